Context: an optimization exercise on an open-source flow, tuned for small area, a short achievable clock period and few clock cycles per item. The choices shown serve that exercise and are no tape-out recipe.
Where RTL was checked, it was by simulation tests only, not by an equivalence proof against the original.
Runs are listed by start time; runs that overlapped did not see each other's results, and the first one shown may already differ from the original design.
Some runs may be left out. An edit can pass the tests and still lose a function that they never use.
No functional check of the RTL was part of runs 1 to 5, 16, 23 and 24.

===== flow/run.sh =====
#!/bin/bash
# synth_recipe.tcl (not shown) runs the flow's synth.tcl, then flattens the netlist and writes it again
# the make line also repeats each setting of config.mk as NAME=value (left out here)
make -C /OpenROAD-flow-scripts/flow DESIGN_CONFIG=/design/flow/config.mk WORK_HOME=/design/flow/orfs CLKGATE_MAP_FILE= SYNTH_SCRIPT=/design/flow/synth_recipe.tcl finish

===== flow/config.mk =====
export PLATFORM = sky130hd
export DESIGN_NAME = aud_ima_adpcm_stream_decoder_unit
export DESIGN_NICKNAME = aud_ima_adpcm_stream_decoder_unit
export VERILOG_FILES = /design/flow/design.v
export SDC_FILE = /design/flow/constraint.sdc
export NUM_CORES = 4
export LEC_CHECK = 0
export CAP_MARGIN = 20
export CORE_MARGIN = 2
export CORE_UTILIZATION = 40
export SLEW_MARGIN = 20

===== flow/constraint.sdc =====
create_clock -name core_clock -period 11.0 [get_ports {clk}]
set_input_delay 2.2000 -clock core_clock [delete_from_list [all_inputs] [get_ports {clk}]]
set_output_delay 2.2000 -clock core_clock [all_outputs]
set_load 0.01 [all_outputs]

===== flow/design.v =====
`default_nettype none
package aima_pkg;
  localparam logic [1:0] MODE_FILE_HDR  = 2'd0;
  localparam logic [1:0] MODE_CHUNK_HDR = 2'd1;
  localparam logic [1:0] MODE_DATA      = 2'd2;
  localparam logic [1:0] MODE_SCAN      = 2'd3;
  localparam logic [6:0] MAX_INDEX = 7'd88;
  function automatic logic [14:0] step_lookup(input logic [6:0] idx);
    logic [14:0] s;
    case (idx)
      7'd0: s = 15'd7;       7'd1: s = 15'd8;       7'd2: s = 15'd9;
      7'd3: s = 15'd10;      7'd4: s = 15'd11;      7'd5: s = 15'd12;
      7'd6: s = 15'd13;      7'd7: s = 15'd14;      7'd8: s = 15'd16;
      7'd9: s = 15'd17;      7'd10: s = 15'd19;     7'd11: s = 15'd21;
      7'd12: s = 15'd23;     7'd13: s = 15'd25;     7'd14: s = 15'd28;
      7'd15: s = 15'd31;     7'd16: s = 15'd34;     7'd17: s = 15'd37;
      7'd18: s = 15'd41;     7'd19: s = 15'd45;     7'd20: s = 15'd50;
      7'd21: s = 15'd55;     7'd22: s = 15'd60;     7'd23: s = 15'd66;
      7'd24: s = 15'd73;     7'd25: s = 15'd80;     7'd26: s = 15'd88;
      7'd27: s = 15'd97;     7'd28: s = 15'd107;    7'd29: s = 15'd118;
      7'd30: s = 15'd130;    7'd31: s = 15'd143;    7'd32: s = 15'd157;
      7'd33: s = 15'd173;    7'd34: s = 15'd190;    7'd35: s = 15'd209;
      7'd36: s = 15'd230;    7'd37: s = 15'd253;    7'd38: s = 15'd279;
      7'd39: s = 15'd307;    7'd40: s = 15'd337;    7'd41: s = 15'd371;
      7'd42: s = 15'd408;    7'd43: s = 15'd449;    7'd44: s = 15'd494;
      7'd45: s = 15'd544;    7'd46: s = 15'd598;    7'd47: s = 15'd658;
      7'd48: s = 15'd724;    7'd49: s = 15'd796;    7'd50: s = 15'd876;
      7'd51: s = 15'd963;    7'd52: s = 15'd1060;   7'd53: s = 15'd1166;
      7'd54: s = 15'd1282;   7'd55: s = 15'd1411;   7'd56: s = 15'd1552;
      7'd57: s = 15'd1707;   7'd58: s = 15'd1878;   7'd59: s = 15'd2066;
      7'd60: s = 15'd2272;   7'd61: s = 15'd2499;   7'd62: s = 15'd2749;
      7'd63: s = 15'd3024;   7'd64: s = 15'd3327;   7'd65: s = 15'd3660;
      7'd66: s = 15'd4026;   7'd67: s = 15'd4428;   7'd68: s = 15'd4871;
      7'd69: s = 15'd5358;   7'd70: s = 15'd5894;   7'd71: s = 15'd6484;
      7'd72: s = 15'd7132;   7'd73: s = 15'd7845;   7'd74: s = 15'd8630;
      7'd75: s = 15'd9493;   7'd76: s = 15'd10442;  7'd77: s = 15'd11487;
      7'd78: s = 15'd12635;  7'd79: s = 15'd13899;  7'd80: s = 15'd15289;
      7'd81: s = 15'd16818;  7'd82: s = 15'd18500;  7'd83: s = 15'd20350;
      7'd84: s = 15'd22385;  7'd85: s = 15'd24623;  7'd86: s = 15'd27086;
      7'd87: s = 15'd29794;  7'd88: s = 15'd32767;
      default: s = 15'd32767;
    endcase
    step_lookup = s;
  endfunction
  function automatic logic signed [4:0] index_adjust(input logic [2:0] mag);
    logic signed [4:0] a;
    case (mag)
      3'd4: a = 5'sd2;
      3'd5: a = 5'sd4;
      3'd6: a = 5'sd6;
      3'd7: a = 5'sd8;
      default: a = -5'sd1;
    endcase
    index_adjust = a;
  endfunction
endpackage
`default_nettype wire
`default_nettype none
module aima_datapath (
  input  wire logic               clk,
  input  wire logic               dec,        
  input  wire logic [3:0]         nib,
  input  wire logic               refresh,    
  input  wire logic               ld_idx,     
  input  wire logic               ld_lo,      
  input  wire logic               ld_hi,      
  input  wire logic [7:0]         byte_in,
  output logic signed [15:0]      pred
);
  logic [6:0]  idx;
  logic [14:0] step;
  logic [16:0] t0, t1, t2, t3, sum;
  logic [6:0]  idx_n;
  logic signed [7:0] idx_sum;
  logic signed [4:0] adj;
  logic [15:0] pred_n;
  always_comb begin
    t0 = {5'd0, step[14:3]};
    t1 = nib[0] ? {4'd0, step[14:2]} : 17'd0;
    t2 = nib[1] ? {3'd0, step[14:1]} : 17'd0;
    t3 = nib[2] ? {2'd0, step} : 17'd0;
    if (nib[3]) begin
      t0 = ~t0; t1 = ~t1; t2 = ~t2; t3 = ~t3;
    end
    sum = {pred[15], pred} + t0 + t1 + t2 + t3 + {14'd0, nib[3], 2'b00};
    if (sum[16] != sum[15]) pred_n = nib[3] ? 16'h8000 : 16'h7FFF;
    else                    pred_n = sum[15:0];
  end
  always_comb begin
    adj = refresh ? 5'sd0 : aima_pkg::index_adjust(nib[2:0]);
    idx_sum = $signed({1'b0, idx}) + 8'(adj);
    if (idx_sum < 8'sd0)                                     idx_n = 7'd0;
    else if (idx_sum > $signed({1'b0, aima_pkg::MAX_INDEX})) idx_n = aima_pkg::MAX_INDEX;
    else                                                     idx_n = idx_sum[6:0];
  end
  always_ff @(posedge clk) begin
    if (dec) pred <= pred_n;
    else begin
      if (ld_lo) pred[7:0]  <= byte_in;
      if (ld_hi) pred[15:8] <= byte_in;
    end
    if (ld_idx) idx <= (byte_in > {1'b0, aima_pkg::MAX_INDEX}) ? aima_pkg::MAX_INDEX
                                                               : byte_in[6:0];
    else if (dec || refresh) idx <= idx_n;
    if (dec || refresh) step <= aima_pkg::step_lookup(idx_n);
  end
endmodule
`default_nettype wire
`default_nettype none
module aima_control (
  input  wire logic               clk,
  input  wire logic               rst,
  input  wire logic               in_valid,
  output logic                    in_ready,
  input  wire logic [7:0]         in_byte,
  input  wire logic               in_end,
  output logic                    out_valid,
  input  wire logic               out_ready,
  output logic                    out_last,
  output logic [15:0]             rate,
  output logic                    dec,
  output logic [3:0]              nib,
  output logic                    refresh,
  output logic                    ld_idx,
  output logic                    ld_lo,
  output logic                    ld_hi,
  output logic [7:0]              hbyte
);
  logic [3:0][7:0] h;        
  logic        bv;           
  logic        blast;        
  logic [15:0] cand;         
  logic [1:0]  mode;
  logic [3:0]  bpos;
  logic [15:0] left;
  logic [4:1]  mh;           
  logic        rpl;          
  logic [1:0]  rp;           
  logic [3:0]  hn;           
  logic        hv;
  logic        hlast;        
  logic        take, adv, act, match, prior, dec_byte;
  logic [2:0]  k;            
  logic [7:0]  rb;           
  logic        last_byte;
  logic        bv_n, rpl_n, uncond_n;
  logic [1:0]  mode_n;
  logic [3:0]  bpos_n;
  logic [4:1]  mh_n;
  assign take  = in_valid && in_ready;
  assign adv   = !out_valid || out_ready;
  assign match = h[3] == 8'hAF && h[2] == 8'hDE && h[1] == 8'h00 && h[0] == 8'h00;
  assign prior = |mh;
  always_comb begin
    if (mh[1])      k = 3'd1;
    else if (mh[2]) k = 3'd2;
    else if (mh[3]) k = 3'd3;
    else            k = 3'd4;
  end
  assign rb    = h[rp];
  assign hbyte = h[0];
  always_comb begin
    unique case (mode)
      aima_pkg::MODE_FILE_HDR: act = bv && (bpos != 4'd0 || (!hv && !out_valid));
      aima_pkg::MODE_DATA:     act = bv && adv && !hv && !rpl;
      default:       act = bv;
    endcase
  end
  assign dec_byte = adv && !hv && (rpl || (act && mode == aima_pkg::MODE_DATA));
  assign dec      = adv && (hv || dec_byte);
  assign nib      = hv ? hn : rb[3:0];
  assign last_byte = (left == 16'd1) || !rpl || rp == 2'd0;
  assign refresh = act && mode == aima_pkg::MODE_FILE_HDR && bpos == 4'd9;
  assign ld_idx  = act && mode == aima_pkg::MODE_FILE_HDR && bpos == 4'd8;
  assign ld_lo   = act && mode == aima_pkg::MODE_FILE_HDR && bpos == 4'd6;
  assign ld_hi   = act && mode == aima_pkg::MODE_FILE_HDR && bpos == 4'd7;
  always_comb begin
    mode_n = mode;
    bpos_n = bpos;
    rpl_n  = rpl;
    mh_n   = mh;
    if (act) begin
      mh_n = {mh[3:1], match};
      unique case (mode)
        aima_pkg::MODE_FILE_HDR: begin
          if (bpos == 4'd11) begin
            mode_n = aima_pkg::MODE_CHUNK_HDR; bpos_n = 4'd0;
          end else bpos_n = bpos + 4'd1;
        end
        aima_pkg::MODE_CHUNK_HDR: begin
          bpos_n = bpos + 4'd1;
          if (bpos == 4'd7) begin
            bpos_n = 4'd0;
            if (match) mode_n = (cand != 16'd0) ? aima_pkg::MODE_DATA : aima_pkg::MODE_CHUNK_HDR;
            else if (prior) begin
              if (left == 16'd0) bpos_n = {1'b0, k};
              else rpl_n = 1'b1;
            end else mode_n = aima_pkg::MODE_SCAN;
          end
        end
        aima_pkg::MODE_SCAN: begin
          if (match) begin
            mode_n = (cand != 16'd0) ? aima_pkg::MODE_DATA : aima_pkg::MODE_CHUNK_HDR; bpos_n = 4'd0;
          end
        end
        default: begin   
          if (left == 16'd1) begin
            mode_n = aima_pkg::MODE_CHUNK_HDR; bpos_n = 4'd0;
          end
        end
      endcase
      if (blast && !rpl_n) begin
        mode_n = aima_pkg::MODE_FILE_HDR; bpos_n = 4'd0;
      end
    end
    if (rpl && dec_byte && last_byte) begin
      rpl_n  = 1'b0;
      mode_n = (left != 16'd1) ? aima_pkg::MODE_DATA : aima_pkg::MODE_CHUNK_HDR;
      bpos_n = (left != 16'd1) ? 4'd0 : {2'b00, rp};
      if (blast) begin
        mode_n = aima_pkg::MODE_FILE_HDR; bpos_n = 4'd0;
      end
    end
  end
  always_comb begin
    bv_n = take || (bv && !act);
    unique case (mode_n)
      aima_pkg::MODE_FILE_HDR:  uncond_n = bpos_n != 4'd0;
      aima_pkg::MODE_CHUNK_HDR: uncond_n = !(bpos_n == 4'd7 && (|mh_n));
      aima_pkg::MODE_SCAN:      uncond_n = 1'b1;
      default:        uncond_n = 1'b0;
    endcase
  end
  always_ff @(posedge clk) begin
    if (rst) begin
      mode      <= aima_pkg::MODE_FILE_HDR;
      bpos      <= 4'd0;
      bv        <= 1'b0;
      hv        <= 1'b0;
      rpl       <= 1'b0;
      rp        <= 2'd0;
      out_valid <= 1'b0;
      in_ready  <= 1'b0;
    end else begin
      mode     <= mode_n;
      bpos     <= bpos_n;
      bv       <= bv_n;
      rpl      <= rpl_n;
      in_ready <= !rpl_n && (!bv_n || uncond_n);
      if (adv) out_valid <= dec || (act && mode == aima_pkg::MODE_FILE_HDR && bpos == 4'd11);
      if (dec) hv <= dec_byte;
      if (act && mode == aima_pkg::MODE_CHUNK_HDR && bpos == 4'd7 && !match && prior && left != 16'd0)
        rp <= k[1:0] - 2'd1;
      else if (rpl && dec_byte)
        rp <= last_byte ? 2'd0 : rp - 2'd1;
    end
  end
  always_ff @(posedge clk) begin
    if (take) begin
      h     <= {h[2:0], in_byte};
      blast <= in_end;
      if (in_byte == 8'hAF) cand <= {h[2], h[3]};
    end
    if (act) mh <= mh_n[4:1];
    if (act && mode == aima_pkg::MODE_FILE_HDR && bpos == 4'd0) rate[7:0]  <= h[0];
    if (act && mode == aima_pkg::MODE_FILE_HDR && bpos == 4'd1) rate[15:8] <= h[0];
    if (act && mode == aima_pkg::MODE_FILE_HDR && bpos == 4'd11) out_last <= 1'b1;
    else if (dec) out_last <= !dec_byte && hlast;
    if (dec_byte) begin
      hn    <= rb[7:4];
      hlast <= last_byte;
    end
    if (act && (mode == aima_pkg::MODE_CHUNK_HDR || mode == aima_pkg::MODE_SCAN) && match) left <= cand;
    else if (dec_byte) left <= left - 16'd1;
  end
endmodule
`default_nettype wire
`default_nettype none
module aud_ima_adpcm_stream_decoder_unit (
  input  wire logic        clk,
  input  wire logic        rst,
  input  wire logic        s_axis_tvalid,
  output logic             s_axis_tready,
  input  wire logic [7:0]  s_axis_tdata,    
  input  wire logic        s_axis_tlast,    
  output logic             m_axis_tvalid,
  input  wire logic        m_axis_tready,
  output logic [31:0]      m_axis_tdata,    
  output logic             m_axis_tlast     
);
  logic        dec, refresh, ld_idx, ld_lo, ld_hi;
  logic [3:0]  nib;
  logic [7:0]  hbyte;
  logic [15:0] rate;
  logic signed [15:0] pred;
  aima_control u_ctrl (
    .clk(clk), .rst(rst),
    .in_valid(s_axis_tvalid), .in_ready(s_axis_tready),
    .in_byte(s_axis_tdata), .in_end(s_axis_tlast),
    .out_valid(m_axis_tvalid), .out_ready(m_axis_tready), .out_last(m_axis_tlast),
    .rate(rate),
    .dec(dec), .nib(nib), .refresh(refresh), .ld_idx(ld_idx), .ld_lo(ld_lo),
    .ld_hi(ld_hi), .hbyte(hbyte)
  );
  aima_datapath u_dp (
    .clk(clk), .dec(dec), .nib(nib), .refresh(refresh), .ld_idx(ld_idx),
    .ld_lo(ld_lo), .ld_hi(ld_hi), .byte_in(hbyte), .pred(pred)
  );
  assign m_axis_tdata = {rate, pred};
endmodule
`default_nettype wire

==> results.txt, run 1 <==
status finished clean; Reg-to-Reg End u_dp.pred[13]$_DFFE_PP_; Clock Tree Buf Depth 2; HP Class reg2reg; Skew-Pair Late Insertion Delay 0.43 ns; CP bufs+invs 2; Async SR Flop Fraction 0%; post-detail-place hpwl 21700 um; Post-synth top cells edfxtp_1 (128), nand2_1 (119), a21oi_1 (91), nor2_1 (91), xnor2_1 (77); mapped cell area 10600 sq um; ant diodes 0; min cycle time layout ~7.8 ns; sequential fraction of the synthesis area about two fifths; YS warnings 2; most used cell, CP fa_1; mux contribution to synthesized area ~3.0%; Via density 6.00; Worst-path clk slew roughly 0.070 ns; die area approximately 28000 sq um; row count 59; Worst Reg2Reg Path Length in Cells 20; Post-synth EDFFs 128; worst-path cell chain mux2_2, or3_1, nand2_1, buf_4, clkinv_2, xnor2_1, fa_1, fa_1, fa_1, ha_1, a21o_1, a21o_1, a31oi_1, o21a_1, o21ai_0, a211oi_1, xnor3_1, a21oi_2, or2_2, o31ai_1; clk_skew about 0.014 ns; slowest CP cell clkinv_2; final worst-path cycle share 71.2%; TritonRoute pass-1 iters 16; RSZ-0062 raised after global routing no; post-synth cell types 79; WHS 0.484 ns; # IOs 48; fill cell count between 2000 and 2500; post-synthesis cell type with the largest combined area edfxtp_1; TritonCTS Buffers 17; setup slack, reg-to-reg about 3.2 ns; endpoints failing setup 0; Final nets around 1200; worst min-delay path startpoint u_ctrl.h[10]$_DFFE_PP_; XOR/XNOR share of the synthesized area roughly 7.5%; DRT Wirelength 29600 um; die width 167 um; vias in the first global route roughly 8500; Max-cap violations 0; post-synth top area share 36.1%; Syn-to-layout area delta 13.0%; Max FO, Critical Path 45; slew margin rel. 32.8%; CP Data Arrival Time ~8.0 ns; drt wl/cell roughly 20 um; post-synthesis simple-gate area fraction ~16%; clock root buffer master clkbuf_16; overall routing resource usage a little over a fifth; first-pass GRT wire length about 48000 um; Area contributors post-synth edfxtp_1 (36%), fa_1 (8.1%), xnor2_1 (6.3%); antenna viol nets, final 0; Compound-Gate Fraction of Synth Area 18.5%; clock sink total 142; Post-Syn Nets ~1200; Iteration-0 DRC Markers 904; H-tree depth 4; Mapped Cells 1096; Top FF cell, synth edfxtp_1; multi-input logic area just over 6000 sq um; Synth Register Bits 142; die height around 170 um; most common cell in the netlist edfxtp_1; Final Max Slew Viols 0; CTS tree done; Crit path largest cell delay between 0.7 and 0.8 ns; WS Path Type reg2reg; element type at the critical path end flop; Avg Inst Size Synth 9.72 sq um; CTS Hold Bufs 0; DRC violations left 0; initial antenna violation count 0; I/O Buffers 47; Hold Path End u_ctrl.h[18]$_DFFE_PP_; Max Freq around 130 MHz; Routability Congestion roughly 0.94; Sum Neg Setup Slack 0 ns; adder-cell area share of the yosys netlist ~12%; R2R Path Start u_ctrl.rp[0]$_SDFFE_PP0P_; Critical Path Source Type flop; Worst Tran Pin Value 1.01 ns; postcts setup bufs 0; Hold Path Stages 0; largest family of logic cells by synthesized area compound AO/OA/AOI/OAI gates; cts repair resizes 0; core area between 20000 and 30000 sq um; Worst Path Required around 11 ns; vias 8811; largest net degree at the start of global routing 46; initial core utilization 40.7%; Final Hold Viols 0; share of cells above drive strength 1 8.20%; sequential cell area 4120 sq um; Crit path max-delay family compound AO/OA/AOI/OAI gates; total congestion overflow 0
## per-layer routing
| metal | vias to the layer above | track usage, % | part of all wire (%) |
|---|---|---|---|
| li1 | 4128 | - | - |
| met1 | 4258 | 30.4 | 45 |
| met2 | 365 | 34.1 | 47 |
| met3 | 60 | 2.84 | 5.6 |
| met4 | 0 | 7.33 | 2.5 |
| met5 | - | 0 | 0 |
## cells in the final DEF, fill, tap and decap left out, types with 5 or more instances in the layout
cell type | netlist | routed
ha_1 | 36 | 36
a211oi_1 | 11 | 11
inv_1 | 35 | 35
nor4_1 | 13 | 13
a31oi_1 | 22 | 22
nand3_1 | 36 | 36
inv_6 | 0 | 7
nor2_1 | 91 | 91
o221ai_1 | 6 | 6
nand2b_1 | 8 | 8
dfxtp_1 | 14 | 14
nor3_1 | 25 | 24
a311oi_1 | 8 | 8
clkbuf_16 | 0 | 17
nor2b_1 | 6 | 6
edfxtp_1 | 128 | 128
and3_1 | 13 | 13
o2111ai_1 | 5 | 5
nand2_1 | 119 | 119
xor2_1 | 12 | 12
xnor2_1 | 77 | 77
o31ai_1 | 6 | 5
nand4_1 | 18 | 18
mux2i_1 | 6 | 6
a2111oi_0 | 5 | 5
fa_1 | 43 | 43
or3_1 | 9 | 9
nand3b_1 | 5 | 5
clkdlybuf4s50_1 | 0 | 47
o21a_1 | 8 | 8
or2_2 | 7 | 7
a21oi_1 | 91 | 91
o211ai_1 | 13 | 13
mux2_2 | 8 | 8
mux4_2 | 7 | 7
a21o_1 | 17 | 17
o21ai_0 | 55 | 55
buf_4 | 1 | 15
## how the worst max path moves through the flow
stage                                         start                 endpoint  slack, ns  depth (start not counted)
after floorplan           u_ctrl.rp[0]$_SDFFE_PP0P_  u_dp.pred[13]$_DFFE_PP_       4.68                         21
after global placement    u_ctrl.rp[0]$_SDFFE_PP0P_  u_dp.pred[13]$_DFFE_PP_       3.80                         21
after detailed placement  u_ctrl.rp[0]$_SDFFE_PP0P_  u_dp.pred[13]$_DFFE_PP_       3.63                         21
after CTS                 u_ctrl.rp[0]$_SDFFE_PP0P_  u_dp.pred[13]$_DFFE_PP_       3.62                         20
after global routing      u_ctrl.rp[0]$_SDFFE_PP0P_  u_dp.pred[13]$_DFFE_PP_       2.68                         20
final                     u_ctrl.rp[0]$_SDFFE_PP0P_  u_dp.pred[13]$_DFFE_PP_       3.17                         20
## cell families after synthesis
group | Yosys count
simple gates | 368
xor+xnor | 90
mux | 22
fa+ha+maj | 79
compound gates | 300
flops | 142
buf+inv | 95
## state kept, by name, summed over array words and instances, names as in the netlist, 7 cells and up
name,flops
u_ctrl.h,32
u_dp.idx,7
u_ctrl.left,16
u_ctrl.rate,16
u_ctrl.cand,16
u_dp.pred,16
u_dp.step,15
## through the flow
stage          cells  util [%]  worst slack, ns  instance area (sq um)
6_report        1469      46.0             3.17                  12000
5_1_grt         1469      46.0             2.68                  12000
4_1_cts         1469      46.0             3.62                  12000
3_5_place_dp    1437      43.8             3.63                  11400
3_3_place_gp    1437      43.8             3.80                  11400
2_1_floorplan   1096         -             4.68                  10600
## layout make-up
class,count,area share (%)
Sequential cell,142,34.3
Clock buffer,17,3.54
Clock inverter,15,1.37
Tap cell,335,3.48
Timing Repair Buffer,62,4.85
Inverter,39,1.23
Multi-Input combinational cell,859,51.2
Power of run 1 is not shown: the default activity estimate is doubtful for this run.
==> run 2: changes to the inputs <==
--- a/flow/design.v
+++ b/flow/design.v
@@ -58,54 +58,646 @@
 `default_nettype none
 module aima_datapath (
   input  wire logic               clk,
-  input  wire logic               dec,        
-  input  wire logic [3:0]         nib,
+  input  wire logic               rst,
+  input  wire logic               adv,        
+  input  wire logic               src_v,      
+  input  wire logic [3:0]         src_n,
+  input  wire logic               src_last,
+  input  wire logic               emit,       
   input  wire logic               refresh,    
   input  wire logic               ld_idx,     
   input  wire logic               ld_lo,      
   input  wire logic               ld_hi,      
   input  wire logic [7:0]         byte_in,
+  output logic                    busy,       
+  output logic                    out_valid,
+  output logic                    out_last,
   output logic signed [15:0]      pred
 );
+  logic        v1, l1;
+  logic [3:0]  n1;
   logic [6:0]  idx;
+  logic        v2, l2, s2;
+  logic [15:0] da, db;
   logic [14:0] step;
-  logic [16:0] t0, t1, t2, t3, sum;
+  logic [15:0] t0, t1, t2, t3, x, y, a, b;
+  logic [16:0] p, fs, fc, sum;
   logic [6:0]  idx_n;
   logic signed [7:0] idx_sum;
   logic signed [4:0] adj;
   logic [15:0] pred_n;
+  assign busy = v1 || v2 || out_valid;
+  aima_step_rom u_rom (.idx(idx), .step(step));
+  always_comb begin
+    t0 = {4'd0, step[14:3]};
+    t1 = n1[0] ? {3'd0, step[14:2]} : 16'd0;
+    t2 = n1[1] ? {2'd0, step[14:1]} : 16'd0;
+    t3 = n1[2] ? {1'd0, step} : 16'd0;
+    x = t0 ^ t1 ^ t2;
+    y = {(t0[14:0] & t1[14:0]) | (t0[14:0] & t2[14:0]) | (t1[14:0] & t2[14:0]), 1'b0};
+    a = x ^ y ^ t3;
+    b = {(x[14:0] & y[14:0]) | (x[14:0] & t3[14:0]) | (y[14:0] & t3[14:0]), 1'b0};
+  end
   always_comb begin
-    t0 = {5'd0, step[14:3]};
-    t1 = nib[0] ? {4'd0, step[14:2]} : 17'd0;
-    t2 = nib[1] ? {3'd0, step[14:1]} : 17'd0;
-    t3 = nib[2] ? {2'd0, step} : 17'd0;
-    if (nib[3]) begin
-      t0 = ~t0; t1 = ~t1; t2 = ~t2; t3 = ~t3;
-    end
-    sum = {pred[15], pred} + t0 + t1 + t2 + t3 + {14'd0, nib[3], 2'b00};
-    if (sum[16] != sum[15]) pred_n = nib[3] ? 16'h8000 : 16'h7FFF;
-    else                    pred_n = sum[15:0];
+    p   = {pred[15], pred} ^ {17{s2}};
+    fs  = p ^ {1'b0, da} ^ {1'b0, db};
+    fc  = {(p[15:0] & da) | (p[15:0] & db) | (da & db), 1'b0};
+    sum = fs + fc;
+    if (sum[16] != sum[15]) pred_n = s2 ? 16'h8000 : 16'h7FFF;
+    else                    pred_n = sum[15:0] ^ {16{s2}};
   end
   always_comb begin
-    adj = refresh ? 5'sd0 : aima_pkg::index_adjust(nib[2:0]);
+    adj = aima_pkg::index_adjust(n1[2:0]);
     idx_sum = $signed({1'b0, idx}) + 8'(adj);
     if (idx_sum < 8'sd0)                                     idx_n = 7'd0;
     else if (idx_sum > $signed({1'b0, aima_pkg::MAX_INDEX})) idx_n = aima_pkg::MAX_INDEX;
     else                                                     idx_n = idx_sum[6:0];
   end
   always_ff @(posedge clk) begin
-    if (dec) pred <= pred_n;
+    if (rst) begin
+      v1 <= 1'b0; v2 <= 1'b0; out_valid <= 1'b0;
+    end else if (adv) begin
+      v1 <= src_v; v2 <= v1; out_valid <= v2 || emit;
+    end
+  end
+  always_ff @(posedge clk) begin
+    if (adv) begin
+      if (src_v) begin
+        n1 <= src_n; l1 <= src_last;
+      end
+      da <= a;
+      db <= b;
+      s2 <= n1[3];
+      l2 <= l1;
+      if (emit)    out_last <= 1'b1;
+      else if (v2) out_last <= l2;
+    end
+    if (adv && v2) pred <= pred_n;
     else begin
       if (ld_lo) pred[7:0]  <= byte_in;
       if (ld_hi) pred[15:8] <= byte_in;
     end
     if (ld_idx) idx <= (byte_in > {1'b0, aima_pkg::MAX_INDEX}) ? aima_pkg::MAX_INDEX
                                                                : byte_in[6:0];
-    else if (dec || refresh) idx <= idx_n;
-    if (dec || refresh) step <= aima_pkg::step_lookup(idx_n);
+    else if (adv && v1) idx <= idx_n;
   end
 endmodule
 `default_nettype wire
+module aima_step_rom(idx, step);
+  input [6:0] idx;
+  wire [6:0] idx;
+  output [14:0] step;
+  wire [14:0] step;
+  wire _000_;
+  wire _001_;
+  wire _002_;
+  wire _003_;
+  wire _004_;
+  wire _005_;
+  wire _006_;
+  wire _007_;
+  wire _008_;
+  wire _009_;
+  wire _010_;
+  wire _011_;
+  wire _012_;
+  wire _013_;
+  wire _014_;
+  wire _015_;
+  wire _016_;
+  wire _017_;
+  wire _018_;
+  wire _019_;
+  wire _020_;
+  wire _021_;
+  wire _022_;
+  wire _023_;
+  wire _024_;
+  wire _025_;
+  wire _026_;
+  wire _027_;
+  wire _028_;
+  wire _029_;
+  wire _030_;
+  wire _031_;
+  wire _032_;
+  wire _033_;
+  wire _034_;
+  wire _035_;
+  wire _036_;
+  wire _037_;
+  wire _038_;
+  wire _039_;
+  wire _040_;
+  wire _041_;
+  wire _042_;
+  wire _043_;
+  wire _044_;
+  wire _045_;
+  wire _046_;
+  wire _047_;
+  wire _048_;
+  wire _049_;
+  wire _050_;
+  wire _051_;
+  wire _052_;
+  wire _053_;
+  wire _054_;
+  wire _055_;
+  wire _056_;
+  wire _057_;
+  wire _058_;
+  wire _059_;
+  wire _060_;
+  wire _061_;
+  wire _062_;
+  wire _063_;
+  wire _064_;
+  wire _065_;
+  wire _066_;
+  wire _067_;
+  wire _068_;
+  wire _069_;
+  wire _070_;
+  wire _071_;
+  wire _072_;
+  wire _073_;
+  wire _074_;
+  wire _075_;
+  wire _076_;
+  wire _077_;
+  wire _078_;
+  wire _079_;
+  wire _080_;
+  wire _081_;
+  wire _082_;
+  wire _083_;
+  wire _084_;
+  wire _085_;
+  wire _086_;
+  wire _087_;
+  wire _088_;
+  wire _089_;
+  wire _090_;
+  wire _091_;
+  wire _092_;
+  wire _093_;
+  wire _094_;
+  wire _095_;
+  wire _096_;
+  wire _097_;
+  wire _098_;
+  wire _099_;
+  wire _100_;
+  wire _101_;
+  wire _102_;
+  wire _103_;
+  wire _104_;
+  wire _105_;
+  wire _106_;
+  wire _107_;
+  wire _108_;
+  wire _109_;
+  wire _110_;
+  wire _111_;
+  wire _112_;
+  wire _113_;
+  wire _114_;
+  wire _115_;
+  wire _116_;
+  wire _117_;
+  wire _118_;
+  wire _119_;
+  wire _120_;
+  wire _121_;
+  wire _122_;
+  wire _123_;
+  wire _124_;
+  wire _125_;
+  wire _126_;
+  wire _127_;
+  wire _128_;
+  wire _129_;
+  wire _130_;
+  wire _131_;
+  wire _132_;
+  wire _133_;
+  wire _134_;
+  wire _135_;
+  wire _136_;
+  wire _137_;
+  wire _138_;
+  wire _139_;
+  wire _140_;
+  wire _141_;
+  wire _142_;
+  wire _143_;
+  wire _144_;
+  wire _145_;
+  wire _146_;
+  wire _147_;
+  wire _148_;
+  wire _149_;
+  wire _150_;
+  wire _151_;
+  wire _152_;
+  wire _153_;
+  wire _154_;
+  wire _155_;
+  wire _156_;
+  wire _157_;
+  wire _158_;
+  wire _159_;
+  wire _160_;
+  wire _161_;
+  wire _162_;
+  wire _163_;
+  wire _164_;
+  wire _165_;
+  wire _166_;
+  wire _167_;
+  wire _168_;
+  wire _169_;
+  wire _170_;
+  wire _171_;
+  wire _172_;
+  wire _173_;
+  wire _174_;
+  wire _175_;
+  wire _176_;
+  wire _177_;
+  wire _178_;
+  wire _179_;
+  wire _180_;
+  wire _181_;
+  wire _182_;
+  wire _183_;
+  wire _184_;
+  wire _185_;
+  wire _186_;
+  wire _187_;
+  wire _188_;
+  wire _189_;
+  wire _190_;
+  wire _191_;
+  wire _192_;
+  wire _193_;
+  wire _194_;
+  wire _195_;
+  wire _196_;
+  wire _197_;
+  wire _198_;
+  wire _199_;
+  wire _200_;
+  wire _201_;
+  wire _202_;
+  wire _203_;
+  wire _204_;
+  wire _205_;
+  wire _206_;
+  wire _207_;
+  wire _208_;
+  wire _209_;
+  wire _210_;
+  wire _211_;
+  wire _212_;
+  wire _213_;
+  wire _214_;
+  wire _215_;
+  wire _216_;
+  wire _217_;
+  wire _218_;
+  wire _219_;
+  wire _220_;
+  wire _221_;
+  wire _222_;
+  wire _223_;
+  wire _224_;
+  wire _225_;
+  wire _226_;
+  wire _227_;
+  wire _228_;
+  wire _229_;
+  wire _230_;
+  wire _231_;
+  wire _232_;
+  wire _233_;
+  wire _234_;
+  wire _235_;
+  wire _236_;
+  wire _237_;
+  wire _238_;
+  wire _239_;
+  wire _240_;
+  wire _241_;
+  wire _242_;
+  wire _243_;
+  wire _244_;
+  wire _245_;
+  wire _246_;
+  wire _247_;
+  wire _248_;
+  wire _249_;
+  wire _250_;
+  wire _251_;
+  wire _252_;
+  wire _253_;
+  wire _254_;
+  wire _255_;
+  wire _256_;
+  wire _257_;
+  wire _258_;
+  wire _259_;
+  wire _260_;
+  wire _261_;
+  wire _262_;
+  wire _263_;
+  wire _264_;
+  wire _265_;
+  wire _266_;
+  assign _124_ = ~idx[4];
+  assign _135_ = ~idx[3];
+  assign _145_ = idx[1] | idx[2];
+  assign _156_ = idx[1] & idx[2];
+  assign _166_ = idx[1] | idx[0];
+  assign _177_ = idx[0] | idx[2];
+  assign _187_ = ~(idx[0] | _156_);
+  assign _198_ = idx[1] & ~(idx[0]);
+  assign _202_ = idx[0] | ~(idx[2]);
+  assign _203_ = idx[0] | ~(_145_);
+  assign _204_ = _156_ | _203_;
+  assign _205_ = idx[0] | ~(_204_);
+  assign _206_ = ~(idx[0] & idx[2]);
+  assign _207_ = _135_ & _206_;
+  assign _208_ = ~(_205_ & _207_);
+  assign _209_ = ~(idx[2] & idx[3]);
+  assign _210_ = ~(idx[1] & idx[3]);
+  assign _211_ = idx[3] & _145_;
+  assign _212_ = idx[4] | _211_;
+  assign _213_ = idx[6] & _212_;
+  assign step[13] = _208_ & _213_;
+  assign _214_ = ~(idx[1] & idx[0]);
+  assign _215_ = ~(idx[0] & _156_);
+  assign _216_ = _135_ & _166_;
+  assign _217_ = ~(_215_ & _216_);
+  assign _218_ = ~(idx[4] & _217_);
+  assign _219_ = idx[4] | idx[3];
+  assign _220_ = idx[1] & _209_;
+  assign _221_ = idx[4] | _220_;
+  assign _222_ = ~(_219_ & _221_);
+  assign _223_ = idx[2] | _214_;
+  assign _224_ = _210_ & _223_;
+  assign _225_ = idx[2] | idx[3];
+  assign _226_ = ~(_209_ & _225_);
+  assign _227_ = ~(_224_ & _226_);
+  assign _228_ = ~(_222_ & _227_);
+  assign _229_ = ~(_218_ & _228_);
+  assign step[12] = idx[6] & _229_;
+  assign _230_ = idx[5] & ~(idx[6]);
+  assign _231_ = idx[4] & _225_;
+  assign _232_ = _230_ & _231_;
+  assign _233_ = _177_ & _211_;
+  assign _234_ = ~(_232_ & _233_);
+  assign _235_ = _124_ & _224_;
+  assign _236_ = _135_ & _214_;
+  assign _237_ = ~(idx[2] & _236_);
+  assign _238_ = ~(_235_ & _237_);
+  assign _239_ = idx[0] & ~(idx[1]);
+  assign _240_ = ~(idx[2] | _239_);
+  assign _241_ = idx[3] | _240_;
+  assign _242_ = idx[4] & idx[3];
+  assign _243_ = ~(idx[4] & _241_);
+  assign _244_ = idx[4] & ~(idx[3]);
+  assign _245_ = ~(_198_ & _244_);
+  assign _246_ = _243_ & _245_;
+  assign _247_ = ~(_238_ & _246_);
+  assign _248_ = ~(idx[6] & _247_);
+  assign step[11] = ~(_234_ & _248_);
+  assign _249_ = _233_ | ~(_232_);
+  assign _250_ = ~(_198_ | _239_);
+  assign _251_ = ~(idx[2] & _250_);
+  assign _252_ = ~(_236_ & _251_);
+  assign _253_ = ~(idx[0] & idx[3]);
+  assign _254_ = _124_ & _253_;
+  assign _255_ = ~(_252_ & _254_);
+  assign _256_ = idx[4] & _236_;
+  assign _257_ = ~(_251_ & _256_);
+  assign _258_ = idx[6] & _255_;
+  assign _259_ = ~(_257_ & _258_);
+  assign step[10] = ~(_249_ & _259_);
+  assign _260_ = _156_ | ~(_250_);
+  assign _261_ = ~(_244_ & _260_);
+  assign _262_ = idx[6] & _261_;
+  assign _263_ = idx[2] | ~(_239_);
+  assign _264_ = ~(_203_ & _263_);
+  assign _265_ = ~(_135_ & _264_);
+  assign _266_ = ~(_145_ & _215_);
+  assign _000_ = ~(idx[3] & _266_);
+  assign _001_ = _124_ & _000_;
+  assign _002_ = ~(_265_ & _001_);
+  assign _003_ = ~(_262_ & _002_);
+  assign _004_ = ~(idx[3] & _198_);
+  assign _005_ = _000_ & _004_;
+  assign _006_ = ~(_231_ & _005_);
+  assign _007_ = idx[2] | ~(idx[3]);
+  assign _008_ = _187_ | ~(_007_);
+  assign _009_ = _124_ & _008_;
+  assign _010_ = ~(_265_ & _009_);
+  assign _011_ = ~(_219_ & _010_);
+  assign _012_ = ~(_230_ & _006_);
+  assign _013_ = _011_ | _012_;
+  assign step[9] = ~(_003_ & _013_);
+  assign _014_ = _145_ & _244_;
+  assign _015_ = ~(_205_ & _014_);
+  assign _016_ = ~(idx[6] & _015_);
+  assign _017_ = _262_ | ~(_016_);
+  assign _018_ = _135_ | _205_;
+  assign _019_ = _203_ | _226_;
+  assign _020_ = _019_ & ~(_221_);
+  assign _021_ = ~(_018_ & _020_);
+  assign _022_ = ~(_017_ & _021_);
+  assign _023_ = ~(_225_ & _239_);
+  assign _024_ = ~(_216_ & _023_);
+  assign _025_ = ~(idx[4] & _024_);
+  assign _026_ = idx[0] & ~(_007_);
+  assign _027_ = _018_ & ~(_026_);
+  assign _028_ = idx[3] & _202_;
+  assign _029_ = ~(_027_ & _028_);
+  assign _030_ = _025_ | ~(_029_);
+  assign _031_ = idx[3] & ~(_156_);
+  assign _032_ = ~(_206_ & _031_);
+  assign _033_ = ~(_135_ & _156_);
+  assign _034_ = _124_ & _033_;
+  assign _035_ = ~(_032_ & _034_);
+  assign _036_ = _230_ & _035_;
+  assign _037_ = ~(_030_ & _036_);
+  assign step[8] = ~(_022_ & _037_);
+  assign _038_ = _236_ & _263_;
+  assign _039_ = ~(_202_ & _038_);
+  assign _040_ = _124_ & _039_;
+  assign _041_ = ~(_214_ & _031_);
+  assign _042_ = ~(_040_ & _041_);
+  assign _043_ = _016_ | ~(_042_);
+  assign _044_ = ~(_156_ & _242_);
+  assign _045_ = idx[4] & _209_;
+  assign _046_ = ~(_198_ & _226_);
+  assign _047_ = ~(_209_ & _239_);
+  assign _048_ = _046_ & _047_;
+  assign _049_ = ~(idx[3] & _048_);
+  assign _050_ = ~(_265_ & _049_);
+  assign _051_ = ~(_045_ & _050_);
+  assign _052_ = idx[3] & ~(_239_);
+  assign _053_ = ~(_205_ & _052_);
+  assign _054_ = idx[3] | _156_;
+  assign _055_ = _124_ & _054_;
+  assign _056_ = ~(_053_ & _055_);
+  assign _057_ = idx[5] & _056_;
+  assign _058_ = ~(_051_ & _057_);
+  assign _059_ = _044_ & _058_;
+  assign _060_ = idx[6] | _059_;
+  assign step[7] = ~(_043_ & _060_);
+  assign _061_ = _243_ | ~(_027_);
+  assign _062_ = _225_ | ~(_214_);
+  assign _063_ = _034_ & _062_;
+  assign _064_ = ~(_029_ & _063_);
+  assign _065_ = ~(_061_ & _064_);
+  assign _066_ = ~(_230_ & _065_);
+  assign _067_ = idx[3] | _215_;
+  assign _068_ = _031_ | ~(_067_);
+  assign _069_ = ~(idx[6] | idx[5]);
+  assign _070_ = idx[4] & _069_;
+  assign _071_ = ~(_068_ & _070_);
+  assign _072_ = ~(_203_ & _253_);
+  assign _073_ = ~(_209_ & _072_);
+  assign _074_ = idx[4] | _073_;
+  assign _075_ = ~(_256_ & _073_);
+  assign _076_ = idx[6] & _075_;
+  assign _077_ = ~(_074_ & _076_);
+  assign _078_ = _071_ & _077_;
+  assign step[6] = ~(_066_ & _078_);
+  assign _079_ = _240_ | ~(_008_);
+  assign _080_ = ~(_046_ & _079_);
+  assign _081_ = ~(idx[4] & _080_);
+  assign _082_ = ~(_205_ & _235_);
+  assign _083_ = ~(_081_ & _082_);
+  assign _084_ = ~(_230_ & _083_);
+  assign _085_ = _215_ & _070_;
+  assign _086_ = ~(_005_ & _085_);
+  assign _087_ = _250_ | _007_;
+  assign _088_ = ~(_040_ & _087_);
+  assign _089_ = idx[6] & _245_;
+  assign _090_ = ~(_088_ & _089_);
+  assign _091_ = _086_ & _090_;
+  assign step[5] = ~(_084_ & _091_);
+  assign _092_ = ~(_260_ & _014_);
+  assign _093_ = _206_ | ~(_068_);
+  assign _094_ = _177_ & _004_;
+  assign _095_ = _222_ & _094_;
+  assign _096_ = ~(_093_ & _095_);
+  assign _097_ = ~(_092_ & _096_);
+  assign _098_ = ~(idx[6] & _097_);
+  assign _099_ = _001_ & ~(_198_);
+  assign _100_ = ~(_050_ & _099_);
+  assign _101_ = idx[5] & ~(_014_);
+  assign _102_ = _242_ & ~(idx[1]);
+  assign _103_ = ~(_177_ & _102_);
+  assign _104_ = _101_ & _103_;
+  assign _105_ = ~(_100_ & _104_);
+  assign _106_ = idx[4] & _023_;
+  assign _107_ = ~(_019_ & _106_);
+  assign _108_ = idx[5] | ~(_219_);
+  assign _109_ = _107_ & ~(_108_);
+  assign _110_ = ~(idx[6] | _109_);
+  assign _111_ = ~(_105_ & _110_);
+  assign step[4] = _098_ & _111_;
+  assign _112_ = ~(_228_ & _253_);
+  assign _113_ = ~(_040_ & _112_);
+  assign _114_ = ~(idx[4] & _048_);
+  assign _115_ = ~(idx[3] & _250_);
+  assign _116_ = _220_ | ~(_115_);
+  assign _117_ = idx[0] & ~(_226_);
+  assign _118_ = _116_ & ~(_117_);
+  assign _119_ = idx[4] & ~(_118_);
+  assign _120_ = idx[5] & _114_;
+  assign _121_ = _113_ & _120_;
+  assign _122_ = idx[5] | ~(_010_);
+  assign _123_ = _119_ | _122_;
+  assign _125_ = ~(idx[6] | _121_);
+  assign _126_ = ~(_123_ & _125_);
+  assign _127_ = idx[4] & _166_;
+  assign _128_ = _044_ & _062_;
+  assign _129_ = ~(_127_ & _128_);
+  assign _130_ = ~(_025_ & _129_);
+  assign _131_ = idx[3] | _251_;
+  assign _132_ = ~(_130_ & _131_);
+  assign _133_ = _226_ | ~(_072_);
+  assign _134_ = ~(_034_ & _133_);
+  assign _136_ = idx[6] & _134_;
+  assign _137_ = ~(_132_ & _136_);
+  assign step[3] = _126_ & _137_;
+  assign _138_ = idx[4] | _028_;
+  assign _139_ = ~(_042_ & _138_);
+  assign _140_ = ~(_208_ & _139_);
+  assign _141_ = idx[4] & _004_;
+  assign _142_ = ~(_067_ & _141_);
+  assign _143_ = ~(_008_ | _142_);
+  assign _144_ = ~(idx[5] | _143_);
+  assign _146_ = ~(_140_ & _144_);
+  assign _147_ = ~(_156_ & _141_);
+  assign _148_ = ~(_236_ & _147_);
+  assign _149_ = _124_ & _202_;
+  assign _150_ = _141_ | _149_;
+  assign _151_ = idx[5] & _150_;
+  assign _152_ = _148_ & _151_;
+  assign _153_ = ~(idx[6] | _152_);
+  assign _154_ = ~(_146_ & _153_);
+  assign _155_ = _226_ & _072_;
+  assign _157_ = ~(_139_ & _155_);
+  assign _158_ = _266_ | ~(_166_);
+  assign _159_ = ~(_244_ & _158_);
+  assign _160_ = idx[6] & _159_;
+  assign _161_ = ~(_157_ & _160_);
+  assign step[2] = ~(_154_ & _161_);
+  assign _162_ = _250_ | ~(_007_);
+  assign _163_ = ~(_027_ & _162_);
+  assign _164_ = ~(_124_ & _163_);
+  assign _165_ = idx[3] | _166_;
+  assign _167_ = _206_ & _045_;
+  assign _168_ = ~(_165_ & _167_);
+  assign _169_ = _164_ & _168_;
+  assign _170_ = idx[5] | _169_;
+  assign _171_ = _156_ | _080_;
+  assign _172_ = ~(_124_ & _171_);
+  assign _173_ = idx[5] & _129_;
+  assign _174_ = _172_ & _173_;
+  assign _175_ = ~(idx[6] | _174_);
+  assign _176_ = ~(_170_ & _175_);
+  assign _178_ = _204_ & _011_;
+  assign _179_ = _038_ | ~(_178_);
+  assign _180_ = ~(_187_ & _244_);
+  assign _181_ = idx[6] & _180_;
+  assign _182_ = ~(_179_ & _181_);
+  assign step[1] = ~(_176_ & _182_);
+  assign _183_ = idx[0] | ~(_018_);
+  assign _184_ = ~(_254_ & _183_);
+  assign _185_ = ~(_218_ & _147_);
+  assign _186_ = ~(_115_ & _185_);
+  assign _188_ = _184_ & _186_;
+  assign _189_ = idx[5] | _188_;
+  assign _190_ = _127_ & ~(_236_);
+  assign _191_ = ~(_053_ & _190_);
+  assign _192_ = ~(idx[5] & _191_);
+  assign _193_ = _178_ | _192_;
+  assign _194_ = ~(_189_ & _193_);
+  assign _195_ = idx[3] & _187_;
+  assign _196_ = _216_ | _195_;
+  assign _197_ = ~(_025_ & _196_);
+  assign _199_ = ~(idx[6] & _197_);
+  assign _200_ = idx[6] | _194_;
+  assign step[0] = ~(_199_ & _200_);
+  assign _201_ = _231_ | _127_;
+  assign step[14] = idx[6] & _201_;
+endmodule
 `default_nettype none
 module aima_control (
   input  wire logic               clk,
@@ -114,12 +706,13 @@
   output logic                    in_ready,
   input  wire logic [7:0]         in_byte,
   input  wire logic               in_end,
-  output logic                    out_valid,
-  input  wire logic               out_ready,
-  output logic                    out_last,
+  input  wire logic               adv,
+  input  wire logic               busy,
   output logic [15:0]             rate,
-  output logic                    dec,
-  output logic [3:0]              nib,
+  output logic                    src_v,
+  output logic [3:0]              src_n,
+  output logic                    src_last,
+  output logic                    emit,
   output logic                    refresh,
   output logic                    ld_idx,
   output logic                    ld_lo,
@@ -139,7 +732,7 @@
   logic [3:0]  hn;           
   logic        hv;
   logic        hlast;        
-  logic        take, adv, act, match, prior, dec_byte;
+  logic        take, act, match, prior, dec_byte, hdr;
   logic [2:0]  k;            
   logic [7:0]  rb;           
   logic        last_byte;
@@ -148,7 +741,6 @@
   logic [3:0]  bpos_n;
   logic [4:1]  mh_n;
   assign take  = in_valid && in_ready;
-  assign adv   = !out_valid || out_ready;
   assign match = h[3] == 8'hAF && h[2] == 8'hDE && h[1] == 8'h00 && h[0] == 8'h00;
   assign prior = |mh;
   always_comb begin
@@ -159,21 +751,24 @@
   end
   assign rb    = h[rp];
   assign hbyte = h[0];
+  assign hdr   = mode == aima_pkg::MODE_FILE_HDR;
   always_comb begin
     unique case (mode)
-      aima_pkg::MODE_FILE_HDR: act = bv && (bpos != 4'd0 || (!hv && !out_valid));
+      aima_pkg::MODE_FILE_HDR: act = bv && (bpos != 4'd0 || (!hv && !busy));
       aima_pkg::MODE_DATA:     act = bv && adv && !hv && !rpl;
-      default:       act = bv;
+      default:                 act = bv;
     endcase
   end
-  assign dec_byte = adv && !hv && (rpl || (act && mode == aima_pkg::MODE_DATA));
-  assign dec      = adv && (hv || dec_byte);
-  assign nib      = hv ? hn : rb[3:0];
+  assign dec_byte  = adv && !hv && (rpl || (act && mode == aima_pkg::MODE_DATA));
+  assign src_v     = adv && (hv || dec_byte);
+  assign src_n     = hv ? hn : rb[3:0];
+  assign src_last  = hv && hlast;
   assign last_byte = (left == 16'd1) || !rpl || rp == 2'd0;
-  assign refresh = act && mode == aima_pkg::MODE_FILE_HDR && bpos == 4'd9;
-  assign ld_idx  = act && mode == aima_pkg::MODE_FILE_HDR && bpos == 4'd8;
-  assign ld_lo   = act && mode == aima_pkg::MODE_FILE_HDR && bpos == 4'd6;
-  assign ld_hi   = act && mode == aima_pkg::MODE_FILE_HDR && bpos == 4'd7;
+  assign refresh = act && hdr && bpos == 4'd9;
+  assign ld_idx  = act && hdr && bpos == 4'd8;
+  assign ld_lo   = act && hdr && bpos == 4'd6;
+  assign ld_hi   = act && hdr && bpos == 4'd7;
+  assign emit    = act && hdr && bpos == 4'd11;
   always_comb begin
     mode_n = mode;
     bpos_n = bpos;
@@ -200,7 +795,8 @@
         end
         aima_pkg::MODE_SCAN: begin
           if (match) begin
-            mode_n = (cand != 16'd0) ? aima_pkg::MODE_DATA : aima_pkg::MODE_CHUNK_HDR; bpos_n = 4'd0;
+            mode_n = (cand != 16'd0) ? aima_pkg::MODE_DATA : aima_pkg::MODE_CHUNK_HDR;
+            bpos_n = 4'd0;
           end
         end
         default: begin   
@@ -228,28 +824,27 @@
       aima_pkg::MODE_FILE_HDR:  uncond_n = bpos_n != 4'd0;
       aima_pkg::MODE_CHUNK_HDR: uncond_n = !(bpos_n == 4'd7 && (|mh_n));
       aima_pkg::MODE_SCAN:      uncond_n = 1'b1;
-      default:        uncond_n = 1'b0;
+      default:                  uncond_n = 1'b0;
     endcase
   end
   always_ff @(posedge clk) begin
     if (rst) begin
-      mode      <= aima_pkg::MODE_FILE_HDR;
-      bpos      <= 4'd0;
-      bv        <= 1'b0;
-      hv        <= 1'b0;
-      rpl       <= 1'b0;
-      rp        <= 2'd0;
-      out_valid <= 1'b0;
-      in_ready  <= 1'b0;
+      mode     <= aima_pkg::MODE_FILE_HDR;
+      bpos     <= 4'd0;
+      bv       <= 1'b0;
+      hv       <= 1'b0;
+      rpl      <= 1'b0;
+      rp       <= 2'd0;
+      in_ready <= 1'b0;
     end else begin
       mode     <= mode_n;
       bpos     <= bpos_n;
       bv       <= bv_n;
       rpl      <= rpl_n;
       in_ready <= !rpl_n && (!bv_n || uncond_n);
-      if (adv) out_valid <= dec || (act && mode == aima_pkg::MODE_FILE_HDR && bpos == 4'd11);
-      if (dec) hv <= dec_byte;
-      if (act && mode == aima_pkg::MODE_CHUNK_HDR && bpos == 4'd7 && !match && prior && left != 16'd0)
+      if (src_v) hv <= dec_byte;
+      if (act && mode == aima_pkg::MODE_CHUNK_HDR && bpos == 4'd7 && !match && prior &&
+          left != 16'd0)
         rp <= k[1:0] - 2'd1;
       else if (rpl && dec_byte)
         rp <= last_byte ? 2'd0 : rp - 2'd1;
@@ -262,15 +857,14 @@
       if (in_byte == 8'hAF) cand <= {h[2], h[3]};
     end
     if (act) mh <= mh_n[4:1];
-    if (act && mode == aima_pkg::MODE_FILE_HDR && bpos == 4'd0) rate[7:0]  <= h[0];
-    if (act && mode == aima_pkg::MODE_FILE_HDR && bpos == 4'd1) rate[15:8] <= h[0];
-    if (act && mode == aima_pkg::MODE_FILE_HDR && bpos == 4'd11) out_last <= 1'b1;
-    else if (dec) out_last <= !dec_byte && hlast;
+    if (act && hdr && bpos == 4'd0) rate[7:0]  <= h[0];
+    if (act && hdr && bpos == 4'd1) rate[15:8] <= h[0];
     if (dec_byte) begin
       hn    <= rb[7:4];
       hlast <= last_byte;
     end
-    if (act && (mode == aima_pkg::MODE_CHUNK_HDR || mode == aima_pkg::MODE_SCAN) && match) left <= cand;
+    if (act && (mode == aima_pkg::MODE_CHUNK_HDR || mode == aima_pkg::MODE_SCAN) && match)
+      left <= cand;
     else if (dec_byte) left <= left - 16'd1;
   end
 endmodule
@@ -288,23 +882,25 @@
   output logic [31:0]      m_axis_tdata,    
   output logic             m_axis_tlast     
 );
-  logic        dec, refresh, ld_idx, ld_lo, ld_hi;
-  logic [3:0]  nib;
+  logic        adv, busy, src_v, src_last, emit, refresh, ld_idx, ld_lo, ld_hi;
+  logic [3:0]  src_n;
   logic [7:0]  hbyte;
   logic [15:0] rate;
   logic signed [15:0] pred;
+  assign adv = !m_axis_tvalid || m_axis_tready;
   aima_control u_ctrl (
     .clk(clk), .rst(rst),
     .in_valid(s_axis_tvalid), .in_ready(s_axis_tready),
     .in_byte(s_axis_tdata), .in_end(s_axis_tlast),
-    .out_valid(m_axis_tvalid), .out_ready(m_axis_tready), .out_last(m_axis_tlast),
-    .rate(rate),
-    .dec(dec), .nib(nib), .refresh(refresh), .ld_idx(ld_idx), .ld_lo(ld_lo),
-    .ld_hi(ld_hi), .hbyte(hbyte)
+    .adv(adv), .busy(busy), .rate(rate),
+    .src_v(src_v), .src_n(src_n), .src_last(src_last), .emit(emit),
+    .refresh(refresh), .ld_idx(ld_idx), .ld_lo(ld_lo), .ld_hi(ld_hi), .hbyte(hbyte)
   );
   aima_datapath u_dp (
-    .clk(clk), .dec(dec), .nib(nib), .refresh(refresh), .ld_idx(ld_idx),
-    .ld_lo(ld_lo), .ld_hi(ld_hi), .byte_in(hbyte), .pred(pred)
+    .clk(clk), .rst(rst), .adv(adv), .src_v(src_v), .src_n(src_n),
+    .src_last(src_last), .emit(emit), .refresh(refresh), .ld_idx(ld_idx),
+    .ld_lo(ld_lo), .ld_hi(ld_hi), .byte_in(hbyte), .busy(busy),
+    .out_valid(m_axis_tvalid), .out_last(m_axis_tlast), .pred(pred)
   );
   assign m_axis_tdata = {rate, pred};
 endmodule
==> run 2 against run 1 <==
Count of clock-buffer cells in the layout is the same. Clock skew rose by 0.0019 ns. Flip-flop and latch count up 23.
==> results.txt, run 2 <==
status finished clean (unchanged); postcts setup bufs 0 (unchanged); setup slack, reg-to-reg 5.74 ns (was 3.17 ns); Async SR Flop Fraction 0% (unchanged); min cycle time layout 5.26 ns (was 7.83 ns); Worst Setup SP u_dp.s2$_DFFE_PN_ (was u_ctrl.rp[0]$_SDFFE_PP0P_); Sum Neg Setup Slack 0 ns (unchanged); slew margin rel. 31.2% (was 32.8%); CP Depth 14 (was 20); clock root buffer master clkbuf_16 (unchanged); CTS tree done (unchanged); ant diodes 0 (unchanged); Final nets 1237 (was 1213); initial antenna violation count 0 (unchanged); final worst-path cycle share 47.8% (was 71.2%); worst-path cell chain buf_4, xnor2_1, fa_1, inv_1, ha_1, fa_1, a211oi_1, o21ai_0, nand3_1, nand2_1, o311ai_0, xor2_4, nor3_1, o31ai_1 (was mux2_2, or3_1, nand2_1, buf_4, clkinv_2, xnor2_1, fa_1, fa_1, fa_1, ha_1, a21o_1, a21o_1, a31oi_1, o21a_1, o21ai_0, a211oi_1, xnor3_1, a21oi_2, or2_2, o31ai_1); vias in the first global route 8141 (was 8454); Iteration-0 DRC Markers 724 (was 904); die area 28800 sq um (was 27900 sq um); Area contributors post-synth edfxtp_1 (41%), fa_1 (7.5%), ha_1 (4.6%) (was edfxtp_1 (36%), fa_1 (8.1%), xnor2_1 (6.3%)); Synth Register Bits 165 (was 142); WS Path Type reg2reg (unchanged); RSZ-0062 raised after global routing no (unchanged); Worst-path clk slew 0.08 ns (was 0.07 ns); # IOs 48 (unchanged); Crit path max-delay family compound AO/OA/AOI/OAI gates (unchanged); fill cell count 2478 (was 2485); overall routing resource usage 20.2% (was 21.5%); post-synth cell types 78 (was 79); post-detail-place hpwl 20800 um (was 21700 um); endpoints failing setup 0 (unchanged); core area 27000 sq um (was 26100 sq um); H-tree depth 4 (unchanged); Post-Syn Nets 1210 (was 1188); initial core utilization 40.7% (about the same); post-synth top area share 41.0% (was 36.1%); most frequent cells in the layout edfxtp_1 (150), inv_1 (121), nand2_1 (119) (was edfxtp_1 (128), nand2_1 (119), a21oi_1 (91), nor2_1 (91), xnor2_1 (77)); slowest CP cell o311ai_0 (was clkinv_2); clk_skew 0.0162 ns (was 0.0144 ns); total congestion overflow 0 (unchanged); largest net degree at the start of global routing 48 (was 46); Worst Reg2Reg Path Length in Cells 14 (was 20); Post-synth EDFFs 150 (was 128); Max Freq 190 MHz (was 128 MHz); Via density 5.81 (was 6.00); Routability Congestion 0.908 (was 0.938); post-synthesis cell type with the largest combined area edfxtp_1 (unchanged); Avg Inst Size Synth 9.83 sq um (was 9.72 sq um); CP bufs+invs 2 (unchanged); Max FO, Critical Path 47 (was 45); Clock Tree Buf Depth 2 (unchanged); vias 8694 (was 8811); Crit path largest cell delay 0.88 ns (was 0.76 ns); clock sink total 165 (was 142); cts repair resizes 0 (unchanged); HP Class reg2reg (unchanged); number of flip-flops in the largest register 32 (unchanged); I/O Buffers 47 (unchanged); TritonCTS Buffers 17 (unchanged); Skew-Pair Late Insertion Delay 0.43 ns (about the same); Reg-to-Reg End u_dp.pred[12]$_DFFE_PP_ (was u_dp.pred[13]$_DFFE_PP_); CTS Hold Bufs 0 (unchanged); die height 170 um (was 167 um); share of cells above drive strength 1 6.14% (was 8.20%); Post-synth top cells edfxtp_1 (150), inv_1 (121), nand2_1 (119), nor2_1 (87), a21oi_1 (67) (was edfxtp_1 (128), nand2_1 (119), a21oi_1 (91), nor2_1 (91), xnor2_1 (77)); DRC violations left 0 (unchanged); CP endpoint u_dp.pred[12]$_DFFE_PP_ (was u_dp.pred[13]$_DFFE_PP_); Syn-to-layout area delta 13.2% (was 13.0%); drt wl/cell 19.0 um (was 20.1 um); antenna viol nets, final 0 (unchanged); sequential fraction of the synthesis area 43.8% (was 38.7%); die width 170 um (was 167 um); Critical Path Source Type flop (unchanged); row count 60 (was 59); Top FF cell, synth edfxtp_1 (unchanged); CP Data Arrival Time 5.50 ns (was 7.99 ns); met2 Use GR 30.6% (was 34.1%); element type at the critical path end flop (unchanged); Final Max Slew Viols 0 (unchanged); most crowded layer after global routing met2 (unchanged); most common cell after layout, fill and taps aside edfxtp_1 (unchanged); YS warnings 2 (unchanged); DRT Wirelength 28400 um (was 29600 um); Worst Tran Pin Value 1.02 ns (was 1.01 ns); Final Hold Viols 0 (unchanged); Most flops, register u_ctrl.h (unchanged); most common cell in the netlist edfxtp_1 (unchanged); GRT met1 Usage 30.3% (was 30.4%); Worst Path Required 11.24 ns (was 11.16 ns); met3 Use GR 2.92% (was 2.84%); TritonRoute pass-1 iters 5 (was 16); R2R Path Start u_dp.s2$_DFFE_PN_ (was u_ctrl.rp[0]$_SDFFE_PP0P_); mapped cell area 11000 sq um (was 10600 sq um); Mapped Cells 1116 (was 1096); Max-cap violations 0 (unchanged); first-pass GRT wire length 45400 um (was 47600 um); most used cell, CP fa_1 (unchanged)
[run 2: metal layers]
metal,share of wire (%),vias to the layer above
li1,-,4061
met1,47,4239
met2,45,366
met3,6.1,28
met4,1.3,0
met5,0,-
[run 2: worst register-to-register path, cell delays in order (launching register included)]
cell and delay [ns]:
edfxtp_1 0.32, buf_4 0.47, xnor2_1 0.22, fa_1 0.55
inv_1 0.04, ha_1 0.22, fa_1 0.44, a211oi_1 0.39
o21ai_0 0.28, nand3_1 0.18, nand2_1 0.08, o311ai_0 0.89
xor2_4 0.63, nor3_1 0.12, o31ai_1 0.28
[run 2: worst min-delay path by stage]
stage | from | endpoint | slack (ns) | cells past startpoint
2_1_floorplan | u_dp.l1$_DFFE_PP_ | u_dp.l2$_DFFE_PN_ | 0.40 | 0
3_3_place_gp | u_dp.l1$_DFFE_PP_ | u_dp.l2$_DFFE_PN_ | 0.41 | 0
3_5_place_dp | u_dp.l1$_DFFE_PP_ | u_dp.l2$_DFFE_PN_ | 0.41 | 0
4_1_cts | u_dp.n1[3]$_DFFE_PP_ | u_dp.s2$_DFFE_PN_ | 0.43 | 0
5_1_grt | u_dp.n1[3]$_DFFE_PP_ | u_dp.s2$_DFFE_PN_ | 0.43 | 0
6_report | u_dp.l1$_DFFE_PP_ | u_dp.l2$_DFFE_PN_ | 0.42 | 0
[run 2: area by class of cell]
cell class	instances	area (sq um)	share of cell area, %
Multi-Input combinational cell	778	5550	44.7
Sequential cell	165	4800	38.7
Timing Repair Buffer	57	546	4.39
Inverter	124	465	3.75
Tap cell	341	427	3.43
Clock buffer	17	425	3.42
Clock inverter	15	206	1.66
[run 2: cells by family after synthesis]
logic type | synth area share (%)
AO/OA/AOI/OAI | 15.7
XOR/XNOR | 3.91
adder cells (fa/ha/maj) | 12.0
buffers and inverters | 5.95
flip-flops | 43.8
multiplexers | 2.18
AND/OR/NAND/NOR | 16.5
[run 2: stage by stage]
stage	worst slack (ns)	area, sq um	instances	util [%]	hold slack (ns)
floorplan	6.27	11000	1116	-	0.400
global placement	5.72	11800	1465	43.7	0.405
detailed placement	5.67	11800	1465	43.7	0.407
CTS	5.70	12400	1497	46.0	0.426
global route	5.37	12400	1497	46.1	0.432
finish	5.74	12400	1497	46.1	0.422
Power of run 2 is not shown: the default activity estimate is doubtful for this run.
==> run 3: changes to the inputs <==
--- a/flow/config.mk
+++ b/flow/config.mk
@@ -5,7 +5,8 @@
 export SDC_FILE = /design/flow/constraint.sdc
 export NUM_CORES = 4
 export LEC_CHECK = 0
-export CAP_MARGIN = 20
+export CAP_MARGIN = 70
 export CORE_MARGIN = 2
 export CORE_UTILIZATION = 40
-export SLEW_MARGIN = 20
+export SETUP_SLACK_MARGIN = 5
+export SLEW_MARGIN = 70
==> run 3 against run 2 <==
Highest routed layer unchanged. First-iteration DRC count is 5.4% higher. Wire length is 1.1% higher. Largest cell class unchanged. Via count is 0.47% higher. Critical path type unchanged. Global-route usage is 0.29 points higher.
==> results.txt, run 3 <==
status finished clean (unchanged); slowest CP cell fa_1 (was o311ai_0); Finished Layout Cells 1520 (was 1497); # IOs 48 (unchanged); TritonRoute pass-1 iters 5 (unchanged); final worst-path cycle share 42.2% (was 47.8%); Critical Path Source Type flop (unchanged); CP Depth 16 (was 14); Most flops, register u_ctrl.h (unchanged); met3 Use GR 2.87% (was 2.92%); Worst Path Required 11.26 ns (was 11.24 ns); post-place setup slack 5.96 ns (was 5.67 ns); min cycle time layout 4.64 ns (was 5.26 ns); post-detail-place hpwl 21300 um (was 20800 um); CTS Hold Bufs 0 (unchanged); number of flip-flops in the largest register 32 (unchanged); I/O Buffers 47 (unchanged); clock sink total 165 (unchanged); Area contributors post-synth edfxtp_1 (41%), fa_1 (7.5%), ha_1 (4.6%) (unchanged); most crowded layer after global routing met2 (unchanged); HP Class reg2reg (unchanged); RSZ-0062 raised after global routing no (unchanged); sequential fraction of the synthesis area 43.8% (unchanged); fill cell count 2464 (was 2478); Max Freq 216 MHz (was 190 MHz); DRC violations left 0 (unchanged); TritonCTS Buffers 17 (unchanged); post-synth top area share 41.0% (unchanged); endpoints failing setup 0 (unchanged); Avg Inst Size Synth 9.83 sq um (unchanged); Post-synth EDFFs 150 (unchanged); overall routing resource usage 20.5% (was 20.2%); R2R Path Start u_dp.s2$_DFFE_PN_ (unchanged); Max-cap violations 0 (unchanged); Clock Tree Buf Depth 2 (unchanged); most common cell after layout, fill and taps aside edfxtp_1 (unchanged); cts repair resizes 0 (unchanged); Async SR Flop Fraction 0% (unchanged); Via density 5.75 (was 5.81); die height 170 um (unchanged); H-tree depth 4 (unchanged); worst-path cell chain buf_6, xnor2_1, fa_1, inv_1, ha_1, fa_1, a211oi_1, o21ai_1, nand3_1, nand2_1, o311ai_4, xor2_4, buf_4, buf_4, nor3_1, o31ai_1 (was buf_4, xnor2_1, fa_1, inv_1, ha_1, fa_1, a211oi_1, o21ai_0, nand3_1, nand2_1, o311ai_0, xor2_4, nor3_1, o31ai_1); setup slack, reg-to-reg 6.36 ns (was 5.74 ns); YS warnings 2 (unchanged); Routability Congestion 0.908 (unchanged); Final Max Slew Viols 0 (unchanged); post-synthesis cell type with the largest combined area edfxtp_1 (unchanged); postcts setup bufs 0 (unchanged); die width 170 um (unchanged); final setup margin 6.36 ns (was 5.74 ns); Max FO, Critical Path 47 (unchanged); CTS tree done (unchanged); Worst-path clk slew 0.08 ns (about the same); Top FF cell, synth edfxtp_1 (unchanged); Crit path max-delay family compound AO/OA/AOI/OAI gates (unchanged); WS Path Type reg2reg (unchanged); Reg-to-Reg End u_dp.pred[3]$_DFFE_PP_ (was u_dp.pred[12]$_DFFE_PP_); initial core utilization 40.7% (unchanged); post-synth cell types 78 (unchanged); row count 60 (unchanged); CP endpoint u_dp.pred[3]$_DFFE_PP_ (was u_dp.pred[12]$_DFFE_PP_); largest net degree at the start of global routing 48 (unchanged); first-pass GRT wire length 45800 um (was 45400 um); Synth Register Bits 165 (unchanged); initial antenna violation count 0 (unchanged); multi-input logic area 5690 sq um (was 5550 sq um); Final Hold Viols 0 (unchanged); element type at the critical path end flop (unchanged); most common cell in the netlist edfxtp_1 (unchanged); die area 28800 sq um (unchanged); total congestion overflow 0 (unchanged); CP bufs+invs 4 (was 2); placed cell count 1484 (was 1465); vias 8735 (was 8694); DRT Wirelength 28800 um (was 28400 um); drt wl/cell 18.9 um (was 19.0 um); clock root buffer master clkbuf_16 (unchanged); Worst Reg2Reg Path Length in Cells 16 (was 14); Sum Neg Setup Slack 0 ns (unchanged); CP Data Arrival Time 4.89 ns (was 5.50 ns); met2 Use GR 31.7% (was 30.6%); Worst Tran Pin Value 0.454 ns (was 1.02 ns); slew margin rel. 69.7% (was 31.2%); Skew-Pair Late Insertion Delay 0.44 ns (was 0.43 ns); sequential cell area 4810 sq um (was 4800 sq um); Worst Setup SP u_dp.s2$_DFFE_PN_ (unchanged); vias in the first global route 8266 (was 8141); share of cells above drive strength 1 10.9% (was 6.14%); Post-synth top cells edfxtp_1 (150), inv_1 (121), nand2_1 (119), nor2_1 (87), a21oi_1 (67) (unchanged); Final nets 1260 (was 1237); Crit path largest cell delay 0.55 ns (was 0.88 ns); Iteration-0 DRC Markers 763 (was 724); most frequent cells in the layout edfxtp_1 (150), inv_1 (119), nand2_1 (118) (was edfxtp_1 (150), inv_1 (121), nand2_1 (119)); core area 27000 sq um (unchanged); ant diodes 0 (unchanged); Mapped Cells 1116 (unchanged); clk_skew 0.0270 ns (was 0.0162 ns); GRT met1 Usage 30.3% (about the same); Post-Syn Nets 1210 (unchanged); Syn-to-layout area delta 15.8% (was 13.2%); antenna viol nets, final 0 (unchanged); mapped cell area 11000 sq um (unchanged)
## run 3: changes by cell type in the layout (fill, tap and decap cells not counted), sizes merged
cell,previous run,this run
buf,10,32
clkdlybuf4s50,47,46
clkbuf,17,19
## run 3: area by class of cell
cell class,count,area share [%]
clock inverter,15,1.60
inverter,124,3.66
tap,341,3.36
multi-input combinational,778,44.8
timing repair buffer,80,5.40
sequential,165,37.9
clock buffer,17,3.35
## run 3: worst min path at each step
stage	startpoint	endpoint	slack, ns	cells after the start
after floorplan	u_dp.l1$_DFFE_PP_	u_dp.l2$_DFFE_PN_	0.40	0
after global placement	u_dp.l1$_DFFE_PP_	u_dp.l2$_DFFE_PN_	0.41	0
after detailed placement	u_dp.l1$_DFFE_PP_	u_dp.l2$_DFFE_PN_	0.41	0
after CTS	u_dp.l1$_DFFE_PP_	u_dp.l2$_DFFE_PN_	0.42	0
after global routing	u_dp.n1[3]$_DFFE_PP_	u_dp.s2$_DFFE_PN_	0.44	0
final	u_dp.l1$_DFFE_PP_	u_dp.l2$_DFFE_PN_	0.42	0
## run 3: layer usage
metal	up-vias	part of all wire (%)	wire length, um
met3	37	5.7	1630
met2	336	45	13100
met5	-	0	0
li1	4106	-	-
met1	4256	47	13600
met4	0	1.6	468
## run 3: cell families after synthesis
| family | count (synthesis) | synth area share [%] |
|---|---|---|
| AO/OA/AOI/OAI | 264 | 15.7 |
| multiplexers | 13 | 2.18 |
| AND/OR/NAND/NOR | 371 | 16.5 |
| flip-flops | 165 | 43.8 |
| XOR/XNOR | 49 | 3.91 |
| buffers and inverters | 173 | 5.95 |
| adder cells (fa/ha/maj) | 81 | 12.0 |
## run 3: through the flow
| stage | instance area [sq um] | util [%] | hold WS [ns] |
|---|---|---|---|
| global placement | 11800 | 43.7 | 0.405 |
| global route | 12700 | 47.1 | 0.439 |
| detailed placement | 12000 | 44.6 | 0.405 |
| CTS | 12600 | 46.9 | 0.423 |
| floorplan | 11000 | - | 0.400 |
| finish | 12700 | 47.1 | 0.422 |
## run 3: worst register-to-register path, cell delays in order, from the launching register on
cell	delay, ns
edfxtp_1	0.35
buf_6	0.35
xnor2_1	0.19
fa_1	0.55
inv_1	0.04
ha_1	0.21
fa_1	0.44
a211oi_1	0.40
o21ai_1	0.21
nand3_1	0.15
nand2_1	0.13
o311ai_4	0.40
xor2_4	0.32
buf_4	0.23
buf_4	0.19
nor3_1	0.06
o31ai_1	0.25
Power of run 3 is not shown: the default activity estimate is doubtful for this run.
==> run 4: changes to the inputs <==
==> flow/flow/run.sh (new file) <==
#!/bin/bash
set -euo pipefail
bash standard.sh SETUP_SLACK_MARGIN=7 finish > make_finish.log 2>&1
==> flow/standard.sh (new file) <==
#!/bin/bash
# synth_recipe.tcl (not shown) runs the flow's synth.tcl, then flattens the netlist and writes it again
# the make line also repeats each setting of config.mk as NAME=value (left out here)
make -C /OpenROAD-flow-scripts/flow DESIGN_CONFIG=/design/flow/config.mk WORK_HOME=/design/flow/orfs CLKGATE_MAP_FILE= SYNTH_SCRIPT=/design/flow/synth_recipe.tcl "${@:-finish}"
removed: flow/run.sh
==> run 4 against run 3 <==
Still clean. Worst hold slack improved by 0.017 ns. First-iteration DRC count increased by 28%. Worst setup slack improved by 0.69 ns. Synthesized cell count unchanged. Non-clock buffer count increased by 32. Count of clock-buffer cells in the layout unchanged. Maximum frequency increased by 17%. Core utilization increased by 2.7 points. Critical path type unchanged. Critical endpoint is now u_dp.pred[1]$_DFFE_PP_. Largest cell class unchanged. Highest routed layer unchanged.
==> results.txt, run 4 <==
status finished clean (unchanged); Worst Tran Pin Value 0.442 ns (was 0.454 ns); CTS tree done (unchanged); core area 27000 sq um (unchanged); TritonCTS Buffers 17 (unchanged); largest net degree at the start of global routing 39 (was 48); total congestion overflow 0 (unchanged); TritonRoute pass-1 iters 6 (was 5); WS Path Type reg2reg (unchanged); Avg Inst Size Synth 9.83 sq um (unchanged); setup slack, reg-to-reg 7.05 ns (was 6.36 ns); post-synth top area share 41.0% (unchanged); # IOs 48 (unchanged); clock root buffer master clkbuf_16 (unchanged); I/O Buffers 47 (unchanged); Final Hold Viols 0 (unchanged); die width 170 um (unchanged); Syn-to-layout area delta 22.5% (was 15.8%); Mapped Cells 1116 (unchanged); RSZ-0062 raised after global routing yes (was no); YS warnings 2 (unchanged); Worst-path clk slew 0.08 ns (about the same); initial antenna violation count 0 (unchanged); clk_skew 0.0223 ns (was 0.0270 ns); Sum Neg Setup Slack 0 ns (unchanged); final worst-path cycle share 35.9% (was 42.2%); ant diodes 0 (unchanged); DRC violations left 0 (unchanged); post-synthesis cell type with the largest combined area edfxtp_1 (unchanged); post-detail-place hpwl 21300 um (about the same); Via density 5.79 (was 5.75); drt wl/cell 19.3 um (was 18.9 um); Routability Congestion 0.929 (was 0.908); Post-Syn Nets 1210 (unchanged); sequential fraction of the synthesis area 43.8% (unchanged); Skew-Pair Late Insertion Delay 0.44 ns (about the same); Max Freq 253 MHz (was 216 MHz); clock sink total 165 (unchanged); Worst Path Required 11.25 ns (was 11.26 ns); DRT Wirelength 30000 um (was 28800 um); Worst Reg2Reg Path Length in Cells 17 (was 16); H-tree depth 4 (unchanged); Reg-to-Reg End u_dp.pred[1]$_DFFE_PP_ (was u_dp.pred[3]$_DFFE_PP_); Most flops, register u_ctrl.h (unchanged); vias 8999 (was 8735); Crit path max-delay family buffers and inverters (was compound AO/OA/AOI/OAI gates); Max FO, Critical Path 12 (was 47); most common cell in the netlist edfxtp_1 (unchanged); Post-synth EDFFs 150 (unchanged); Critical Path Source Type flop (unchanged); Clock Tree Buf Depth 2 (unchanged); Post-synth top cells edfxtp_1 (150), inv_1 (121), nand2_1 (119), nor2_1 (87), a21oi_1 (67) (unchanged); antenna viol nets, final 0 (unchanged); mapped cell area 11000 sq um (unchanged); first-pass GRT wire length 45900 um (was 45800 um); fill cell count 2417 (was 2464); CP endpoint u_dp.pred[1]$_DFFE_PP_ (was u_dp.pred[3]$_DFFE_PP_); endpoints failing setup 0 (unchanged); element type at the critical path end flop (unchanged); Final nets 1293 (was 1260); number of flip-flops in the largest register 32 (unchanged); initial core utilization 40.7% (unchanged); share of cells above drive strength 1 17.0% (was 10.9%); Synth Register Bits 165 (unchanged); HP Class reg2reg (unchanged); die area 28800 sq um (unchanged); min cycle time layout 3.95 ns (was 4.64 ns); CP Data Arrival Time 4.20 ns (was 4.89 ns); Crit path largest cell delay 0.53 ns (was 0.55 ns); most frequent cells in the layout edfxtp_1 (150), nand2_1 (116), inv_1 (116) (was edfxtp_1 (150), inv_1 (119), nand2_1 (118)); slew margin rel. 70.5% (was 69.7%); row count 60 (unchanged); Area contributors post-synth edfxtp_1 (41%), fa_1 (7.5%), ha_1 (4.6%) (unchanged); Top FF cell, synth edfxtp_1 (unchanged); vias in the first global route 8218 (was 8266); slowest CP cell edfxtp_1 (was fa_1); Iteration-0 DRC Markers 979 (was 763); CP bufs+invs 7 (was 4); worst-path cell chain buf_6, buf_4, clkbuf_16, xnor2_2, fa_1, inv_1, ha_4, and2_4, a311oi_2, a31oi_4, xor2_2, buf_4, xor2_4, buf_6, clkbuf_16, o21a_1, o31ai_1 (was buf_6, xnor2_1, fa_1, inv_1, ha_1, fa_1, a211oi_1, o21ai_1, nand3_1, nand2_1, o311ai_4, xor2_4, buf_4, buf_4, nor3_1, o31ai_1); R2R Path Start u_dp.s2$_DFFE_PN_ (unchanged); Max-cap violations 0 (unchanged); Worst Setup SP u_dp.s2$_DFFE_PN_ (unchanged); CP Depth 17 (was 16); most common cell after layout, fill and taps aside edfxtp_1 (unchanged); post-synth cell types 78 (unchanged); Async SR Flop Fraction 0% (unchanged); Final Max Slew Viols 0 (unchanged); overall routing resource usage 20.5% (about the same); die height 170 um (unchanged)
-- run 4: area by class of cell --
class | instances | area [sq um] | share of cell area, %
well taps | 341 | 427 | 3.17
clock buffers | 17 | 425 | 3.16
flip-flops and latches | 165 | 4810 | 35.8
inverters | 124 | 482 | 3.58
clock inverters | 15 | 211 | 1.57
multi-input cells | 779 | 6010 | 44.7
repair buffers | 112 | 1080 | 8.02
-- run 4: worst min path at each step --
stage                             end                 start  cells after the start
finish              u_dp.l2$_DFFE_PN_     u_dp.l1$_DFFE_PP_                      0
global route        u_dp.s2$_DFFE_PN_  u_dp.n1[3]$_DFFE_PP_                      0
CTS                 u_dp.s2$_DFFE_PN_  u_dp.n1[3]$_DFFE_PP_                      0
detailed placement  u_dp.s2$_DFFE_PN_  u_dp.n1[3]$_DFFE_PP_                      0
global placement    u_dp.s2$_DFFE_PN_  u_dp.n1[3]$_DFFE_PP_                      0
floorplan           u_dp.l2$_DFFE_PN_     u_dp.l1$_DFFE_PP_                      0
-- run 4: logic make-up (layout without fill, tap and decap cells) --
kind of cell	after synthesis	in the layout	share of synthesized area (%)
compound gates	264	264	15.7
simple gates	371	372	16.5
buf+inv	173	268	5.95
fa+ha+maj	81	81	12.0
flops	165	165	43.8
mux	13	13	2.18
xor+xnor	49	49	3.91
-- run 4: repair_timing --
action | CTS | global route
hold buffers | 0 | 0
pin swaps | 6 | 23
endpoints found under the setup margin | 57 | 19
setup buffers | 8 | 18
cloned | 2 | 5
gates resized for setup | 26 | 52
-- run 4: stage by stage --
stage | std cells | worst slack [ns] | util (%) | hold WS (ns) | area (sq um)
floorplan | 1116 | 6.64 | - | 0.400 | 11000
CTS | 1528 | 7.01 | 47.9 | 0.439 | 12900
finish | 1553 | 7.05 | 49.9 | 0.438 | 13400
global route | 1553 | 6.90 | 49.9 | 0.457 | 13400
detailed placement | 1486 | 6.07 | 44.7 | 0.406 | 12100
global placement | 1462 | 5.34 | 43.7 | 0.403 | 11800
-- run 4: routing by layer --
| layer | track usage [%] | wire length [um] |
|---|---|---|
| met5 | 0 | 0 |
| met1 | 29.8 | 13500 |
| met3 | 2.85 | 2010 |
| met2 | 32.2 | 13900 |
| met4 | 5.20 | 602 |
Power of run 4 is not shown: the default activity estimate is doubtful for this run.
==> run 5: changes to the inputs <==
--- a/flow/design.v
+++ b/flow/design.v
@@ -60,25 +60,28 @@
   input  wire logic               clk,
   input  wire logic               rst,
   input  wire logic               adv,        
-  input  wire logic               src_v,      
-  input  wire logic [3:0]         src_n,
-  input  wire logic               src_last,
+  input  wire logic               push,       
+  input  wire logic [7:0]         push_byte,
+  input  wire logic               push_last,  
   input  wire logic               emit,       
-  input  wire logic               refresh,    
   input  wire logic               ld_idx,     
   input  wire logic               ld_lo,      
   input  wire logic               ld_hi,      
   input  wire logic [7:0]         byte_in,
+  output logic                    room,       
   output logic                    busy,       
   output logic                    out_valid,
   output logic                    out_last,
   output logic signed [15:0]      pred
 );
-  logic        v1, l1;
-  logic [3:0]  n1;
+  logic        v1, qv1, qv2;
+  logic [4:0]  e1, q1, q2;
   logic [6:0]  idx;
   logic        v2, l2, s2;
   logic [15:0] da, db;
+  logic        pop;
+  logic [4:0]  lo, hi;
+  logic [3:0]  n1;
   logic [14:0] step;
   logic [15:0] t0, t1, t2, t3, x, y, a, b;
   logic [16:0] p, fs, fc, sum;
@@ -86,7 +89,12 @@
   logic signed [7:0] idx_sum;
   logic signed [4:0] adj;
   logic [15:0] pred_n;
+  assign room = !qv1;
   assign busy = v1 || v2 || out_valid;
+  assign pop  = adv && v1;
+  assign lo   = {1'b0, push_byte[3:0]};
+  assign hi   = {push_last, push_byte[7:4]};
+  assign n1   = e1[3:0];
   aima_step_rom u_rom (.idx(idx), .step(step));
   always_comb begin
     t0 = {4'd0, step[14:3]};
@@ -115,20 +123,37 @@
   end
   always_ff @(posedge clk) begin
     if (rst) begin
-      v1 <= 1'b0; v2 <= 1'b0; out_valid <= 1'b0;
+      v1 <= 1'b0; qv1 <= 1'b0; qv2 <= 1'b0;
+    end else if (push) begin
+      v1 <= 1'b1; qv1 <= 1'b1; qv2 <= v1 && !pop;
+    end else if (pop) begin
+      v1 <= qv1; qv1 <= qv2; qv2 <= 1'b0;
+    end
+  end
+  always_ff @(posedge clk) begin
+    if (push) begin
+      if (!v1 || pop) begin
+        e1 <= lo; q1 <= hi;
+      end else begin
+        q1 <= lo; q2 <= hi;
+      end
+    end else if (pop) begin
+      e1 <= q1; q1 <= q2;
+    end
+  end
+  always_ff @(posedge clk) begin
+    if (rst) begin
+      v2 <= 1'b0; out_valid <= 1'b0;
     end else if (adv) begin
-      v1 <= src_v; v2 <= v1; out_valid <= v2 || emit;
+      v2 <= v1; out_valid <= v2 || emit;
     end
   end
   always_ff @(posedge clk) begin
     if (adv) begin
-      if (src_v) begin
-        n1 <= src_n; l1 <= src_last;
-      end
       da <= a;
       db <= b;
       s2 <= n1[3];
-      l2 <= l1;
+      l2 <= e1[4];
       if (emit)    out_last <= 1'b1;
       else if (v2) out_last <= l2;
     end
@@ -139,7 +164,7 @@
     end
     if (ld_idx) idx <= (byte_in > {1'b0, aima_pkg::MAX_INDEX}) ? aima_pkg::MAX_INDEX
                                                                : byte_in[6:0];
-    else if (adv && v1) idx <= idx_n;
+    else if (pop) idx <= idx_n;
   end
 endmodule
 `default_nettype wire
@@ -706,14 +731,13 @@
   output logic                    in_ready,
   input  wire logic [7:0]         in_byte,
   input  wire logic               in_end,
-  input  wire logic               adv,
+  input  wire logic               room,
   input  wire logic               busy,
   output logic [15:0]             rate,
-  output logic                    src_v,
-  output logic [3:0]              src_n,
-  output logic                    src_last,
+  output logic                    push,
+  output logic [7:0]              push_byte,
+  output logic                    push_last,
   output logic                    emit,
-  output logic                    refresh,
   output logic                    ld_idx,
   output logic                    ld_lo,
   output logic                    ld_hi,
@@ -729,9 +753,6 @@
   logic [4:1]  mh;           
   logic        rpl;          
   logic [1:0]  rp;           
-  logic [3:0]  hn;           
-  logic        hv;
-  logic        hlast;        
   logic        take, act, match, prior, dec_byte, hdr;
   logic [2:0]  k;            
   logic [7:0]  rb;           
@@ -754,17 +775,16 @@
   assign hdr   = mode == aima_pkg::MODE_FILE_HDR;
   always_comb begin
     unique case (mode)
-      aima_pkg::MODE_FILE_HDR: act = bv && (bpos != 4'd0 || (!hv && !busy));
-      aima_pkg::MODE_DATA:     act = bv && adv && !hv && !rpl;
+      aima_pkg::MODE_FILE_HDR: act = bv && (bpos != 4'd0 || !busy);
+      aima_pkg::MODE_DATA:     act = bv && room && !rpl;
       default:                 act = bv;
     endcase
   end
-  assign dec_byte  = adv && !hv && (rpl || (act && mode == aima_pkg::MODE_DATA));
-  assign src_v     = adv && (hv || dec_byte);
-  assign src_n     = hv ? hn : rb[3:0];
-  assign src_last  = hv && hlast;
+  assign dec_byte  = room && (rpl || (act && mode == aima_pkg::MODE_DATA));
+  assign push      = dec_byte;
+  assign push_byte = rb;
+  assign push_last = last_byte;
   assign last_byte = (left == 16'd1) || !rpl || rp == 2'd0;
-  assign refresh = act && hdr && bpos == 4'd9;
   assign ld_idx  = act && hdr && bpos == 4'd8;
   assign ld_lo   = act && hdr && bpos == 4'd6;
   assign ld_hi   = act && hdr && bpos == 4'd7;
@@ -832,7 +852,6 @@
       mode     <= aima_pkg::MODE_FILE_HDR;
       bpos     <= 4'd0;
       bv       <= 1'b0;
-      hv       <= 1'b0;
       rpl      <= 1'b0;
       rp       <= 2'd0;
       in_ready <= 1'b0;
@@ -842,7 +861,6 @@
       bv       <= bv_n;
       rpl      <= rpl_n;
       in_ready <= !rpl_n && (!bv_n || uncond_n);
-      if (src_v) hv <= dec_byte;
       if (act && mode == aima_pkg::MODE_CHUNK_HDR && bpos == 4'd7 && !match && prior &&
           left != 16'd0)
         rp <= k[1:0] - 2'd1;
@@ -859,10 +877,6 @@
     if (act) mh <= mh_n[4:1];
     if (act && hdr && bpos == 4'd0) rate[7:0]  <= h[0];
     if (act && hdr && bpos == 4'd1) rate[15:8] <= h[0];
-    if (dec_byte) begin
-      hn    <= rb[7:4];
-      hlast <= last_byte;
-    end
     if (act && (mode == aima_pkg::MODE_CHUNK_HDR || mode == aima_pkg::MODE_SCAN) && match)
       left <= cand;
     else if (dec_byte) left <= left - 16'd1;
@@ -882,9 +896,8 @@
   output logic [31:0]      m_axis_tdata,    
   output logic             m_axis_tlast     
 );
-  logic        adv, busy, src_v, src_last, emit, refresh, ld_idx, ld_lo, ld_hi;
-  logic [3:0]  src_n;
-  logic [7:0]  hbyte;
+  logic        adv, room, busy, push, push_last, emit, ld_idx, ld_lo, ld_hi;
+  logic [7:0]  push_byte, hbyte;
   logic [15:0] rate;
   logic signed [15:0] pred;
   assign adv = !m_axis_tvalid || m_axis_tready;
@@ -892,14 +905,14 @@
     .clk(clk), .rst(rst),
     .in_valid(s_axis_tvalid), .in_ready(s_axis_tready),
     .in_byte(s_axis_tdata), .in_end(s_axis_tlast),
-    .adv(adv), .busy(busy), .rate(rate),
-    .src_v(src_v), .src_n(src_n), .src_last(src_last), .emit(emit),
-    .refresh(refresh), .ld_idx(ld_idx), .ld_lo(ld_lo), .ld_hi(ld_hi), .hbyte(hbyte)
+    .room(room), .busy(busy), .rate(rate),
+    .push(push), .push_byte(push_byte), .push_last(push_last), .emit(emit),
+    .ld_idx(ld_idx), .ld_lo(ld_lo), .ld_hi(ld_hi), .hbyte(hbyte)
   );
   aima_datapath u_dp (
-    .clk(clk), .rst(rst), .adv(adv), .src_v(src_v), .src_n(src_n),
-    .src_last(src_last), .emit(emit), .refresh(refresh), .ld_idx(ld_idx),
-    .ld_lo(ld_lo), .ld_hi(ld_hi), .byte_in(hbyte), .busy(busy),
+    .clk(clk), .rst(rst), .adv(adv), .push(push), .push_byte(push_byte),
+    .push_last(push_last), .emit(emit), .ld_idx(ld_idx), .ld_lo(ld_lo),
+    .ld_hi(ld_hi), .byte_in(hbyte), .room(room), .busy(busy),
     .out_valid(m_axis_tvalid), .out_last(m_axis_tlast), .pred(pred)
   );
   assign m_axis_tdata = {rate, pred};
==> flow/flow/run.sh (replaced) <==
#!/bin/bash
set -euo pipefail
bash standard.sh SETUP_SLACK_MARGIN=7.5 finish > make_finish.log 2>&1
==> run 5 against run 4 <==
Register-to-register slack lost 0.21 ns. Worst hold slack lost 0.024 ns. Wire length shrank 1.8%. Flip-flop and latch count grew 6. Critical path type unchanged.
==> results.txt, run 5 <==
status finished clean (unchanged); total congestion overflow 0 (unchanged); Avg Inst Size Synth 9.95 sq um (was 9.83 sq um); Post-synth EDFFs 155 (was 150); Post-synth top cells edfxtp_1 (155), nand2_1 (122), inv_1 (119), a21oi_1 (88), nor2_1 (84) (was edfxtp_1 (150), inv_1 (121), nand2_1 (119), nor2_1 (87), a21oi_1 (67)); overall routing resource usage 20.3% (was 20.5%); vias 8752 (was 8999); post-synthesis cell type with the largest combined area edfxtp_1 (unchanged); clk_skew 0.0175 ns (was 0.0223 ns); die height 170 um (about the same); met2 Use GR 32.2% (about the same); Routability Congestion 0.920 (was 0.929); Iteration-0 DRC Markers 1112 (was 979); post-detail-place hpwl 21100 um (was 21300 um); Sum Neg Setup Slack 0 ns (unchanged); Synth Register Bits 171 (was 165); post-synth cell types 70 (was 78); most used cell, CP buf_6; Worst-path clk slew 0.07 ns (was 0.08 ns); most frequent cells in the layout edfxtp_1 (155), nand2_1 (113), inv_1 (110) (was edfxtp_1 (150), nand2_1 (116), inv_1 (116)); Async SR Flop Fraction 0% (unchanged); clock sink total 171 (was 165); Via density 5.50 (was 5.79); Finished Layout Cells 1591 (was 1553); TritonRoute pass-1 iters 6 (unchanged); post-synth top area share 42.0% (was 41.0%); most common cell after layout, fill and taps aside edfxtp_1 (unchanged); RSZ-0062 raised after global routing yes (unchanged); row count 60 (unchanged); Worst Tran Pin Value 0.409 ns (was 0.442 ns); Max FO, Critical Path 8 (was 12); HP Class reg2reg (unchanged); sequential fraction of the synthesis area 44.9% (was 43.8%); mapped cell area 11100 sq um (was 11000 sq um); WS Path Type reg2reg (unchanged); final worst-path cycle share 37.9% (was 35.9%); share of cells above drive strength 1 18.9% (was 17.0%); H-tree depth 4 (unchanged); Final Max Slew Viols 0 (unchanged); endpoints failing setup 0 (unchanged); Skew-Pair Late Insertion Delay 0.44 ns (about the same); Critical Path Source Type flop (unchanged); core area 27100 sq um (was 27000 sq um); vias in the first global route 8245 (was 8218); Worst Path Required 11.26 ns (was 11.25 ns); Final nets 1300 (was 1293); # IOs 48 (unchanged); Most flops, register u_ctrl.h (unchanged); number of flip-flops in the largest register 32 (unchanged); CP Data Arrival Time 4.42 ns (was 4.20 ns); Syn-to-layout area delta 23.3% (was 22.5%); first-pass GRT wire length 45900 um (about the same); ant diodes 0 (unchanged); CTS tree done (unchanged); worst-path cell chain buf_12, xnor2_4, fa_1, inv_2, ha_4, fa_2, a21oi_4, o211ai_1, buf_2, a2111oi_4, nor2_2, o311ai_2, nand4_1, buf_6, buf_6, and2_4, o21a_1, o31ai_1 (was buf_6, buf_4, clkbuf_16, xnor2_2, fa_1, inv_1, ha_4, and2_4, a311oi_2, a31oi_4, xor2_2, buf_4, xor2_4, buf_6, clkbuf_16, o21a_1, o31ai_1); Top FF cell, synth edfxtp_1 (unchanged); initial antenna violation count 0 (unchanged); placed cell count 1515 (was 1486); DRT Wirelength 29500 um (was 30000 um); most common cell in the netlist edfxtp_1 (unchanged); TritonCTS Buffers 17 (unchanged); slew margin rel. 72.4% (was 70.5%); min cycle time layout 4.16 ns (was 3.95 ns); fill cell count 2460 (was 2417); slowest CP cell fa_1 (was edfxtp_1); die area 29000 sq um (was 28800 sq um); Clock Tree Buf Depth 2 (unchanged); clock root buffer master clkbuf_16 (unchanged); Mapped Cells 1113 (was 1116); Post-Syn Nets 1207 (was 1210); most crowded layer after global routing met2 (unchanged); element type at the critical path end flop (unchanged); Area contributors post-synth edfxtp_1 (42%), fa_1 (7.4%), ha_1 (4.5%) (was edfxtp_1 (41%), fa_1 (7.5%), ha_1 (4.6%)); largest net degree at the start of global routing 36 (was 39); die width 170 um (about the same); I/O Buffers 47 (unchanged); GRT met1 Usage 28.9% (was 29.8%); DRC violations left 0 (unchanged); Max Freq 240 MHz (was 253 MHz); antenna viol nets, final 0 (unchanged); met3 Use GR 3.26% (was 2.85%); Max-cap violations 0 (unchanged); initial core utilization 40.9% (was 40.7%); Final Hold Viols 0 (unchanged); Crit path largest cell delay 0.49 ns (was 0.53 ns); WHS 0.414 ns (was 0.438 ns); YS warnings 2 (unchanged); drt wl/cell 18.5 um (was 19.3 um)
[run 5: logic make-up (layout without fill, tap and decap cells)]
group / after synthesis / count (layout) / share of synthesized area (%)
simple gates: 343 / 343 / 14.8
xor+xnor: 61 / 61 / 4.82
buf+inv: 169 / 274 / 5.77
fa+ha+maj: 81 / 81 / 11.9
compound gates: 274 / 275 / 15.5
mux: 14 / 14 / 2.24
flops: 171 / 171 / 44.9
[run 5: area by class of cell]
cell class	count	area [sq um]	share of cell area, %
Timing Repair Buffer	120	1060	7.78
Tap cell	372	465	3.41
Sequential cell	171	4980	36.5
Inverter	122	492	3.60
Clock inverter	13	134	0.980
Clock buffer	19	433	3.17
Multi-Input combinational cell	774	6090	44.6
[run 5: repair_timing]
action,4_1_cts,5_1_grt
cloned,2,1
hold buffers,0,0
setup buffers,15,22
pin swaps,17,33
resized for setup,86,67
endpoints found under the setup margin,96,74
[run 5: stage by stage]
| step | util, % | area (sq um) | setup slack (ns) |
|---|---|---|---|
| 2_1_floorplan | - | 11300 | 7.12 |
| 3_3_place_gp | 44.2 | 12000 | 6.08 |
| 3_5_place_dp | 45.4 | 12300 | 6.59 |
| 4_1_cts | 48.7 | 13200 | 6.78 |
| 5_1_grt | 50.4 | 13700 | 6.73 |
| 6_report | 50.4 | 13700 | 6.84 |
[run 5: worst paths after layout]
| check | from | end | slack, ns | cells past startpoint |
|---|---|---|---|---|
| setup / recovery | u_dp.s2$_DFFE_PP_ | u_dp.pred[0]$_DFFE_PP_ | 6.84 | 18 |
| hold / removal | u_dp.e1[3]$_DFFE_PP_ | u_dp.s2$_DFFE_PP_ | 0.41 | 0 |
| setup reg to reg | u_dp.s2$_DFFE_PP_ | u_dp.pred[0]$_DFFE_PP_ | 6.84 | 18 |
| hold reg to reg | u_dp.e1[3]$_DFFE_PP_ | u_dp.s2$_DFFE_PP_ | 0.41 | 0 |
[run 5: per-layer routing]
metal  vias to the layer above  part of all wire [%]  wire, um
li1                       4148                     -         -
met1                      4227                    47     13900
met2                       317                    45     13400
met3                        60                   5.3      1570
met4                         0                   2.3       679
met5                         -                     0         0
[run 5: worst max-delay path, delay by kind of cell, from the launching register on]
kind / cells / cell delay (ns)
adder cells (fa/ha/maj): 3 / 1.04
flip-flops: 1 / 0.43
buffers and inverters: 5 / 0.67
AO/OA/AOI/OAI: 6 / 1.29
XOR/XNOR: 1 / 0.12
AND/OR/NAND/NOR: 3 / 0.45
Power of run 5 is not shown: the default activity estimate is doubtful for this run.
==> run 6: changes to the inputs <==
--- a/flow/design.v
+++ b/flow/design.v
@@ -65,8 +65,8 @@
   input  wire logic               push_last,  
   input  wire logic               emit,       
   input  wire logic               ld_idx,     
-  input  wire logic               ld_lo,      
-  input  wire logic               ld_hi,      
+  input  wire logic               ld_pred,    
+  input  wire logic [15:0]        pred_in,
   input  wire logic [7:0]         byte_in,
   output logic                    room,       
   output logic                    busy,       
@@ -78,13 +78,15 @@
   logic [4:0]  e1, q1, q2;
   logic [6:0]  idx;
   logic        v2, l2, s2;
-  logic [15:0] da, db;
+  logic [16:0] da, db;
   logic        pop;
   logic [4:0]  lo, hi;
   logic [3:0]  n1;
   logic [14:0] step;
-  logic [15:0] t0, t1, t2, t3, x, y, a, b;
+  logic        sg;
+  logic [16:0] t0, t1, t2, t3, x, y, a, b;
   logic [16:0] p, fs, fc, sum;
+  logic [17:0] sum2;
   logic [6:0]  idx_n;
   logic signed [7:0] idx_sum;
   logic signed [4:0] adj;
@@ -97,22 +99,24 @@
   assign n1   = e1[3:0];
   aima_step_rom u_rom (.idx(idx), .step(step));
   always_comb begin
-    t0 = {4'd0, step[14:3]};
-    t1 = n1[0] ? {3'd0, step[14:2]} : 16'd0;
-    t2 = n1[1] ? {2'd0, step[14:1]} : 16'd0;
-    t3 = n1[2] ? {1'd0, step} : 16'd0;
+    sg = n1[3];
+    t0 = {5'd0, step[14:3]} ^ {17{sg}};
+    t1 = (n1[0] ? {4'd0, step[14:2]} : 17'd0) ^ {17{sg}};
+    t2 = (n1[1] ? {3'd0, step[14:1]} : 17'd0) ^ {17{sg}};
+    t3 = (n1[2] ? {2'd0, step} : 17'd0) ^ {17{sg}};
     x = t0 ^ t1 ^ t2;
-    y = {(t0[14:0] & t1[14:0]) | (t0[14:0] & t2[14:0]) | (t1[14:0] & t2[14:0]), 1'b0};
+    y = {(t0[15:0] & t1[15:0]) | (t0[15:0] & t2[15:0]) | (t1[15:0] & t2[15:0]), sg};
     a = x ^ y ^ t3;
-    b = {(x[14:0] & y[14:0]) | (x[14:0] & t3[14:0]) | (y[14:0] & t3[14:0]), 1'b0};
+    b = {(x[15:0] & y[15:0]) | (x[15:0] & t3[15:0]) | (y[15:0] & t3[15:0]), sg};
   end
   always_comb begin
-    p   = {pred[15], pred} ^ {17{s2}};
-    fs  = p ^ {1'b0, da} ^ {1'b0, db};
-    fc  = {(p[15:0] & da) | (p[15:0] & db) | (da & db), 1'b0};
-    sum = fs + fc;
+    p   = {pred[15], pred};
+    fs  = p ^ da ^ db;
+    fc  = {(p[15:0] & da[15:0]) | (p[15:0] & db[15:0]) | (da[15:0] & db[15:0]), s2};
+    sum2 = {fs, 1'b1} + {fc, s2};
+    sum  = sum2[17:1];
     if (sum[16] != sum[15]) pred_n = s2 ? 16'h8000 : 16'h7FFF;
-    else                    pred_n = sum[15:0] ^ {16{s2}};
+    else                    pred_n = sum[15:0];
   end
   always_comb begin
     adj = aima_pkg::index_adjust(n1[2:0]);
@@ -158,10 +162,7 @@
       else if (v2) out_last <= l2;
     end
     if (adv && v2) pred <= pred_n;
-    else begin
-      if (ld_lo) pred[7:0]  <= byte_in;
-      if (ld_hi) pred[15:8] <= byte_in;
-    end
+    else if (ld_pred) pred <= pred_in;
     if (ld_idx) idx <= (byte_in > {1'b0, aima_pkg::MAX_INDEX}) ? aima_pkg::MAX_INDEX
                                                                : byte_in[6:0];
     else if (pop) idx <= idx_n;
@@ -739,9 +740,9 @@
   output logic                    push_last,
   output logic                    emit,
   output logic                    ld_idx,
-  output logic                    ld_lo,
-  output logic                    ld_hi,
-  output logic [7:0]              hbyte
+  output logic                    ld_pred,
+  output logic [7:0]              hbyte,
+  output logic [15:0]             hpair       
 );
   logic [3:0][7:0] h;        
   logic        bv;           
@@ -772,10 +773,11 @@
   end
   assign rb    = h[rp];
   assign hbyte = h[0];
+  assign hpair = {h[0], h[1]};
   assign hdr   = mode == aima_pkg::MODE_FILE_HDR;
   always_comb begin
     unique case (mode)
-      aima_pkg::MODE_FILE_HDR: act = bv && (bpos != 4'd0 || !busy);
+      aima_pkg::MODE_FILE_HDR: act = bv && (bpos != 4'd3 || !busy);
       aima_pkg::MODE_DATA:     act = bv && room && !rpl;
       default:                 act = bv;
     endcase
@@ -786,8 +788,7 @@
   assign push_last = last_byte;
   assign last_byte = (left == 16'd1) || !rpl || rp == 2'd0;
   assign ld_idx  = act && hdr && bpos == 4'd8;
-  assign ld_lo   = act && hdr && bpos == 4'd6;
-  assign ld_hi   = act && hdr && bpos == 4'd7;
+  assign ld_pred = act && hdr && bpos == 4'd7;
   assign emit    = act && hdr && bpos == 4'd11;
   always_comb begin
     mode_n = mode;
@@ -841,7 +842,7 @@
   always_comb begin
     bv_n = take || (bv && !act);
     unique case (mode_n)
-      aima_pkg::MODE_FILE_HDR:  uncond_n = bpos_n != 4'd0;
+      aima_pkg::MODE_FILE_HDR:  uncond_n = bpos_n != 4'd3;
       aima_pkg::MODE_CHUNK_HDR: uncond_n = !(bpos_n == 4'd7 && (|mh_n));
       aima_pkg::MODE_SCAN:      uncond_n = 1'b1;
       default:                  uncond_n = 1'b0;
@@ -854,7 +855,7 @@
       bv       <= 1'b0;
       rpl      <= 1'b0;
       rp       <= 2'd0;
-      in_ready <= 1'b0;
+      in_ready <= 1'b1;
     end else begin
       mode     <= mode_n;
       bpos     <= bpos_n;
@@ -875,8 +876,7 @@
       if (in_byte == 8'hAF) cand <= {h[2], h[3]};
     end
     if (act) mh <= mh_n[4:1];
-    if (act && hdr && bpos == 4'd0) rate[7:0]  <= h[0];
-    if (act && hdr && bpos == 4'd1) rate[15:8] <= h[0];
+    if (act && hdr && bpos == 4'd3) rate <= {h[2], h[3]};
     if (act && (mode == aima_pkg::MODE_CHUNK_HDR || mode == aima_pkg::MODE_SCAN) && match)
       left <= cand;
     else if (dec_byte) left <= left - 16'd1;
@@ -896,8 +896,9 @@
   output logic [31:0]      m_axis_tdata,    
   output logic             m_axis_tlast     
 );
-  logic        adv, room, busy, push, push_last, emit, ld_idx, ld_lo, ld_hi;
+  logic        adv, room, busy, push, push_last, emit, ld_idx, ld_pred;
   logic [7:0]  push_byte, hbyte;
+  logic [15:0] hpair;
   logic [15:0] rate;
   logic signed [15:0] pred;
   assign adv = !m_axis_tvalid || m_axis_tready;
@@ -907,12 +908,12 @@
     .in_byte(s_axis_tdata), .in_end(s_axis_tlast),
     .room(room), .busy(busy), .rate(rate),
     .push(push), .push_byte(push_byte), .push_last(push_last), .emit(emit),
-    .ld_idx(ld_idx), .ld_lo(ld_lo), .ld_hi(ld_hi), .hbyte(hbyte)
+    .ld_idx(ld_idx), .ld_pred(ld_pred), .hbyte(hbyte), .hpair(hpair)
   );
   aima_datapath u_dp (
     .clk(clk), .rst(rst), .adv(adv), .push(push), .push_byte(push_byte),
-    .push_last(push_last), .emit(emit), .ld_idx(ld_idx), .ld_lo(ld_lo),
-    .ld_hi(ld_hi), .byte_in(hbyte), .room(room), .busy(busy),
+    .push_last(push_last), .emit(emit), .ld_idx(ld_idx), .ld_pred(ld_pred),
+    .pred_in(hpair), .byte_in(hbyte), .room(room), .busy(busy),
     .out_valid(m_axis_tvalid), .out_last(m_axis_tlast), .pred(pred)
   );
   assign m_axis_tdata = {rate, pred};
==> flow/flow/run.sh (replaced) <==
#!/bin/bash
set -euo pipefail
bash standard.sh SETUP_SLACK_MARGIN=8 finish > make_finish.log 2>&1
==> run 6 against run 5 <==
Largest cell class unchanged. Flip-flop and latch count rose by 1. Maximum frequency grew 23%. Wire length grew 17%. Critical endpoint is now u_dp.da[7]$_DFFE_PP_. Still clean. Synthesized cell count rose by 0.81%. Design area rose by 14%.
==> results.txt, run 6 <==
status finished clean (unchanged); setup slack, reg-to-reg 7.63 ns (was 6.84 ns); Final Max Slew Viols 0 (unchanged); Post-synth EDFFs 156 (was 155); fill cell count 2311 (was 2460); Sum Neg Setup Slack 0 ns (unchanged); drt wl/cell 20.3 um (was 18.5 um); most common cell after layout, fill and taps aside edfxtp_1 (unchanged); largest net degree at the start of global routing 35 (was 36); Worst Reg2Reg Path Length in Cells 12 (was 18); RSZ-0062 raised after global routing yes (unchanged); Final Hold Viols 0 (unchanged); met2 Use GR 36.2% (was 32.2%); Async SR Flop Fraction 0% (unchanged); Worst-path clk slew 0.07 ns (about the same); Post-Route Utilization 55.8% (was 50.4%); number of flip-flops in the largest register 32 (unchanged); die width 172 um (was 170 um); initial core utilization 40.7% (was 40.9%); overall routing resource usage 23.0% (was 20.3%); GRT met1 Usage 33.0% (was 28.9%); CP bufs+invs 3 (was 5); mapped cell area 11300 sq um (was 11100 sq um); Reg-to-Reg End u_dp.da[7]$_DFFE_PP_ (was u_dp.pred[0]$_DFFE_PP_); DRC violations left 0 (unchanged); worst min-delay path startpoint u_dp.e1[4]$_SDFFCE_PN0P_ (was u_dp.e1[3]$_DFFE_PP_); die area 29700 sq um (was 29000 sq um); CTS Hold Bufs 0 (unchanged); Post-Syn Nets 1217 (was 1207); vias in the first global route 9322 (was 8245); Max FO, Critical Path 8 (unchanged); Via density 5.78 (was 5.50); Clock Tree Buf Depth 2 (unchanged); slowest CP cell fa_1 (unchanged); clock sink total 172 (was 171); Max-cap violations 0 (unchanged); Crit path largest cell delay 0.56 ns (was 0.49 ns); slew margin rel. 69.1% (was 72.4%); placed cell count 1526 (was 1515); Worst Tran Pin Value 0.463 ns (was 0.409 ns); worst-path cell chain buf_12, clkinv_8, ha_4, nand2b_4, nand2b_1, xnor2_1, o221ai_2, o21ai_2, xnor2_2, buf_4, fa_1, fa_2 (was buf_12, xnor2_4, fa_1, inv_2, ha_4, fa_2, a21oi_4, o211ai_1, buf_2, a2111oi_4, nor2_2, o311ai_2, nand4_1, buf_6, buf_6, and2_4, o21a_1, o31ai_1); die height 172 um (was 170 um); most frequent cells in the layout edfxtp_1 (156), nand2_1 (144), buf_4 (122) (was edfxtp_1 (155), nand2_1 (113), inv_1 (110)); Area contributors post-synth edfxtp_1 (41%), fa_1 (7.4%), nand2_1 (5.3%) (was edfxtp_1 (42%), fa_1 (7.4%), ha_1 (4.5%)); HP Class reg2reg (unchanged); sequential fraction of the synthesis area 44.1% (was 44.9%); post-synth top area share 41.3% (was 42.0%); min cycle time layout 3.37 ns (was 4.16 ns); Worst Path Required 11.17 ns (was 11.26 ns); Hold Path End u_dp.l2$_DFFE_PP_ (was u_dp.s2$_DFFE_PP_); Synth Register Bits 172 (was 171); Iteration-0 DRC Markers 905 (was 1112); most common cell in the netlist nand2_1 (was edfxtp_1); H-tree depth 4 (unchanged); TritonRoute pass-1 iters 9 (was 6); antenna viol nets, final 0 (unchanged); Finished Layout Cells 1702 (was 1591); post-detail-place hpwl 22600 um (was 21100 um); Crit path max-delay family adder cells (was compound AO/OA/AOI/OAI gates); Post-synth top cells nand2_1 (160), edfxtp_1 (156), nor2_1 (93), a21oi_1 (79), o21ai_0 (56) (was edfxtp_1 (155), nand2_1 (122), inv_1 (119), a21oi_1 (88), nor2_1 (84)); post-synthesis cell type with the largest combined area edfxtp_1 (unchanged); total congestion overflow 0 (unchanged); row count 61 (was 60); vias 9836 (was 8752); CTS tree done (unchanged); Routability Congestion 0.934 (was 0.920); endpoints failing setup 0 (unchanged); clock root buffer master clkbuf_16 (unchanged); core area 27900 sq um (was 27100 sq um); Top FF cell, synth edfxtp_1 (unchanged); initial antenna violation count 0 (unchanged); Critical Path Source Type flop (unchanged); Avg Inst Size Synth 10.1 sq um (was 9.95 sq um); clk_skew 0.0192 ns (was 0.0175 ns); CP Data Arrival Time 3.54 ns (was 4.42 ns); element type at the critical path end flop (unchanged); Mapped Cells 1122 (was 1113); DRT Wirelength 34600 um (was 29500 um); Syn-to-layout area delta 36.9% (was 23.3%); # IOs 48 (unchanged); Most flops, register u_ctrl.h (unchanged); most crowded layer after global routing met2 (unchanged); Max Freq 296 MHz (was 240 MHz); Hold Path Stages 0 (unchanged); Skew-Pair Late Insertion Delay 0.44 ns (about the same); share of cells above drive strength 1 36.6% (was 18.9%); post-synth cell types 86 (was 70); final worst-path cycle share 30.7% (was 37.9%); Final nets 1407 (was 1300); met3 Use GR 3.20% (was 3.26%); WS Path Type reg2reg (unchanged); ant diodes 0 (unchanged); TritonCTS Buffers 17 (unchanged); YS warnings 2 (unchanged); R2R Path Start u_dp.idx[0]$_DFFE_PP_ (was u_dp.s2$_DFFE_PP_); I/O Buffers 47 (unchanged); first-pass GRT wire length 52600 um (was 45900 um)
run 6: changes by cell type after synthesis, moves of 8 or more:
cell	change
xnor2_1	+9
a21oi_1	-9
nand2_1	+38
o22ai_1	+8
xor2_1	-12
inv_1	-78
nor2_1	+9
a211o_1	+10
and3_1	+8
o21ai_0	-14
nand2b_1	+10
run 6: how the worst max path moves through the flow:
| stage | startpoint | to | cells after the start |
|---|---|---|---|
| after floorplan | m_axis_tready | u_dp.pred[1]$_DFFE_PP_ | 6 |
| after global placement | m_axis_tready | u_dp.pred[0]$_DFFE_PP_ | 6 |
| after detailed placement | m_axis_tready | u_dp.pred[0]$_DFFE_PP_ | 8 |
| after CTS | u_dp.pred[11]$_DFFE_PP_ | m_axis_tdata[11] | 2 |
| after global routing | u_dp.idx[2]$_DFFE_PP_ | u_dp.da[1]$_DFFE_PP_ | 14 |
| final | u_dp.idx[0]$_DFFE_PP_ | u_dp.da[7]$_DFFE_PP_ | 12 |
run 6: cell type report:
cell class | instances | area (sq um) | area share, %
Clock inverter | 14 | 150 | 0.967
Clock buffer | 17 | 425 | 2.74
Tap cell | 378 | 473 | 3.04
Multi-Input combinational cell | 857 | 7300 | 47.0
Timing Repair Buffer | 221 | 1920 | 12.4
Inverter | 43 | 231 | 1.49
Sequential cell | 172 | 5030 | 32.4
run 6: metrics by stage:
| step | setup WS, ns | hold WS, ns | cell area [sq um] |
|---|---|---|---|
| CTS | 7.63 | 0.462 | 14600 |
| detailed placement | 6.42 | 0.424 | 12700 |
| global placement | 6.05 | 0.452 | 12500 |
| global route | 7.54 | 0.464 | 15500 |
| floorplan | 7.17 | 0.400 | 11800 |
| finish | 7.63 | 0.459 | 15500 |
run 6: timing repair:
item / CTS / global route
setup endpoints to repair: 218 / 143
endpoints found under the hold margin: 0 / 0
resized for setup: 314 / 101
pin swaps: 94 / 48
gates cloned: 6 / 2
setup buffers: 86 / 50
run 6: kinds of logic after synthesis:
group                      share of synthesized area, %
AOI/OAI and AO/OA                                  15.8
xor gates and xnor gates                           4.48
adders and majority gates                          11.9
buffers and inverters                              3.23
DFF                                                44.1
muxes                                              2.32
and+or+nand+nor                                    18.2
run 6: layer usage:
metal | share of wire (%) | up-vias
met1 | 45 | 4841
met4 | 3.1 | 0
met3 | 5.8 | 94
li1 | - | 4502
met5 | 0 | -
met2 | 46 | 399
Testbench counts for the RTL of run 6, summed over its fixed seeds: cycles 33,056, samples 31,880.
Power of run 6 is not shown: the default activity estimate is doubtful for this run.
==> run 7: changes to the inputs <==
==> flow/flow/run.sh (replaced) <==
#!/bin/bash
set -euo pipefail
bash standard.sh SETUP_SLACK_MARGIN=7.5 finish > make_finish.log 2>&1
==> run 7 against run 6 <==
Highest routed layer unchanged. Count of clock-buffer cells in the layout unchanged. Critical path depth is 9 lower. Die area unchanged. Design area fell by 6.6%. Final cell count fell by 3.3%. First-iteration DRC count is 9.7% higher. Still clean. Core utilization shrank 3.7 points. Critical path type is now reg2out. Wire length fell by 5.6%. Worst setup slack lost 0.18 ns. Sequential share of layout area is 2.2 points higher.
==> results.txt, run 7 <==
initial core utilization 40.7% (unchanged); Clock Tree Buf Depth 2 (unchanged); clk_skew 0.0131 ns (was 0.0192 ns); core area 27900 sq um (unchanged); most common cell after layout, fill and taps aside edfxtp_1 (unchanged); drt wl/cell 19.8 um (was 20.3 um); # IOs 48 (unchanged); post-synthesis cell type with the largest combined area edfxtp_1 (unchanged); Worst Reg2Reg Path Length in Cells 14 (was 12); Post-synth top cells nand2_1 (160), edfxtp_1 (156), nor2_1 (93), a21oi_1 (79), o21ai_0 (56) (unchanged); antenna viol nets, final 0 (unchanged); H-tree depth 4 (unchanged); Iteration-0 DRC Markers 993 (was 905); slew margin rel. 74.0% (was 69.1%); total congestion overflow 0 (unchanged); Max FO, Critical Path 2 (was 8); Final Hold Viols 0 (unchanged); YS warnings 2 (unchanged); overall routing resource usage 21.9% (was 23.0%); Synth Register Bits 172 (unchanged); Area contributors post-synth edfxtp_1 (41%), fa_1 (7.4%), nand2_1 (5.3%) (unchanged); WHS 0.443 ns (was 0.459 ns); Final Max Slew Viols 0 (unchanged); status finished clean (unchanged); post-detail-place hpwl 22200 um (was 22600 um); largest net degree at the start of global routing 35 (unchanged); Max Freq 281 MHz (was 296 MHz); post-place setup slack 6.74 ns (was 6.42 ns); CP Data Arrival Time 1.36 ns (was 3.54 ns); mapped cell area 11300 sq um (unchanged); Hold Path End u_dp.l2$_DFFE_PP_ (unchanged); post-synth cell types 86 (unchanged); vias 9498 (was 9836); Async SR Flop Fraction 0% (unchanged); TritonCTS Buffers 17 (unchanged); Worst Tran Pin Value 0.380 ns (was 0.463 ns); I/O Buffers 47 (unchanged); HP Class reg2reg (unchanged); first-pass GRT wire length 50100 um (was 52600 um); row count 61 (unchanged); R2R Path Start u_dp.pred[3]$_DFFE_PP_ (was u_dp.idx[0]$_DFFE_PP_); endpoints failing setup 0 (unchanged); vias in the first global route 8858 (was 9322); element type at the critical path end output pin (was flop); die area 29700 sq um (unchanged); Top FF cell, synth edfxtp_1 (unchanged); setup slack, reg-to-reg 7.48 ns (was 7.63 ns); min cycle time layout 3.56 ns (was 3.37 ns); Sum Neg Setup Slack 0 ns (unchanged); TritonRoute pass-1 iters 5 (was 9); Post-synth EDFFs 156 (unchanged); Avg Inst Size Synth 10.1 sq um (unchanged); final worst-path cycle share 32.3% (was 30.7%); Hold Path Stages 0 (unchanged); DRT Wirelength 32700 um (was 34600 um); Final nets 1348 (was 1407); Max-cap violations 0 (unchanged); number of flip-flops in the largest register 32 (unchanged); post-synth top area share 41.3% (unchanged); clock sink total 172 (unchanged); die height 172 um (unchanged); Routability Congestion 0.897 (was 0.934); CTS tree done (unchanged); worst min-delay path startpoint u_dp.e1[4]$_SDFFCE_PN0P_ (unchanged); Critical Path Source Type flop (unchanged); DRC violations left 0 (unchanged); Post-Syn Nets 1217 (unchanged); Mapped Cells 1122 (unchanged); initial antenna violation count 2 (was 0); die width 172 um (unchanged); Worst-path clk slew 0.08 ns (was 0.07 ns); sequential fraction of the synthesis area 44.1% (unchanged); Most flops, register u_ctrl.h (unchanged); clock root buffer master clkbuf_16 (unchanged); RSZ-0062 raised after global routing yes (unchanged); Via density 5.77 (was 5.78); Syn-to-layout area delta 27.9% (was 36.9%); Skew-Pair Late Insertion Delay 0.43 ns (was 0.44 ns); most frequent cells in the layout edfxtp_1 (156), nand2_1 (154), nor2_1 (87) (was edfxtp_1 (156), nand2_1 (144), buf_4 (122)); CTS Hold Bufs 0 (unchanged); most common cell in the netlist nand2_1 (unchanged); WS Path Type reg2out (was reg2reg); Worst Path Required 8.80 ns (was 11.17 ns); final setup margin 7.44 ns (was 7.63 ns); Reg-to-Reg End u_dp.pred[8]$_DFFE_PP_ (was u_dp.da[7]$_DFFE_PP_); share of cells above drive strength 1 23.4% (was 36.6%)
run 7: cell families (layout without fill, tap and decap cells):
logic type / after synthesis / count (layout) / synth area share [%]
and+or+nand+nor: 424 / 426 / 18.2
AOI/OAI and AO/OA: 273 / 273 / 15.8
DFF: 172 / 172 / 44.1
buffers and inverters: 96 / 238 / 3.23
adders and majority gates: 83 / 83 / 11.9
xor gates and xnor gates: 58 / 58 / 4.48
muxes: 16 / 16 / 2.32
other: 0 / 1 / 0
run 7: how the worst max path moves through the flow:
stage,startpoint,to,slack [ns]
6_report,u_dp.pred[2]$_DFFE_PP_,m_axis_tdata[2],7.44
5_1_grt,u_dp.idx[3]$_DFFE_PP_,u_dp.da[1]$_DFFE_PP_,7.32
4_1_cts,u_dp.pred[1]$_DFFE_PP_,u_dp.pred[0]$_DFFE_PP_,7.46
3_5_place_dp,m_axis_tready,u_dp.pred[8]$_DFFE_PP_,6.74
3_3_place_gp,m_axis_tready,u_dp.pred[0]$_DFFE_PP_,6.10
2_1_floorplan,m_axis_tready,u_dp.pred[1]$_DFFE_PP_,7.12
run 7: per-layer routing:
metal	GRT usage [%]	share of wire (%)
met2	34.7	46
met1	31.6	44
met4	5.63	2.3
met5	0	0
met3	3.11	7.1
run 7: metrics by stage:
| stage | util, % | std cells | area, sq um |
|---|---|---|---|
| after CTS | 49.9 | 1612 | 13900 |
| after floorplan | - | 1122 | 11400 |
| after global placement | 43.9 | 1505 | 12200 |
| after detailed placement | 44.8 | 1527 | 12500 |
| after global routing | 52.1 | 1644 | 14500 |
| final | 52.1 | 1645 | 14500 |
run 7: area by class of cell:
class	instances	area, sq um
multi-input combinational	856	6700
clock inverter	15	211
sequential	172	5010
inverter	43	190
timing repair buffer	163	1490
clock buffer	17	425
fill	2413	13400
antenna	1	2.50
tap	378	473
run 7: worst max-delay path, cell delays in order, from the launching register on:
cell and delay (ns):
edfxtp_1 0.43, buf_4 0.16, buf_6 0.11, clkdlybuf4s15_1 0.22
run 7: timing repair:
action | CTS | global route
endpoints found under the setup margin | 88 | 46
hold endpoints to repair | 0 | 0
gates resized for setup | 103 | 68
gates cloned | 6 | 0
setup buffers | 47 | 31
pin swaps | 20 | 54
Power of run 7 is not shown: the default activity estimate is doubtful for this run.
==> run 8: changes to the inputs <==
--- a/flow/config.mk
+++ b/flow/config.mk
@@ -7,6 +7,9 @@
 export LEC_CHECK = 0
 export CAP_MARGIN = 70
 export CORE_MARGIN = 2
-export CORE_UTILIZATION = 40
+export CORE_UTILIZATION = 65
+export CTS_BUF_LIST = sky130_fd_sc_hd__clkbuf_8
+export CTS_CLUSTER_DIAMETER = 60
+export CTS_CLUSTER_SIZE = 30
 export SETUP_SLACK_MARGIN = 5
 export SLEW_MARGIN = 70
==> run 8 against run 7 <==
Still clean on timing, DRC and antenna. Sequential share of layout area is 0.95 points higher. Die area shrank 38%. Worst setup slack got worse by 0.21 ns. Register-to-register slack got worse by 0.25 ns. Maximum frequency decreased by 5.6%. Core utilization increased by 30 points. Count of clock-buffer cells in the layout stayed put. Global-route usage grew 12 points. Final cell count down 10%. Highest routed layer unchanged.
==> results.txt, run 8 <==
Final Max Slew Viols 0 (unchanged); Final nets 1337 (was 1348); row count 48 (was 61); Crit path max-delay family adder cells (was buffers and inverters); Via density 6.85 (was 5.77); slew margin rel. 67.4% (was 74.0%); number of flip-flops in the largest register 32 (unchanged); R2R Path Start u_dp.pred[9]$_DFFE_PP_ (was u_dp.pred[3]$_DFFE_PP_); I/O Buffers 47 (unchanged); Skew-Pair Late Insertion Delay 0.48 ns (was 0.43 ns); die width 136 um (was 172 um); ant diodes 0 (was 1); TritonCTS Buffers 17 (unchanged); Final Hold Viols 0 (unchanged); Post-Syn Nets 1217 (unchanged); Worst Tran Pin Value 0.488 ns (was 0.380 ns); die height 136 um (was 172 um); Sum Neg Setup Slack 0 ns (unchanged); Mapped Cells 1122 (unchanged); # IOs 48 (unchanged); post-synth cell types 86 (unchanged); Max Freq 266 MHz (was 281 MHz); CTS Hold Bufs 0 (unchanged); status finished clean (unchanged); total congestion overflow 0 (unchanged); most common cell in the netlist nand2_1 (unchanged); vias 10100 (was 9498); sequential fraction of the synthesis area 44.1% (unchanged); Routability Congestion 0.999 (was 0.897); most frequent cells in the layout edfxtp_1 (156), nand2_1 (154), nor2_1 (86) (was edfxtp_1 (156), nand2_1 (154), nor2_1 (87)); TritonRoute pass-1 iters 6 (was 5); share of cells above drive strength 1 24.6% (was 23.4%); min cycle time layout 3.77 ns (was 3.56 ns); worst-path cell chain buf_4, fa_1, ha_2, and3_4, and3_4, a22oi_2, nand3b_1, nand3b_1, buf_4, nand3_4, a211oi_4, buf_4, buf_6, a211o_1 (was buf_4, buf_6, clkdlybuf4s15_1); mapped cell area 11300 sq um (unchanged); clock sink total 172 (unchanged); Async SR Flop Fraction 0% (unchanged); overall routing resource usage 33.5% (was 21.9%); slowest CP cell fa_1 (was edfxtp_1); most common cell after layout, fill and taps aside edfxtp_1 (unchanged); post-detail-place hpwl 21100 um (was 22200 um); DRC violations left 0 (unchanged); endpoints failing setup 0 (unchanged); vias in the first global route 8746 (was 8858); WS Path Type reg2reg (was reg2out); Avg Inst Size Synth 10.1 sq um (unchanged); fill cell count 988 (was 2413); initial antenna violation count 1 (was 2); CP Data Arrival Time 3.98 ns (was 1.36 ns); HP Class reg2reg (unchanged); Post-synth EDFFs 156 (unchanged); drt wl/cell 23.1 um (was 19.8 um); Worst-path clk slew 0.10 ns (was 0.08 ns); Area contributors post-synth edfxtp_1 (41%), fa_1 (7.4%), nand2_1 (5.3%) (unchanged); die area 18500 sq um (was 29700 sq um); YS warnings 2 (unchanged); Post-synth top cells nand2_1 (160), edfxtp_1 (156), nor2_1 (93), a21oi_1 (79), o21ai_0 (56) (unchanged); Crit path largest cell delay 0.57 ns (was 0.43 ns); DRT Wirelength 34200 um (was 32700 um); Clock Tree Buf Depth 2 (unchanged); Syn-to-layout area delta 24.5% (was 27.9%); RSZ-0062 raised after global routing yes (unchanged); Top FF cell, synth edfxtp_1 (unchanged); Max-cap violations 0 (unchanged); first-pass GRT wire length 47500 um (was 50100 um); most used cell, CP buf_4; worst min-delay path startpoint u_dp.e1[4]$_SDFFCE_PN0P_ (unchanged); clk_skew 0.0185 ns (was 0.0131 ns); largest net degree at the start of global routing 39 (was 35); CTS tree done (unchanged); Most flops, register u_ctrl.h (unchanged); Max FO, Critical Path 6 (was 2); Iteration-0 DRC Markers 1391 (was 993); clock root buffer master clkbuf_8 (was clkbuf_16); antenna viol nets, final 0 (unchanged); post-synth top area share 41.3% (unchanged); Worst Path Required 11.21 ns (was 8.80 ns); initial core utilization 66.0% (was 40.7%); post-synthesis cell type with the largest combined area edfxtp_1 (unchanged); H-tree depth 4 (unchanged); core area 17200 sq um (was 27900 sq um); CP bufs+invs 4 (was 3); Synth Register Bits 172 (unchanged); Worst Setup SP u_dp.pred[9]$_DFFE_PP_ (was u_dp.pred[2]$_DFFE_PP_); element type at the critical path end flop (was output pin); final worst-path cycle share 34.2% (was 32.3%); Critical Path Source Type flop (unchanged)
run 8: final cells by class:
| type | instances | area (sq um) | area share [%] |
|---|---|---|---|
| clock buffers | 17 | 234 | 1.66 |
| clock inverters | 15 | 218 | 1.54 |
| inverters | 43 | 193 | 1.36 |
| multi-input cells | 856 | 6830 | 48.3 |
| flip-flops and latches | 172 | 5010 | 35.5 |
| well taps | 225 | 282 | 1.99 |
| repair buffers | 152 | 1360 | 9.61 |
run 8: layer usage:
layer / global-route usage, % / wire length (um) / vias up
met4: 10.5 / 1370 / 0
met2: 49.8 / 15200 / 804
met1: 50.3 / 13600 / 4790
met3: 6.08 / 3970 / 181
met5: 0 / 0 / -
li1: - / - / 4370
run 8: timing repair:
action	4_1_cts	5_1_grt
endpoints found under the setup margin	101	63
setup buffers	41	34
endpoints found under the hold margin	0	0
gates resized for setup	92	99
pin swaps	20	46
cloned	2	4
run 8: stage by stage:
step / instances / setup slack [ns] / hold slack, ns / util, % / area, sq um
detailed placement: 1367 / 6.66 / 0.414 / 71.3 / 12300
global placement: 1351 / 6.18 / 0.429 / 70.0 / 12000
floorplan: 1122 / 7.12 / 0.400 / - / 11400
global route: 1480 / 7.24 / 0.481 / 82.2 / 14100
finish: 1480 / 7.23 / 0.437 / 82.2 / 14100
CTS: 1442 / 7.44 / 0.438 / 77.4 / 13300
run 8: worst register-to-register path: cells and delay by family, from the launching register on:
family / cells / cell delay (ns)
fa+ha+maj: 2 / 0.89
simple gates: 5 / 0.88
buf+inv: 4 / 0.65
compound gates: 3 / 0.56
flops: 1 / 0.52
run 8: path summary, 6_finish.rpt:
check / endpoint / slack [ns] / cells after the start
setup / recovery: u_dp.pred[12]$_DFFE_PP_ / 7.23 / 14
hold / removal: u_dp.l2$_DFFE_PP_ / 0.44 / 0
setup reg to reg: u_dp.pred[12]$_DFFE_PP_ / 7.23 / 14
hold reg to reg: u_dp.l2$_DFFE_PP_ / 0.44 / 0
run 8: cell families (layout without fill, tap and decap cells):
family,count (synthesis),in the layout,share of synthesized area [%]
DFF,172,172,44.1
xor gates and xnor gates,58,58,4.48
muxes,16,16,2.32
and+or+nand+nor,424,426,18.2
AOI/OAI and AO/OA,273,273,15.8
adders and majority gates,83,83,11.9
buffers and inverters,96,227,3.23
Power of run 8 is not shown: the default activity estimate is doubtful for this run.
==> run 9: changes to the inputs <==
==> flow/flow/run.sh (replaced) <==
#!/bin/bash
set -euo pipefail
bash standard.sh SETUP_SLACK_MARGIN=7 finish > make_finish.log 2>&1
--- a/flow/config.mk
+++ b/flow/config.mk
@@ -7,9 +7,6 @@
 export LEC_CHECK = 0
 export CAP_MARGIN = 70
 export CORE_MARGIN = 2
-export CORE_UTILIZATION = 65
-export CTS_BUF_LIST = sky130_fd_sc_hd__clkbuf_8
-export CTS_CLUSTER_DIAMETER = 60
-export CTS_CLUSTER_SIZE = 30
+export CORE_UTILIZATION = 40
 export SETUP_SLACK_MARGIN = 5
 export SLEW_MARGIN = 70
==> run 9 against run 8 <==
Still clean on timing, DRC and antenna. Die area up 60%. Design area down 6.4%. Global-route usage down 13 points. Largest cell class unchanged.
==> results.txt, run 9 <==
Final Max Slew Viols 0 (unchanged); antenna viol nets, final 0 (unchanged); status finished clean (unchanged); share of cells above drive strength 1 12.7% (was 24.6%); Worst-path clk slew 0.08 ns (was 0.10 ns); Max Freq 263 MHz (was 266 MHz); Max FO, Critical Path 28 (was 6); mapped cell area 11300 sq um (unchanged); Post-synth EDFFs 156 (unchanged); post-synth top area share 41.3% (unchanged); XOR/XNOR share of the synthesized area 4.48% (unchanged); HP Class reg2reg (unchanged); Skew-Pair Late Insertion Delay 0.44 ns (was 0.48 ns); Clock Tree Buf Depth 2 (unchanged); final worst-path cycle share 34.6% (was 34.2%); initial antenna violation count 0 (was 1); first-pass GRT wire length 47300 um (was 47500 um); most common cell in the netlist nand2_1 (unchanged); endpoints failing setup 0 (unchanged); element type at the critical path end flop (unchanged); H-tree depth 4 (unchanged); Post-Syn Nets 1217 (unchanged); Avg Inst Size Synth 10.1 sq um (unchanged); area post-placement 12400 sq um (was 12300 sq um); Worst Tran Pin Value 0.455 ns (was 0.488 ns); Routability Congestion 0.875 (was 0.999); Worst Reg2Reg Path Length in Cells 12 (was 14); die width 172 um (was 136 um); CTS tree done (unchanged); min cycle time layout 3.81 ns (was 3.77 ns); TritonRoute pass-1 iters 5 (was 6); mux contribution to synthesized area 2.32% (unchanged); most common cell after layout, fill and taps aside nand2_1 (was edfxtp_1); Iteration-0 DRC Markers 909 (was 1391); clock root buffer master clkbuf_16 (was clkbuf_8); Critical Path Source Type input port (was flop); Compound-Gate Fraction of Synth Area 15.8% (unchanged); Hold Path Stages 0 (unchanged); most frequent cells in the layout nand2_1 (158), edfxtp_1 (156), nor2_1 (89) (was edfxtp_1 (156), nand2_1 (154), nor2_1 (86)); overall routing resource usage 20.8% (was 33.5%); largest net degree at the start of global routing 39 (unchanged); Post-synth top cells nand2_1 (160), edfxtp_1 (156), nor2_1 (93), a21oi_1 (79), o21ai_0 (56) (unchanged); YS warnings 2 (unchanged); Syn-to-layout area delta 16.5% (was 24.5%); Mapped Cells 1122 (unchanged); I/O Buffers 47 (unchanged); vias 8958 (was 10100); Most flops, register u_ctrl.h (unchanged); post-detail-place hpwl 22200 um (was 21100 um); WS Path Type in2reg (was reg2reg); total congestion overflow 0 (unchanged); post-synthesis cell type with the largest combined area edfxtp_1 (unchanged); clock sink total 172 (unchanged); Worst Path Required 11.17 ns (was 11.21 ns); Final Hold Viols 0 (unchanged); TritonCTS Buffers 17 (unchanged); core area 27900 sq um (was 17200 sq um); post-synth cell types 86 (unchanged); Design Area, Final 13200 sq um (was 14100 sq um); adder-cell area share of the yosys netlist 11.9% (unchanged); fill cell count 2535 (was 988); die height 172 um (was 136 um); vias in the first global route 8342 (was 8746); # IOs 48 (unchanged); DRT Wirelength 30000 um (was 34200 um); Max-cap violations 0 (unchanged); Area contributors post-synth edfxtp_1 (41%), fa_1 (7.4%), nand2_1 (5.3%) (unchanged); sequential fraction of the synthesis area 44.1% (unchanged); slew margin rel. 69.3% (was 67.4%); Top FF cell, synth edfxtp_1 (unchanged); drt wl/cell 19.2 um (was 23.1 um); largest family of logic cells by synthesized area simple AND/OR/NAND/NOR gates (unchanged); DRC violations left 0 (unchanged); Synth Register Bits 172 (unchanged); row count 61 (was 48); Via density 5.73 (was 6.85); initial core utilization 40.7% (was 66.0%); RSZ-0062 raised after global routing no (was yes); Sum Neg Setup Slack 0 ns (unchanged); post-synthesis simple-gate area fraction 18.2% (unchanged); CP Data Arrival Time 3.98 ns (about the same); die area 29700 sq um (was 18500 sq um); Final nets 1267 (was 1337); number of flip-flops in the largest register 32 (unchanged); clk_skew 0.0156 ns (was 0.0185 ns); ant diodes 0 (unchanged); Async SR Flop Fraction 0% (unchanged)
run 9: area by class of cell:
type                            count  area [sq um]  area share (%)
Tap cell                          378           473            3.58
Clock inverter                     14           190            1.44
Clock buffer                       18           429            3.25
Sequential cell                   172          5010            37.9
Inverter                           43           173            1.31
Multi-Input combinational cell    854          6190            46.9
Timing Repair Buffer               84           741            5.61
run 9: cell families after synthesis:
logic type               after synthesis
AO/OA/AOI/OAI                        273
XOR/XNOR                              58
adder cells (fa/ha/maj)               83
buffers and inverters                 96
flip-flops                           172
multiplexers                          16
AND/OR/NAND/NOR                      424
run 9: per-layer routing:
metal / GRT usage (%) / routed length [um] / vias to the layer above
met1: 31.7 / 14400 / 4425
li1: - / - / 4216
met4: 4.90 / 376 / 0
met5: 0 / 0 / -
met3: 2.95 / 1580 / 24
met2: 31.1 / 13700 / 293
run 9: worst paths after layout:
check / start / to / slack (ns)
hold / removal: u_dp.e1[4]$_SDFFCE_PN0P_ / u_dp.l2$_DFFE_PP_ / 0.44
setup reg to reg: u_dp.idx[2]$_DFFE_PP_ / u_dp.da[3]$_DFFE_PP_ / 7.20
hold reg to reg: u_dp.e1[4]$_SDFFCE_PN0P_ / u_dp.l2$_DFFE_PP_ / 0.44
setup / recovery: m_axis_tready / u_dp.pred[9]$_DFFE_PP_ / 7.19
run 9: metrics by stage:
stage          utilization (%)  hold WS, ns  setup WS, ns  instances
5_1_grt                   47.4        0.446          7.01       1563
3_3_place_gp              43.8        0.408          6.01       1506
2_1_floorplan                -        0.400          7.01       1122
3_5_place_dp              44.5        0.429          6.61       1521
6_report                  47.4        0.443          7.19       1563
4_1_cts                   46.8        0.443          7.00       1553
run 9: worst max-delay path, cell delays in order:
cell             delay (ns)
clkdlybuf4s50_1        0.41
nor2b_2                0.30
clkinvlp_4             0.25
nand2_4                0.27
a211oi_4               0.07
buf_2                  0.19
a311o_1                0.27
run 9: what timing repair did:
action | CTS | global route
pin swaps | 0 | 3
endpoints found under the setup margin | 8 | 26
resized for setup | 4 | 16
hold buffers | 0 | 0
setup buffers | 0 | 6
Power of run 9 is not shown: the default activity estimate is doubtful for this run.
==> run 10: changes to the inputs <==
==> flow/flow/run.sh (replaced) <==
#!/bin/bash
set -euo pipefail
bash standard.sh SETUP_SLACK_MARGIN=6.5 finish > make_finish.log 2>&1
==> run 10 against run 9 <==
Still clean on timing, DRC and antenna. Non-clock buffer count fell by 7. Final cell count fell by 0.45%. Critical path depth rose by 7. Worst setup slack got worse by 0.42 ns. Synthesized cell count did not move. Global-route usage rose by 0.18 points. Critical path type is now reg2reg. Critical endpoint is now u_dp.da[1]$_DFFE_PP_. Largest cell class unchanged. Highest routed layer unchanged.
==> results.txt, run 10 <==
status finished clean (unchanged); most common cell after layout, fill and taps aside nand2_1 (unchanged); Post-synth EDFFs 156 (unchanged); Post-synth top cells nand2_1 (160), edfxtp_1 (156), nor2_1 (93), a21oi_1 (79), o21ai_0 (56) (unchanged); initial antenna violation count 0 (unchanged); Routability Congestion 0.897 (was 0.875); die width 172 um (unchanged); Worst-path clk slew 0.08 ns (about the same); endpoints failing setup 0 (unchanged); final worst-path cycle share 38.4% (was 34.6%); antenna viol nets, final 0 (unchanged); drt wl/cell 19.3 um (was 19.2 um); DRT Wirelength 30000 um (about the same); Clock Tree Buf Depth 2 (unchanged); slew margin rel. 72.0% (was 69.3%); Async SR Flop Fraction 0% (unchanged); Area contributors post-synth edfxtp_1 (41%), fa_1 (7.4%), nand2_1 (5.3%) (unchanged); RSZ-0062 raised after global routing no (unchanged); I/O Buffers 47 (unchanged); ant diodes 0 (unchanged); core area 27900 sq um (unchanged); row count 61 (unchanged); TritonRoute pass-1 iters 5 (unchanged); Top FF cell, synth edfxtp_1 (unchanged); fill cell count 2581 (was 2535); DRC violations left 0 (unchanged); H-tree depth 4 (unchanged); Max Freq 237 MHz (was 263 MHz); # IOs 48 (unchanged); mapped cell area 11300 sq um (unchanged); Post-Syn Nets 1217 (unchanged); die area 29700 sq um (unchanged); total congestion overflow 0 (unchanged); Worst Tran Pin Value 0.415 ns (was 0.455 ns); vias in the first global route 8523 (was 8342); Most flops, register u_ctrl.h (unchanged); Mapped Cells 1122 (unchanged); WS Path Type reg2reg (was in2reg); worst-path cell chain buf_4, clkinvlp_4, ha_1, nor2_1, a21oi_1, o22ai_1, nand2b_1, a221oi_1, clkdlybuf4s25_1, xnor2_1, a21boi_1, fa_1, inv_1, fa_1 (was clkdlybuf4s50_1, nor2b_2, clkinvlp_4, nand2_4, a211oi_4, buf_2, a311o_1); CP Data Arrival Time 4.40 ns (was 3.98 ns); Finished Layout Cells 1556 (was 1563); Crit path largest cell delay 0.52 ns (was 0.41 ns); post-synth top area share 41.3% (unchanged); clock root buffer master clkbuf_16 (unchanged); Via density 5.72 (was 5.73); first-pass GRT wire length 48200 um (was 47300 um); overall routing resource usage 21.0% (was 20.8%); min cycle time layout 4.23 ns (was 3.81 ns); CP bufs+invs 4 (was 3); initial core utilization 40.7% (unchanged); YS warnings 2 (unchanged); Max-cap violations 0 (unchanged); Critical Path Source Type flop (was input port); HP Class reg2reg (unchanged); Worst Path Required 11.17 ns (about the same); number of flip-flops in the largest register 32 (unchanged); vias 8900 (was 8958); most common cell in the netlist nand2_1 (unchanged); placed cell count 1522 (was 1521); element type at the critical path end flop (unchanged); Final nets 1260 (was 1267); die height 172 um (unchanged); CTS tree done (unchanged); clock sink total 172 (unchanged); largest net degree at the start of global routing 39 (unchanged); Sum Neg Setup Slack 0 ns (unchanged); CTS Hold Bufs 0 (unchanged); Max FO, Critical Path 28 (unchanged); most frequent cells in the layout nand2_1 (158), edfxtp_1 (156), nor2_1 (89) (unchanged); Synth Register Bits 172 (unchanged); WHS 0.465 ns (was 0.443 ns); Avg Inst Size Synth 10.1 sq um (unchanged); post-synthesis cell type with the largest combined area edfxtp_1 (unchanged); most used cell, CP fa_1; clk_skew 0.0165 ns (was 0.0156 ns); Skew-Pair Late Insertion Delay 0.44 ns (about the same); TritonCTS Buffers 17 (unchanged); Iteration-0 DRC Markers 885 (was 909); Final Hold Viols 0 (unchanged); share of cells above drive strength 1 11.9% (was 12.7%); post-detail-place hpwl 22100 um (was 22200 um); Crit path max-delay family adder cells (was buffers and inverters); sequential fraction of the synthesis area 44.1% (unchanged); Final Max Slew Viols 0 (unchanged); Syn-to-layout area delta 16.0% (was 16.5%); post-synth cell types 86 (unchanged); slowest CP cell fa_1 (was clkdlybuf4s50_1)
==> run 10: cell types whose count changed in the layout (fill, tap and decap cells not counted), moves of 3 or more <==
cell,delta
inv_12,+6
a21oi_2,-3
buf_4,-3
buf_8,-3
==> run 10: final timing paths <==
check | endpoint | cells past startpoint | start | slack [ns]
max | u_dp.da[1]$_DFFE_PP_ | 14 | u_dp.idx[0]$_DFFE_PP_ | 6.77
min reg2reg | u_dp.l2$_DFFE_PP_ | 0 | u_dp.e1[4]$_SDFFCE_PN0P_ | 0.46
max reg2reg | u_dp.da[1]$_DFFE_PP_ | 14 | u_dp.idx[0]$_DFFE_PP_ | 6.77
min | u_dp.l2$_DFFE_PP_ | 0 | u_dp.e1[4]$_SDFFCE_PN0P_ | 0.46
==> run 10: metal layers <==
| metal | vias up | track usage, % | share of wire [%] | wire, um |
|---|---|---|---|---|
| met5 | - | 0 | 0 | 0 |
| met4 | 0 | 4.64 | 1.4 | 410 |
| met3 | 28 | 3.59 | 5.8 | 1750 |
| met2 | 296 | 32.6 | 46 | 13900 |
| met1 | 4385 | 30.7 | 46 | 13900 |
| li1 | 4191 | - | - | - |
==> run 10: repair_timing <==
action,CTS,global route
setup endpoints to repair,0,3
resized for setup,0,2
setup buffers,0,0
==> run 10: final cells by class <==
class	instances	area (sq um)	share of cell area (%)
multi-input combinational	854	6210	47.1
sequential	172	5010	38.1
timing repair buffer	77	667	5.07
tap	378	473	3.59
clock buffer	17	425	3.23
clock inverter	15	214	1.63
inverter	43	165	1.25
==> run 10: worst register-to-register path: stages (launching register included) <==
cell,delay [ns]
edfxtp_1,0.33
buf_4,0.31
clkinvlp_4,0.29
ha_1,0.40
nor2_1,0.22
a21oi_1,0.18
o22ai_1,0.26
nand2b_1,0.08
a221oi_1,0.24
clkdlybuf4s25_1,0.34
xnor2_1,0.17
a21boi_1,0.13
fa_1,0.52
inv_1,0.06
fa_1,0.46
==> run 10: stage by stage <==
| step | utilization, % | worst slack, ns | cell area, sq um |
|---|---|---|---|
| after CTS | 46.8 | 6.88 | 13000 |
| after detailed placement | 44.5 | 6.65 | 12400 |
| after global placement | 43.8 | 5.85 | 12200 |
| final | 47.2 | 6.77 | 13200 |
| after global routing | 47.2 | 6.51 | 13200 |
| after floorplan | - | 6.63 | 11300 |
==> run 10: kinds of logic (layout without fill, tap and decap cells) <==
kind of cell,Yosys count,after routing,synth area share (%)
and+or+nand+nor,424,424,18.2
DFF,172,172,44.1
xor gates and xnor gates,58,58,4.48
adders and majority gates,83,83,11.9
AOI/OAI and AO/OA,273,273,15.8
buffers and inverters,96,152,3.23
muxes,16,16,2.32
Power of run 10 is not shown: the default activity estimate is doubtful for this run.
==> run 11: changes to the inputs <==
==> flow/flow/run.sh (replaced) <==
#!/bin/bash
set -euo pipefail
bash standard.sh SETUP_SLACK_MARGIN=7 \
  CTS_ARGS="-sink_clustering_enable -repair_clock_nets -dont_use_dummy_load" \
  finish > make_finish.log 2>&1
--- a/flow/config.mk
+++ b/flow/config.mk
@@ -7,6 +7,6 @@
 export LEC_CHECK = 0
 export CAP_MARGIN = 70
 export CORE_MARGIN = 2
-export CORE_UTILIZATION = 40
+export CORE_UTILIZATION = 60
 export SETUP_SLACK_MARGIN = 5
 export SLEW_MARGIN = 70
==> run 11 against run 10 <==
Count of clock-buffer cells in the layout unchanged. Worst hold slack got worse by 0.015 ns. Worst setup slack better by 0.37 ns. Flip-flop and latch count is the same. Global-route usage increased by 8.8 points. Area after synthesis is the same. Final cell count is 9.7% lower. Design area down 1.8%. Critical path type unchanged.
==> results.txt, run 11 <==
status finished clean (unchanged); slowest CP cell fa_1 (unchanged); Critical Path Source Type flop (unchanged); vias in the first global route 8328 (was 8523); clock sink total 172 (unchanged); Clock Tree Buf Depth 2 (unchanged); Skew-Pair Late Insertion Delay 0.44 ns (about the same); Post-synth top cells nand2_1 (160), edfxtp_1 (156), nor2_1 (93), a21oi_1 (79), o21ai_0 (56) (unchanged); sequential fraction of the synthesis area 44.1% (unchanged); Async SR Flop Fraction 0% (unchanged); CP Data Arrival Time 4.00 ns (was 4.40 ns); Max FO, Critical Path 10 (was 28); most common cell in the netlist nand2_1 (unchanged); CTS tree done (unchanged); TritonRoute pass-1 iters 5 (unchanged); clk_skew 0.0315 ns (was 0.0165 ns); GRT met1 Usage 47.7% (was 30.7%); core area 18600 sq um (was 27900 sq um); first-pass GRT wire length 46200 um (was 48200 um); Routability Congestion 0.987 (was 0.897); post-detail-place hpwl 21400 um (was 22100 um); Synth Register Bits 172 (unchanged); post-synthesis simple-gate area fraction 18.2% (unchanged); Post-Syn Nets 1217 (unchanged); most common cell after layout, fill and taps aside nand2_1 (unchanged); die area 20000 sq um (was 29700 sq um); antenna viol nets, final 0 (unchanged); ant diodes 0 (unchanged); Via density 6.34 (was 5.72); mux contribution to synthesized area 2.32% (unchanged); slew margin rel. 67.3% (was 72.0%); Post-synth EDFFs 156 (unchanged); element type at the critical path end flop (unchanged); Worst-path clk slew 0.05 ns (was 0.08 ns); HP Class reg2reg (unchanged); drt wl/cell 20.8 um (was 19.3 um); CTS Hold Bufs 0 (unchanged); post-synth cell types 86 (unchanged); RSZ-0062 raised after global routing no (unchanged); Mapped Cells 1122 (unchanged); most crowded layer after global routing met1 (was met2); met2 Use GR 43.6% (was 32.6%); initial core utilization 60.8% (was 40.7%); H-tree depth 4 (unchanged); Final nets 1268 (was 1260); min cycle time layout 3.85 ns (was 4.23 ns); Max-cap violations 0 (unchanged); area post-placement 12200 sq um (was 12400 sq um); I/O Buffers 47 (unchanged); # IOs 48 (unchanged); largest family of logic cells by synthesized area simple AND/OR/NAND/NOR gates (unchanged); vias 8911 (was 8900); die height 141 um (was 172 um); Most flops, register u_ctrl.h (unchanged); Final Hold Viols 0 (unchanged); adder-cell area share of the yosys netlist 11.9% (unchanged); Worst Path Required 11.15 ns (was 11.17 ns); Crit path largest cell delay 0.54 ns (was 0.52 ns); row count 50 (was 61); total congestion overflow 0 (unchanged); post-synthesis cell type with the largest combined area edfxtp_1 (unchanged); Worst Tran Pin Value 0.491 ns (was 0.415 ns); number of flip-flops in the largest register 32 (unchanged); XOR/XNOR share of the synthesized area 4.48% (unchanged); Avg Inst Size Synth 10.1 sq um (unchanged); most used cell, CP buf_2 (was fa_1); TritonCTS Buffers 17 (unchanged); share of cells above drive strength 1 12.1% (was 11.9%); most frequent cells in the layout nand2_1 (158), edfxtp_1 (156), nor2_1 (89) (unchanged); YS warnings 2 (unchanged); die width 141 um (was 172 um); worst-path cell chain buf_2, buf_2, buf_2, ha_2, nor2b_1, a211oi_2, nor2_1, nor3_1, o311ai_1, xnor2_1, inv_1, fa_1, inv_1, fa_1 (was buf_4, clkinvlp_4, ha_1, nor2_1, a21oi_1, o22ai_1, nand2b_1, a221oi_1, clkdlybuf4s25_1, xnor2_1, a21boi_1, fa_1, inv_1, fa_1); Area contributors post-synth edfxtp_1 (41%), fa_1 (7.4%), nand2_1 (5.3%) (unchanged); Post-Route Utilization 69.3% (was 47.2%); Final Max Slew Viols 0 (unchanged); DRT Wirelength 29200 um (was 30000 um); Compound-Gate Fraction of Synth Area 15.8% (unchanged); Design Area, Final 12900 sq um (was 13200 sq um); Max Freq 260 MHz (was 237 MHz); post-synth top area share 41.3% (unchanged); initial antenna violation count 0 (unchanged); DRC violations left 0 (unchanged); WS Path Type reg2reg (unchanged); mapped cell area 11300 sq um (unchanged); Top FF cell, synth edfxtp_1 (unchanged); largest net degree at the start of global routing 39 (unchanged); clock root buffer master clkbuf_16 (unchanged); final worst-path cycle share 35.0% (was 38.4%); endpoints failing setup 0 (unchanged); Sum Neg Setup Slack 0 ns (unchanged); met3 Use GR 3.71% (was 3.59%); Iteration-0 DRC Markers 904 (was 885); Syn-to-layout area delta 14.0% (was 16.0%); overall routing resource usage 29.8% (was 21.0%)
run 11: routing by layer:
metal | wire length, um | vias to the layer above | part of all wire, %
met5 | 0 | - | 0
met4 | 452 | 0 | 1.5
met3 | 2130 | 40 | 7.3
met2 | 12900 | 411 | 44
met1 | 13800 | 4266 | 47
li1 | - | 4194 | -
run 11: through the flow:
stage	worst slack (ns)	instances	hold slack, ns
after CTS	7.05	1398	0.444
after global placement	6.10	1359	0.435
after detailed placement	6.67	1379	0.433
after global routing	7.00	1405	0.453
after floorplan	7.01	1122	0.400
final	7.15	1405	0.450
run 11: worst max-delay path: cells and delay by family, from the launching register on:
| kind | cells | cell delay (ns) |
|---|---|---|
| buf+inv | 5 | 0.84 |
| xor+xnor | 1 | 0.23 |
| fa+ha+maj | 3 | 1.30 |
| compound gates | 2 | 0.41 |
| simple gates | 3 | 0.44 |
| flops | 1 | 0.35 |
run 11: logic make-up (layout without fill, tap and decap cells):
kind of cell	Yosys count	count (layout)
xor+xnor	58	58
fa+ha+maj	83	83
mux	16	16
compound gates	273	273
simple gates	424	424
flops	172	172
buf+inv	96	145
run 11: what timing repair did:
item / CTS / global route
setup buffers: 2 / 3
setup endpoints to repair: 10 / 27
gates resized for setup: 4 / 19
pin swaps: 0 / 1
run 11: final timing paths:
path | start | end | slack [ns] | cells past startpoint
worst max-delay path | u_dp.idx[1]$_DFFE_PP_ | u_dp.da[1]$_DFFE_PP_ | 7.15 | 14
worst min register to register | u_dp.e1[4]$_SDFFCE_PN0P_ | u_dp.l2$_DFFE_PP_ | 0.45 | 0
worst max register to register | u_dp.idx[1]$_DFFE_PP_ | u_dp.da[1]$_DFFE_PP_ | 7.15 | 14
worst min-delay path | u_dp.e1[4]$_SDFFCE_PN0P_ | u_dp.l2$_DFFE_PP_ | 0.45 | 0
run 11: area by class of cell:
type | count | area [sq um]
well taps | 234 | 293
clock buffers | 17 | 425
repair buffers | 85 | 756
multi-input cells | 854 | 6270
flip-flops and latches | 172 | 5010
inverters | 43 | 175
fillers | 1465 | 5720
Power of run 11 is not shown: the default activity estimate is doubtful for this run.
==> run 12: changes to the inputs <==
--- a/flow/config.mk
+++ b/flow/config.mk
@@ -7,6 +7,6 @@
 export LEC_CHECK = 0
 export CAP_MARGIN = 70
 export CORE_MARGIN = 2
-export CORE_UTILIZATION = 60
+export CORE_UTILIZATION = 40
 export SETUP_SLACK_MARGIN = 5
 export SLEW_MARGIN = 70
==> run 12 against run 11 <==
Still clean on timing, DRC and antenna. Via count decreased by 0.22%. Synthesized cell count stayed put. Critical path depth fell by 2. First-iteration DRC count grew 1.0%. Global-route usage shrank 9.1 points. Final cell count increased by 10%. Critical path type unchanged.
==> results.txt, run 12 <==
status finished clean (unchanged); Via density 5.75 (was 6.34); most common cell after layout, fill and taps aside nand2_1 (unchanged); clk_skew 0.0321 ns (was 0.0315 ns); Worst-path clk slew 0.07 ns (was 0.05 ns); share of cells above drive strength 1 11.6% (was 12.1%); total congestion overflow 0 (unchanged); Mapped Cells 1122 (unchanged); Design Area, Final 13000 sq um (was 12900 sq um); HP Class reg2reg (unchanged); Post-synth top cells nand2_1 (160), edfxtp_1 (156), nor2_1 (93), a21oi_1 (79), o21ai_0 (56) (unchanged); I/O Buffers 47 (unchanged); Syn-to-layout area delta 14.7% (was 14.0%); WS Path Type reg2reg (unchanged); Routability Congestion 0.875 (was 0.987); largest net degree at the start of global routing 39 (unchanged); mapped cell area 11300 sq um (unchanged); post-detail-place hpwl 22200 um (was 21400 um); die width 172 um (was 141 um); Max-cap violations 0 (unchanged); first-pass GRT wire length 47300 um (was 46200 um); post-synth top area share 41.3% (unchanged); # IOs 48 (unchanged); fill cell count 2543 (was 1465); Avg Inst Size Synth 10.1 sq um (unchanged); post-synth cell types 86 (unchanged); Post-Route Utilization 46.7% (was 69.3%); Final Hold Viols 0 (unchanged); CTS tree done (unchanged); row count 61 (was 50); Worst Path Required 11.13 ns (was 11.15 ns); Post-Syn Nets 1217 (unchanged); DRC violations left 0 (unchanged); slew margin rel. 70.0% (was 67.3%); most common cell in the netlist nand2_1 (unchanged); Max FO, Critical Path 29 (was 10); Skew-Pair Late Insertion Delay 0.44 ns (about the same); vias 8891 (was 8911); min cycle time layout 3.85 ns (about the same); core area 27900 sq um (was 18600 sq um); Iteration-0 DRC Markers 913 (was 904); endpoints failing setup 0 (unchanged); Clock Tree Buf Depth 2 (unchanged); Worst Tran Pin Value 0.443 ns (was 0.491 ns); initial core utilization 40.7% (was 60.8%); Top FF cell, synth edfxtp_1 (unchanged); CP Data Arrival Time 3.98 ns (was 4.00 ns); vias in the first global route 8339 (was 8328); area post-placement 12400 sq um (was 12200 sq um); TritonRoute pass-1 iters 6 (was 5); overall routing resource usage 20.7% (was 29.8%); element type at the critical path end flop (unchanged); DRT Wirelength 29900 um (was 29200 um); RSZ-0062 raised after global routing yes (was no); number of flip-flops in the largest register 32 (unchanged); antenna viol nets, final 0 (unchanged); final setup margin 7.15 ns (about the same); Most flops, register u_ctrl.h (unchanged); Max Freq 260 MHz (about the same); ant diodes 0 (unchanged); die area 29700 sq um (was 20000 sq um); sequential fraction of the synthesis area 44.1% (unchanged); post-place setup slack 6.61 ns (was 6.67 ns); Sum Neg Setup Slack 0 ns (unchanged); YS warnings 2 (unchanged); initial antenna violation count 0 (unchanged); Synth Register Bits 172 (unchanged); Post-synth EDFFs 156 (unchanged); Final nets 1266 (was 1268); most frequent cells in the layout nand2_1 (158), edfxtp_1 (156), nor2_1 (89) (unchanged); TritonCTS Buffers 17 (unchanged); clock root buffer master clkbuf_16 (unchanged); H-tree depth 4 (unchanged); die height 172 um (was 141 um); final worst-path cycle share 35.0% (about the same); Area contributors post-synth edfxtp_1 (41%), fa_1 (7.4%), nand2_1 (5.3%) (unchanged); multi-input logic area 6190 sq um (was 6270 sq um); post-synthesis cell type with the largest combined area edfxtp_1 (unchanged); Final Max Slew Viols 0 (unchanged); sequential cell area 5010 sq um (about the same); drt wl/cell 19.3 um (was 20.8 um); Async SR Flop Fraction 0% (unchanged); CTS Hold Bufs 0 (unchanged); clock sink total 172 (unchanged); Critical Path Source Type flop (unchanged)
==> run 12: cell counts after synthesis <==
Identical to the previous run, type by type.
==> run 12: layer usage <==
layer  track usage (%)  wire [um]  part of all wire [%]
met3              2.54       1690                   5.7
met2              31.1      13600                    45
met4              4.71        501                   1.7
met1              31.8      14100                    47
met5                 0          0                     0
==> run 12: cell families after synthesis <==
kind of cell,after synthesis,synth area share [%]
and+or+nand+nor,424,18.2
muxes,16,2.32
AOI/OAI and AO/OA,273,15.8
adders and majority gates,83,11.9
xor gates and xnor gates,58,4.48
DFF,172,44.1
buffers and inverters,96,3.23
==> run 12: timing repair <==
item / 4_1_cts / 5_1_grt
pin swaps: 0 / 2
endpoints found under the hold margin: 0 / 0
setup buffers: 0 / 6
resized for setup: 4 / 16
setup endpoints to repair: 8 / 32
==> run 12: critical path: stages, from the launching register on <==
cell and delay [ns]:
edfxtp_1 0.35, buf_6 0.23, inv_1 0.19, ha_2 0.28, or2_2 0.36, a21oi_1 0.28
a211oi_1 0.14, a311oi_2 0.35, xnor2_2 0.21, nand2_1 0.10, nand2_1 0.09, fa_1 0.46
fa_1 0.50
==> run 12: final timing paths <==
| check | from | end | slack [ns] | cells after the start |
|---|---|---|---|---|
| worst max-delay path | u_dp.idx[2]$_DFFE_PP_ | u_dp.da[3]$_DFFE_PP_ | 7.15 | 12 |
| worst min-delay path | u_dp.e1[4]$_SDFFCE_PN0P_ | u_dp.l2$_DFFE_PP_ | 0.44 | 0 |
| worst max register to register | u_dp.idx[2]$_DFFE_PP_ | u_dp.da[3]$_DFFE_PP_ | 7.15 | 12 |
| worst min register to register | u_dp.e1[4]$_SDFFCE_PN0P_ | u_dp.l2$_DFFE_PP_ | 0.44 | 0 |
==> run 12: cell type report <==
cell class / instances / share of cell area [%]
Clock buffer: 17 / 3.27
Inverter: 43 / 1.33
Multi-Input combinational cell: 854 / 47.6
Sequential cell: 172 / 38.5
Tap cell: 378 / 3.63
Timing Repair Buffer: 83 / 5.64
==> run 12: stage by stage <==
step | cells | hold slack, ns
floorplan | 1122 | 0.400
global placement | 1506 | 0.408
detailed placement | 1521 | 0.429
CTS | 1538 | 0.440
global route | 1547 | 0.443
finish | 1547 | 0.441
Power of run 12 is not shown: the default activity estimate is doubtful for this run.
==> run 13: changes to the inputs <==
--- a/flow/config.mk
+++ b/flow/config.mk
@@ -10,3 +10,4 @@
 export CORE_UTILIZATION = 40
 export SETUP_SLACK_MARGIN = 5
 export SLEW_MARGIN = 70
+export TNS_END_PERCENT = 5
==> run 13 against run 12 <==
Non-clock buffer count fell by 3. Final cell count fell by 0.19%. Synthesized cell count did not move. Critical path type unchanged. Count of clock-buffer cells in the layout did not move. Global-route usage did not move. Largest cell class unchanged.
==> results.txt, run 13 <==
Routability Congestion 0.875 (unchanged); XOR/XNOR share of the synthesized area 4.48% (unchanged); ant diodes 0 (unchanged); post-synth cell types 86 (unchanged); Final Max Slew Viols 0 (unchanged); R2R Path Start u_dp.idx[2]$_DFFE_PP_ (unchanged); most common cell in the netlist nand2_1 (unchanged); Compound-Gate Fraction of Synth Area 15.8% (unchanged); post-synthesis cell type with the largest combined area edfxtp_1 (unchanged); Worst Path Required 11.13 ns (about the same); initial core utilization 40.7% (unchanged); most frequent cells in the layout nand2_1 (158), edfxtp_1 (156), nor2_1 (89) (unchanged); clk_skew 0.0373 ns (was 0.0321 ns); total congestion overflow 0 (unchanged); Post-synth EDFFs 156 (unchanged); die area 29700 sq um (unchanged); overall routing resource usage 20.7% (unchanged); Worst Reg2Reg Path Length in Cells 12 (unchanged); final setup margin 7.15 ns (about the same); largest net degree at the start of global routing 39 (unchanged); post-detail-place hpwl 22200 um (unchanged); row count 61 (unchanged); Crit path largest cell delay 0.50 ns (about the same); H-tree depth 4 (unchanged); adder-cell area share of the yosys netlist 11.9% (unchanged); die height 172 um (unchanged); Post-Syn Nets 1217 (unchanged); Max-cap violations 0 (unchanged); final worst-path cycle share 35.0% (about the same); Avg Inst Size Synth 10.1 sq um (unchanged); Clock Tree Buf Depth 2 (unchanged); first-pass GRT wire length 47300 um (unchanged); Top FF cell, synth edfxtp_1 (unchanged); Skew-Pair Late Insertion Delay 0.44 ns (about the same); mux contribution to synthesized area 2.32% (unchanged); I/O Buffers 47 (unchanged); vias in the first global route 8339 (unchanged); Final Hold Viols 0 (unchanged); TritonCTS Buffers 17 (unchanged); drt wl/cell 19.3 um (about the same); clock sink total 172 (unchanged); antenna viol nets, final 0 (unchanged); Most flops, register u_ctrl.h (unchanged); Syn-to-layout area delta 14.4% (was 14.7%); TritonRoute pass-1 iters 5 (was 6); core area 27900 sq um (unchanged); Max FO, Critical Path 29 (unchanged); Hold Path End u_dp.l2$_DFFE_PP_ (unchanged); Sum Neg Setup Slack 0 ns (unchanged); post-place setup slack 6.61 ns (unchanged); Worst-path clk slew 0.07 ns (about the same); Via density 5.78 (was 5.75); endpoints failing setup 0 (unchanged); Hold Path Stages 0 (unchanged); vias 8923 (was 8891); most common cell after layout, fill and taps aside nand2_1 (unchanged); WHS 0.439 ns (was 0.441 ns); min cycle time layout 3.85 ns (about the same); # IOs 48 (unchanged); share of cells above drive strength 1 11.2% (was 11.6%); YS warnings 2 (unchanged); DRT Wirelength 29800 um (was 29900 um); DRC violations left 0 (unchanged); post-synthesis simple-gate area fraction 18.2% (unchanged); Final nets 1263 (was 1266); status finished clean (unchanged); Max Freq 260 MHz (about the same); CTS tree done (unchanged); element type at the critical path end flop (unchanged); largest family of logic cells by synthesized area simple AND/OR/NAND/NOR gates (unchanged); Async SR Flop Fraction 0% (unchanged); setup slack, reg-to-reg 7.15 ns (about the same); clock root buffer master clkbuf_16 (unchanged); Crit path max-delay family adder cells (unchanged); worst-path cell chain buf_6, inv_1, ha_2, or2_2, a21oi_1, a211oi_1, a311oi_2, xnor2_2, nand2_1, nand2_1, fa_1, fa_1 (unchanged); Critical Path Source Type flop (unchanged); Synth Register Bits 172 (unchanged); mapped cell area 11300 sq um (unchanged); die width 172 um (unchanged); slew margin rel. 70.6% (was 70.0%); Post-synth top cells nand2_1 (160), edfxtp_1 (156), nor2_1 (93), a21oi_1 (79), o21ai_0 (56) (unchanged); initial antenna violation count 0 (unchanged); Area contributors post-synth edfxtp_1 (41%), fa_1 (7.4%), nand2_1 (5.3%) (unchanged); Reg-to-Reg End u_dp.da[3]$_DFFE_PP_ (unchanged); Worst Tran Pin Value 0.434 ns (was 0.443 ns); WS Path Type reg2reg (unchanged); Iteration-0 DRC Markers 949 (was 913); post-synth top area share 41.3% (unchanged); worst min-delay path startpoint u_dp.e1[4]$_SDFFCE_PN0P_ (unchanged); number of flip-flops in the largest register 32 (unchanged); CP Data Arrival Time 3.98 ns (about the same); Mapped Cells 1122 (unchanged); CTS Hold Bufs 0 (unchanged); RSZ-0062 raised after global routing yes (unchanged); CP bufs+invs 2 (unchanged); HP Class reg2reg (unchanged); slowest CP cell fa_1 (unchanged); sequential fraction of the synthesis area 44.1% (unchanged)
-- run 13: layout make-up --
class                      count  area [sq um]
clock buffer                  17           425
timing repair buffer          80           708
multi-input combinational    854          6190
inverter                      43           166
fill                        2542         14900
sequential                   172          5010
tap                          378           473
-- run 13: worst max-delay path by stage --
| stage | startpoint | end | slack [ns] | cells after the start |
|---|---|---|---|---|
| finish | u_dp.idx[2]$_DFFE_PP_ | u_dp.da[3]$_DFFE_PP_ | 7.15 | 12 |
| global route | u_dp.idx[0]$_DFFE_PP_ | u_dp.da[5]$_DFFE_PP_ | 6.91 | 13 |
| CTS | u_dp.idx[2]$_DFFE_PP_ | u_dp.da[1]$_DFFE_PP_ | 6.99 | 12 |
| detailed placement | m_axis_tready | u_dp.pred[9]$_DFFE_PP_ | 6.61 | 7 |
| global placement | m_axis_tready | u_dp.pred[0]$_DFFE_PP_ | 6.01 | 6 |
| floorplan | m_axis_tready | u_dp.pred[0]$_DFFE_PP_ | 7.01 | 5 |
-- run 13: metrics by stage --
stage,util [%],area [sq um],instances
after floorplan,-,11400,1122
after global placement,43.8,12200,1506
after detailed placement,44.5,12400,1521
after CTS,46.1,12800,1538
after global routing,46.6,13000,1544
final,46.6,13000,1544
-- run 13: kinds of logic (layout without fill, tap and decap cells) --
| kind of cell | count (synthesis) | count (layout) |
|---|---|---|
| XOR/XNOR | 58 | 58 |
| AND/OR/NAND/NOR | 424 | 424 |
| multiplexers | 16 | 16 |
| flip-flops | 172 | 172 |
| buffers and inverters | 96 | 140 |
| adder cells (fa/ha/maj) | 83 | 83 |
| AO/OA/AOI/OAI | 273 | 273 |
-- run 13: repair_timing --
item / 4_1_cts / 5_1_grt
pin swaps: 0 / 1
setup buffers: 0 / 3
endpoints found under the setup margin: 8 / 32
cloned: 0 / 0
resized for setup: 4 / 10
-- run 13: layer usage --
layer  track usage [%]  vias to the layer above  wire length [um]  share of wire, %
met2              31.1                      295             13700                46
met3              2.54                       29              1610               5.4
met1              31.8                     4408             14200                48
met5                 0                        -                 0                 0
met4              4.71                        0               357               1.2
li1                  -                     4191                 -                 -
Power of run 13 is not shown: the default activity estimate is doubtful for this run.
==> run 14: changes to the inputs <==
--- a/flow/config.mk
+++ b/flow/config.mk
@@ -8,6 +8,8 @@
 export CAP_MARGIN = 70
 export CORE_MARGIN = 2
 export CORE_UTILIZATION = 40
+export GPL_ROUTABILITY_DRIVEN = 0
+export GPL_TIMING_DRIVEN = 1
 export SETUP_SLACK_MARGIN = 5
 export SLEW_MARGIN = 70
 export TNS_END_PERCENT = 5
==> run 14 against run 13 <==
Highest routed layer unchanged. Sequential share of layout area is 0.43 points lower. Via count is 0.25% higher. Die area stayed put. Maximum frequency is 1.9% lower. Largest cell class unchanged. Area after synthesis stayed put. Worst setup slack worse by 0.074 ns. Critical endpoint is now u_dp.pred[0]$_DFFE_PP_. Critical path depth is 4 lower.
==> results.txt, run 14 <==
worst-path cell chain clkdlybuf4s50_1, nor2b_2, clkinvlp_4, nand2_8, a211oi_4, buf_2, buf_2, a311o_1 (was buf_6, inv_1, ha_2, or2_2, a21oi_1, a211oi_1, a311oi_2, xnor2_2, nand2_1, nand2_1, fa_1, fa_1); CTS tree done (unchanged); adder-cell area share of the yosys netlist 11.9% (unchanged); clock root buffer master clkbuf_16 (unchanged); most common cell after layout, fill and taps aside nand2_1 (unchanged); HP Class reg2reg (unchanged); DRC violations left 0 (unchanged); Syn-to-layout area delta 15.6% (was 14.4%); initial core utilization 40.7% (unchanged); row count 61 (unchanged); Avg Inst Size Synth 10.1 sq um (unchanged); ant diodes 0 (unchanged); Sum Neg Setup Slack 0 ns (unchanged); Compound-Gate Fraction of Synth Area 15.8% (unchanged); Final nets 1271 (was 1263); drt wl/cell 19.1 um (was 19.3 um); Most flops, register u_ctrl.h (unchanged); Via density 5.76 (was 5.78); initial antenna violation count 0 (unchanged); clock sink total 172 (unchanged); fill cell count 2598 (was 2542); antenna viol nets, final 0 (unchanged); die area 29700 sq um (unchanged); largest net degree at the start of global routing 39 (unchanged); I/O Buffers 47 (unchanged); Worst Path Required 11.15 ns (was 11.13 ns); clk_skew 0.0431 ns (was 0.0373 ns); Final Hold Viols 0 (unchanged); post-synth cell types 86 (unchanged); most used cell, CP buf_2; Final Max Slew Viols 0 (unchanged); min cycle time layout 3.92 ns (was 3.85 ns); mapped cell area 11300 sq um (unchanged); # IOs 48 (unchanged); total congestion overflow 0 (unchanged); Area contributors post-synth edfxtp_1 (41%), fa_1 (7.4%), nand2_1 (5.3%) (unchanged); post-synth top area share 41.3% (unchanged); vias in the first global route 8616 (was 8339); H-tree depth 4 (unchanged); post-synthesis cell type with the largest combined area edfxtp_1 (unchanged); Iteration-0 DRC Markers 995 (was 949); Post-synth top cells nand2_1 (160), edfxtp_1 (156), nor2_1 (93), a21oi_1 (79), o21ai_0 (56) (unchanged); Critical Path Source Type input port (was flop); first-pass GRT wire length 47500 um (was 47300 um); post-detail-place hpwl 22100 um (was 22200 um); Max Freq 255 MHz (was 260 MHz); XOR/XNOR share of the synthesized area 4.48% (unchanged); Max-cap violations 0 (unchanged); core area 27900 sq um (unchanged); Crit path largest cell delay 0.41 ns (was 0.50 ns); TritonRoute pass-1 iters 5 (unchanged); element type at the critical path end flop (unchanged); most common cell in the netlist nand2_1 (unchanged); sequential fraction of the synthesis area 44.1% (unchanged); Clock Tree Buf Depth 2 (unchanged); Worst-path clk slew 0.05 ns (was 0.07 ns); post-synthesis simple-gate area fraction 18.2% (unchanged); Async SR Flop Fraction 0% (unchanged); Worst Reg2Reg Path Length in Cells 14 (was 12); Top FF cell, synth edfxtp_1 (unchanged); endpoints failing setup 0 (unchanged); largest family of logic cells by synthesized area simple AND/OR/NAND/NOR gates (unchanged); Hold Path Stages 0 (unchanged); share of cells above drive strength 1 12.8% (was 11.2%); TritonCTS Buffers 17 (unchanged); CP Depth 8 (was 12); Post-Syn Nets 1217 (unchanged); slowest CP cell clkdlybuf4s50_1 (was fa_1); die width 172 um (unchanged); final worst-path cycle share 35.7% (was 35.0%); CP bufs+invs 4 (was 2); RSZ-0062 raised after global routing yes (unchanged); Post-synth EDFFs 156 (unchanged); overall routing resource usage 20.5% (was 20.7%); Synth Register Bits 172 (unchanged); Mapped Cells 1122 (unchanged); YS warnings 2 (unchanged); Worst Tran Pin Value 0.423 ns (was 0.434 ns); number of flip-flops in the largest register 32 (unchanged); mux contribution to synthesized area 2.32% (unchanged); Skew-Pair Late Insertion Delay 0.44 ns (about the same); Max FO, Critical Path 28 (was 29); vias 8945 (was 8923); WS Path Type in2reg (was reg2reg); DRT Wirelength 29600 um (was 29800 um); CP Data Arrival Time 4.07 ns (was 3.98 ns); die height 172 um (unchanged); slew margin rel. 71.8% (was 70.6%); CTS Hold Bufs 0 (unchanged); status finished clean (unchanged); most frequent cells in the layout nand2_1 (158), edfxtp_1 (156), nor2_1 (88) (was nand2_1 (158), edfxtp_1 (156), nor2_1 (89)); Crit path max-delay family buffers and inverters (was adder cells)
-- run 14: path summary, 6_finish.rpt --
| kind | startpoint | to | slack (ns) |
|---|---|---|---|
| worst max-delay path | m_axis_tready | u_dp.pred[0]$_DFFE_PP_ | 7.08 |
| worst min-delay path | u_dp.e1[4]$_SDFFCE_PN0P_ | u_dp.l2$_DFFE_PP_ | 0.45 |
| worst max register to register | u_dp.idx[1]$_DFFE_PP_ | u_dp.da[1]$_DFFE_PP_ | 7.09 |
| worst min register to register | u_dp.e1[4]$_SDFFCE_PN0P_ | u_dp.l2$_DFFE_PP_ | 0.45 |
-- run 14: repair_timing --
| action | CTS | global route |
|---|---|---|
| pin swaps | 0 | 2 |
| gates resized for setup | 5 | 20 |
| endpoints found under the setup margin | 11 | 22 |
| gates cloned | 0 | 0 |
| setup buffers | 1 | 3 |
-- run 14: cell families (layout without fill, tap and decap cells) --
family                     after synthesis  after routing
AOI/OAI and AO/OA                      273            273
xor gates and xnor gates                58             58
adders and majority gates               83             83
buffers and inverters                   96            148
DFF                                    172            172
muxes                                   16             16
and+or+nand+nor                        424            424
-- run 14: area by class of cell --
type	count	area [sq um]	share of cell area, %
clock buffers	17	425	3.24
inverters	43	173	1.32
multi-input cells	854	6280	47.9
flip-flops and latches	172	5010	38.2
well taps	378	473	3.61
repair buffers	88	756	5.76
-- run 14: per-layer routing --
| metal | GRT usage (%) | part of all wire [%] | up-vias |
|---|---|---|---|
| met5 | 0 | 0 | - |
| met4 | 5.74 | 1.6 | 0 |
| met3 | 2.45 | 5.3 | 36 |
| met2 | 31.2 | 45 | 295 |
| met1 | 30.9 | 49 | 4411 |
| li1 | - | - | 4203 |
-- run 14: metrics by stage --
step	worst slack, ns	cell area [sq um]	hold slack [ns]	utilization, %	std cells
6_report	7.08	13100	0.451	47.1	1552
5_1_grt	6.96	13100	0.460	47.1	1552
4_1_cts	6.97	12900	0.441	46.4	1547
3_5_place_dp	6.52	12500	0.429	44.7	1529
3_3_place_gp	5.96	12200	0.408	43.7	1503
2_1_floorplan	7.01	11400	0.400	-	1122
Power of run 14 is not shown: the default activity estimate is doubtful for this run.
==> run 15: changes to the inputs <==
==> flow/config.mk (replaced) <==
export PLATFORM = sky130hd
export DESIGN_NAME = aud_ima_adpcm_stream_decoder_unit
export DESIGN_NICKNAME = aud_ima_adpcm_stream_decoder_unit
export VERILOG_FILES = /design/flow/design.v
export SDC_FILE = /design/flow/constraint.sdc
export NUM_CORES = 4
export LEC_CHECK = 0
export CAP_MARGIN = 20
export CORE_MARGIN = 2
export CORE_UTILIZATION = 40
export SETUP_SLACK_MARGIN = 5
export SLEW_MARGIN = 20
==> run 15 against run 14 <==
Worst setup slack gained 0.022 ns. Register-to-register slack about the same. Final cell count fell by 1.2%. Critical endpoint is now u_dp.da[1]$_DFFE_PP_. Largest cell class unchanged.
==> results.txt, run 15 <==
total congestion overflow 0 (unchanged); Crit path largest cell delay 0.55 ns (was 0.41 ns); WS Path Type reg2reg (was in2reg); vias in the first global route 8458 (was 8616); mapped cell area 11300 sq um (unchanged); Via density 5.78 (was 5.76); sequential fraction of the synthesis area 44.1% (unchanged); CP Data Arrival Time 4.05 ns (was 4.07 ns); final worst-path cycle share 35.5% (was 35.7%); row count 61 (unchanged); first-pass GRT wire length 47800 um (was 47500 um); TritonCTS Buffers 17 (unchanged); Syn-to-layout area delta 13.3% (was 15.6%); # IOs 48 (unchanged); clk_skew 0.0353 ns (was 0.0431 ns); initial antenna violation count 0 (unchanged); Critical Path Source Type flop (was input port); TritonRoute pass-1 iters 5 (unchanged); die height 172 um (unchanged); HP Class reg2reg (unchanged); overall routing resource usage 20.8% (was 20.5%); ant diodes 0 (unchanged); die width 172 um (unchanged); WHS 0.424 ns (was 0.451 ns); Top FF cell, synth edfxtp_1 (unchanged); largest net degree at the start of global routing 39 (unchanged); Final Hold Viols 0 (unchanged); Sum Neg Setup Slack 0 ns (unchanged); Post-Route Utilization 46.1% (was 47.1%); Avg Inst Size Synth 10.1 sq um (unchanged); Routability Congestion roughly 0.87; Mapped Cells 1122 (unchanged); status finished clean (unchanged); die area 29700 sq um (unchanged); RSZ-0062 raised after global routing no (was yes); post-synth top area share 41.3% (unchanged); most common cell after layout, fill and taps aside nand2_1 (unchanged); Max FO, Critical Path 38 (was 28); antenna viol nets, final 0 (unchanged); Post-synth EDFFs 156 (unchanged); Worst Path Required 11.15 ns (about the same); share of cells above drive strength 1 8.74% (was 12.8%); endpoints failing setup 0 (unchanged); core area 27900 sq um (unchanged); slowest CP cell fa_1 (was clkdlybuf4s50_1); DRC violations left 0 (unchanged); CTS tree done (unchanged); H-tree depth 4 (unchanged); Synth Register Bits 172 (unchanged); I/O Buffers 47 (unchanged); Area contributors post-synth edfxtp_1 (41%), fa_1 (7.4%), nand2_1 (5.3%) (unchanged); Skew-Pair Late Insertion Delay 0.43 ns (was 0.44 ns); Worst-path clk slew 0.06 ns (was 0.05 ns); slew margin rel. 45.0% (was 71.8%); Worst Tran Pin Value 0.820 ns (was 0.423 ns); post-synth cell types 86 (unchanged); CTS Hold Bufs 0 (unchanged); Clock Tree Buf Depth 2 (unchanged); most frequent cells in the layout nand2_1 (159), edfxtp_1 (156), nor2_1 (91) (was nand2_1 (158), edfxtp_1 (156), nor2_1 (88)); clock sink total 172 (unchanged); most common cell in the netlist nand2_1 (unchanged); Post-Syn Nets 1217 (unchanged); Async SR Flop Fraction 0% (unchanged); min cycle time layout 3.90 ns (was 3.92 ns); fill cell count 2599 (was 2598); drt wl/cell 19.5 um (was 19.1 um); Most flops, register u_ctrl.h (unchanged); initial core utilization 40.7% (unchanged); Max-cap violations 0 (unchanged); most used cell, CP inv_1 (was buf_2); number of flip-flops in the largest register 32 (unchanged); YS warnings 2 (unchanged); Iteration-0 DRC Markers 895 (was 995); vias 8864 (was 8945); Final Max Slew Viols 0 (unchanged); post-synthesis cell type with the largest combined area edfxtp_1 (unchanged); post-detail-place hpwl 21800 um (was 22100 um); clock root buffer master clkbuf_16 (unchanged); worst-path cell chain buf_8, clkinvlp_4, ha_1, inv_1, o311ai_0, o211ai_1, o311ai_1, xnor2_1, inv_1, fa_1, inv_1, fa_1 (was clkdlybuf4s50_1, nor2b_2, clkinvlp_4, nand2_8, a211oi_4, buf_2, buf_2, a311o_1); element type at the critical path end flop (unchanged); Max Freq 256 MHz (was 255 MHz); DRT Wirelength 30000 um (was 29600 um); Final nets 1253 (was 1271); Post-synth top cells nand2_1 (160), edfxtp_1 (156), nor2_1 (93), a21oi_1 (79), o21ai_0 (56) (unchanged)
run 15: cell types whose count changed in the layout (fill, tap and decap cells not counted), moves of 3 or more:
cell and delta:
buf_2 -15, nor3_2 -3, xnor2_2 -4, nor4_4 -3
xnor2_1 +4, nor3_1 +3, nor2b_2 -3, ha_1 +4
dfxtp_1 +5, dfxtp_2 -5, nor2_1 +3, ha_2 -3
run 15: timing repair:
action,CTS,global route
setup buffers,2,8
resized for setup,10,23
cloned,1,0
pin swaps,0,2
endpoints found under the setup margin,68,59
run 15: worst max-delay path: cells and delay by family (launching register included):
kind	cells	cell delay [ns]
adders and majority gates	3	1.39
AOI/OAI and AO/OA	3	0.88
buffers and inverters	5	0.73
DFF	1	0.36
xor gates and xnor gates	1	0.24
run 15: cell type report:
| type | instances | area [sq um] | share of cell area, % |
|---|---|---|---|
| multi-input combinational | 854 | 6100 | 47.4 |
| sequential | 172 | 5000 | 38.9 |
| timing repair buffer | 69 | 671 | 5.22 |
| tap | 378 | 473 | 3.68 |
| clock buffer | 17 | 425 | 3.31 |
| inverter | 43 | 174 | 1.35 |
| timing repair inverter | 1 | 5.00 | 0.0389 |
run 15: path summary, 6_finish.rpt:
kind	slack [ns]	cells past startpoint	endpoint	from
max	7.10	12	u_dp.da[1]$_DFFE_PP_	u_dp.idx[3]$_DFFE_PP_
min	0.42	0	u_dp.l2$_DFFE_PP_	u_dp.e1[4]$_SDFFCE_PN0P_
max reg2reg	7.10	12	u_dp.da[1]$_DFFE_PP_	u_dp.idx[3]$_DFFE_PP_
min reg2reg	0.42	0	u_dp.l2$_DFFE_PP_	u_dp.e1[4]$_SDFFCE_PN0P_
run 15: cells by family after synthesis:
family	share of synthesized area, %
simple gates	18.2
compound gates	15.8
xor+xnor	4.48
flops	44.1
fa+ha+maj	11.9
buf+inv	3.23
mux	2.32
run 15: per-stage QoR:
step,setup slack [ns],cell area [sq um],instances
2_1_floorplan,7.01,11400,1122
3_3_place_gp,6.01,12200,1506
3_5_place_dp,6.01,12200,1506
4_1_cts,7.01,12700,1526
5_1_grt,7.00,12800,1534
6_report,7.10,12800,1534
run 15: per-layer routing:
metal,routed length (um),share of wire [%],track usage [%],vias to the layer above
met2,13400,45,31.1,299
met4,537,1.8,5.59,0
li1,-,-,-,4164
met1,14300,48,31.3,4358
met5,0,0,0,-
met3,1740,5.8,3.30,43
Power of run 15 is not shown: the default activity estimate is doubtful for this run.
==> run 16: changes to the inputs <==
--- a/flow/design.v
+++ b/flow/design.v
@@ -441,288 +441,304 @@
   wire _264_;
   wire _265_;
   wire _266_;
-  assign _124_ = ~idx[4];
-  assign _135_ = ~idx[3];
-  assign _145_ = idx[1] | idx[2];
-  assign _156_ = idx[1] & idx[2];
-  assign _166_ = idx[1] | idx[0];
-  assign _177_ = idx[0] | idx[2];
-  assign _187_ = ~(idx[0] | _156_);
-  assign _198_ = idx[1] & ~(idx[0]);
-  assign _202_ = idx[0] | ~(idx[2]);
-  assign _203_ = idx[0] | ~(_145_);
-  assign _204_ = _156_ | _203_;
-  assign _205_ = idx[0] | ~(_204_);
-  assign _206_ = ~(idx[0] & idx[2]);
-  assign _207_ = _135_ & _206_;
-  assign _208_ = ~(_205_ & _207_);
-  assign _209_ = ~(idx[2] & idx[3]);
-  assign _210_ = ~(idx[1] & idx[3]);
-  assign _211_ = idx[3] & _145_;
-  assign _212_ = idx[4] | _211_;
-  assign _213_ = idx[6] & _212_;
-  assign step[13] = _208_ & _213_;
-  assign _214_ = ~(idx[1] & idx[0]);
-  assign _215_ = ~(idx[0] & _156_);
-  assign _216_ = _135_ & _166_;
-  assign _217_ = ~(_215_ & _216_);
-  assign _218_ = ~(idx[4] & _217_);
-  assign _219_ = idx[4] | idx[3];
-  assign _220_ = idx[1] & _209_;
-  assign _221_ = idx[4] | _220_;
-  assign _222_ = ~(_219_ & _221_);
-  assign _223_ = idx[2] | _214_;
-  assign _224_ = _210_ & _223_;
-  assign _225_ = idx[2] | idx[3];
-  assign _226_ = ~(_209_ & _225_);
-  assign _227_ = ~(_224_ & _226_);
-  assign _228_ = ~(_222_ & _227_);
-  assign _229_ = ~(_218_ & _228_);
-  assign step[12] = idx[6] & _229_;
-  assign _230_ = idx[5] & ~(idx[6]);
-  assign _231_ = idx[4] & _225_;
-  assign _232_ = _230_ & _231_;
-  assign _233_ = _177_ & _211_;
-  assign _234_ = ~(_232_ & _233_);
-  assign _235_ = _124_ & _224_;
-  assign _236_ = _135_ & _214_;
-  assign _237_ = ~(idx[2] & _236_);
-  assign _238_ = ~(_235_ & _237_);
-  assign _239_ = idx[0] & ~(idx[1]);
-  assign _240_ = ~(idx[2] | _239_);
-  assign _241_ = idx[3] | _240_;
-  assign _242_ = idx[4] & idx[3];
-  assign _243_ = ~(idx[4] & _241_);
-  assign _244_ = idx[4] & ~(idx[3]);
-  assign _245_ = ~(_198_ & _244_);
-  assign _246_ = _243_ & _245_;
-  assign _247_ = ~(_238_ & _246_);
-  assign _248_ = ~(idx[6] & _247_);
-  assign step[11] = ~(_234_ & _248_);
-  assign _249_ = _233_ | ~(_232_);
-  assign _250_ = ~(_198_ | _239_);
-  assign _251_ = ~(idx[2] & _250_);
-  assign _252_ = ~(_236_ & _251_);
-  assign _253_ = ~(idx[0] & idx[3]);
-  assign _254_ = _124_ & _253_;
-  assign _255_ = ~(_252_ & _254_);
-  assign _256_ = idx[4] & _236_;
-  assign _257_ = ~(_251_ & _256_);
-  assign _258_ = idx[6] & _255_;
-  assign _259_ = ~(_257_ & _258_);
-  assign step[10] = ~(_249_ & _259_);
-  assign _260_ = _156_ | ~(_250_);
-  assign _261_ = ~(_244_ & _260_);
-  assign _262_ = idx[6] & _261_;
-  assign _263_ = idx[2] | ~(_239_);
-  assign _264_ = ~(_203_ & _263_);
-  assign _265_ = ~(_135_ & _264_);
-  assign _266_ = ~(_145_ & _215_);
-  assign _000_ = ~(idx[3] & _266_);
-  assign _001_ = _124_ & _000_;
-  assign _002_ = ~(_265_ & _001_);
-  assign _003_ = ~(_262_ & _002_);
-  assign _004_ = ~(idx[3] & _198_);
-  assign _005_ = _000_ & _004_;
-  assign _006_ = ~(_231_ & _005_);
-  assign _007_ = idx[2] | ~(idx[3]);
-  assign _008_ = _187_ | ~(_007_);
-  assign _009_ = _124_ & _008_;
-  assign _010_ = ~(_265_ & _009_);
-  assign _011_ = ~(_219_ & _010_);
-  assign _012_ = ~(_230_ & _006_);
-  assign _013_ = _011_ | _012_;
-  assign step[9] = ~(_003_ & _013_);
-  assign _014_ = _145_ & _244_;
-  assign _015_ = ~(_205_ & _014_);
-  assign _016_ = ~(idx[6] & _015_);
-  assign _017_ = _262_ | ~(_016_);
-  assign _018_ = _135_ | _205_;
-  assign _019_ = _203_ | _226_;
-  assign _020_ = _019_ & ~(_221_);
-  assign _021_ = ~(_018_ & _020_);
-  assign _022_ = ~(_017_ & _021_);
-  assign _023_ = ~(_225_ & _239_);
-  assign _024_ = ~(_216_ & _023_);
-  assign _025_ = ~(idx[4] & _024_);
-  assign _026_ = idx[0] & ~(_007_);
-  assign _027_ = _018_ & ~(_026_);
-  assign _028_ = idx[3] & _202_;
-  assign _029_ = ~(_027_ & _028_);
-  assign _030_ = _025_ | ~(_029_);
-  assign _031_ = idx[3] & ~(_156_);
-  assign _032_ = ~(_206_ & _031_);
-  assign _033_ = ~(_135_ & _156_);
-  assign _034_ = _124_ & _033_;
-  assign _035_ = ~(_032_ & _034_);
-  assign _036_ = _230_ & _035_;
-  assign _037_ = ~(_030_ & _036_);
-  assign step[8] = ~(_022_ & _037_);
-  assign _038_ = _236_ & _263_;
-  assign _039_ = ~(_202_ & _038_);
-  assign _040_ = _124_ & _039_;
-  assign _041_ = ~(_214_ & _031_);
-  assign _042_ = ~(_040_ & _041_);
-  assign _043_ = _016_ | ~(_042_);
-  assign _044_ = ~(_156_ & _242_);
-  assign _045_ = idx[4] & _209_;
-  assign _046_ = ~(_198_ & _226_);
-  assign _047_ = ~(_209_ & _239_);
-  assign _048_ = _046_ & _047_;
-  assign _049_ = ~(idx[3] & _048_);
-  assign _050_ = ~(_265_ & _049_);
-  assign _051_ = ~(_045_ & _050_);
-  assign _052_ = idx[3] & ~(_239_);
-  assign _053_ = ~(_205_ & _052_);
-  assign _054_ = idx[3] | _156_;
-  assign _055_ = _124_ & _054_;
-  assign _056_ = ~(_053_ & _055_);
-  assign _057_ = idx[5] & _056_;
-  assign _058_ = ~(_051_ & _057_);
-  assign _059_ = _044_ & _058_;
-  assign _060_ = idx[6] | _059_;
-  assign step[7] = ~(_043_ & _060_);
-  assign _061_ = _243_ | ~(_027_);
-  assign _062_ = _225_ | ~(_214_);
-  assign _063_ = _034_ & _062_;
-  assign _064_ = ~(_029_ & _063_);
-  assign _065_ = ~(_061_ & _064_);
-  assign _066_ = ~(_230_ & _065_);
-  assign _067_ = idx[3] | _215_;
-  assign _068_ = _031_ | ~(_067_);
-  assign _069_ = ~(idx[6] | idx[5]);
-  assign _070_ = idx[4] & _069_;
-  assign _071_ = ~(_068_ & _070_);
-  assign _072_ = ~(_203_ & _253_);
-  assign _073_ = ~(_209_ & _072_);
-  assign _074_ = idx[4] | _073_;
-  assign _075_ = ~(_256_ & _073_);
-  assign _076_ = idx[6] & _075_;
-  assign _077_ = ~(_074_ & _076_);
-  assign _078_ = _071_ & _077_;
-  assign step[6] = ~(_066_ & _078_);
-  assign _079_ = _240_ | ~(_008_);
-  assign _080_ = ~(_046_ & _079_);
-  assign _081_ = ~(idx[4] & _080_);
-  assign _082_ = ~(_205_ & _235_);
-  assign _083_ = ~(_081_ & _082_);
-  assign _084_ = ~(_230_ & _083_);
-  assign _085_ = _215_ & _070_;
-  assign _086_ = ~(_005_ & _085_);
-  assign _087_ = _250_ | _007_;
-  assign _088_ = ~(_040_ & _087_);
-  assign _089_ = idx[6] & _245_;
-  assign _090_ = ~(_088_ & _089_);
-  assign _091_ = _086_ & _090_;
-  assign step[5] = ~(_084_ & _091_);
-  assign _092_ = ~(_260_ & _014_);
-  assign _093_ = _206_ | ~(_068_);
-  assign _094_ = _177_ & _004_;
-  assign _095_ = _222_ & _094_;
-  assign _096_ = ~(_093_ & _095_);
-  assign _097_ = ~(_092_ & _096_);
-  assign _098_ = ~(idx[6] & _097_);
-  assign _099_ = _001_ & ~(_198_);
-  assign _100_ = ~(_050_ & _099_);
-  assign _101_ = idx[5] & ~(_014_);
-  assign _102_ = _242_ & ~(idx[1]);
-  assign _103_ = ~(_177_ & _102_);
-  assign _104_ = _101_ & _103_;
-  assign _105_ = ~(_100_ & _104_);
-  assign _106_ = idx[4] & _023_;
-  assign _107_ = ~(_019_ & _106_);
-  assign _108_ = idx[5] | ~(_219_);
-  assign _109_ = _107_ & ~(_108_);
-  assign _110_ = ~(idx[6] | _109_);
-  assign _111_ = ~(_105_ & _110_);
-  assign step[4] = _098_ & _111_;
-  assign _112_ = ~(_228_ & _253_);
-  assign _113_ = ~(_040_ & _112_);
-  assign _114_ = ~(idx[4] & _048_);
-  assign _115_ = ~(idx[3] & _250_);
-  assign _116_ = _220_ | ~(_115_);
-  assign _117_ = idx[0] & ~(_226_);
-  assign _118_ = _116_ & ~(_117_);
-  assign _119_ = idx[4] & ~(_118_);
-  assign _120_ = idx[5] & _114_;
-  assign _121_ = _113_ & _120_;
-  assign _122_ = idx[5] | ~(_010_);
-  assign _123_ = _119_ | _122_;
-  assign _125_ = ~(idx[6] | _121_);
-  assign _126_ = ~(_123_ & _125_);
-  assign _127_ = idx[4] & _166_;
-  assign _128_ = _044_ & _062_;
-  assign _129_ = ~(_127_ & _128_);
-  assign _130_ = ~(_025_ & _129_);
-  assign _131_ = idx[3] | _251_;
-  assign _132_ = ~(_130_ & _131_);
-  assign _133_ = _226_ | ~(_072_);
-  assign _134_ = ~(_034_ & _133_);
-  assign _136_ = idx[6] & _134_;
-  assign _137_ = ~(_132_ & _136_);
-  assign step[3] = _126_ & _137_;
-  assign _138_ = idx[4] | _028_;
-  assign _139_ = ~(_042_ & _138_);
-  assign _140_ = ~(_208_ & _139_);
-  assign _141_ = idx[4] & _004_;
-  assign _142_ = ~(_067_ & _141_);
-  assign _143_ = ~(_008_ | _142_);
-  assign _144_ = ~(idx[5] | _143_);
-  assign _146_ = ~(_140_ & _144_);
-  assign _147_ = ~(_156_ & _141_);
-  assign _148_ = ~(_236_ & _147_);
-  assign _149_ = _124_ & _202_;
-  assign _150_ = _141_ | _149_;
-  assign _151_ = idx[5] & _150_;
-  assign _152_ = _148_ & _151_;
-  assign _153_ = ~(idx[6] | _152_);
-  assign _154_ = ~(_146_ & _153_);
-  assign _155_ = _226_ & _072_;
-  assign _157_ = ~(_139_ & _155_);
-  assign _158_ = _266_ | ~(_166_);
-  assign _159_ = ~(_244_ & _158_);
-  assign _160_ = idx[6] & _159_;
+  wire _267_;
+  wire _268_;
+  wire _269_;
+  wire _270_;
+  wire _271_;
+  wire _272_;
+  wire _273_;
+  wire _274_;
+  assign _123_ = ~idx[2];
+  assign _134_ = ~idx[3];
+  assign _144_ = ~idx[4];
+  assign _155_ = ~(idx[0] & idx[4]);
+  assign _165_ = ~(idx[2] & idx[4]);
+  assign _176_ = _123_ | _155_;
+  assign _186_ = idx[4] & ~(idx[3]);
+  assign _196_ = ~(idx[2] & _186_);
+  assign _207_ = idx[3] | _176_;
+  assign _209_ = idx[0] | idx[3];
+  assign _210_ = idx[0] | ~(_186_);
+  assign _211_ = idx[1] & ~(idx[0]);
+  assign _212_ = ~(_186_ & _211_);
+  assign _213_ = idx[2] | ~(idx[4]);
+  assign _214_ = _209_ | _213_;
+  assign _215_ = idx[2] | _212_;
+  assign _216_ = ~(idx[2] | idx[4]);
+  assign _217_ = idx[1] | ~(_216_);
+  assign _218_ = idx[1] | idx[3];
+  assign _219_ = idx[0] | ~(_216_);
+  assign _220_ = _218_ | _219_;
+  assign _221_ = idx[2] & ~(idx[4]);
+  assign _222_ = idx[3] & ~(idx[4]);
+  assign _223_ = ~(idx[2] & _222_);
+  assign _224_ = _211_ | _223_;
+  assign _225_ = idx[1] | ~(idx[0]);
+  assign _226_ = idx[4] | _225_;
+  assign _227_ = idx[6] & _226_;
+  assign _228_ = _215_ & _224_;
+  assign _229_ = _220_ & _227_;
+  assign _230_ = _228_ & _229_;
+  assign _231_ = ~(_207_ & _230_);
+  assign _232_ = idx[5] & ~(idx[6]);
+  assign _233_ = ~(_221_ & _225_);
+  assign _234_ = ~(_209_ & _213_);
+  assign _235_ = ~(idx[1] & _234_);
+  assign _236_ = ~(_233_ & _235_);
+  assign _237_ = ~(_211_ & _236_);
+  assign _238_ = idx[2] | _155_;
+  assign _239_ = idx[3] & ~(idx[2]);
+  assign _240_ = _211_ | ~(_239_);
+  assign _241_ = _226_ & _240_;
+  assign _242_ = _238_ & _241_;
+  assign _243_ = ~(_237_ & _242_);
+  assign _244_ = ~(_186_ & _243_);
+  assign _245_ = _123_ & _222_;
+  assign _246_ = idx[0] | ~(_222_);
+  assign _247_ = idx[1] | idx[0];
+  assign _248_ = _222_ & ~(_247_);
+  assign _249_ = ~(_245_ | _248_);
+  assign _250_ = ~(_211_ & _239_);
+  assign _251_ = ~(idx[1] & idx[2]);
+  assign _252_ = idx[3] | _251_;
+  assign _253_ = _134_ ? _251_ : _176_;
+  assign _254_ = _249_ & _253_;
+  assign _255_ = _250_ & _254_;
+  assign _256_ = ~(_244_ & _255_);
+  assign _257_ = ~(_232_ & _256_);
+  assign step[8] = ~(_231_ & _257_);
+  assign _258_ = idx[1] & idx[0];
+  assign _259_ = idx[2] | _258_;
+  assign _260_ = idx[3] & idx[4];
+  assign _261_ = _259_ & _260_;
+  assign _262_ = ~(_232_ & _261_);
+  assign _263_ = _209_ | ~(_165_);
+  assign _264_ = ~(_218_ & _263_);
+  assign _265_ = ~(idx[2] & _264_);
+  assign _266_ = ~(idx[0] & _216_);
+  assign _267_ = _222_ | ~(_266_);
+  assign _268_ = ~(idx[1] & _267_);
+  assign _269_ = _155_ | _218_;
+  assign _270_ = idx[6] & _269_;
+  assign _271_ = _207_ & _270_;
+  assign _272_ = _268_ & _271_;
+  assign _273_ = ~(_265_ & _272_);
+  assign step[11] = ~(_262_ & _273_);
+  assign _274_ = _123_ | _247_;
+  assign _000_ = idx[3] | _274_;
+  assign _001_ = ~(_134_ & _247_);
+  assign _002_ = ~(idx[2] | idx[3]);
+  assign _003_ = ~(_247_ & _002_);
+  assign _004_ = ~(idx[3] | idx[4]);
+  assign _005_ = idx[6] & ~(_004_);
+  assign _006_ = _217_ & _005_;
+  assign _007_ = _003_ & _006_;
+  assign step[13] = _000_ & _007_;
+  assign _008_ = _134_ | _251_;
+  assign _009_ = ~(idx[4] & _001_);
+  assign _010_ = idx[1] | ~(idx[3]);
+  assign _011_ = _134_ | _217_;
+  assign _012_ = _009_ & _011_;
+  assign _013_ = ~(idx[2] & _258_);
+  assign _014_ = ~(_259_ & _004_);
+  assign _015_ = _013_ & _014_;
+  assign _016_ = _012_ & _015_;
+  assign _017_ = ~(_008_ & _016_);
+  assign step[12] = idx[6] & _017_;
+  assign _018_ = _221_ & ~(_247_);
+  assign _019_ = _246_ & ~(_018_);
+  assign _020_ = ~(idx[0] & _004_);
+  assign _021_ = ~(_258_ & _004_);
+  assign _022_ = _213_ | _218_;
+  assign _023_ = _021_ & _022_;
+  assign _024_ = _019_ & _023_;
+  assign _025_ = _212_ & _270_;
+  assign _026_ = ~(_024_ & _025_);
+  assign _027_ = idx[4] & ~(_002_);
+  assign _028_ = ~(_232_ & _027_);
+  assign _029_ = _261_ | _028_;
+  assign step[10] = ~(_026_ & _029_);
+  assign _030_ = _230_ & ~(_263_);
+  assign _031_ = ~(idx[0] & _232_);
+  assign _032_ = ~(_223_ | _031_);
+  assign _033_ = ~(_030_ | _032_);
+  assign _034_ = idx[2] | _226_;
+  assign _035_ = ~(_012_ & _034_);
+  assign _036_ = ~(idx[6] & _035_);
+  assign _037_ = _232_ | ~(_026_);
+  assign _038_ = ~(_213_ & _008_);
+  assign _039_ = ~(idx[0] & _239_);
+  assign _040_ = idx[1] & ~(_039_);
+  assign _041_ = _038_ & ~(_040_);
+  assign _042_ = ~(_037_ & _041_);
+  assign _043_ = _036_ & _042_;
+  assign step[9] = ~(_033_ & _043_);
+  assign _044_ = step[11] | _002_;
+  assign _045_ = ~(_211_ & _044_);
+  assign _046_ = _232_ & _045_;
+  assign _047_ = _123_ | _021_;
+  assign _048_ = _225_ | ~(_239_);
+  assign _049_ = _226_ & _274_;
+  assign _050_ = _048_ & _049_;
+  assign _051_ = _047_ & _050_;
+  assign _052_ = ~(_046_ & _051_);
+  assign _053_ = ~(idx[1] & _216_);
+  assign _054_ = ~(_223_ & _053_);
+  assign _055_ = _211_ | ~(_054_);
+  assign _056_ = idx[3] | _266_;
+  assign _057_ = _212_ & ~(_248_);
+  assign _058_ = _055_ & _057_;
+  assign _059_ = _233_ & _058_;
+  assign _060_ = ~(_056_ & _059_);
+  assign _061_ = ~(idx[6] & _060_);
+  assign _062_ = _258_ | ~(_027_);
+  assign _063_ = _213_ | ~(_062_);
+  assign _064_ = idx[1] | _165_;
+  assign _065_ = ~(idx[5] | idx[6]);
+  assign _066_ = _210_ & _065_;
+  assign _067_ = _064_ & _066_;
+  assign _068_ = ~(_063_ & _067_);
+  assign _069_ = _061_ & _068_;
+  assign step[5] = _052_ & _069_;
+  assign _070_ = _004_ & ~(idx[1]);
+  assign _071_ = step[5] & _070_;
+  assign _072_ = ~(_186_ & _258_);
+  assign _073_ = _225_ | ~(_260_);
+  assign _074_ = _072_ & _073_;
+  assign _075_ = ~(_274_ & _074_);
+  assign _076_ = ~(_209_ & _075_);
+  assign _077_ = _247_ ? _002_ : idx[2];
+  assign _078_ = _218_ | _077_;
+  assign _079_ = ~(_222_ & _258_);
+  assign _080_ = _053_ & _079_;
+  assign _081_ = _078_ & _080_;
+  assign _082_ = ~(_076_ & _081_);
+  assign _083_ = ~(_232_ & _082_);
+  assign _084_ = idx[6] & idx[4];
+  assign _085_ = _084_ & ~(idx[0]);
+  assign _086_ = ~(_260_ | _085_);
+  assign _087_ = _251_ | _086_;
+  assign _088_ = _260_ | ~(_010_);
+  assign _089_ = _219_ & ~(_088_);
+  assign _090_ = ~(_022_ & _089_);
+  assign _091_ = ~(idx[6] & _090_);
+  assign _092_ = _087_ & _091_;
+  assign _093_ = ~(_083_ & _092_);
+  assign step[7] = _071_ | _093_;
+  assign _094_ = _123_ | _072_;
+  assign _095_ = _022_ | ~(step[8]);
+  assign _096_ = _196_ | step[8];
+  assign _097_ = ~(_251_ & _260_);
+  assign _098_ = idx[6] & _247_;
+  assign _099_ = _245_ & _098_;
+  assign _100_ = _065_ | _099_;
+  assign _101_ = ~(_097_ & _100_);
+  assign _102_ = _096_ & _101_;
+  assign _103_ = ~(_095_ & _102_);
+  assign _104_ = ~(_094_ & _103_);
+  assign _105_ = _219_ & _225_;
+  assign _106_ = _010_ & ~(_105_);
+  assign _107_ = ~(_216_ & _106_);
+  assign _108_ = idx[0] | _008_;
+  assign _109_ = _144_ | _108_;
+  assign _110_ = _155_ & _247_;
+  assign _111_ = _123_ & ~(_110_);
+  assign _112_ = ~(_260_ & _111_);
+  assign _113_ = _252_ & _112_;
+  assign _114_ = _109_ & _113_;
+  assign _115_ = ~(_107_ & _114_);
+  assign _116_ = ~(_232_ & _115_);
+  assign _117_ = _033_ & _116_;
+  assign step[6] = _104_ & _117_;
+  assign _118_ = idx[6] | _016_;
+  assign _119_ = ~(_233_ & _005_);
+  assign _120_ = _055_ | _119_;
+  assign _121_ = _219_ & ~(_065_);
+  assign _122_ = _009_ & _121_;
+  assign _124_ = _123_ ? _110_ : _021_;
+  assign _125_ = _108_ & _124_;
+  assign _126_ = _122_ & _125_;
+  assign _127_ = _120_ & _126_;
+  assign _128_ = ~(_118_ & _127_);
+  assign _129_ = ~(_247_ & _251_);
+  assign _130_ = ~(idx[3] & _129_);
+  assign _131_ = _062_ | ~(_130_);
+  assign _132_ = _065_ & ~(_222_);
+  assign _133_ = ~(_131_ & _132_);
+  assign _135_ = ~(_232_ & _075_);
+  assign _136_ = _133_ & _135_;
+  assign step[4] = _128_ & _136_;
+  assign _137_ = _123_ | _246_;
+  assign _138_ = idx[2] ? _246_ : _155_;
+  assign _139_ = ~(idx[1] | _138_);
+  assign _140_ = ~(_106_ | _139_);
+  assign _141_ = ~(_046_ & _140_);
+  assign _142_ = _022_ | ~(_209_);
+  assign _143_ = _252_ | ~(_210_);
+  assign _145_ = _000_ & _142_;
+  assign _146_ = _215_ & _145_;
+  assign _147_ = ~(_143_ & _146_);
+  assign _148_ = ~(idx[6] & _147_);
+  assign _149_ = _110_ | ~(_130_);
+  assign _150_ = _236_ | _149_;
+  assign _151_ = _249_ & _039_;
+  assign _152_ = _109_ & _151_;
+  assign _153_ = ~(_150_ & _152_);
+  assign _154_ = ~(_100_ & _153_);
+  assign _156_ = _148_ & _154_;
+  assign step[3] = _141_ & _156_;
+  assign _157_ = ~(_236_ & _054_);
+  assign _158_ = _186_ & ~(_247_);
+  assign _159_ = idx[6] & ~(_158_);
+  assign _160_ = _022_ & _159_;
   assign _161_ = ~(_157_ & _160_);
-  assign step[2] = ~(_154_ & _161_);
-  assign _162_ = _250_ | ~(_007_);
-  assign _163_ = ~(_027_ & _162_);
-  assign _164_ = ~(_124_ & _163_);
-  assign _165_ = idx[3] | _166_;
-  assign _167_ = _206_ & _045_;
-  assign _168_ = ~(_165_ & _167_);
-  assign _169_ = _164_ & _168_;
-  assign _170_ = idx[5] | _169_;
-  assign _171_ = _156_ | _080_;
-  assign _172_ = ~(_124_ & _171_);
-  assign _173_ = idx[5] & _129_;
-  assign _174_ = _172_ & _173_;
-  assign _175_ = ~(idx[6] | _174_);
-  assign _176_ = ~(_170_ & _175_);
-  assign _178_ = _204_ & _011_;
-  assign _179_ = _038_ | ~(_178_);
-  assign _180_ = ~(_187_ & _244_);
-  assign _181_ = idx[6] & _180_;
-  assign _182_ = ~(_179_ & _181_);
-  assign step[1] = ~(_176_ & _182_);
-  assign _183_ = idx[0] | ~(_018_);
-  assign _184_ = ~(_254_ & _183_);
-  assign _185_ = ~(_218_ & _147_);
-  assign _186_ = ~(_115_ & _185_);
-  assign _188_ = _184_ & _186_;
-  assign _189_ = idx[5] | _188_;
-  assign _190_ = _127_ & ~(_236_);
-  assign _191_ = ~(_053_ & _190_);
-  assign _192_ = ~(idx[5] & _191_);
-  assign _193_ = _178_ | _192_;
-  assign _194_ = ~(_189_ & _193_);
-  assign _195_ = idx[3] & _187_;
-  assign _196_ = _216_ | _195_;
-  assign _197_ = ~(_025_ & _196_);
-  assign _199_ = ~(idx[6] & _197_);
-  assign _200_ = idx[6] | _194_;
-  assign step[0] = ~(_199_ & _200_);
-  assign _201_ = _231_ | _127_;
-  assign step[14] = idx[6] & _201_;
+  assign _162_ = ~(_211_ & _260_);
+  assign _163_ = _137_ & ~(_264_);
+  assign _164_ = ~(_162_ & _163_);
+  assign _166_ = ~(idx[5] & _164_);
+  assign _167_ = _220_ & _166_;
+  assign _168_ = ~(_246_ & _001_);
+  assign _169_ = ~(_123_ & _155_);
+  assign _170_ = ~(_168_ & _169_);
+  assign _171_ = _176_ & _079_;
+  assign _172_ = ~(_170_ & _171_);
+  assign _173_ = idx[6] | _167_;
+  assign _174_ = ~(_065_ & _172_);
+  assign _175_ = _161_ & _174_;
+  assign _177_ = ~(_173_ & _175_);
+  assign step[2] = _094_ & _177_;
+  assign _178_ = _243_ | ~(_065_);
+  assign _179_ = _266_ & _021_;
+  assign _180_ = _011_ & _179_;
+  assign _181_ = ~(_159_ & _180_);
+  assign _182_ = _048_ & _073_;
+  assign _183_ = ~(_207_ & _182_);
+  assign _184_ = _236_ | _183_;
+  assign _185_ = ~(_232_ & _184_);
+  assign _187_ = ~(_181_ & _185_);
+  assign _188_ = ~(_214_ & _187_);
+  assign step[1] = ~(_178_ & _188_);
+  assign _189_ = _217_ & _266_;
+  assign _190_ = _072_ & _189_;
+  assign _191_ = _020_ & _073_;
+  assign _192_ = _143_ & _191_;
+  assign _193_ = _190_ & _192_;
+  assign _194_ = ~(_109_ & _193_);
+  assign _195_ = ~(_232_ & _194_);
+  assign _197_ = _008_ & _064_;
+  assign _198_ = ~(_168_ & _197_);
+  assign _199_ = ~(idx[6] & _198_);
+  assign _200_ = _144_ ? _239_ : _134_;
+  assign _201_ = ~(_129_ & _200_);
+  assign _202_ = _065_ & _162_;
+  assign _203_ = _108_ & _202_;
+  assign _204_ = _191_ & _203_;
+  assign _205_ = ~(_201_ & _204_);
+  assign _206_ = _199_ & _205_;
+  assign step[0] = ~(_195_ & _206_);
+  assign _208_ = _247_ | ~(_002_);
+  assign step[14] = _084_ & _208_;
 endmodule
 `default_nettype none
 module aima_control (
==> run 16 against run 15 <==
Worst setup slack better by 0.062 ns. Highest routed layer unchanged. Global-route usage down 1.4 points. Core utilization rose by 0.19 points. Synthesized cell count is 0.45% higher. Die area rose by 0.72%. Sequential share of layout area decreased by 0.26 points. Clock skew shrank 0.0081 ns. Largest cell class unchanged.
==> results.txt, run 16 <==
status finished clean (unchanged); met1 WL 13600 um (was 14300 um); initial core utilization 40.9% (was 40.7%); ant diodes 0 (unchanged); setup slack, reg-to-reg 7.16 ns (was 7.10 ns); YS warnings 2 (unchanged); Post-Syn Nets 1215 (was 1217); RSZ-0062 raised after global routing yes (was no); clock root buffer master clkbuf_16 (unchanged); Hold Path End u_dp.l2$_DFFE_PP_ (unchanged); fill cell count 2698 (was 2599); post-synth cell types 77 (was 86); die height 173 um (was 172 um); initial antenna violation count 0 (unchanged); Max-cap violations 0 (unchanged); CP Data Arrival Time 3.97 ns (was 4.05 ns); H-tree depth 4 (unchanged); Finished Layout Cells 1541 (was 1534); Final Max Slew Viols 0 (unchanged); post-synthesis cell type with the largest combined area edfxtp_1 (unchanged); Most flops, register u_ctrl.h (unchanged); Skew-Pair Late Insertion Delay 0.42 ns (was 0.43 ns); endpoints failing setup 0 (unchanged); Worst-path clk slew 0.06 ns (about the same); Clock Tree Buf Depth 2 (unchanged); antenna viol nets, final 0 (unchanged); TritonCTS Buffers 17 (unchanged); Via density 5.78 (about the same); core area 27900 sq um (about the same); overall routing resource usage 19.4% (was 20.8%); slew margin rel. 40.5% (was 45.0%); R2R Path Start u_dp.idx[1]$_DFFE_PP_ (was u_dp.idx[3]$_DFFE_PP_); row count 61 (unchanged); Met2 Routed Length 13300 um (was 13400 um); worst min-delay path startpoint u_dp.e1[4]$_SDFFCE_PN0P_ (unchanged); most common cell after layout, fill and taps aside edfxtp_1 (was nand2_1); sequential cell area 5000 sq um (unchanged); Synth Register Bits 172 (unchanged); sequential fraction of the synthesis area 43.8% (was 44.1%); Final Hold Viols 0 (unchanged); die width 173 um (was 172 um); first-pass GRT wire length 46900 um (was 47800 um); top sig layer met4 (unchanged); # IOs 48 (unchanged); Post-synth EDFFs 156 (unchanged); Sum Neg Setup Slack 0 ns (unchanged); Iteration-0 DRC Markers 1082 (was 895); post-detail-place hpwl 20800 um (was 21800 um); Post-synth top cells edfxtp_1 (156), nand2_1 (128), nor2_1 (92), a21oi_1 (82), o21ai_0 (68) (was nand2_1 (160), edfxtp_1 (156), nor2_1 (93), a21oi_1 (79), o21ai_0 (56)); most common cell in the netlist edfxtp_1 (was nand2_1); clock sink total 172 (unchanged); largest net degree at the start of global routing 51 (was 39); share of cells above drive strength 1 8.43% (was 8.74%); I/O Buffers 47 (unchanged); TritonRoute pass-1 iters 6 (was 5); Max FO, Critical Path 33 (was 38); Hold Path Stages 0 (unchanged); drt wl/cell 18.9 um (was 19.5 um); DRT Wirelength 29100 um (was 30000 um); Critical Path Source Type flop (unchanged); Reg-to-Reg End u_dp.da[1]$_DFFE_PP_ (unchanged); min cycle time layout 3.84 ns (was 3.90 ns); Async SR Flop Fraction 0% (unchanged); HP Class reg2reg (unchanged); vias in the first global route 8268 (was 8458); Area contributors post-synth edfxtp_1 (41%), fa_1 (7.4%), nand2_1 (4.2%) (was edfxtp_1 (41%), fa_1 (7.4%), nand2_1 (5.3%)); die area 29900 sq um (was 29700 sq um); vias 8907 (was 8864); Syn-to-layout area delta 13.2% (was 13.3%); DRC violations left 0 (unchanged); total congestion overflow 0 (unchanged); Mapped Cells 1127 (was 1122); Post-Route Utilization 46.3% (was 46.1%); multi-input logic area 6100 sq um (about the same); Routability Congestion 0.923 (was 0.875); post-synth top area share 41.0% (was 41.3%); Worst Path Required 11.13 ns (was 11.15 ns); post-place setup slack 6.08 ns (was 6.01 ns); Worst Tran Pin Value 0.888 ns (was 0.820 ns); WS Path Type reg2reg (unchanged); Max Freq 261 MHz (was 256 MHz); most frequent cells in the layout edfxtp_1 (156), nand2_1 (127), nor2_1 (88) (was nand2_1 (159), edfxtp_1 (156), nor2_1 (91)); placed cell count 1504 (was 1506); element type at the critical path end flop (unchanged); clk_skew 0.0272 ns (was 0.0353 ns); Final nets 1253 (unchanged); mapped cell area 11400 sq um (was 11300 sq um); Top FF cell, synth edfxtp_1 (unchanged); final setup margin 7.16 ns (was 7.10 ns); Detail Route met3 WL 1800 um (was 1740 um); Avg Inst Size Synth 10.1 sq um (about the same); Worst Reg2Reg Path Length in Cells 13 (was 12); final worst-path cycle share 34.9% (was 35.5%); CTS tree done (unchanged); number of flip-flops in the largest register 32 (unchanged)
[run 16: changes by cell type after synthesis, sizes merged, moves of 7 or more]
| cell | delta |
|---|---|
| xor2 | +14 |
| nand2 | -32 |
| nand2b | -10 |
| a31oi | +11 |
| ha | -7 |
| xnor2 | +7 |
| clkbuf | +7 |
| and3 | -8 |
| a211o | -7 |
| o21ai | +18 |
| a21o | +11 |
[run 16: cell type report]
class                      count  share of cell area [%]
multi-input combinational    849                    47.2
sequential                   172                    38.7
timing repair buffer          77                    5.62
tap                          378                    3.66
clock buffer                  17                    3.29
inverter                      47                    1.51
timing repair inverter         1                  0.0580
[run 16: critical path, cell delays in order (launching register included)]
cell and delay [ns]:
edfxtp_1 0.33, buf_4 0.34, inv_1 0.32, nor2_4 0.26, a21boi_0 0.11, o21ai_0 0.18
a222oi_1 0.08, o21ai_0 0.30, a31oi_1 0.10, xnor2_1 0.24, a21o_1 0.25, fa_1 0.50
inv_1 0.06, fa_1 0.49
[run 16: worst max-delay path by stage]
stage	end	startpoint	slack [ns]	cells after the start
floorplan	u_ctrl.cand[0]$_DFFE_PP_	s_axis_tdata[6]	7.06	2
global placement	u_dp.pred[8]$_DFFE_PP_	m_axis_tready	6.15	6
detailed placement	u_dp.pred[14]$_DFFE_PP_	m_axis_tready	6.08	6
CTS	u_dp.da[1]$_DFFE_PP_	m_axis_tready	6.93	3
global route	u_dp.da[1]$_DFFE_PP_	u_dp.idx[1]$_DFFE_PP_	6.99	13
finish	u_dp.da[1]$_DFFE_PP_	u_dp.idx[1]$_DFFE_PP_	7.16	13
[run 16: logic make-up (layout without fill, tap and decap cells)]
group	after synthesis	after routing	share of synthesized area [%]
compound gates	316	316	17.8
xor+xnor	79	79	6.06
fa+ha+maj	82	82	11.6
buf+inv	106	142	3.53
flops	172	172	43.8
mux	15	15	2.20
simple gates	357	357	15.0
[run 16: repair_timing]
item / in CTS / in global routing
endpoints found under the setup margin: 74 / 48
hold buffers: 0 / 0
cloned: 1 / 0
pin swaps: 0 / 2
setup buffers: 3 / 16
resized for setup: 8 / 19
[run 16: through the flow]
step           hold WS [ns]  area (sq um)
5_1_grt               0.457         12900
3_5_place_dp          0.417         12200
2_1_floorplan         0.400         11400
4_1_cts               0.453         12700
3_3_place_gp          0.439         12200
6_report              0.470         12900
[run 16: layer usage]
metal,up-vias,global-route usage [%]
met4,0,4.41
li1,4211,-
met5,-,0
met3,32,2.07
met1,4317,29.1
met2,347,30.3
Power of run 16 is not shown: the default activity estimate is doubtful for this run.
==> run 17: changes to the inputs <==
--- a/flow/design.v
+++ b/flow/design.v
@@ -444,301 +444,291 @@
   wire _267_;
   wire _268_;
   wire _269_;
-  wire _270_;
-  wire _271_;
-  wire _272_;
-  wire _273_;
-  wire _274_;
-  assign _123_ = ~idx[2];
-  assign _134_ = ~idx[3];
-  assign _144_ = ~idx[4];
-  assign _155_ = ~(idx[0] & idx[4]);
-  assign _165_ = ~(idx[2] & idx[4]);
-  assign _176_ = _123_ | _155_;
-  assign _186_ = idx[4] & ~(idx[3]);
-  assign _196_ = ~(idx[2] & _186_);
-  assign _207_ = idx[3] | _176_;
-  assign _209_ = idx[0] | idx[3];
-  assign _210_ = idx[0] | ~(_186_);
-  assign _211_ = idx[1] & ~(idx[0]);
-  assign _212_ = ~(_186_ & _211_);
-  assign _213_ = idx[2] | ~(idx[4]);
-  assign _214_ = _209_ | _213_;
-  assign _215_ = idx[2] | _212_;
-  assign _216_ = ~(idx[2] | idx[4]);
-  assign _217_ = idx[1] | ~(_216_);
-  assign _218_ = idx[1] | idx[3];
-  assign _219_ = idx[0] | ~(_216_);
-  assign _220_ = _218_ | _219_;
-  assign _221_ = idx[2] & ~(idx[4]);
-  assign _222_ = idx[3] & ~(idx[4]);
-  assign _223_ = ~(idx[2] & _222_);
-  assign _224_ = _211_ | _223_;
-  assign _225_ = idx[1] | ~(idx[0]);
-  assign _226_ = idx[4] | _225_;
+  assign _124_ = idx[3] | ~(idx[2]);
+  assign _135_ = idx[3] & ~(idx[2]);
+  assign _145_ = idx[0] | idx[1];
+  assign _156_ = _135_ | ~(_145_);
+  assign _167_ = _124_ & _156_;
+  assign _177_ = ~(idx[0] & idx[2]);
+  assign _188_ = idx[1] & idx[2];
+  assign _198_ = idx[2] & _145_;
+  assign _205_ = _167_ | _198_;
+  assign _206_ = ~(idx[1] | idx[2]);
+  assign _207_ = ~_206_;
+  assign _208_ = idx[3] & ~(_206_);
+  assign _209_ = idx[4] | _208_;
+  assign _210_ = idx[6] & _209_;
+  assign step[13] = _205_ & _210_;
+  assign _211_ = ~(idx[3] | _206_);
+  assign _212_ = idx[0] & idx[1];
+  assign _213_ = ~_212_;
+  assign _214_ = idx[0] | idx[2];
+  assign _215_ = idx[2] ? idx[1] : _213_;
+  assign _216_ = ~(idx[3] & _215_);
+  assign _217_ = idx[3] ? _215_ : _207_;
+  assign _218_ = idx[0] | ~(idx[1]);
+  assign _219_ = idx[2] | _218_;
+  assign _220_ = _217_ & _219_;
+  assign _221_ = idx[4] | _220_;
+  assign _222_ = ~(idx[2] & _212_);
+  assign _223_ = idx[4] & _222_;
+  assign _224_ = idx[4] & ~(idx[3]);
+  assign _225_ = _145_ & _224_;
+  assign _226_ = ~(_222_ & _225_);
   assign _227_ = idx[6] & _226_;
-  assign _228_ = _215_ & _224_;
-  assign _229_ = _220_ & _227_;
-  assign _230_ = _228_ & _229_;
-  assign _231_ = ~(_207_ & _230_);
-  assign _232_ = idx[5] & ~(idx[6]);
-  assign _233_ = ~(_221_ & _225_);
-  assign _234_ = ~(_209_ & _213_);
-  assign _235_ = ~(idx[1] & _234_);
-  assign _236_ = ~(_233_ & _235_);
-  assign _237_ = ~(_211_ & _236_);
-  assign _238_ = idx[2] | _155_;
-  assign _239_ = idx[3] & ~(idx[2]);
-  assign _240_ = _211_ | ~(_239_);
-  assign _241_ = _226_ & _240_;
-  assign _242_ = _238_ & _241_;
-  assign _243_ = ~(_237_ & _242_);
-  assign _244_ = ~(_186_ & _243_);
-  assign _245_ = _123_ & _222_;
-  assign _246_ = idx[0] | ~(_222_);
-  assign _247_ = idx[1] | idx[0];
-  assign _248_ = _222_ & ~(_247_);
-  assign _249_ = ~(_245_ | _248_);
-  assign _250_ = ~(_211_ & _239_);
-  assign _251_ = ~(idx[1] & idx[2]);
-  assign _252_ = idx[3] | _251_;
-  assign _253_ = _134_ ? _251_ : _176_;
-  assign _254_ = _249_ & _253_;
-  assign _255_ = _250_ & _254_;
-  assign _256_ = ~(_244_ & _255_);
-  assign _257_ = ~(_232_ & _256_);
-  assign step[8] = ~(_231_ & _257_);
-  assign _258_ = idx[1] & idx[0];
-  assign _259_ = idx[2] | _258_;
-  assign _260_ = idx[3] & idx[4];
-  assign _261_ = _259_ & _260_;
-  assign _262_ = ~(_232_ & _261_);
-  assign _263_ = _209_ | ~(_165_);
-  assign _264_ = ~(_218_ & _263_);
-  assign _265_ = ~(idx[2] & _264_);
-  assign _266_ = ~(idx[0] & _216_);
-  assign _267_ = _222_ | ~(_266_);
-  assign _268_ = ~(idx[1] & _267_);
-  assign _269_ = _155_ | _218_;
-  assign _270_ = idx[6] & _269_;
-  assign _271_ = _207_ & _270_;
-  assign _272_ = _268_ & _271_;
-  assign _273_ = ~(_265_ & _272_);
-  assign step[11] = ~(_262_ & _273_);
-  assign _274_ = _123_ | _247_;
-  assign _000_ = idx[3] | _274_;
-  assign _001_ = ~(_134_ & _247_);
-  assign _002_ = ~(idx[2] | idx[3]);
-  assign _003_ = ~(_247_ & _002_);
-  assign _004_ = ~(idx[3] | idx[4]);
-  assign _005_ = idx[6] & ~(_004_);
-  assign _006_ = _217_ & _005_;
-  assign _007_ = _003_ & _006_;
-  assign step[13] = _000_ & _007_;
-  assign _008_ = _134_ | _251_;
-  assign _009_ = ~(idx[4] & _001_);
-  assign _010_ = idx[1] | ~(idx[3]);
-  assign _011_ = _134_ | _217_;
-  assign _012_ = _009_ & _011_;
-  assign _013_ = ~(idx[2] & _258_);
-  assign _014_ = ~(_259_ & _004_);
-  assign _015_ = _013_ & _014_;
-  assign _016_ = _012_ & _015_;
-  assign _017_ = ~(_008_ & _016_);
-  assign step[12] = idx[6] & _017_;
-  assign _018_ = _221_ & ~(_247_);
-  assign _019_ = _246_ & ~(_018_);
-  assign _020_ = ~(idx[0] & _004_);
-  assign _021_ = ~(_258_ & _004_);
-  assign _022_ = _213_ | _218_;
-  assign _023_ = _021_ & _022_;
-  assign _024_ = _019_ & _023_;
-  assign _025_ = _212_ & _270_;
-  assign _026_ = ~(_024_ & _025_);
-  assign _027_ = idx[4] & ~(_002_);
-  assign _028_ = ~(_232_ & _027_);
-  assign _029_ = _261_ | _028_;
-  assign step[10] = ~(_026_ & _029_);
-  assign _030_ = _230_ & ~(_263_);
-  assign _031_ = ~(idx[0] & _232_);
-  assign _032_ = ~(_223_ | _031_);
-  assign _033_ = ~(_030_ | _032_);
-  assign _034_ = idx[2] | _226_;
-  assign _035_ = ~(_012_ & _034_);
-  assign _036_ = ~(idx[6] & _035_);
-  assign _037_ = _232_ | ~(_026_);
-  assign _038_ = ~(_213_ & _008_);
-  assign _039_ = ~(idx[0] & _239_);
-  assign _040_ = idx[1] & ~(_039_);
-  assign _041_ = _038_ & ~(_040_);
-  assign _042_ = ~(_037_ & _041_);
-  assign _043_ = _036_ & _042_;
-  assign step[9] = ~(_033_ & _043_);
-  assign _044_ = step[11] | _002_;
-  assign _045_ = ~(_211_ & _044_);
-  assign _046_ = _232_ & _045_;
-  assign _047_ = _123_ | _021_;
-  assign _048_ = _225_ | ~(_239_);
-  assign _049_ = _226_ & _274_;
-  assign _050_ = _048_ & _049_;
-  assign _051_ = _047_ & _050_;
-  assign _052_ = ~(_046_ & _051_);
-  assign _053_ = ~(idx[1] & _216_);
-  assign _054_ = ~(_223_ & _053_);
-  assign _055_ = _211_ | ~(_054_);
-  assign _056_ = idx[3] | _266_;
-  assign _057_ = _212_ & ~(_248_);
-  assign _058_ = _055_ & _057_;
-  assign _059_ = _233_ & _058_;
-  assign _060_ = ~(_056_ & _059_);
-  assign _061_ = ~(idx[6] & _060_);
-  assign _062_ = _258_ | ~(_027_);
-  assign _063_ = _213_ | ~(_062_);
-  assign _064_ = idx[1] | _165_;
-  assign _065_ = ~(idx[5] | idx[6]);
-  assign _066_ = _210_ & _065_;
-  assign _067_ = _064_ & _066_;
-  assign _068_ = ~(_063_ & _067_);
-  assign _069_ = _061_ & _068_;
-  assign step[5] = _052_ & _069_;
-  assign _070_ = _004_ & ~(idx[1]);
-  assign _071_ = step[5] & _070_;
-  assign _072_ = ~(_186_ & _258_);
-  assign _073_ = _225_ | ~(_260_);
-  assign _074_ = _072_ & _073_;
-  assign _075_ = ~(_274_ & _074_);
-  assign _076_ = ~(_209_ & _075_);
-  assign _077_ = _247_ ? _002_ : idx[2];
-  assign _078_ = _218_ | _077_;
-  assign _079_ = ~(_222_ & _258_);
-  assign _080_ = _053_ & _079_;
-  assign _081_ = _078_ & _080_;
-  assign _082_ = ~(_076_ & _081_);
-  assign _083_ = ~(_232_ & _082_);
-  assign _084_ = idx[6] & idx[4];
-  assign _085_ = _084_ & ~(idx[0]);
-  assign _086_ = ~(_260_ | _085_);
-  assign _087_ = _251_ | _086_;
-  assign _088_ = _260_ | ~(_010_);
-  assign _089_ = _219_ & ~(_088_);
-  assign _090_ = ~(_022_ & _089_);
-  assign _091_ = ~(idx[6] & _090_);
-  assign _092_ = _087_ & _091_;
-  assign _093_ = ~(_083_ & _092_);
-  assign step[7] = _071_ | _093_;
-  assign _094_ = _123_ | _072_;
-  assign _095_ = _022_ | ~(step[8]);
-  assign _096_ = _196_ | step[8];
-  assign _097_ = ~(_251_ & _260_);
-  assign _098_ = idx[6] & _247_;
-  assign _099_ = _245_ & _098_;
-  assign _100_ = _065_ | _099_;
-  assign _101_ = ~(_097_ & _100_);
-  assign _102_ = _096_ & _101_;
-  assign _103_ = ~(_095_ & _102_);
-  assign _104_ = ~(_094_ & _103_);
-  assign _105_ = _219_ & _225_;
-  assign _106_ = _010_ & ~(_105_);
-  assign _107_ = ~(_216_ & _106_);
-  assign _108_ = idx[0] | _008_;
-  assign _109_ = _144_ | _108_;
-  assign _110_ = _155_ & _247_;
-  assign _111_ = _123_ & ~(_110_);
-  assign _112_ = ~(_260_ & _111_);
-  assign _113_ = _252_ & _112_;
-  assign _114_ = _109_ & _113_;
-  assign _115_ = ~(_107_ & _114_);
-  assign _116_ = ~(_232_ & _115_);
-  assign _117_ = _033_ & _116_;
-  assign step[6] = _104_ & _117_;
-  assign _118_ = idx[6] | _016_;
-  assign _119_ = ~(_233_ & _005_);
-  assign _120_ = _055_ | _119_;
-  assign _121_ = _219_ & ~(_065_);
-  assign _122_ = _009_ & _121_;
-  assign _124_ = _123_ ? _110_ : _021_;
-  assign _125_ = _108_ & _124_;
-  assign _126_ = _122_ & _125_;
-  assign _127_ = _120_ & _126_;
-  assign _128_ = ~(_118_ & _127_);
-  assign _129_ = ~(_247_ & _251_);
-  assign _130_ = ~(idx[3] & _129_);
-  assign _131_ = _062_ | ~(_130_);
-  assign _132_ = _065_ & ~(_222_);
-  assign _133_ = ~(_131_ & _132_);
-  assign _135_ = ~(_232_ & _075_);
-  assign _136_ = _133_ & _135_;
-  assign step[4] = _128_ & _136_;
-  assign _137_ = _123_ | _246_;
-  assign _138_ = idx[2] ? _246_ : _155_;
-  assign _139_ = ~(idx[1] | _138_);
-  assign _140_ = ~(_106_ | _139_);
-  assign _141_ = ~(_046_ & _140_);
-  assign _142_ = _022_ | ~(_209_);
-  assign _143_ = _252_ | ~(_210_);
-  assign _145_ = _000_ & _142_;
-  assign _146_ = _215_ & _145_;
-  assign _147_ = ~(_143_ & _146_);
-  assign _148_ = ~(idx[6] & _147_);
-  assign _149_ = _110_ | ~(_130_);
-  assign _150_ = _236_ | _149_;
-  assign _151_ = _249_ & _039_;
-  assign _152_ = _109_ & _151_;
-  assign _153_ = ~(_150_ & _152_);
-  assign _154_ = ~(_100_ & _153_);
-  assign _156_ = _148_ & _154_;
-  assign step[3] = _141_ & _156_;
-  assign _157_ = ~(_236_ & _054_);
-  assign _158_ = _186_ & ~(_247_);
-  assign _159_ = idx[6] & ~(_158_);
-  assign _160_ = _022_ & _159_;
-  assign _161_ = ~(_157_ & _160_);
-  assign _162_ = ~(_211_ & _260_);
-  assign _163_ = _137_ & ~(_264_);
-  assign _164_ = ~(_162_ & _163_);
-  assign _166_ = ~(idx[5] & _164_);
-  assign _167_ = _220_ & _166_;
-  assign _168_ = ~(_246_ & _001_);
-  assign _169_ = ~(_123_ & _155_);
-  assign _170_ = ~(_168_ & _169_);
-  assign _171_ = _176_ & _079_;
-  assign _172_ = ~(_170_ & _171_);
-  assign _173_ = idx[6] | _167_;
-  assign _174_ = ~(_065_ & _172_);
-  assign _175_ = _161_ & _174_;
-  assign _177_ = ~(_173_ & _175_);
-  assign step[2] = _094_ & _177_;
-  assign _178_ = _243_ | ~(_065_);
-  assign _179_ = _266_ & _021_;
-  assign _180_ = _011_ & _179_;
-  assign _181_ = ~(_159_ & _180_);
-  assign _182_ = _048_ & _073_;
-  assign _183_ = ~(_207_ & _182_);
-  assign _184_ = _236_ | _183_;
-  assign _185_ = ~(_232_ & _184_);
-  assign _187_ = ~(_181_ & _185_);
-  assign _188_ = ~(_214_ & _187_);
-  assign step[1] = ~(_178_ & _188_);
-  assign _189_ = _217_ & _266_;
-  assign _190_ = _072_ & _189_;
-  assign _191_ = _020_ & _073_;
-  assign _192_ = _143_ & _191_;
-  assign _193_ = _190_ & _192_;
-  assign _194_ = ~(_109_ & _193_);
-  assign _195_ = ~(_232_ & _194_);
-  assign _197_ = _008_ & _064_;
-  assign _198_ = ~(_168_ & _197_);
-  assign _199_ = ~(idx[6] & _198_);
-  assign _200_ = _144_ ? _239_ : _134_;
-  assign _201_ = ~(_129_ & _200_);
-  assign _202_ = _065_ & _162_;
-  assign _203_ = _108_ & _202_;
-  assign _204_ = _191_ & _203_;
-  assign _205_ = ~(_201_ & _204_);
-  assign _206_ = _199_ & _205_;
-  assign step[0] = ~(_195_ & _206_);
-  assign _208_ = _247_ | ~(_002_);
-  assign step[14] = _084_ & _208_;
+  assign step[12] = _221_ & _227_;
+  assign _228_ = ~(_177_ & _214_);
+  assign _229_ = ~(_211_ & _228_);
+  assign _230_ = ~(idx[1] & _229_);
+  assign _231_ = idx[6] & ~(idx[4]);
+  assign _232_ = idx[1] | _124_;
+  assign _233_ = _231_ & _232_;
+  assign _234_ = ~(_230_ & _233_);
+  assign _235_ = idx[5] & ~(idx[6]);
+  assign _236_ = idx[4] & _235_;
+  assign _237_ = _208_ & _214_;
+  assign _238_ = ~(_236_ & _237_);
+  assign _239_ = idx[4] & idx[6];
+  assign _240_ = idx[1] | ~(_214_);
+  assign _241_ = idx[1] | ~(idx[0]);
+  assign _242_ = idx[2] | ~(_241_);
+  assign _243_ = _177_ & _240_;
+  assign _244_ = idx[3] | _243_;
+  assign _245_ = ~(_239_ & _244_);
+  assign _246_ = _234_ & _245_;
+  assign step[11] = ~(_238_ & _246_);
+  assign _247_ = idx[2] & ~(_145_);
+  assign _248_ = idx[3] | _212_;
+  assign _249_ = _247_ | _248_;
+  assign _250_ = idx[0] & idx[3];
+  assign _251_ = idx[4] | _250_;
+  assign _252_ = idx[6] & _251_;
+  assign _253_ = idx[3] | idx[2];
+  assign _254_ = idx[4] & _253_;
+  assign _255_ = _235_ & _254_;
+  assign _256_ = _255_ & ~(_237_);
+  assign _257_ = _249_ ? _252_ : _231_;
+  assign step[10] = _256_ | _257_;
+  assign _258_ = idx[0] | idx[3];
+  assign _259_ = idx[3] | _218_;
+  assign _260_ = ~(idx[2] & _241_);
+  assign _261_ = ~(_259_ & _260_);
+  assign _262_ = ~(idx[2] & _250_);
+  assign _263_ = idx[3] | ~(_177_);
+  assign _264_ = ~(_262_ & _263_);
+  assign _265_ = _261_ & _264_;
+  assign _266_ = _206_ & _258_;
+  assign _267_ = idx[4] | _266_;
+  assign _268_ = _265_ | _267_;
+  assign _269_ = idx[2] | ~(_212_);
+  assign _000_ = _145_ & _269_;
+  assign _001_ = ~(_225_ & _269_);
+  assign _002_ = idx[6] & _001_;
+  assign _003_ = ~(_268_ & _002_);
+  assign _004_ = ~(_216_ & _254_);
+  assign _005_ = idx[3] & _198_;
+  assign _006_ = idx[4] | _005_;
+  assign _007_ = _235_ & _006_;
+  assign _008_ = ~(_004_ & _007_);
+  assign step[9] = ~(_003_ & _008_);
+  assign _009_ = ~(_208_ & _228_);
+  assign _010_ = idx[1] & _214_;
+  assign _011_ = ~(idx[1] & _214_);
+  assign _012_ = ~(_224_ & _010_);
+  assign _013_ = ~(idx[3] | _188_);
+  assign _014_ = ~(_145_ & _013_);
+  assign _015_ = idx[4] & _014_;
+  assign _016_ = _254_ | _015_;
+  assign _017_ = _012_ & _016_;
+  assign _018_ = ~(_009_ & _017_);
+  assign _019_ = _235_ & ~(_013_);
+  assign _020_ = _019_ & ~(_005_);
+  assign _021_ = _236_ | _020_;
+  assign _022_ = ~(_018_ & _021_);
+  assign _023_ = ~(_229_ & _239_);
+  assign _024_ = idx[3] | _265_;
+  assign _025_ = ~(idx[1] | _024_);
+  assign _026_ = _243_ | ~(idx[3]);
+  assign _027_ = ~(_231_ & _026_);
+  assign _028_ = _025_ | _027_;
+  assign _029_ = _023_ & _028_;
+  assign step[8] = ~(_022_ & _029_);
+  assign _030_ = _145_ | _253_;
+  assign _031_ = _258_ ? idx[2] : _206_;
+  assign _032_ = idx[0] | ~(_188_);
+  assign _033_ = idx[3] & _241_;
+  assign _034_ = ~(_032_ & _033_);
+  assign _035_ = ~(_248_ & _034_);
+  assign _036_ = ~(_236_ & _035_);
+  assign _037_ = _031_ | _036_;
+  assign _038_ = ~(idx[3] & _011_);
+  assign _039_ = ~(_228_ & _013_);
+  assign _040_ = _231_ & _039_;
+  assign _041_ = ~(_038_ & _040_);
+  assign _042_ = ~(_218_ & _241_);
+  assign _043_ = ~(idx[2] & _042_);
+  assign _044_ = ~(_208_ & _043_);
+  assign _045_ = _019_ & ~(idx[4]);
+  assign _046_ = ~(_044_ & _045_);
+  assign _047_ = ~(idx[5] | idx[6]);
+  assign _048_ = idx[3] & idx[4];
+  assign _049_ = ~(_188_ & _048_);
+  assign _050_ = ~(_047_ & _049_);
+  assign _051_ = idx[6] & _224_;
+  assign _052_ = _207_ & _051_;
+  assign _053_ = ~(_032_ & _052_);
+  assign _054_ = _050_ & _053_;
+  assign _055_ = _041_ & _054_;
+  assign _056_ = _037_ & _055_;
+  assign step[7] = _046_ & _056_;
+  assign _057_ = ~(idx[1] & _264_);
+  assign _058_ = _248_ & _032_;
+  assign _059_ = _057_ & _058_;
+  assign _060_ = idx[5] | _059_;
+  assign _061_ = idx[5] & _009_;
+  assign _062_ = idx[4] | _061_;
+  assign _063_ = _060_ & _062_;
+  assign _064_ = idx[6] | _063_;
+  assign _065_ = _177_ & _048_;
+  assign _066_ = ~(idx[0] | _188_);
+  assign _067_ = ~(_207_ & _066_);
+  assign _068_ = ~(_065_ & _067_);
+  assign _069_ = ~(_224_ & _242_);
+  assign _070_ = ~(idx[3] | idx[4]);
+  assign _071_ = ~(_215_ & _070_);
+  assign _072_ = _069_ & _071_;
+  assign _073_ = ~(_068_ & _072_);
+  assign _074_ = ~(_235_ & _073_);
+  assign _075_ = idx[2] | ~(_145_);
+  assign _076_ = ~(idx[3] & _075_);
+  assign _077_ = _231_ & _076_;
+  assign _078_ = ~(_024_ & _077_);
+  assign _079_ = ~(_239_ & _025_);
+  assign _080_ = _078_ & _079_;
+  assign _081_ = _064_ & _080_;
+  assign step[6] = _074_ & _081_;
+  assign _082_ = _135_ & ~(_241_);
+  assign _083_ = _261_ | _082_;
+  assign _084_ = _223_ & _012_;
+  assign _085_ = ~(_083_ & _084_);
+  assign _086_ = _229_ & _240_;
+  assign _087_ = idx[4] | _086_;
+  assign _088_ = _235_ & _085_;
+  assign _089_ = ~(_087_ & _088_);
+  assign _090_ = ~(_216_ & _223_);
+  assign _091_ = ~(_047_ & _090_);
+  assign _092_ = _218_ | ~(_051_);
+  assign _093_ = ~(_135_ & _042_);
+  assign _094_ = ~(_040_ & _093_);
+  assign _095_ = _092_ & _094_;
+  assign _096_ = _091_ & _095_;
+  assign step[5] = _089_ & _096_;
+  assign _097_ = ~(_000_ & _052_);
+  assign _098_ = idx[4] | ~(idx[3]);
+  assign _099_ = _098_ | ~(_215_);
+  assign _100_ = idx[1] | _228_;
+  assign _101_ = ~(_070_ & _100_);
+  assign _102_ = ~(_240_ & _048_);
+  assign _103_ = ~(_206_ & _224_);
+  assign _104_ = _235_ & _103_;
+  assign _105_ = _102_ & _104_;
+  assign _106_ = _101_ & _105_;
+  assign _107_ = ~(_099_ & _106_);
+  assign _108_ = _097_ & _107_;
+  assign _109_ = _145_ & _011_;
+  assign _110_ = _258_ & ~(_109_);
+  assign _111_ = _110_ | ~(_254_);
+  assign _112_ = _047_ & _098_;
+  assign _113_ = ~(_111_ & _112_);
+  assign _114_ = ~(idx[0] & _038_);
+  assign _115_ = ~(_228_ & _114_);
+  assign _116_ = idx[1] & ~(_264_);
+  assign _117_ = _231_ & ~(_116_);
+  assign _118_ = ~(_115_ & _117_);
+  assign _119_ = _113_ & _118_;
+  assign step[4] = _108_ & _119_;
+  assign _120_ = _098_ | ~(_067_);
+  assign _121_ = idx[4] | _214_;
+  assign _122_ = ~(idx[3] | _109_);
+  assign _123_ = ~(_121_ & _122_);
+  assign _125_ = ~(_120_ & _123_);
+  assign _126_ = ~(_235_ & _125_);
+  assign _127_ = ~(idx[3] & _066_);
+  assign _128_ = ~(_057_ & _127_);
+  assign _129_ = ~(idx[4] & _128_);
+  assign _130_ = idx[4] | _167_;
+  assign _131_ = _047_ & _130_;
+  assign _132_ = ~(_129_ & _131_);
+  assign _133_ = ~(_262_ & _034_);
+  assign _134_ = ~(_236_ & _133_);
+  assign _136_ = idx[3] | ~(_260_);
+  assign _137_ = ~(_077_ & _136_);
+  assign _138_ = ~(_043_ & _051_);
+  assign _139_ = _086_ | _138_;
+  assign _140_ = _134_ & _139_;
+  assign _141_ = _137_ & _140_;
+  assign _142_ = _126_ & _141_;
+  assign step[3] = _132_ & _142_;
+  assign _143_ = _114_ | ~(_253_);
+  assign _144_ = ~(idx[4] | _247_);
+  assign _146_ = ~(_058_ & _144_);
+  assign _147_ = _130_ & _146_;
+  assign _148_ = ~(_188_ | _147_);
+  assign _149_ = ~(_143_ & _148_);
+  assign _150_ = _222_ & ~(_066_);
+  assign _151_ = _150_ | ~(_224_);
+  assign _152_ = ~(idx[5] | _065_);
+  assign _153_ = _151_ & _152_;
+  assign _154_ = ~(_149_ & _153_);
+  assign _155_ = ~(_218_ & _048_);
+  assign _157_ = idx[5] & _155_;
+  assign _158_ = _012_ & _157_;
+  assign _159_ = _146_ & _158_;
+  assign _160_ = ~(idx[6] | _159_);
+  assign _161_ = ~(_154_ & _160_);
+  assign _162_ = idx[1] | ~(_177_);
+  assign _163_ = ~(_222_ & _162_);
+  assign _164_ = ~(_051_ & _163_);
+  assign _165_ = _231_ & _261_;
+  assign _166_ = _165_ & ~(_122_);
+  assign _168_ = _164_ & ~(_166_);
+  assign step[2] = _161_ & _168_;
+  assign _169_ = idx[3] ? idx[2] : _218_;
+  assign _170_ = ~(_016_ & _169_);
+  assign _171_ = ~(_135_ & _218_);
+  assign _172_ = _135_ ? _218_ : _042_;
+  assign _173_ = idx[4] | _172_;
+  assign _174_ = _047_ & _173_;
+  assign _175_ = ~(_170_ & _174_);
+  assign _176_ = _212_ | _253_;
+  assign _178_ = _145_ & _049_;
+  assign _179_ = ~(_176_ & _178_);
+  assign _180_ = ~(_236_ & _179_);
+  assign _181_ = ~(_051_ & _066_);
+  assign _182_ = _180_ & _181_;
+  assign _183_ = ~(idx[3] & _171_);
+  assign _184_ = _233_ & _258_;
+  assign _185_ = ~(_183_ & _184_);
+  assign _186_ = _235_ & ~(idx[4]);
+  assign _187_ = _083_ | ~(_186_);
+  assign _189_ = _185_ & _187_;
+  assign _190_ = _182_ & _189_;
+  assign step[1] = _175_ & _190_;
+  assign _191_ = idx[3] & ~(_042_);
+  assign _192_ = _191_ | ~(_015_);
+  assign _193_ = _258_ & ~(_251_);
+  assign _194_ = ~(_067_ & _193_);
+  assign _195_ = ~(_192_ & _194_);
+  assign _196_ = ~(_047_ & _195_);
+  assign _197_ = idx[3] ? _066_ : _145_;
+  assign _199_ = ~(idx[6] & _197_);
+  assign _200_ = _017_ | _199_;
+  assign _201_ = ~(_067_ & _183_);
+  assign _202_ = ~(_186_ & _201_);
+  assign _203_ = _036_ & _202_;
+  assign _204_ = _196_ & _203_;
+  assign step[0] = _200_ & _204_;
+  assign step[14] = _239_ & _030_;
 endmodule
 `default_nettype none
 module aima_control (
--- a/flow/config.mk
+++ b/flow/config.mk
@@ -10,3 +10,4 @@
 export CORE_UTILIZATION = 40
 export SETUP_SLACK_MARGIN = 5
 export SLEW_MARGIN = 20
+export TNS_END_PERCENT = 5
==> run 17 against run 16 <==
Still clean on timing, DRC and antenna. Maximum frequency down 2.5%. Design area down 3.9%. First-iteration DRC count down 19%. Critical path depth down 1. Worst setup slack worse by 0.099 ns. Core utilization down 0.31 points. Worst hold slack worse by 0.019 ns. Non-clock buffer count down 6. Synthesized cell count down 7.5%. Critical endpoint is now u_dp.da[3]$_DFFE_PP_.
==> results.txt, run 17 <==
post-synth cell types 83 (was 77); final setup margin 7.06 ns (was 7.16 ns); Skew-Pair Late Insertion Delay 0.43 ns (was 0.42 ns); post-synthesis cell type with the largest combined area edfxtp_1 (unchanged); most common cell after layout, fill and taps aside edfxtp_1 (unchanged); Worst Tran Pin Value 0.905 ns (was 0.888 ns); vias 8219 (was 8907); Worst-path clk slew 0.06 ns (about the same); Via density 5.78 (about the same); Max FO, Critical Path 31 (was 33); vias in the first global route 7751 (was 8268); clk_skew 0.0218 ns (was 0.0272 ns); YS warnings 2 (unchanged); WS Path Type reg2reg (unchanged); setup slack, reg-to-reg 7.06 ns (was 7.16 ns); I/O Buffers 47 (unchanged); most frequent cells in the layout edfxtp_1 (156), nand2_1 (110), a21oi_1 (93) (was edfxtp_1 (156), nand2_1 (127), nor2_1 (88)); XOR/XNOR share of the synthesized area 5.69% (was 6.05%); Max-cap violations 0 (unchanged); die width 170 um (was 173 um); Compound-Gate Fraction of Synth Area 16.5% (was 17.8%); DRC violations left 0 (unchanged); Routability Congestion 0.914 (was 0.923); area post-placement 11800 sq um (was 12200 sq um); CTS Hold Bufs 0 (unchanged); Final Max Slew Viols 0 (unchanged); initial core utilization 40.8% (was 40.9%); endpoints failing setup 0 (unchanged); most common cell in the netlist edfxtp_1 (unchanged); total congestion overflow 0 (unchanged); worst min-delay path startpoint u_dp.e1[4]$_SDFFCE_PN0P_ (unchanged); Post-synth EDFFs 156 (unchanged); Most flops, register u_ctrl.h (unchanged); post-synth top area share 42.5% (was 41.0%); overall routing resource usage 19.9% (was 19.4%); HP Class reg2reg (unchanged); post-synthesis simple-gate area fraction 14.3% (was 15.0%); post-place setup slack 6.05 ns (was 6.08 ns); Area contributors post-synth edfxtp_1 (42%), fa_1 (7.6%), ha_1 (4.4%) (was edfxtp_1 (41%), fa_1 (7.4%), nand2_1 (4.2%)); share of cells above drive strength 1 8.69% (was 8.43%); status finished clean (unchanged); first-pass GRT wire length 44200 um (was 46900 um); Post-synth top cells edfxtp_1 (156), nand2_1 (113), a21oi_1 (93), nor2_1 (85) (was edfxtp_1 (156), nand2_1 (128), nor2_1 (92), a21oi_1 (82), o21ai_0 (68)); # IOs 48 (unchanged); sequential fraction of the synthesis area 45.4% (was 43.8%); element type at the critical path end flop (unchanged); post-detail-place hpwl 20400 um (was 20800 um); Avg Inst Size Synth 10.6 sq um (was 10.1 sq um); slew margin rel. 38.9% (was 40.5%); RSZ-0062 raised after global routing yes (unchanged); Clock Tree Buf Depth 2 (unchanged); clock root buffer master clkbuf_16 (unchanged); Hold Path Stages 0 (unchanged); number of flip-flops in the largest register 32 (unchanged); initial antenna violation count 0 (unchanged); Mapped Cells 1043 (was 1127); mux contribution to synthesized area 2.70% (was 2.20%); Post-Syn Nets 1137 (was 1215); Final Hold Viols 0 (unchanged); Top FF cell, synth edfxtp_1 (unchanged); H-tree depth 4 (unchanged); DRT Wirelength 28300 um (was 29100 um); Syn-to-layout area delta 12.7% (was 13.2%); adder-cell area share of the yosys netlist 12.1% (was 11.6%); CTS tree done (unchanged); die height 170 um (was 173 um); Max Freq 254 MHz (was 261 MHz); core area 27000 sq um (was 27900 sq um); clock sink total 172 (unchanged); TritonRoute pass-1 iters 7 (was 6); Worst Path Required 11.16 ns (was 11.13 ns); R2R Path Start u_dp.idx[2]$_DFFE_PP_ (was u_dp.idx[1]$_DFFE_PP_); Final nets 1178 (was 1253); Reg-to-Reg End u_dp.da[3]$_DFFE_PP_ (was u_dp.da[1]$_DFFE_PP_); Iteration-0 DRC Markers 872 (was 1082); Worst Reg2Reg Path Length in Cells 12 (was 13); die area 28900 sq um (was 29900 sq um); Hold Path End u_dp.l2$_DFFE_PP_ (unchanged); final worst-path cycle share 35.8% (was 34.9%); min cycle time layout 3.94 ns (was 3.84 ns); largest net degree at the start of global routing 54 (was 51); CP Data Arrival Time 4.10 ns (was 3.97 ns); Async SR Flop Fraction 0% (unchanged); mapped cell area 11000 sq um (was 11400 sq um); Critical Path Source Type flop (unchanged); antenna viol nets, final 0 (unchanged); Synth Register Bits 172 (unchanged); largest family of logic cells by synthesized area compound AO/OA/AOI/OAI gates (unchanged); Design Area, Final 12400 sq um (was 12900 sq um); ant diodes 0 (unchanged); row count 60 (was 61); Sum Neg Setup Slack 0 ns (unchanged); TritonCTS Buffers 17 (unchanged); drt wl/cell 19.9 um (was 18.9 um)
## run 17: cell count changes after synthesis, moves of 6 or more
cell,change
nand2_1,-15
a21oi_1,+11
nor4_1,-7
a22oi_1,-6
o21ai_0,-19
nor2_1,-7
a221o_1,+10
xor2_1,-7
a31oi_1,-7
o21ai_1,-9
ha_1,+6
a211oi_1,-8
a221oi_1,-7
## run 17: kinds of logic after synthesis
kind of cell,Yosys count
simple gates,329
compound gates,277
flops,172
buf+inv,95
fa+ha+maj,82
xor+xnor,70
mux,18
## run 17: how the worst max path moves through the flow
stage / cells after the start / slack, ns / startpoint / end
floorplan: 7 / 6.93 / m_axis_tready / u_dp.pred[12]$_DFFE_PP_
global placement: 6 / 6.14 / m_axis_tready / u_dp.pred[2]$_DFFE_PP_
detailed placement: 6 / 6.05 / m_axis_tready / u_dp.pred[0]$_DFFE_PP_
CTS: 9 / 6.98 / u_dp.idx[3]$_DFFE_PP_ / u_dp.da[2]$_DFFE_PP_
global route: 11 / 6.88 / u_dp.idx[2]$_DFFE_PP_ / u_dp.da[4]$_DFFE_PP_
finish: 12 / 7.06 / u_dp.idx[2]$_DFFE_PP_ / u_dp.da[3]$_DFFE_PP_
## run 17: layout make-up
type / instances / area [sq um]
flip-flops and latches: 172 / 5000
inverters: 45 / 180
repair buffers: 71 / 654
clock buffers: 17 / 425
repair inverters: 1 / 5.00
multi-input cells: 776 / 5740
fillers: 2521 / 14600
well taps: 341 / 427
## run 17: layer usage
| layer | part of all wire (%) | up-vias | track usage [%] |
|---|---|---|---|
| met5 | 0 | - | 0 |
| li1 | - | 3902 | - |
| met3 | 5.7 | 43 | 3.44 |
| met4 | 2.0 | 0 | 5.57 |
| met2 | 45 | 293 | 30.4 |
| met1 | 47 | 3981 | 29.3 |
## run 17: critical path: stages (launching register included)
cell,delay (ns)
edfxtp_1,0.35
buf_6,0.27
clkinvlp_4,0.25
ha_1,0.48
nor3_1,0.10
nor2_1,0.19
o21ai_0,0.14
o21ai_0,0.41
xnor2_1,0.22
a21o_1,0.23
fa_1,0.50
inv_1,0.05
fa_1,0.47
## run 17: metrics by stage
stage                     util (%)  std cells  hold WS, ns
after floorplan                  -       1043        0.400
after global placement        43.7       1388        0.434
after detailed placement      43.7       1388        0.433
after CTS                     45.6       1413        0.457
after global routing          46.0       1423        0.450
final                         46.0       1423        0.451
## run 17: timing repair
item | CTS | global route
setup buffers | 7 | 10
gates cloned | 1 | 0
pin swaps | 0 | 2
gates resized for setup | 4 | 7
hold endpoints to repair | 0 | 0
endpoints found under the setup margin | 89 | 34
Testbench counts for the RTL of run 17, summed over its fixed seeds: cycles 33,056, samples 31,880.
Power of run 17 is not shown: the default activity estimate is doubtful for this run.
==> run 18: changes to the inputs <==
==> flow/flow/run.sh (replaced) <==
#!/bin/bash
set -euo pipefail
bash standard.sh SETUP_SLACK_MARGIN=7.25 \
  CTS_ARGS="-sink_clustering_enable -repair_clock_nets -dont_use_dummy_load" \
  finish > make_finish.log 2>&1
==> run 18 against run 17 <==
Still clean. Non-clock buffer count rose by 3. Global-route usage rose by 0.34 points. Design area rose by 1.0%.
==> results.txt, run 18 <==
status finished clean (unchanged); slew margin rel. 43.6% (was 38.9%); Iteration-0 DRC Markers 819 (was 872); vias in the first global route 8037 (was 7751); Top FF cell, synth edfxtp_1 (unchanged); most common cell in the netlist edfxtp_1 (unchanged); top sig layer met4 (unchanged); Avg Inst Size Synth 10.6 sq um (unchanged); Synth Register Bits 172 (unchanged); Post-Route Utilization 46.5% (was 46.0%); core area 27000 sq um (unchanged); CP Data Arrival Time 1.62 ns (was 4.10 ns); initial antenna violation count 0 (unchanged); DRC violations left 0 (unchanged); Final Max Slew Viols 0 (unchanged); # IOs 48 (unchanged); YS warnings 2 (unchanged); Max Freq 262 MHz (was 254 MHz); post-synth cell types 83 (unchanged); Mapped Cells 1043 (unchanged); Max FO, Critical Path 2 (was 31); clock sink total 172 (unchanged); Final nets 1181 (was 1178); clk_skew 0.0333 ns (was 0.0218 ns); Post-Syn Nets 1137 (unchanged); Finished Layout Cells 1426 (was 1423); Skew-Pair Late Insertion Delay 0.44 ns (was 0.43 ns); CTS Hold Bufs 0 (unchanged); endpoints failing setup 0 (unchanged); Via density 5.88 (was 5.78); Most flops, register u_ctrl.h (unchanged); Max-cap violations 0 (unchanged); Post-synth EDFFs 156 (unchanged); Worst Path Required 8.80 ns (was 11.16 ns); WS Path Type reg2out (was reg2reg); Met2 Routed Length 12700 um (about the same); placed cell count 1389 (was 1388); TritonCTS Buffers 17 (unchanged); Final Hold Viols 0 (unchanged); clock root buffer master clkbuf_16 (unchanged); Critical Path Source Type flop (unchanged); share of cells above drive strength 1 10.7% (was 8.69%); post-synth top area share 42.5% (unchanged); post-synthesis cell type with the largest combined area edfxtp_1 (unchanged); TritonRoute pass-1 iters 5 (was 7); Clock Tree Buf Depth 2 (unchanged); first-pass GRT wire length 45100 um (was 44200 um); Area contributors post-synth edfxtp_1 (42%), fa_1 (7.6%), ha_1 (4.4%) (unchanged); post-detail-place hpwl 20400 um (about the same); largest net degree at the start of global routing 54 (unchanged); I/O Buffers 47 (unchanged); Detail Route met3 WL 1560 um (was 1620 um); element type at the critical path end output pin (was flop); ant diodes 0 (unchanged); sequential fraction of the synthesis area 45.4% (unchanged); most frequent cells in the layout edfxtp_1 (156), nand2_1 (110), a21oi_1 (89) (was edfxtp_1 (156), nand2_1 (110), a21oi_1 (93)); Design Area, Final 12600 sq um (was 12400 sq um); vias 8383 (was 8219); H-tree depth 4 (unchanged); area post-placement 11800 sq um (about the same); number of flip-flops in the largest register 32 (unchanged); final worst-path cycle share 34.8% (was 35.8%); Async SR Flop Fraction 0% (unchanged); Routability Congestion 0.920 (was 0.914); antenna viol nets, final 0 (unchanged); DRT Wirelength 28600 um (was 28300 um); initial core utilization 40.8% (unchanged); Worst-path clk slew 0.06 ns (about the same); HP Class reg2reg (unchanged); total congestion overflow 0 (unchanged); met1 WL 13700 um (was 13400 um); die area 28900 sq um (unchanged); die height 170 um (unchanged); Sum Neg Setup Slack 0 ns (unchanged); mapped cell area 11000 sq um (unchanged); overall routing resource usage 20.3% (was 19.9%); Syn-to-layout area delta 13.8% (was 12.7%); Worst Tran Pin Value 0.842 ns (was 0.905 ns); RSZ-0062 raised after global routing yes (unchanged); CTS tree done (unchanged); row count 60 (unchanged); Post-synth top cells edfxtp_1 (156), nand2_1 (113), a21oi_1 (93), nor2_1 (85) (unchanged); die width 170 um (unchanged); drt wl/cell 20.1 um (was 19.9 um); most common cell after layout, fill and taps aside edfxtp_1 (unchanged); min cycle time layout 3.82 ns (was 3.94 ns)
run 18: logic make-up (layout without fill, tap and decap cells):
family                   count (synthesis)  after routing  synth area share (%)
XOR/XNOR                                70             70                  5.69
AND/OR/NAND/NOR                        329            329                  14.3
adder cells (fa/ha/maj)                 82             82                  12.1
buffers and inverters                   95            137                  3.31
AO/OA/AOI/OAI                          277            277                  16.5
multiplexers                            18             18                  2.70
flip-flops                             172            172                  45.4
run 18: cell type report:
class,instances,area [sq um]
Sequential cell,172,5000
Tap cell,341,427
Multi-Input combinational cell,776,5830
Clock buffer,17,425
Inverter,45,183
Fill cell,2486,14500
Timing Repair Buffer,74,684
Timing Repair inverter,1,5.00
run 18: worst paths after layout:
| path | cells after the start | start | slack [ns] | to |
|---|---|---|---|---|
| setup / recovery | 3 | u_dp.pred[6]$_DFFE_PP_ | 7.18 | m_axis_tdata[6] |
| hold / removal | 0 | u_dp.e1[4]$_SDFFCE_PN0P_ | 0.44 | u_dp.l2$_DFFE_PP_ |
| setup reg to reg | 11 | u_dp.db[3]$_DFFE_PP_ | 7.30 | u_dp.pred[0]$_DFFE_PP_ |
| hold reg to reg | 0 | u_dp.e1[4]$_SDFFCE_PN0P_ | 0.44 | u_dp.l2$_DFFE_PP_ |
run 18: timing repair:
action,CTS,global route
pin swaps,3,8
setup endpoints to repair,95,39
setup buffers,16,3
resized for setup,25,19
gates cloned,1,0
run 18: through the flow:
stage	hold slack (ns)	setup WS (ns)
2_1_floorplan	0.400	6.93
3_3_place_gp	0.429	6.13
3_5_place_dp	0.417	6.09
4_1_cts	0.441	7.25
5_1_grt	0.442	7.14
6_report	0.437	7.18
run 18: routing by layer:
metal / vias to the layer above / GRT usage, %
li1: 3928 / -
met1: 4089 / 30.1
met2: 317 / 30.8
met3: 49 / 2.51
met4: 0 / 6.54
met5: - / 0
run 18: critical path, stage by stage, from the launching register on:
cell	delay (ns)
edfxtp_1	0.44
buf_4	0.16
buf_4	0.12
clkdlybuf4s50_1	0.48
Power of run 18 is not shown: the default activity estimate is doubtful for this run.
==> run 19: changes to the inputs <==
==> flow/flow/run.sh (replaced) <==
#!/bin/bash
set -euo pipefail
bash standard.sh SETUP_SLACK_MARGIN=7.5 \
  CTS_ARGS="-sink_clustering_enable -repair_clock_nets -dont_use_dummy_load" \
  finish > make_finish.log 2>&1
==> run 19 against run 18 <==
Design area is 3.1% higher. Count of clock-buffer cells in the layout stayed put. Sequential share of layout area down 1.2 points. Still clean on timing, DRC and antenna. Wire length is 2.0% higher. Area after synthesis stayed put. Critical endpoint unchanged.
==> results.txt, run 19 <==
status finished clean (unchanged); Area contributors post-synth edfxtp_1 (42%), fa_1 (7.6%), ha_1 (4.4%) (unchanged); element type at the critical path end output pin (unchanged); post-synth top area share 42.5% (unchanged); slew margin rel. 44.2% (was 43.6%); vias 8455 (was 8383); Worst Path Required 8.80 ns (about the same); post-place setup slack 6.09 ns (unchanged); Final Max Slew Viols 0 (unchanged); Iteration-0 DRC Markers 858 (was 819); CP Data Arrival Time 1.49 ns (was 1.62 ns); overall routing resource usage 20.7% (was 20.3%); final worst-path cycle share 33.5% (was 34.8%); Async SR Flop Fraction 0% (unchanged); post-synthesis cell type with the largest combined area edfxtp_1 (unchanged); min cycle time layout 3.69 ns (was 3.82 ns); DRC violations left 0 (unchanged); most common cell in the netlist edfxtp_1 (unchanged); Max FO, Critical Path 2 (unchanged); clock root buffer master clkbuf_16 (unchanged); WS Path Type reg2out (unchanged); CTS tree done (unchanged); Clock Tree Buf Depth 2 (unchanged); Via density 5.84 (was 5.88); largest net degree at the start of global routing 54 (unchanged); DRT Wirelength 29200 um (was 28600 um); Post-Syn Nets 1137 (unchanged); CTS Hold Bufs 0 (unchanged); Worst Reg2Reg Path Length in Cells 11 (unchanged); HP Class reg2reg (unchanged); I/O Buffers 47 (unchanged); Final Hold Viols 0 (unchanged); Post-Route Utilization 47.9% (was 46.5%); Top FF cell, synth edfxtp_1 (unchanged); number of flip-flops in the largest register 32 (unchanged); initial antenna violation count 0 (unchanged); antenna viol nets, final 0 (unchanged); TritonRoute pass-1 iters 5 (unchanged); Hold Path Stages 0 (unchanged); Hold Path End u_dp.l2$_DFFE_PP_ (unchanged); TritonCTS Buffers 17 (unchanged); core area 27000 sq um (unchanged); fill cell count 2457 (was 2486); die height 170 um (unchanged); die width 170 um (unchanged); Worst Tran Pin Value 0.833 ns (was 0.842 ns); first-pass GRT wire length 46100 um (was 45100 um); clock sink total 172 (unchanged); Most flops, register u_ctrl.h (unchanged); most frequent cells in the layout edfxtp_1 (156), nand2_1 (109), a21oi_1 (86) (was edfxtp_1 (156), nand2_1 (110), a21oi_1 (89)); Post-synth EDFFs 156 (unchanged); most common cell after layout, fill and taps aside edfxtp_1 (unchanged); H-tree depth 4 (unchanged); Max-cap violations 0 (unchanged); final setup margin 7.31 ns (was 7.18 ns); initial core utilization 40.8% (unchanged); Synth Register Bits 172 (unchanged); clk_skew 0.0312 ns (was 0.0333 ns); vias in the first global route 8207 (was 8037); total congestion overflow 0 (unchanged); share of cells above drive strength 1 14.5% (was 10.7%); mapped cell area 11000 sq um (unchanged); row count 60 (unchanged); worst min-delay path startpoint u_dp.e1[4]$_SDFFCE_PN0P_ (unchanged); Skew-Pair Late Insertion Delay 0.44 ns (about the same); endpoints failing setup 0 (unchanged); Avg Inst Size Synth 10.6 sq um (unchanged); drt wl/cell 20.2 um (was 20.1 um); Post-synth top cells edfxtp_1 (156), nand2_1 (113), a21oi_1 (93), nor2_1 (85) (unchanged); post-synth cell types 83 (unchanged); Syn-to-layout area delta 17.3% (was 13.8%); post-detail-place hpwl 20400 um (unchanged); Critical Path Source Type flop (unchanged); RSZ-0062 raised after global routing yes (unchanged); Routability Congestion 0.920 (unchanged); sequential fraction of the synthesis area 45.4% (unchanged); R2R Path Start u_dp.da[5]$_DFFE_PP_ (was u_dp.db[3]$_DFFE_PP_); # IOs 48 (unchanged); die area 28900 sq um (unchanged); Final nets 1202 (was 1181); Mapped Cells 1043 (unchanged); Max Freq 271 MHz (was 262 MHz); Worst-path clk slew 0.06 ns (about the same); YS warnings 2 (unchanged); Sum Neg Setup Slack 0 ns (unchanged); ant diodes 0 (unchanged); Reg-to-Reg End u_dp.pred[2]$_DFFE_PP_ (was u_dp.pred[0]$_DFFE_PP_); setup slack, reg-to-reg 7.40 ns (was 7.30 ns)
==> run 19: how the worst max path moves through the flow <==
| stage | startpoint | depth (start not counted) | slack, ns | to |
|---|---|---|---|---|
| floorplan | m_axis_tready | 7 | 6.93 | u_dp.pred[12]$_DFFE_PP_ |
| global placement | m_axis_tready | 6 | 6.13 | u_dp.pred[2]$_DFFE_PP_ |
| detailed placement | m_axis_tready | 6 | 6.09 | u_dp.pred[2]$_DFFE_PP_ |
| CTS | u_dp.pred[15]$_DFFE_PP_ | 1 | 7.25 | m_axis_tdata[15] |
| global route | u_dp.pred[6]$_DFFE_PP_ | 2 | 7.27 | m_axis_tdata[6] |
| finish | u_dp.pred[6]$_DFFE_PP_ | 2 | 7.31 | m_axis_tdata[6] |
==> run 19: stage by stage <==
stage	cells	cell area [sq um]	hold WS, ns
after floorplan	1043	11100	0.400
after CTS	1439	12800	0.441
after global routing	1447	12900	0.442
final	1447	12900	0.445
after global placement	1389	11800	0.429
after detailed placement	1389	11800	0.417
==> run 19: what timing repair did <==
action,CTS,global route
pin swaps,21,7
setup buffers,30,8
resized for setup,66,17
gates cloned,3,0
setup endpoints to repair,158,159
endpoints found under the hold margin,0,0
==> run 19: critical path, stage by stage, from the launching register on <==
cell             delay [ns]
edfxtp_1               0.43
buf_4                  0.16
clkdlybuf4s50_1        0.48
==> run 19: cell type report <==
| type | count | area [sq um] | area share (%) |
|---|---|---|---|
| clock buffer | 17 | 425 | 3.29 |
| inverter | 45 | 188 | 1.45 |
| multi-input combinational | 777 | 6020 | 46.5 |
| sequential | 172 | 5000 | 38.7 |
| tap | 341 | 427 | 3.30 |
| timing repair buffer | 94 | 870 | 6.72 |
| timing repair inverter | 1 | 5.00 | 0.0387 |
==> run 19: logic make-up after synthesis <==
family / Yosys count / synth area share [%]
AND/OR/NAND/NOR: 329 / 14.3
AO/OA/AOI/OAI: 277 / 16.5
flip-flops: 172 / 45.4
buffers and inverters: 95 / 3.31
adder cells (fa/ha/maj): 82 / 12.1
XOR/XNOR: 70 / 5.69
multiplexers: 18 / 2.70
==> run 19: per-layer routing <==
metal,wire (um),track usage [%],vias up,part of all wire (%)
met3,1860,2.88,58,6.4
met2,13100,31.6,336,45
met1,13600,30.4,4089,46
met4,680,6.84,0,2.3
met5,0,0,-,0
li1,-,-,3972,-
Power of run 19 is not shown: the default activity estimate is doubtful for this run.
==> run 20: changes to the inputs <==
==> flow/flow/run.sh (replaced) <==
#!/bin/bash
# The standard layout, with: timing repair aiming for 7.25 ns of setup slack at
# the design's clock period; every port buffered with buf_4 (the standard
# flow's choice is a delay buffer); clock tree synthesis without dummy loads.
# config.mk's settings otherwise. ORFS's per-step logs stay under orfs/logs;
# make's own output goes to make_finish.log.
set -euo pipefail
bash standard.sh SETUP_SLACK_MARGIN=7.25 \
  BUFFER_PORTS_ARGS="-buffer_cell sky130_fd_sc_hd__buf_4" \
  CTS_ARGS="-sink_clustering_enable -repair_clock_nets -dont_use_dummy_load" \
  finish > make_finish.log 2>&1
==> run 20 against run 19 <==
Still clean on timing, DRC and antenna. Register-to-register slack worse by 0.15 ns. Wire length down 0.40%. Maximum frequency down 1.7%. Sequential share of layout area up 1.5 points. Synthesized cell count unchanged. Die area unchanged. Global-route usage down 0.21 points. Area after synthesis unchanged. Count of clock-buffer cells in the layout unchanged. Clock skew down 0.0078 ns. First-iteration DRC count up 5.7%. Worst hold slack better by 0.015 ns. Critical path type is now reg2reg. Largest cell class unchanged.
==> results.txt, run 20 <==
status finished clean (unchanged); fill cell count 2518 (was 2457); CP bufs+invs 2 (unchanged); row count 60 (unchanged); clock root buffer master clkbuf_16 (unchanged); Crit path largest cell delay 0.50 ns (was 0.48 ns); Worst-path clk slew 0.06 ns (about the same); post-detail-place hpwl 20700 um (was 20400 um); setup slack, reg-to-reg 7.25 ns (was 7.40 ns); Post-synth EDFFs 156 (unchanged); core area 27000 sq um (unchanged); first-pass GRT wire length 46000 um (was 46100 um); most frequent cells in the layout edfxtp_1 (156), nand2_1 (111), a21oi_1 (88) (was edfxtp_1 (156), nand2_1 (109), a21oi_1 (86)); Worst Reg2Reg Path Length in Cells 11 (unchanged); CP endpoint u_dp.da[3]$_DFFE_PP_ (was m_axis_tdata[6]); WS Path Type reg2reg (was reg2out); slowest CP cell edfxtp_1 (was clkdlybuf4s50_1); endpoints failing setup 0 (unchanged); Final Hold Viols 0 (unchanged); Syn-to-layout area delta 12.9% (was 17.3%); post-synth top area share 42.5% (unchanged); vias 8429 (was 8455); Sum Neg Setup Slack 0 ns (unchanged); Crit path max-delay family adder cells (was buffers and inverters); clock sink total 172 (unchanged); final worst-path cycle share 34.1% (was 33.5%); drt wl/cell 20.3 um (was 20.2 um); RSZ-0062 raised after global routing yes (unchanged); post-synth cell types 83 (unchanged); Most flops, register u_ctrl.h (unchanged); Synth Register Bits 172 (unchanged); post-synthesis cell type with the largest combined area edfxtp_1 (unchanged); CP Depth 11 (was 2); Via density 5.89 (was 5.84); Final nets 1186 (was 1202); # IOs 48 (unchanged); CTS Hold Bufs 0 (unchanged); Worst Path Required 11.16 ns (was 8.80 ns); Max-cap violations 0 (unchanged); CTS tree done (unchanged); most common cell in the netlist edfxtp_1 (unchanged); initial antenna violation count 0 (unchanged); TritonCTS Buffers 17 (unchanged); YS warnings 2 (unchanged); ant diodes 0 (unchanged); Top FF cell, synth edfxtp_1 (unchanged); CP Data Arrival Time 3.91 ns (was 1.49 ns); vias in the first global route 8086 (was 8207); overall routing resource usage 20.5% (was 20.7%); die width 170 um (unchanged); clk_skew 0.0234 ns (was 0.0312 ns); DRT Wirelength 29100 um (was 29200 um); H-tree depth 4 (unchanged); DRC violations left 0 (unchanged); Skew-Pair Late Insertion Delay 0.43 ns (was 0.44 ns); HP Class reg2reg (unchanged); worst-path cell chain inv_1, ha_2, nor3_1, nor2_1, o21ai_0, o21ai_1, xnor2_1, a21o_1, fa_1, inv_1, fa_1 (was buf_4, clkdlybuf4s50_1); Iteration-0 DRC Markers 907 (was 858); Critical Path Source Type flop (unchanged); Reg-to-Reg End u_dp.da[3]$_DFFE_PP_ (was u_dp.pred[2]$_DFFE_PP_); Avg Inst Size Synth 10.6 sq um (unchanged); largest net degree at the start of global routing 54 (unchanged); I/O Buffers 47 (unchanged); most common cell after layout, fill and taps aside edfxtp_1 (unchanged); Mapped Cells 1043 (unchanged); die height 170 um (unchanged); share of cells above drive strength 1 15.0% (was 14.5%); Max Freq 266 MHz (was 271 MHz); total congestion overflow 0 (unchanged); Post-synth top cells edfxtp_1 (156), nand2_1 (113), a21oi_1 (93), nor2_1 (85) (unchanged); slew margin rel. 43.2% (was 44.2%); antenna viol nets, final 0 (unchanged); TritonRoute pass-1 iters 6 (was 5); R2R Path Start u_dp.idx[0]$_DFFE_PP_ (was u_dp.da[5]$_DFFE_PP_); initial core utilization 40.8% (unchanged); Post-Syn Nets 1137 (unchanged); mapped cell area 11000 sq um (unchanged); Max FO, Critical Path 7 (was 2); min cycle time layout 3.75 ns (was 3.69 ns); element type at the critical path end flop (was output pin); Routability Congestion 0.915 (was 0.920); Final Max Slew Viols 0 (unchanged); number of flip-flops in the largest register 32 (unchanged); sequential fraction of the synthesis area 45.4% (unchanged); die area 28900 sq um (unchanged); Async SR Flop Fraction 0% (unchanged); Area contributors post-synth edfxtp_1 (42%), fa_1 (7.6%), ha_1 (4.4%) (unchanged); Worst Tran Pin Value 0.852 ns (was 0.833 ns); Clock Tree Buf Depth 2 (unchanged); Worst Setup SP u_dp.idx[0]$_DFFE_PP_ (was u_dp.pred[6]$_DFFE_PP_)
==> run 20: cell counts after synthesis <==
Identical to the previous run, type by type.
==> run 20: area by class of cell <==
class	count	area, sq um	share of cell area (%)
Timing Repair inverter	1	5.00	0.0402
Clock buffer	17	425	3.42
Multi-Input combinational cell	776	5800	46.6
Timing Repair Buffer	79	608	4.88
Inverter	45	183	1.47
Tap cell	341	427	3.43
Sequential cell	172	5000	40.2
==> run 20: what timing repair did <==
action | in CTS | in global routing
setup buffers | 17 | 7
cloned | 1 | 0
endpoints found under the setup margin | 71 | 39
resized for setup | 19 | 16
pin swaps | 2 | 5
==> run 20: how the worst min path moves through the flow <==
stage | from | end | slack, ns | depth (start not counted)
2_1_floorplan | u_dp.e1[4]$_SDFFCE_PN0P_ | u_dp.l2$_DFFE_PP_ | 0.40 | 0
3_3_place_gp | u_dp.e1[4]$_SDFFCE_PN0P_ | u_dp.l2$_DFFE_PP_ | 0.43 | 0
3_5_place_dp | u_dp.e1[4]$_SDFFCE_PN0P_ | u_dp.l2$_DFFE_PP_ | 0.44 | 0
4_1_cts | u_dp.e1[4]$_SDFFCE_PN0P_ | u_dp.l2$_DFFE_PP_ | 0.47 | 0
5_1_grt | u_dp.e1[4]$_SDFFCE_PN0P_ | u_dp.l2$_DFFE_PP_ | 0.47 | 0
6_report | u_dp.e1[4]$_SDFFCE_PN0P_ | u_dp.l2$_DFFE_PP_ | 0.46 | 0
==> run 20: layer usage <==
| layer | wire [um] | track usage, % |
|---|---|---|
| met1 | 13400 | 30.0 |
| met2 | 12800 | 31.0 |
| met3 | 2160 | 3.72 |
| met4 | 701 | 6.24 |
| met5 | 0 | 0 |
==> run 20: cells by family after synthesis <==
group                      count (synthesis)  synth area share (%)
xor gates and xnor gates                  70                  5.69
muxes                                     18                  2.70
DFF                                      172                  45.4
AOI/OAI and AO/OA                        277                  16.5
buffers and inverters                     95                  3.31
adders and majority gates                 82                  12.1
and+or+nand+nor                          329                  14.3
==> run 20: metrics by stage <==
stage                     hold slack (ns)  area, sq um  setup WS [ns]  instances  util (%)
final                               0.460        12500           7.25       1431      46.1
after global routing                0.469        12500           7.15       1431      46.1
after CTS                           0.467        12300           7.25       1424      45.6
after detailed placement            0.435        11700           6.43       1389      43.3
after global placement              0.427        11700           6.50       1389      43.3
after floorplan                     0.400        11100           6.93       1043         -
Power of run 20 is not shown: the default activity estimate is doubtful for this run.
==> run 21: changes to the inputs <==
==> flow/flow/run.sh (replaced) <==
#!/bin/bash
# The standard layout, with: timing repair aiming for 7.25 ns of setup slack at
# the design's clock period; every port buffered with buf_2 (the standard
# flow's choice is a delay buffer); clock tree synthesis without dummy loads.
# config.mk's settings otherwise. ORFS's per-step logs stay under orfs/logs;
# make's own output goes to make_finish.log.
set -euo pipefail
bash standard.sh SETUP_SLACK_MARGIN=7.25 \
  BUFFER_PORTS_ARGS="-buffer_cell sky130_fd_sc_hd__buf_2" \
  CTS_ARGS="-sink_clustering_enable -repair_clock_nets -dont_use_dummy_load" \
  finish > make_finish.log 2>&1
==> run 21 against run 20 <==
Non-clock buffer count down 9. Design area down 1.0%. Count of clock-buffer cells in the layout unchanged. Flip-flop and latch count unchanged. Sequential share of layout area up 0.42 points. Via count down 1.4%. Clock skew up 0.0040 ns. Worst hold slack worse by 0.011 ns. Highest routed layer unchanged.
==> results.txt, run 21 <==
TritonCTS Buffers 17 (unchanged); Max FO, Critical Path 12 (was 7); vias in the first global route 7748 (was 8086); final worst-path cycle share 33.8% (was 34.1%); slew margin rel. 41.1% (was 43.2%); setup slack, reg-to-reg 7.29 ns (was 7.25 ns); first-pass GRT wire length 45100 um (was 46000 um); endpoints failing setup 0 (unchanged); drt wl/cell 20.5 um (was 20.3 um); met1 WL 13600 um (was 13400 um); I/O Buffers 47 (unchanged); die width 170 um (unchanged); post-detail-place hpwl 20900 um (was 20700 um); worst-path cell chain fa_1, ha_1, or3_1, o311ai_4, o21ai_2, a21o_1, a21o_1, xnor3_2, and2_4, a221o_2 (was inv_1, ha_2, nor3_1, nor2_1, o21ai_0, o21ai_1, xnor2_1, a21o_1, fa_1, inv_1, fa_1); Detail Route met3 WL 1970 um (was 2160 um); area post-placement 11600 sq um (was 11700 sq um); Final nets 1177 (was 1186); die height 170 um (unchanged); most common cell after layout, fill and taps aside edfxtp_1 (unchanged); Hold Path End u_dp.l2$_DFFE_PP_ (unchanged); Critical Path Source Type flop (unchanged); Sum Neg Setup Slack 0 ns (unchanged); Top FF cell, synth edfxtp_1 (unchanged); Post-synth EDFFs 156 (unchanged); Reg-to-Reg End u_dp.pred[2]$_DFFE_PP_ (was u_dp.da[3]$_DFFE_PP_); final setup margin 7.29 ns (was 7.25 ns); core area 27000 sq um (unchanged); CTS tree done (unchanged); CP Data Arrival Time 3.87 ns (was 3.91 ns); Max-cap violations 0 (unchanged); Design Area, Final 12300 sq um (was 12500 sq um); H-tree depth 4 (unchanged); DRT Wirelength 29100 um (about the same); vias 8310 (was 8429); Max Freq 269 MHz (was 266 MHz); RSZ-0062 raised after global routing yes (unchanged); Most flops, register u_ctrl.h (unchanged); post-place setup slack 6.47 ns (was 6.43 ns); overall routing resource usage 20.4% (was 20.5%); Area contributors post-synth edfxtp_1 (42%), fa_1 (7.6%), ha_1 (4.4%) (unchanged); largest net degree at the start of global routing 54 (unchanged); status finished clean (unchanged); number of flip-flops in the largest register 32 (unchanged); Final Hold Viols 0 (unchanged); top sig layer met4 (unchanged); Avg Inst Size Synth 10.6 sq um (unchanged); Met2 Routed Length 13100 um (was 12800 um); ant diodes 0 (unchanged); antenna viol nets, final 0 (unchanged); post-synth top area share 42.5% (unchanged); Skew-Pair Late Insertion Delay 0.43 ns (about the same); most frequent cells in the layout edfxtp_1 (156), nand2_1 (110), a21oi_1 (89) (was edfxtp_1 (156), nand2_1 (111), a21oi_1 (88)); clk_skew 0.0274 ns (was 0.0234 ns); slowest CP cell fa_1 (was edfxtp_1); sequential fraction of the synthesis area 45.4% (unchanged); HP Class reg2reg (unchanged); total congestion overflow 0 (unchanged); Worst-path clk slew 0.07 ns (was 0.06 ns); Crit path largest cell delay 0.50 ns (about the same); row count 60 (unchanged); CTS Hold Bufs 0 (unchanged); initial core utilization 40.8% (unchanged); Synth Register Bits 172 (unchanged); worst min-delay path startpoint u_dp.e1[4]$_SDFFCE_PN0P_ (unchanged); clock sink total 172 (unchanged); clock root buffer master clkbuf_16 (unchanged); TritonRoute pass-1 iters 5 (was 6); Syn-to-layout area delta 11.7% (was 12.9%); # IOs 48 (unchanged); Mapped Cells 1043 (unchanged); min cycle time layout 3.71 ns (was 3.75 ns); post-synthesis cell type with the largest combined area edfxtp_1 (unchanged); YS warnings 2 (unchanged); Via density 5.84 (was 5.89); Clock Tree Buf Depth 2 (unchanged); most used cell, CP a21o_1; element type at the critical path end flop (unchanged); WS Path Type reg2reg (unchanged); DRC violations left 0 (unchanged); initial antenna violation count 0 (unchanged); most common cell in the netlist edfxtp_1 (unchanged); post-synth cell types 83 (unchanged); Hold Path Stages 0 (unchanged); Worst Tran Pin Value 0.884 ns (was 0.852 ns); mapped cell area 11000 sq um (unchanged); Final Max Slew Viols 0 (unchanged); die area 28900 sq um (unchanged); Post-synth top cells edfxtp_1 (156), nand2_1 (113), a21oi_1 (93), nor2_1 (85) (unchanged); Post-Syn Nets 1137 (unchanged); WHS 0.449 ns (was 0.460 ns); Worst Reg2Reg Path Length in Cells 10 (was 11); share of cells above drive strength 1 14.8% (was 15.0%); Async SR Flop Fraction 0% (unchanged); Iteration-0 DRC Markers 934 (was 907); Routability Congestion 0.935 (was 0.915); Worst Path Required 11.15 ns (was 11.16 ns); R2R Path Start u_dp.pred[6]$_DFFE_PP_ (was u_dp.idx[0]$_DFFE_PP_)
-- run 21: metrics by stage --
step | utilization, % | std cells
final | 45.6 | 1422
after CTS | 44.9 | 1413
after global routing | 45.6 | 1422
after floorplan | - | 1043
after detailed placement | 42.9 | 1390
after global placement | 42.9 | 1390
-- run 21: critical path: cells and delay by family, from the launching register on --
kind            cells  cell delay (ns)
compound gates      5             1.18
xor+xnor            1             0.43
fa+ha+maj           2             0.73
flops               1             0.44
simple gates        2             0.66
-- run 21: area by class of cell --
| type | instances | area, sq um |
|---|---|---|
| clock buffers | 17 | 425 |
| fillers | 2510 | 14700 |
| inverters | 45 | 189 |
| multi-input cells | 776 | 5850 |
| flip-flops and latches | 172 | 5000 |
| well taps | 341 | 427 |
| repair buffers | 70 | 427 |
| repair inverters | 1 | 5.00 |
-- run 21: worst max-delay path by stage --
stage                           start                       to  depth (start not counted)
5_1_grt          u_dp.db[2]$_DFFE_PP_   u_dp.pred[2]$_DFFE_PP_                         11
4_1_cts          u_dp.db[2]$_DFFE_PP_   u_dp.pred[2]$_DFFE_PP_                         11
3_5_place_dp            m_axis_tready   u_dp.pred[2]$_DFFE_PP_                          6
6_report       u_dp.pred[6]$_DFFE_PP_   u_dp.pred[2]$_DFFE_PP_                         10
2_1_floorplan           m_axis_tready  u_dp.pred[12]$_DFFE_PP_                          7
3_3_place_gp            m_axis_tready   u_dp.pred[2]$_DFFE_PP_                          6
-- run 21: cells by family (layout without fill, tap and decap cells) --
group / Yosys count / in the layout / synth area share, %
adder cells (fa/ha/maj): 82 / 82 / 12.1
XOR/XNOR: 70 / 70 / 5.69
buffers and inverters: 95 / 133 / 3.31
AND/OR/NAND/NOR: 329 / 329 / 14.3
multiplexers: 18 / 18 / 2.70
flip-flops: 172 / 172 / 45.4
AO/OA/AOI/OAI: 277 / 277 / 16.5
-- run 21: what timing repair did --
action,in CTS,in global routing
endpoints found under the hold margin,0,0
gates resized for setup,19,30
pin swaps,2,6
endpoints found under the setup margin,81,52
gates cloned,1,0
setup buffers,5,9
-- run 21: routing by layer --
metal	vias to the layer above	track usage, %
met5	-	0
met4	0	5.46
met3	27	3.12
met2	321	30.6
met1	4054	30.6
li1	3908	-
Power of run 21 is not shown: the default activity estimate is doubtful for this run.
==> run 22: changes to the inputs <==
==> flow/flow/run.sh (replaced) <==
#!/bin/bash
# The standard layout, with: timing repair aiming for 7.75 ns of setup slack at
# the design's clock period; every port buffered with buf_2 (the standard
# flow's choice is a delay buffer); clock tree synthesis without dummy loads.
# config.mk's settings otherwise. ORFS's per-step logs stay under orfs/logs;
# make's own output goes to make_finish.log.
set -euo pipefail
bash standard.sh SETUP_SLACK_MARGIN=7.75 \
  BUFFER_PORTS_ARGS="-buffer_cell sky130_fd_sc_hd__buf_2" \
  CTS_ARGS="-sink_clustering_enable -repair_clock_nets -dont_use_dummy_load" \
  finish > make_finish.log 2>&1
==> run 22 against run 21 <==
Design area is 3.7% higher. Clock skew fell by 0.0022 ns. Wire length is 3.0% higher.
==> results.txt, run 22 <==
antenna viol nets, final 0 (unchanged); worst-path cell chain fa_1, ha_4, buf_6, o21a_1, o31ai_4, o2111a_2, nor2_4, a211o_1, a21oi_2, xnor3_2, and2_4, a221o_2 (was fa_1, ha_1, or3_1, o311ai_4, o21ai_2, a21o_1, a21o_1, xnor3_2, and2_4, a221o_2); fill cell count 2461 (was 2510); CP Depth 12 (was 10); post-synthesis cell type with the largest combined area edfxtp_1 (unchanged); Post-Syn Nets 1137 (unchanged); die height 170 um (unchanged); Worst Path Required 11.15 ns (about the same); post-synth top area share 42.5% (unchanged); sequential fraction of the synthesis area 45.4% (unchanged); sequential cell area 5000 sq um (unchanged); YS warnings 2 (unchanged); RSZ-0062 raised after global routing yes (unchanged); Final nets 1207 (was 1177); Worst-path clk slew 0.07 ns (about the same); Max FO, Critical Path 6 (was 12); Via density 5.90 (was 5.84); Worst Reg2Reg Path Length in Cells 12 (was 10); Crit path max-delay family compound AO/OA/AOI/OAI gates (unchanged); final worst-path cycle share 33.2% (was 33.8%); clock root buffer master clkbuf_16 (unchanged); most common cell in the netlist edfxtp_1 (unchanged); DRC violations left 0 (unchanged); clk_skew 0.0252 ns (was 0.0274 ns); die width 170 um (unchanged); Skew-Pair Late Insertion Delay 0.43 ns (about the same); initial antenna violation count 0 (unchanged); share of cells above drive strength 1 19.0% (was 14.8%); Avg Inst Size Synth 10.6 sq um (unchanged); WS Path Type reg2reg (unchanged); most common cell after layout, fill and taps aside edfxtp_1 (unchanged); drt wl/cell 20.7 um (was 20.5 um); Most flops, register u_ctrl.h (unchanged); DRT Wirelength 30000 um (was 29100 um); Hold Path Stages 0 (unchanged); initial core utilization 40.8% (unchanged); Sum Neg Setup Slack 0 ns (unchanged); TritonCTS Buffers 17 (unchanged); Clock Tree Buf Depth 2 (unchanged); post-place setup slack 6.47 ns (unchanged); # IOs 48 (unchanged); Post-synth EDFFs 156 (unchanged); Final Max Slew Viols 0 (unchanged); ant diodes 0 (unchanged); Synth Register Bits 172 (unchanged); most frequent cells in the layout edfxtp_1 (156), nand2_1 (110), a21oi_1 (85) (was edfxtp_1 (156), nand2_1 (110), a21oi_1 (89)); CTS tree done (unchanged); core area 27000 sq um (unchanged); Worst Tran Pin Value 0.885 ns (was 0.884 ns); vias in the first global route 8021 (was 7748); total congestion overflow 0 (unchanged); Max Freq 274 MHz (was 269 MHz); clock sink total 172 (unchanged); die area 28900 sq um (unchanged); TritonRoute pass-1 iters 5 (unchanged); row count 60 (unchanged); min cycle time layout 3.65 ns (was 3.71 ns); mapped cell area 11000 sq um (unchanged); multi-input logic area 6020 sq um (was 5850 sq um); Max-cap violations 0 (unchanged); Top FF cell, synth edfxtp_1 (unchanged); first-pass GRT wire length 46400 um (was 45100 um); Final Hold Viols 0 (unchanged); overall routing resource usage 21.0% (was 20.4%); Routability Congestion 0.935 (unchanged); Area contributors post-synth edfxtp_1 (42%), fa_1 (7.6%), ha_1 (4.4%) (unchanged); Async SR Flop Fraction 0% (unchanged); Iteration-0 DRC Markers 1042 (was 934); H-tree depth 4 (unchanged); final setup margin 7.35 ns (was 7.29 ns); endpoints failing setup 0 (unchanged); CP bufs+invs 1 (was 0); post-detail-place hpwl 20900 um (unchanged); slew margin rel. 41.0% (was 41.1%); Syn-to-layout area delta 15.8% (was 11.7%); slowest CP cell fa_1 (unchanged); CTS Hold Bufs 0 (unchanged); element type at the critical path end flop (unchanged); CP Data Arrival Time 3.81 ns (was 3.87 ns); status finished clean (unchanged); post-synth cell types 83 (unchanged); number of flip-flops in the largest register 32 (unchanged); Critical Path Source Type flop (unchanged); HP Class reg2reg (unchanged); largest net degree at the start of global routing 54 (unchanged); I/O Buffers 47 (unchanged); Post-synth top cells edfxtp_1 (156), nand2_1 (113), a21oi_1 (93), nor2_1 (85) (unchanged); Crit path largest cell delay 0.61 ns (was 0.50 ns); vias 8573 (was 8310); Mapped Cells 1043 (unchanged)
[run 22: path summary, 6_finish.rpt]
check	from	endpoint	slack [ns]
worst max-delay path	u_dp.db[1]$_DFFE_PP_	u_dp.pred[2]$_DFFE_PP_	7.35
worst min-delay path	u_dp.e1[4]$_SDFFCE_PN0P_	u_dp.l2$_DFFE_PP_	0.45
worst max register to register	u_dp.db[1]$_DFFE_PP_	u_dp.pred[2]$_DFFE_PP_	7.35
worst min register to register	u_dp.e1[4]$_SDFFCE_PN0P_	u_dp.l2$_DFFE_PP_	0.45
[run 22: layout make-up]
type	instances	area share, %
multi-input combinational	777	47.1
sequential	172	39.2
timing repair buffer	99	5.55
tap	341	3.34
clock buffer	17	3.33
inverter	45	1.50
timing repair inverter	1	0.0392
[run 22: timing repair]
item	in CTS	in global routing
endpoints found under the setup margin	125	124
setup buffers	38	4
gates cloned	3	0
resized for setup	85	9
pin swaps	38	4
[run 22: stage by stage]
stage / utilization (%) / instances / area [sq um] / hold WS, ns
2_1_floorplan: - / 1043 / 11100 / 0.400
3_3_place_gp: 42.9 / 1390 / 11600 / 0.426
3_5_place_dp: 42.9 / 1390 / 11600 / 0.431
4_1_cts: 47.0 / 1448 / 12700 / 0.449
5_1_grt: 47.3 / 1452 / 12800 / 0.465
6_report: 47.3 / 1452 / 12800 / 0.451
[run 22: per-layer routing]
metal,routed length (um),part of all wire (%),track usage (%)
met2,13500,45,31.8
met4,657,2.2,6.17
met3,1930,6.4,3.49
met5,0,0,0
met1,13900,46,30.9
[run 22: kinds of logic after synthesis]
| kind of cell | count (synthesis) | share of synthesized area [%] |
|---|---|---|
| multiplexers | 18 | 2.70 |
| AND/OR/NAND/NOR | 329 | 14.3 |
| adder cells (fa/ha/maj) | 82 | 12.1 |
| XOR/XNOR | 70 | 5.69 |
| AO/OA/AOI/OAI | 277 | 16.5 |
| buffers and inverters | 95 | 3.31 |
| flip-flops | 172 | 45.4 |
Power of run 22 is not shown: the default activity estimate is doubtful for this run.
==> run 23: changes to the inputs <==
==> flow/design.v: back to that of run 16 <==
==> flow/flow/run.sh (replaced) <==
#!/bin/bash
# The standard layout, with: timing repair aiming for 7.5 ns of setup slack at
# the design's clock period; every port buffered with buf_2 (the standard
# flow's choice is a delay buffer); clock tree synthesis without dummy loads.
# config.mk's settings otherwise. ORFS's per-step logs stay under orfs/logs;
# make's own output goes to make_finish.log.
set -euo pipefail
bash standard.sh SETUP_SLACK_MARGIN=7.5 \
  BUFFER_PORTS_ARGS="-buffer_cell sky130_fd_sc_hd__buf_2" \
  CTS_ARGS="-sink_clustering_enable -repair_clock_nets -dont_use_dummy_load" \
  finish > make_finish.log 2>&1
==> run 23 against run 22 <==
Still clean on timing, DRC and antenna. Area after synthesis increased by 3.6%. Final cell count is 8.3% higher. Sequential share of layout area decreased by 1.7 points. Non-clock buffer count rose by 10. Register-to-register slack gained 0.12 ns. Synthesized cell count increased by 8.1%. Core utilization is 0.59 points higher. Worst hold slack better by 0.016 ns. Maximum frequency grew 3.4%. Clock skew hardly changed. First-iteration DRC count grew 3.2%. Critical endpoint is now u_dp.da[7]$_DFFE_PP_. Highest routed layer unchanged.
==> results.txt, run 23 <==
HP Class reg2reg (unchanged); CTS tree done (unchanged); final setup margin 7.47 ns (was 7.35 ns); antenna viol nets, final 0 (unchanged); clk_skew 0.0257 ns (was 0.0252 ns); post-place setup slack 6.52 ns (was 6.47 ns); clock root buffer master clkbuf_16 (unchanged); Top FF cell, synth edfxtp_1 (unchanged); worst-path cell chain buf_12, clkinvlp_4, nor2_4, o21ai_0, o311ai_2, o311ai_1, a221oi_1, a211oi_2, xnor2_2, a21o_1, fa_1, fa_1 (was fa_1, ha_4, buf_6, o21a_1, o31ai_4, o2111a_2, nor2_4, a211o_1, a21oi_2, xnor3_2, and2_4, a221o_2); most common cell after layout, fill and taps aside edfxtp_1 (unchanged); sequential cell area 5000 sq um (unchanged); element type at the critical path end flop (unchanged); Worst Reg2Reg Path Length in Cells 12 (unchanged); post-detail-place hpwl 21100 um (was 20900 um); Routability Congestion 0.898 (was 0.935); vias in the first global route 8239 (was 8021); share of cells above drive strength 1 18.8% (was 19.0%); RSZ-0062 raised after global routing yes (unchanged); clock sink total 172 (unchanged); Max FO, Critical Path 10 (was 6); drt wl/cell 19.6 um (was 20.7 um); most common cell in the netlist edfxtp_1 (unchanged); post-synthesis cell type with the largest combined area edfxtp_1 (unchanged); overall routing resource usage 19.6% (was 21.0%); Post-synth EDFFs 156 (unchanged); # IOs 48 (unchanged); initial antenna violation count 0 (unchanged); core area 27900 sq um (was 27000 sq um); Final Max Slew Viols 0 (unchanged); TritonCTS Buffers 17 (unchanged); min cycle time layout 3.53 ns (was 3.65 ns); Crit path max-delay family compound AO/OA/AOI/OAI gates (unchanged); YS warnings 2 (unchanged); post-synth cell types 77 (was 83); largest net degree at the start of global routing 51 (was 54); Sum Neg Setup Slack 0 ns (unchanged); CTS Hold Bufs 0 (unchanged); Skew-Pair Late Insertion Delay 0.42 ns (was 0.43 ns); final worst-path cycle share 32.1% (was 33.2%); sequential fraction of the synthesis area 43.8% (was 45.4%); row count 61 (was 60); Area contributors post-synth edfxtp_1 (41%), fa_1 (7.4%), nand2_1 (4.2%) (was edfxtp_1 (42%), fa_1 (7.6%), ha_1 (4.4%)); post-synth top area share 41.0% (was 42.5%); DRC violations left 0 (unchanged); multi-input logic area 6390 sq um (was 6020 sq um); Crit path largest cell delay 0.49 ns (was 0.61 ns); Most flops, register u_ctrl.h (unchanged); Worst-path clk slew 0.06 ns (was 0.07 ns); Async SR Flop Fraction 0% (unchanged); mapped cell area 11400 sq um (was 11000 sq um); status finished clean (unchanged); Design Area, Final 13400 sq um (was 12800 sq um); Worst Path Required 11.15 ns (about the same); Final nets 1285 (was 1207); Max-cap violations 0 (unchanged); Critical Path Source Type flop (unchanged); fill cell count 2583 (was 2461); Clock Tree Buf Depth 2 (unchanged); TritonRoute pass-1 iters 6 (was 5); DRT Wirelength 30900 um (was 30000 um); Post-Syn Nets 1215 (was 1137); Avg Inst Size Synth 10.1 sq um (was 10.6 sq um); CP Data Arrival Time 3.69 ns (was 3.81 ns); initial core utilization 40.9% (was 40.8%); most used cell, CP fa_1; CP bufs+invs 2 (was 1); CP Depth 12 (unchanged); Hold Path Stages 0 (unchanged); die width 173 um (was 170 um); die area 29900 sq um (was 28900 sq um); slowest CP cell fa_1 (unchanged); H-tree depth 4 (unchanged); Post-synth top cells edfxtp_1 (156), nand2_1 (128), nor2_1 (92), a21oi_1 (82), o21ai_0 (68) (was edfxtp_1 (156), nand2_1 (113), a21oi_1 (93), nor2_1 (85)); Iteration-0 DRC Markers 1075 (was 1042); slew margin rel. 37.1% (was 41.0%); Mapped Cells 1127 (was 1043); most frequent cells in the layout edfxtp_1 (156), nand2_1 (125), nor2_1 (83) (was edfxtp_1 (156), nand2_1 (110), a21oi_1 (85)); WS Path Type reg2reg (unchanged); endpoints failing setup 0 (unchanged); I/O Buffers 47 (unchanged); Synth Register Bits 172 (unchanged); Worst Tran Pin Value 0.938 ns (was 0.885 ns); Final Hold Viols 0 (unchanged); number of flip-flops in the largest register 32 (unchanged); first-pass GRT wire length 47100 um (was 46400 um); Via density 5.84 (was 5.90); area post-placement 12000 sq um (was 11600 sq um); die height 173 um (was 170 um); ant diodes 0 (unchanged); Max Freq 283 MHz (was 274 MHz); total congestion overflow 0 (unchanged); Syn-to-layout area delta 17.1% (was 15.8%); vias 9192 (was 8573)
==> run 23: kinds of logic (layout without fill, tap and decap cells) <==
family	count (synthesis)	in the layout	share of synthesized area, %
mux	15	15	2.20
compound gates	316	316	17.8
simple gates	357	357	15.0
xor+xnor	79	79	6.06
buf+inv	106	174	3.53
fa+ha+maj	82	82	11.6
flops	172	172	43.8
==> run 23: worst paths after layout <==
check | from | to | slack [ns]
max reg2reg | u_dp.idx[2]$_DFFE_PP_ | u_dp.da[7]$_DFFE_PP_ | 7.47
min | u_dp.e1[4]$_SDFFCE_PN0P_ | u_dp.l2$_DFFE_PP_ | 0.47
min reg2reg | u_dp.e1[4]$_SDFFCE_PN0P_ | u_dp.l2$_DFFE_PP_ | 0.47
max | u_dp.idx[2]$_DFFE_PP_ | u_dp.da[7]$_DFFE_PP_ | 7.47
==> run 23: per-stage QoR <==
step | hold slack (ns) | std cells | utilization, %
finish | 0.467 | 1573 | 47.9
global route | 0.482 | 1573 | 47.9
floorplan | 0.400 | 1127 | -
detailed placement | 0.411 | 1506 | 43.1
CTS | 0.458 | 1539 | 45.6
global placement | 0.445 | 1506 | 43.1
==> run 23: final cells by class <==
class                   count  area share [%]
repair buffers            109            6.47
inverters                  47            1.58
repair inverters            1          0.0374
well taps                 378            3.54
multi-input cells         849            47.8
flip-flops and latches    172            37.4
clock buffers              17            3.18
==> run 23: timing repair <==
item | CTS | global route
endpoints found under the setup margin | 97 | 84
gates resized for setup | 42 | 66
pin swaps | 5 | 20
endpoints found under the hold margin | 0 | 0
gates cloned | 1 | 7
setup buffers | 15 | 27
==> run 23: layer usage <==
metal,up-vias,wire length [um],global-route usage [%]
li1,4275,-,-
met3,42,1820,2.99
met2,370,14300,31.0
met1,4505,14400,28.9
met4,0,386,3.53
met5,-,0,0
Power of run 23 is not shown: the default activity estimate is doubtful for this run.
==> run 24: changes to the inputs <==
==> flow/flow/run.sh (replaced) <==
#!/bin/bash
# The standard layout, with: timing repair aiming for 7.25 ns of setup slack at
# the design's clock period; every port buffered with buf_2 (the standard
# flow's choice is a delay buffer); clock tree synthesis without dummy loads.
# config.mk's settings otherwise. ORFS's per-step logs stay under orfs/logs;
# make's own output goes to make_finish.log.
set -euo pipefail
bash standard.sh SETUP_SLACK_MARGIN=7.25 \
  BUFFER_PORTS_ARGS="-buffer_cell sky130_fd_sc_hd__buf_2" \
  CTS_ARGS="-sink_clustering_enable -repair_clock_nets -dont_use_dummy_load" \
  finish > make_finish.log 2>&1
==> run 24 against run 23 <==
Clock skew fell by 0.0035 ns. Count of clock-buffer cells in the layout did not move. First-iteration DRC count fell by 11%. Critical path type is now in2reg.
==> results.txt, run 24 <==
status finished clean (unchanged); post-synth cell types 77 (unchanged); Syn-to-layout area delta 12.4% (was 17.1%); I/O Buffers 47 (unchanged); Most flops, register u_ctrl.h (unchanged); Worst Path Required 11.16 ns (was 11.15 ns); Final Max Slew Viols 0 (unchanged); worst min-delay path startpoint u_dp.e1[4]$_SDFFCE_PN0P_ (unchanged); Worst Reg2Reg Path Length in Cells 13 (was 12); WS Path Type in2reg (was reg2reg); initial antenna violation count 0 (unchanged); Avg Inst Size Synth 10.1 sq um (unchanged); post-synthesis cell type with the largest combined area edfxtp_1 (unchanged); die height 173 um (unchanged); antenna viol nets, final 0 (unchanged); Max-cap violations 0 (unchanged); fill cell count 2583 (unchanged); vias 8910 (was 9192); worst-path cell chain buf_2, nor2b_4, clkinvlp_4, nand2_8, nor3_1, a211o_1 (was buf_12, clkinvlp_4, nor2_4, o21ai_0, o311ai_2, o311ai_1, a221oi_1, a211oi_2, xnor2_2, a21o_1, fa_1, fa_1); ant diodes 0 (unchanged); overall routing resource usage 19.6% (about the same); area post-placement 12000 sq um (about the same); Top FF cell, synth edfxtp_1 (unchanged); vias in the first global route 8307 (was 8239); Worst-path clk slew 0.07 ns (was 0.06 ns); Async SR Flop Fraction 0% (unchanged); Crit path max-delay family simple AND/OR/NAND/NOR gates (was compound AO/OA/AOI/OAI gates); # IOs 48 (unchanged); first-pass GRT wire length 46600 um (was 47100 um); row count 61 (unchanged); slew margin rel. 37.7% (was 37.1%); CTS tree done (unchanged); Max FO, Critical Path 34 (was 10); die area 29900 sq um (unchanged); Mapped Cells 1127 (unchanged); R2R Path Start u_dp.pred[8]$_DFFE_PP_ (was u_dp.idx[2]$_DFFE_PP_); Reg-to-Reg End u_dp.pred[4]$_DFFE_PP_ (was u_dp.da[7]$_DFFE_PP_); total congestion overflow 0 (unchanged); initial core utilization 40.9% (unchanged); DRT Wirelength 29800 um (was 30900 um); Max Freq 274 MHz (was 283 MHz); most common cell in the netlist edfxtp_1 (unchanged); Final nets 1256 (was 1285); clock sink total 172 (unchanged); Area contributors post-synth edfxtp_1 (41%), fa_1 (7.4%), nand2_1 (4.2%) (unchanged); post-synth top area share 41.0% (unchanged); clock root buffer master clkbuf_16 (unchanged); setup slack, reg-to-reg 7.35 ns (was 7.47 ns); min cycle time layout 3.65 ns (was 3.53 ns); largest net degree at the start of global routing 51 (unchanged); CP bufs+invs 2 (unchanged); Synth Register Bits 172 (unchanged); share of cells above drive strength 1 14.0% (was 18.8%); H-tree depth 4 (unchanged); die width 173 um (unchanged); number of flip-flops in the largest register 32 (unchanged); drt wl/cell 19.3 um (was 19.6 um); Hold Path Stages 0 (unchanged); element type at the critical path end flop (unchanged); slowest CP cell clkinvlp_4 (was fa_1); Hold Path End u_dp.l2$_DFFE_PP_ (unchanged); Via density 5.77 (was 5.84); Design Area, Final 12800 sq um (was 13400 sq um); final worst-path cycle share 33.2% (was 32.1%); CP Data Arrival Time 3.81 ns (was 3.69 ns); most frequent cells in the layout edfxtp_1 (156), nand2_1 (126), nor2_1 (87) (was edfxtp_1 (156), nand2_1 (125), nor2_1 (83)); TritonRoute pass-1 iters 5 (was 6); DRC violations left 0 (unchanged); Post-synth top cells edfxtp_1 (156), nand2_1 (128), nor2_1 (92), a21oi_1 (82), o21ai_0 (68) (unchanged); Clock Tree Buf Depth 2 (unchanged); mapped cell area 11400 sq um (unchanged); Sum Neg Setup Slack 0 ns (unchanged); Post-Syn Nets 1215 (unchanged); Iteration-0 DRC Markers 954 (was 1075); YS warnings 2 (unchanged); Critical Path Source Type input port (was flop); Routability Congestion 0.916 (was 0.898); Worst Tran Pin Value 0.930 ns (was 0.938 ns); Crit path largest cell delay 0.48 ns (was 0.49 ns); Final Hold Viols 0 (unchanged); RSZ-0062 raised after global routing yes (unchanged); most common cell after layout, fill and taps aside edfxtp_1 (unchanged); Post-synth EDFFs 156 (unchanged); Skew-Pair Late Insertion Delay 0.43 ns (was 0.42 ns); core area 27900 sq um (unchanged); endpoints failing setup 0 (unchanged); clk_skew 0.0222 ns (was 0.0257 ns); HP Class reg2reg (unchanged); TritonCTS Buffers 17 (unchanged); sequential fraction of the synthesis area 43.8% (unchanged); post-detail-place hpwl 21000 um (was 21100 um)
-- run 24: cell counts after synthesis --
No cell type changed its count.
-- run 24: final cells by class --
type                            count  area, sq um  share of cell area, %
Timing Repair inverter              1         5.00                 0.0390
Multi-Input combinational cell    849         6200                   48.2
Tap cell                          378          473                   3.68
Sequential cell                   172         5000                   39.0
Clock buffer                       17          425                   3.31
Inverter                           47          201                   1.57
Timing Repair Buffer               80          542                   4.22
-- run 24: worst register-to-register path, cell delays in order, from the launching register on --
cell      delay (ns)
edfxtp_1        0.46
fa_1            0.51
ha_1            0.38
a211oi_2        0.24
o21ai_1         0.12
a32o_1          0.25
a311oi_2        0.26
xnor2_1         0.18
o22ai_2         0.11
xnor2_2         0.18
buf_4           0.20
buf_2           0.17
maj3_1          0.34
o21ai_1         0.12
-- run 24: kinds of logic after synthesis --
group / after synthesis / share of synthesized area (%)
buffers and inverters: 106 / 3.53
adders and majority gates: 82 / 11.6
and+or+nand+nor: 357 / 15.0
xor gates and xnor gates: 79 / 6.06
DFF: 172 / 43.8
muxes: 15 / 2.20
AOI/OAI and AO/OA: 316 / 17.8
-- run 24: stage by stage --
| stage | hold slack (ns) | worst slack [ns] | utilization (%) | std cells |
|---|---|---|---|---|
| 4_1_cts | 0.440 | 7.19 | 44.8 | 1524 |
| 6_report | 0.441 | 7.35 | 46.0 | 1544 |
| 3_5_place_dp | 0.411 | 6.53 | 43.0 | 1505 |
| 3_3_place_gp | 0.409 | 6.59 | 43.0 | 1505 |
| 2_1_floorplan | 0.400 | 7.21 | - | 1127 |
| 5_1_grt | 0.467 | 7.17 | 46.0 | 1544 |
-- run 24: routing by layer --
metal | up-vias | GRT usage (%) | routed length, um
li1 | 4215 | - | -
met1 | 4321 | 29.0 | 14000
met2 | 328 | 30.0 | 13500
met3 | 46 | 2.88 | 1750
met4 | 0 | 5.72 | 582
met5 | - | 0 | 0
-- run 24: worst max path at each step --
stage | to | cells past startpoint | startpoint | slack, ns
floorplan | u_dp.pred[14]$_DFFE_PP_ | 6 | m_axis_tready | 7.21
global placement | u_dp.pred[10]$_DFFE_PP_ | 6 | m_axis_tready | 6.59
detailed placement | u_dp.pred[9]$_DFFE_PP_ | 6 | m_axis_tready | 6.53
CTS | u_dp.da[1]$_DFFE_PP_ | 13 | u_dp.idx[1]$_DFFE_PP_ | 7.19
global route | u_dp.pred[4]$_DFFE_PP_ | 13 | u_dp.pred[8]$_DFFE_PP_ | 7.17
finish | u_dp.pred[10]$_DFFE_PP_ | 6 | m_axis_tready | 7.35
-- run 24: what timing repair did --
| action | in CTS | in global routing |
|---|---|---|
| setup buffers | 1 | 19 |
| hold buffers | 0 | 0 |
| gates resized for setup | 13 | 45 |
| gates cloned | 1 | 1 |
| endpoints found under the setup margin | 71 | 64 |
| pin swaps | 0 | 4 |
Power of run 24 is not shown: the default activity estimate is doubtful for this run.
==> run 25: changes to the inputs <==
==> flow/design.v: back to that of run 17 <==
==> flow/flow/run.sh (replaced) <==
#!/bin/bash
# The standard layout, with: timing repair aiming for 7.5 ns of setup slack at
# the design's clock period; every port buffered with buf_2 (the standard
# flow's choice is a delay buffer); clock tree synthesis without dummy loads.
# config.mk's settings otherwise. ORFS's per-step logs stay under orfs/logs;
# make's own output goes to make_finish.log.
set -euo pipefail
bash standard.sh SETUP_SLACK_MARGIN=7.5 \
  BUFFER_PORTS_ARGS="-buffer_cell sky130_fd_sc_hd__buf_2" \
  CTS_ARGS="-sink_clustering_enable -repair_clock_nets -dont_use_dummy_load" \
  finish > make_finish.log 2>&1
==> run 25 against run 24 <==
Non-clock buffer count increased by 2. Largest cell class unchanged. Sequential share of layout area increased by 1.0 points. Via count decreased by 5.1%. Flip-flop and latch count unchanged. Count of clock-buffer cells in the layout unchanged. Core utilization increased by 0.31 points. Worst setup slack improved by 0.034 ns. Clock skew increased by 0.0040 ns. Register-to-register slack improved by 0.03 ns. Synthesized cell count decreased by 7.5%. Area after synthesis decreased by 3.4%.
==> results.txt, run 25 <==
antenna viol nets, final 0 (unchanged); # IOs 48 (unchanged); post-synthesis cell type with the largest combined area edfxtp_1 (unchanged); mapped cell area 11000 sq um (was 11400 sq um); Worst Path Required 11.15 ns (was 11.16 ns); YS warnings 2 (unchanged); Async SR Flop Fraction 0% (unchanged); Area contributors post-synth edfxtp_1 (42%), fa_1 (7.6%), ha_1 (4.4%) (was edfxtp_1 (41%), fa_1 (7.4%), nand2_1 (4.2%)); most common cell in the netlist edfxtp_1 (unchanged); share of cells above drive strength 1 16.6% (was 14.0%); Sum Neg Setup Slack 0 ns (unchanged); Crit path largest cell delay 0.54 ns (was 0.48 ns); RSZ-0062 raised after global routing yes (unchanged); Skew-Pair Late Insertion Delay 0.43 ns (about the same); status finished clean (unchanged); CTS tree done (unchanged); vias 8457 (was 8910); initial core utilization 40.8% (was 40.9%); Avg Inst Size Synth 10.6 sq um (was 10.1 sq um); Clock Tree Buf Depth 2 (unchanged); CP Data Arrival Time 3.77 ns (was 3.81 ns); overall routing resource usage 20.6% (was 19.6%); largest net degree at the start of global routing 54 (was 51); TritonRoute pass-1 iters 6 (was 5); worst-path cell chain fa_1, ha_2, and2_1, o2111ai_2, o2111a_2, nor2_2, a211o_1, a21oi_2, xnor3_2, and2_4, a221o_2 (was buf_2, nor2b_4, clkinvlp_4, nand2_8, nor3_1, a211o_1); post-synth cell types 83 (was 77); total congestion overflow 0 (unchanged); Final Max Slew Viols 0 (unchanged); Routability Congestion 0.935 (was 0.916); CP Depth 11 (was 6); clk_skew 0.0261 ns (was 0.0222 ns); Post-Syn Nets 1137 (was 1215); drt wl/cell 20.6 um (was 19.3 um); Most flops, register u_ctrl.h (unchanged); most common cell after layout, fill and taps aside edfxtp_1 (unchanged); slowest CP cell fa_1 (was clkinvlp_4); min cycle time layout 3.62 ns (was 3.65 ns); Mapped Cells 1043 (was 1127); first-pass GRT wire length 45700 um (was 46600 um); final worst-path cycle share 32.9% (was 33.2%); DRC violations left 0 (unchanged); Iteration-0 DRC Markers 989 (was 954); Worst-path clk slew 0.07 ns (about the same); Max-cap violations 0 (unchanged); die height 170 um (was 173 um); Post-synth EDFFs 156 (unchanged); row count 60 (was 61); WS Path Type reg2reg (was in2reg); Synth Register Bits 172 (unchanged); Syn-to-layout area delta 13.4% (was 12.4%); Worst Tran Pin Value 0.873 ns (was 0.930 ns); Via density 5.89 (was 5.77); Max FO, Critical Path 6 (was 34); number of flip-flops in the largest register 32 (unchanged); Hold Path End u_dp.l2$_DFFE_PP_ (unchanged); Reg-to-Reg End u_dp.pred[2]$_DFFE_PP_ (was u_dp.pred[4]$_DFFE_PP_); Final nets 1190 (was 1256); CP bufs+invs 0 (was 2); post-detail-place hpwl 20900 um (was 21000 um); vias in the first global route 7866 (was 8307); initial antenna violation count 0 (unchanged); post-synth top area share 42.5% (was 41.0%); die width 170 um (was 173 um); most frequent cells in the layout edfxtp_1 (156), nand2_1 (110), a21oi_1 (89) (was edfxtp_1 (156), nand2_1 (126), nor2_1 (87)); endpoints failing setup 0 (unchanged); ant diodes 0 (unchanged); clock sink total 172 (unchanged); sequential fraction of the synthesis area 45.4% (was 43.8%); Critical Path Source Type flop (was input port); core area 27000 sq um (was 27900 sq um); die area 28900 sq um (was 29900 sq um); I/O Buffers 47 (unchanged); R2R Path Start u_dp.db[3]$_DFFE_PP_ (was u_dp.pred[8]$_DFFE_PP_); element type at the critical path end flop (unchanged); Worst Reg2Reg Path Length in Cells 11 (was 13); clock root buffer master clkbuf_16 (unchanged); HP Class reg2reg (unchanged); setup slack, reg-to-reg 7.38 ns (was 7.35 ns); Crit path max-delay family compound AO/OA/AOI/OAI gates (was simple AND/OR/NAND/NOR gates); Top FF cell, synth edfxtp_1 (unchanged); TritonCTS Buffers 17 (unchanged); slew margin rel. 41.8% (was 37.7%); Post-synth top cells edfxtp_1 (156), nand2_1 (113), a21oi_1 (93), nor2_1 (85) (was edfxtp_1 (156), nand2_1 (128), nor2_1 (92), a21oi_1 (82), o21ai_0 (68)); H-tree depth 4 (unchanged); Final Hold Viols 0 (unchanged); Hold Path Stages 0 (unchanged); worst min-delay path startpoint u_dp.e1[4]$_SDFFCE_PN0P_ (unchanged); DRT Wirelength 29600 um (was 29800 um); Max Freq 276 MHz (was 274 MHz)
-- run 25: through the flow --
step	instances	hold WS, ns	cell area, sq um	setup slack [ns]	util [%]
after detailed placement	1390	0.431	11600	6.47	42.9
after floorplan	1043	0.400	11100	6.93	-
after global placement	1390	0.426	11600	6.51	42.9
final	1435	0.449	12500	7.38	46.3
after CTS	1423	0.449	12300	7.17	45.6
after global routing	1435	0.465	12500	7.26	46.3
-- run 25: repair_timing --
action | CTS | global route
resized for setup | 42 | 21
hold buffers | 0 | 0
setup endpoints to repair | 95 | 95
cloned | 2 | 1
pin swaps | 7 | 12
setup buffers | 14 | 11
-- run 25: layer usage --
metal | share of wire, % | up-vias | GRT usage [%]
li1 | - | 3941 | -
met1 | 47 | 4127 | 30.8
met2 | 45 | 362 | 31.1
met3 | 6.8 | 27 | 3.14
met4 | 1.6 | 0 | 5.76
met5 | 0 | - | 0
-- run 25: kinds of logic (layout without fill, tap and decap cells) --
group           count (synthesis)  after routing  synth area share (%)
mux                            18             18                  2.70
buf+inv                        95            145                  3.31
simple gates                  329            330                  14.3
fa+ha+maj                      82             82                  12.1
flops                         172            172                  45.4
compound gates                277            277                  16.5
xor+xnor                       70             70                  5.69
-- run 25: layout make-up --
cell class	instances	area, sq um
Inverter	45	191
Fill cell	2503	14500
Clock buffer	17	425
Tap cell	341	427
Sequential cell	172	5000
Multi-Input combinational cell	777	5900
Timing Repair inverter	1	5.00
Timing Repair Buffer	82	556
-- run 25: worst max path at each step --
stage	startpoint	to	slack, ns
after floorplan	m_axis_tready	u_dp.pred[12]$_DFFE_PP_	6.93
after global placement	m_axis_tready	u_dp.pred[2]$_DFFE_PP_	6.51
after detailed placement	m_axis_tready	u_dp.pred[2]$_DFFE_PP_	6.47
after CTS	u_dp.db[2]$_DFFE_PP_	u_dp.pred[2]$_DFFE_PP_	7.17
after global routing	u_dp.da[0]$_DFFE_PP_	u_dp.pred[2]$_DFFE_PP_	7.26
final	u_dp.db[3]$_DFFE_PP_	u_dp.pred[2]$_DFFE_PP_	7.38
Testbench counts for the RTL of run 25, summed over its fixed seeds: cycles 33,056, samples 31,880.
Power of run 25 is not shown: the default activity estimate is doubtful for this run.
==> run 26: changes to the inputs <==
--- a/flow/config.mk
+++ b/flow/config.mk
@@ -7,7 +7,7 @@
 export LEC_CHECK = 0
 export CAP_MARGIN = 20
 export CORE_MARGIN = 2
-export CORE_UTILIZATION = 40
+export CORE_UTILIZATION = 55
 export SETUP_SLACK_MARGIN = 5
 export SLEW_MARGIN = 20
 export TNS_END_PERCENT = 5
==> run 26 against run 25 <==
Highest routed layer unchanged. Synthesized cell count unchanged. Critical path depth unchanged. Via count increased by 0.20%. First-iteration DRC count decreased by 18%. Still clean on timing, DRC and antenna. Core utilization increased by 18 points. Sequential share of layout area decreased by 0.41 points. Maximum frequency increased by 0.23%. Worst hold slack got worse by 0.041 ns. Non-clock buffer count increased by 14. Die area decreased by 27%. Register-to-register slack about the same. Worst setup slack improved by 0.0085 ns.
==> results.txt, run 26 <==
Area contributors post-synth edfxtp_1 (42%), fa_1 (7.6%), ha_1 (4.4%) (unchanged); antenna viol nets, final 0 (unchanged); die area 21200 sq um (was 28900 sq um); post-synth cell types 83 (unchanged); post-synth top area share 42.5% (unchanged); largest net degree at the start of global routing 54 (unchanged); Mapped Cells 1043 (unchanged); Skew-Pair Late Insertion Delay 0.43 ns (about the same); endpoints failing setup 0 (unchanged); Worst Reg2Reg Path Length in Cells 11 (unchanged); Post-synth top cells edfxtp_1 (156), nand2_1 (113), a21oi_1 (93), nor2_1 (85) (unchanged); overall routing resource usage 26.8% (was 20.6%); DRT Wirelength 28800 um (was 29600 um); post-synthesis cell type with the largest combined area edfxtp_1 (unchanged); vias in the first global route 7787 (was 7866); ant diodes 0 (unchanged); Async SR Flop Fraction 0% (unchanged); Finished Layout Cells 1373 (was 1435); most used cell, CP a21o_1; total congestion overflow 0 (unchanged); most frequent cells in the layout edfxtp_1 (156), nand2_1 (111), a21oi_1 (85) (was edfxtp_1 (156), nand2_1 (110), a21oi_1 (89)); CP Data Arrival Time 3.79 ns (was 3.77 ns); slowest CP cell fa_1 (unchanged); HP Class reg2reg (unchanged); Worst-path clk slew 0.06 ns (was 0.07 ns); element type at the critical path end flop (unchanged); share of cells above drive strength 1 18.9% (was 16.6%); first-pass GRT wire length 44200 um (was 45700 um); Max FO, Critical Path 6 (unchanged); status finished clean (unchanged); slew margin rel. 40.7% (was 41.8%); Hold Path Stages 0 (unchanged); Final Hold Viols 0 (unchanged); Worst Path Required 11.18 ns (was 11.15 ns); Final nets 1204 (was 1190); Avg Inst Size Synth 10.6 sq um (unchanged); vias 8474 (was 8457); clk_skew 0.0307 ns (was 0.0261 ns); core area 19600 sq um (was 27000 sq um); I/O Buffers 47 (unchanged); Crit path largest cell delay 0.54 ns (about the same); row count 51 (was 60); TritonRoute pass-1 iters 5 (was 6); Post-Syn Nets 1137 (unchanged); # IOs 48 (unchanged); min cycle time layout 3.61 ns (was 3.62 ns); Synth Register Bits 172 (unchanged); most common cell after layout, fill and taps aside edfxtp_1 (unchanged); RSZ-0062 raised after global routing yes (unchanged); worst-path cell chain fa_1, ha_4, o211ai_1, a21oi_4, o311ai_4, o21ai_2, a21o_1, a21o_1, xnor3_2, and2_4, a221o_2 (was fa_1, ha_2, and2_1, o2111ai_2, o2111a_2, nor2_2, a211o_1, a21oi_2, xnor3_2, and2_4, a221o_2); die width 146 um (was 170 um); H-tree depth 4 (unchanged); Final Max Slew Viols 0 (unchanged); YS warnings 2 (unchanged); placed cell count 1314 (was 1390); die height 146 um (was 170 um); initial core utilization 56.3% (was 40.8%); Syn-to-layout area delta 14.6% (was 13.4%); DRC violations left 0 (unchanged); drt wl/cell 21.0 um (was 20.6 um); Max-cap violations 0 (unchanged); Most flops, register u_ctrl.h (unchanged); Worst Tran Pin Value 0.885 ns (was 0.873 ns); final worst-path cycle share 32.8% (was 32.9%); most common cell in the netlist edfxtp_1 (unchanged); Post-synth EDFFs 156 (unchanged); Routability Congestion 0.952 (was 0.935); Critical Path Source Type flop (unchanged); Top FF cell, synth edfxtp_1 (unchanged); Max Freq 277 MHz (was 276 MHz); Post-Route Utilization 64.5% (was 46.3%); post-detail-place hpwl 20100 um (was 20900 um); sequential fraction of the synthesis area 45.4% (unchanged); clock root buffer master clkbuf_16 (unchanged); Iteration-0 DRC Markers 809 (was 989); fill cell count 1627 (was 2503); initial antenna violation count 0 (unchanged); WS Path Type reg2reg (unchanged); Sum Neg Setup Slack 0 ns (unchanged); CTS Hold Bufs 0 (unchanged); mapped cell area 11000 sq um (unchanged); Via density 6.17 (was 5.89); number of flip-flops in the largest register 32 (unchanged); CTS tree done (unchanged); Clock Tree Buf Depth 2 (unchanged); TritonCTS Buffers 17 (unchanged); clock sink total 172 (unchanged)
==> run 26: cell count changes in the layout (fill, tap and decap cells not counted), sizes merged <==
cell	previous run	this run
clkinv	2	3
clkinvlp	5	4
bufbuf	1	0
clkbuf	17	19
buf	81	94
==> run 26: area by class of cell <==
type	instances	area (sq um)	area share (%)
Timing Repair inverter	1	5.00	0.0396
Clock buffer	17	425	3.37
Multi-Input combinational cell	777	6010	47.5
Tap cell	265	332	2.62
Timing Repair Buffer	96	674	5.33
Inverter	45	193	1.52
Sequential cell	172	5000	39.6
==> run 26: worst max-delay path: cells and delay by family, from the launching register on <==
kind                       cells  cell delay, ns
DFF                            1            0.46
AOI/OAI and AO/OA              7            1.33
xor gates and xnor gates       1            0.51
and+or+nand+nor                1            0.23
adders and majority gates      2            0.85
==> run 26: repair_timing <==
action	CTS	global route
gates resized for setup	45	38
pin swaps	15	23
setup endpoints to repair	79	68
cloned	2	2
hold endpoints to repair	0	0
setup buffers	20	18
==> run 26: logic make-up after synthesis <==
logic type	after synthesis	share of synthesized area (%)
AND/OR/NAND/NOR	329	14.3
AO/OA/AOI/OAI	277	16.5
flip-flops	172	45.4
buffers and inverters	95	3.31
adder cells (fa/ha/maj)	82	12.1
XOR/XNOR	70	5.69
multiplexers	18	2.70
==> run 26: path summary, 6_finish.rpt <==
kind	slack [ns]	startpoint	end
hold / removal	0.41	u_dp.e1[4]$_SDFFCE_PN0P_	u_dp.l2$_DFFE_PP_
hold reg to reg	0.41	u_dp.e1[4]$_SDFFCE_PN0P_	u_dp.l2$_DFFE_PP_
setup / recovery	7.39	u_dp.db[2]$_DFFE_PP_	u_dp.pred[0]$_DFFE_PP_
setup reg to reg	7.39	u_dp.db[2]$_DFFE_PP_	u_dp.pred[0]$_DFFE_PP_
==> run 26: layer usage <==
layer | part of all wire [%] | up-vias | global-route usage, %
met5 | 0 | - | 0
met4 | 2.6 | 0 | 8.19
met3 | 8.5 | 49 | 5.71
met2 | 43 | 394 | 39.0
met1 | 46 | 4063 | 40.4
li1 | - | 3968 | -
==> run 26: through the flow <==
| step | hold WS [ns] | worst slack (ns) | cell area [sq um] |
|---|---|---|---|
| finish | 0.409 | 7.39 | 12600 |
| global route | 0.422 | 7.29 | 12600 |
| CTS | 0.410 | 7.37 | 12300 |
| detailed placement | 0.415 | 6.44 | 11500 |
| global placement | 0.408 | 6.52 | 11500 |
| floorplan | 0.400 | 6.93 | 11100 |
Power of run 26 is not shown: the default activity estimate is doubtful for this run.
==> run 27: changes to the inputs <==
==> flow/flow/run.sh (replaced) <==
#!/bin/bash
# The standard layout, with: timing repair aiming for 7.5 ns of setup slack at
# the design's clock period; every port buffered with buf_2 (the standard
# flow's choice is a delay buffer); clock tree synthesis with clkbuf_8 and without dummy loads.
# config.mk's settings otherwise. ORFS's per-step logs stay under orfs/logs;
# make's own output goes to make_finish.log.
set -euo pipefail
bash standard.sh SETUP_SLACK_MARGIN=7.5 \
  BUFFER_PORTS_ARGS="-buffer_cell sky130_fd_sc_hd__buf_2" \
  CTS_ARGS="-sink_clustering_enable -repair_clock_nets -dont_use_dummy_load -buf_list sky130_fd_sc_hd__clkbuf_8" \
  finish > make_finish.log 2>&1
--- a/flow/config.mk
+++ b/flow/config.mk
@@ -7,7 +7,7 @@
 export LEC_CHECK = 0
 export CAP_MARGIN = 20
 export CORE_MARGIN = 2
-export CORE_UTILIZATION = 55
+export CORE_UTILIZATION = 40
 export SETUP_SLACK_MARGIN = 5
 export SLEW_MARGIN = 20
 export TNS_END_PERCENT = 5
==> run 27 against run 26 <==
Highest routed layer unchanged. Largest cell class unchanged. Flip-flop and latch count did not move. Worst setup slack got worse by 0.038 ns. Still clean. Final cell count rose by 4.7%.
==> results.txt, run 27 <==
status finished clean (unchanged); most common cell after layout, fill and taps aside edfxtp_1 (unchanged); DRT Wirelength 29600 um (was 28800 um); R2R Path Start u_dp.db[1]$_DFFE_PP_ (was u_dp.db[2]$_DFFE_PP_); Skew-Pair Late Insertion Delay 0.47 ns (was 0.43 ns); WS Path Type reg2reg (unchanged); vias in the first global route 7844 (was 7787); # IOs 48 (unchanged); row count 60 (was 51); Async SR Flop Fraction 0% (unchanged); endpoints failing setup 0 (unchanged); slew margin rel. 44.1% (was 40.7%); die width 170 um (was 146 um); Worst Setup SP u_dp.db[1]$_DFFE_PP_ (was u_dp.db[2]$_DFFE_PP_); Crit path max-delay family compound AO/OA/AOI/OAI gates (unchanged); Worst Reg2Reg Path Length in Cells 11 (unchanged); Via density 5.90 (was 6.17); Avg Inst Size Synth 10.6 sq um (unchanged); number of flip-flops in the largest register 32 (unchanged); YS warnings 2 (unchanged); min cycle time layout 3.65 ns (was 3.61 ns); Most flops, register u_ctrl.h (unchanged); CTS tree done (unchanged); Post-synth top cells edfxtp_1 (156), nand2_1 (113), a21oi_1 (93), nor2_1 (85) (unchanged); Routability Congestion 0.935 (was 0.952); DRC violations left 0 (unchanged); die area 28900 sq um (was 21200 sq um); CP Depth 11 (unchanged); worst-path cell chain fa_1, ha_4, o211ai_1, a21oi_2, o311ai_4, o21ai_2, a21o_1, a21o_1, xnor3_2, and2_4, a221o_2 (was fa_1, ha_4, o211ai_1, a21oi_4, o311ai_4, o21ai_2, a21o_1, a21o_1, xnor3_2, and2_4, a221o_2); setup slack, reg-to-reg 7.35 ns (was 7.39 ns); element type at the critical path end flop (unchanged); CP endpoint u_dp.pred[2]$_DFFE_PP_ (was u_dp.pred[0]$_DFFE_PP_); largest net degree at the start of global routing 54 (unchanged); Crit path largest cell delay 0.61 ns (was 0.54 ns); post-synthesis cell type with the largest combined area edfxtp_1 (unchanged); final worst-path cycle share 33.2% (was 32.8%); mux contribution to synthesized area 2.70% (unchanged); H-tree depth 4 (unchanged); Final Max Slew Viols 0 (unchanged); Post-synth EDFFs 156 (unchanged); largest family of logic cells by synthesized area compound AO/OA/AOI/OAI gates (unchanged); Post-Syn Nets 1137 (unchanged); post-synthesis simple-gate area fraction 14.3% (unchanged); core area 27000 sq um (was 19600 sq um); most common cell in the netlist edfxtp_1 (unchanged); ant diodes 0 (unchanged); slowest CP cell fa_1 (unchanged); CP bufs+invs 0 (unchanged); Mapped Cells 1043 (unchanged); post-synth cell types 83 (unchanged); Sum Neg Setup Slack 0 ns (unchanged); vias 8485 (was 8474); post-synth top area share 42.5% (unchanged); clk_skew 0.0409 ns (was 0.0307 ns); clock root buffer master clkbuf_8 (was clkbuf_16); sequential fraction of the synthesis area 45.4% (unchanged); Worst Path Required 11.18 ns (about the same); XOR/XNOR share of the synthesized area 5.69% (unchanged); I/O Buffers 47 (unchanged); Iteration-0 DRC Markers 933 (was 809); TritonRoute pass-1 iters 8 (was 5); first-pass GRT wire length 45400 um (was 44200 um); total congestion overflow 0 (unchanged); Compound-Gate Fraction of Synth Area 16.5% (unchanged); Max Freq 274 MHz (was 277 MHz); adder-cell area share of the yosys netlist 12.1% (unchanged); Reg-to-Reg End u_dp.pred[2]$_DFFE_PP_ (was u_dp.pred[0]$_DFFE_PP_); CTS Hold Bufs 0 (unchanged); overall routing resource usage 20.5% (was 26.8%); most frequent cells in the layout edfxtp_1 (156), nand2_1 (110), a21oi_1 (89) (was edfxtp_1 (156), nand2_1 (111), a21oi_1 (85)); Max-cap violations 0 (unchanged); most used cell, CP a21o_1 (unchanged); share of cells above drive strength 1 16.7% (was 18.9%); TritonCTS Buffers 17 (unchanged); Final nets 1192 (was 1204); initial antenna violation count 0 (unchanged); Critical Path Source Type flop (unchanged); Worst-path clk slew 0.10 ns (was 0.06 ns); Synth Register Bits 172 (unchanged); CP Data Arrival Time 3.83 ns (was 3.79 ns); Clock Tree Buf Depth 2 (unchanged); Syn-to-layout area delta 11.8% (was 14.6%); Max FO, Critical Path 6 (unchanged); initial core utilization 40.8% (was 56.3%); die height 170 um (was 146 um); Area contributors post-synth edfxtp_1 (42%), fa_1 (7.6%), ha_1 (4.4%) (unchanged); RSZ-0062 raised after global routing yes (unchanged); antenna viol nets, final 0 (unchanged); post-detail-place hpwl 20900 um (was 20100 um); clock sink total 172 (unchanged); HP Class reg2reg (unchanged); Top FF cell, synth edfxtp_1 (unchanged); mapped cell area 11000 sq um (unchanged); Final Hold Viols 0 (unchanged); Worst Tran Pin Value 0.838 ns (was 0.885 ns); drt wl/cell 20.6 um (was 21.0 um)
-- run 27: area by class of cell --
type	count	area, sq um
inverter	45	191
tap	341	427
clock buffer	17	234
sequential	172	5000
fill	2524	14700
timing repair inverter	1	5.00
multi-input combinational	777	5910
timing repair buffer	84	571
-- run 27: worst min path at each step --
stage,end,depth (start not counted),start,slack [ns]
2_1_floorplan,u_dp.l2$_DFFE_PP_,0,u_dp.e1[4]$_SDFFCE_PN0P_,0.40
3_3_place_gp,u_dp.l2$_DFFE_PP_,0,u_dp.e1[4]$_SDFFCE_PN0P_,0.43
3_5_place_dp,u_dp.l2$_DFFE_PP_,0,u_dp.e1[4]$_SDFFCE_PN0P_,0.43
4_1_cts,u_dp.l2$_DFFE_PP_,0,u_dp.e1[4]$_SDFFCE_PN0P_,0.46
5_1_grt,u_dp.l2$_DFFE_PP_,0,u_dp.e1[4]$_SDFFCE_PN0P_,0.47
6_report,u_dp.l2$_DFFE_PP_,0,u_dp.e1[4]$_SDFFCE_PN0P_,0.45
-- run 27: worst register-to-register path: cells and delay by family (launching register included) --
kind	cells	cell delay, ns
flops	1	0.47
compound gates	7	1.40
fa+ha+maj	2	0.84
xor+xnor	1	0.45
simple gates	1	0.22
-- run 27: routing by layer --
metal	routed length, um	share of wire, %	up-vias	track usage, %
met5	0	0	-	0
met4	610	2.1	0	6.65
met3	1960	6.6	45	2.49
met2	13100	44	378	30.7
met1	14000	47	4123	30.7
li1	-	-	3939	-
-- run 27: stage by stage --
step	worst slack, ns	utilization (%)	std cells	hold WS [ns]	cell area, sq um
floorplan	6.93	-	1043	0.400	11100
global placement	6.51	42.9	1390	0.426	11600
detailed placement	6.47	42.9	1390	0.431	11600
CTS	7.16	44.9	1424	0.456	12100
global route	7.23	45.7	1437	0.473	12300
finish	7.35	45.7	1437	0.453	12300
-- run 27: kinds of logic after synthesis --
logic type	Yosys count
AO/OA/AOI/OAI	277
AND/OR/NAND/NOR	329
adder cells (fa/ha/maj)	82
XOR/XNOR	70
multiplexers	18
buffers and inverters	95
flip-flops	172
-- run 27: repair_timing --
action                     in CTS  in global routing
setup buffers                  15                 12
pin swaps                       7                 11
resized for setup              41                 22
setup endpoints to repair      96                 93
cloned                          2                  1
Power of run 27 is not shown: the default activity estimate is doubtful for this run.
==> run 28: changes to the inputs <==
==> flow/flow/run.sh (replaced) <==
#!/bin/bash
# The standard layout, with: timing repair aiming for 7.5 ns of setup slack at
# the design's clock period; every port buffered with buf_1 (the standard
# flow's choice is a delay buffer); clock tree synthesis with clkbuf_8 and without dummy loads.
# config.mk's settings otherwise. ORFS's per-step logs stay under orfs/logs;
# make's own output goes to make_finish.log.
set -euo pipefail
bash standard.sh SETUP_SLACK_MARGIN=7.5 \
  BUFFER_PORTS_ARGS="-buffer_cell sky130_fd_sc_hd__buf_1" \
  CTS_ARGS="-sink_clustering_enable -repair_clock_nets -dont_use_dummy_load -buf_list sky130_fd_sc_hd__clkbuf_8" \
  finish > make_finish.log 2>&1
==> run 28 against run 27 <==
Die area unchanged. First-iteration DRC count increased by 12%. Critical path depth unchanged. Non-clock buffer count rose by 7. Wire length fell by 1.2%. Core utilization rose by 0.10 points. Clock skew barely moved. Maximum frequency down 0.74%.
==> results.txt, run 28 <==
Synth Register Bits 172 (unchanged); total congestion overflow 0 (unchanged); number of flip-flops in the largest register 32 (unchanged); sequential fraction of the synthesis area 45.4% (unchanged); Post-synth top cells edfxtp_1 (156), nand2_1 (113), a21oi_1 (93), nor2_1 (85) (unchanged); element type at the critical path end flop (unchanged); final worst-path cycle share 33.4% (was 33.2%); clk_skew 0.0406 ns (was 0.0409 ns); CP Data Arrival Time 3.85 ns (was 3.83 ns); initial antenna violation count 0 (unchanged); largest net degree at the start of global routing 54 (unchanged); I/O Buffers 47 (unchanged); Async SR Flop Fraction 0% (unchanged); setup slack, reg-to-reg 7.33 ns (was 7.35 ns); Syn-to-layout area delta 12.1% (was 11.8%); Final Hold Viols 0 (unchanged); multi-input logic area 5920 sq um (was 5910 sq um); Critical Path Source Type flop (unchanged); TritonRoute pass-1 iters 5 (was 8); die height 170 um (unchanged); vias in the first global route 7985 (was 7844); core area 27000 sq um (unchanged); Skew-Pair Late Insertion Delay 0.46 ns (was 0.47 ns); most frequent cells in the layout edfxtp_1 (156), nand2_1 (111), a21oi_1 (86) (was edfxtp_1 (156), nand2_1 (110), a21oi_1 (89)); Routability Congestion 0.985 (was 0.935); clock root buffer master clkbuf_8 (unchanged); TritonCTS Buffers 17 (unchanged); ant diodes 0 (unchanged); Sum Neg Setup Slack 0 ns (unchanged); clock sink total 172 (unchanged); endpoints failing setup 0 (unchanged); Worst Path Required 11.17 ns (was 11.18 ns); Top FF cell, synth edfxtp_1 (unchanged); die width 170 um (unchanged); Final Max Slew Viols 0 (unchanged); antenna viol nets, final 0 (unchanged); Worst Tran Pin Value 0.914 ns (was 0.838 ns); Clock Tree Buf Depth 2 (unchanged); H-tree depth 4 (unchanged); vias 8500 (was 8485); YS warnings 2 (unchanged); Post-Syn Nets 1137 (unchanged); Mapped Cells 1043 (unchanged); DRT Wirelength 29300 um (was 29600 um); CTS tree done (unchanged); # IOs 48 (unchanged); Via density 5.89 (was 5.90); HP Class reg2reg (unchanged); slew margin rel. 39.1% (was 44.1%); Worst-path clk slew 0.09 ns (was 0.10 ns); drt wl/cell 20.3 um (was 20.6 um); Max-cap violations 0 (unchanged); initial core utilization 40.8% (unchanged); post-detail-place hpwl 20800 um (was 20900 um); status finished clean (unchanged); Iteration-0 DRC Markers 1049 (was 933); Area contributors post-synth edfxtp_1 (42%), fa_1 (7.6%), ha_1 (4.4%) (unchanged); row count 60 (unchanged); share of cells above drive strength 1 13.1% (was 16.7%); Most flops, register u_ctrl.h (unchanged); most common cell in the netlist edfxtp_1 (unchanged); Avg Inst Size Synth 10.6 sq um (unchanged); fill cell count 2512 (was 2524); post-synth top area share 42.5% (unchanged); RSZ-0062 raised after global routing yes (unchanged); post-synthesis cell type with the largest combined area edfxtp_1 (unchanged); Post-synth EDFFs 156 (unchanged); mapped cell area 11000 sq um (unchanged); overall routing resource usage 20.4% (was 20.5%); min cycle time layout 3.67 ns (was 3.65 ns); first-pass GRT wire length 45500 um (was 45400 um); Final nets 1199 (was 1192); Max FO, Critical Path 6 (unchanged); die area 28900 sq um (unchanged); post-synth cell types 83 (unchanged); Max Freq 272 MHz (was 274 MHz); sequential cell area 5000 sq um (unchanged); DRC violations left 0 (unchanged); most common cell after layout, fill and taps aside edfxtp_1 (unchanged); WS Path Type reg2reg (unchanged)
## run 28: final timing paths
kind / from / endpoint / cells after the start
max reg2reg: u_dp.db[2]$_DFFE_PP_ / u_dp.pred[2]$_DFFE_PP_ / 11
min: u_dp.e1[4]$_SDFFCE_PN0P_ / u_dp.l2$_DFFE_PP_ / 0
max: u_dp.db[2]$_DFFE_PP_ / u_dp.pred[2]$_DFFE_PP_ / 11
min reg2reg: u_dp.e1[4]$_SDFFCE_PN0P_ / u_dp.l2$_DFFE_PP_ / 0
## run 28: per-layer routing
layer  global-route usage (%)  part of all wire [%]
met2                     31.7                    46
met1                     29.7                    46
met3                     2.67                   6.4
met4                     6.17                   2.0
met5                        0                     0
## run 28: worst max-delay path, stage by stage (launching register included)
cell	delay (ns)
edfxtp_1	0.47
fa_1	0.61
ha_4	0.22
o211ai_1	0.14
a21oi_2	0.15
o311ai_4	0.35
o21ai_2	0.12
a21o_1	0.16
a21o_1	0.18
xnor3_2	0.45
and2_4	0.22
a221o_2	0.33
## run 28: through the flow
| stage | std cells | hold slack [ns] | utilization [%] | cell area, sq um | setup WS [ns] |
|---|---|---|---|---|---|
| 2_1_floorplan | 1043 | 0.400 | - | 11100 | 6.93 |
| 3_3_place_gp | 1391 | 0.403 | 42.7 | 11500 | 6.46 |
| 3_5_place_dp | 1391 | 0.426 | 42.7 | 11500 | 6.44 |
| 4_1_cts | 1422 | 0.448 | 44.7 | 12100 | 7.31 |
| 5_1_grt | 1444 | 0.461 | 45.8 | 12400 | 7.25 |
| 6_report | 1444 | 0.453 | 45.8 | 12400 | 7.33 |
## run 28: kinds of logic after synthesis
group	after synthesis	synth area share [%]
flops	172	45.4
fa+ha+maj	82	12.1
simple gates	329	14.3
mux	18	2.70
xor+xnor	70	5.69
buf+inv	95	3.31
compound gates	277	16.5
## run 28: timing repair
item                                    CTS  global route
hold buffers                              0             0
gates cloned                              2             2
setup buffers                            12            20
endpoints found under the setup margin   79            54
pin swaps                                12            12
resized for setup                        40            25
## run 28: area by class of cell
cell class                      instances  area share, %
Multi-Input combinational cell        777           47.8
Clock buffer                           17           1.89
Tap cell                              341           3.45
Timing Repair Buffer                   91           4.79
Inverter                               45           1.53
Timing Repair inverter                  1         0.0405
Sequential cell                       172           40.5
Power of run 28 is not shown: the default activity estimate is doubtful for this run.

port drivers added, routing unchanged:
How much do the figures lean on ideal ports? The routed layouts below were timed once more, with nothing changed but the port constraints.
Step 1 sets driving cells, clkbuf_16 on the clock port and buf_2 on the other inputs (assumed; they add their load-dependent delay and slew).
Step 2 adds t to the input delays and takes it off the output delays; t is the mean of the earliest and latest rising clock arrival at the registers after step 1. Input paths then give back, and output paths get back, about the clock's delay inside the block.
Slacks: ideal / step 1 / step 2; pairs: ideal / step 1.
run	t, ns	setup WS [ns]	worst hold slack (ns)	worst setup path after step 2	slew at the worst register clock pin (ns)
run 1	0.471	3.169 / 3.169 / 3.169	0.484 / 0.484 / 0.484	register to register	0.07 / 0.07
run 2	0.473	5.737 / 5.737 / 5.647	0.422 / 0.422 / 0.422	input to register	0.09 / 0.09
run 3	0.471	6.361 / 6.361 / 6.145	0.422 / 0.422 / 0.422	input to register	0.09 / 0.09
run 4	0.477	7.049 / 7.049 / 6.655	0.438 / 0.438 / 0.438	input to register	0.09 / 0.09
run 5	0.477	6.836 / 6.836 / 6.836	0.414 / 0.414 / 0.414	register to register	0.08 / 0.08
run 6	0.477	7.626 / 7.582 / 7.300	0.459 / 0.459 / 0.459	input to register	0.08 / 0.08
run 7	0.472	7.445 / 7.400 / 7.126	0.443 / 0.443 / 0.443	input to register	0.08 / 0.08
run 8	0.510	7.234 / 7.234 / 7.111	0.437 / 0.437 / 0.437	input to register	0.11 / 0.11
run 9	0.473	7.193 / 7.199 / 6.742	0.443 / 0.443 / 0.443	input to register	0.08 / 0.08
run 10	0.477	6.773 / 6.773 / 6.750	0.465 / 0.465 / 0.465	input to register	0.09 / 0.09
run 11	0.469	7.148 / 7.148 / 6.803	0.450 / 0.450 / 0.450	input to register	0.08 / 0.08
run 12	0.463	7.154 / 7.154 / 6.717	0.441 / 0.441 / 0.441	input to register	0.08 / 0.08
run 13	0.463	7.152 / 7.152 / 6.720	0.439 / 0.439 / 0.439	input to register	0.08 / 0.08
run 14	0.471	7.078 / 7.091 / 6.632	0.451 / 0.451 / 0.451	input to register	0.08 / 0.08
run 15	0.457	7.100 / 7.100 / 6.786	0.424 / 0.424 / 0.424	input to register	0.08 / 0.08
run 16	0.451	7.163 / 7.163 / 6.757	0.470 / 0.470 / 0.470	input to register	0.07 / 0.07
run 17	0.469	7.063 / 7.063 / 6.705	0.451 / 0.451 / 0.451	input to register	0.07 / 0.07
run 18	0.467	7.177 / 7.131 / 6.960	0.437 / 0.437 / 0.437	input to register	0.08 / 0.08
run 19	0.465	7.311 / 7.268 / 6.980	0.445 / 0.445 / 0.445	input to register	0.08 / 0.08
run 20	0.463	7.247 / 7.247 / 7.087	0.460 / 0.460 / 0.460	input to register	0.07 / 0.07
run 21	0.463	7.286 / 7.286 / 7.108	0.449 / 0.449 / 0.449	input to register	0.07 / 0.07
run 22	0.462	7.346 / 7.346 / 7.119	0.451 / 0.451 / 0.451	input to register	0.07 / 0.07
run 23	0.458	7.467 / 7.467 / 7.118	0.467 / 0.467 / 0.467	input to register	0.07 / 0.07
run 24	0.468	7.348 / 7.352 / 6.907	0.441 / 0.441 / 0.441	input to register	0.07 / 0.07
run 25	0.461	7.382 / 7.382 / 7.117	0.449 / 0.449 / 0.449	input to register	0.07 / 0.07
run 26	0.465	7.391 / 7.391 / 7.088	0.409 / 0.409 / 0.409	input to register	0.07 / 0.07
run 27	0.496	7.353 / 7.353 / 7.078	0.453 / 0.453 / 0.453	input to register	0.11 / 0.11
run 28	0.482	7.325 / 7.325 / 7.048	0.453 / 0.453 / 0.453	input to register	0.11 / 0.11
After both steps setup and hold are still met in every run listed. For run 9, which loses most, drivers alone change the setup slack by +0.006 ns; drivers and shift together by -0.451 ns.
